Background: an optimization exercise with open tools, aiming at small area and a short achievable clock period. Do not read the settings as production practice. Only simulation tests tie the RTL to the original design; equivalence was not proved. The runs stand in the order in which they began. Some may have run side by side, so a run need not build on the results above it, and the first need not be the original design. Some runs may be left out. An edit can pass the tests and still lose a function that they never use.

==> design/flow/design.v <==
package raster_fixed_pkg;
    parameter int DEF_SIGFIG = 24;
    parameter int DEF_RADIX  = 10;
    typedef enum logic [3:0] {
        MSAA_1X  = 4'b1000,  
        MSAA_4X  = 4'b0100,  
        MSAA_16X = 4'b0010,  
        MSAA_64X = 4'b0001   
    } msaa_e;
endpackage
`timescale 1ns/1ps
module bbox_extent #(
    parameter int SIGFIG = 24
) (
    input  logic [3*SIGFIG-1:0]      tri_x,
    input  logic [3*SIGFIG-1:0]      tri_y,
    output logic signed [SIGFIG-1:0] raw_ll_x,
    output logic signed [SIGFIG-1:0] raw_ll_y,
    output logic signed [SIGFIG-1:0] raw_ur_x,
    output logic signed [SIGFIG-1:0] raw_ur_y,
    output logic                     backface
);
    logic signed [SIGFIG-1:0] x0, x1, x2;
    logic signed [SIGFIG-1:0] y0, y1, y2;
    logic [2:0] sel_ll_x, sel_ll_y, sel_ur_x, sel_ur_y;
    logic signed [SIGFIG:0]     dx10;
    logic signed [SIGFIG:0]     dx21;
    logic signed [SIGFIG:0]     dy10;
    logic signed [SIGFIG:0]     dy21;
    logic signed [2*SIGFIG+1:0] cross_l;
    logic signed [2*SIGFIG+1:0] cross_r;
    assign x0 = tri_x[0*SIGFIG +: SIGFIG];
    assign x1 = tri_x[1*SIGFIG +: SIGFIG];
    assign x2 = tri_x[2*SIGFIG +: SIGFIG];
    assign y0 = tri_y[0*SIGFIG +: SIGFIG];
    assign y1 = tri_y[1*SIGFIG +: SIGFIG];
    assign y2 = tri_y[2*SIGFIG +: SIGFIG];
    assign sel_ll_x[0] = (x0 <= x1) && (x0 <= x2);
    assign sel_ll_x[1] = (x1 <  x0) && (x1 <= x2);
    assign sel_ll_x[2] = (x2 <  x0) && (x2 <  x1);
    assign sel_ll_y[0] = (y0 <= y1) && (y0 <= y2);
    assign sel_ll_y[1] = (y1 <  y0) && (y1 <= y2);
    assign sel_ll_y[2] = (y2 <  y0) && (y2 <  y1);
    assign sel_ur_x[0] = (x0 >= x1) && (x0 >= x2);
    assign sel_ur_x[1] = (x1 >  x0) && (x1 >= x2);
    assign sel_ur_x[2] = (x2 >  x0) && (x2 >  x1);
    assign sel_ur_y[0] = (y0 >= y1) && (y0 >= y2);
    assign sel_ur_y[1] = (y1 >  y0) && (y1 >= y2);
    assign sel_ur_y[2] = (y2 >  y0) && (y2 >  y1);
    always_comb begin
        raw_ll_x = x0;
        if (sel_ll_x[1]) raw_ll_x = x1;
        if (sel_ll_x[2]) raw_ll_x = x2;
        raw_ll_y = y0;
        if (sel_ll_y[1]) raw_ll_y = y1;
        if (sel_ll_y[2]) raw_ll_y = y2;
        raw_ur_x = x0;
        if (sel_ur_x[1]) raw_ur_x = x1;
        if (sel_ur_x[2]) raw_ur_x = x2;
        raw_ur_y = y0;
        if (sel_ur_y[1]) raw_ur_y = y1;
        if (sel_ur_y[2]) raw_ur_y = y2;
    end
    assign dx10     = x1 - x0;
    assign dx21     = x2 - x1;
    assign dy10     = y1 - y0;
    assign dy21     = y2 - y1;
    assign cross_l  = dx10 * dy21;
    assign cross_r  = dx21 * dy10;
    assign backface = cross_l > cross_r;
endmodule
`timescale 1ns/1ps
module subsample_floor #(
    parameter int SIGFIG = 24,
    parameter int RADIX  = 10
) (
    input  logic signed [SIGFIG-1:0] raw_ll_x,
    input  logic signed [SIGFIG-1:0] raw_ll_y,
    input  logic signed [SIGFIG-1:0] raw_ur_x,
    input  logic signed [SIGFIG-1:0] raw_ur_y,
    input  logic [3:0]               msaa_mode,
    output logic signed [SIGFIG-1:0] flr_ll_x,
    output logic signed [SIGFIG-1:0] flr_ll_y,
    output logic signed [SIGFIG-1:0] flr_ur_x,
    output logic signed [SIGFIG-1:0] flr_ur_y
);
    logic signed [SIGFIG-1:0] pitch;
    logic signed [SIGFIG-1:0] keep_mask;
    always_comb begin
        case (msaa_mode)
            raster_fixed_pkg::MSAA_4X: pitch = SIGFIG'(1) << (RADIX - 1);
            raster_fixed_pkg::MSAA_16X: pitch = SIGFIG'(1) << (RADIX - 2);
            raster_fixed_pkg::MSAA_64X: pitch = SIGFIG'(1) << (RADIX - 3);
            default:  pitch = SIGFIG'(1) << RADIX;
        endcase
        keep_mask = ~(pitch - SIGFIG'(1));
    end
    assign flr_ll_x = raw_ll_x & keep_mask;
    assign flr_ll_y = raw_ll_y & keep_mask;
    assign flr_ur_x = raw_ur_x & keep_mask;
    assign flr_ur_y = raw_ur_y & keep_mask;
endmodule
`timescale 1ns/1ps
module screen_clip #(
    parameter int SIGFIG = 24
) (
    input  logic signed [SIGFIG-1:0] raw_ll_x,
    input  logic signed [SIGFIG-1:0] raw_ll_y,
    input  logic signed [SIGFIG-1:0] raw_ur_x,
    input  logic signed [SIGFIG-1:0] raw_ur_y,
    input  logic signed [SIGFIG-1:0] flr_ll_x,
    input  logic signed [SIGFIG-1:0] flr_ll_y,
    input  logic signed [SIGFIG-1:0] flr_ur_x,
    input  logic signed [SIGFIG-1:0] flr_ur_y,
    input  logic signed [SIGFIG-1:0] screen_x,
    input  logic signed [SIGFIG-1:0] screen_y,
    input  logic                     tri_valid,
    input  logic                     backface,
    output logic signed [SIGFIG-1:0] clp_ll_x,
    output logic signed [SIGFIG-1:0] clp_ll_y,
    output logic signed [SIGFIG-1:0] clp_ur_x,
    output logic signed [SIGFIG-1:0] clp_ur_y,
    output logic                     entry_valid
);
    logic off_x, off_y;
    assign clp_ll_x = (raw_ll_x < 0) ? '0 : flr_ll_x;
    assign clp_ll_y = (raw_ll_y < 0) ? '0 : flr_ll_y;
    assign clp_ur_x = (raw_ur_x > screen_x) ? screen_x : flr_ur_x;
    assign clp_ur_y = (raw_ur_y > screen_y) ? screen_y : flr_ur_y;
    assign off_x = (flr_ur_x < 0) || (flr_ll_x > screen_x);
    assign off_y = (flr_ur_y < 0) || (flr_ll_y > screen_y);
    assign entry_valid = tri_valid && !backface && !off_x && !off_y;
endmodule
`timescale 1ns/1ps
module bbox_stall_pipe #(
    parameter int SIGFIG     = 24,
    parameter int PIPE_DEPTH = 3
) (
    input  logic                     clk,
    input  logic                     arst_n,
    input  logic                     halt_n,
    input  logic [3*SIGFIG-1:0]      tri_x,
    input  logic [3*SIGFIG-1:0]      tri_y,
    input  logic signed [SIGFIG-1:0] clp_ll_x,
    input  logic signed [SIGFIG-1:0] clp_ll_y,
    input  logic signed [SIGFIG-1:0] clp_ur_x,
    input  logic signed [SIGFIG-1:0] clp_ur_y,
    input  logic                     entry_valid,
    output logic [3*SIGFIG-1:0]      out_tri_x,
    output logic [3*SIGFIG-1:0]      out_tri_y,
    output logic signed [SIGFIG-1:0] box_ll_x,
    output logic signed [SIGFIG-1:0] box_ll_y,
    output logic signed [SIGFIG-1:0] box_ur_x,
    output logic signed [SIGFIG-1:0] box_ur_y,
    output logic                     out_valid
);
    localparam int W = 1 + 4*SIGFIG + 6*SIGFIG;
    logic         advance;
    logic [W-1:0] entry;
    logic [W-1:0] st [PIPE_DEPTH+1];
    assign advance = halt_n || !out_valid;
    assign entry = {entry_valid, clp_ur_y, clp_ur_x, clp_ll_y, clp_ll_x, tri_y, tri_x};
    assign st[0] = entry;
    for (genvar s = 1; s <= PIPE_DEPTH; s++) begin : g_stage
        always_ff @(posedge clk or negedge arst_n) begin
            if (!arst_n) begin
                st[s] <= '0;
            end else if (advance) begin
                st[s] <= st[s-1];
            end
        end
    end
    assign {out_valid, box_ur_y, box_ur_x, box_ll_y, box_ll_x, out_tri_y, out_tri_x} = st[PIPE_DEPTH];
endmodule
`timescale 1ns/1ps
module bbox_raster #(
    parameter int SIGFIG     = 24,
    parameter int RADIX      = 10,
    parameter int PIPE_DEPTH = 3
) (
    input  logic                     clk,
    input  logic                     arst_n,
    input  logic [3*SIGFIG-1:0]      tri_x,
    input  logic [3*SIGFIG-1:0]      tri_y,
    input  logic                     tri_valid,
    input  logic                     halt_n,
    input  logic signed [SIGFIG-1:0] screen_x,
    input  logic signed [SIGFIG-1:0] screen_y,
    input  logic [3:0]               msaa_mode,
    output logic [3*SIGFIG-1:0]      out_tri_x,
    output logic [3*SIGFIG-1:0]      out_tri_y,
    output logic signed [SIGFIG-1:0] box_ll_x,
    output logic signed [SIGFIG-1:0] box_ll_y,
    output logic signed [SIGFIG-1:0] box_ur_x,
    output logic signed [SIGFIG-1:0] box_ur_y,
    output logic                     out_valid
);
    logic signed [SIGFIG-1:0] raw_ll_x, raw_ll_y, raw_ur_x, raw_ur_y;
    logic                     backface;
    logic signed [SIGFIG-1:0] flr_ll_x, flr_ll_y, flr_ur_x, flr_ur_y;
    logic signed [SIGFIG-1:0] clp_ll_x, clp_ll_y, clp_ur_x, clp_ur_y;
    logic                     entry_valid;
    bbox_extent #(.SIGFIG(SIGFIG)) extent_i (
        .tri_x    (tri_x),
        .tri_y    (tri_y),
        .raw_ll_x (raw_ll_x),
        .raw_ll_y (raw_ll_y),
        .raw_ur_x (raw_ur_x),
        .raw_ur_y (raw_ur_y),
        .backface (backface)
    );
    subsample_floor #(.SIGFIG(SIGFIG), .RADIX(RADIX)) floor_i (
        .raw_ll_x  (raw_ll_x),
        .raw_ll_y  (raw_ll_y),
        .raw_ur_x  (raw_ur_x),
        .raw_ur_y  (raw_ur_y),
        .msaa_mode (msaa_mode),
        .flr_ll_x  (flr_ll_x),
        .flr_ll_y  (flr_ll_y),
        .flr_ur_x  (flr_ur_x),
        .flr_ur_y  (flr_ur_y)
    );
    screen_clip #(.SIGFIG(SIGFIG)) clip_i (
        .raw_ll_x    (raw_ll_x),
        .raw_ll_y    (raw_ll_y),
        .raw_ur_x    (raw_ur_x),
        .raw_ur_y    (raw_ur_y),
        .flr_ll_x    (flr_ll_x),
        .flr_ll_y    (flr_ll_y),
        .flr_ur_x    (flr_ur_x),
        .flr_ur_y    (flr_ur_y),
        .screen_x    (screen_x),
        .screen_y    (screen_y),
        .tri_valid   (tri_valid),
        .backface    (backface),
        .clp_ll_x    (clp_ll_x),
        .clp_ll_y    (clp_ll_y),
        .clp_ur_x    (clp_ur_x),
        .clp_ur_y    (clp_ur_y),
        .entry_valid (entry_valid)
    );
    bbox_stall_pipe #(.SIGFIG(SIGFIG), .PIPE_DEPTH(PIPE_DEPTH)) pipe_i (
        .clk         (clk),
        .arst_n      (arst_n),
        .halt_n      (halt_n),
        .tri_x       (tri_x),
        .tri_y       (tri_y),
        .clp_ll_x    (clp_ll_x),
        .clp_ll_y    (clp_ll_y),
        .clp_ur_x    (clp_ur_x),
        .clp_ur_y    (clp_ur_y),
        .entry_valid (entry_valid),
        .out_tri_x   (out_tri_x),
        .out_tri_y   (out_tri_y),
        .box_ll_x    (box_ll_x),
        .box_ll_y    (box_ll_y),
        .box_ur_x    (box_ur_x),
        .box_ur_y    (box_ur_y),
        .out_valid   (out_valid)
    );
endmodule
==> design/flow/run.sh <==
#!/bin/bash
# synth_recipe.tcl (not shown) runs the flow's synth.tcl, then flattens the netlist and writes it again
# the make line also repeats each setting of config.mk as NAME=value (left out here)
make -C /OpenROAD-flow-scripts/flow DESIGN_CONFIG=/design/flow/config.mk WORK_HOME=/design/flow/orfs CLKGATE_MAP_FILE= SYNTH_SCRIPT=/design/flow/synth_recipe.tcl finish
==> design/flow/config.mk <==
export PLATFORM = sky130hd
export DESIGN_NAME = bbox_raster
export DESIGN_NICKNAME = bbox_raster
export VERILOG_FILES = /design/flow/design.v
export SDC_FILE = /design/flow/constraint.sdc
export NUM_CORES = 4
export LEC_CHECK = 0
export CAP_MARGIN = 20
export CORE_MARGIN = 2
export CORE_UTILIZATION = 40
export SLEW_MARGIN = 20
==> design/flow/constraint.sdc <==
create_clock -name core_clock -period 14.0 [get_ports {clk}]
set_input_delay 2.8000 -clock core_clock [delete_from_list [all_inputs] [get_ports {clk}]]
set_output_delay 2.8000 -clock core_clock [all_outputs]
set_load 0.01 [all_outputs]
==> results of run 1 <==
-- layer usage --
metal | global-route usage (%) | vias to the layer above | wire (um)
li1 | - | 31600 | -
met3 | 2.78 | 572 | 15300
met1 | 38.2 | 35000 | 124000
met4 | 18.8 | 2 | 23500
met2 | 47.9 | 2136 | 142000
met5 | 0 | - | 17
-- cell families (layout without fill, tap and decap cells) --
family / count (synthesis) / count (layout) / share of synthesized area [%]
compound gates: 1000 / 1000 / 7.93
buf+inv: 1849 / 3270 / 8.61
fa+ha+maj: 1880 / 1880 / 40.9
xor+xnor: 236 / 236 / 2.53
simple gates: 3666 / 3666 / 18.6
other cells: 1 / 23 / 0.00459
mux: 49 / 49 / 0.603
flops: 681 / 681 / 20.8
-- worst max path at each step --
stage,endpoint,start
after floorplan,pipe_i.st[1][240],tri_x[24]
after global placement,pipe_i.st[1][240],tri_x[24]
after detailed placement,pipe_i.st[1][240],tri_x[24]
after CTS,pipe_i.st[1][240],tri_x[24]
after global routing,pipe_i.st[1][240],tri_x[48]
final,pipe_i.st[1][240],tri_x[31]
-- cell usage in the layout (no fill, tap or decap), drive strengths merged, types with 98 or more instances in the layout --
cell type      count
a21o             145
a21oi            249
and2              98
buf             1275
clkdlybuf4s50    403
dfrtp            681
fa              1320
ha               560
inv             1448
nand2           2528
nor2             541
o21ai            251
xnor2            146
-- critical path, delay by kind of cell --
| kind | cells | cell delay [ps] |
|---|---|---|
| compound gates | 14 | 3140 |
| simple gates | 9 | 1330 |
| buf+inv | 12 | 1800 |
| xor+xnor | 2 | 260 |
| mux | 1 | 360 |
| fa+ha+maj | 10 | 4390 |
-- what timing repair did --
action	4_1_cts	5_1_grt
endpoints found under the setup margin	1	1
setup buffers	1	20
pin swaps	6	77
resized for setup	19	190
-- final cells by class --
| type | count | area [um2] | area share (%) |
|---|---|---|---|
| Clock inverter | 28 | 364 | 0.357 |
| Inverter | 1446 | 5440 | 5.33 |
| Tap cell | 2672 | 3340 | 3.28 |
| Sequential cell | 681 | 17000 | 16.7 |
| Clock buffer | 96 | 1960 | 1.92 |
| Antenna cell | 9 | 22.5 | 0.0221 |
| Timing Repair Buffer | 1700 | 15200 | 14.9 |
| Multi-Input combinational cell | 6845 | 58700 | 57.5 |
-- through the flow --
step | area (um2) | instances | hold WS [ps] | worst slack [ps] | TNS (ps)
final | 102000 | 13500 | 454 | 389 | 0
after global routing | 102000 | 13500 | 483 | -26.5 | -26.5
after global placement | 98600 | 13300 | 449 | -985 | -985
after CTS | 101000 | 13400 | 454 | 14.5 | 0
after detailed placement | 98600 | 13300 | 454 | -1030 | -1030
after floorplan | 81800 | 9375 | 430 | 251 | 0
==> impl_results.md, run 1 <==
* Util after Layout at 50.3%
* R2R depth at 5
* Startpoint Class: input port
* Vias per Instance at 5.14
* Setup slack, reg-to-reg at 10550 ps
* Core region area at 203000 um2
* Hold Path End: pipe_i.st[3][1]
* Final Cycle Share at 97.2%
* DR WL/cell at 22.6 um
* Hold/Removal Path Class: reg -> reg
* Synthesized area per cell at 8.73 um2
* ANT nets after route at 0
* Cell taking the most area after synthesis: fa_1
* Setup Skew at 21.7 ps
* Most common cell in the netlist: nand2_1
* Clock root buffer: clkbuf_16
* Mapped cell area at 81800 um2
* Arrival @ worst endpoint at 14140 ps
* Worst-skew pair later-pin latency at 670 ps
* Crit Path Max Fanout at 5
* Drc violations at 0
* Fraction of layout cells with a size suffix above 1 at 14.8%
* CTS tree: built
* Top FF cell, synth: dfrtp_1
* I/O pins at 441
* DP HPWL at 261 mm
* WP data required at 14530 ps
* CTS Buffer Depth at 3
* Worst path slowest cell: fa_1
* Min Tclk post-route at 13610 ps
* Clock transition at path regs at 70 ps
* CTS Sinks at 681
* Status: finished clean
* Top post-synthesis cells by area: fa_1, dfrtp_1, nand2_1
* Fill cell count at 19400
* Initial antenna violation count at 11
* Worst flop-to-flop path startpoint: pipe_i.st[3][240]
* Hold Startpoint: pipe_i.st[2][1]
* Max reg flops at 681
* Syn-to-layout area delta at 24.8%
* Hold Fails Final Rpt at 0
* Wirelength, routed at 305 mm
* Critical path endpoint category: flip-flop
* Die X at 456 um
* Routability Congestion at 1.01
* FMAX at 73.5 MHz
* Nets@finish at 12800
* Syn Inst Count at 9362
* Die height at 456 um
* Vias in the first global route at 73100
* Distinct cells, synth at 83
* FP Rows at 165
* GRT overflow at 0
* Largest net degree at the start of global routing at 231
* Final Setup Violations at 0
* Slew Limit Fails at 0
* Flops & latches, synth at 681
* Hold_buf cts at 0
* Worst hold path depth at 2
* Max_slew headroom at 20.7%
* Reg2reg end: pipe_i.st[1][25]
* Synth warn at 4
* Critical path class: in -> reg
* Number of enable flip-flop cells after synthesis at 0
* H-tree lvl count at 3
* Most frequent CP cell: fa_1
* Yosys top cell area share at 32.3%
* Slew @ Worst Pin at 1180 ps
* Post-synthesis sequential area ratio at 20.8%
* Largest Register: pipe_i.st
* Fraction of registers with async set or reset after synthesis at 100%
* Die Footprint at 208000 um2
* Drt initial violations at 5662
* Initial Util at 40.3%
* Largest regs: pipe_i.st (681)
* Clock buffer count from CTS at 68
* Vias at 69300
* Gr usage total at 29.6%
* DRT Pass-1 Iters at 5
* Synth top cells by count: nand2_1, inv_1, fa_1, dfrtp_1, ha_1
* PortBufs at 426
* Slowest cell delay on critical path at 550 ps
* First-pass GRT wire length at 462 mm
* Max-Cap Viols at 0
Power of run 1 is left out: the tool's default activity adds up to more than one toggle a clock period on the data nets, which glitch-free logic cannot reach.
==> run 2: too many edits to list; what changed since run 1 <==
design/flow/design.v: 261 -> 2240 lines; modules unchanged: 0
  bf_front: new, 1681 lines, shown in part
  bf_back: new, 384 lines, not shown
  box_axis: new, 28 lines
  bbox_raster: edited, 86 -> 134 lines
  removed: bbox_extent, subsample_floor, screen_clip, bbox_stall_pipe
  code outside the modules changed too, not shown
==> module bf_front as of run 2, first 28 of 1681 lines <==
module bf_front (input logic [24:0] a, b, c, d, output logic [280:0] v);
    wire cone0_0 = c[0] ^ 1'b0;
    wire ctwo0_1 = (c[1] & ~c[0] & ~1'b0) | (~c[1] & c[0] & 1'b0);
    wire cneg0_2 = c[1];
    wire pp3 = ((b[0] & cone0_0)) ^ cneg0_2;
    wire pp4 = ((b[1] & cone0_0) | (b[0] & ctwo0_1)) ^ cneg0_2;
    wire pp5 = ((b[2] & cone0_0) | (b[1] & ctwo0_1)) ^ cneg0_2;
    wire pp6 = ((b[3] & cone0_0) | (b[2] & ctwo0_1)) ^ cneg0_2;
    wire pp7 = ((b[4] & cone0_0) | (b[3] & ctwo0_1)) ^ cneg0_2;
    wire pp8 = ((b[5] & cone0_0) | (b[4] & ctwo0_1)) ^ cneg0_2;
    wire pp9 = ((b[6] & cone0_0) | (b[5] & ctwo0_1)) ^ cneg0_2;
    wire pp10 = ((b[7] & cone0_0) | (b[6] & ctwo0_1)) ^ cneg0_2;
    wire pp11 = ((b[8] & cone0_0) | (b[7] & ctwo0_1)) ^ cneg0_2;
    wire pp12 = ((b[9] & cone0_0) | (b[8] & ctwo0_1)) ^ cneg0_2;
    wire pp13 = ((b[10] & cone0_0) | (b[9] & ctwo0_1)) ^ cneg0_2;
    wire pp14 = ((b[11] & cone0_0) | (b[10] & ctwo0_1)) ^ cneg0_2;
    wire pp15 = ((b[12] & cone0_0) | (b[11] & ctwo0_1)) ^ cneg0_2;
    wire pp16 = ((b[13] & cone0_0) | (b[12] & ctwo0_1)) ^ cneg0_2;
    wire pp17 = ((b[14] & cone0_0) | (b[13] & ctwo0_1)) ^ cneg0_2;
    wire pp18 = ((b[15] & cone0_0) | (b[14] & ctwo0_1)) ^ cneg0_2;
    wire pp19 = ((b[16] & cone0_0) | (b[15] & ctwo0_1)) ^ cneg0_2;
    wire pp20 = ((b[17] & cone0_0) | (b[16] & ctwo0_1)) ^ cneg0_2;
    wire pp21 = ((b[18] & cone0_0) | (b[17] & ctwo0_1)) ^ cneg0_2;
    wire pp22 = ((b[19] & cone0_0) | (b[18] & ctwo0_1)) ^ cneg0_2;
    wire pp23 = ((b[20] & cone0_0) | (b[19] & ctwo0_1)) ^ cneg0_2;
    wire pp24 = ((b[21] & cone0_0) | (b[20] & ctwo0_1)) ^ cneg0_2;
    wire pp25 = ((b[22] & cone0_0) | (b[21] & ctwo0_1)) ^ cneg0_2;
    wire pp26 = ((b[23] & cone0_0) | (b[22] & ctwo0_1)) ^ cneg0_2;
==> module box_axis as of run 2 <==
module box_axis #(
    parameter int SIGFIG = 24
) (
    input  logic [3*SIGFIG-1:0]      v,
    input  logic [2:0]               cmp,    
    input  logic [2:0]               keep,   
    input  logic signed [SIGFIG-1:0] lim,
    output logic signed [SIGFIG-1:0] ll,
    output logic signed [SIGFIG-1:0] ur,
    output logic                     off
);
    logic signed [SIGFIG-1:0] v0, v1, v2, mn, mx, mask, mnf, mxf;
    assign {v2, v1, v0} = v;
    always_comb begin
        if (!cmp[0] && !cmp[2])     mn = v0;
        else if (cmp[0] && !cmp[1]) mn = v1;
        else                        mn = v2;
        if (cmp[0] && cmp[2])       mx = v0;
        else if (!cmp[0] && cmp[1]) mx = v1;
        else                        mx = v2;
    end
    assign mask = {{(SIGFIG-10){1'b1}}, keep, 7'd0};
    assign mnf  = mn & mask;
    assign mxf  = mx & mask;
    assign ll  = mn[SIGFIG-1] ? '0 : mnf;
    assign ur  = (mx > lim) ? lim : mxf;
    assign off = mx[SIGFIG-1] || (mnf > lim);
endmodule
==> module bbox_raster as of run 2 <==
module bbox_raster #(
    parameter int SIGFIG     = 24,
    parameter int RADIX      = 10,
    parameter int PIPE_DEPTH = 3
) (
    input  logic                     clk,
    input  logic                     arst_n,
    input  logic [3*SIGFIG-1:0]      tri_x,
    input  logic [3*SIGFIG-1:0]      tri_y,
    input  logic                     tri_valid,
    input  logic                     halt_n,
    input  logic signed [SIGFIG-1:0] screen_x,
    input  logic signed [SIGFIG-1:0] screen_y,
    input  logic [3:0]               msaa_mode,
    output logic [3*SIGFIG-1:0]      out_tri_x,
    output logic [3*SIGFIG-1:0]      out_tri_y,
    output logic signed [SIGFIG-1:0] box_ll_x,
    output logic signed [SIGFIG-1:0] box_ll_y,
    output logic signed [SIGFIG-1:0] box_ur_x,
    output logic signed [SIGFIG-1:0] box_ur_y,
    output logic                     out_valid
);
    localparam int NV = 281;
    logic advance;
    assign advance = halt_n || !out_valid;
    logic [2:0] keep_in;
    always_comb begin
        case (msaa_mode)
            raster_fixed_pkg::MSAA_4X:  keep_in = 3'b100;
            raster_fixed_pkg::MSAA_16X: keep_in = 3'b110;
            raster_fixed_pkg::MSAA_64X: keep_in = 3'b111;
            default:                    keep_in = 3'b000;
        endcase
    end
    logic                     v1;
    logic [3*SIGFIG-1:0]      s1_x, s1_y;
    logic signed [SIGFIG-1:0] s1_sx, s1_sy;
    logic [2:0]               s1_keep;
    always_ff @(posedge clk or negedge arst_n) begin
        if (!arst_n)      v1 <= 1'b0;
        else if (advance) v1 <= tri_valid;
    end
    always_ff @(posedge clk) begin
        if (advance) begin
            s1_x    <= tri_x;
            s1_y    <= tri_y;
            s1_sx   <= screen_x;
            s1_sy   <= screen_y;
            s1_keep <= keep_in;
        end
    end
    logic signed [SIGFIG-1:0] x0, x1, x2, y0, y1, y2;
    assign {x2, x1, x0} = s1_x;
    assign {y2, y1, y0} = s1_y;
    logic signed [SIGFIG:0] dx10, dx21, dy10, dy21;
    assign dx10 = x1 - x0;
    assign dx21 = x2 - x1;
    assign dy10 = y1 - y0;
    assign dy21 = y2 - y1;
    logic [2:0] cmp_x, cmp_y;
    assign cmp_x = {x2 < x0, dx21[SIGFIG], dx10[SIGFIG]};
    assign cmp_y = {y2 < y0, dy21[SIGFIG], dy10[SIGFIG]};
    logic [NV-1:0] bf_vec;
    bf_front bf_front_i (.a(dx10), .b(dx21), .c(dy10), .d(dy21), .v(bf_vec));
    logic                     v2;
    logic [3*SIGFIG-1:0]      s2_x, s2_y;
    logic signed [SIGFIG-1:0] s2_sx, s2_sy;
    logic [2:0]               s2_keep;
    logic [2:0]               s2_cx, s2_cy;
    logic [NV-1:0]            s2_bf;
    always_ff @(posedge clk or negedge arst_n) begin
        if (!arst_n)      v2 <= 1'b0;
        else if (advance) v2 <= v1;
    end
    always_ff @(posedge clk) begin
        if (advance) begin
            s2_x    <= s1_x;
            s2_y    <= s1_y;
            s2_sx   <= s1_sx;
            s2_sy   <= s1_sy;
            s2_keep <= s1_keep;
            s2_cx   <= cmp_x;
            s2_cy   <= cmp_y;
            s2_bf   <= bf_vec;
        end
    end
    logic backface;
    bf_back bf_back_i (.v(s2_bf), .bf(backface));
    logic signed [SIGFIG-1:0] ll_x, ll_y, ur_x, ur_y;
    logic                     off_x, off_y;
    box_axis #(.SIGFIG(SIGFIG)) axis_x (
        .v   (s2_x),
        .cmp (s2_cx),
        .keep(s2_keep),
        .lim (s2_sx),
        .ll  (ll_x),
        .ur  (ur_x),
        .off (off_x)
    );
    box_axis #(.SIGFIG(SIGFIG)) axis_y (
        .v   (s2_y),
        .cmp (s2_cy),
        .keep(s2_keep),
        .lim (s2_sy),
        .ll  (ll_y),
        .ur  (ur_y),
        .off (off_y)
    );
    logic                     v3;
    logic [3*SIGFIG-1:0]      s3_x, s3_y;
    logic [SIGFIG-1:7]        s3_llx, s3_lly;
    logic signed [SIGFIG-1:0] s3_urx, s3_ury;
    always_ff @(posedge clk or negedge arst_n) begin
        if (!arst_n)      v3 <= 1'b0;
        else if (advance) v3 <= v2 && !backface && !off_x && !off_y;
    end
    always_ff @(posedge clk) begin
        if (advance) begin
            s3_x   <= s2_x;
            s3_y   <= s2_y;
            s3_llx <= ll_x[SIGFIG-1:7];
            s3_lly <= ll_y[SIGFIG-1:7];
            s3_urx <= ur_x;
            s3_ury <= ur_y;
        end
    end
    assign out_valid = v3;
    assign out_tri_x = s3_x;
    assign out_tri_y = s3_y;
    assign box_ll_x  = {s3_llx, 7'd0};
    assign box_ll_y  = {s3_lly, 7'd0};
    assign box_ur_x  = s3_urx;
    assign box_ur_y  = s3_ury;
endmodule
==> impl_results.md, run 2 <==
* Syn Inst Count at 7504 (-20%)
* Slowest cell delay on critical path at 740 ps (+190 ps)
* Area of the multi-input gates at 43200 um2 (-26%)
* Slew @ Worst Pin at 1390 ps (+211 ps)
* DRT Pass-1 Iters at 9 (+4)
* PortBufs at 426 (unchanged)
* Status: finished clean
* Largest Register: s2_bf
* FMAX at 130 MHz (+77%)
* Top FF cell, synth: edfxtp_1
* Unrepaired setup endpoints after global routing: no
* Synthesized area per cell at 9.99 um2 (+14%)
* Top post-synthesis cells by area: edfxtp_1, fa_1, ha_1
* Core region area at 186000 um2 (-8.3%)
* GR Util met2 at 51.3% (+3.4 points)
* Distinct cells, synth at 100 (+20%)
* FF/Latch Area at 27200 um2 (+60%)
* Hold Fails Final Rpt at 0 (unchanged)
* Synth top cells by count: edfxtp_1, inv_1, a21oi_1, o21ai_0, clkbuf_1
* WP data required at 14460 ps (-70 ps)
* Syn-to-layout area delta at 14.7%
* Most frequent CP cell: fa_1
* Clock buffer count from CTS at 100 (+47%)
* Flops & latches, synth at 906 (+33%)
* Drc violations at 0 (unchanged)
* Most common cell in the netlist: edfxtp_1
* Slew Limit Fails at 0 (unchanged)
* Startpoint Class: flip-flop
* Die Footprint at 191000 um2 (-8.2%)
* Vias per Instance at 6.50 (+26%)
* Vias in the first global route at 61900 (-15%)
* First-pass GRT wire length at 474 mm (+2.8%)
* Wirelength, routed at 338 mm (+11%)
* Most common cell after layout, fill and taps aside: edfxtp_1
* Final Setup Violations at 0 (unchanged)
* Max reg flops at 281 (-59%)
* Clock root buffer: clkbuf_16
* Setup Fix Bufs, Post-CTS at 0 (-1)
* GRT overflow at 0 (unchanged)
* Number of enable flip-flop cells after synthesis at 903 (+903)
* Drt initial violations at 11400 (+100%)
* Die height at 437 um (-4.2%)
* Vias at 66100 (-4.7%)
* Critical path class: reg -> reg
* Setup Skew at 55.0 ps (+33.2 ps)
* GR Layer Usage met3 at 10.5% (+7.7 points)
* GRT busiest layer: met2
* CTS Sinks at 906 (+33%)
* Arrival @ worst endpoint at 8140 ps (-6000 ps)
* Fraction of layout cells with a size suffix above 1 at 8.26% (-6.5 points)
* Met1 usage in global routing at 45.0% (+6.8 points)
* Max_slew headroom at 7.50% (-13 points)
* Routability Congestion at 1.03 (+1.7%)
* FP Rows at 158 (-4.2%)
* Cell taking the most area after synthesis: edfxtp_1
* DR WL/cell at 33.3 um (+47%)
* CTS Buffer Depth at 3 (unchanged)
* Nets@finish at 8697 (-32%)
* Max-Cap Viols at 0 (unchanged)
* DP HPWL at 246 mm (-5.4%)
* Worst-path cell chain: inv_1 > ha_1 > nor2b_1 > o31a_1 > o22ai_1 > a211oi_2 > a41oi_2 > o21ai_2 > xnor2_4 > buf_4 > nor2_1 > nor3_1 > buf_4 > a221oi_1 > fa_1 > fa_1 > fa_1 > inv_1 > fa_1
* Hold/Removal Path Class: reg -> reg
* CTS tree: built
* Gr usage total at 34.6% (+5.0 points)
* Synth warn at 2 (-2)
* Yosys top cell area share at 36.2% (+3.8 points)
* Mapped cell area at 75000 um2 (-8.3%)
* Clock transition at path regs at 60 ps (about the same)
* Die X at 437 um (-4.2%)
* Crit Path Max Fanout at 46 (+41)
* Initial Util at 40.3% (about the same)
* Hold_buf cts at 0 (unchanged)
* Post-cts resize count at 0 (-19)
* Largest net degree at the start of global routing at 184 (-20%)
* Worst path slowest cell: a221oi_1
* Setup_tns at 0 ps (unchanged)
* Most frequent cells in the layout: edfxtp_1, inv_1, a21oi_1
* H-tree lvl count at 3 (unchanged)
* Critical path endpoint category: flip-flop
* Fill cell count at 17300 (-11%)
* Final Cycle Share at 54.9% (-42 points)
* Worst-skew pair later-pin latency at 760 ps (+90 ps)
* I/O pins at 441 (unchanged)
* Post-synthesis sequential area ratio at 36.3% (+15 points)
* Initial antenna violation count at 24 (+13)
* Min Tclk post-route at 7690 ps (-5930 ps)
* ANT nets after route at 0 (unchanged)
* Fraction of registers with async set or reset after synthesis at 0.331% (-100 points)
run 2: changes by cell type in the layout (fill, tap and decap cells not counted), sizes merged, moves of 388 or more:
cell	delta
dfrtp	-678
buf	-1040
nand2	-2162
fa	-728
edfxtp	+903
o21ai	+388
inv	-620
a21oi	+398
run 2: logic make-up after synthesis:
| family | Yosys count | share of synthesized area (%) |
|---|---|---|
| XOR/XNOR | 255 | 3.02 |
| adder cells (fa/ha/maj) | 961 | 21.8 |
| buffers and inverters | 1523 | 7.77 |
| AND/OR/NAND/NOR | 1145 | 7.05 |
| flip-flops | 906 | 36.3 |
| multiplexers | 147 | 2.02 |
| AO/OA/AOI/OAI | 2566 | 22.1 |
| other | 1 | 0.00500 |
run 2: area by class of cell:
type | instances | share of cell area (%)
multi-input combinational | 5090 | 50.2
clock buffer | 120 | 3.02
tap | 2480 | 3.61
sequential | 906 | 31.6
inverter | 825 | 3.60
timing repair buffer | 661 | 7.05
clock inverter | 64 | 0.838
antenna | 14 | 0.0407
run 2: worst max-delay path, delay by kind of cell (launching register included):
kind                       cells  cell delay [ps]
AOI/OAI and AO/OA              6             2740
xor gates and xnor gates       1              200
adders and majority gates      5             2300
buffers and inverters          4              730
DFF                            1              430
and+or+nand+nor                3              970
run 2: stage by stage:
step / instance area [um2] / worst slack (ps) / hold WS, ps / std cells / util (%)
4_1_cts: 85900 / 6390 / 394 / 10100 / 46.2
5_1_grt: 86000 / 6080 / 403 / 10200 / 46.3
6_report: 86000 / 6310 / 400 / 10200 / 46.3
3_5_place_dp: 82600 / 6440 / 406 / 9961 / 44.4
3_3_place_gp: 82600 / 6530 / 403 / 9961 / 44.4
2_1_floorplan: 75000 / 4040 / 400 / 7519 / -
run 2: metal layers:
| metal | vias to the layer above | routed length, um |
|---|---|---|
| met1 | 32600 | 126000 |
| met3 | 1104 | 43600 |
| met4 | 14 | 24100 |
| met2 | 4879 | 144000 |
| li1 | 27500 | - |
| met5 | - | 101 |
run 2: final timing paths:
check                      depth (start not counted)  slack (ps)      start    endpoint
setup / recovery                                  19        6310    s1_y[1]  s2_bf[130]
hold / removal                                     0         400  s1_sy[13]   s2_sy[13]
setup reg to reg                                  19        6310    s1_y[1]  s2_bf[130]
hold reg to reg                                    0         400  s1_sy[13]   s2_sy[13]
max in group asynchronous                          1       11640     arst_n          v3
min in group asynchronous                          1        2220     arst_n          v1
Power of run 2 is left out for the same reason.
==> run 3: changes to the inputs <==
--- a/design/flow/design.v
+++ b/design/flow/design.v
@@ -2074,6 +2074,286 @@
     wire [49:0] sum = r0 + r1;
     assign bf = sum[49];
 endmodule
+module sub25 (input logic [23:0] p, q, output logic [24:0] d);
+    wire [24:0] pe = {p[23], p};
+    wire [24:0] qn = ~{q[23], q};
+    wire [24:0] t = pe ^ qn;
+    wire g0_0 = 1'b1;
+    wire p0_0 = 1'b0;
+    wire g0_1 = (pe[0] & qn[0]);
+    wire p0_1 = t[0];
+    wire g0_2 = (pe[1] & qn[1]);
+    wire p0_2 = t[1];
+    wire g0_3 = (pe[2] & qn[2]);
+    wire p0_3 = t[2];
+    wire g0_4 = (pe[3] & qn[3]);
+    wire p0_4 = t[3];
+    wire g0_5 = (pe[4] & qn[4]);
+    wire p0_5 = t[4];
+    wire g0_6 = (pe[5] & qn[5]);
+    wire p0_6 = t[5];
+    wire g0_7 = (pe[6] & qn[6]);
+    wire p0_7 = t[6];
+    wire g0_8 = (pe[7] & qn[7]);
+    wire p0_8 = t[7];
+    wire g0_9 = (pe[8] & qn[8]);
+    wire p0_9 = t[8];
+    wire g0_10 = (pe[9] & qn[9]);
+    wire p0_10 = t[9];
+    wire g0_11 = (pe[10] & qn[10]);
+    wire p0_11 = t[10];
+    wire g0_12 = (pe[11] & qn[11]);
+    wire p0_12 = t[11];
+    wire g0_13 = (pe[12] & qn[12]);
+    wire p0_13 = t[12];
+    wire g0_14 = (pe[13] & qn[13]);
+    wire p0_14 = t[13];
+    wire g0_15 = (pe[14] & qn[14]);
+    wire p0_15 = t[14];
+    wire g0_16 = (pe[15] & qn[15]);
+    wire p0_16 = t[15];
+    wire g0_17 = (pe[16] & qn[16]);
+    wire p0_17 = t[16];
+    wire g0_18 = (pe[17] & qn[17]);
+    wire p0_18 = t[17];
+    wire g0_19 = (pe[18] & qn[18]);
+    wire p0_19 = t[18];
+    wire g0_20 = (pe[19] & qn[19]);
+    wire p0_20 = t[19];
+    wire g0_21 = (pe[20] & qn[20]);
+    wire p0_21 = t[20];
+    wire g0_22 = (pe[21] & qn[21]);
+    wire p0_22 = t[21];
+    wire g0_23 = (pe[22] & qn[22]);
+    wire p0_23 = t[22];
+    wire g0_24 = (pe[23] & qn[23]);
+    wire p0_24 = t[23];
+    wire g0_25 = (pe[24] & qn[24]);
+    wire p0_25 = t[24];
+    wire g1_1 = g0_1 | (p0_1 & g0_0);
+    wire p1_1 = p0_1 & p0_0;
+    wire g1_2 = g0_2 | (p0_2 & g0_1);
+    wire p1_2 = p0_2 & p0_1;
+    wire g1_3 = g0_3 | (p0_3 & g0_2);
+    wire p1_3 = p0_3 & p0_2;
+    wire g1_4 = g0_4 | (p0_4 & g0_3);
+    wire p1_4 = p0_4 & p0_3;
+    wire g1_5 = g0_5 | (p0_5 & g0_4);
+    wire p1_5 = p0_5 & p0_4;
+    wire g1_6 = g0_6 | (p0_6 & g0_5);
+    wire p1_6 = p0_6 & p0_5;
+    wire g1_7 = g0_7 | (p0_7 & g0_6);
+    wire p1_7 = p0_7 & p0_6;
+    wire g1_8 = g0_8 | (p0_8 & g0_7);
+    wire p1_8 = p0_8 & p0_7;
+    wire g1_9 = g0_9 | (p0_9 & g0_8);
+    wire p1_9 = p0_9 & p0_8;
+    wire g1_10 = g0_10 | (p0_10 & g0_9);
+    wire p1_10 = p0_10 & p0_9;
+    wire g1_11 = g0_11 | (p0_11 & g0_10);
+    wire p1_11 = p0_11 & p0_10;
+    wire g1_12 = g0_12 | (p0_12 & g0_11);
+    wire p1_12 = p0_12 & p0_11;
+    wire g1_13 = g0_13 | (p0_13 & g0_12);
+    wire p1_13 = p0_13 & p0_12;
+    wire g1_14 = g0_14 | (p0_14 & g0_13);
+    wire p1_14 = p0_14 & p0_13;
+    wire g1_15 = g0_15 | (p0_15 & g0_14);
+    wire p1_15 = p0_15 & p0_14;
+    wire g1_16 = g0_16 | (p0_16 & g0_15);
+    wire p1_16 = p0_16 & p0_15;
+    wire g1_17 = g0_17 | (p0_17 & g0_16);
+    wire p1_17 = p0_17 & p0_16;
+    wire g1_18 = g0_18 | (p0_18 & g0_17);
+    wire p1_18 = p0_18 & p0_17;
+    wire g1_19 = g0_19 | (p0_19 & g0_18);
+    wire p1_19 = p0_19 & p0_18;
+    wire g1_20 = g0_20 | (p0_20 & g0_19);
+    wire p1_20 = p0_20 & p0_19;
+    wire g1_21 = g0_21 | (p0_21 & g0_20);
+    wire p1_21 = p0_21 & p0_20;
+    wire g1_22 = g0_22 | (p0_22 & g0_21);
+    wire p1_22 = p0_22 & p0_21;
+    wire g1_23 = g0_23 | (p0_23 & g0_22);
+    wire p1_23 = p0_23 & p0_22;
+    wire g1_24 = g0_24 | (p0_24 & g0_23);
+    wire p1_24 = p0_24 & p0_23;
+    wire g1_25 = g0_25 | (p0_25 & g0_24);
+    wire p1_25 = p0_25 & p0_24;
+    wire g2_2 = g1_2 | (p1_2 & g0_0);
+    wire p2_2 = p1_2 & p0_0;
+    wire g2_3 = g1_3 | (p1_3 & g1_1);
+    wire p2_3 = p1_3 & p1_1;
+    wire g2_4 = g1_4 | (p1_4 & g1_2);
+    wire p2_4 = p1_4 & p1_2;
+    wire g2_5 = g1_5 | (p1_5 & g1_3);
+    wire p2_5 = p1_5 & p1_3;
+    wire g2_6 = g1_6 | (p1_6 & g1_4);
+    wire p2_6 = p1_6 & p1_4;
+    wire g2_7 = g1_7 | (p1_7 & g1_5);
+    wire p2_7 = p1_7 & p1_5;
+    wire g2_8 = g1_8 | (p1_8 & g1_6);
+    wire p2_8 = p1_8 & p1_6;
+    wire g2_9 = g1_9 | (p1_9 & g1_7);
+    wire p2_9 = p1_9 & p1_7;
+    wire g2_10 = g1_10 | (p1_10 & g1_8);
+    wire p2_10 = p1_10 & p1_8;
+    wire g2_11 = g1_11 | (p1_11 & g1_9);
+    wire p2_11 = p1_11 & p1_9;
+    wire g2_12 = g1_12 | (p1_12 & g1_10);
+    wire p2_12 = p1_12 & p1_10;
+    wire g2_13 = g1_13 | (p1_13 & g1_11);
+    wire p2_13 = p1_13 & p1_11;
+    wire g2_14 = g1_14 | (p1_14 & g1_12);
+    wire p2_14 = p1_14 & p1_12;
+    wire g2_15 = g1_15 | (p1_15 & g1_13);
+    wire p2_15 = p1_15 & p1_13;
+    wire g2_16 = g1_16 | (p1_16 & g1_14);
+    wire p2_16 = p1_16 & p1_14;
+    wire g2_17 = g1_17 | (p1_17 & g1_15);
+    wire p2_17 = p1_17 & p1_15;
+    wire g2_18 = g1_18 | (p1_18 & g1_16);
+    wire p2_18 = p1_18 & p1_16;
+    wire g2_19 = g1_19 | (p1_19 & g1_17);
+    wire p2_19 = p1_19 & p1_17;
+    wire g2_20 = g1_20 | (p1_20 & g1_18);
+    wire p2_20 = p1_20 & p1_18;
+    wire g2_21 = g1_21 | (p1_21 & g1_19);
+    wire p2_21 = p1_21 & p1_19;
+    wire g2_22 = g1_22 | (p1_22 & g1_20);
+    wire p2_22 = p1_22 & p1_20;
+    wire g2_23 = g1_23 | (p1_23 & g1_21);
+    wire p2_23 = p1_23 & p1_21;
+    wire g2_24 = g1_24 | (p1_24 & g1_22);
+    wire p2_24 = p1_24 & p1_22;
+    wire g2_25 = g1_25 | (p1_25 & g1_23);
+    wire p2_25 = p1_25 & p1_23;
+    wire g3_4 = g2_4 | (p2_4 & g0_0);
+    wire p3_4 = p2_4 & p0_0;
+    wire g3_5 = g2_5 | (p2_5 & g1_1);
+    wire p3_5 = p2_5 & p1_1;
+    wire g3_6 = g2_6 | (p2_6 & g2_2);
+    wire p3_6 = p2_6 & p2_2;
+    wire g3_7 = g2_7 | (p2_7 & g2_3);
+    wire p3_7 = p2_7 & p2_3;
+    wire g3_8 = g2_8 | (p2_8 & g2_4);
+    wire p3_8 = p2_8 & p2_4;
+    wire g3_9 = g2_9 | (p2_9 & g2_5);
+    wire p3_9 = p2_9 & p2_5;
+    wire g3_10 = g2_10 | (p2_10 & g2_6);
+    wire p3_10 = p2_10 & p2_6;
+    wire g3_11 = g2_11 | (p2_11 & g2_7);
+    wire p3_11 = p2_11 & p2_7;
+    wire g3_12 = g2_12 | (p2_12 & g2_8);
+    wire p3_12 = p2_12 & p2_8;
+    wire g3_13 = g2_13 | (p2_13 & g2_9);
+    wire p3_13 = p2_13 & p2_9;
+    wire g3_14 = g2_14 | (p2_14 & g2_10);
+    wire p3_14 = p2_14 & p2_10;
+    wire g3_15 = g2_15 | (p2_15 & g2_11);
+    wire p3_15 = p2_15 & p2_11;
+    wire g3_16 = g2_16 | (p2_16 & g2_12);
+    wire p3_16 = p2_16 & p2_12;
+    wire g3_17 = g2_17 | (p2_17 & g2_13);
+    wire p3_17 = p2_17 & p2_13;
+    wire g3_18 = g2_18 | (p2_18 & g2_14);
+    wire p3_18 = p2_18 & p2_14;
+    wire g3_19 = g2_19 | (p2_19 & g2_15);
+    wire p3_19 = p2_19 & p2_15;
+    wire g3_20 = g2_20 | (p2_20 & g2_16);
+    wire p3_20 = p2_20 & p2_16;
+    wire g3_21 = g2_21 | (p2_21 & g2_17);
+    wire p3_21 = p2_21 & p2_17;
+    wire g3_22 = g2_22 | (p2_22 & g2_18);
+    wire p3_22 = p2_22 & p2_18;
+    wire g3_23 = g2_23 | (p2_23 & g2_19);
+    wire p3_23 = p2_23 & p2_19;
+    wire g3_24 = g2_24 | (p2_24 & g2_20);
+    wire p3_24 = p2_24 & p2_20;
+    wire g3_25 = g2_25 | (p2_25 & g2_21);
+    wire p3_25 = p2_25 & p2_21;
+    wire g4_8 = g3_8 | (p3_8 & g0_0);
+    wire p4_8 = p3_8 & p0_0;
+    wire g4_9 = g3_9 | (p3_9 & g1_1);
+    wire p4_9 = p3_9 & p1_1;
+    wire g4_10 = g3_10 | (p3_10 & g2_2);
+    wire p4_10 = p3_10 & p2_2;
+    wire g4_11 = g3_11 | (p3_11 & g2_3);
+    wire p4_11 = p3_11 & p2_3;
+    wire g4_12 = g3_12 | (p3_12 & g3_4);
+    wire p4_12 = p3_12 & p3_4;
+    wire g4_13 = g3_13 | (p3_13 & g3_5);
+    wire p4_13 = p3_13 & p3_5;
+    wire g4_14 = g3_14 | (p3_14 & g3_6);
+    wire p4_14 = p3_14 & p3_6;
+    wire g4_15 = g3_15 | (p3_15 & g3_7);
+    wire p4_15 = p3_15 & p3_7;
+    wire g4_16 = g3_16 | (p3_16 & g3_8);
+    wire p4_16 = p3_16 & p3_8;
+    wire g4_17 = g3_17 | (p3_17 & g3_9);
+    wire p4_17 = p3_17 & p3_9;
+    wire g4_18 = g3_18 | (p3_18 & g3_10);
+    wire p4_18 = p3_18 & p3_10;
+    wire g4_19 = g3_19 | (p3_19 & g3_11);
+    wire p4_19 = p3_19 & p3_11;
+    wire g4_20 = g3_20 | (p3_20 & g3_12);
+    wire p4_20 = p3_20 & p3_12;
+    wire g4_21 = g3_21 | (p3_21 & g3_13);
+    wire p4_21 = p3_21 & p3_13;
+    wire g4_22 = g3_22 | (p3_22 & g3_14);
+    wire p4_22 = p3_22 & p3_14;
+    wire g4_23 = g3_23 | (p3_23 & g3_15);
+    wire p4_23 = p3_23 & p3_15;
+    wire g4_24 = g3_24 | (p3_24 & g3_16);
+    wire p4_24 = p3_24 & p3_16;
+    wire g4_25 = g3_25 | (p3_25 & g3_17);
+    wire p4_25 = p3_25 & p3_17;
+    wire g5_16 = g4_16 | (p4_16 & g0_0);
+    wire p5_16 = p4_16 & p0_0;
+    wire g5_17 = g4_17 | (p4_17 & g1_1);
+    wire p5_17 = p4_17 & p1_1;
+    wire g5_18 = g4_18 | (p4_18 & g2_2);
+    wire p5_18 = p4_18 & p2_2;
+    wire g5_19 = g4_19 | (p4_19 & g2_3);
+    wire p5_19 = p4_19 & p2_3;
+    wire g5_20 = g4_20 | (p4_20 & g3_4);
+    wire p5_20 = p4_20 & p3_4;
+    wire g5_21 = g4_21 | (p4_21 & g3_5);
+    wire p5_21 = p4_21 & p3_5;
+    wire g5_22 = g4_22 | (p4_22 & g3_6);
+    wire p5_22 = p4_22 & p3_6;
+    wire g5_23 = g4_23 | (p4_23 & g3_7);
+    wire p5_23 = p4_23 & p3_7;
+    wire g5_24 = g4_24 | (p4_24 & g4_8);
+    wire p5_24 = p4_24 & p4_8;
+    wire g5_25 = g4_25 | (p4_25 & g4_9);
+    wire p5_25 = p4_25 & p4_9;
+    assign d[0] = t[0] ^ g0_0;
+    assign d[1] = t[1] ^ g1_1;
+    assign d[2] = t[2] ^ g2_2;
+    assign d[3] = t[3] ^ g2_3;
+    assign d[4] = t[4] ^ g3_4;
+    assign d[5] = t[5] ^ g3_5;
+    assign d[6] = t[6] ^ g3_6;
+    assign d[7] = t[7] ^ g3_7;
+    assign d[8] = t[8] ^ g4_8;
+    assign d[9] = t[9] ^ g4_9;
+    assign d[10] = t[10] ^ g4_10;
+    assign d[11] = t[11] ^ g4_11;
+    assign d[12] = t[12] ^ g4_12;
+    assign d[13] = t[13] ^ g4_13;
+    assign d[14] = t[14] ^ g4_14;
+    assign d[15] = t[15] ^ g4_15;
+    assign d[16] = t[16] ^ g5_16;
+    assign d[17] = t[17] ^ g5_17;
+    assign d[18] = t[18] ^ g5_18;
+    assign d[19] = t[19] ^ g5_19;
+    assign d[20] = t[20] ^ g5_20;
+    assign d[21] = t[21] ^ g5_21;
+    assign d[22] = t[22] ^ g5_22;
+    assign d[23] = t[23] ^ g5_23;
+    assign d[24] = t[24] ^ g5_24;
+endmodule
 `timescale 1ns/1ps
 module box_axis #(
     parameter int SIGFIG = 24
@@ -2159,10 +2439,10 @@
     assign {x2, x1, x0} = s1_x;
     assign {y2, y1, y0} = s1_y;
     logic signed [SIGFIG:0] dx10, dx21, dy10, dy21;
-    assign dx10 = x1 - x0;
-    assign dx21 = x2 - x1;
-    assign dy10 = y1 - y0;
-    assign dy21 = y2 - y1;
+    sub25 sub_dx10 (.p(x1), .q(x0), .d(dx10));
+    sub25 sub_dx21 (.p(x2), .q(x1), .d(dx21));
+    sub25 sub_dy10 (.p(y1), .q(y0), .d(dy10));
+    sub25 sub_dy21 (.p(y2), .q(y1), .d(dy21));
     logic [2:0] cmp_x, cmp_y;
     assign cmp_x = {x2 < x0, dx21[SIGFIG], dx10[SIGFIG]};
     assign cmp_y = {y2 < y0, dy21[SIGFIG], dy10[SIGFIG]};
--- a/design/flow/config.mk
+++ b/design/flow/config.mk
@@ -5,6 +5,7 @@
 export SDC_FILE = /design/flow/constraint.sdc
 export NUM_CORES = 4
 export LEC_CHECK = 0
+export ABC_AREA = 1
 export CAP_MARGIN = 20
 export CORE_MARGIN = 2
 export CORE_UTILIZATION = 40
==> impl_results.md, run 3 <==
* Status: finished clean
* Unrepaired setup endpoints after global routing: no
* Most frequent cells in the layout: nand2_1, inv_1, edfxtp_1
* Vias at 59300 (-10%)
* Max_slew headroom at 16.9% (+9.4 points)
* Number of enable flip-flop cells after synthesis at 903 (unchanged)
* Setup_tns at 0 ps (unchanged)
* Startpoint Class: flip-flop
* Max reg flops at 281 (unchanged)
* Gr usage total at 30.8% (-3.8 points)
* Top post-synthesis cells by area: edfxtp_1, fa_1, nand2_1
* Hold/Removal Path Class: reg -> reg
* Most common cell in the netlist: nand2_1
* DR WL/cell at 26.5 um (-20%)
* Vias per Instance at 5.56 (-14%)
* Yosys top cell area share at 38.1% (+1.9 points)
* Die height at 426 um (-2.5%)
* Clock transition at path regs at 60 ps (about the same)
* PortBufs at 426 (unchanged)
* Critical path endpoint category: flip-flop
* Clock root buffer: clkbuf_16
* Fraction of registers with async set or reset after synthesis at 0.331% (unchanged)
* Reg2reg end: s2_bf[130]
* FMAX at 149 MHz (+14%)
* Vias in the first global route at 58000 (-6.2%)
* CTS Sinks at 906 (unchanged)
* CTS tree: built
* Syn-to-layout area delta at 14.2%
* Clock buffer count from CTS at 103 (+3.0%)
* Synth warn at 2 (unchanged)
* Arrival @ worst endpoint at 7180 ps (-960 ps)
* Setup Fix Bufs, Post-CTS at 0 (unchanged)
* Crit Path Max Fanout at 16 (-65%)
* Max-Cap Viols at 0 (unchanged)
* GRT overflow at 0 (unchanged)
* Most common cell after layout, fill and taps aside: nand2_1
* DP HPWL at 214 mm (-13%)
* Distinct cells, synth at 62 (-38%)
* First-pass GRT wire length at 402 mm (-15%)
* Synth top cells by count: nand2_1, inv_1, edfxtp_1, nand3_1, fa_1
* Worst-skew pair later-pin latency at 770 ps (about the same)
* Drc violations at 0 (unchanged)
* Final Setup Violations at 0 (unchanged)
* Largest Register: s2_bf
* Setup slack, reg-to-reg at 7280 ps (+970 ps)
* Wirelength, routed at 282 mm (-17%)
* Die X at 426 um (-2.5%)
* Flops & latches, synth at 906 (unchanged)
* Mapped cell area at 71300 um2 (-5.0%)
* Fraction of layout cells with a size suffix above 1 at 5.24% (-3.0 points)
* Worst setup path start: s1_y[1]
* WP data required at 14470 ps (about the same)
* Nets@finish at 9324 (+7.2%)
* CP endpoint: s2_bf[130]
* Largest net degree at the start of global routing at 170 (-7.6%)
* Die Footprint at 182000 um2 (-4.9%)
* ANT nets after route at 0 (unchanged)
* Critical path class: reg -> reg
* Slew @ Worst Pin at 1250 ps (-142 ps)
* H-tree lvl count at 3 (unchanged)
* FP Rows at 154 (-2.5%)
* Cell taking the most area after synthesis: edfxtp_1
* CTS Buffer Depth at 3 (unchanged)
* Initial Util at 40.4% (about the same)
* Worst flop-to-flop path startpoint: s1_y[1]
* Syn Inst Count at 7904 (+5.3%)
* Core region area at 176000 um2 (-5.0%)
* Post-synthesis sequential area ratio at 38.2% (+1.9 points)
* Synthesized area per cell at 9.01 um2 (-9.8%)
* Post-cts resize count at 0 (unchanged)
* Final Cycle Share at 48.0% (-6.9 points)
* I/O pins at 441 (unchanged)
* Slew Limit Fails at 0 (unchanged)
* Hold Fails Final Rpt at 0 (unchanged)
* Min Tclk post-route at 6720 ps (-969 ps)
* Setup Skew at 52.7 ps (-2.26 ps)
* Hold_buf cts at 0 (unchanged)
* Top FF cell, synth: edfxtp_1
* Routability Congestion at 1.01 (-1.7%)
* Initial antenna violation count at 30 (+25%)
* Drt initial violations at 7253 (-37%)
* DRT Pass-1 Iters at 6 (-3)
* R2R depth at 24 (+5)
==> run 3: changes by cell type in the layout (fill, tap and decap cells not counted), moves of 121 or more <==
cell,previous run,this run
nand2_1,364,2242
nand3_1,121,635
a21oi_1,637,266
inv_1,815,1127
xor2_1,13,302
o21ai_0,611,356
a221oi_1,156,2
o221ai_1,146,5
o22ai_1,273,143
buf_4,232,111
==> run 3: how the worst min path moves through the flow <==
stage | start | end | cells after the start
after floorplan | s1_keep[0] | s2_keep[0] | 0
after global placement | s1_sy[6] | s2_sy[6] | 0
after detailed placement | s1_sy[1] | s2_sy[1] | 0
after CTS | s1_sy[1] | s2_sy[1] | 0
after global routing | s1_sx[2] | s2_sx[2] | 0
final | s1_sy[17] | s2_sy[17] | 0
==> run 3: cell families after synthesis <==
family / Yosys count / share of synthesized area (%)
and+or+nand+nor: 3259 / 18.9
muxes: 2 / 0.0474
xor gates and xnor gates: 347 / 4.54
other: 1 / 0.00526
adders and majority gates: 913 / 22.2
buffers and inverters: 1517 / 8.53
AOI/OAI and AO/OA: 959 / 7.54
DFF: 906 / 38.2
==> run 3: metal layers <==
metal  wire length [um]  track usage, %  share of wire [%]
met5                 96               0              0.034
met2             128000            48.5                 45
met1             107000            39.0                 38
met3              28000            6.98                9.9
met4              18300            17.5                6.5
==> run 3: final cells by class <==
type                       instances  area [um2]
inverter                        1163        4370
clock inverter                    71         802
fill                           16800       95100
clock buffer                     119        2640
multi-input combinational       5496       38200
sequential                       906       27200
timing repair buffer             541        5170
tap                             2340        2930
antenna                           22        55.1
==> run 3: critical path, cell delays in order (launching register included) <==
cell and delay (ps):
edfxtp_1 360, inv_1 80, ha_1 380, nand3b_1 100, nand2_1 160, nand2_1 80
nand2_2 150, nand2_1 160, nand2_2 150, nand2_1 60, nand2_1 650, nand2_1 250
nand2_1 610, inv_1 430, nand2_1 190, o21ai_0 100, nand2_1 100, nand2_1 100
fa_1 510, inv_1 50, fa_1 480, inv_1 160, fa_1 570, inv_1 50
fa_1 450
==> run 3: through the flow <==
step	setup WS [ps]	cell area [um2]	util (%)	hold WS (ps)	cells
after floorplan	4100	71300	-	400	7919
after global placement	7560	77900	44.1	403	10400
after global routing	6920	81400	46.1	425	10700
after CTS	7440	81300	46.1	419	10600
after detailed placement	7500	77900	44.1	405	10400
final	7280	81400	46.1	418	10700
Power of run 3 is left out for the same reason.
## Run 4: large edit since run 3, in outline
design/flow/design.v: 2520 -> 2517 lines; modules unchanged: 2
  bf_front: edited, 1681 -> 1690 lines, shown in part
  bf_back: edited, 384 -> 372 lines
  bbox_raster: edited, 134 -> 134 lines
==> module bf_front as of run 4, first 28 of 1690 lines <==
module bf_front (input logic [24:0] a, b, c, d, output logic [243:0] v);
    wire cone0_0 = c[0] ^ 1'b0;
    wire ctwo0_1 = (c[1] & ~c[0] & ~1'b0) | (~c[1] & c[0] & 1'b0);
    wire cneg0_2 = c[1];
    wire pp3 = ((b[0] & cone0_0)) ^ cneg0_2;
    wire pp4 = ((b[1] & cone0_0) | (b[0] & ctwo0_1)) ^ cneg0_2;
    wire pp5 = ((b[2] & cone0_0) | (b[1] & ctwo0_1)) ^ cneg0_2;
    wire pp6 = ((b[3] & cone0_0) | (b[2] & ctwo0_1)) ^ cneg0_2;
    wire pp7 = ((b[4] & cone0_0) | (b[3] & ctwo0_1)) ^ cneg0_2;
    wire pp8 = ((b[5] & cone0_0) | (b[4] & ctwo0_1)) ^ cneg0_2;
    wire pp9 = ((b[6] & cone0_0) | (b[5] & ctwo0_1)) ^ cneg0_2;
    wire pp10 = ((b[7] & cone0_0) | (b[6] & ctwo0_1)) ^ cneg0_2;
    wire pp11 = ((b[8] & cone0_0) | (b[7] & ctwo0_1)) ^ cneg0_2;
    wire pp12 = ((b[9] & cone0_0) | (b[8] & ctwo0_1)) ^ cneg0_2;
    wire pp13 = ((b[10] & cone0_0) | (b[9] & ctwo0_1)) ^ cneg0_2;
    wire pp14 = ((b[11] & cone0_0) | (b[10] & ctwo0_1)) ^ cneg0_2;
    wire pp15 = ((b[12] & cone0_0) | (b[11] & ctwo0_1)) ^ cneg0_2;
    wire pp16 = ((b[13] & cone0_0) | (b[12] & ctwo0_1)) ^ cneg0_2;
    wire pp17 = ((b[14] & cone0_0) | (b[13] & ctwo0_1)) ^ cneg0_2;
    wire pp18 = ((b[15] & cone0_0) | (b[14] & ctwo0_1)) ^ cneg0_2;
    wire pp19 = ((b[16] & cone0_0) | (b[15] & ctwo0_1)) ^ cneg0_2;
    wire pp20 = ((b[17] & cone0_0) | (b[16] & ctwo0_1)) ^ cneg0_2;
    wire pp21 = ((b[18] & cone0_0) | (b[17] & ctwo0_1)) ^ cneg0_2;
    wire pp22 = ((b[19] & cone0_0) | (b[18] & ctwo0_1)) ^ cneg0_2;
    wire pp23 = ((b[20] & cone0_0) | (b[19] & ctwo0_1)) ^ cneg0_2;
    wire pp24 = ((b[21] & cone0_0) | (b[20] & ctwo0_1)) ^ cneg0_2;
    wire pp25 = ((b[22] & cone0_0) | (b[21] & ctwo0_1)) ^ cneg0_2;
    wire pp26 = ((b[23] & cone0_0) | (b[22] & ctwo0_1)) ^ cneg0_2;
==> module bf_back as of run 4 <==
module bf_back (input logic [243:0] v, output logic bf);
    wire s1687 = v[57] ^ v[58];
    wire c1688 = v[57] & v[58];
    wire s1689 = v[64] ^ v[65];
    wire c1690 = v[64] & v[65];
    wire s1691 = v[70] ^ v[71];
    wire c1692 = v[70] & v[71];
    wire s1693 = v[76] ^ v[77] ^ v[78];
    wire c1694 = (v[76] & v[77]) | (v[76] & v[78]) | (v[77] & v[78]);
    wire s1695 = v[79] ^ v[80];
    wire c1696 = v[79] & v[80];
    wire s1697 = v[84] ^ v[85] ^ v[86];
    wire c1698 = (v[84] & v[85]) | (v[84] & v[86]) | (v[85] & v[86]);
    wire s1699 = v[87] ^ v[88];
    wire c1700 = v[87] & v[88];
    wire s1701 = v[91] ^ v[92] ^ v[93];
    wire c1702 = (v[91] & v[92]) | (v[91] & v[93]) | (v[92] & v[93]);
    wire s1703 = v[94] ^ v[95];
    wire c1704 = v[94] & v[95];
    wire s1705 = v[98] ^ v[99] ^ v[100];
    wire c1706 = (v[98] & v[99]) | (v[98] & v[100]) | (v[99] & v[100]);
    wire s1707 = v[101] ^ v[102] ^ v[103];
    wire c1708 = (v[101] & v[102]) | (v[101] & v[103]) | (v[102] & v[103]);
    wire s1709 = v[104] ^ v[105];
    wire c1710 = v[104] & v[105];
    wire s1711 = v[107] ^ v[108] ^ v[109];
    wire c1712 = (v[107] & v[108]) | (v[107] & v[109]) | (v[108] & v[109]);
    wire s1713 = v[110] ^ v[111] ^ v[112];
    wire c1714 = (v[110] & v[111]) | (v[110] & v[112]) | (v[111] & v[112]);
    wire s1715 = v[113] ^ v[114];
    wire c1716 = v[113] & v[114];
    wire s1717 = v[115] ^ v[116] ^ v[117];
    wire c1718 = (v[115] & v[116]) | (v[115] & v[117]) | (v[116] & v[117]);
    wire s1719 = v[118] ^ v[119] ^ v[120];
    wire c1720 = (v[118] & v[119]) | (v[118] & v[120]) | (v[119] & v[120]);
    wire s1721 = v[121] ^ v[122];
    wire c1722 = v[121] & v[122];
    wire s1723 = v[123] ^ v[124] ^ v[125];
    wire c1724 = (v[123] & v[124]) | (v[123] & v[125]) | (v[124] & v[125]);
    wire s1725 = v[126] ^ v[127] ^ v[128];
    wire c1726 = (v[126] & v[127]) | (v[126] & v[128]) | (v[127] & v[128]);
    wire s1727 = v[129] ^ v[130] ^ 1'b1;
    wire c1728 = (v[129] & v[130]) | (v[129] & 1'b1) | (v[130] & 1'b1);
    wire s1729 = v[131] ^ v[132] ^ v[133];
    wire c1730 = (v[131] & v[132]) | (v[131] & v[133]) | (v[132] & v[133]);
    wire s1731 = v[134] ^ v[135] ^ v[136];
    wire c1732 = (v[134] & v[135]) | (v[134] & v[136]) | (v[135] & v[136]);
    wire s1733 = v[137] ^ v[138];
    wire c1734 = v[137] & v[138];
    wire s1735 = v[139] ^ v[140] ^ v[141];
    wire c1736 = (v[139] & v[140]) | (v[139] & v[141]) | (v[140] & v[141]);
    wire s1737 = v[142] ^ v[143] ^ v[144];
    wire c1738 = (v[142] & v[143]) | (v[142] & v[144]) | (v[143] & v[144]);
    wire s1739 = v[145] ^ v[146] ^ v[147];
    wire c1740 = (v[145] & v[146]) | (v[145] & v[147]) | (v[146] & v[147]);
    wire s1741 = v[148] ^ v[149] ^ v[150];
    wire c1742 = (v[148] & v[149]) | (v[148] & v[150]) | (v[149] & v[150]);
    wire s1743 = v[151] ^ v[152] ^ v[153];
    wire c1744 = (v[151] & v[152]) | (v[151] & v[153]) | (v[152] & v[153]);
    wire s1745 = v[154] ^ 1'b1;
    wire c1746 = v[154] & 1'b1;
    wire s1747 = v[155] ^ v[156] ^ v[157];
    wire c1748 = (v[155] & v[156]) | (v[155] & v[157]) | (v[156] & v[157]);
    wire s1749 = v[158] ^ v[159] ^ v[160];
    wire c1750 = (v[158] & v[159]) | (v[158] & v[160]) | (v[159] & v[160]);
    wire s1751 = v[162] ^ v[163] ^ v[164];
    wire c1752 = (v[162] & v[163]) | (v[162] & v[164]) | (v[163] & v[164]);
    wire s1753 = v[165] ^ v[166];
    wire c1754 = v[165] & v[166];
    wire s1755 = v[169] ^ v[170] ^ v[171];
    wire c1756 = (v[169] & v[170]) | (v[169] & v[171]) | (v[170] & v[171]);
    wire s1757 = v[175] ^ v[176];
    wire c1758 = v[175] & v[176];
    wire s1759 = v[181] ^ v[182] ^ v[183];
    wire c1760 = (v[181] & v[182]) | (v[181] & v[183]) | (v[182] & v[183]);
    wire s1761 = v[188] ^ v[189];
    wire c1762 = v[188] & v[189];
    wire s1763 = v[23] ^ v[24];
    wire c1764 = v[23] & v[24];
    wire s1765 = v[28] ^ v[29];
    wire c1766 = v[28] & v[29];
    wire s1767 = v[32] ^ v[33];
    wire c1768 = v[32] & v[33];
    wire s1769 = v[36] ^ v[37] ^ v[38];
    wire c1770 = (v[36] & v[37]) | (v[36] & v[38]) | (v[37] & v[38]);
    wire s1771 = v[39] ^ v[40];
    wire c1772 = v[39] & v[40];
    wire s1773 = v[42] ^ v[43] ^ v[44];
    wire c1774 = (v[42] & v[43]) | (v[42] & v[44]) | (v[43] & v[44]);
    wire s1775 = v[45] ^ v[46];
    wire c1776 = v[45] & v[46];
    wire s1777 = v[47] ^ v[48] ^ v[49];
    wire c1778 = (v[47] & v[48]) | (v[47] & v[49]) | (v[48] & v[49]);
    wire s1779 = v[50] ^ v[51];
    wire c1780 = v[50] & v[51];
    wire s1781 = v[52] ^ v[53] ^ v[54];
    wire c1782 = (v[52] & v[53]) | (v[52] & v[54]) | (v[53] & v[54]);
    wire s1783 = v[55] ^ v[56];
    wire c1784 = v[55] & v[56];
    wire s1785 = s1687 ^ v[59] ^ v[60];
    wire c1786 = (s1687 & v[59]) | (s1687 & v[60]) | (v[59] & v[60]);
    wire s1787 = v[61] ^ v[62] ^ v[63];
    wire c1788 = (v[61] & v[62]) | (v[61] & v[63]) | (v[62] & v[63]);
    wire s1789 = s1689 ^ v[66] ^ v[67];
    wire c1790 = (s1689 & v[66]) | (s1689 & v[67]) | (v[66] & v[67]);
    wire s1791 = v[68] ^ v[69] ^ c1688;
    wire c1792 = (v[68] & v[69]) | (v[68] & c1688) | (v[69] & c1688);
    wire s1793 = s1691 ^ v[72] ^ v[73];
    wire c1794 = (s1691 & v[72]) | (s1691 & v[73]) | (v[72] & v[73]);
    wire s1795 = v[74] ^ v[75] ^ c1690;
    wire c1796 = (v[74] & v[75]) | (v[74] & c1690) | (v[75] & c1690);
    wire s1797 = s1693 ^ s1695 ^ v[81];
    wire c1798 = (s1693 & s1695) | (s1693 & v[81]) | (s1695 & v[81]);
    wire s1799 = v[82] ^ v[83] ^ c1692;
    wire c1800 = (v[82] & v[83]) | (v[82] & c1692) | (v[83] & c1692);
    wire s1801 = s1697 ^ s1699 ^ v[89];
    wire c1802 = (s1697 & s1699) | (s1697 & v[89]) | (s1699 & v[89]);
    wire s1803 = v[90] ^ c1694 ^ c1696;
    wire c1804 = (v[90] & c1694) | (v[90] & c1696) | (c1694 & c1696);
    wire s1805 = s1701 ^ s1703 ^ v[96];
    wire c1806 = (s1701 & s1703) | (s1701 & v[96]) | (s1703 & v[96]);
    wire s1807 = v[97] ^ c1698 ^ c1700;
    wire c1808 = (v[97] & c1698) | (v[97] & c1700) | (c1698 & c1700);
    wire s1809 = s1705 ^ s1707 ^ s1709;
    wire c1810 = (s1705 & s1707) | (s1705 & s1709) | (s1707 & s1709);
    wire s1811 = v[106] ^ c1702 ^ c1704;
    wire c1812 = (v[106] & c1702) | (v[106] & c1704) | (c1702 & c1704);
    wire s1813 = s1711 ^ s1713 ^ s1715;
    wire c1814 = (s1711 & s1713) | (s1711 & s1715) | (s1713 & s1715);
    wire s1815 = c1706 ^ c1708 ^ c1710;
    wire c1816 = (c1706 & c1708) | (c1706 & c1710) | (c1708 & c1710);
    wire s1817 = s1717 ^ s1719 ^ s1721;
    wire c1818 = (s1717 & s1719) | (s1717 & s1721) | (s1719 & s1721);
    wire s1819 = c1712 ^ c1714 ^ c1716;
    wire c1820 = (c1712 & c1714) | (c1712 & c1716) | (c1714 & c1716);
    wire s1821 = s1723 ^ s1725 ^ s1727;
    wire c1822 = (s1723 & s1725) | (s1723 & s1727) | (s1725 & s1727);
    wire s1823 = c1718 ^ c1720 ^ c1722;
    wire c1824 = (c1718 & c1720) | (c1718 & c1722) | (c1720 & c1722);
    wire s1825 = s1729 ^ s1731 ^ s1733;
    wire c1826 = (s1729 & s1731) | (s1729 & s1733) | (s1731 & s1733);
    wire s1827 = c1724 ^ c1726 ^ c1728;
    wire c1828 = (c1724 & c1726) | (c1724 & c1728) | (c1726 & c1728);
    wire s1829 = s1735 ^ s1737 ^ s1739;
    wire c1830 = (s1735 & s1737) | (s1735 & s1739) | (s1737 & s1739);
    wire s1831 = c1730 ^ c1732 ^ c1734;
    wire c1832 = (c1730 & c1732) | (c1730 & c1734) | (c1732 & c1734);
    wire s1833 = s1741 ^ s1743 ^ s1745;
    wire c1834 = (s1741 & s1743) | (s1741 & s1745) | (s1743 & s1745);
    wire s1835 = c1736 ^ c1738 ^ c1740;
    wire c1836 = (c1736 & c1738) | (c1736 & c1740) | (c1738 & c1740);
    wire s1837 = s1747 ^ s1749 ^ v[161];
    wire c1838 = (s1747 & s1749) | (s1747 & v[161]) | (s1749 & v[161]);
    wire s1839 = c1742 ^ c1744 ^ c1746;
    wire c1840 = (c1742 & c1744) | (c1742 & c1746) | (c1744 & c1746);
    wire s1841 = s1751 ^ s1753 ^ v[167];
    wire c1842 = (s1751 & s1753) | (s1751 & v[167]) | (s1753 & v[167]);
    wire s1843 = v[168] ^ c1748 ^ c1750;
    wire c1844 = (v[168] & c1748) | (v[168] & c1750) | (c1748 & c1750);
    wire s1845 = s1755 ^ v[172] ^ v[173];
    wire c1846 = (s1755 & v[172]) | (s1755 & v[173]) | (v[172] & v[173]);
    wire s1847 = v[174] ^ c1752 ^ c1754;
    wire c1848 = (v[174] & c1752) | (v[174] & c1754) | (c1752 & c1754);
    wire s1849 = s1757 ^ v[177] ^ v[178];
    wire c1850 = (s1757 & v[177]) | (s1757 & v[178]) | (v[177] & v[178]);
    wire s1851 = v[179] ^ v[180] ^ c1756;
    wire c1852 = (v[179] & v[180]) | (v[179] & c1756) | (v[180] & c1756);
    wire s1853 = s1759 ^ v[184] ^ v[185];
    wire c1854 = (s1759 & v[184]) | (s1759 & v[185]) | (v[184] & v[185]);
    wire s1855 = v[186] ^ v[187] ^ c1758;
    wire c1856 = (v[186] & v[187]) | (v[186] & c1758) | (v[187] & c1758);
    wire s1857 = s1761 ^ v[190] ^ v[191];
    wire c1858 = (s1761 & v[190]) | (s1761 & v[191]) | (v[190] & v[191]);
    wire s1859 = v[192] ^ v[193] ^ c1760;
    wire c1860 = (v[192] & v[193]) | (v[192] & c1760) | (v[193] & c1760);
    wire s1861 = v[194] ^ v[195] ^ v[196];
    wire c1862 = (v[194] & v[195]) | (v[194] & v[196]) | (v[195] & v[196]);
    wire s1863 = v[197] ^ v[198] ^ c1762;
    wire c1864 = (v[197] & v[198]) | (v[197] & c1762) | (v[198] & c1762);
    wire s1865 = v[199] ^ v[200] ^ v[201];
    wire c1866 = (v[199] & v[200]) | (v[199] & v[201]) | (v[200] & v[201]);
    wire s1867 = v[202] ^ v[203];
    wire c1868 = v[202] & v[203];
    wire s1869 = v[204] ^ v[205] ^ v[206];
    wire c1870 = (v[204] & v[205]) | (v[204] & v[206]) | (v[205] & v[206]);
    wire s1871 = v[208] ^ v[209];
    wire c1872 = v[208] & v[209];
    wire s1873 = v[212] ^ v[213] ^ v[214];
    wire c1874 = (v[212] & v[213]) | (v[212] & v[214]) | (v[213] & v[214]);
    wire s1875 = v[217] ^ v[218];
    wire c1876 = v[217] & v[218];
    wire s1877 = v[221] ^ v[222] ^ v[223];
    wire c1878 = (v[221] & v[222]) | (v[221] & v[223]) | (v[222] & v[223]);
    wire s1879 = v[226] ^ v[227];
    wire c1880 = v[226] & v[227];
    wire s1881 = v[13] ^ v[14];
    wire c1882 = v[13] & v[14];
    wire s1883 = v[17] ^ v[18];
    wire c1884 = v[17] & v[18];
    wire s1885 = v[20] ^ v[21];
    wire c1886 = v[20] & v[21];
    wire s1887 = s1763 ^ v[25] ^ v[26];
    wire c1888 = (s1763 & v[25]) | (s1763 & v[26]) | (v[25] & v[26]);
    wire s1889 = s1765 ^ v[30] ^ v[31];
    wire c1890 = (s1765 & v[30]) | (s1765 & v[31]) | (v[30] & v[31]);
    wire s1891 = s1767 ^ v[34] ^ v[35];
    wire c1892 = (s1767 & v[34]) | (s1767 & v[35]) | (v[34] & v[35]);
    wire s1893 = s1769 ^ s1771 ^ v[41];
    wire c1894 = (s1769 & s1771) | (s1769 & v[41]) | (s1771 & v[41]);
    wire s1895 = s1773 ^ s1775 ^ c1770;
    wire c1896 = (s1773 & s1775) | (s1773 & c1770) | (s1775 & c1770);
    wire s1897 = s1777 ^ s1779 ^ c1774;
    wire c1898 = (s1777 & s1779) | (s1777 & c1774) | (s1779 & c1774);
    wire s1899 = s1781 ^ s1783 ^ c1778;
    wire c1900 = (s1781 & s1783) | (s1781 & c1778) | (s1783 & c1778);
    wire s1901 = s1785 ^ s1787 ^ c1782;
    wire c1902 = (s1785 & s1787) | (s1785 & c1782) | (s1787 & c1782);
    wire s1903 = s1789 ^ s1791 ^ c1786;
    wire c1904 = (s1789 & s1791) | (s1789 & c1786) | (s1791 & c1786);
    wire s1905 = s1793 ^ s1795 ^ c1790;
    wire c1906 = (s1793 & s1795) | (s1793 & c1790) | (s1795 & c1790);
    wire s1907 = s1797 ^ s1799 ^ c1794;
    wire c1908 = (s1797 & s1799) | (s1797 & c1794) | (s1799 & c1794);
    wire s1909 = s1801 ^ s1803 ^ c1798;
    wire c1910 = (s1801 & s1803) | (s1801 & c1798) | (s1803 & c1798);
    wire s1911 = s1805 ^ s1807 ^ c1802;
    wire c1912 = (s1805 & s1807) | (s1805 & c1802) | (s1807 & c1802);
    wire s1913 = s1809 ^ s1811 ^ c1806;
    wire c1914 = (s1809 & s1811) | (s1809 & c1806) | (s1811 & c1806);
    wire s1915 = s1813 ^ s1815 ^ c1810;
    wire c1916 = (s1813 & s1815) | (s1813 & c1810) | (s1815 & c1810);
    wire s1917 = s1817 ^ s1819 ^ c1814;
    wire c1918 = (s1817 & s1819) | (s1817 & c1814) | (s1819 & c1814);
    wire s1919 = s1821 ^ s1823 ^ c1818;
    wire c1920 = (s1821 & s1823) | (s1821 & c1818) | (s1823 & c1818);
    wire s1921 = s1825 ^ s1827 ^ c1822;
    wire c1922 = (s1825 & s1827) | (s1825 & c1822) | (s1827 & c1822);
    wire s1923 = s1829 ^ s1831 ^ c1826;
    wire c1924 = (s1829 & s1831) | (s1829 & c1826) | (s1831 & c1826);
    wire s1925 = s1833 ^ s1835 ^ c1830;
    wire c1926 = (s1833 & s1835) | (s1833 & c1830) | (s1835 & c1830);
    wire s1927 = s1837 ^ s1839 ^ c1834;
    wire c1928 = (s1837 & s1839) | (s1837 & c1834) | (s1839 & c1834);
    wire s1929 = s1841 ^ s1843 ^ c1838;
    wire c1930 = (s1841 & s1843) | (s1841 & c1838) | (s1843 & c1838);
    wire s1931 = s1845 ^ s1847 ^ c1842;
    wire c1932 = (s1845 & s1847) | (s1845 & c1842) | (s1847 & c1842);
    wire s1933 = s1849 ^ s1851 ^ c1846;
    wire c1934 = (s1849 & s1851) | (s1849 & c1846) | (s1851 & c1846);
    wire s1935 = s1853 ^ s1855 ^ c1850;
    wire c1936 = (s1853 & s1855) | (s1853 & c1850) | (s1855 & c1850);
    wire s1937 = s1857 ^ s1859 ^ c1854;
    wire c1938 = (s1857 & s1859) | (s1857 & c1854) | (s1859 & c1854);
    wire s1939 = s1861 ^ s1863 ^ c1858;
    wire c1940 = (s1861 & s1863) | (s1861 & c1858) | (s1863 & c1858);
    wire s1941 = s1865 ^ s1867 ^ c1862;
    wire c1942 = (s1865 & s1867) | (s1865 & c1862) | (s1867 & c1862);
    wire s1943 = s1869 ^ v[207] ^ c1866;
    wire c1944 = (s1869 & v[207]) | (s1869 & c1866) | (v[207] & c1866);
    wire s1945 = s1871 ^ v[210] ^ v[211];
    wire c1946 = (s1871 & v[210]) | (s1871 & v[211]) | (v[210] & v[211]);
    wire s1947 = s1873 ^ v[215] ^ v[216];
    wire c1948 = (s1873 & v[215]) | (s1873 & v[216]) | (v[215] & v[216]);
    wire s1949 = s1875 ^ v[219] ^ v[220];
    wire c1950 = (s1875 & v[219]) | (s1875 & v[220]) | (v[219] & v[220]);
    wire s1951 = s1877 ^ v[224] ^ v[225];
    wire c1952 = (s1877 & v[224]) | (s1877 & v[225]) | (v[224] & v[225]);
    wire s1953 = s1879 ^ v[228] ^ v[229];
    wire c1954 = (s1879 & v[228]) | (s1879 & v[229]) | (v[228] & v[229]);
    wire s1955 = v[230] ^ v[231] ^ v[232];
    wire c1956 = (v[230] & v[231]) | (v[230] & v[232]) | (v[231] & v[232]);
    wire s1957 = v[233] ^ v[234];
    wire c1958 = v[233] & v[234];
    wire s1959 = v[4] ^ v[5];
    wire c1960 = v[4] & v[5];
    wire s1961 = v[7] ^ v[8];
    wire c1962 = v[7] & v[8];
    wire s1963 = v[9] ^ v[10];
    wire c1964 = v[9] & v[10];
    wire s1965 = v[11] ^ v[12];
    wire c1966 = v[11] & v[12];
    wire s1967 = s1881 ^ v[15] ^ v[16];
    wire c1968 = (s1881 & v[15]) | (s1881 & v[16]) | (v[15] & v[16]);
    wire s1969 = s1883 ^ v[19] ^ c1882;
    wire c1970 = (s1883 & v[19]) | (s1883 & c1882) | (v[19] & c1882);
    wire s1971 = s1885 ^ v[22] ^ c1884;
    wire c1972 = (s1885 & v[22]) | (s1885 & c1884) | (v[22] & c1884);
    wire s1973 = s1887 ^ v[27] ^ c1886;
    wire c1974 = (s1887 & v[27]) | (s1887 & c1886) | (v[27] & c1886);
    wire s1975 = s1889 ^ c1764 ^ c1888;
    wire c1976 = (s1889 & c1764) | (s1889 & c1888) | (c1764 & c1888);
    wire s1977 = s1891 ^ c1766 ^ c1890;
    wire c1978 = (s1891 & c1766) | (s1891 & c1890) | (c1766 & c1890);
    wire s1979 = s1893 ^ c1768 ^ c1892;
    wire c1980 = (s1893 & c1768) | (s1893 & c1892) | (c1768 & c1892);
    wire s1981 = s1895 ^ c1772 ^ c1894;
    wire c1982 = (s1895 & c1772) | (s1895 & c1894) | (c1772 & c1894);
    wire s1983 = s1897 ^ c1776 ^ c1896;
    wire c1984 = (s1897 & c1776) | (s1897 & c1896) | (c1776 & c1896);
    wire s1985 = s1899 ^ c1780 ^ c1898;
    wire c1986 = (s1899 & c1780) | (s1899 & c1898) | (c1780 & c1898);
    wire s1987 = s1901 ^ c1784 ^ c1900;
    wire c1988 = (s1901 & c1784) | (s1901 & c1900) | (c1784 & c1900);
    wire s1989 = s1903 ^ c1788 ^ c1902;
    wire c1990 = (s1903 & c1788) | (s1903 & c1902) | (c1788 & c1902);
    wire s1991 = s1905 ^ c1792 ^ c1904;
    wire c1992 = (s1905 & c1792) | (s1905 & c1904) | (c1792 & c1904);
    wire s1993 = s1907 ^ c1796 ^ c1906;
    wire c1994 = (s1907 & c1796) | (s1907 & c1906) | (c1796 & c1906);
    wire s1995 = s1909 ^ c1800 ^ c1908;
    wire c1996 = (s1909 & c1800) | (s1909 & c1908) | (c1800 & c1908);
    wire s1997 = s1911 ^ c1804 ^ c1910;
    wire c1998 = (s1911 & c1804) | (s1911 & c1910) | (c1804 & c1910);
    wire s1999 = s1913 ^ c1808 ^ c1912;
    wire c2000 = (s1913 & c1808) | (s1913 & c1912) | (c1808 & c1912);
    wire s2001 = s1915 ^ c1812 ^ c1914;
    wire c2002 = (s1915 & c1812) | (s1915 & c1914) | (c1812 & c1914);
    wire s2003 = s1917 ^ c1816 ^ c1916;
    wire c2004 = (s1917 & c1816) | (s1917 & c1916) | (c1816 & c1916);
    wire s2005 = s1919 ^ c1820 ^ c1918;
    wire c2006 = (s1919 & c1820) | (s1919 & c1918) | (c1820 & c1918);
    wire s2007 = s1921 ^ c1824 ^ c1920;
    wire c2008 = (s1921 & c1824) | (s1921 & c1920) | (c1824 & c1920);
    wire s2009 = s1923 ^ c1828 ^ c1922;
    wire c2010 = (s1923 & c1828) | (s1923 & c1922) | (c1828 & c1922);
    wire s2011 = s1925 ^ c1832 ^ c1924;
    wire c2012 = (s1925 & c1832) | (s1925 & c1924) | (c1832 & c1924);
    wire s2013 = s1927 ^ c1836 ^ c1926;
    wire c2014 = (s1927 & c1836) | (s1927 & c1926) | (c1836 & c1926);
    wire s2015 = s1929 ^ c1840 ^ c1928;
    wire c2016 = (s1929 & c1840) | (s1929 & c1928) | (c1840 & c1928);
    wire s2017 = s1931 ^ c1844 ^ c1930;
    wire c2018 = (s1931 & c1844) | (s1931 & c1930) | (c1844 & c1930);
    wire s2019 = s1933 ^ c1848 ^ c1932;
    wire c2020 = (s1933 & c1848) | (s1933 & c1932) | (c1848 & c1932);
    wire s2021 = s1935 ^ c1852 ^ c1934;
    wire c2022 = (s1935 & c1852) | (s1935 & c1934) | (c1852 & c1934);
    wire s2023 = s1937 ^ c1856 ^ c1936;
    wire c2024 = (s1937 & c1856) | (s1937 & c1936) | (c1856 & c1936);
    wire s2025 = s1939 ^ c1860 ^ c1938;
    wire c2026 = (s1939 & c1860) | (s1939 & c1938) | (c1860 & c1938);
    wire s2027 = s1941 ^ c1864 ^ c1940;
    wire c2028 = (s1941 & c1864) | (s1941 & c1940) | (c1864 & c1940);
    wire s2029 = s1943 ^ c1868 ^ c1942;
    wire c2030 = (s1943 & c1868) | (s1943 & c1942) | (c1868 & c1942);
    wire s2031 = s1945 ^ c1870 ^ c1944;
    wire c2032 = (s1945 & c1870) | (s1945 & c1944) | (c1870 & c1944);
    wire s2033 = s1947 ^ c1872 ^ c1946;
    wire c2034 = (s1947 & c1872) | (s1947 & c1946) | (c1872 & c1946);
    wire s2035 = s1949 ^ c1874 ^ c1948;
    wire c2036 = (s1949 & c1874) | (s1949 & c1948) | (c1874 & c1948);
    wire s2037 = s1951 ^ c1876 ^ c1950;
    wire c2038 = (s1951 & c1876) | (s1951 & c1950) | (c1876 & c1950);
    wire s2039 = s1953 ^ c1878 ^ c1952;
    wire c2040 = (s1953 & c1878) | (s1953 & c1952) | (c1878 & c1952);
    wire s2041 = s1955 ^ c1880 ^ c1954;
    wire c2042 = (s1955 & c1880) | (s1955 & c1954) | (c1880 & c1954);
    wire s2043 = s1957 ^ 1'b1 ^ c1956;
    wire c2044 = (s1957 & 1'b1) | (s1957 & c1956) | (1'b1 & c1956);
    wire s2045 = v[235] ^ v[236] ^ c1958;
    wire c2046 = (v[235] & v[236]) | (v[235] & c1958) | (v[236] & c1958);
    wire s2047 = v[237] ^ v[238];
    wire c2048 = v[237] & v[238];
    wire s2049 = v[239] ^ v[240] ^ v[241];
    wire c2050 = (v[239] & v[240]) | (v[239] & v[241]) | (v[240] & v[241]);
    wire s2051 = v[242] ^ v[243];
    wire c2052 = v[242] & v[243];
    wire [49:0] r0 = {s2051, s2049, s2047, s2045, s2043, s2041, s2039, s2037, s2035, s2033, s2031, s2029, s2027, s2025, s2023, s2021, s2019, s2017, s2015, s2013, s2011, s2009, s2007, s2005, s2003, s2001, s1999, s1997, s1995, s1993, s1991, s1989, s1987, s1985, s1983, s1981, s1979, s1977, s1975, s1973, s1971, s1969, s1967, s1965, s1963, s1961, s1959, v[3], v[2], v[0]};
    wire [49:0] r1 = {c2050, c2048, c2046, c2044, c2042, c2040, c2038, c2036, c2034, c2032, c2030, c2028, c2026, c2024, c2022, c2020, c2018, c2016, c2014, c2012, c2010, c2008, c2006, c2004, c2002, c2000, c1998, c1996, c1994, c1992, c1990, c1988, c1986, c1984, c1982, c1980, c1978, c1976, c1974, c1972, c1970, c1968, c1966, c1964, c1962, c1960, v[6], 1'b0, 1'b0, v[1]};
    wire [49:0] sum = r0 + r1;
    assign bf = sum[49];
endmodule
==> module bbox_raster, changes in run 4 <==
@@ -20,7 +20,7 @@
     output logic signed [SIGFIG-1:0] box_ur_y,
     output logic                     out_valid
 );
-    localparam int NV = 281;
+    localparam int NV = 244;
     logic advance;
     assign advance = halt_n || !out_valid;
     logic [2:0] keep_in;
removed: design/flow/run.sh
==> design/flow/flow/run.sh (new file) <==
#!/bin/bash
set -euo pipefail
MARGIN=$(cat flow/margin.txt)
bash standard.sh SETUP_SLACK_MARGIN=$MARGIN finish > make_finish.log 2>&1
==> design/flow/flow/margin.txt (new file) <==
9.0
==> design/flow/standard.sh (new file) <==
#!/bin/bash
# synth_recipe.tcl (not shown) runs the flow's synth.tcl, then flattens the netlist and writes it again
# the make line also repeats each setting of config.mk as NAME=value (left out here)
make -C /OpenROAD-flow-scripts/flow DESIGN_CONFIG=/design/flow/config.mk WORK_HOME=/design/flow/orfs CLKGATE_MAP_FILE= SYNTH_SCRIPT=/design/flow/synth_recipe.tcl "${@:-finish}"
==> impl_results.md, run 4 <==
* Status: finished clean
* CTS Sinks at 869 (-4.1%)
* Nets@finish at 9044 (-3.0%)
* Vias per Instance at 5.71 (+2.6%)
* Initial Util at 40.2% (-0.18 points)
* Vias at 59000 (-0.48%)
* Most common cell in the netlist: nand2_1
* Startpoint Class: flip-flop
* Clock transition at path regs at 60 ps (about the same)
* Worst hold path depth at 0 (unchanged)
* CTS tree: built
* I/O pins at 441 (unchanged)
* Number of enable flip-flop cells after synthesis at 866 (-4.1%)
* Slew Limit Fails at 0 (unchanged)
* Most common cell after layout, fill and taps aside: nand2_1
* Gr usage total at 31.3% (+0.55 points)
* Largest Register: s2_bf
* Distinct cells, synth at 64 (+3.2%)
* Crit Path Max Fanout at 18 (+2)
* Top FF cell, synth: edfxtp_1
* Routability Congestion at 1.03 (+2.0%)
* GRT overflow at 0 (unchanged)
* Compound-Gate Fraction of Synth Area at 8.75% (+1.2 points)
* Worst-skew pair later-pin latency at 780 ps (about the same)
* Hold_buf cts at 0 (unchanged)
* DR WL/cell at 27.7 um (+4.7%)
* Initial antenna violation count at 10 (-67%)
* FMAX at 201 MHz (+35%)
* Unrepaired setup endpoints after global routing: yes
* Hold/Removal Path Class: reg -> reg
* Yosys top cell area share at 37.8% (-0.30 points)
* Syn-to-layout area delta at 22.8%
* Min Tclk post-route at 4970 ps (-1740 ps)
* Post-synthesis xor/xnor area fraction at 5.90% (+1.4 points)
* Die Footprint at 176000 um2 (-3.3%)
* Synth top cells by count: nand2_1, inv_1, edfxtp_1, fa_1, nand3_1
* Max reg flops at 244 (-13%)
* Flops & latches, synth at 869 (-4.1%)
* Final Cycle Share at 35.5% (-12 points)
* Worst slack at placement at 7490 ps (-12.6 ps)
* First-pass GRT wire length at 396 mm (-1.4%)
* Hold Path End: s2_sy[0]
* WP data required at 14480 ps (about the same)
* Largest family of logic cells by synthesized area: adder cells
* ANT nets after route at 0 (unchanged)
* Slew @ Worst Pin at 1250 ps (+8.62 ps)
* Max-Cap Viols at 0 (unchanged)
* Setup Skew at 60.0 ps (+7.27 ps)
* Synthesized area per cell at 9.31 um2 (+3.3%)
* Core region area at 171000 um2 (-2.9%)
* Fraction of registers with async set or reset after synthesis at 0.345% (+0.014 points)
* Clock root buffer: clkbuf_16
* Cell taking the most area after synthesis: edfxtp_1
* Setup slack, reg-to-reg at 9030 ps (+1740 ps)
* Arrival @ worst endpoint at 5450 ps (-1730 ps)
* PortBufs at 426 (unchanged)
* Reg2reg end: s2_bf[197]
* Critical path class: reg -> reg
* Critical path endpoint category: flip-flop
* DRT Pass-1 Iters at 9 (+3)
* Syn Inst Count at 7399 (-6.4%)
* Setup ws final at 9030 ps (+1740 ps)
* Die height at 419 um (-1.7%)
* Most frequent cells in the layout: nand2_1, inv_1, edfxtp_1
* Mapped cell area at 68900 um2 (-3.3%)
* Hold_ws at 396 ps (-21.7 ps)
* Synth warn at 2 (unchanged)
* Drt initial violations at 7196 (-0.79%)
* Final Setup Violations at 0 (unchanged)
* R2R depth at 22 (-8.3%)
* Setup_tns at 0 ps (unchanged)
* Top post-synthesis cells by area: edfxtp_1, fa_1, nand2_1
* Clock buffer count from CTS at 99 (-3.9%)
* Mux contribution to synthesized area at 0.0164% (-0.031 points)
* Fraction of layout cells with a size suffix above 1 at 12.6% (+7.4 points)
* Hold Fails Final Rpt at 0 (unchanged)
* FP Rows at 152 (-1.3%)
* Largest net degree at the start of global routing at 175 (+2.9%)
* Adder-cell share of the synthesized area at 22.9% (+0.63 points)
* Worst flop-to-flop path startpoint: s1_y[7]
* H-tree lvl count at 3 (unchanged)
* Drc violations at 0 (unchanged)
* Post-synthesis sequential area ratio at 37.9% (-0.29 points)
* CTS Buffer Depth at 3 (unchanged)
* Wirelength, routed at 286 mm (+1.5%)
* Hold Startpoint: s1_sy[0]
* Max_slew headroom at 15.5% (-1.4 points)
* Die X at 419 um (-1.7%)
* DP HPWL at 201 mm (-5.8%)
* Fill cell count at 15800 (-5.9%)
* Post-DP Area at 75500 um2 (-3.1%)
* Vias in the first global route at 57100 (-1.6%)
* Final instance area at 84600 um2 (+3.9%)
* Simple-gate share of the synthesized area at 16.4% (-2.6 points)
-- run 4: changes by cell type in the layout (fill, tap and decap cells not counted), sizes merged, moves of 32 or more --
cell	before	now
edfxtp	903	866
clkinvlp	6	38
xor2	320	412
inv	1163	1039
nand2	2303	1838
nand3	638	536
buf	115	306
o21ai	416	477
-- run 4: cell families after synthesis --
logic type               count (synthesis)
AND/OR/NAND/NOR                       2688
buffers and inverters                 1426
AO/OA/AOI/OAI                         1067
adder cells (fa/ha/maj)                907
flip-flops                             869
XOR/XNOR                               440
other                                    1
multiplexers                             1
-- run 4: worst max-delay path by stage --
stage | start | cells after the start | slack, ps | endpoint
6_report | s1_y[7] | 22 | 9030 | s2_bf[197]
5_1_grt | s1_y[40] | 22 | 8940 | s2_bf[207]
4_1_cts | halt_n | 5 | 8950 | s2_bf[138]
3_5_place_dp | s1_y[40] | 17 | 7490 | s2_bf[198]
3_3_place_gp | s1_y[40] | 17 | 7490 | s2_bf[198]
2_1_floorplan | halt_n | 3 | 7170 | v1
-- run 4: through the flow --
step,std cells,util (%)
after floorplan,7414,-
after global routing,10300,49.4
after CTS,10200,47.5
final,10300,49.4
after detailed placement,9899,44.1
after global placement,9895,44.0
-- run 4: critical path, stage by stage (launching register included) --
cell	delay (ps)
edfxtp_1	390
inv_1	100
ha_2	330
nand2_2	140
inv_1	50
a21oi_1	210
nand3_2	180
nand2_2	120
nand2_4	110
xnor2_4	240
buf_12	230
nand2_4	170
nand2_8	180
inv_1	150
nand2_1	120
nand2_1	60
nand2_1	70
nand2_1	170
fa_1	650
inv_1	70
fa_1	480
inv_1	50
fa_1	430
-- run 4: what timing repair did --
action | 4_1_cts | 5_1_grt
gates cloned | 17 | 23
pin swaps | 23 | 55
setup buffers | 94 | 113
gates resized for setup | 377 | 392
endpoints found under the setup margin | 541 | 473
-- run 4: final cells by class --
| type | instances | area, um2 | area share (%) |
|---|---|---|---|
| Tap cell | 2310 | 2890 | 3.42 |
| Antenna cell | 10 | 25.0 | 0.0296 |
| Clock inverter | 68 | 657 | 0.777 |
| Clock buffer | 113 | 2550 | 3.02 |
| Timing Repair Buffer | 748 | 7960 | 9.41 |
| Multi-Input combinational cell | 5138 | 40000 | 47.2 |
| Sequential cell | 869 | 26100 | 30.8 |
| Inverter | 1074 | 4400 | 5.20 |
| Timing Repair inverter | 7 | 67.6 | 0.0799 |
-- run 4: per-layer routing --
metal	vias up	track usage, %	part of all wire [%]
met3	1120	8.20	12
li1	25400	-	-
met4	6	19.6	8.1
met1	28700	39.0	36
met5	-	0	0.010
met2	3871	48.6	44
Power of run 4 is left out for the same reason.
==> run 5: too many edits to list; what changed since run 4 <==
design/flow/design.v: 2517 -> 1876 lines; modules unchanged: 2
  bf_front: edited, 1690 -> 1288 lines, shown in part
  bf_back: edited, 372 -> 125 lines
  bbox_raster: edited, 134 -> 142 lines
==> module bf_front as of run 5, first 28 of 1288 lines <==
module bf_front (input logic [24:0] a, b, c, d, output logic [181:0] v);
    wire cone0_0 = c[0] ^ 1'b0;
    wire ctwo0_1 = (c[1] & ~c[0] & ~1'b0) | (~c[1] & c[0] & 1'b0);
    wire cneg0_2 = c[1];
    wire pp3 = ((b[0] & cone0_0)) ^ cneg0_2;
    wire pp4 = ((b[1] & cone0_0) | (b[0] & ctwo0_1)) ^ cneg0_2;
    wire pp5 = ((b[2] & cone0_0) | (b[1] & ctwo0_1)) ^ cneg0_2;
    wire pp6 = ((b[3] & cone0_0) | (b[2] & ctwo0_1)) ^ cneg0_2;
    wire pp7 = ((b[4] & cone0_0) | (b[3] & ctwo0_1)) ^ cneg0_2;
    wire pp8 = ((b[5] & cone0_0) | (b[4] & ctwo0_1)) ^ cneg0_2;
    wire pp9 = ((b[6] & cone0_0) | (b[5] & ctwo0_1)) ^ cneg0_2;
    wire pp10 = ((b[7] & cone0_0) | (b[6] & ctwo0_1)) ^ cneg0_2;
    wire pp11 = ((b[8] & cone0_0) | (b[7] & ctwo0_1)) ^ cneg0_2;
    wire pp12 = ((b[9] & cone0_0) | (b[8] & ctwo0_1)) ^ cneg0_2;
    wire pp13 = ((b[10] & cone0_0) | (b[9] & ctwo0_1)) ^ cneg0_2;
    wire pp14 = ((b[11] & cone0_0) | (b[10] & ctwo0_1)) ^ cneg0_2;
    wire pp15 = ((b[12] & cone0_0) | (b[11] & ctwo0_1)) ^ cneg0_2;
    wire pp16 = ((b[13] & cone0_0) | (b[12] & ctwo0_1)) ^ cneg0_2;
    wire pp17 = ((b[14] & cone0_0) | (b[13] & ctwo0_1)) ^ cneg0_2;
    wire pp18 = ((b[15] & cone0_0) | (b[14] & ctwo0_1)) ^ cneg0_2;
    wire pp19 = ((b[16] & cone0_0) | (b[15] & ctwo0_1)) ^ cneg0_2;
    wire pp20 = ((b[17] & cone0_0) | (b[16] & ctwo0_1)) ^ cneg0_2;
    wire pp21 = ((b[18] & cone0_0) | (b[17] & ctwo0_1)) ^ cneg0_2;
    wire pp22 = ((b[19] & cone0_0) | (b[18] & ctwo0_1)) ^ cneg0_2;
    wire pp23 = ((b[20] & cone0_0) | (b[19] & ctwo0_1)) ^ cneg0_2;
    wire pp24 = ((b[21] & cone0_0) | (b[20] & ctwo0_1)) ^ cneg0_2;
    wire pp25 = ((b[22] & cone0_0) | (b[21] & ctwo0_1)) ^ cneg0_2;
    wire pp26 = ((b[23] & cone0_0) | (b[22] & ctwo0_1)) ^ cneg0_2;
==> module bf_back as of run 5 <==
module bf_back (input logic [181:0] v, output logic bf);
    wire [1:0] f1285 = {1'b0, v[77]} + {1'b0, v[78]};
    wire [1:0] f1286 = {1'b0, v[84]} + {1'b0, v[85]};
    wire [1:0] f1287 = {1'b0, v[95]} + {1'b0, v[96]};
    wire [1:0] f1288 = {1'b0, v[107]} + {1'b0, v[108]};
    wire [1:0] f1289 = {1'b0, v[31]} + {1'b0, v[32]};
    wire [1:0] f1290 = {1'b0, v[36]} + {1'b0, v[37]};
    wire [1:0] f1291 = {1'b0, v[40]} + {1'b0, v[41]};
    wire [1:0] f1292 = {1'b0, v[44]} + {1'b0, v[45]};
    wire [1:0] f1293 = {1'b0, v[48]} + {1'b0, v[49]};
    wire [1:0] f1294 = {1'b0, v[52]} + {1'b0, v[53]};
    wire [1:0] f1295 = {1'b0, v[56]} + {1'b0, v[57]} + {1'b0, v[58]};
    wire [1:0] f1296 = {1'b0, v[59]} + {1'b0, v[60]};
    wire [1:0] f1297 = {1'b0, v[62]} + {1'b0, v[63]} + {1'b0, v[64]};
    wire [1:0] f1298 = {1'b0, v[65]} + {1'b0, v[66]};
    wire [1:0] f1299 = {1'b0, v[67]} + {1'b0, v[68]} + {1'b0, v[69]};
    wire [1:0] f1300 = {1'b0, v[70]} + {1'b0, v[71]};
    wire [1:0] f1301 = {1'b0, v[72]} + {1'b0, v[73]} + {1'b0, v[74]};
    wire [1:0] f1302 = {1'b0, v[75]} + {1'b0, v[76]};
    wire [1:0] f1303 = {1'b0, f1285[0]} + {1'b0, v[79]} + {1'b0, v[80]};
    wire [1:0] f1304 = {1'b0, v[81]} + {1'b0, v[82]} + {1'b0, v[83]};
    wire [1:0] f1305 = {1'b0, f1286[0]} + {1'b0, v[86]} + {1'b0, v[87]};
    wire [1:0] f1306 = {1'b0, v[88]} + {1'b0, v[89]} + {1'b0, f1285[1]};
    wire [1:0] f1307 = {1'b0, v[90]} + {1'b0, v[91]} + {1'b0, v[92]};
    wire [1:0] f1308 = {1'b0, v[93]} + {1'b0, v[94]} + {1'b0, f1286[1]};
    wire [1:0] f1309 = {1'b0, f1287[0]} + {1'b0, v[97]} + {1'b0, v[98]};
    wire [1:0] f1310 = {1'b0, v[99]} + {1'b0, v[100]} + {1'b0, v[101]};
    wire [1:0] f1311 = {1'b0, v[102]} + {1'b0, v[103]} + {1'b0, v[104]};
    wire [1:0] f1312 = {1'b0, v[105]} + {1'b0, v[106]} + {1'b0, f1287[1]};
    wire [1:0] f1313 = {1'b0, f1288[0]} + {1'b0, v[109]} + {1'b0, v[110]};
    wire [1:0] f1314 = {1'b0, v[111]} + {1'b0, v[112]} + {1'b0, 1'b1};
    wire [1:0] f1315 = {1'b0, v[113]} + {1'b0, v[114]} + {1'b0, v[115]};
    wire [1:0] f1316 = {1'b0, v[116]} + {1'b0, v[117]} + {1'b0, f1288[1]};
    wire [1:0] f1317 = {1'b0, v[118]} + {1'b0, v[119]} + {1'b0, v[120]};
    wire [1:0] f1318 = {1'b0, v[121]} + {1'b0, v[122]};
    wire [1:0] f1319 = {1'b0, v[123]} + {1'b0, v[124]} + {1'b0, v[125]};
    wire [1:0] f1320 = {1'b0, v[127]} + {1'b0, v[128]};
    wire [1:0] f1321 = {1'b0, v[131]} + {1'b0, v[132]} + {1'b0, v[133]};
    wire [1:0] f1322 = {1'b0, v[136]} + {1'b0, v[137]};
    wire [1:0] f1323 = {1'b0, v[140]} + {1'b0, v[141]} + {1'b0, v[142]};
    wire [1:0] f1324 = {1'b0, v[145]} + {1'b0, v[146]};
    wire [1:0] f1325 = {1'b0, v[18]} + {1'b0, v[19]};
    wire [1:0] f1326 = {1'b0, v[22]} + {1'b0, v[23]};
    wire [1:0] f1327 = {1'b0, v[25]} + {1'b0, v[26]};
    wire [1:0] f1328 = {1'b0, v[28]} + {1'b0, v[29]};
    wire [1:0] f1329 = {1'b0, f1289[0]} + {1'b0, v[33]} + {1'b0, v[34]};
    wire [1:0] f1330 = {1'b0, f1290[0]} + {1'b0, v[38]} + {1'b0, v[39]};
    wire [1:0] f1331 = {1'b0, f1291[0]} + {1'b0, v[42]} + {1'b0, v[43]};
    wire [1:0] f1332 = {1'b0, f1292[0]} + {1'b0, v[46]} + {1'b0, v[47]};
    wire [1:0] f1333 = {1'b0, f1293[0]} + {1'b0, v[50]} + {1'b0, v[51]};
    wire [1:0] f1334 = {1'b0, f1294[0]} + {1'b0, v[54]} + {1'b0, v[55]};
    wire [1:0] f1335 = {1'b0, f1295[0]} + {1'b0, f1296[0]} + {1'b0, v[61]};
    wire [1:0] f1336 = {1'b0, f1297[0]} + {1'b0, f1298[0]} + {1'b0, f1295[1]};
    wire [1:0] f1337 = {1'b0, f1299[0]} + {1'b0, f1300[0]} + {1'b0, f1297[1]};
    wire [1:0] f1338 = {1'b0, f1301[0]} + {1'b0, f1302[0]} + {1'b0, f1299[1]};
    wire [1:0] f1339 = {1'b0, f1303[0]} + {1'b0, f1304[0]} + {1'b0, f1301[1]};
    wire [1:0] f1340 = {1'b0, f1305[0]} + {1'b0, f1306[0]} + {1'b0, f1303[1]};
    wire [1:0] f1341 = {1'b0, f1307[0]} + {1'b0, f1308[0]} + {1'b0, f1305[1]};
    wire [1:0] f1342 = {1'b0, f1309[0]} + {1'b0, f1310[0]} + {1'b0, f1307[1]};
    wire [1:0] f1343 = {1'b0, f1311[0]} + {1'b0, f1312[0]} + {1'b0, f1309[1]};
    wire [1:0] f1344 = {1'b0, f1313[0]} + {1'b0, f1314[0]} + {1'b0, f1311[1]};
    wire [1:0] f1345 = {1'b0, f1315[0]} + {1'b0, f1316[0]} + {1'b0, f1313[1]};
    wire [1:0] f1346 = {1'b0, f1317[0]} + {1'b0, f1318[0]} + {1'b0, f1315[1]};
    wire [1:0] f1347 = {1'b0, f1319[0]} + {1'b0, v[126]} + {1'b0, f1317[1]};
    wire [1:0] f1348 = {1'b0, f1320[0]} + {1'b0, v[129]} + {1'b0, v[130]};
    wire [1:0] f1349 = {1'b0, f1321[0]} + {1'b0, v[134]} + {1'b0, v[135]};
    wire [1:0] f1350 = {1'b0, f1322[0]} + {1'b0, v[138]} + {1'b0, v[139]};
    wire [1:0] f1351 = {1'b0, f1323[0]} + {1'b0, v[143]} + {1'b0, v[144]};
    wire [1:0] f1352 = {1'b0, f1324[0]} + {1'b0, v[147]} + {1'b0, v[148]};
    wire [1:0] f1353 = {1'b0, v[149]} + {1'b0, v[150]} + {1'b0, v[151]};
    wire [1:0] f1354 = {1'b0, v[152]} + {1'b0, v[153]};
    wire [1:0] f1355 = {1'b0, v[155]} + {1'b0, v[156]} + {1'b0, v[157]};
    wire [1:0] f1356 = {1'b0, v[159]} + {1'b0, v[160]};
    wire [1:0] f1357 = {1'b0, v[162]} + {1'b0, v[163]} + {1'b0, v[164]};
    wire [1:0] f1358 = {1'b0, v[166]} + {1'b0, v[167]};
    wire [1:0] f1359 = {1'b0, v[5]} + {1'b0, v[6]};
    wire [1:0] f1360 = {1'b0, v[8]} + {1'b0, v[9]};
    wire [1:0] f1361 = {1'b0, v[10]} + {1'b0, v[11]};
    wire [1:0] f1362 = {1'b0, v[12]} + {1'b0, v[13]};
    wire [1:0] f1363 = {1'b0, v[14]} + {1'b0, v[15]};
    wire [1:0] f1364 = {1'b0, v[16]} + {1'b0, v[17]};
    wire [1:0] f1365 = {1'b0, f1325[0]} + {1'b0, v[20]} + {1'b0, v[21]};
    wire [1:0] f1366 = {1'b0, f1326[0]} + {1'b0, v[24]} + {1'b0, f1325[1]};
    wire [1:0] f1367 = {1'b0, f1327[0]} + {1'b0, v[27]} + {1'b0, f1326[1]};
    wire [1:0] f1368 = {1'b0, f1328[0]} + {1'b0, v[30]} + {1'b0, f1327[1]};
    wire [1:0] f1369 = {1'b0, f1329[0]} + {1'b0, v[35]} + {1'b0, f1328[1]};
    wire [1:0] f1370 = {1'b0, f1330[0]} + {1'b0, f1289[1]} + {1'b0, f1329[1]};
    wire [1:0] f1371 = {1'b0, f1331[0]} + {1'b0, f1290[1]} + {1'b0, f1330[1]};
    wire [1:0] f1372 = {1'b0, f1332[0]} + {1'b0, f1291[1]} + {1'b0, f1331[1]};
    wire [1:0] f1373 = {1'b0, f1333[0]} + {1'b0, f1292[1]} + {1'b0, f1332[1]};
    wire [1:0] f1374 = {1'b0, f1334[0]} + {1'b0, f1293[1]} + {1'b0, f1333[1]};
    wire [1:0] f1375 = {1'b0, f1335[0]} + {1'b0, f1294[1]} + {1'b0, f1334[1]};
    wire [1:0] f1376 = {1'b0, f1336[0]} + {1'b0, f1296[1]} + {1'b0, f1335[1]};
    wire [1:0] f1377 = {1'b0, f1337[0]} + {1'b0, f1298[1]} + {1'b0, f1336[1]};
    wire [1:0] f1378 = {1'b0, f1338[0]} + {1'b0, f1300[1]} + {1'b0, f1337[1]};
    wire [1:0] f1379 = {1'b0, f1339[0]} + {1'b0, f1302[1]} + {1'b0, f1338[1]};
    wire [1:0] f1380 = {1'b0, f1340[0]} + {1'b0, f1304[1]} + {1'b0, f1339[1]};
    wire [1:0] f1381 = {1'b0, f1341[0]} + {1'b0, f1306[1]} + {1'b0, f1340[1]};
    wire [1:0] f1382 = {1'b0, f1342[0]} + {1'b0, f1308[1]} + {1'b0, f1341[1]};
    wire [1:0] f1383 = {1'b0, f1343[0]} + {1'b0, f1310[1]} + {1'b0, f1342[1]};
    wire [1:0] f1384 = {1'b0, f1344[0]} + {1'b0, f1312[1]} + {1'b0, f1343[1]};
    wire [1:0] f1385 = {1'b0, f1345[0]} + {1'b0, f1314[1]} + {1'b0, f1344[1]};
    wire [1:0] f1386 = {1'b0, f1346[0]} + {1'b0, f1316[1]} + {1'b0, f1345[1]};
    wire [1:0] f1387 = {1'b0, f1347[0]} + {1'b0, f1318[1]} + {1'b0, f1346[1]};
    wire [1:0] f1388 = {1'b0, f1348[0]} + {1'b0, f1319[1]} + {1'b0, f1347[1]};
    wire [1:0] f1389 = {1'b0, f1349[0]} + {1'b0, f1320[1]} + {1'b0, f1348[1]};
    wire [1:0] f1390 = {1'b0, f1350[0]} + {1'b0, f1321[1]} + {1'b0, f1349[1]};
    wire [1:0] f1391 = {1'b0, f1351[0]} + {1'b0, f1322[1]} + {1'b0, f1350[1]};
    wire [1:0] f1392 = {1'b0, f1352[0]} + {1'b0, f1323[1]} + {1'b0, f1351[1]};
    wire [1:0] f1393 = {1'b0, f1353[0]} + {1'b0, f1324[1]} + {1'b0, f1352[1]};
    wire [1:0] f1394 = {1'b0, f1354[0]} + {1'b0, v[154]} + {1'b0, f1353[1]};
    wire [1:0] f1395 = {1'b0, f1355[0]} + {1'b0, v[158]} + {1'b0, f1354[1]};
    wire [1:0] f1396 = {1'b0, f1356[0]} + {1'b0, v[161]} + {1'b0, f1355[1]};
    wire [1:0] f1397 = {1'b0, f1357[0]} + {1'b0, v[165]} + {1'b0, f1356[1]};
    wire [1:0] f1398 = {1'b0, f1358[0]} + {1'b0, v[168]} + {1'b0, f1357[1]};
    wire [1:0] f1399 = {1'b0, v[169]} + {1'b0, v[170]} + {1'b0, f1358[1]};
    wire [1:0] f1400 = {1'b0, v[171]} + {1'b0, v[172]};
    wire [1:0] f1401 = {1'b0, v[173]} + {1'b0, v[174]} + {1'b0, v[175]};
    wire [1:0] f1402 = {1'b0, v[176]} + {1'b0, v[177]};
    wire [1:0] f1403 = {1'b0, v[179]} + {1'b0, v[180]};
    wire [49:0] r0 = {f1403[0], v[178], f1402[0], f1401[0], f1400[0], f1399[0], f1398[0], f1397[0], f1396[0], f1395[0], f1394[0], f1393[0], f1392[0], f1391[0], f1390[0], f1389[0], f1388[0], f1387[0], f1386[0], f1385[0], f1384[0], f1383[0], f1382[0], f1381[0], f1380[0], f1379[0], f1378[0], f1377[0], f1376[0], f1375[0], f1374[0], f1373[0], f1372[0], f1371[0], f1370[0], f1369[0], f1368[0], f1367[0], f1366[0], f1365[0], f1364[0], f1363[0], f1362[0], f1361[0], f1360[0], f1359[0], v[4], v[3], v[2], v[0]};
    wire [49:0] r1 = {v[181], f1402[1], f1401[1], f1400[1], f1399[1], f1398[1], f1397[1], f1396[1], f1395[1], f1394[1], f1393[1], f1392[1], f1391[1], f1390[1], f1389[1], f1388[1], f1387[1], f1386[1], f1385[1], f1384[1], f1383[1], f1382[1], f1381[1], f1380[1], f1379[1], f1378[1], f1377[1], f1376[1], f1375[1], f1374[1], f1373[1], f1372[1], f1371[1], f1370[1], f1369[1], f1368[1], f1367[1], f1366[1], f1365[1], f1364[1], f1363[1], f1362[1], f1361[1], f1360[1], f1359[1], v[7], 1'b0, 1'b0, 1'b0, v[1]};
    wire [49:0] sum = r0 + r1;
    assign bf = sum[49];
endmodule
==> module bbox_raster, changes in run 5 <==
@@ -20,7 +20,7 @@
     output logic signed [SIGFIG-1:0] box_ur_y,
     output logic                     out_valid
 );
-    localparam int NV = 244;
+    localparam int NV = 182;
     logic advance;
     assign advance = halt_n || !out_valid;
     logic [2:0] keep_in;
@@ -32,10 +32,23 @@
             default:                    keep_in = 3'b000;
         endcase
     end
+    logic signed [SIGFIG-1:0] x0, x1, x2, y0, y1, y2;
+    assign {x2, x1, x0} = tri_x;
+    assign {y2, y1, y0} = tri_y;
+    logic signed [SIGFIG:0] dx10, dx21, dy10, dy21;
+    assign dx10 = x1 - x0;
+    assign dx21 = x2 - x1;
+    assign dy10 = y1 - y0;
+    assign dy21 = y2 - y1;
+    logic [2:0] cmp_x, cmp_y;
+    assign cmp_x = {x2 < x0, dx21[SIGFIG], dx10[SIGFIG]};
+    assign cmp_y = {y2 < y0, dy21[SIGFIG], dy10[SIGFIG]};
     logic                     v1;
     logic [3*SIGFIG-1:0]      s1_x, s1_y;
     logic signed [SIGFIG-1:0] s1_sx, s1_sy;
     logic [2:0]               s1_keep;
+    logic signed [SIGFIG:0]   s1_dx10, s1_dx21, s1_dy10, s1_dy21;
+    logic [2:0]               s1_cx, s1_cy;
     always_ff @(posedge clk or negedge arst_n) begin
         if (!arst_n)      v1 <= 1'b0;
         else if (advance) v1 <= tri_valid;
@@ -47,21 +60,16 @@
             s1_sx   <= screen_x;
             s1_sy   <= screen_y;
             s1_keep <= keep_in;
+            s1_dx10 <= dx10;
+            s1_dx21 <= dx21;
+            s1_dy10 <= dy10;
+            s1_dy21 <= dy21;
+            s1_cx   <= cmp_x;
+            s1_cy   <= cmp_y;
         end
     end
-    logic signed [SIGFIG-1:0] x0, x1, x2, y0, y1, y2;
-    assign {x2, x1, x0} = s1_x;
-    assign {y2, y1, y0} = s1_y;
-    logic signed [SIGFIG:0] dx10, dx21, dy10, dy21;
-    sub25 sub_dx10 (.p(x1), .q(x0), .d(dx10));
-    sub25 sub_dx21 (.p(x2), .q(x1), .d(dx21));
-    sub25 sub_dy10 (.p(y1), .q(y0), .d(dy10));
-    sub25 sub_dy21 (.p(y2), .q(y1), .d(dy21));
-    logic [2:0] cmp_x, cmp_y;
-    assign cmp_x = {x2 < x0, dx21[SIGFIG], dx10[SIGFIG]};
-    assign cmp_y = {y2 < y0, dy21[SIGFIG], dy10[SIGFIG]};
     logic [NV-1:0] bf_vec;
-    bf_front bf_front_i (.a(dx10), .b(dx21), .c(dy10), .d(dy21), .v(bf_vec));
+    bf_front bf_front_i (.a(s1_dx10), .b(s1_dx21), .c(s1_dy10), .d(s1_dy21), .v(bf_vec));
     logic                     v2;
     logic [3*SIGFIG-1:0]      s2_x, s2_y;
     logic signed [SIGFIG-1:0] s2_sx, s2_sy;
@@ -79,8 +87,8 @@
             s2_sx   <= s1_sx;
             s2_sy   <= s1_sy;
             s2_keep <= s1_keep;
-            s2_cx   <= cmp_x;
-            s2_cy   <= cmp_y;
+            s2_cx   <= s1_cx;
+            s2_cy   <= s1_cy;
             s2_bf   <= bf_vec;
         end
     end
==> design/flow/flow/margin.txt (replaced) <==
9.5
==> impl_results.md, run 5 <==
* Synth warn at 2 (unchanged)
* Crit Path Max Fanout at 4 (-14)
* Min Tclk post-route at 4480 ps (-495 ps)
* Nets@finish at 7629 (-16%)
* Vias in the first global route at 48900 (-14%)
* GRT overflow at 0 (unchanged)
* Cell taking the most area after synthesis: edfxtp_1
* Critical path class: in -> reg
* Clock transition at path regs at 60 ps (about the same)
* Hold_buf cts at 0 (unchanged)
* CTS tree: built
* Fraction of layout cells with a size suffix above 1 at 7.40% (-5.2 points)
* Max-Cap Viols at 0 (unchanged)
* Gr usage total at 25.6% (-5.8 points)
* Wirelength, routed at 220 mm (-23%)
* Final Setup Violations at 0 (unchanged)
* Largest net degree at the start of global routing at 145 (-17%)
* Clock buffer count from CTS at 99 (unchanged)
* Hold/Removal Path Class: reg -> reg
* Syn-to-layout area delta at 17.2%
* Die Footprint at 168000 um2 (-4.2%)
* Worst-skew pair later-pin latency at 770 ps (about the same)
* Syn Inst Count at 6139 (-17%)
* Setup ws final at 9520 ps (+495 ps)
* Max_slew headroom at 27.1% (+12 points)
* Slew Limit Fails at 0 (unchanged)
* ANT nets after route at 0 (unchanged)
* Routability Congestion at 0.968 (-5.9%)
* Status: finished clean
* Hold_ws at 387 ps (-9.14 ps)
* CTS Buffer Depth at 3 (unchanged)
* Initial Util at 40.1% (-0.087 points)
* First-pass GRT wire length at 321 mm (-19%)
* DRT Pass-1 Iters at 8 (-1)
* Setup Skew at 80.5 ps (+20.5 ps)
* FP Rows at 149 (-2.0%)
* Flops & latches, synth at 909 (+4.6%)
* Worst slack at placement at 7770 ps (+277 ps)
* Vias at 49100 (-17%)
* Yosys top cell area share at 41.3% (+3.5 points)
* Slew @ Worst Pin at 1080 ps (-173 ps)
* Hold Fails Final Rpt at 0 (unchanged)
* Unrepaired setup endpoints after global routing: yes
* PortBufs at 426 (unchanged)
* Synthesized area per cell at 10.7 um2 (+15%)
* Die X at 410 um (-2.1%)
* Delay-heaviest family, CP: compound AO/OA/AOI/OAI gates
* Drc violations at 0 (unchanged)
* Most common cell in the netlist: inv_1
* Post-synthesis sequential area ratio at 41.4% (+3.5 points)
* Initial antenna violation count at 21 (+11)
* Core region area at 164000 um2 (-4.0%)
* Clock root buffer: clkbuf_16
* Worst-path cell chain: clkdlybuf4s50_1 > inv_1 > ha_1 > a21oi_2 > o21ai_2 > a21boi_2 > o21bai_2 > a21oi_1 > xnor2_1
* Die height at 410 um (-2.1%)
* Fraction of registers with async set or reset after synthesis at 0.330% (-0.015 points)
* DR WL/cell at 24.9 um (-10%)
* Worst path slowest cell: clkdlybuf4s50_1
* Mapped cell area at 65900 um2 (-4.2%)
* Synth top cells by count: inv_1, edfxtp_1, nand2_1, xor2_1, fa_1
* CTS Sinks at 909 (+4.6%)
* Arrival @ worst endpoint at 4960 ps (-490 ps)
* WP data required at 14490 ps (about the same)
* Slowest cell delay on critical path at 560 ps (-90 ps)
* Largest Register: s2_bf
* Max reg flops at 182 (-25%)
* Fill cell count at 15000 (-5.0%)
* Top post-synthesis cells by area: edfxtp_1, fa_1, xor2_1
* DP HPWL at 159 mm (-21%)
* Most common cell after layout, fill and taps aside: edfxtp_1
* H-tree lvl count at 3 (unchanged)
* Number of enable flip-flop cells after synthesis at 906 (+4.6%)
* FMAX at 223 MHz (+11%)
* Final Cycle Share at 32.0% (-3.5 points)
* Most frequent cells in the layout: edfxtp_1, inv_1, nand2_1
* Vias per Instance at 5.58 (-2.3%)
* I/O pins at 441 (unchanged)
* Setup_tns at 0 ps (unchanged)
* Drt initial violations at 5638 (-22%)
* Startpoint Class: input port
* Top FF cell, synth: edfxtp_1
* Distinct cells, synth at 56 (-13%)
* Critical path endpoint category: flip-flop
* Buffers & Inverters on Critical Path at 2 (-4)
-- run 5: cell types whose count changed in the layout (fill, tap and decap cells not counted), moves of 59 or more --
cell             delta
buf_4              -99
clkdlybuf4s50_1   -114
dlygate4sd2_1      +95
inv_1             -104
nand2_1           -936
nand2_2            -61
nand3_1           -394
o21ai_0           -123
o21ai_1            -59
o22ai_1           +409
xor2_1            +262
-- run 5: path summary, 6_finish.rpt --
path                        startpoint  depth (start not counted)  slack, ps     endpoint
max                           tri_x[2]                          9       9520  s1_dx10[15]
min                          s1_sy[21]                          0        390    s2_sy[21]
max reg2reg                s1_dy10[23]                         16       9550   s2_bf[106]
min reg2reg                  s1_sy[21]                          0        390    s2_sy[21]
max in group asynchronous       arst_n                          1      11630           v3
min in group asynchronous       arst_n                          1       2210           v1
-- run 5: logic make-up (layout without fill, tap and decap cells) --
group / Yosys count / after routing / synth area share (%)
AO/OA/AOI/OAI: 1222 / 1222 / 10.8
XOR/XNOR: 683 / 683 / 9.07
adder cells (fa/ha/maj): 907 / 907 / 24.0
buffers and inverters: 1265 / 1715 / 7.63
flip-flops: 909 / 909 / 41.4
multiplexers: 1 / 1 / 0.0171
other: 1 / 32 / 0.00569
AND/OR/NAND/NOR: 1151 / 1154 / 7.12
-- run 5: layout make-up --
cell class | count | area (um2) | share of cell area [%]
diodes | 16 | 40.0 | 0.0518
repair inverters | 4 | 25.0 | 0.0324
clock buffers | 109 | 2510 | 3.25
multi-input cells | 3983 | 34100 | 44.2
well taps | 2189 | 2740 | 3.54
inverters | 935 | 3670 | 4.75
flip-flops and latches | 909 | 27300 | 35.3
repair buffers | 590 | 5870 | 7.59
clock inverters | 77 | 1010 | 1.30
-- run 5: stage by stage --
step                      utilization (%)  cells  area, um2
after global placement               44.0   8550      72400
after global routing                 47.0   8805      77200
after floorplan                         -   6154      66000
final                                47.0   8812      77300
after CTS                            46.4   8758      76300
after detailed placement             44.0   8550      72400
-- run 5: timing repair --
action,4_1_cts,5_1_grt
pin swaps,2,13
setup buffers,17,31
endpoints found under the hold margin,0,0
endpoints found under the setup margin,857,115
gates cloned,5,7
gates resized for setup,169,172
-- run 5: routing by layer --
layer / vias to the layer above / share of wire (%) / track usage (%) / wire length (um)
met5: - / 0.060 / 0.287 / 132
met4: 14 / 5.2 / 12.0 / 11300
met3: 622 / 10 / 6.11 / 22400
met2: 2781 / 46 / 40.3 / 101000
met1: 24300 / 39 / 33.3 / 85200
li1: 21500 / - / - / -
Power of run 5 is left out for the same reason.
==> run 6: changes to the inputs <==
==> design/flow/flow/run.sh (replaced) <==
#!/bin/bash
set -euo pipefail
MARGIN=$(cat flow/margin.txt)
bash standard.sh SETUP_SLACK_MARGIN=$MARGIN \
    "BUFFER_PORTS_ARGS=-buffer_cell sky130_fd_sc_hd__buf_2" finish > make_finish.log 2>&1
==> impl_results.md, run 6 <==
* Status: finished clean
* FP Rows at 149 (unchanged)
* Post-synthesis sequential area ratio at 41.4% (unchanged)
* Most frequent cells in the layout: edfxtp_1, inv_1, nand2_1
* FMAX at 223 MHz (about the same)
* Critical path class: reg -> reg
* Final Cycle Share at 32.0% (about the same)
* H-tree lvl count at 3 (unchanged)
* Top FF cell, synth: edfxtp_1
* Synth warn at 2 (unchanged)
* Vias in the first global route at 48500 (-0.79%)
* Hold Fails Final Rpt at 0 (unchanged)
* Top post-synthesis cells by area: edfxtp_1, fa_1, xor2_1
* Arrival @ worst endpoint at 4920 ps (-40 ps)
* Slew @ Worst Pin at 1120 ps (+36.4 ps)
* Initial Util at 40.1% (unchanged)
* Clock root buffer: clkbuf_16
* DRT Pass-1 Iters at 6 (-2)
* Hold/Removal Path Class: reg -> reg
* Drc violations at 0 (unchanged)
* Gr usage total at 25.5% (-0.076 points)
* Die X at 410 um (unchanged)
* DR WL/cell at 24.7 um (-0.72%)
* Yosys top cell area share at 41.3% (unchanged)
* Startpoint Class: flip-flop
* Fill cell count at 15400 (+2.9%)
* Largest Register: s2_bf
* Crit Path Max Fanout at 25 (+21)
* Syn Inst Count at 6139 (unchanged)
* Synthesized area per cell at 10.7 um2 (unchanged)
* Most common cell in the netlist: inv_1
* Most common cell after layout, fill and taps aside: edfxtp_1
* Syn-to-layout area delta at 12.9%
* Cell taking the most area after synthesis: edfxtp_1
* I/O pins at 441 (unchanged)
* First-pass GRT wire length at 320 mm (-0.27%)
* Core region area at 164000 um2 (unchanged)
* Final Setup Violations at 0 (unchanged)
* Unrepaired setup endpoints after global routing: yes
* ANT nets after route at 0 (unchanged)
* PortBufs at 426 (unchanged)
* Vias per Instance at 5.56 (-0.35%)
* CTS Buffer Depth at 3 (unchanged)
* Min Tclk post-route at 4480 ps (+3.43 ps)
* Synth top cells by count: inv_1, edfxtp_1, nand2_1, xor2_1, fa_1
* Clock buffer count from CTS at 98 (-1.0%)
* Wirelength, routed at 218 mm (-0.86%)
* CTS tree: built
* Clock transition at path regs at 60 ps (about the same)
* Max reg flops at 182 (unchanged)
* Worst-skew pair later-pin latency at 750 ps (-20 ps)
* Slew Limit Fails at 0 (unchanged)
* Setup Skew at 79.4 ps (-1.11 ps)
* Hold_buf cts at 0 (unchanged)
* Mapped cell area at 65900 um2 (unchanged)
* DP HPWL at 159 mm (about the same)
* Die Footprint at 168000 um2 (unchanged)
* Max_slew headroom at 25.4% (-1.7 points)
* Setup_tns at 0 ps (unchanged)
* Fraction of registers with async set or reset after synthesis at 0.330% (unchanged)
* Routability Congestion at 0.960 (-0.85%)
* Distinct cells, synth at 56 (unchanged)
* Flops & latches, synth at 909 (unchanged)
* Max-Cap Viols at 0 (unchanged)
* Initial antenna violation count at 26 (+24%)
* Drt initial violations at 5304 (-5.9%)
* Nets@finish at 7620 (-0.12%)
* WP data required at 14440 ps (-50 ps)
* Vias at 48900 (-0.49%)
* Die height at 410 um (unchanged)
* Number of enable flip-flop cells after synthesis at 906 (unchanged)
* Largest net degree at the start of global routing at 134 (-7.6%)
* Fraction of layout cells with a size suffix above 1 at 12.3% (+4.9 points)
* CTS Sinks at 909 (unchanged)
* Critical path endpoint category: flip-flop
* GRT overflow at 0 (unchanged)
[run 6: changes by cell type in the layout (fill, tap and decap cells not counted), moves of 18 or more]
cell,before,now
dlygate4sd2_1,95,0
clkdlybuf4s50_1,312,0
ha_1,296,314
buf_2,1,427
dlymetal6s2s_1,19,0
[run 6: final cells by class]
class	instances	area, um2	share of cell area (%)
Clock inverter	58	661	0.887
Inverter	935	3640	4.89
Multi-Input combinational cell	3981	33800	45.4
Antenna cell	18	45.0	0.0605
Timing Repair Buffer	587	3730	5.01
Clock buffer	122	2540	3.41
Sequential cell	909	27300	36.6
Timing Repair inverter	1	7.51	0.0101
Tap cell	2189	2740	3.68
[run 6: final timing paths]
path,start,end,slack [ps],depth (start not counted)
max,s1_dy21[7],s2_bf[121],9520,15
min,s1_y[34],s2_y[34],380,0
max in group asynchronous,arst_n,v2,12040,1
min reg2reg,s1_y[34],s2_y[34],380,0
max reg2reg,s1_dy21[7],s2_bf[121],9520,15
min in group asynchronous,arst_n,v1,1840,1
[run 6: through the flow]
stage / instances / utilization [%] / hold slack (ps) / setup slack (ps) / instance area, um2
after floorplan: 6154 / - / 400 / 7000 / 66000
after global placement: 8561 / 42.8 / 400 / 8150 / 70300
after detailed placement: 8561 / 42.8 / 405 / 8100 / 70300
after CTS: 8761 / 45.0 / 370 / 9490 / 74000
after global routing: 8790 / 45.3 / 391 / 9400 / 74400
final: 8800 / 45.3 / 377 / 9520 / 74500
[run 6: per-layer routing]
layer / global-route usage (%) / routed length (um) / vias up
li1: - / - / 21400
met5: 0 / 150 / -
met2: 40.4 / 99600 / 2725
met3: 5.59 / 21400 / 636
met1: 33.7 / 85800 / 24100
met4: 11.0 / 10800 / 20
[run 6: cell families after synthesis]
family / after synthesis / synth area share (%)
compound gates: 1222 / 10.8
buf+inv: 1265 / 7.63
mux: 1 / 0.0171
other cells: 1 / 0.00569
flops: 909 / 41.4
fa+ha+maj: 907 / 24.0
xor+xnor: 683 / 9.07
simple gates: 1151 / 7.12
[run 6: critical path: stages (launching register included)]
cell	delay, ps
edfxtp_1	390
clkbuf_8	300
nor2_2	250
inv_1	90
nand2_1	90
buf_8	270
o22ai_1	130
xor2_1	190
fa_1	620
inv_1	100
fa_1	510
inv_1	60
fa_1	540
inv_1	60
fa_1	530
inv_1	40
[run 6: what timing repair did]
action,CTS,global route
setup buffers,17,18
cloned,3,3
setup endpoints to repair,667,387
pin swaps,1,0
gates resized for setup,75,79
hold endpoints to repair,0,0
Power of run 6 is left out for the same reason.
==> run 7: changes to the inputs <==
--- a/design/flow/design.v
+++ b/design/flow/design.v
@@ -9,7 +9,7 @@
     } msaa_e;
 endpackage
 `timescale 1ns/1ps
-module bf_front (input logic [24:0] a, b, c, d, output logic [181:0] v);
+module bf_front (input logic [24:0] a, b, c, d, output logic [243:0] v);
     wire cone0_0 = c[0] ^ 1'b0;
     wire ctwo0_1 = (c[1] & ~c[0] & ~1'b0) | (~c[1] & c[0] & 1'b0);
     wire cneg0_2 = c[1];
@@ -1231,194 +1231,194 @@
     wire [1:0] f1218 = {1'b0, f1117[1]} + {1'b0, f1118[0]} + {1'b0, f971[0]};
     wire [1:0] f1219 = {1'b0, f1118[1]} + {1'b0, f1119[0]} + {1'b0, pp750};
     wire [1:0] f1220 = {1'b0, f1119[1]} + {1'b0, f1120[0]} + {1'b0, 1'b1};
-    wire [1:0] f1221 = {1'b0, f1122[1]} + {1'b0, f976[0]} + {1'b0, pp410};
-    wire [1:0] f1222 = {1'b0, f1125[1]} + {1'b0, f1126[0]} + {1'b0, f982[0]};
-    wire [1:0] f1223 = {1'b0, f1126[1]} + {1'b0, f1127[0]} + {1'b0, f984[0]};
-    wire [1:0] f1224 = {1'b0, f1127[1]} + {1'b0, f1128[0]} + {1'b0, f1129[0]};
-    wire [1:0] f1225 = {1'b0, f1128[1]} + {1'b0, f1129[1]} + {1'b0, f1130[0]};
-    wire [1:0] f1226 = {1'b0, f1130[1]} + {1'b0, f1131[0]} + {1'b0, f1132[0]};
-    wire [1:0] f1227 = {1'b0, f1131[1]} + {1'b0, f1132[1]} + {1'b0, f1133[0]};
-    wire [1:0] f1228 = {1'b0, f1133[1]} + {1'b0, f1134[1]} + {1'b0, f1135[0]};
-    wire [1:0] f1229 = {1'b0, f1136[0]} + {1'b0, pp528} + {1'b0, pp555};
-    wire [1:0] f1230 = {1'b0, f1135[1]} + {1'b0, f1136[1]} + {1'b0, f1137[0]};
-    wire [1:0] f1231 = {1'b0, f1137[1]} + {1'b0, f1138[1]} + {1'b0, f1139[0]};
-    wire [1:0] f1232 = {1'b0, f1139[1]} + {1'b0, f1140[1]} + {1'b0, f1141[0]};
-    wire [1:0] f1233 = {1'b0, f1141[1]} + {1'b0, f1142[1]} + {1'b0, f1143[1]};
-    wire [1:0] f1234 = {1'b0, f1144[0]} + {1'b0, f1145[0]} + {1'b0, f1011[0]};
-    wire [1:0] f1235 = {1'b0, f1144[1]} + {1'b0, f1145[1]} + {1'b0, f1146[0]};
-    wire [1:0] f1236 = {1'b0, f1147[0]} + {1'b0, f1148[0]} + {1'b0, dneg9_640};
-    wire [1:0] f1237 = {1'b0, f1146[1]} + {1'b0, f1147[1]} + {1'b0, f1148[1]};
-    wire [1:0] f1238 = {1'b0, f1149[0]} + {1'b0, f1150[0]} + {1'b0, f1151[0]};
-    wire [1:0] f1239 = {1'b0, f1149[1]} + {1'b0, f1150[1]} + {1'b0, f1151[1]};
-    wire [1:0] f1240 = {1'b0, f1152[0]} + {1'b0, f1153[0]} + {1'b0, f1154[0]};
-    wire [1:0] f1241 = {1'b0, f1152[1]} + {1'b0, f1153[1]} + {1'b0, f1154[1]};
-    wire [1:0] f1242 = {1'b0, f1155[0]} + {1'b0, f1156[0]} + {1'b0, f1157[0]};
-    wire [1:0] f1243 = {1'b0, f1155[1]} + {1'b0, f1156[1]} + {1'b0, f1157[1]};
-    wire [1:0] f1244 = {1'b0, f1158[0]} + {1'b0, f1159[0]} + {1'b0, f1160[0]};
-    wire [1:0] f1245 = {1'b0, f1158[1]} + {1'b0, f1159[1]} + {1'b0, f1160[1]};
-    wire [1:0] f1246 = {1'b0, f1161[1]} + {1'b0, f1162[0]} + {1'b0, f1163[0]};
-    wire [1:0] f1247 = {1'b0, f1164[0]} + {1'b0, f1040[0]} + {1'b0, f857[0]};
-    wire [1:0] f1248 = {1'b0, f1162[1]} + {1'b0, f1163[1]} + {1'b0, f1164[1]};
-    wire [1:0] f1249 = {1'b0, f1165[0]} + {1'b0, f1166[0]} + {1'b0, f1167[0]};
-    wire [1:0] f1250 = {1'b0, f1165[1]} + {1'b0, f1166[1]} + {1'b0, f1167[1]};
-    wire [1:0] f1251 = {1'b0, f1168[0]} + {1'b0, f1169[0]} + {1'b0, f1170[0]};
-    wire [1:0] f1252 = {1'b0, f1168[1]} + {1'b0, f1169[1]} + {1'b0, f1170[1]};
-    wire [1:0] f1253 = {1'b0, f1171[1]} + {1'b0, f1172[0]} + {1'b0, f1173[0]};
-    wire [1:0] f1254 = {1'b0, f1174[0]} + {1'b0, f1175[0]} + {1'b0, 1'b1};
-    wire [1:0] f1255 = {1'b0, f1172[1]} + {1'b0, f1173[1]} + {1'b0, f1174[1]};
-    wire [1:0] f1256 = {1'b0, f1175[1]} + {1'b0, f1176[0]} + {1'b0, f1177[0]};
-    wire [1:0] f1257 = {1'b0, f1176[1]} + {1'b0, f1177[1]} + {1'b0, f1178[1]};
-    wire [1:0] f1258 = {1'b0, f1179[1]} + {1'b0, f1180[0]} + {1'b0, f1181[0]};
-    wire [1:0] f1259 = {1'b0, f1182[0]} + {1'b0, f1067[0]} + {1'b0, pp732};
-    wire [1:0] f1260 = {1'b0, f1180[1]} + {1'b0, f1181[1]} + {1'b0, f1182[1]};
-    wire [1:0] f1261 = {1'b0, f1183[0]} + {1'b0, f1184[0]} + {1'b0, f1185[0]};
-    wire [1:0] f1262 = {1'b0, f1183[1]} + {1'b0, f1184[1]} + {1'b0, f1185[1]};
-    wire [1:0] f1263 = {1'b0, f1186[0]} + {1'b0, f1187[0]} + {1'b0, f1188[0]};
-    wire [1:0] f1264 = {1'b0, f1186[1]} + {1'b0, f1187[1]} + {1'b0, f1188[1]};
-    wire [1:0] f1265 = {1'b0, f1189[0]} + {1'b0, f1190[0]} + {1'b0, f1191[0]};
-    wire [1:0] f1266 = {1'b0, f1189[1]} + {1'b0, f1190[1]} + {1'b0, f1191[1]};
-    wire [1:0] f1267 = {1'b0, f1192[0]} + {1'b0, f1193[0]} + {1'b0, f1194[0]};
-    wire [1:0] f1268 = {1'b0, f1192[1]} + {1'b0, f1193[1]} + {1'b0, f1194[1]};
-    wire [1:0] f1269 = {1'b0, f1195[0]} + {1'b0, f1196[0]} + {1'b0, f1197[0]};
-    wire [1:0] f1270 = {1'b0, f1195[1]} + {1'b0, f1196[1]} + {1'b0, f1197[1]};
-    wire [1:0] f1271 = {1'b0, f1198[0]} + {1'b0, f1199[0]} + {1'b0, f1092[0]};
-    wire [1:0] f1272 = {1'b0, f1198[1]} + {1'b0, f1199[1]} + {1'b0, f1200[0]};
-    wire [1:0] f1273 = {1'b0, f1201[0]} + {1'b0, f1096[0]} + {1'b0, f1097[0]};
-    wire [1:0] f1274 = {1'b0, f1200[1]} + {1'b0, f1201[1]} + {1'b0, f1202[0]};
-    wire [1:0] f1275 = {1'b0, f1202[1]} + {1'b0, f1203[1]} + {1'b0, f1204[1]};
-    wire [1:0] f1276 = {1'b0, f1205[1]} + {1'b0, f1206[1]} + {1'b0, f1207[0]};
-    wire [1:0] f1277 = {1'b0, f1207[1]} + {1'b0, f1208[1]} + {1'b0, f1209[0]};
-    wire [1:0] f1278 = {1'b0, f1209[1]} + {1'b0, f1210[1]} + {1'b0, f1211[0]};
-    wire [1:0] f1279 = {1'b0, f1211[1]} + {1'b0, f1212[1]} + {1'b0, f1213[0]};
-    wire [1:0] f1280 = {1'b0, f1213[1]} + {1'b0, f1214[1]} + {1'b0, f1215[0]};
-    wire [1:0] f1281 = {1'b0, f1215[1]} + {1'b0, f1216[0]} + {1'b0, f966[0]};
-    wire [1:0] f1282 = {1'b0, f1216[1]} + {1'b0, f1217[0]} + {1'b0, f969[0]};
-    wire [1:0] f1283 = {1'b0, f1217[1]} + {1'b0, f1218[0]} + {1'b0, 1'b1};
-    wire [1:0] f1284 = {1'b0, f1220[1]} + {1'b0, f1120[1]} + {1'b0, f1121[0]};
-    assign v = {f974[0], f1121[1], f1284[1], f1284[0], f1220[0], f1219[1], f1219[0], f1218[1], f1283[1], f1283[0], f1282[1], f1282[0], f1281[1], f967[0], f1281[0], f1280[1], pp746, f1115[0], f1280[0], f1279[1], f1214[0], f1279[0], f1278[1], pp744, f1212[0], f1278[0], f1277[1], f1210[0], f1277[0], f1276[1], f1208[0], f1276[0], f1275[1], f1206[0], f1205[0], f1275[0], f1274[1], f1204[0], f1203[0], f1274[0], f1273[1], f1272[1], f1273[0], f1272[0], f1271[1], f1270[1], f1093[0], f1271[0], f1270[0], f1269[1], f1268[1], f1269[0], f1268[0], f1267[1], f1266[1], f1267[0], f1266[0], f1265[1], f1264[1], f917[0], f1265[0], f1264[0], f1263[1], f1262[1], f1077[0], f1263[0], f1262[0], f1261[1], f1260[1], f1072[0], f1261[0], f1260[0], f1259[1], f1258[1], f1257[1], f1259[0], f1258[0], f1257[0], f1256[1], f1255[1], f1179[0], f1178[0], f1256[0], f1255[0], f1254[1], f1253[1], f1252[1], f1254[0], f1253[0], f1252[0], f1251[1], f1250[1], pp729, f1171[0], f1251[0], f1250[0], f1249[1], f1248[1], f1046[0], f1045[0], f1249[0], f1248[0], f1247[1], f1246[1], f1245[1], f1247[0], f1246[0], f1245[0], f1244[1], f1243[1], f1161[0], f1244[0], f1243[0], f1242[1], f1241[1], pp671, f1242[0], f1241[0], f1240[1], f1239[1], f834[0], f833[0], f1240[0], f1239[0], f1238[1], f1237[1], f1238[0], f1237[0], f1236[1], f1235[1], f1236[0], f1235[0], f1234[1], f1233[1], f1012[0], f1234[0], f1233[0], f1232[1], f1143[0], f1142[0], f1232[0], f1231[1], f1004[0], f1140[0], f1231[0], f1230[1], f796[0], f1138[0], f1230[0], f1229[1], f1228[1], f1229[0], f1228[0], f1227[1], f1134[0], f1227[0], f1226[1], f781[0], f1226[0], f1225[1], f989[0], f988[0], f1225[0], f1224[1], f1224[0], f1223[1], f1223[0], f1222[1], pp468, f1222[0], f1125[0], f1124[1], f1124[0], f1123[1], dneg2_437, f1123[0], f1221[1], f1221[0], f1122[0], f975[0], dneg0_379, f754[0]};
+    assign v = {f974[0], f1121[1], f1121[0], f1120[1], f1220[1], f1220[0], f1219[1], f1219[0], f1218[1], f1218[0], f1217[1], f969[0], f1217[0], f1216[1], f967[0], f966[0], f1216[0], f1215[1], pp746, f1115[0], f1215[0], f1214[1], f1213[1], f1214[0], f1213[0], f1212[1], f1211[1], pp744, f1212[0], f1211[0], f1210[1], f1209[1], f1210[0], f1209[0], f1208[1], f1207[1], f1208[0], f1207[0], f1206[1], f1205[1], f1206[0], f1205[0], f1204[1], f1203[1], f1202[1], f1204[0], f1203[0], f1202[0], f1201[1], f1200[1], f1097[0], f1096[0], f1201[0], f1200[0], f1199[1], f1198[1], f1093[0], f1092[0], f1199[0], f1198[0], f1197[1], f1196[1], f1195[1], f1197[0], f1196[0], f1195[0], f1194[1], f1193[1], f1192[1], f1194[0], f1193[0], f1192[0], f1191[1], f1190[1], f1189[1], f917[0], f1191[0], f1190[0], f1189[0], f1188[1], f1187[1], f1186[1], f1077[0], f1188[0], f1187[0], f1186[0], f1185[1], f1184[1], f1183[1], f1072[0], f1185[0], f1184[0], f1183[0], f1182[1], f1181[1], f1180[1], pp732, f1067[0], f1182[0], f1181[0], f1180[0], f1179[1], f1178[1], f1177[1], f1176[1], f1179[0], f1178[0], f1177[0], f1176[0], f1175[1], f1174[1], f1173[1], f1172[1], f1175[0], f1174[0], f1173[0], f1172[0], f1171[1], f1170[1], f1169[1], f1168[1], pp729, f1171[0], f1170[0], f1169[0], f1168[0], f1167[1], f1166[1], f1165[1], f1046[0], f1045[0], f1167[0], f1166[0], f1165[0], f1164[1], f1163[1], f1162[1], f857[0], f1040[0], f1164[0], f1163[0], f1162[0], f1161[1], f1160[1], f1159[1], f1158[1], f1161[0], f1160[0], f1159[0], f1158[0], f1157[1], f1156[1], f1155[1], pp671, f1157[0], f1156[0], f1155[0], f1154[1], f1153[1], f1152[1], f834[0], f833[0], f1154[0], f1153[0], f1152[0], f1151[1], f1150[1], f1149[1], f1151[0], f1150[0], f1149[0], f1148[1], f1147[1], f1146[1], dneg9_640, f1148[0], f1147[0], f1146[0], f1145[1], f1144[1], f1012[0], f1011[0], f1145[0], f1144[0], f1143[1], f1142[1], f1141[1], f1143[0], f1142[0], f1141[0], f1140[1], f1139[1], f1004[0], f1140[0], f1139[0], f1138[1], f1137[1], f796[0], f1138[0], f1137[0], f1136[1], f1135[1], pp555, pp528, f1136[0], f1135[0], f1134[1], f1133[1], f1134[0], f1133[0], f1132[1], f1131[1], f781[0], f1132[0], f1131[0], f1130[1], f989[0], f988[0], f1130[0], f1129[1], f1128[1], f1129[0], f1128[0], f1127[1], f984[0], f1127[0], f1126[1], pp468, f982[0], f1126[0], f1125[1], f1125[0], f1124[1], f1124[0], f1123[1], dneg2_437, f1123[0], pp410, f976[0], f1122[1], f1122[0], f975[0], dneg0_379, f754[0]};
 endmodule
-module bf_back (input logic [181:0] v, output logic bf);
-    wire [1:0] f1285 = {1'b0, v[77]} + {1'b0, v[78]};
-    wire [1:0] f1286 = {1'b0, v[84]} + {1'b0, v[85]};
-    wire [1:0] f1287 = {1'b0, v[95]} + {1'b0, v[96]};
-    wire [1:0] f1288 = {1'b0, v[107]} + {1'b0, v[108]};
-    wire [1:0] f1289 = {1'b0, v[31]} + {1'b0, v[32]};
-    wire [1:0] f1290 = {1'b0, v[36]} + {1'b0, v[37]};
-    wire [1:0] f1291 = {1'b0, v[40]} + {1'b0, v[41]};
-    wire [1:0] f1292 = {1'b0, v[44]} + {1'b0, v[45]};
-    wire [1:0] f1293 = {1'b0, v[48]} + {1'b0, v[49]};
-    wire [1:0] f1294 = {1'b0, v[52]} + {1'b0, v[53]};
-    wire [1:0] f1295 = {1'b0, v[56]} + {1'b0, v[57]} + {1'b0, v[58]};
-    wire [1:0] f1296 = {1'b0, v[59]} + {1'b0, v[60]};
-    wire [1:0] f1297 = {1'b0, v[62]} + {1'b0, v[63]} + {1'b0, v[64]};
-    wire [1:0] f1298 = {1'b0, v[65]} + {1'b0, v[66]};
-    wire [1:0] f1299 = {1'b0, v[67]} + {1'b0, v[68]} + {1'b0, v[69]};
-    wire [1:0] f1300 = {1'b0, v[70]} + {1'b0, v[71]};
-    wire [1:0] f1301 = {1'b0, v[72]} + {1'b0, v[73]} + {1'b0, v[74]};
-    wire [1:0] f1302 = {1'b0, v[75]} + {1'b0, v[76]};
-    wire [1:0] f1303 = {1'b0, f1285[0]} + {1'b0, v[79]} + {1'b0, v[80]};
-    wire [1:0] f1304 = {1'b0, v[81]} + {1'b0, v[82]} + {1'b0, v[83]};
-    wire [1:0] f1305 = {1'b0, f1286[0]} + {1'b0, v[86]} + {1'b0, v[87]};
-    wire [1:0] f1306 = {1'b0, v[88]} + {1'b0, v[89]} + {1'b0, f1285[1]};
-    wire [1:0] f1307 = {1'b0, v[90]} + {1'b0, v[91]} + {1'b0, v[92]};
-    wire [1:0] f1308 = {1'b0, v[93]} + {1'b0, v[94]} + {1'b0, f1286[1]};
-    wire [1:0] f1309 = {1'b0, f1287[0]} + {1'b0, v[97]} + {1'b0, v[98]};
-    wire [1:0] f1310 = {1'b0, v[99]} + {1'b0, v[100]} + {1'b0, v[101]};
-    wire [1:0] f1311 = {1'b0, v[102]} + {1'b0, v[103]} + {1'b0, v[104]};
-    wire [1:0] f1312 = {1'b0, v[105]} + {1'b0, v[106]} + {1'b0, f1287[1]};
-    wire [1:0] f1313 = {1'b0, f1288[0]} + {1'b0, v[109]} + {1'b0, v[110]};
-    wire [1:0] f1314 = {1'b0, v[111]} + {1'b0, v[112]} + {1'b0, 1'b1};
-    wire [1:0] f1315 = {1'b0, v[113]} + {1'b0, v[114]} + {1'b0, v[115]};
-    wire [1:0] f1316 = {1'b0, v[116]} + {1'b0, v[117]} + {1'b0, f1288[1]};
-    wire [1:0] f1317 = {1'b0, v[118]} + {1'b0, v[119]} + {1'b0, v[120]};
-    wire [1:0] f1318 = {1'b0, v[121]} + {1'b0, v[122]};
-    wire [1:0] f1319 = {1'b0, v[123]} + {1'b0, v[124]} + {1'b0, v[125]};
-    wire [1:0] f1320 = {1'b0, v[127]} + {1'b0, v[128]};
-    wire [1:0] f1321 = {1'b0, v[131]} + {1'b0, v[132]} + {1'b0, v[133]};
-    wire [1:0] f1322 = {1'b0, v[136]} + {1'b0, v[137]};
-    wire [1:0] f1323 = {1'b0, v[140]} + {1'b0, v[141]} + {1'b0, v[142]};
-    wire [1:0] f1324 = {1'b0, v[145]} + {1'b0, v[146]};
-    wire [1:0] f1325 = {1'b0, v[18]} + {1'b0, v[19]};
-    wire [1:0] f1326 = {1'b0, v[22]} + {1'b0, v[23]};
-    wire [1:0] f1327 = {1'b0, v[25]} + {1'b0, v[26]};
-    wire [1:0] f1328 = {1'b0, v[28]} + {1'b0, v[29]};
-    wire [1:0] f1329 = {1'b0, f1289[0]} + {1'b0, v[33]} + {1'b0, v[34]};
-    wire [1:0] f1330 = {1'b0, f1290[0]} + {1'b0, v[38]} + {1'b0, v[39]};
-    wire [1:0] f1331 = {1'b0, f1291[0]} + {1'b0, v[42]} + {1'b0, v[43]};
-    wire [1:0] f1332 = {1'b0, f1292[0]} + {1'b0, v[46]} + {1'b0, v[47]};
-    wire [1:0] f1333 = {1'b0, f1293[0]} + {1'b0, v[50]} + {1'b0, v[51]};
-    wire [1:0] f1334 = {1'b0, f1294[0]} + {1'b0, v[54]} + {1'b0, v[55]};
-    wire [1:0] f1335 = {1'b0, f1295[0]} + {1'b0, f1296[0]} + {1'b0, v[61]};
-    wire [1:0] f1336 = {1'b0, f1297[0]} + {1'b0, f1298[0]} + {1'b0, f1295[1]};
-    wire [1:0] f1337 = {1'b0, f1299[0]} + {1'b0, f1300[0]} + {1'b0, f1297[1]};
-    wire [1:0] f1338 = {1'b0, f1301[0]} + {1'b0, f1302[0]} + {1'b0, f1299[1]};
-    wire [1:0] f1339 = {1'b0, f1303[0]} + {1'b0, f1304[0]} + {1'b0, f1301[1]};
-    wire [1:0] f1340 = {1'b0, f1305[0]} + {1'b0, f1306[0]} + {1'b0, f1303[1]};
-    wire [1:0] f1341 = {1'b0, f1307[0]} + {1'b0, f1308[0]} + {1'b0, f1305[1]};
-    wire [1:0] f1342 = {1'b0, f1309[0]} + {1'b0, f1310[0]} + {1'b0, f1307[1]};
-    wire [1:0] f1343 = {1'b0, f1311[0]} + {1'b0, f1312[0]} + {1'b0, f1309[1]};
-    wire [1:0] f1344 = {1'b0, f1313[0]} + {1'b0, f1314[0]} + {1'b0, f1311[1]};
-    wire [1:0] f1345 = {1'b0, f1315[0]} + {1'b0, f1316[0]} + {1'b0, f1313[1]};
-    wire [1:0] f1346 = {1'b0, f1317[0]} + {1'b0, f1318[0]} + {1'b0, f1315[1]};
-    wire [1:0] f1347 = {1'b0, f1319[0]} + {1'b0, v[126]} + {1'b0, f1317[1]};
-    wire [1:0] f1348 = {1'b0, f1320[0]} + {1'b0, v[129]} + {1'b0, v[130]};
-    wire [1:0] f1349 = {1'b0, f1321[0]} + {1'b0, v[134]} + {1'b0, v[135]};
-    wire [1:0] f1350 = {1'b0, f1322[0]} + {1'b0, v[138]} + {1'b0, v[139]};
-    wire [1:0] f1351 = {1'b0, f1323[0]} + {1'b0, v[143]} + {1'b0, v[144]};
-    wire [1:0] f1352 = {1'b0, f1324[0]} + {1'b0, v[147]} + {1'b0, v[148]};
-    wire [1:0] f1353 = {1'b0, v[149]} + {1'b0, v[150]} + {1'b0, v[151]};
-    wire [1:0] f1354 = {1'b0, v[152]} + {1'b0, v[153]};
-    wire [1:0] f1355 = {1'b0, v[155]} + {1'b0, v[156]} + {1'b0, v[157]};
-    wire [1:0] f1356 = {1'b0, v[159]} + {1'b0, v[160]};
-    wire [1:0] f1357 = {1'b0, v[162]} + {1'b0, v[163]} + {1'b0, v[164]};
-    wire [1:0] f1358 = {1'b0, v[166]} + {1'b0, v[167]};
-    wire [1:0] f1359 = {1'b0, v[5]} + {1'b0, v[6]};
-    wire [1:0] f1360 = {1'b0, v[8]} + {1'b0, v[9]};
-    wire [1:0] f1361 = {1'b0, v[10]} + {1'b0, v[11]};
-    wire [1:0] f1362 = {1'b0, v[12]} + {1'b0, v[13]};
-    wire [1:0] f1363 = {1'b0, v[14]} + {1'b0, v[15]};
-    wire [1:0] f1364 = {1'b0, v[16]} + {1'b0, v[17]};
-    wire [1:0] f1365 = {1'b0, f1325[0]} + {1'b0, v[20]} + {1'b0, v[21]};
-    wire [1:0] f1366 = {1'b0, f1326[0]} + {1'b0, v[24]} + {1'b0, f1325[1]};
-    wire [1:0] f1367 = {1'b0, f1327[0]} + {1'b0, v[27]} + {1'b0, f1326[1]};
-    wire [1:0] f1368 = {1'b0, f1328[0]} + {1'b0, v[30]} + {1'b0, f1327[1]};
-    wire [1:0] f1369 = {1'b0, f1329[0]} + {1'b0, v[35]} + {1'b0, f1328[1]};
-    wire [1:0] f1370 = {1'b0, f1330[0]} + {1'b0, f1289[1]} + {1'b0, f1329[1]};
-    wire [1:0] f1371 = {1'b0, f1331[0]} + {1'b0, f1290[1]} + {1'b0, f1330[1]};
-    wire [1:0] f1372 = {1'b0, f1332[0]} + {1'b0, f1291[1]} + {1'b0, f1331[1]};
-    wire [1:0] f1373 = {1'b0, f1333[0]} + {1'b0, f1292[1]} + {1'b0, f1332[1]};
-    wire [1:0] f1374 = {1'b0, f1334[0]} + {1'b0, f1293[1]} + {1'b0, f1333[1]};
-    wire [1:0] f1375 = {1'b0, f1335[0]} + {1'b0, f1294[1]} + {1'b0, f1334[1]};
-    wire [1:0] f1376 = {1'b0, f1336[0]} + {1'b0, f1296[1]} + {1'b0, f1335[1]};
-    wire [1:0] f1377 = {1'b0, f1337[0]} + {1'b0, f1298[1]} + {1'b0, f1336[1]};
-    wire [1:0] f1378 = {1'b0, f1338[0]} + {1'b0, f1300[1]} + {1'b0, f1337[1]};
-    wire [1:0] f1379 = {1'b0, f1339[0]} + {1'b0, f1302[1]} + {1'b0, f1338[1]};
-    wire [1:0] f1380 = {1'b0, f1340[0]} + {1'b0, f1304[1]} + {1'b0, f1339[1]};
-    wire [1:0] f1381 = {1'b0, f1341[0]} + {1'b0, f1306[1]} + {1'b0, f1340[1]};
-    wire [1:0] f1382 = {1'b0, f1342[0]} + {1'b0, f1308[1]} + {1'b0, f1341[1]};
-    wire [1:0] f1383 = {1'b0, f1343[0]} + {1'b0, f1310[1]} + {1'b0, f1342[1]};
-    wire [1:0] f1384 = {1'b0, f1344[0]} + {1'b0, f1312[1]} + {1'b0, f1343[1]};
-    wire [1:0] f1385 = {1'b0, f1345[0]} + {1'b0, f1314[1]} + {1'b0, f1344[1]};
-    wire [1:0] f1386 = {1'b0, f1346[0]} + {1'b0, f1316[1]} + {1'b0, f1345[1]};
-    wire [1:0] f1387 = {1'b0, f1347[0]} + {1'b0, f1318[1]} + {1'b0, f1346[1]};
-    wire [1:0] f1388 = {1'b0, f1348[0]} + {1'b0, f1319[1]} + {1'b0, f1347[1]};
-    wire [1:0] f1389 = {1'b0, f1349[0]} + {1'b0, f1320[1]} + {1'b0, f1348[1]};
-    wire [1:0] f1390 = {1'b0, f1350[0]} + {1'b0, f1321[1]} + {1'b0, f1349[1]};
-    wire [1:0] f1391 = {1'b0, f1351[0]} + {1'b0, f1322[1]} + {1'b0, f1350[1]};
-    wire [1:0] f1392 = {1'b0, f1352[0]} + {1'b0, f1323[1]} + {1'b0, f1351[1]};
-    wire [1:0] f1393 = {1'b0, f1353[0]} + {1'b0, f1324[1]} + {1'b0, f1352[1]};
-    wire [1:0] f1394 = {1'b0, f1354[0]} + {1'b0, v[154]} + {1'b0, f1353[1]};
-    wire [1:0] f1395 = {1'b0, f1355[0]} + {1'b0, v[158]} + {1'b0, f1354[1]};
-    wire [1:0] f1396 = {1'b0, f1356[0]} + {1'b0, v[161]} + {1'b0, f1355[1]};
-    wire [1:0] f1397 = {1'b0, f1357[0]} + {1'b0, v[165]} + {1'b0, f1356[1]};
-    wire [1:0] f1398 = {1'b0, f1358[0]} + {1'b0, v[168]} + {1'b0, f1357[1]};
-    wire [1:0] f1399 = {1'b0, v[169]} + {1'b0, v[170]} + {1'b0, f1358[1]};
-    wire [1:0] f1400 = {1'b0, v[171]} + {1'b0, v[172]};
-    wire [1:0] f1401 = {1'b0, v[173]} + {1'b0, v[174]} + {1'b0, v[175]};
-    wire [1:0] f1402 = {1'b0, v[176]} + {1'b0, v[177]};
-    wire [1:0] f1403 = {1'b0, v[179]} + {1'b0, v[180]};
-    wire [49:0] r0 = {f1403[0], v[178], f1402[0], f1401[0], f1400[0], f1399[0], f1398[0], f1397[0], f1396[0], f1395[0], f1394[0], f1393[0], f1392[0], f1391[0], f1390[0], f1389[0], f1388[0], f1387[0], f1386[0], f1385[0], f1384[0], f1383[0], f1382[0], f1381[0], f1380[0], f1379[0], f1378[0], f1377[0], f1376[0], f1375[0], f1374[0], f1373[0], f1372[0], f1371[0], f1370[0], f1369[0], f1368[0], f1367[0], f1366[0], f1365[0], f1364[0], f1363[0], f1362[0], f1361[0], f1360[0], f1359[0], v[4], v[3], v[2], v[0]};
-    wire [49:0] r1 = {v[181], f1402[1], f1401[1], f1400[1], f1399[1], f1398[1], f1397[1], f1396[1], f1395[1], f1394[1], f1393[1], f1392[1], f1391[1], f1390[1], f1389[1], f1388[1], f1387[1], f1386[1], f1385[1], f1384[1], f1383[1], f1382[1], f1381[1], f1380[1], f1379[1], f1378[1], f1377[1], f1376[1], f1375[1], f1374[1], f1373[1], f1372[1], f1371[1], f1370[1], f1369[1], f1368[1], f1367[1], f1366[1], f1365[1], f1364[1], f1363[1], f1362[1], f1361[1], f1360[1], f1359[1], v[7], 1'b0, 1'b0, 1'b0, v[1]};
+module bf_back (input logic [243:0] v, output logic bf);
+    wire [1:0] f1221 = {1'b0, v[57]} + {1'b0, v[58]};
+    wire [1:0] f1222 = {1'b0, v[64]} + {1'b0, v[65]};
+    wire [1:0] f1223 = {1'b0, v[70]} + {1'b0, v[71]};
+    wire [1:0] f1224 = {1'b0, v[76]} + {1'b0, v[77]} + {1'b0, v[78]};
+    wire [1:0] f1225 = {1'b0, v[79]} + {1'b0, v[80]};
+    wire [1:0] f1226 = {1'b0, v[84]} + {1'b0, v[85]} + {1'b0, v[86]};
+    wire [1:0] f1227 = {1'b0, v[87]} + {1'b0, v[88]};
+    wire [1:0] f1228 = {1'b0, v[91]} + {1'b0, v[92]} + {1'b0, v[93]};
+    wire [1:0] f1229 = {1'b0, v[94]} + {1'b0, v[95]};
+    wire [1:0] f1230 = {1'b0, v[98]} + {1'b0, v[99]} + {1'b0, v[100]};
+    wire [1:0] f1231 = {1'b0, v[101]} + {1'b0, v[102]} + {1'b0, v[103]};
+    wire [1:0] f1232 = {1'b0, v[104]} + {1'b0, v[105]};
+    wire [1:0] f1233 = {1'b0, v[107]} + {1'b0, v[108]} + {1'b0, v[109]};
+    wire [1:0] f1234 = {1'b0, v[110]} + {1'b0, v[111]} + {1'b0, v[112]};
+    wire [1:0] f1235 = {1'b0, v[113]} + {1'b0, v[114]};
+    wire [1:0] f1236 = {1'b0, v[115]} + {1'b0, v[116]} + {1'b0, v[117]};
+    wire [1:0] f1237 = {1'b0, v[118]} + {1'b0, v[119]} + {1'b0, v[120]};
+    wire [1:0] f1238 = {1'b0, v[121]} + {1'b0, v[122]};
+    wire [1:0] f1239 = {1'b0, v[123]} + {1'b0, v[124]} + {1'b0, v[125]};
+    wire [1:0] f1240 = {1'b0, v[126]} + {1'b0, v[127]} + {1'b0, v[128]};
+    wire [1:0] f1241 = {1'b0, v[129]} + {1'b0, v[130]} + {1'b0, 1'b1};
+    wire [1:0] f1242 = {1'b0, v[131]} + {1'b0, v[132]} + {1'b0, v[133]};
+    wire [1:0] f1243 = {1'b0, v[134]} + {1'b0, v[135]} + {1'b0, v[136]};
+    wire [1:0] f1244 = {1'b0, v[137]} + {1'b0, v[138]};
+    wire [1:0] f1245 = {1'b0, v[139]} + {1'b0, v[140]} + {1'b0, v[141]};
+    wire [1:0] f1246 = {1'b0, v[142]} + {1'b0, v[143]} + {1'b0, v[144]};
+    wire [1:0] f1247 = {1'b0, v[145]} + {1'b0, v[146]} + {1'b0, v[147]};
+    wire [1:0] f1248 = {1'b0, v[148]} + {1'b0, v[149]} + {1'b0, v[150]};
+    wire [1:0] f1249 = {1'b0, v[151]} + {1'b0, v[152]} + {1'b0, v[153]};
+    wire [1:0] f1250 = {1'b0, v[154]} + {1'b0, 1'b1};
+    wire [1:0] f1251 = {1'b0, v[155]} + {1'b0, v[156]} + {1'b0, v[157]};
+    wire [1:0] f1252 = {1'b0, v[158]} + {1'b0, v[159]} + {1'b0, v[160]};
+    wire [1:0] f1253 = {1'b0, v[162]} + {1'b0, v[163]} + {1'b0, v[164]};
+    wire [1:0] f1254 = {1'b0, v[165]} + {1'b0, v[166]};
+    wire [1:0] f1255 = {1'b0, v[169]} + {1'b0, v[170]} + {1'b0, v[171]};
+    wire [1:0] f1256 = {1'b0, v[175]} + {1'b0, v[176]};
+    wire [1:0] f1257 = {1'b0, v[181]} + {1'b0, v[182]} + {1'b0, v[183]};
+    wire [1:0] f1258 = {1'b0, v[188]} + {1'b0, v[189]};
+    wire [1:0] f1259 = {1'b0, v[23]} + {1'b0, v[24]};
+    wire [1:0] f1260 = {1'b0, v[28]} + {1'b0, v[29]};
+    wire [1:0] f1261 = {1'b0, v[32]} + {1'b0, v[33]};
+    wire [1:0] f1262 = {1'b0, v[36]} + {1'b0, v[37]} + {1'b0, v[38]};
+    wire [1:0] f1263 = {1'b0, v[39]} + {1'b0, v[40]};
+    wire [1:0] f1264 = {1'b0, v[42]} + {1'b0, v[43]} + {1'b0, v[44]};
+    wire [1:0] f1265 = {1'b0, v[45]} + {1'b0, v[46]};
+    wire [1:0] f1266 = {1'b0, v[47]} + {1'b0, v[48]} + {1'b0, v[49]};
+    wire [1:0] f1267 = {1'b0, v[50]} + {1'b0, v[51]};
+    wire [1:0] f1268 = {1'b0, v[52]} + {1'b0, v[53]} + {1'b0, v[54]};
+    wire [1:0] f1269 = {1'b0, v[55]} + {1'b0, v[56]};
+    wire [1:0] f1270 = {1'b0, f1221[0]} + {1'b0, v[59]} + {1'b0, v[60]};
+    wire [1:0] f1271 = {1'b0, v[61]} + {1'b0, v[62]} + {1'b0, v[63]};
+    wire [1:0] f1272 = {1'b0, f1222[0]} + {1'b0, v[66]} + {1'b0, v[67]};
+    wire [1:0] f1273 = {1'b0, v[68]} + {1'b0, v[69]} + {1'b0, f1221[1]};
+    wire [1:0] f1274 = {1'b0, f1223[0]} + {1'b0, v[72]} + {1'b0, v[73]};
+    wire [1:0] f1275 = {1'b0, v[74]} + {1'b0, v[75]} + {1'b0, f1222[1]};
+    wire [1:0] f1276 = {1'b0, f1224[0]} + {1'b0, f1225[0]} + {1'b0, v[81]};
+    wire [1:0] f1277 = {1'b0, v[82]} + {1'b0, v[83]} + {1'b0, f1223[1]};
+    wire [1:0] f1278 = {1'b0, f1226[0]} + {1'b0, f1227[0]} + {1'b0, v[89]};
+    wire [1:0] f1279 = {1'b0, v[90]} + {1'b0, f1224[1]} + {1'b0, f1225[1]};
+    wire [1:0] f1280 = {1'b0, f1228[0]} + {1'b0, f1229[0]} + {1'b0, v[96]};
+    wire [1:0] f1281 = {1'b0, v[97]} + {1'b0, f1226[1]} + {1'b0, f1227[1]};
+    wire [1:0] f1282 = {1'b0, f1230[0]} + {1'b0, f1231[0]} + {1'b0, f1232[0]};
+    wire [1:0] f1283 = {1'b0, v[106]} + {1'b0, f1228[1]} + {1'b0, f1229[1]};
+    wire [1:0] f1284 = {1'b0, f1233[0]} + {1'b0, f1234[0]} + {1'b0, f1235[0]};
+    wire [1:0] f1285 = {1'b0, f1230[1]} + {1'b0, f1231[1]} + {1'b0, f1232[1]};
+    wire [1:0] f1286 = {1'b0, f1236[0]} + {1'b0, f1237[0]} + {1'b0, f1238[0]};
+    wire [1:0] f1287 = {1'b0, f1233[1]} + {1'b0, f1234[1]} + {1'b0, f1235[1]};
+    wire [1:0] f1288 = {1'b0, f1239[0]} + {1'b0, f1240[0]} + {1'b0, f1241[0]};
+    wire [1:0] f1289 = {1'b0, f1236[1]} + {1'b0, f1237[1]} + {1'b0, f1238[1]};
+    wire [1:0] f1290 = {1'b0, f1242[0]} + {1'b0, f1243[0]} + {1'b0, f1244[0]};
+    wire [1:0] f1291 = {1'b0, f1239[1]} + {1'b0, f1240[1]} + {1'b0, f1241[1]};
+    wire [1:0] f1292 = {1'b0, f1245[0]} + {1'b0, f1246[0]} + {1'b0, f1247[0]};
+    wire [1:0] f1293 = {1'b0, f1242[1]} + {1'b0, f1243[1]} + {1'b0, f1244[1]};
+    wire [1:0] f1294 = {1'b0, f1248[0]} + {1'b0, f1249[0]} + {1'b0, f1250[0]};
+    wire [1:0] f1295 = {1'b0, f1245[1]} + {1'b0, f1246[1]} + {1'b0, f1247[1]};
+    wire [1:0] f1296 = {1'b0, f1251[0]} + {1'b0, f1252[0]} + {1'b0, v[161]};
+    wire [1:0] f1297 = {1'b0, f1248[1]} + {1'b0, f1249[1]} + {1'b0, f1250[1]};
+    wire [1:0] f1298 = {1'b0, f1253[0]} + {1'b0, f1254[0]} + {1'b0, v[167]};
+    wire [1:0] f1299 = {1'b0, v[168]} + {1'b0, f1251[1]} + {1'b0, f1252[1]};
+    wire [1:0] f1300 = {1'b0, f1255[0]} + {1'b0, v[172]} + {1'b0, v[173]};
+    wire [1:0] f1301 = {1'b0, v[174]} + {1'b0, f1253[1]} + {1'b0, f1254[1]};
+    wire [1:0] f1302 = {1'b0, f1256[0]} + {1'b0, v[177]} + {1'b0, v[178]};
+    wire [1:0] f1303 = {1'b0, v[179]} + {1'b0, v[180]} + {1'b0, f1255[1]};
+    wire [1:0] f1304 = {1'b0, f1257[0]} + {1'b0, v[184]} + {1'b0, v[185]};
+    wire [1:0] f1305 = {1'b0, v[186]} + {1'b0, v[187]} + {1'b0, f1256[1]};
+    wire [1:0] f1306 = {1'b0, f1258[0]} + {1'b0, v[190]} + {1'b0, v[191]};
+    wire [1:0] f1307 = {1'b0, v[192]} + {1'b0, v[193]} + {1'b0, f1257[1]};
+    wire [1:0] f1308 = {1'b0, v[194]} + {1'b0, v[195]} + {1'b0, v[196]};
+    wire [1:0] f1309 = {1'b0, v[197]} + {1'b0, v[198]} + {1'b0, f1258[1]};
+    wire [1:0] f1310 = {1'b0, v[199]} + {1'b0, v[200]} + {1'b0, v[201]};
+    wire [1:0] f1311 = {1'b0, v[202]} + {1'b0, v[203]};
+    wire [1:0] f1312 = {1'b0, v[204]} + {1'b0, v[205]} + {1'b0, v[206]};
+    wire [1:0] f1313 = {1'b0, v[208]} + {1'b0, v[209]};
+    wire [1:0] f1314 = {1'b0, v[212]} + {1'b0, v[213]} + {1'b0, v[214]};
+    wire [1:0] f1315 = {1'b0, v[217]} + {1'b0, v[218]};
+    wire [1:0] f1316 = {1'b0, v[221]} + {1'b0, v[222]} + {1'b0, v[223]};
+    wire [1:0] f1317 = {1'b0, v[226]} + {1'b0, v[227]};
+    wire [1:0] f1318 = {1'b0, v[13]} + {1'b0, v[14]};
+    wire [1:0] f1319 = {1'b0, v[17]} + {1'b0, v[18]};
+    wire [1:0] f1320 = {1'b0, v[20]} + {1'b0, v[21]};
+    wire [1:0] f1321 = {1'b0, f1259[0]} + {1'b0, v[25]} + {1'b0, v[26]};
+    wire [1:0] f1322 = {1'b0, f1260[0]} + {1'b0, v[30]} + {1'b0, v[31]};
+    wire [1:0] f1323 = {1'b0, f1261[0]} + {1'b0, v[34]} + {1'b0, v[35]};
+    wire [1:0] f1324 = {1'b0, f1262[0]} + {1'b0, f1263[0]} + {1'b0, v[41]};
+    wire [1:0] f1325 = {1'b0, f1264[0]} + {1'b0, f1265[0]} + {1'b0, f1262[1]};
+    wire [1:0] f1326 = {1'b0, f1266[0]} + {1'b0, f1267[0]} + {1'b0, f1264[1]};
+    wire [1:0] f1327 = {1'b0, f1268[0]} + {1'b0, f1269[0]} + {1'b0, f1266[1]};
+    wire [1:0] f1328 = {1'b0, f1270[0]} + {1'b0, f1271[0]} + {1'b0, f1268[1]};
+    wire [1:0] f1329 = {1'b0, f1272[0]} + {1'b0, f1273[0]} + {1'b0, f1270[1]};
+    wire [1:0] f1330 = {1'b0, f1274[0]} + {1'b0, f1275[0]} + {1'b0, f1272[1]};
+    wire [1:0] f1331 = {1'b0, f1276[0]} + {1'b0, f1277[0]} + {1'b0, f1274[1]};
+    wire [1:0] f1332 = {1'b0, f1278[0]} + {1'b0, f1279[0]} + {1'b0, f1276[1]};
+    wire [1:0] f1333 = {1'b0, f1280[0]} + {1'b0, f1281[0]} + {1'b0, f1278[1]};
+    wire [1:0] f1334 = {1'b0, f1282[0]} + {1'b0, f1283[0]} + {1'b0, f1280[1]};
+    wire [1:0] f1335 = {1'b0, f1284[0]} + {1'b0, f1285[0]} + {1'b0, f1282[1]};
+    wire [1:0] f1336 = {1'b0, f1286[0]} + {1'b0, f1287[0]} + {1'b0, f1284[1]};
+    wire [1:0] f1337 = {1'b0, f1288[0]} + {1'b0, f1289[0]} + {1'b0, f1286[1]};
+    wire [1:0] f1338 = {1'b0, f1290[0]} + {1'b0, f1291[0]} + {1'b0, f1288[1]};
+    wire [1:0] f1339 = {1'b0, f1292[0]} + {1'b0, f1293[0]} + {1'b0, f1290[1]};
+    wire [1:0] f1340 = {1'b0, f1294[0]} + {1'b0, f1295[0]} + {1'b0, f1292[1]};
+    wire [1:0] f1341 = {1'b0, f1296[0]} + {1'b0, f1297[0]} + {1'b0, f1294[1]};
+    wire [1:0] f1342 = {1'b0, f1298[0]} + {1'b0, f1299[0]} + {1'b0, f1296[1]};
+    wire [1:0] f1343 = {1'b0, f1300[0]} + {1'b0, f1301[0]} + {1'b0, f1298[1]};
+    wire [1:0] f1344 = {1'b0, f1302[0]} + {1'b0, f1303[0]} + {1'b0, f1300[1]};
+    wire [1:0] f1345 = {1'b0, f1304[0]} + {1'b0, f1305[0]} + {1'b0, f1302[1]};
+    wire [1:0] f1346 = {1'b0, f1306[0]} + {1'b0, f1307[0]} + {1'b0, f1304[1]};
+    wire [1:0] f1347 = {1'b0, f1308[0]} + {1'b0, f1309[0]} + {1'b0, f1306[1]};
+    wire [1:0] f1348 = {1'b0, f1310[0]} + {1'b0, f1311[0]} + {1'b0, f1308[1]};
+    wire [1:0] f1349 = {1'b0, f1312[0]} + {1'b0, v[207]} + {1'b0, f1310[1]};
+    wire [1:0] f1350 = {1'b0, f1313[0]} + {1'b0, v[210]} + {1'b0, v[211]};
+    wire [1:0] f1351 = {1'b0, f1314[0]} + {1'b0, v[215]} + {1'b0, v[216]};
+    wire [1:0] f1352 = {1'b0, f1315[0]} + {1'b0, v[219]} + {1'b0, v[220]};
+    wire [1:0] f1353 = {1'b0, f1316[0]} + {1'b0, v[224]} + {1'b0, v[225]};
+    wire [1:0] f1354 = {1'b0, f1317[0]} + {1'b0, v[228]} + {1'b0, v[229]};
+    wire [1:0] f1355 = {1'b0, v[230]} + {1'b0, v[231]} + {1'b0, v[232]};
+    wire [1:0] f1356 = {1'b0, v[233]} + {1'b0, v[234]};
+    wire [1:0] f1357 = {1'b0, v[4]} + {1'b0, v[5]};
+    wire [1:0] f1358 = {1'b0, v[7]} + {1'b0, v[8]};
+    wire [1:0] f1359 = {1'b0, v[9]} + {1'b0, v[10]};
+    wire [1:0] f1360 = {1'b0, v[11]} + {1'b0, v[12]};
+    wire [1:0] f1361 = {1'b0, f1318[0]} + {1'b0, v[15]} + {1'b0, v[16]};
+    wire [1:0] f1362 = {1'b0, f1319[0]} + {1'b0, v[19]} + {1'b0, f1318[1]};
+    wire [1:0] f1363 = {1'b0, f1320[0]} + {1'b0, v[22]} + {1'b0, f1319[1]};
+    wire [1:0] f1364 = {1'b0, f1321[0]} + {1'b0, v[27]} + {1'b0, f1320[1]};
+    wire [1:0] f1365 = {1'b0, f1322[0]} + {1'b0, f1259[1]} + {1'b0, f1321[1]};
+    wire [1:0] f1366 = {1'b0, f1323[0]} + {1'b0, f1260[1]} + {1'b0, f1322[1]};
+    wire [1:0] f1367 = {1'b0, f1324[0]} + {1'b0, f1261[1]} + {1'b0, f1323[1]};
+    wire [1:0] f1368 = {1'b0, f1325[0]} + {1'b0, f1263[1]} + {1'b0, f1324[1]};
+    wire [1:0] f1369 = {1'b0, f1326[0]} + {1'b0, f1265[1]} + {1'b0, f1325[1]};
+    wire [1:0] f1370 = {1'b0, f1327[0]} + {1'b0, f1267[1]} + {1'b0, f1326[1]};
+    wire [1:0] f1371 = {1'b0, f1328[0]} + {1'b0, f1269[1]} + {1'b0, f1327[1]};
+    wire [1:0] f1372 = {1'b0, f1329[0]} + {1'b0, f1271[1]} + {1'b0, f1328[1]};
+    wire [1:0] f1373 = {1'b0, f1330[0]} + {1'b0, f1273[1]} + {1'b0, f1329[1]};
+    wire [1:0] f1374 = {1'b0, f1331[0]} + {1'b0, f1275[1]} + {1'b0, f1330[1]};
+    wire [1:0] f1375 = {1'b0, f1332[0]} + {1'b0, f1277[1]} + {1'b0, f1331[1]};
+    wire [1:0] f1376 = {1'b0, f1333[0]} + {1'b0, f1279[1]} + {1'b0, f1332[1]};
+    wire [1:0] f1377 = {1'b0, f1334[0]} + {1'b0, f1281[1]} + {1'b0, f1333[1]};
+    wire [1:0] f1378 = {1'b0, f1335[0]} + {1'b0, f1283[1]} + {1'b0, f1334[1]};
+    wire [1:0] f1379 = {1'b0, f1336[0]} + {1'b0, f1285[1]} + {1'b0, f1335[1]};
+    wire [1:0] f1380 = {1'b0, f1337[0]} + {1'b0, f1287[1]} + {1'b0, f1336[1]};
+    wire [1:0] f1381 = {1'b0, f1338[0]} + {1'b0, f1289[1]} + {1'b0, f1337[1]};
+    wire [1:0] f1382 = {1'b0, f1339[0]} + {1'b0, f1291[1]} + {1'b0, f1338[1]};
+    wire [1:0] f1383 = {1'b0, f1340[0]} + {1'b0, f1293[1]} + {1'b0, f1339[1]};
+    wire [1:0] f1384 = {1'b0, f1341[0]} + {1'b0, f1295[1]} + {1'b0, f1340[1]};
+    wire [1:0] f1385 = {1'b0, f1342[0]} + {1'b0, f1297[1]} + {1'b0, f1341[1]};
+    wire [1:0] f1386 = {1'b0, f1343[0]} + {1'b0, f1299[1]} + {1'b0, f1342[1]};
+    wire [1:0] f1387 = {1'b0, f1344[0]} + {1'b0, f1301[1]} + {1'b0, f1343[1]};
+    wire [1:0] f1388 = {1'b0, f1345[0]} + {1'b0, f1303[1]} + {1'b0, f1344[1]};
+    wire [1:0] f1389 = {1'b0, f1346[0]} + {1'b0, f1305[1]} + {1'b0, f1345[1]};
+    wire [1:0] f1390 = {1'b0, f1347[0]} + {1'b0, f1307[1]} + {1'b0, f1346[1]};
+    wire [1:0] f1391 = {1'b0, f1348[0]} + {1'b0, f1309[1]} + {1'b0, f1347[1]};
+    wire [1:0] f1392 = {1'b0, f1349[0]} + {1'b0, f1311[1]} + {1'b0, f1348[1]};
+    wire [1:0] f1393 = {1'b0, f1350[0]} + {1'b0, f1312[1]} + {1'b0, f1349[1]};
+    wire [1:0] f1394 = {1'b0, f1351[0]} + {1'b0, f1313[1]} + {1'b0, f1350[1]};
+    wire [1:0] f1395 = {1'b0, f1352[0]} + {1'b0, f1314[1]} + {1'b0, f1351[1]};
+    wire [1:0] f1396 = {1'b0, f1353[0]} + {1'b0, f1315[1]} + {1'b0, f1352[1]};
+    wire [1:0] f1397 = {1'b0, f1354[0]} + {1'b0, f1316[1]} + {1'b0, f1353[1]};
+    wire [1:0] f1398 = {1'b0, f1355[0]} + {1'b0, f1317[1]} + {1'b0, f1354[1]};
+    wire [1:0] f1399 = {1'b0, f1356[0]} + {1'b0, 1'b1} + {1'b0, f1355[1]};
+    wire [1:0] f1400 = {1'b0, v[235]} + {1'b0, v[236]} + {1'b0, f1356[1]};
+    wire [1:0] f1401 = {1'b0, v[237]} + {1'b0, v[238]};
+    wire [1:0] f1402 = {1'b0, v[239]} + {1'b0, v[240]} + {1'b0, v[241]};
+    wire [1:0] f1403 = {1'b0, v[242]} + {1'b0, v[243]};
+    wire [49:0] r0 = {f1403[0], f1402[0], f1401[0], f1400[0], f1399[0], f1398[0], f1397[0], f1396[0], f1395[0], f1394[0], f1393[0], f1392[0], f1391[0], f1390[0], f1389[0], f1388[0], f1387[0], f1386[0], f1385[0], f1384[0], f1383[0], f1382[0], f1381[0], f1380[0], f1379[0], f1378[0], f1377[0], f1376[0], f1375[0], f1374[0], f1373[0], f1372[0], f1371[0], f1370[0], f1369[0], f1368[0], f1367[0], f1366[0], f1365[0], f1364[0], f1363[0], f1362[0], f1361[0], f1360[0], f1359[0], f1358[0], f1357[0], v[3], v[2], v[0]};
+    wire [49:0] r1 = {f1402[1], f1401[1], f1400[1], f1399[1], f1398[1], f1397[1], f1396[1], f1395[1], f1394[1], f1393[1], f1392[1], f1391[1], f1390[1], f1389[1], f1388[1], f1387[1], f1386[1], f1385[1], f1384[1], f1383[1], f1382[1], f1381[1], f1380[1], f1379[1], f1378[1], f1377[1], f1376[1], f1375[1], f1374[1], f1373[1], f1372[1], f1371[1], f1370[1], f1369[1], f1368[1], f1367[1], f1366[1], f1365[1], f1364[1], f1363[1], f1362[1], f1361[1], f1360[1], f1359[1], f1358[1], f1357[1], v[6], 1'b0, 1'b0, v[1]};
     wire [49:0] sum = r0 + r1;
     assign bf = sum[49];
 endmodule
@@ -1754,7 +1754,7 @@
     output logic signed [SIGFIG-1:0] box_ur_y,
     output logic                     out_valid
 );
-    localparam int NV = 182;
+    localparam int NV = 244;
     logic advance;
     assign advance = halt_n || !out_valid;
     logic [2:0] keep_in;
==> impl_results.md, run 7 <==
* WP data required at 14470 ps (+30 ps)
* Hold_buf cts at 0 (unchanged)
* Vias per Instance at 5.55 (about the same)
* Number of enable flip-flop cells after synthesis at 968 (+6.8%)
* Most common cell after layout, fill and taps aside: inv_1
* First-pass GRT wire length at 325 mm (+1.6%)
* Final Setup Violations at 0 (unchanged)
* Die Footprint at 173000 um2 (+3.2%)
* Startpoint Class: flip-flop
* R2R depth at 11 (-4)
* Slowest cell delay on critical path at 690 ps (+70 ps)
* Worst-skew pair later-pin latency at 750 ps (about the same)
* Distinct cells, synth at 55 (-1.8%)
* Fill cell count at 15700 (+1.5%)
* Gr usage total at 25.2% (-0.25 points)
* Clock buffer count from CTS at 103 (+5.1%)
* Initial antenna violation count at 11 (-58%)
* Die X at 416 um (+1.6%)
* Max reg flops at 244 (+34%)
* Setup slack, reg-to-reg at 9530 ps (about the same)
* Max-Cap Viols at 0 (unchanged)
* Mapped cell area at 68000 um2 (+3.2%)
* Post-synthesis sequential area ratio at 42.8% (+1.5 points)
* Top post-synthesis cells by area: edfxtp_1, fa_1, xor2_1
* Clock root buffer: clkbuf_16
* Syn Inst Count at 6284 (+2.4%)
* GRT busiest layer: met2
* Setup_tns at 0 ps (unchanged)
* Top FF cell, synth: edfxtp_1
* Synth top cells by count: inv_1, edfxtp_1, nand2_1, xor2_1, fa_1
* Flops & latches, synth at 971 (+6.8%)
* Worst setup path start: s1_dy21[13]
* Util after Layout at 45.0% (-0.24 points)
* Hold Path End: s2_y[49]
* Max_slew headroom at 21.5% (-3.9 points)
* Arrival @ worst endpoint at 4930 ps (about the same)
* Drc violations at 0 (unchanged)
* Hold Fails Final Rpt at 0 (unchanged)
* Critical path endpoint category: flip-flop
* Cell taking the most area after synthesis: edfxtp_1
* Critical path class: reg -> reg
* Largest net degree at the start of global routing at 167 (+25%)
* GRT overflow at 0 (unchanged)
* FP Rows at 151 (+1.3%)
* Largest Register: s2_bf
* Buffers & Inverters on Critical Path at 5 (-2)
* Wirelength, routed at 222 mm (+1.8%)
* Final Cycle Share at 31.9% (-0.073 points)
* ANT nets after route at 0 (unchanged)
* GR Layer Usage met3 at 6.74% (+1.1 points)
* CTS tree: built
* H-tree lvl count at 3 (unchanged)
* Slew @ Worst Pin at 1180 ps (+57.2 ps)
* Worst-path cell chain: buf_4 > inv_1 > o21ai_4 > buf_4 > o22ai_1 > xor2_1 > fa_1 > inv_1 > fa_1 > fa_1 > inv_1
* Worst path slowest cell: fa_1
* Crit Path Max Fanout at 27 (+8.0%)
* Met1 usage in global routing at 33.1% (-0.53 points)
* PortBufs at 426 (unchanged)
* I/O pins at 441 (unchanged)
* Hold/Removal Path Class: reg -> reg
* FMAX at 224 MHz (+0.23%)
* Most common cell in the netlist: inv_1
* Core region area at 169000 um2 (+2.8%)
* Yosys top cell area share at 42.7% (+1.5 points)
* Status: finished clean
* Setup Skew at 46.0 ps (-33.4 ps)
* Unrepaired setup endpoints after global routing: yes
* Reg2reg end: s2_bf[185]
* DRT Pass-1 Iters at 8 (+2)
* CTS Sinks at 971 (+6.8%)
* Delay-heaviest family, CP: buffers and inverters
* Syn-to-layout area delta at 11.9%
* Synthesized area per cell at 10.8 um2 (+0.80%)
* Synth warn at 2 (unchanged)
* Drt initial violations at 5334 (+0.57%)
* GR Util met2 at 39.0% (-1.4 points)
* Vias in the first global route at 49700 (+2.5%)
* Routability Congestion at 0.982 (+2.4%)
* Worst hold path depth at 0 (unchanged)
* DP HPWL at 163 mm (+2.4%)
* Worst flop-to-flop path startpoint: s1_dy21[13]
* Hold Startpoint: s1_y[49]
* Nets@finish at 7726 (+1.4%)
* Initial Util at 40.2% (+0.14 points)
* Clock transition at path regs at 60 ps (about the same)
* Most frequent cells in the layout: inv_1, edfxtp_1, nand2_1
* Min Tclk post-route at 4470 ps (-10.2 ps)
* Fraction of registers with async set or reset after synthesis at 0.309% (-0.021 points)
* Vias at 49600 (+1.5%)
* DR WL/cell at 24.8 um (+0.33%)
* Slew Limit Fails at 0 (unchanged)
* Fraction of layout cells with a size suffix above 1 at 11.8% (-0.49 points)
* CTS Buffer Depth at 3 (unchanged)
* Die height at 416 um (+1.6%)
-- run 7: cell families (layout without fill, tap and decap cells) --
logic type | after synthesis | in the layout | synth area share (%)
DFF | 971 | 971 | 42.8
buffers and inverters | 1369 | 1770 | 7.97
and+or+nand+nor | 1138 | 1139 | 6.83
muxes | 1 | 1 | 0.0165
xor gates and xnor gates | 682 | 682 | 8.78
other | 1 | 27 | 0.00551
adders and majority gates | 907 | 907 | 23.2
AOI/OAI and AO/OA | 1215 | 1218 | 10.3
-- run 7: what timing repair did --
item | in CTS | in global routing
endpoints found under the setup margin | 546 | 359
gates resized for setup | 19 | 36
setup buffers | 1 | 13
hold endpoints to repair | 0 | 0
pin swaps | 4 | 9
gates cloned | 4 | 2
-- run 7: per-layer routing --
metal | vias up | part of all wire [%]
met1 | 24500 | 39
met5 | - | 0.030
li1 | 21700 | -
met3 | 589 | 11
met4 | 10 | 5.2
met2 | 2798 | 45
-- run 7: area by class of cell --
class / instances / area, um2 / share of cell area [%]
timing repair buffer: 540 / 3130 / 4.11
inverter: 1040 / 3920 / 5.15
clock inverter: 63 / 671 / 0.881
tap: 2218 / 2780 / 3.64
antenna: 11 / 27.5 / 0.0361
multi-input combinational: 3963 / 33800 / 44.3
sequential: 971 / 29100 / 38.3
clock buffer: 127 / 2730 / 3.59
-- run 7: how the worst max path moves through the flow --
| stage | to | slack (ps) | cells after the start |
|---|---|---|---|
| global route | s2_bf[97] | 9490 | 5 |
| floorplan | v1 | 6740 | 3 |
| detailed placement | s1_x[20] | 8160 | 5 |
| finish | s2_bf[185] | 9530 | 11 |
| CTS | v3 | 9510 | 16 |
| global placement | s1_x[20] | 8190 | 5 |
-- run 7: per-stage QoR --
| stage | worst slack [ps] | std cells | hold WS (ps) | cell area [um2] |
|---|---|---|---|---|
| 3_3_place_gp | 8190 | 8712 | 400 | 72300 |
| 5_1_grt | 9490 | 8928 | 411 | 76100 |
| 3_5_place_dp | 8160 | 8712 | 405 | 72300 |
| 2_1_floorplan | 6740 | 6299 | 400 | 68100 |
| 6_report | 9530 | 8933 | 402 | 76200 |
| 4_1_cts | 9510 | 8907 | 408 | 75900 |
-- run 7: worst register-to-register path, delay by kind of cell (launching register included) --
family / cells / cell delay (ps)
xor+xnor: 1 / 200
fa+ha+maj: 3 / 1640
buf+inv: 5 / 1660
compound gates: 2 / 390
flops: 1 / 340
Power of run 7 is left out for the same reason.
==> run 8: changes to the inputs <==
==> design/flow/flow/margin.txt (replaced) <==
9.8
==> impl_results.md, run 8 <==
* Top FF cell, synth: edfxtp_1
* FP Rows at 151 (unchanged)
* Synth top cells by count: inv_1, edfxtp_1, nand2_1, xor2_1, fa_1
* Clock transition at path regs at 60 ps (about the same)
* Number of enable flip-flop cells after synthesis at 968 (unchanged)
* Nets@finish at 7744 (+0.23%)
* Hold/Removal Path Class: reg -> reg
* Largest Register: s2_bf
* Worst slack at placement at 8160 ps (unchanged)
* Post-DP Area at 72300 um2 (unchanged)
* Final instance area at 76900 um2 (+0.93%)
* Fraction of registers with async set or reset after synthesis at 0.309% (unchanged)
* Min Tclk post-route at 4170 ps (-303 ps)
* Fraction of layout cells with a size suffix above 1 at 13.1% (+1.3 points)
* Vias at 50000 (+0.84%)
* Max-Cap Viols at 0 (unchanged)
* Startpoint Class: flip-flop
* Slowest cell delay on critical path at 450 ps (-240 ps)
* Setup ws final at 9830 ps (+303 ps)
* Buffers & Inverters on Critical Path at 1 (-4)
* Critical path class: reg -> out
* CTS Sinks at 971 (unchanged)
* Status: finished clean
* Vias in the first global route at 50000 (+0.45%)
* GRT busiest layer: met2
* Worst path slowest cell: edfxtp_1
* GR Util met2 at 39.2% (+0.22 points)
* Largest net degree at the start of global routing at 96 (-43%)
* Clock root buffer: clkbuf_16
* Syn-to-layout area delta at 13.0%
* Mapped cell area at 68000 um2 (unchanged)
* Most frequent cells in the layout: inv_1, edfxtp_1, nand2_1
* Max reg flops at 244 (unchanged)
* Most common cell in the netlist: inv_1
* DP HPWL at 163 mm (unchanged)
* CTS tree: built
* Critical path endpoint category: output port
* Top post-synthesis cells by area: edfxtp_1, fa_1, xor2_1
* Die X at 416 um (unchanged)
* Distinct cells, synth at 55 (unchanged)
* Die height at 416 um (unchanged)
* Arrival @ worst endpoint at 1370 ps (-3560 ps)
* First-pass GRT wire length at 326 mm (+0.33%)
* Slew Limit Fails at 0 (unchanged)
* Worst-path cell chain: buf_2
* Initial antenna violation count at 10 (-1)
* Post-synthesis sequential area ratio at 42.8% (unchanged)
* DRT Pass-1 Iters at 10 (+2)
* GRT overflow at 0 (unchanged)
* DR WL/cell at 25.0 um (+0.54%)
* PortBufs at 426 (unchanged)
* Drc violations at 0 (unchanged)
* FMAX at 240 MHz (+7.3%)
* Final Setup Violations at 0 (unchanged)
* Flops & latches, synth at 971 (unchanged)
* ANT nets after route at 0 (unchanged)
* Slew @ Worst Pin at 1110 ps (-61.1 ps)
* Hold Fails Final Rpt at 0 (unchanged)
* Max_slew headroom at 25.7% (+4.3 points)
* Delay-heaviest family, CP: flip-flops
* Crit Path Max Fanout at 1 (-96%)
* Die Footprint at 173000 um2 (unchanged)
* Wirelength, routed at 223 mm (+0.78%)
* Gr usage total at 25.3% (+0.091 points)
* Syn Inst Count at 6284 (unchanged)
* Clock buffer count from CTS at 103 (unchanged)
* Cell taking the most area after synthesis: edfxtp_1
* Drt initial violations at 5716 (+7.2%)
* Core region area at 169000 um2 (unchanged)
* WP data required at 11200 ps (-3270 ps)
* GR Layer Usage met3 at 6.44% (-0.31 points)
* Worst-skew pair later-pin latency at 750 ps (about the same)
* Synth warn at 2 (unchanged)
* Yosys top cell area share at 42.7% (unchanged)
* Routability Congestion at 0.982 (unchanged)
* Unrepaired setup endpoints after global routing: yes
* Initial Util at 40.2% (unchanged)
* Final Cycle Share at 29.8% (-2.2 points)
* Setup Skew at 42.7 ps (-3.34 ps)
* Setup_tns at 0 ps (unchanged)
* CTS Buffer Depth at 3 (unchanged)
* Synthesized area per cell at 10.8 um2 (unchanged)
* Vias per Instance at 5.59 (+0.60%)
* H-tree lvl count at 3 (unchanged)
* Met1 usage in global routing at 33.3% (+0.21 points)
* Most common cell after layout, fill and taps aside: inv_1
* I/O pins at 441 (unchanged)
run 8: cell counts after synthesis:
No cell type changed its count.
run 8: timing repair:
action,in CTS,in global routing
pin swaps,18,57
setup endpoints to repair,702,372
hold buffers,0,0
gates resized for setup,86,103
setup buffers,10,17
cloned,6,4
run 8: kinds of logic (layout without fill, tap and decap cells):
kind of cell,count (synthesis),after routing,synth area share [%]
mux,1,1,0.0165
simple gates,1138,1141,6.83
fa+ha+maj,907,907,23.2
compound gates,1215,1217,10.3
xor+xnor,682,682,8.78
other cells,1,30,0.00551
flops,971,971,42.8
buf+inv,1369,1787,7.97
run 8: final timing paths:
check | to | start | slack (ps) | depth (start not counted)
setup / recovery | out_tri_x[57] | s3_x[57] | 9830 | 1
hold / removal | s2_y[49] | s1_y[49] | 410 | 0
setup reg to reg | s2_bf[112] | s1_dx21[12] | 9850 | 7
hold reg to reg | s2_y[49] | s1_y[49] | 410 | 0
max in group asynchronous | v3 | arst_n | 12030 | 1
min in group asynchronous | v2 | arst_n | 1840 | 1
run 8: per-stage QoR:
stage / std cells / util, % / hold WS [ps]
4_1_cts: 8918 / 45.1 / 408
2_1_floorplan: 6299 / - / 400
3_3_place_gp: 8712 / 42.8 / 400
6_report: 8954 / 45.5 / 405
3_5_place_dp: 8712 / 42.8 / 405
5_1_grt: 8945 / 45.4 / 411
run 8: layer usage:
layer	part of all wire (%)	routed length, um
met1	39	87800
met2	45	101000
met3	11	23500
met4	5.2	11600
met5	0.012	26
run 8: layout make-up:
type	instances	area (um2)
diodes	14	35.0
clock buffers	127	2730
clock inverters	63	671
fillers	15600	92200
inverters	1040	3980
multi-input cells	3964	34100
flip-flops and latches	971	29100
well taps	2218	2780
repair buffers	555	3400
repair inverters	2	12.5
Power of run 8 is left out for the same reason.
==> run 9: changes to the inputs <==
==> design/flow/flow/margin.txt (replaced) <==
10.1
==> impl_results.md, run 9 <==
* Final Cycle Share at 29.7% (about the same)
* Max reg flops at 244 (unchanged)
* Largest Register: s2_bf
* Arrival @ worst endpoint at 1360 ps (about the same)
* Drt initial violations at 5460 (-4.5%)
* First-pass GRT wire length at 331 mm (+1.5%)
* Mapped cell area at 68000 um2 (unchanged)
* Initial Util at 40.2% (unchanged)
* Worst flop-to-flop path startpoint: s2_bf[142]
* FF/Latch Area at 29100 um2 (unchanged)
* Delay-heaviest family, CP: flip-flops
* Max-Cap Viols at 0 (unchanged)
* Top post-synthesis cells by area: edfxtp_1, fa_1, xor2_1
* R2R depth at 16 (+9)
* Yosys top cell area share at 42.7% (unchanged)
* Gr usage total at 25.7% (+0.39 points)
* I/O pins at 441 (unchanged)
* Critical path class: reg -> out
* Adder-cell share of the synthesized area at 23.2% (unchanged)
* Status: finished clean
* Simple-gate share of the synthesized area at 6.83% (unchanged)
* Flops & latches, synth at 971 (unchanged)
* Largest family of logic cells by synthesized area: adder cells
* Clock transition at path regs at 60 ps (about the same)
* GRT overflow at 0 (unchanged)
* Setup_tns at 0 ps (unchanged)
* DR WL/cell at 25.5 um (+2.3%)
* Met2 Wirelength at 103 mm (+2.2%)
* Util after Layout at 47.4% (+2.0 points)
* Post-DP Area at 72300 um2 (unchanged)
* PortBufs at 426 (unchanged)
* DRT Pass-1 Iters at 6 (-4)
* Vias per Instance at 5.62 (+0.55%)
* Core region area at 169000 um2 (unchanged)
* Hold Path End: s2_y[49]
* Fraction of layout cells with a size suffix above 1 at 18.4% (+5.3 points)
* Distinct cells, synth at 55 (unchanged)
* Hold_ws at 405 ps (-0.785 ps)
* Hold/Removal Path Class: reg -> reg
* Slowest cell delay on critical path at 450 ps (about the same)
* Top FF cell, synth: edfxtp_1
* Slew @ Worst Pin at 1050 ps (-61.9 ps)
* Most common cell in the netlist: inv_1
* FP Rows at 151 (unchanged)
* Final instance area at 80200 um2 (+4.3%)
* Area of the multi-input gates at 35700 um2 (+4.6%)
* Post-synthesis xor/xnor area fraction at 8.78% (unchanged)
* FMAX at 240 MHz (about the same)
* Die X at 416 um (unchanged)
* Min Tclk post-route at 4160 ps (-1.76 ps)
* Cell taking the most area after synthesis: edfxtp_1
* Die Footprint at 173000 um2 (unchanged)
* Wirelength, routed at 232 mm (+3.7%)
* Setup slack, reg-to-reg at 10000 ps (+150 ps)
* Worst-path cell chain: buf_2
* Vias in the first global route at 50600 (+1.3%)
* Slew Limit Fails at 0 (unchanged)
* Reg2reg end: v3
* Hold Startpoint: s1_y[49]
* M1 WL at 89.0 mm (+1.3%)
* Syn-to-layout area delta at 17.8%
* H-tree lvl count at 3 (unchanged)
* Worst path slowest cell: edfxtp_1
* Vias at 51000 (+1.9%)
* Final Setup Violations at 0 (unchanged)
* DP HPWL at 163 mm (unchanged)
* Synth top cells by count: inv_1, edfxtp_1, nand2_1, xor2_1, fa_1
* Max_slew headroom at 29.8% (+4.1 points)
* Worst hold path depth at 0 (unchanged)
* CTS tree: built
* Fraction of registers with async set or reset after synthesis at 0.309% (unchanged)
* Initial antenna violation count at 12 (+2)
* Most common cell after layout, fill and taps aside: inv_1
* Mux contribution to synthesized area at 0.0165% (unchanged)
* Nets@finish at 7865 (+1.6%)
* DR top layer: met5
* Synth warn at 2 (unchanged)
* Hold_buf cts at 0 (unchanged)
* Clock root buffer: clkbuf_16
* Compound-Gate Fraction of Synth Area at 10.3% (unchanged)
* Unrepaired setup endpoints after global routing: yes
* CTS Sinks at 971 (unchanged)
* Syn Inst Count at 6284 (unchanged)
* CTS Buffer Depth at 3 (unchanged)
* Synthesized area per cell at 10.8 um2 (unchanged)
* Die height at 416 um (unchanged)
* Routability Congestion at 0.982 (unchanged)
* Largest net degree at the start of global routing at 95 (-1.0%)
* Metal3 WL at 25.6 mm (+8.7%)
* Startpoint Class: flip-flop
* Drc violations at 0 (unchanged)
* Buffers & Inverters on Critical Path at 1 (unchanged)
* Worst-skew pair later-pin latency at 750 ps (about the same)
* Critical path endpoint category: output port
* Post-synthesis sequential area ratio at 42.8% (unchanged)
* Most frequent cells in the layout: inv_1, edfxtp_1, nand2_1
* Setup Skew at 42.9 ps (+0.261 ps)
* Number of enable flip-flop cells after synthesis at 968 (unchanged)
* WP data required at 11200 ps (about the same)
* ANT nets after route at 0 (unchanged)
* Fill cell count at 15300 (-2.2%)
* Crit Path Max Fanout at 1 (unchanged)
* Clock buffer count from CTS at 103 (unchanged)
* Hold Fails Final Rpt at 0 (unchanged)
[run 9: logic make-up after synthesis]
group,count (synthesis)
compound gates,1215
xor+xnor,682
fa+ha+maj,907
buf+inv,1369
flops,971
mux,1
other cells,1
simple gates,1138
[run 9: metal layers]
layer	GRT usage, %	up-vias
met3	7.17	738
li1	-	22000
met4	12.7	10
met2	39.5	2948
met5	0	-
met1	33.5	25300
[run 9: layout make-up]
type | count | share of cell area, %
sequential | 971 | 36.3
clock inverter | 63 | 0.836
timing repair inverter | 18 | 0.153
timing repair buffer | 659 | 6.07
multi-input combinational | 3965 | 44.5
antenna | 12 | 0.0374
tap | 2218 | 3.46
inverter | 1040 | 5.16
clock buffer | 127 | 3.41
[run 9: per-stage QoR]
step,setup WS (ps),std cells
2_1_floorplan,6740,6299
3_3_place_gp,8190,8712
3_5_place_dp,8160,8712
4_1_cts,9770,8964
5_1_grt,9800,9067
6_report,9840,9073
[run 9: how the worst max path moves through the flow]
stage,from,to,slack (ps),cells after the start
floorplan,halt_n,v1,6740,3
global placement,halt_n,s1_x[20],8190,5
detailed placement,halt_n,s1_x[20],8160,5
CTS,s3_y[30],out_tri_y[30],9770,1
global route,s3_y[30],out_tri_y[30],9800,1
finish,s3_y[33],out_tri_y[33],9840,1
[run 9: repair_timing]
item / CTS / global route
gates resized for setup: 324 / 354
setup endpoints to repair: 1394 / 758
endpoints found under the hold margin: 0 / 0
pin swaps: 97 / 84
gates cloned: 15 / 22
setup buffers: 47 / 74
Power of run 9 is left out for the same reason.
==> run 10: changes to the inputs <==
==> design/flow/design.v: back to that of run 5 <==
==> design/flow/flow/margin.txt (replaced) <==
9.8
==> impl_results.md, run 10 <==
* Top FF cell, synth: edfxtp_1
* Critical path endpoint category: flip-flop
* CTS Sinks at 909 (-6.4%)
* Vias at 52100 (+2.2%)
* H-tree lvl count at 3 (unchanged)
* Cell taking the most area after synthesis: edfxtp_1
* ANT nets after route at 0 (unchanged)
* Synthesized area per cell at 10.7 um2 (-0.80%)
* Critical path class: reg -> reg
* Slew Limit Fails at 0 (unchanged)
* Setup slack, reg-to-reg at 9610 ps (-390 ps)
* DRT Pass-1 Iters at 11 (+5)
* Crit Path Max Fanout at 8 (+7)
* Flops & latches, synth at 909 (-6.4%)
* Drt initial violations at 6864 (+26%)
* DP HPWL at 159 mm (-2.3%)
* Final Setup Violations at 0 (unchanged)
* Util after Layout at 47.9% (+0.47 points)
* Most common cell in the netlist: inv_1
* Routability Congestion at 0.960 (-2.3%)
* Most frequent cells in the layout: edfxtp_1, inv_1, nand2_1
* Synth warn at 2 (unchanged)
* Status: finished clean
* Die height at 410 um (-1.5%)
* Wirelength, routed at 248 mm (+7.2%)
* Largest Register: s2_bf
* Yosys top cell area share at 41.3% (-1.5 points)
* Drc violations at 0 (unchanged)
* GRT overflow at 0 (unchanged)
* Clock root buffer: clkbuf_16
* Worst flop-to-flop path startpoint: s1_dy10[19]
* Slew @ Worst Pin at 1080 ps (+28.8 ps)
* Vias in the first global route at 49300 (-2.6%)
* Number of enable flip-flop cells after synthesis at 906 (-6.4%)
* PortBufs at 426 (unchanged)
* I/O pins at 441 (unchanged)
* Nets@finish at 7853 (-0.15%)
* Clock buffer count from CTS at 98 (-4.9%)
* Setup Skew at 80.5 ps (+37.6 ps)
* Fraction of registers with async set or reset after synthesis at 0.330% (+0.021 points)
* Startpoint Class: flip-flop
* Hold Startpoint: s1_y[34]
* CTS Buffer Depth at 3 (unchanged)
* Vias per Instance at 5.76 (+2.6%)
* Hold_buf cts at 0 (unchanged)
* Arrival @ worst endpoint at 4840 ps (+3480 ps)
* Min Tclk post-route at 4390 ps (+227 ps)
* Die Footprint at 168000 um2 (-3.1%)
* Mapped cell area at 65900 um2 (-3.1%)
* Initial antenna violation count at 29 (+17)
* Final Cycle Share at 31.4% (+1.6 points)
* Syn Inst Count at 6139 (-2.3%)
* Worst setup path start: s1_dy10[19]
* Fraction of layout cells with a size suffix above 1 at 17.8% (-0.60 points)
* FMAX at 228 MHz (-5.2%)
* Max-Cap Viols at 0 (unchanged)
* Gr usage total at 26.5% (+0.80 points)
* Die X at 410 um (-1.5%)
* Hold/Removal Path Class: reg -> reg
* Hold_ws at 373 ps (-32.0 ps)
* Max_slew headroom at 27.9% (-1.8 points)
* Distinct cells, synth at 56 (+1.8%)
* Core region area at 164000 um2 (-2.8%)
* Worst-skew pair later-pin latency at 760 ps (about the same)
* Most common cell after layout, fill and taps aside: edfxtp_1
* Fill cell count at 15000 (-2.1%)
* Initial Util at 40.1% (-0.14 points)
* Top post-synthesis cells by area: edfxtp_1, fa_1, xor2_1
* Setup_tns at 0 ps (unchanged)
* Max reg flops at 182 (-25%)
* Clock transition at path regs at 60 ps (about the same)
* Synth top cells by count: inv_1, edfxtp_1, nand2_1, xor2_1, fa_1
* Syn-to-layout area delta at 19.4%
* Hold Fails Final Rpt at 0 (unchanged)
* CTS tree: built
* First-pass GRT wire length at 330 mm (-0.23%)
* Post-synthesis sequential area ratio at 41.4% (-1.5 points)
* Largest net degree at the start of global routing at 94 (-1.1%)
* FP Rows at 149 (-1.3%)
* WP data required at 14440 ps (+3240 ps)
* DR WL/cell at 27.5 um (+7.6%)
* Unrepaired setup endpoints after global routing: yes
run 10: routing by layer:
| layer | up-vias | GRT usage, % | wire length (um) |
|---|---|---|---|
| li1 | 21900 | - | - |
| met5 | - | 0 | 507 |
| met4 | 23 | 13.2 | 19600 |
| met1 | 25500 | 34.4 | 91300 |
| met3 | 1149 | 6.87 | 31300 |
| met2 | 3534 | 41.2 | 106000 |
run 10: cell families after synthesis:
| group | after synthesis | share of synthesized area (%) |
|---|---|---|
| AND/OR/NAND/NOR | 1151 | 7.12 |
| flip-flops | 909 | 41.4 |
| AO/OA/AOI/OAI | 1222 | 10.8 |
| other | 1 | 0.00569 |
| adder cells (fa/ha/maj) | 907 | 24.0 |
| XOR/XNOR | 683 | 9.07 |
| buffers and inverters | 1265 | 7.63 |
| multiplexers | 1 | 0.0171 |
run 10: layout make-up:
type,instances,area (um2),share of cell area (%)
multi-input cells,3981,34700,44.1
flip-flops and latches,909,27300,34.6
repair buffers,802,6780,8.62
inverters,935,3820,4.85
well taps,2189,2740,3.48
clock buffers,122,2540,3.23
clock inverters,58,661,0.839
repair inverters,19,149,0.189
diodes,24,60.1,0.0763
run 10: repair_timing:
| action | 4_1_cts | 5_1_grt |
|---|---|---|
| cloned | 24 | 50 |
| endpoints found under the setup margin | 731 | 433 |
| resized for setup | 213 | 348 |
| setup buffers | 70 | 130 |
| endpoints found under the hold margin | 0 | 0 |
| pin swaps | 7 | 92 |
run 10: metrics by stage:
stage	instances	setup WS (ps)	instance area [um2]
global route	9024	9580	78700
CTS	8835	9620	75300
finish	9039	9610	78700
detailed placement	8561	8100	70300
global placement	8561	8150	70300
floorplan	6154	7000	66000
run 10: critical path, cell delays in order, from the launching register on:
cell and delay [ps]:
edfxtp_1 370, buf_12 170, inv_8 40, buf_12 130
o21ai_4 420, buf_8 270, buf_4 140, o22ai_2 60
xor2_1 210, fa_1 480, fa_2 620, inv_2 60
fa_1 560, inv_2 40, fa_1 480, inv_1 40
run 10: worst paths after layout:
kind                            cells after the start          to
worst max register to register                     15  s2_bf[121]
worst max-delay path                               15  s2_bf[121]
worst min-delay path                                0    s2_y[34]
min in group asynchronous                           1          v1
max in group asynchronous                           1          v3
worst min register to register                      0    s2_y[34]
Power of run 10 is left out for the same reason.
==> run 11: changes to the inputs <==
==> design/flow/design.v: back to that of run 7 <==
--- a/design/flow/config.mk
+++ b/design/flow/config.mk
@@ -9,4 +9,6 @@
 export CAP_MARGIN = 20
 export CORE_MARGIN = 2
 export CORE_UTILIZATION = 40
+export CTS_BUF_LIST = sky130_fd_sc_hd__clkbuf_8 sky130_fd_sc_hd__clkbuf_16
+export CTS_CLUSTER_SIZE = 32
 export SLEW_MARGIN = 20
==> impl_results.md, run 11 <==
* Mux contribution to synthesized area at 0.0165% (-0.00053 points)
* Setup slack, reg-to-reg at 9850 ps (+240 ps)
* H-tree lvl count at 3 (unchanged)
* I/O pins at 441 (unchanged)
* Hold_ws at 406 ps (+32.9 ps)
* Post-synthesis sequential area ratio at 42.8% (+1.5 points)
* Top FF cell, synth: edfxtp_1
* Gr usage total at 25.3% (-1.2 points)
* Most common cell after layout, fill and taps aside: inv_1
* Critical path endpoint category: output port
* Flops & latches, synth at 971 (+6.8%)
* Initial Util at 40.2% (+0.14 points)
* Hold Fails Final Rpt at 0 (unchanged)
* Drt initial violations at 5668 (-17%)
* Hold/Removal Path Class: reg -> reg
* Nets@finish at 7744 (-1.4%)
* ANT nets after route at 0 (unchanged)
* Startpoint Class: flip-flop
* Die Footprint at 173000 um2 (+3.2%)
* Yosys top cell area share at 42.7% (+1.5 points)
* Slowest cell delay on critical path at 450 ps (-170 ps)
* Max_slew headroom at 24.7% (-3.2 points)
* Worst flop-to-flop path startpoint: s1_dx21[12]
* Die X at 416 um (+1.6%)
* First-pass GRT wire length at 326 mm (-1.2%)
* Drc violations at 0 (unchanged)
* Hold Path End: s2_y[49]
* Slew @ Worst Pin at 1130 ps (+47.0 ps)
* Die height at 416 um (+1.6%)
* Mapped cell area at 68000 um2 (+3.2%)
* FMAX at 240 MHz (+5.2%)
* WP data required at 11200 ps (-3240 ps)
* Synth top cells by count: inv_1, edfxtp_1, nand2_1, xor2_1, fa_1
* Reg2reg end: s2_bf[112]
* Max-Cap Viols at 0 (unchanged)
* Syn-to-layout area delta at 13.0%
* Clock buffer count from CTS at 103 (+5.1%)
* Final std cells w/o fill at 8950 (-0.98%)
* Final instance area at 76900 um2 (-2.4%)
* Critical path class: reg -> out
* Simple-gate share of the synthesized area at 6.83% (-0.29 points)
* PortBufs at 426 (unchanged)
* Setup Skew at 45.0 ps (-35.5 ps)
* Worst path slowest cell: edfxtp_1
* Wirelength, routed at 223 mm (-10%)
* Fraction of registers with async set or reset after synthesis at 0.309% (-0.021 points)
* Core region area at 169000 um2 (+2.8%)
* Final Cycle Share at 29.8% (-1.6 points)
* CTS tree: built
* Syn Inst Count at 6284 (+2.4%)
* Crit Path Max Fanout at 1 (-7)
* Worst hold path depth at 0 (unchanged)
* R2R depth at 7 (-8)
* Final Setup Violations at 0 (unchanged)
* Min Tclk post-route at 4170 ps (-217 ps)
* Vias at 49900 (-4.2%)
* Top post-synthesis cells by area: edfxtp_1, fa_1, xor2_1
* Post-synthesis xor/xnor area fraction at 8.78% (-0.29 points)
* Worst-path cell chain: buf_2
* Worst-skew pair later-pin latency at 740 ps (-20 ps)
* Routability Congestion at 0.982 (+2.4%)
* Adder-cell share of the synthesized area at 23.2% (-0.74 points)
* Status: finished clean
* DP HPWL at 163 mm (+2.4%)
* DRT Pass-1 Iters at 9 (-2)
* Most common cell in the netlist: inv_1
* CTS Sinks at 971 (+6.8%)
* Slew Limit Fails at 0 (unchanged)
* FP Rows at 151 (+1.3%)
* Hold_buf cts at 0 (unchanged)
* Vias per Instance at 5.58 (-3.3%)
* Hold Startpoint: s1_y[49]
* Fraction of layout cells with a size suffix above 1 at 13.1% (-4.7 points)
* Distinct cells, synth at 55 (-1.8%)
* Clock root buffer: clkbuf_16
* Clock transition at path regs at 60 ps (about the same)
* Buffers & Inverters on Critical Path at 1 (-7)
* Unrepaired setup endpoints after global routing: yes
* Post-DP Area at 72300 um2 (+2.8%)
* Most frequent cells in the layout: inv_1, edfxtp_1, nand2_1
* Largest Register: s2_bf
* Placed Cells at 8712 (+1.8%)
* GRT overflow at 0 (unchanged)
* DR WL/cell at 25.0 um (-9.2%)
* CTS Buffer Depth at 3 (unchanged)
* Largest net degree at the start of global routing at 96 (+2.1%)
* Delay-heaviest family, CP: flip-flops
* Initial antenna violation count at 10 (-66%)
* Max reg flops at 244 (+34%)
* Largest family of logic cells by synthesized area: adder cells
* Synth warn at 2 (unchanged)
* Compound-Gate Fraction of Synth Area at 10.3% (-0.48 points)
* Synthesized area per cell at 10.8 um2 (+0.80%)
* Number of enable flip-flop cells after synthesis at 968 (+6.8%)
* Setup_tns at 0 ps (unchanged)
* Cell taking the most area after synthesis: edfxtp_1
* Vias in the first global route at 49900 (+1.3%)
* Arrival @ worst endpoint at 1370 ps (-3470 ps)
run 11: cell count changes after synthesis, sizes merged, moves of 9 or more:
cell	before	now
a21oi	272	289
buf	214	204
clkbuf	116	125
edfxtp	906	968
inv	933	1036
nand2	738	760
nor2	226	204
o21ai	276	292
o22ai	572	547
xnor2	44	34
xor2	639	648
run 11: cells by family after synthesis:
| family | count (synthesis) |
|---|---|
| compound gates | 1215 |
| xor+xnor | 682 |
| fa+ha+maj | 907 |
| buf+inv | 1369 |
| flops | 971 |
| mux | 1 |
| other cells | 1 |
| simple gates | 1138 |
run 11: cell type report:
cell class / count / area [um2]
Antenna cell: 10 / 25.0
Clock buffer: 106 / 2650
Clock inverter: 84 / 749
Fill cell: 15600 / 92200
Inverter: 1040 / 3980
Multi-Input combinational cell: 3964 / 34100
Sequential cell: 971 / 29100
Tap cell: 2218 / 2780
Timing Repair Buffer: 555 / 3400
Timing Repair inverter: 2 / 12.5
run 11: worst reg2reg max path: stages, from the launching register on:
cell        delay (ps)
edfxtp_1           740
clkinvlp_2         900
o22ai_1            460
xor2_1             220
fa_1               470
fa_1               500
fa_1               560
inv_1               40
run 11: repair_timing:
action	4_1_cts	5_1_grt
pin swaps	18	57
cloned	6	4
setup endpoints to repair	702	371
setup buffers	10	17
gates resized for setup	86	103
run 11: worst max-delay path by stage:
stage	startpoint	end	cells past startpoint
floorplan	halt_n	v1	3
global placement	halt_n	s1_x[20]	5
detailed placement	halt_n	s1_x[20]	5
CTS	s3_y[30]	out_tri_y[30]	1
global route	s2_bf[93]	v3	19
finish	s3_y[61]	out_tri_y[61]	1
run 11: per-stage QoR:
stage / setup slack, ps / utilization, %
after floorplan: 6740 / -
after global placement: 8190 / 42.8
after detailed placement: 8160 / 42.8
after CTS: 9770 / 45.1
after global routing: 9780 / 45.4
final: 9830 / 45.5
run 11: metal layers:
metal / part of all wire, % / global-route usage (%) / vias to the layer above
met5: 0.012 / 0 / -
met4: 5.0 / 11.9 / 4
met3: 11 / 6.43 / 560
met2: 45 / 39.2 / 2816
met1: 39 / 33.4 / 24800
li1: - / - / 21800
Power of run 11 is left out for the same reason.
==> run 12: changes to the inputs <==
--- a/design/flow/config.mk
+++ b/design/flow/config.mk
@@ -8,7 +8,6 @@
 export ABC_AREA = 1
 export CAP_MARGIN = 20
 export CORE_MARGIN = 2
-export CORE_UTILIZATION = 40
-export CTS_BUF_LIST = sky130_fd_sc_hd__clkbuf_8 sky130_fd_sc_hd__clkbuf_16
-export CTS_CLUSTER_SIZE = 32
+export CORE_UTILIZATION = 55
+export PLACE_DENSITY = 0.68
 export SLEW_MARGIN = 20
==> impl_results.md, run 12 <==
* Arrival @ worst endpoint at 4720 ps (+3350 ps)
* Slowest cell delay on critical path at 620 ps (+170 ps)
* H-tree lvl count at 3 (unchanged)
* Startpoint Class: flip-flop
* Initial antenna violation count at 15 (+5)
* Most frequent CP cell: fa_1
* Initial Util at 55.3% (+15 points)
* Syn-to-layout area delta at 11.4%
* CTS Sinks at 971 (unchanged)
* Setup slack, reg-to-reg at 9740 ps (-110 ps)
* Max reg flops at 244 (unchanged)
* Clock root buffer: clkbuf_16
* Drt initial violations at 6426 (+13%)
* Vias per Instance at 5.98 (+7.3%)
* Slew Limit Fails at 0 (unchanged)
* Die Footprint at 127000 um2 (-27%)
* Flops & latches, synth at 971 (unchanged)
* Synth top cells by count: inv_1, edfxtp_1, nand2_1, xor2_1, fa_1
* Drc violations at 0 (unchanged)
* Nets@finish at 7747 (+0.039%)
* Core region area at 123000 um2 (-27%)
* DRT Pass-1 Iters at 6 (-3)
* Top FF cell, synth: edfxtp_1
* Most common cell after layout, fill and taps aside: inv_1
* Cell taking the most area after synthesis: edfxtp_1
* Number of enable flip-flop cells after synthesis at 968 (unchanged)
* Clock transition at path regs at 70 ps (about the same)
* Routability Congestion at 1.01 (+3.0%)
* Critical path class: reg -> reg
* CTS tree: built
* Hold Startpoint: s1_x[9]
* DP HPWL at 156 mm (-4.4%)
* Max_slew headroom at 21.7% (-3.0 points)
* Die height at 356 um (-15%)
* Fraction of registers with async set or reset after synthesis at 0.309% (unchanged)
* Largest net degree at the start of global routing at 96 (unchanged)
* Final Setup Violations at 0 (unchanged)
* Wirelength, routed at 215 mm (-3.7%)
* Worst path slowest cell: fa_1
* Synth warn at 2 (unchanged)
* DR WL/cell at 25.7 um (+3.0%)
* Syn Inst Count at 6284 (unchanged)
* Status: finished clean
* Fraction of layout cells with a size suffix above 1 at 12.5% (-0.60 points)
* Clock buffer count from CTS at 100 (-2.9%)
* Max-Cap Viols at 0 (unchanged)
* Critical path endpoint category: flip-flop
* Worst-skew pair later-pin latency at 730 ps (about the same)
* Final instance area at 75800 um2 (-1.4%)
* Synthesized area per cell at 10.8 um2 (unchanged)
* FP Rows at 129 (-15%)
* FMAX at 235 MHz (-1.9%)
* Reg2reg end: s2_bf[185]
* GRT overflow at 0 (unchanged)
* PortBufs at 426 (unchanged)
* Buffers & Inverters on Critical Path at 5 (+4)
* Vias at 50100 (+0.31%)
* ANT nets after route at 0 (unchanged)
* Hold_buf cts at 0 (unchanged)
* Most frequent cells in the layout: inv_1, edfxtp_1, nand2_1
* I/O pins at 441 (unchanged)
* Fill cell count at 9875 (-37%)
* Post-synthesis sequential area ratio at 42.8% (unchanged)
* Min Tclk post-route at 4260 ps (+82.5 ps)
* Delay-heaviest family, CP: adder cells
* Slew @ Worst Pin at 1170 ps (+45.3 ps)
* Worst-path cell chain: buf_6 > clkinvlp_4 > buf_4 > nand2_1 > o21ai_4 > o22ai_1 > xor2_1 > fa_1 > inv_1 > fa_1 > fa_1 > inv_1
* Unrepaired setup endpoints after global routing: yes
* WP data required at 14460 ps (+3260 ps)
* Distinct cells, synth at 55 (unchanged)
* Final Cycle Share at 30.4% (+0.59 points)
* Hold/Removal Path Class: reg -> reg
* Crit Path Max Fanout at 27 (+26)
* Vias in the first global route at 49900 (-0.030%)
* Util after Layout at 61.5% (+16 points)
* Post-DP Area at 71600 um2 (-1.0%)
* Hold_ws at 403 ps (-2.15 ps)
* Hold Path End: s2_x[9]
* Most common cell in the netlist: inv_1
* Yosys top cell area share at 42.7% (unchanged)
* CTS Buffer Depth at 3 (unchanged)
* Setup_tns at 0 ps (unchanged)
* Worst flop-to-flop path startpoint: s1_dy21[13]
* Hold Fails Final Rpt at 0 (unchanged)
* Die X at 356 um (-15%)
* Mapped cell area at 68000 um2 (unchanged)
* Gr usage total at 34.0% (+8.7 points)
* R2R depth at 12 (+5)
* Worst hold path depth at 0 (unchanged)
* First-pass GRT wire length at 318 mm (-2.5%)
* Top post-synthesis cells by area: edfxtp_1, fa_1, xor2_1
* Largest Register: s2_bf
* Setup Skew at 35.8 ps (-9.24 ps)
-- run 12: cell types whose count changed in the layout (fill, tap and decap cells not counted), sizes merged, moves of 2 or more --
cell	delta
inv	-14
buf	+13
clkinv	-3
bufinv	-2
clkbuf	+12
diode	-2
bufbuf	-2
-- run 12: layer usage --
layer	vias to the layer above	GRT usage [%]	wire length [um]
met5	-	0.189	205
li1	21700	-	-
met1	24500	45.8	82900
met3	712	9.42	24900
met4	18	17.9	12900
met2	3138	50.5	94100
-- run 12: layout make-up --
cell class              count  area, um2  share of cell area [%]
repair buffers            564       3420                    4.51
flip-flops and latches    971      29100                    38.5
inverters                1040       3980                    5.25
clock inverters            66        658                   0.868
clock buffers             120       2600                    3.43
diodes                      8       20.0                  0.0264
well taps                1637       2050                    2.70
multi-input cells        3963      33900                    44.8
-- run 12: kinds of logic (layout without fill, tap and decap cells) --
kind of cell    after synthesis  in the layout  synth area share (%)
compound gates             1215           1218                  10.3
xor+xnor                    682            682                  8.78
fa+ha+maj                   907            907                  23.2
buf+inv                    1369           1790                  7.97
flops                       971            971                  42.8
mux                           1              1                0.0165
other cells                   1             24               0.00551
simple gates               1138           1139                  6.83
-- run 12: worst max-delay path by stage --
stage / startpoint / end / slack (ps) / depth (start not counted)
2_1_floorplan: halt_n / v1 / 6740 / 3
3_3_place_gp: halt_n / s1_sy[4] / 8140 / 5
3_5_place_dp: halt_n / s1_y[44] / 8110 / 5
4_1_cts: v3 / out_valid / 9770 / 1
5_1_grt: s2_bf[107] / v3 / 9690 / 18
6_report: s1_dy21[13] / s2_bf[185] / 9740 / 12
-- run 12: per-stage QoR --
stage | std cells | setup slack, ps
2_1_floorplan | 6299 | 6740
4_1_cts | 8337 | 9770
6_report | 8369 | 9740
5_1_grt | 8368 | 9690
3_3_place_gp | 8134 | 8140
3_5_place_dp | 8134 | 8110
-- run 12: what timing repair did --
action	CTS	global route
cloned	6	0
setup buffers	11	23
resized for setup	76	71
pin swaps	27	20
endpoints found under the setup margin	841	355
Power of run 12 is left out for the same reason.
==> run 13: changes to the inputs <==
--- a/design/flow/config.mk
+++ b/design/flow/config.mk
@@ -8,6 +8,8 @@
 export ABC_AREA = 1
 export CAP_MARGIN = 20
 export CORE_MARGIN = 2
-export CORE_UTILIZATION = 55
-export PLACE_DENSITY = 0.68
+export CORE_UTILIZATION = 40
+export CTS_BUF_LIST = sky130_fd_sc_hd__clkbuf_8 sky130_fd_sc_hd__clkbuf_16
+export CTS_CLUSTER_DIAMETER = 150
+export CTS_CLUSTER_SIZE = 22
 export SLEW_MARGIN = 20
==> impl_results.md, run 13 <==
* DP HPWL at 163 mm (+4.6%)
* FF/Latch Area at 29100 um2 (unchanged)
* Synth top cells by count: inv_1, edfxtp_1, nand2_1, xor2_1, fa_1
* Fraction of registers with async set or reset after synthesis at 0.309% (unchanged)
* Worst-path cell chain: buf_2
* Vias in the first global route at 49300 (-1.4%)
* Max-Cap Viols at 0 (unchanged)
* Critical path class: reg -> out
* Routability Congestion at 0.982 (-2.9%)
* Synth warn at 2 (unchanged)
* Hold/Removal Path Class: reg -> reg
* Cell taking the most area after synthesis: edfxtp_1
* CTS tree: built
* Slowest cell delay on critical path at 550 ps (-70 ps)
* Initial Util at 40.2% (-15 points)
* Number of enable flip-flop cells after synthesis at 968 (unchanged)
* Fill cell count at 15800 (+60%)
* Vias at 49400 (-1.3%)
* Post-synthesis sequential area ratio at 42.8% (unchanged)
* Syn Inst Count at 6284 (unchanged)
* Most common cell after layout, fill and taps aside: inv_1
* Startpoint Class: flip-flop
* Largest Register: s2_bf
* DR WL/cell at 25.1 um (-2.1%)
* GR Util met2 at 39.3% (-11 points)
* Initial antenna violation count at 12 (-3)
* Area of the multi-input gates at 34200 um2 (+0.95%)
* DRT Pass-1 Iters at 8 (+2)
* Delay-heaviest family, CP: flip-flops
* Final Setup Violations at 0 (unchanged)
* Vias per Instance at 5.59 (-6.5%)
* Setup_tns at 0 ps (unchanged)
* Met1 usage in global routing at 33.1% (-13 points)
* Nets@finish at 7699 (-0.62%)
* Max reg flops at 244 (unchanged)
* PortBufs at 426 (unchanged)
* Mapped cell area at 68000 um2 (unchanged)
* Slew Limit Fails at 0 (unchanged)
* WP data required at 11200 ps (-3260 ps)
* ANT nets after route at 0 (unchanged)
* Clock transition at path regs at 90 ps (+20 ps)
* FMAX at 237 MHz (+0.74%)
* Worst-skew pair later-pin latency at 700 ps (-30 ps)
* Top post-synthesis cells by area: edfxtp_1, fa_1, xor2_1
* Clock root buffer: clkbuf_16
* Drc violations at 0 (unchanged)
* Max_slew headroom at 23.7% (+2.0 points)
* Min Tclk post-route at 4230 ps (-31.3 ps)
* Flops & latches, synth at 971 (unchanged)
* Gr usage total at 25.0% (-9.0 points)
* Fraction of layout cells with a size suffix above 1 at 12.2% (-0.27 points)
* Unrepaired setup endpoints after global routing: yes
* Final Cycle Share at 30.2% (-0.22 points)
* Drt initial violations at 5242 (-18%)
* GRT busiest layer: met2
* Synthesized area per cell at 10.8 um2 (unchanged)
* Clock buffer count from CTS at 51 (-49%)
* I/O pins at 441 (unchanged)
* Die height at 416 um (+17%)
* Distinct cells, synth at 55 (unchanged)
* Critical path endpoint category: output port
* Top FF cell, synth: edfxtp_1
* Worst path slowest cell: dfrtp_2
* GR Layer Usage met3 at 5.92% (-3.5 points)
* Hold_buf cts at 0 (unchanged)
* Crit Path Max Fanout at 4 (-85%)
* FP Rows at 151 (+17%)
* Die X at 416 um (+17%)
* Most common cell in the netlist: inv_1
* CTS Buffer Depth at 3 (unchanged)
* Syn-to-layout area delta at 10.4%
* First-pass GRT wire length at 323 mm (+1.7%)
* Most frequent cells in the layout: inv_1, edfxtp_1, nand2_1
* H-tree lvl count at 2 (-1)
* Buffers & Inverters on Critical Path at 1 (-4)
* Largest net degree at the start of global routing at 96 (unchanged)
* GRT overflow at 0 (unchanged)
* Setup Skew at 55.0 ps (+19.2 ps)
* CTS Sinks at 971 (unchanged)
* Wirelength, routed at 222 mm (+3.4%)
* Hold Fails Final Rpt at 0 (unchanged)
* Slew @ Worst Pin at 1140 ps (-29.5 ps)
* Core region area at 169000 um2 (+37%)
* Yosys top cell area share at 42.7% (unchanged)
* Status: finished clean
* Die Footprint at 173000 um2 (+37%)
* Arrival @ worst endpoint at 1430 ps (-3290 ps)
==> run 13: cell counts after synthesis <==
No cell type changed its count.
==> run 13: per-layer routing <==
| layer | up-vias | wire length (um) |
|---|---|---|
| met5 | - | 98 |
| met1 | 24700 | 88100 |
| met4 | 12 | 10800 |
| met3 | 514 | 22900 |
| li1 | 21600 | - |
| met2 | 2644 | 100000 |
==> run 13: cells by family after synthesis <==
| kind of cell | after synthesis | share of synthesized area (%) |
|---|---|---|
| multiplexers | 1 | 0.0165 |
| buffers and inverters | 1369 | 7.97 |
| flip-flops | 971 | 42.8 |
| AO/OA/AOI/OAI | 1215 | 10.3 |
| other | 1 | 0.00551 |
| adder cells (fa/ha/maj) | 907 | 23.2 |
| XOR/XNOR | 682 | 8.78 |
| AND/OR/NAND/NOR | 1138 | 6.83 |
==> run 13: layout make-up <==
type,instances,area share [%]
Clock inverter,19,0.235
Tap cell,2218,3.69
Timing Repair Buffer,562,4.60
Antenna cell,10,0.0333
Sequential cell,971,38.8
Multi-Input combinational cell,3965,45.6
Timing Repair inverter,1,0.0100
Inverter,1040,5.31
Clock buffer,52,1.73
==> run 13: path summary, 6_finish.rpt <==
path	start	depth (start not counted)	endpoint	slack, ps
max	v3	1	out_valid	9770
min	s1_sy[21]	0	s2_sy[21]	410
max reg2reg	s1_dy21[5]	12	s2_bf[45]	9860
min reg2reg	s1_sy[21]	0	s2_sy[21]	410
max in group asynchronous	arst_n	1	v3	11970
min in group asynchronous	arst_n	1	v1	1900
==> run 13: stage by stage <==
step	cell area, um2	std cells	hold WS [ps]	utilization, %	setup WS [ps]
finish	75100	8838	410	44.4	9770
global route	75100	8835	426	44.4	9740
CTS	74400	8801	411	44.0	9690
detailed placement	72300	8712	405	42.8	8160
global placement	72300	8712	400	42.8	8190
floorplan	68100	6299	400	-	6740
==> run 13: what timing repair did <==
item | in CTS | in global routing
resized for setup | 92 | 128
pin swaps | 25 | 67
endpoints found under the setup margin | 700 | 450
setup buffers | 12 | 22
cloned | 6 | 4
==> run 13: worst reg2reg max path: stages, from the launching register on <==
cell and delay (ps):
edfxtp_1 330, buf_4 520, nand2_1 290, nand2_4 330, buf_4 330, o22ai_1 140, xor2_1 180, fa_1 530
inv_1 60, fa_1 530, inv_1 60, fa_1 560, inv_1 50
Power of run 13 is left out for the same reason.
==> run 14: changes to the inputs <==
--- a/design/flow/config.mk
+++ b/design/flow/config.mk
@@ -9,7 +9,7 @@
 export CAP_MARGIN = 20
 export CORE_MARGIN = 2
 export CORE_UTILIZATION = 40
-export CTS_BUF_LIST = sky130_fd_sc_hd__clkbuf_8 sky130_fd_sc_hd__clkbuf_16
+export CTS_BUF_LIST = sky130_fd_sc_hd__clkbuf_16
 export CTS_CLUSTER_DIAMETER = 150
-export CTS_CLUSTER_SIZE = 22
+export CTS_CLUSTER_SIZE = 26
 export SLEW_MARGIN = 20
==> impl_results.md, run 14 <==
* Arrival @ worst endpoint at 1430 ps (about the same)
* DP HPWL at 163 mm (unchanged)
* Delay-heaviest family, CP: flip-flops
* Distinct cells, synth at 55 (unchanged)
* Setup_tns at 0 ps (unchanged)
* Die X at 416 um (unchanged)
* I/O pins at 441 (unchanged)
* Startpoint Class: flip-flop
* Worst path slowest cell: dfrtp_2
* Slew Limit Fails at 0 (unchanged)
* FMAX at 236 MHz (-0.18%)
* Die height at 416 um (unchanged)
* H-tree lvl count at 2 (unchanged)
* Drt initial violations at 5468 (+4.3%)
* Max-Cap Viols at 0 (unchanged)
* Critical path endpoint category: output port
* PortBufs at 426 (unchanged)
* Mapped cell area at 68000 um2 (unchanged)
* Max reg flops at 244 (unchanged)
* Setup Skew at 64.1 ps (+9.10 ps)
* Syn Inst Count at 6284 (unchanged)
* Top FF cell, synth: edfxtp_1
* Nets@finish at 7692 (-0.091%)
* Hold/Removal Path Class: reg -> reg
* WP data required at 11200 ps (about the same)
* Yosys top cell area share at 42.7% (unchanged)
* CTS Buffer Depth at 3 (unchanged)
* Hold Fails Final Rpt at 0 (unchanged)
* Syn-to-layout area delta at 10.1%
* Drc violations at 0 (unchanged)
* Synth warn at 2 (unchanged)
* Cell taking the most area after synthesis: edfxtp_1
* Core region area at 169000 um2 (unchanged)
* Final Cycle Share at 30.2% (+0.053 points)
* Initial antenna violation count at 11 (-1)
* Fraction of registers with async set or reset after synthesis at 0.309% (unchanged)
* Crit Path Max Fanout at 4 (unchanged)
* First-pass GRT wire length at 323 mm (about the same)
* Vias per Instance at 5.57 (-0.38%)
* Most frequent cells in the layout: inv_1, edfxtp_1, nand2_1
* Max_slew headroom at 23.3% (-0.39 points)
* GRT overflow at 0 (unchanged)
* Gr usage total at 25.0% (about the same)
* ANT nets after route at 0 (unchanged)
* Initial Util at 40.2% (unchanged)
* Post-synthesis sequential area ratio at 42.8% (unchanged)
* Largest Register: s2_bf
* DRT Pass-1 Iters at 8 (unchanged)
* Clock root buffer: clkbuf_16
* Clock buffer count from CTS at 45 (-12%)
* Largest net degree at the start of global routing at 96 (unchanged)
* Synth top cells by count: inv_1, edfxtp_1, nand2_1, xor2_1, fa_1
* Most common cell in the netlist: inv_1
* Fill cell count at 15800 (+0.044%)
* Worst-skew pair later-pin latency at 690 ps (about the same)
* FP Rows at 151 (unchanged)
* Fraction of layout cells with a size suffix above 1 at 12.0% (-0.23 points)
* Top post-synthesis cells by area: edfxtp_1, fa_1, xor2_1
* Slew @ Worst Pin at 1150 ps (+7.03 ps)
* Vias at 49200 (-0.40%)
* DR WL/cell at 25.0 um (-0.56%)
* Worst-path cell chain: buf_2
* Clock transition at path regs at 100 ps (about the same)
* Vias in the first global route at 49200 (-0.13%)
* Routability Congestion at 0.982 (unchanged)
* CTS Sinks at 971 (unchanged)
* Status: finished clean
* CTS tree: built
* Buffers & Inverters on Critical Path at 1 (unchanged)
* Hold_ws at 394 ps (-16.8 ps)
* Die Footprint at 173000 um2 (unchanged)
* Synthesized area per cell at 10.8 um2 (unchanged)
* Final Setup Violations at 0 (unchanged)
* Min Tclk post-route at 4230 ps (+7.47 ps)
* Wirelength, routed at 221 mm (-0.58%)
* Number of enable flip-flop cells after synthesis at 968 (unchanged)
* Unrepaired setup endpoints after global routing: yes
* Most common cell after layout, fill and taps aside: inv_1
* Critical path class: reg -> out
* Slowest cell delay on critical path at 550 ps (about the same)
* Flops & latches, synth at 971 (unchanged)
[run 14: cell types whose count changed in the layout (fill, tap and decap cells not counted), moves of 2 or more]
cell,change
a21oi_2,+3
buf_6,+2
inv_2,-2
a21oi_1,-2
clkbuf_16,-6
nand2_1,+4
clkinv_16,+3
inv_1,+5
o21ai_1,+2
nand2_4,-3
diode_2,+3
inv_16,-2
[run 14: kinds of logic (layout without fill, tap and decap cells)]
| kind of cell | after synthesis | count (layout) | synth area share (%) |
|---|---|---|---|
| simple gates | 1138 | 1141 | 6.83 |
| mux | 1 | 1 | 0.0165 |
| fa+ha+maj | 907 | 907 | 23.2 |
| buf+inv | 1369 | 1670 | 7.97 |
| flops | 971 | 971 | 42.8 |
| xor+xnor | 682 | 682 | 8.78 |
| other cells | 1 | 29 | 0.00551 |
| compound gates | 1215 | 1217 | 10.3 |
[run 14: per-stage QoR]
stage	setup WS [ps]	utilization (%)	cells	instance area, um2
4_1_cts	9680	43.9	8798	74200
2_1_floorplan	6740	-	6299	68100
3_3_place_gp	8190	42.8	8712	72300
3_5_place_dp	8160	42.8	8712	72300
5_1_grt	9720	44.3	8831	74900
6_report	9770	44.3	8836	74900
[run 14: repair_timing]
action	CTS	global route
setup buffers	13	21
gates resized for setup	87	115
gates cloned	6	3
hold buffers	0	0
setup endpoints to repair	698	440
pin swaps	16	56
[run 14: path summary, 6_finish.rpt]
check,startpoint,end,slack (ps),cells after the start
worst max-delay path,v3,out_valid,9770,1
worst min-delay path,s1_x[67],s2_x[67],390,0
worst max register to register,s1_dy10[5],s2_bf[129],9870,10
worst min register to register,s1_x[67],s2_x[67],390,0
max in group asynchronous,arst_n,v3,11990,1
min in group asynchronous,arst_n,v3,1890,1
[run 14: final cells by class]
cell class,instances,area [um2],share of cell area [%]
tap,2218,2780,3.70
clock inverter,21,195,0.261
sequential,971,29100,38.9
timing repair buffer,562,3440,4.59
clock buffer,46,1150,1.54
antenna,13,32.5,0.0434
multi-input combinational,3964,34200,45.6
timing repair inverter,1,7.51,0.0100
inverter,1040,3980,5.31
[run 14: layer usage]
layer | wire (um) | global-route usage [%] | vias to the layer above
li1 | - | - | 21600
met1 | 87700 | 33.3 | 24500
met2 | 100000 | 39.1 | 2656
met3 | 22300 | 5.72 | 518
met4 | 10900 | 11.1 | 2
met5 | 19 | 0 | -
[run 14: worst register-to-register path: cells and delay by family, from the launching register on]
| family | cells | cell delay [ps] |
|---|---|---|
| compound gates | 1 | 200 |
| fa+ha+maj | 3 | 1700 |
| xor+xnor | 1 | 210 |
| flops | 1 | 780 |
| simple gates | 2 | 780 |
| buf+inv | 3 | 220 |
Power of run 14 is left out for the same reason.
==> run 15: changes to the inputs <==
--- a/design/flow/config.mk
+++ b/design/flow/config.mk
@@ -9,7 +9,8 @@
 export CAP_MARGIN = 20
 export CORE_MARGIN = 2
 export CORE_UTILIZATION = 40
-export CTS_BUF_LIST = sky130_fd_sc_hd__clkbuf_16
+export CTS_BUF_LIST = sky130_fd_sc_hd__clkbuf_8 sky130_fd_sc_hd__clkbuf_16
 export CTS_CLUSTER_DIAMETER = 150
-export CTS_CLUSTER_SIZE = 26
+export CTS_CLUSTER_SIZE = 22
 export SLEW_MARGIN = 20
+export TNS_END_PERCENT = 5
==> impl_results.md, run 15 <==
* Status: finished clean
* Setup ws final at 9690 ps (-76.9 ps)
* Gr usage total at 25.0% (-0.027 points)
* CTS Buffer Depth at 3 (unchanged)
* Slew Limit Fails at 0 (unchanged)
* Die height at 416 um (unchanged)
* Routability Congestion at 0.982 (unchanged)
* Clock root buffer: clkbuf_16
* Worst flop-to-flop path startpoint: s1_dy21[23]
* CTS tree: built
* FMAX at 232 MHz (-1.8%)
* Setup slack, reg-to-reg at 9690 ps (-180 ps)
* Mapped cell area at 68000 um2 (unchanged)
* Nets@finish at 7685 (-0.091%)
* I/O pins at 441 (unchanged)
* Max_slew headroom at 22.4% (-0.89 points)
* Reg2reg end: s2_bf[112]
* Final Cycle Share at 30.8% (+0.55 points)
* DP HPWL at 163 mm (unchanged)
* Startpoint Class: flip-flop
* Unrepaired setup endpoints after global routing: yes
* Die X at 416 um (unchanged)
* Max reg flops at 244 (unchanged)
* Most common cell after layout, fill and taps aside: inv_1
* Hold/Removal Path Class: reg -> reg
* Vias per Instance at 5.58 (+0.22%)
* Drt initial violations at 5488 (+0.37%)
* Arrival @ worst endpoint at 4740 ps (+3310 ps)
* Top post-synthesis cells by area: edfxtp_1, fa_1, xor2_1
* First-pass GRT wire length at 323 mm (about the same)
* DR WL/cell at 25.0 um (about the same)
* Largest net degree at the start of global routing at 96 (unchanged)
* Wirelength, routed at 221 mm (-0.14%)
* Buffers & Inverters on Critical Path at 5 (+4)
* Worst-path cell chain: buf_4 > clkinvlp_4 > buf_4 > nand2_1 > o21ai_4 > o22ai_1 > xor2_1 > fa_1 > fa_1 > inv_1 > fa_1 > inv_1
* H-tree lvl count at 2 (unchanged)
* Most frequent cells in the layout: inv_1, edfxtp_1, nand2_1
* Fill cell count at 15800 (+0.070%)
* Drc violations at 0 (unchanged)
* Critical path class: reg -> reg
* Final Setup Violations at 0 (unchanged)
* Most common cell in the netlist: inv_1
* GRT overflow at 0 (unchanged)
* Met2 Wirelength at 99.8 mm (-0.22%)
* Synthesized area per cell at 10.8 um2 (unchanged)
* Die Footprint at 173000 um2 (unchanged)
* Clock transition at path regs at 90 ps (about the same)
* Setup_tns at 0 ps (unchanged)
* Hold Path End: s2_sy[21]
* Synth warn at 2 (unchanged)
* Distinct cells, synth at 55 (unchanged)
* Metal3 WL at 22.4 mm (+0.68%)
* Top FF cell, synth: edfxtp_1
* Flops & latches, synth at 971 (unchanged)
* WP data required at 14430 ps (+3230 ps)
* Hold Fails Final Rpt at 0 (unchanged)
* DR top layer: met5
* Syn Inst Count at 6284 (unchanged)
* Vias at 49300 (+0.10%)
* Most frequent CP cell: fa_1
* Slew @ Worst Pin at 1160 ps (+12.3 ps)
* Worst-skew pair later-pin latency at 690 ps (about the same)
* Hold Startpoint: s1_sy[21]
* Cell taking the most area after synthesis: edfxtp_1
* Syn-to-layout area delta at 9.80%
* Hold_buf cts at 0 (unchanged)
* Slowest cell delay on critical path at 520 ps (-30 ps)
* FP Rows at 151 (unchanged)
* Synth top cells by count: inv_1, edfxtp_1, nand2_1, xor2_1, fa_1
* Crit Path Max Fanout at 35 (+31)
* Fraction of registers with async set or reset after synthesis at 0.309% (unchanged)
* Worst path slowest cell: fa_1
* Largest Register: s2_bf
* DRT Pass-1 Iters at 8 (unchanged)
* M1 WL at 87.6 mm (-0.14%)
* Yosys top cell area share at 42.7% (unchanged)
* Worst hold path depth at 0 (unchanged)
* Util after Layout at 44.2% (-0.12 points)
* PortBufs at 426 (unchanged)
* Worst slack at placement at 8160 ps (unchanged)
* ANT nets after route at 0 (unchanged)
* Min Tclk post-route at 4310 ps (+76.9 ps)
* Max-Cap Viols at 0 (unchanged)
* CTS Sinks at 971 (unchanged)
* Post-synthesis sequential area ratio at 42.8% (unchanged)
* Fraction of layout cells with a size suffix above 1 at 11.2% (-0.79 points)
* Initial Util at 40.2% (unchanged)
* Core region area at 169000 um2 (unchanged)
* Vias in the first global route at 49200 (-0.067%)
* Critical path endpoint category: flip-flop
* Clock buffer count from CTS at 51 (+13%)
* Setup Skew at 53.9 ps (-10.3 ps)
* Initial antenna violation count at 13 (+2)
* R2R depth at 12 (+2)
* Delay-heaviest family, CP: adder cells
* Number of enable flip-flop cells after synthesis at 968 (unchanged)
==> run 15: cell types whose count changed in the layout (fill, tap and decap cells not counted), moves of 6 or more <==
cell / before / now
a21oi_1: 276 / 284
a21oi_2: 13 / 5
buf_4: 106 / 99
clkbuf_16: 46 / 52
ha_1: 303 / 311
inv_1: 1021 / 1027
==> run 15: logic make-up after synthesis <==
group | after synthesis | synth area share (%)
muxes | 1 | 0.0165
DFF | 971 | 42.8
AOI/OAI and AO/OA | 1215 | 10.3
xor gates and xnor gates | 682 | 8.78
other | 1 | 0.00551
buffers and inverters | 1369 | 7.97
and+or+nand+nor | 1138 | 6.83
adders and majority gates | 907 | 23.2
==> run 15: worst max-delay path by stage <==
stage	cells after the start	from	endpoint
3_5_place_dp	5	halt_n	s1_x[20]
5_1_grt	16	s2_bf[123]	v3
6_report	12	s1_dy21[23]	s2_bf[112]
4_1_cts	13	s1_dy21[5]	s2_bf[45]
3_3_place_gp	5	halt_n	s1_x[20]
2_1_floorplan	3	halt_n	v1
==> run 15: through the flow <==
step | area [um2] | hold WS [ps] | cells
floorplan | 68100 | 400 | 6299
global placement | 72300 | 400 | 8712
detailed placement | 72300 | 405 | 8712
CTS | 74100 | 411 | 8794
global route | 74700 | 426 | 8821
finish | 74700 | 409 | 8825
==> run 15: worst reg2reg max path: stages, from the launching register on <==
cell and delay (ps):
edfxtp_1 330, buf_4 500, clkinvlp_4 220, buf_4 230, nand2_1 320, o21ai_4 300, o22ai_1 390, xor2_1 160
fa_1 510, fa_1 530, inv_1 50, fa_1 480, inv_1 40
==> run 15: repair_timing <==
item / in CTS / in global routing
gates cloned: 6 / 2
pin swaps: 8 / 20
setup buffers: 5 / 17
endpoints found under the setup margin: 700 / 647
resized for setup: 31 / 116
==> run 15: metal layers <==
layer	vias to the layer above	track usage, %
li1	21500	-
met1	24600	33.2
met2	2654	39.1
met3	528	5.76
met4	8	10.9
met5	-	0
==> run 15: layout make-up <==
type	instances	area, um2	share of cell area (%)
sequential	971	29100	39.0
multi-input combinational	3964	34000	45.5
clock inverter	19	176	0.236
antenna	11	27.5	0.0368
tap	2218	2780	3.71
inverter	1040	3960	5.31
clock buffer	52	1300	1.74
timing repair buffer	550	3330	4.46
Power of run 15 is left out for the same reason.
==> run 16: changes to the inputs <==
--- a/design/flow/config.mk
+++ b/design/flow/config.mk
@@ -12,5 +12,5 @@
 export CTS_BUF_LIST = sky130_fd_sc_hd__clkbuf_8 sky130_fd_sc_hd__clkbuf_16
 export CTS_CLUSTER_DIAMETER = 150
 export CTS_CLUSTER_SIZE = 22
+export GPL_ROUTABILITY_DRIVEN = 0
 export SLEW_MARGIN = 20
-export TNS_END_PERCENT = 5
==> impl_results.md, run 16 <==
* Status: finished clean
* CTS tree: built
* Max_slew headroom at 19.0% (-3.4 points)
* FMAX at 239 MHz (+3.2%)
* Yosys top cell area share at 42.7% (unchanged)
* Final instance area at 74800 um2 (+0.13%)
* Hold Path End: s2_y[20]
* Critical path class: reg -> reg
* CTS Sinks at 971 (unchanged)
* Synthesized area per cell at 10.8 um2 (unchanged)
* Setup_tns at 0 ps (unchanged)
* R2R depth at 11 (-1)
* Setup slack, reg-to-reg at 9820 ps (+130 ps)
* Min Tclk post-route at 4180 ps (-133 ps)
* H-tree lvl count at 2 (unchanged)
* Distinct cells, synth at 55 (unchanged)
* Post-DP Area at 72300 um2 (about the same)
* Number of enable flip-flop cells after synthesis at 968 (unchanged)
* Clock buffer count from CTS at 50 (-2.0%)
* Final Setup Violations at 0 (unchanged)
* Hold_buf cts at 0 (unchanged)
* Vias at 49300 (+0.057%)
* Hold/Removal Path Class: reg -> reg
* Fraction of layout cells with a size suffix above 1 at 11.6% (+0.44 points)
* Nets@finish at 7698 (+0.17%)
* Crit Path Max Fanout at 24 (-31%)
* Flops & latches, synth at 971 (unchanged)
* Unrepaired setup endpoints after global routing: yes
* DRT Pass-1 Iters at 6 (-2)
* Cell taking the most area after synthesis: edfxtp_1
* Die X at 416 um (unchanged)
* PortBufs at 426 (unchanged)
* Arrival @ worst endpoint at 4610 ps (-130 ps)
* Drc violations at 0 (unchanged)
* Most frequent cells in the layout: inv_1, edfxtp_1, nand2_1
* DP HPWL at 159 mm (-2.6%)
* Top FF cell, synth: edfxtp_1
* Worst-path cell chain: inv_6 > o21ai_1 > buf_4 > o22ai_1 > xor2_1 > fa_1 > inv_1 > fa_1 > inv_1 > fa_1 > inv_1
* Syn Inst Count at 6284 (unchanged)
* WP data required at 14430 ps (about the same)
* Synth warn at 2 (unchanged)
* Max-Cap Viols at 0 (unchanged)
* Slew @ Worst Pin at 1210 ps (+50.5 ps)
* Reg2reg end: s2_bf[167]
* Initial antenna violation count at 11 (-2)
* First-pass GRT wire length at 317 mm (-1.7%)
* Hold Fails Final Rpt at 0 (unchanged)
* Mapped cell area at 68000 um2 (unchanged)
* Vias per Instance at 5.58 (about the same)
* Die Footprint at 173000 um2 (unchanged)
* Clock transition at path regs at 90 ps (about the same)
* Drt initial violations at 6055 (+10%)
* ANT nets after route at 0 (unchanged)
* Most common cell in the netlist: inv_1
* Final Cycle Share at 29.8% (-0.95 points)
* Worst hold path depth at 0 (unchanged)
* Post-synthesis sequential area ratio at 42.8% (unchanged)
* Largest net degree at the start of global routing at 87 (-9.4%)
* Slew Limit Fails at 0 (unchanged)
* Largest Register: s2_bf
* Worst-skew pair later-pin latency at 700 ps (about the same)
* CTS Buffer Depth at 3 (unchanged)
* DR WL/cell at 24.4 um (-2.6%)
* Syn-to-layout area delta at 9.95%
* Startpoint Class: flip-flop
* I/O pins at 441 (unchanged)
* Most common cell after layout, fill and taps aside: inv_1
* Core region area at 169000 um2 (unchanged)
* Top post-synthesis cells by area: edfxtp_1, fa_1, xor2_1
* Setup Skew at 50.2 ps (-3.61 ps)
* Worst flop-to-flop path startpoint: s1_dy10[21]
* GRT overflow at 0 (unchanged)
* FP Rows at 151 (unchanged)
* Hold Startpoint: s1_y[20]
* Synth top cells by count: inv_1, edfxtp_1, nand2_1, xor2_1, fa_1
* Vias in the first global route at 49100 (-0.11%)
* Max reg flops at 244 (unchanged)
* Critical path endpoint category: flip-flop
* Clock root buffer: clkbuf_16
* Slowest cell delay on critical path at 840 ps (+320 ps)
* Worst path slowest cell: edfxtp_1
* Gr usage total at 24.4% (-0.61 points)
* Fraction of registers with async set or reset after synthesis at 0.309% (unchanged)
* Initial Util at 40.2% (unchanged)
* Die height at 416 um (unchanged)
* Wirelength, routed at 215 mm (-2.5%)
[run 16: cell counts after synthesis]
No cell type changed its count.
[run 16: final cells by class]
| cell class | count | area (um2) |
|---|---|---|
| multi-input cells | 3965 | 34000 |
| flip-flops and latches | 971 | 29100 |
| diodes | 10 | 25.0 |
| well taps | 2218 | 2780 |
| clock buffers | 51 | 1280 |
| repair buffers | 563 | 3460 |
| clock inverters | 17 | 131 |
| fillers | 15600 | 94300 |
| inverters | 1040 | 3970 |
[run 16: metrics by stage]
stage	cells	util, %	hold slack [ps]	setup WS [ps]
5_1_grt	8832	44.2	425	9690
6_report	8835	44.2	415	9820
3_5_place_dp	8709	42.7	405	7550
2_1_floorplan	6299	-	400	6740
4_1_cts	8796	43.9	411	9540
3_3_place_gp	8709	42.7	401	7610
[run 16: logic make-up (layout without fill, tap and decap cells)]
family | after synthesis | after routing | synth area share (%)
buffers and inverters | 1369 | 1671 | 7.97
other | 1 | 26 | 0.00551
DFF | 971 | 971 | 42.8
AOI/OAI and AO/OA | 1215 | 1218 | 10.3
muxes | 1 | 1 | 0.0165
adders and majority gates | 907 | 907 | 23.2
xor gates and xnor gates | 682 | 682 | 8.78
and+or+nand+nor | 1138 | 1141 | 6.83
[run 16: how the worst max path moves through the flow]
stage                      startpoint    endpoint  depth (start not counted)
after floorplan                halt_n          v1                          3
after global placement         halt_n    s3_y[49]                          6
after detailed placement       halt_n    s1_y[24]                          6
after CTS                          v3   out_valid                          1
after global routing       s2_bf[169]          v3                         17
final                     s1_dy10[21]  s2_bf[167]                         11
[run 16: metal layers]
| layer | global-route usage, % | up-vias | share of wire, % |
|---|---|---|---|
| met5 | 0 | - | 0.011 |
| met4 | 11.9 | 6 | 5.7 |
| met1 | 32.5 | 24200 | 39 |
| li1 | - | 21600 | - |
| met2 | 37.2 | 2921 | 44 |
| met3 | 6.11 | 604 | 11 |
[run 16: repair_timing]
| item | CTS | global route |
|---|---|---|
| setup buffers | 11 | 27 |
| gates cloned | 8 | 1 |
| endpoints found under the setup margin | 623 | 295 |
| pin swaps | 25 | 36 |
| gates resized for setup | 92 | 81 |
[run 16: critical path: cells and delay by family (launching register included)]
kind | cells | cell delay, ps
AOI/OAI and AO/OA | 2 | 390
DFF | 1 | 840
buffers and inverters | 5 | 810
adders and majority gates | 3 | 1600
xor gates and xnor gates | 1 | 220
Power of run 16 is left out for the same reason.
==> run 17: changes to the inputs <==
==> design/flow/flow/run.sh (replaced) <==
#!/bin/bash
set -euo pipefail
MARGIN=$(cat flow/margin.txt)
KNOBS=(SETUP_SLACK_MARGIN=$MARGIN "BUFFER_PORTS_ARGS=-buffer_cell sky130_fd_sc_hd__buf_2")
RES=orfs/results/$FLOW_PLATFORM/bbox_raster/base
bash standard.sh "${KNOBS[@]}" synth > make_synth.log 2>&1
cp $RES/1_2_yosys.v $RES/1_2_yosys.standard.v
python3 flow/fixpol.py $RES/1_2_yosys.v > fixpol.log 2>&1
rm -f $RES/1_synth.odb $RES/1_synth.sdc
bash standard.sh "${KNOBS[@]}" finish > make_finish.log 2>&1
==> design/flow/flow/fixpol.py (new file) <==
#!/usr/bin/env python3
"""Inverter clean-up around full adders in a flat Yosys netlist.

Synthesis maps the adder tree to sky130 fa cells but often leaves an inverter
between one adder's output and the next adder's input.  A full adder is
self-dual: FA(~a, ~b, ~c) = (~sum, ~cout).  So an adder whose inputs come from
inverters can take the inverters' inputs instead and hand out complemented
outputs; inverters that then sit on its outputs cancel.  This script flips
adders one at a time whenever that removes more inverters than it adds, until
no flip helps.  Registers and everything else are left as they are.

Usage: fixpol.py NETLIST.v   (rewrites the file in place)
"""
import re
import sys

FA = 'sky130_fd_sc_hd__fa_1'
INV = re.compile(r'sky130_fd_sc_hd__(inv|clkinv)_\d+$')

path = sys.argv[1]
text = open(path).read()
m = re.search(r'(module\s+(\w+)\s*\(.*?\);)(.*?)(endmodule)', text, re.S)
head, body = text[:m.start(3)], m.group(3)
tail = text[m.end(3):]

# Split the body into declarations/assigns and cell instances.
inst_re = re.compile(r'^\s*(sky130_fd_sc_hd__\w+)\s+(\S+)\s*\((.*?)\);\s*$', re.S | re.M)
cells = {}
order = []
for im in inst_re.finditer(body):
    ctype, name, pins = im.group(1), im.group(2), im.group(3)
    pm = {}
    for p, n in re.findall(r'\.(\w+)\(([^()]*)\)', pins):
        pm[p] = n.strip()
    cells[name] = [ctype, pm]
    order.append(name)
other = inst_re.sub('', body)
# Nets named in assigns or port declarations are never renamed or freed.
fixed = set()
for a in re.findall(r'assign\s+(.*?);', other, re.S):
    for t in re.findall(r'[\\]?[\w$.\[\]]+', a):
        fixed.add(t.strip())
portnames = set(re.findall(r'(?:input|output|inout)\s+(?:\[[^\]]*\]\s*)?([\w$\\]+)', other))


def is_fixed(n):
    base = n.split('[')[0].strip()
    return n in fixed or base in portnames or n.startswith("1'") or n in fixed


OUTS = ('X', 'Y', 'Q', 'Q_N', 'SUM', 'COUT', 'HI', 'LO')
newid = [0]


def build():
    drv, loads = {}, {}
    for name, (t, pm) in cells.items():
        for p, n in pm.items():
            if p in OUTS:
                drv[n] = (name, p)
            else:
                loads.setdefault(n, []).append((name, p))
    return drv, loads


def inv_of(n, drv):
    """If n is driven by an inverter, that inverter's name and input."""
    d = drv.get(n)
    if d and INV.match(cells[d[0]][0]):
        return d[0], cells[d[0]][1]['A']
    return None


def existing_inv(n, loads):
    for (c, p) in loads.get(n, []):
        if INV.match(cells[c][0]) and not is_fixed(cells[c][1]['Y']):
            return c
    return None


def gain(fa, drv, loads):
    t, pm = cells[fa]
    g = 0
    for p in ('A', 'B', 'CIN'):
        n = pm[p]
        iv = inv_of(n, drv)
        if iv:
            if len(loads.get(n, [])) == 1 and not is_fixed(n):
                g += 1
        elif not existing_inv(n, loads):
            g -= 1
    for p in ('SUM', 'COUT'):
        n = pm[p]
        ls = loads.get(n, [])
        invl = [c for (c, q) in ls if INV.match(cells[c][0]) and not is_fixed(cells[c][1]['Y'])]
        rest = len(ls) - len(invl)
        g += len(invl)
        if rest or is_fixed(n):
            g -= 1
    return g


def fresh():
    newid[0] += 1
    return f'_pol{newid[0]}_'


def flip(fa, drv, loads):
    t, pm = cells[fa]
    for p in ('A', 'B', 'CIN'):
        n = pm[p]
        iv = inv_of(n, drv)
        if iv:
            pm[p] = iv[1]
            if len(loads.get(n, [])) == 1 and not is_fixed(n):
                del cells[iv[0]]
        else:
            e = existing_inv(n, loads)
            if e:
                pm[p] = cells[e][1]['Y']
            else:
                nn, ni = fresh(), fresh()
                cells[ni] = ['sky130_fd_sc_hd__inv_1', {'A': n, 'Y': nn}]
                pm[p] = nn
    for p in ('SUM', 'COUT'):
        n = pm[p]
        ls = loads.get(n, [])
        nn = fresh()
        pm[p] = nn          # now carries ~n
        invl = [c for (c, q) in ls if INV.match(cells[c][0]) and not is_fixed(cells[c][1]['Y'])]
        rest = [(c, q) for (c, q) in ls if c not in invl]
        for c in invl:
            y = cells[c][1]['Y']
            for (c2, q2) in loads.get(y, []):
                if c2 in cells:
                    cells[c2][1][q2] = nn
            del cells[c]
        if rest or is_fixed(n):
            cells[fresh()] = ['sky130_fd_sc_hd__inv_1', {'A': nn, 'Y': n}]


def count_inv():
    return sum(1 for (t, pm) in cells.values() if INV.match(t))


before = count_inv()
changed = True
passes = 0
while changed and passes < 50:
    changed = False
    passes += 1
    drv, loads = build()
    for fa in [c for c in list(cells) if c in cells and cells[c][0] == FA]:
        if fa not in cells:
            continue
        if gain(fa, drv, loads) > 0:
            flip(fa, drv, loads)
            drv, loads = build()
            changed = True
after = count_inv()

# Declare the new nets and write the netlist back.
decl = ''.join(f'  wire {n};\n' for n in sorted(
    {n for (t, pm) in cells.values() for n in pm.values() if n.startswith('_pol')}))
out = []
for name, (t, pm) in cells.items():
    pins = ',\n'.join(f'    .{p}({n}{" " if n.startswith(chr(92)) else ""})' for p, n in pm.items())
    out.append(f'  {t} {name} (\n{pins}\n  );\n')
open(path, 'w').write(head + decl + other + ''.join(out) + tail)
print(f'fixpol: inverters {before} -> {after} in {passes} passes')
--- a/design/flow/config.mk
+++ b/design/flow/config.mk
@@ -12,5 +12,4 @@
 export CTS_BUF_LIST = sky130_fd_sc_hd__clkbuf_8 sky130_fd_sc_hd__clkbuf_16
 export CTS_CLUSTER_DIAMETER = 150
 export CTS_CLUSTER_SIZE = 22
-export GPL_ROUTABILITY_DRIVEN = 0
 export SLEW_MARGIN = 20
==> impl_results.md, run 17 <==
* Wirelength, routed at 229 mm (+6.5%)
* Hold Fails Final Rpt at 0 (unchanged)
* Worst-path cell chain: inv_1 > o21ai_1 > xor2_1 > fa_1 > fa_1 > fa_1 > inv_1
* Drc violations at 0 (unchanged)
* Gr usage total at 26.6% (+2.2 points)
* DR WL/cell at 26.9 um (+10%)
* Post-DP Area at 71100 um2 (-1.6%)
* Clock buffer count from CTS at 50 (unchanged)
* ANT nets after route at 0 (unchanged)
* FP Rows at 150 (-0.66%)
* Vias at 48800 (-1.1%)
* Setup Skew at 33.1 ps (-17.2 ps)
* Unrepaired setup endpoints after global routing: yes
* Largest net degree at the start of global routing at 147 (+69%)
* Startpoint Class: flip-flop
* Arrival @ worst endpoint at 4690 ps (+80 ps)
* Vias in the first global route at 48300 (-1.6%)
* CTS Buffer Depth at 3 (unchanged)
* Most frequent CP cell: fa_1
* Syn Inst Count at 5965 (-5.1%)
* Max-Cap Viols at 0 (unchanged)
* Hold/Removal Path Class: reg -> reg
* Hold_buf cts at 0 (unchanged)
* Min Tclk post-route at 4230 ps (+50.7 ps)
* Die Footprint at 170000 um2 (-1.7%)
* Critical path endpoint category: flip-flop
* PortBufs at 426 (unchanged)
* Most common cell after layout, fill and taps aside: edfxtp_1
* Vias per Instance at 5.72 (+2.6%)
* DRT Pass-1 Iters at 8 (+2)
* Crit Path Max Fanout at 23 (-4.2%)
* Worst path slowest cell: edfxtp_1
* Mapped cell area at 66800 um2 (-1.8%)
* Die X at 413 um (-0.88%)
* Slew Limit Fails at 0 (unchanged)
* Clock transition at path regs at 100 ps (about the same)
* Routability Congestion at 0.982
* Fill cell count at 15700 (+0.35%)
* Final instance area at 73700 um2 (-1.5%)
* CTS tree: built
* Initial antenna violation count at 11 (unchanged)
* FMAX at 237 MHz (-1.2%)
* Critical path class: reg -> reg
* Clock root buffer: clkbuf_16
* DP HPWL at 165 mm (+3.7%)
* Largest Register: s2_bf
* Max reg flops at 244 (unchanged)
* Die height at 413 um (-0.88%)
* Final Setup Violations at 0 (unchanged)
* First-pass GRT wire length at 331 mm (+4.3%)
* Slowest cell delay on critical path at 830 ps (about the same)
* Nets@finish at 7389 (-4.0%)
* Core region area at 167000 um2 (-1.4%)
* Most frequent cells in the layout: edfxtp_1, nand2_1, inv_1
* GRT overflow at 0 (unchanged)
* Status: finished clean
* WP data required at 14460 ps (+30 ps)
* Synth warn at 2 (unchanged)
* Syn-to-layout area delta at 10.2%
* I/O pins at 441 (unchanged)
* Initial Util at 40.1% (-0.13 points)
* Area of the multi-input gates at 34100 um2 (+0.27%)
* H-tree lvl count at 2 (unchanged)
* Setup_tns at 0 ps (unchanged)
* Fraction of layout cells with a size suffix above 1 at 12.4% (+0.82 points)
* FF/Latch Area at 29100 um2 (about the same)
* Max_slew headroom at 18.5% (-0.47 points)
* CTS Sinks at 971 (unchanged)
* Slew @ Worst Pin at 1220 ps (+7.11 ps)
* Drt initial violations at 5809 (-4.1%)
* Final Cycle Share at 30.2% (+0.36 points)
* Worst-skew pair later-pin latency at 710 ps (about the same)
* Synthesized area per cell at 11.2 um2 (+3.5%)
run 17: worst max-delay path: cells and delay by family (launching register included):
kind | cells | cell delay (ps)
adders and majority gates | 3 | 1660
DFF | 1 | 830
buffers and inverters | 2 | 790
AOI/OAI and AO/OA | 1 | 390
xor gates and xnor gates | 1 | 270
run 17: metal layers:
layer / GRT usage, % / vias to the layer above / share of wire (%)
met5: 0 / - / 0.025
met4: 13.6 / 8 / 6.3
met3: 6.86 / 760 / 11
met2: 40.5 / 2967 / 44
met1: 35.1 / 24100 / 39
li1: - / 21000 / -
run 17: timing repair:
action                     CTS  global route
pin swaps                   19            27
setup buffers               19            23
setup endpoints to repair  610           290
resized for setup           71            84
hold endpoints to repair     0             0
gates cloned                11             2
run 17: final cells by class:
type                            instances  share of cell area, %
Clock buffer                           51                   1.73
Tap cell                             2204                   3.74
Clock inverter                         20                  0.175
Multi-Input combinational cell       3969                   46.3
Timing Repair inverter                  1                 0.0102
Timing Repair Buffer                  568                   4.65
Antenna cell                           13                 0.0442
Inverter                              721                   3.76
Sequential cell                       971                   39.6
run 17: path summary, 6_finish.rpt:
kind,start,end,slack [ps],cells after the start
worst min-delay path,s1_y[26],s2_y[26],410,0
worst min register to register,s1_y[26],s2_y[26],410,0
max in group asynchronous,arst_n,v3,12010,1
worst max register to register,s1_dx21[14],s2_bf[50],9770,7
min in group asynchronous,arst_n,v1,1870,1
worst max-delay path,s1_dx21[14],s2_bf[50],9770,7
run 17: stage by stage:
stage	hold WS, ps	utilization [%]	std cells	worst slack, ps
3_3_place_gp	400	42.7	8379	7680
6_report	411	44.2	8518	9770
2_1_floorplan	400	-	5980	6740
4_1_cts	414	43.9	8480	9620
3_5_place_dp	405	42.7	8379	7630
5_1_grt	413	44.2	8512	9750
Power of run 17 is left out for the same reason.
==> run 18: changes to the inputs <==
==> design/flow/flow/margin.txt (replaced) <==
9.9
==> impl_results.md, run 18 <==
* Max_slew headroom at 19.5% (+0.99 points)
* DP HPWL at 165 mm (unchanged)
* Most frequent cells in the layout: edfxtp_1, nand2_1, inv_1
* Hold/Removal Path Class: reg -> reg
* Worst-path cell chain: buf_4 > inv_1 > a211oi_1 > a21oi_1 > fa_1 > fa_1 > fa_1 > inv_1
* Die Footprint at 170000 um2 (unchanged)
* Die X at 413 um (unchanged)
* Vias per Instance at 5.73 (about the same)
* ANT nets after route at 0 (unchanged)
* H-tree lvl count at 2 (unchanged)
* WP data required at 14470 ps (about the same)
* Setup ws final at 9830 ps (+55.7 ps)
* Largest Register: s2_bf
* Syn-to-layout area delta at 11.3%
* FMAX at 240 MHz (+1.3%)
* Min Tclk post-route at 4170 ps (-55.7 ps)
* Final Cycle Share at 29.8% (-0.40 points)
* CTS Sinks at 971 (unchanged)
* DRT Pass-1 Iters at 7 (-1)
* Arrival @ worst endpoint at 4650 ps (-40 ps)
* Setup slack, reg-to-reg at 9830 ps (+60 ps)
* FP Rows at 150 (unchanged)
* Status: finished clean
* Worst setup path start: s1_cx[0]
* Initial Util at 40.1% (unchanged)
* GRT overflow at 0 (unchanged)
* Worst path slowest cell: a211oi_1
* CTS tree: built
* Max-Cap Viols at 0 (unchanged)
* I/O pins at 441 (unchanged)
* Most common cell after layout, fill and taps aside: edfxtp_1
* Setup Skew at 33.3 ps (+0.232 ps)
* Fraction of layout cells with a size suffix above 1 at 13.8% (+1.3 points)
* Worst-skew pair later-pin latency at 700 ps (about the same)
* Hold Fails Final Rpt at 0 (unchanged)
* Most frequent CP cell: fa_1
* Worst slack at placement at 7630 ps (unchanged)
* Startpoint Class: flip-flop
* Hold Startpoint: s1_y[26]
* Final Setup Violations at 0 (unchanged)
* Vias in the first global route at 48400 (+0.083%)
* DR WL/cell at 27.0 um (+0.29%)
* Slew @ Worst Pin at 1210 ps (-14.8 ps)
* Slew Limit Fails at 0 (unchanged)
* Die height at 413 um (unchanged)
* Routability Congestion at 0.982 (unchanged)
* CTS Buffer Depth at 3 (unchanged)
* Initial antenna violation count at 10 (-1)
* Hold_buf cts at 0 (unchanged)
* Nets@finish at 7411 (+0.30%)
* Clock buffer count from CTS at 50 (unchanged)
* First-pass GRT wire length at 331 mm (about the same)
* Wirelength, routed at 230 mm (+0.54%)
* Critical path endpoint category: flip-flop
* Synthesized area per cell at 11.2 um2 (unchanged)
* Core region area at 167000 um2 (unchanged)
* Largest net degree at the start of global routing at 147 (unchanged)
* Worst hold path depth at 0 (unchanged)
* Gr usage total at 26.6% (about the same)
* Critical path class: reg -> reg
* Mapped cell area at 66800 um2 (unchanged)
* Slowest cell delay on critical path at 900 ps (+70 ps)
* R2R depth at 8 (+1)
* Synth warn at 2 (unchanged)
* Vias at 48900 (+0.26%)
* Setup_tns at 0 ps (unchanged)
* Clock transition at path regs at 100 ps (about the same)
* Syn Inst Count at 5965 (unchanged)
* Max reg flops at 244 (unchanged)
* Clock root buffer: clkbuf_16
* Crit Path Max Fanout at 23 (unchanged)
* Worst flop-to-flop path startpoint: s1_cx[0]
* Unrepaired setup endpoints after global routing: yes
* Drt initial violations at 6116 (+5.3%)
* PortBufs at 426 (unchanged)
* Drc violations at 0 (unchanged)
## run 18: changes by cell type in the layout (fill, tap and decap cells not counted), sizes merged
| cell | before | now |
|---|---|---|
| clkinv | 5 | 6 |
| clkinvlp | 8 | 12 |
| o21ai | 298 | 299 |
| diode | 13 | 12 |
| inv | 729 | 725 |
| clkbuf | 51 | 59 |
| buf | 566 | 578 |
## run 18: worst paths after layout
check / endpoint
setup / recovery: s2_bf[223]
hold / removal: s2_y[26]
setup reg to reg: s2_bf[223]
hold reg to reg: s2_y[26]
max in group asynchronous: v3
min in group asynchronous: v1
## run 18: what timing repair did
action / 4_1_cts / 5_1_grt
pin swaps: 26 / 35
endpoints found under the setup margin: 809 / 356
gates resized for setup: 108 / 156
gates cloned: 12 / 4
setup buffers: 22 / 38
## run 18: final cells by class
cell class,count,area [um2]
Timing Repair Buffer,588,3760
Clock inverter,20,129
Tap cell,2204,2760
Fill cell,15600,92300
Clock buffer,51,1280
Multi-Input combinational cell,3970,34500
Antenna cell,12,30.0
Timing Repair inverter,2,15.0
Inverter,721,2790
Sequential cell,971,29100
## run 18: worst max-delay path, delay by kind of cell, from the launching register on
kind / cells / cell delay [ps]
fa+ha+maj: 3 / 1590
compound gates: 2 / 1060
buf+inv: 3 / 940
flops: 1 / 340
## run 18: routing by layer
| layer | up-vias | track usage (%) | part of all wire [%] |
|---|---|---|---|
| li1 | 21000 | - | - |
| met1 | 24200 | 35.1 | 39 |
| met2 | 2927 | 40.4 | 44 |
| met3 | 776 | 6.99 | 11 |
| met4 | 6 | 13.8 | 6.3 |
| met5 | - | 0 | 0.014 |
## run 18: per-stage QoR
stage          util, %  hold slack, ps  cells  cell area [um2]
5_1_grt           44.6             413   8534            74400
4_1_cts           44.0             414   8484            73300
2_1_floorplan        -             400   5980            66900
6_report          44.6             412   8539            74400
3_3_place_gp      42.7             400   8379            71100
3_5_place_dp      42.7             405   8379            71100
Power of run 18 is left out for the same reason.
==> run 19: changes to the inputs <==
==> design/flow/flow/margin.txt (replaced) <==
9.7
==> impl_results.md, run 19 <==
* CTS Sinks at 971 (unchanged)
* Vias per Instance at 5.72 (-0.15%)
* FMAX at 231 MHz (-3.4%)
* PortBufs at 426 (unchanged)
* Post-DP Area at 71100 um2 (unchanged)
* Max-Cap Viols at 0 (unchanged)
* GRT overflow at 0 (unchanged)
* R2R depth at 10 (+2)
* Syn-to-layout area delta at 9.87%
* WP data required at 14450 ps (-20 ps)
* Nets@finish at 7383 (-0.38%)
* Die height at 413 um (unchanged)
* ANT nets after route at 0 (unchanged)
* Clock buffer count from CTS at 50 (unchanged)
* CTS Buffer Depth at 3 (unchanged)
* Slowest cell delay on critical path at 660 ps (-240 ps)
* Final Setup Violations at 0 (unchanged)
* H-tree lvl count at 2 (unchanged)
* Crit Path Max Fanout at 27 (+17%)
* DR WL/cell at 26.9 um (-0.15%)
* Synthesized area per cell at 11.2 um2 (unchanged)
* Setup_tns at 0 ps (unchanged)
* Synth warn at 2 (unchanged)
* Die X at 413 um (unchanged)
* Vias in the first global route at 48300 (-0.24%)
* Clock root buffer: clkbuf_16
* Setup slack, reg-to-reg at 9680 ps (-150 ps)
* Slew @ Worst Pin at 1230 ps (+20.4 ps)
* Mapped cell area at 66800 um2 (unchanged)
* FP Rows at 150 (unchanged)
* Startpoint Class: flip-flop
* Largest Register: s2_bf
* Placed Cells at 8379 (unchanged)
* DRT Pass-1 Iters at 9 (+2)
* Critical path class: reg -> reg
* First-pass GRT wire length at 329 mm (-0.53%)
* Clock transition at path regs at 110 ps (about the same)
* Final Cycle Share at 30.9% (+1.1 points)
* Max reg flops at 244 (unchanged)
* Critical path endpoint category: flip-flop
* Worst setup path start: s1_dy21[13]
* Initial Util at 40.1% (unchanged)
* Hold_buf cts at 0 (unchanged)
* Wirelength, routed at 229 mm (-0.46%)
* Slew Limit Fails at 0 (unchanged)
* Vias at 48700 (-0.46%)
* Die Footprint at 170000 um2 (unchanged)
* Hold Path End: s2_y[26]
* Drt initial violations at 5709 (-6.7%)
* Min Tclk post-route at 4320 ps (+149 ps)
* Hold Fails Final Rpt at 0 (unchanged)
* Hold/Removal Path Class: reg -> reg
* Final std cells w/o fill at 8513 (-0.30%)
* Initial antenna violation count at 15 (+5)
* Setup Skew at 34.2 ps (+0.847 ps)
* Core region area at 167000 um2 (unchanged)
* Worst flop-to-flop path startpoint: s1_dy21[13]
* CTS tree: built
* Util after Layout at 44.1% (-0.56 points)
* Worst-skew pair later-pin latency at 700 ps (about the same)
* DP HPWL at 165 mm (unchanged)
* Worst-path cell chain: buf_6 > clkinvlp_4 > buf_4 > o21ai_4 > o22ai_1 > xor2_1 > fa_1 > fa_1 > fa_1 > inv_1
* Largest net degree at the start of global routing at 147 (unchanged)
* Unrepaired setup endpoints after global routing: no
* Gr usage total at 26.5% (-0.15 points)
* Routability Congestion at 0.982 (unchanged)
* Arrival @ worst endpoint at 4770 ps (+120 ps)
* Worst hold path depth at 0 (unchanged)
* Most frequent cells in the layout: edfxtp_1, nand2_1, inv_1
* Reg2reg end: s2_bf[160]
* Syn Inst Count at 5965 (unchanged)
* Worst path slowest cell: o21ai_4
* Final instance area at 73400 um2 (-1.2%)
* Most frequent CP cell: fa_1
* Hold Startpoint: s1_y[26]
* Fraction of layout cells with a size suffix above 1 at 11.8% (-2.0 points)
* Fill cell count at 15700 (+0.53%)
* Drc violations at 0 (unchanged)
* Max_slew headroom at 18.2% (-1.4 points)
* Status: finished clean
* I/O pins at 441 (unchanged)
* Most common cell after layout, fill and taps aside: edfxtp_1
[run 19: per-layer routing]
metal  up-vias  GRT usage [%]  routed length [um]  part of all wire [%]
met1     24000           34.9               89900                    39
met2      2942           40.2              100000                    44
met3       735           6.73               24500                    11
li1      21000              -                   -                     -
met4        14           13.8               14800                   6.4
met5         -              0                 115                 0.050
[run 19: timing repair]
action                     4_1_cts  5_1_grt
pin swaps                        8       16
resized for setup               40       62
cloned                           9        4
setup endpoints to repair      559      309
hold endpoints to repair         0        0
setup buffers                   11       24
[run 19: critical path, delay by kind of cell (launching register included)]
family          cells  cell delay (ps)
buf+inv             4             1020
fa+ha+maj           3             1640
flops               1              370
compound gates      2              830
xor+xnor            1              200
[run 19: area by class of cell]
cell class | count | area [um2] | share of cell area (%)
timing repair buffer | 562 | 3390 | 4.61
timing repair inverter | 1 | 7.51 | 0.0102
clock buffer | 51 | 1280 | 1.74
tap | 2204 | 2760 | 3.75
sequential | 971 | 29100 | 39.7
clock inverter | 20 | 129 | 0.175
multi-input combinational | 3969 | 34000 | 46.2
inverter | 721 | 2750 | 3.74
antenna | 14 | 35.0 | 0.0477
[run 19: worst max path at each step]
| stage | endpoint | slack [ps] | depth (start not counted) |
|---|---|---|---|
| final | s2_bf[160] | 9680 | 10 |
| after global routing | s2_bf[160] | 9700 | 10 |
| after CTS | out_valid | 9690 | 1 |
| after detailed placement | s2_bf[176] | 7630 | 6 |
| after global placement | s2_bf[163] | 7680 | 6 |
| after floorplan | v1 | 6740 | 3 |
[run 19: per-stage QoR]
| step | setup slack (ps) | hold slack [ps] |
|---|---|---|
| 6_report | 9680 | 409 |
| 5_1_grt | 9700 | 413 |
| 4_1_cts | 9690 | 414 |
| 3_5_place_dp | 7630 | 405 |
| 3_3_place_gp | 7680 | 400 |
| 2_1_floorplan | 6740 | 400 |
Power of run 19 is left out for the same reason.
--- run 20: outline of the changes from run 19 ---
design/flow/design.v: 1876 -> 1549 lines; modules unchanged: 1
  bf_front: edited, 1224 -> 1212 lines, shown in part
  bf_back: edited, 189 -> 125 lines
  bf_enc: new, 10 lines
  bbox_raster: edited, 142 -> 161 lines
  removed: sub25
==> module bf_front as of run 20, first 27 of 1212 lines <==
module bf_front (input logic [24:0] a, b,
                 input logic [12:0] c_one, c_two, c_neg, d_one, d_two, d_neg,
                 output logic [181:0] v);
    wire pp0 = ((b[0] & c_one[0])) ^ c_neg[0];
    wire pp1 = ((b[1] & c_one[0]) | (b[0] & c_two[0])) ^ c_neg[0];
    wire pp2 = ((b[2] & c_one[0]) | (b[1] & c_two[0])) ^ c_neg[0];
    wire pp3 = ((b[3] & c_one[0]) | (b[2] & c_two[0])) ^ c_neg[0];
    wire pp4 = ((b[4] & c_one[0]) | (b[3] & c_two[0])) ^ c_neg[0];
    wire pp5 = ((b[5] & c_one[0]) | (b[4] & c_two[0])) ^ c_neg[0];
    wire pp6 = ((b[6] & c_one[0]) | (b[5] & c_two[0])) ^ c_neg[0];
    wire pp7 = ((b[7] & c_one[0]) | (b[6] & c_two[0])) ^ c_neg[0];
    wire pp8 = ((b[8] & c_one[0]) | (b[7] & c_two[0])) ^ c_neg[0];
    wire pp9 = ((b[9] & c_one[0]) | (b[8] & c_two[0])) ^ c_neg[0];
    wire pp10 = ((b[10] & c_one[0]) | (b[9] & c_two[0])) ^ c_neg[0];
    wire pp11 = ((b[11] & c_one[0]) | (b[10] & c_two[0])) ^ c_neg[0];
    wire pp12 = ((b[12] & c_one[0]) | (b[11] & c_two[0])) ^ c_neg[0];
    wire pp13 = ((b[13] & c_one[0]) | (b[12] & c_two[0])) ^ c_neg[0];
    wire pp14 = ((b[14] & c_one[0]) | (b[13] & c_two[0])) ^ c_neg[0];
    wire pp15 = ((b[15] & c_one[0]) | (b[14] & c_two[0])) ^ c_neg[0];
    wire pp16 = ((b[16] & c_one[0]) | (b[15] & c_two[0])) ^ c_neg[0];
    wire pp17 = ((b[17] & c_one[0]) | (b[16] & c_two[0])) ^ c_neg[0];
    wire pp18 = ((b[18] & c_one[0]) | (b[17] & c_two[0])) ^ c_neg[0];
    wire pp19 = ((b[19] & c_one[0]) | (b[18] & c_two[0])) ^ c_neg[0];
    wire pp20 = ((b[20] & c_one[0]) | (b[19] & c_two[0])) ^ c_neg[0];
    wire pp21 = ((b[21] & c_one[0]) | (b[20] & c_two[0])) ^ c_neg[0];
    wire pp22 = ((b[22] & c_one[0]) | (b[21] & c_two[0])) ^ c_neg[0];
    wire pp23 = ((b[23] & c_one[0]) | (b[22] & c_two[0])) ^ c_neg[0];
==> module bf_back as of run 20 <==
module bf_back (input logic [181:0] v, output logic bf);
    wire [1:0] f1207 = {1'b0, v[77]} + {1'b0, v[78]};
    wire [1:0] f1208 = {1'b0, v[84]} + {1'b0, v[85]};
    wire [1:0] f1209 = {1'b0, v[95]} + {1'b0, v[96]};
    wire [1:0] f1210 = {1'b0, v[107]} + {1'b0, v[108]};
    wire [1:0] f1211 = {1'b0, v[31]} + {1'b0, v[32]};
    wire [1:0] f1212 = {1'b0, v[36]} + {1'b0, v[37]};
    wire [1:0] f1213 = {1'b0, v[40]} + {1'b0, v[41]};
    wire [1:0] f1214 = {1'b0, v[44]} + {1'b0, v[45]};
    wire [1:0] f1215 = {1'b0, v[48]} + {1'b0, v[49]};
    wire [1:0] f1216 = {1'b0, v[52]} + {1'b0, v[53]};
    wire [1:0] f1217 = {1'b0, v[56]} + {1'b0, v[57]} + {1'b0, v[58]};
    wire [1:0] f1218 = {1'b0, v[59]} + {1'b0, v[60]};
    wire [1:0] f1219 = {1'b0, v[62]} + {1'b0, v[63]} + {1'b0, v[64]};
    wire [1:0] f1220 = {1'b0, v[65]} + {1'b0, v[66]};
    wire [1:0] f1221 = {1'b0, v[67]} + {1'b0, v[68]} + {1'b0, v[69]};
    wire [1:0] f1222 = {1'b0, v[70]} + {1'b0, v[71]};
    wire [1:0] f1223 = {1'b0, v[72]} + {1'b0, v[73]} + {1'b0, v[74]};
    wire [1:0] f1224 = {1'b0, v[75]} + {1'b0, v[76]};
    wire [1:0] f1225 = {1'b0, f1207[0]} + {1'b0, v[79]} + {1'b0, v[80]};
    wire [1:0] f1226 = {1'b0, v[81]} + {1'b0, v[82]} + {1'b0, v[83]};
    wire [1:0] f1227 = {1'b0, f1208[0]} + {1'b0, v[86]} + {1'b0, v[87]};
    wire [1:0] f1228 = {1'b0, v[88]} + {1'b0, v[89]} + {1'b0, f1207[1]};
    wire [1:0] f1229 = {1'b0, v[90]} + {1'b0, v[91]} + {1'b0, v[92]};
    wire [1:0] f1230 = {1'b0, v[93]} + {1'b0, v[94]} + {1'b0, f1208[1]};
    wire [1:0] f1231 = {1'b0, f1209[0]} + {1'b0, v[97]} + {1'b0, v[98]};
    wire [1:0] f1232 = {1'b0, v[99]} + {1'b0, v[100]} + {1'b0, v[101]};
    wire [1:0] f1233 = {1'b0, v[102]} + {1'b0, v[103]} + {1'b0, v[104]};
    wire [1:0] f1234 = {1'b0, v[105]} + {1'b0, v[106]} + {1'b0, f1209[1]};
    wire [1:0] f1235 = {1'b0, f1210[0]} + {1'b0, v[109]} + {1'b0, v[110]};
    wire [1:0] f1236 = {1'b0, v[111]} + {1'b0, v[112]} + {1'b0, 1'b1};
    wire [1:0] f1237 = {1'b0, v[113]} + {1'b0, v[114]} + {1'b0, v[115]};
    wire [1:0] f1238 = {1'b0, v[116]} + {1'b0, v[117]} + {1'b0, f1210[1]};
    wire [1:0] f1239 = {1'b0, v[118]} + {1'b0, v[119]} + {1'b0, v[120]};
    wire [1:0] f1240 = {1'b0, v[121]} + {1'b0, v[122]};
    wire [1:0] f1241 = {1'b0, v[123]} + {1'b0, v[124]} + {1'b0, v[125]};
    wire [1:0] f1242 = {1'b0, v[127]} + {1'b0, v[128]};
    wire [1:0] f1243 = {1'b0, v[131]} + {1'b0, v[132]} + {1'b0, v[133]};
    wire [1:0] f1244 = {1'b0, v[136]} + {1'b0, v[137]};
    wire [1:0] f1245 = {1'b0, v[140]} + {1'b0, v[141]} + {1'b0, v[142]};
    wire [1:0] f1246 = {1'b0, v[145]} + {1'b0, v[146]};
    wire [1:0] f1247 = {1'b0, v[18]} + {1'b0, v[19]};
    wire [1:0] f1248 = {1'b0, v[22]} + {1'b0, v[23]};
    wire [1:0] f1249 = {1'b0, v[25]} + {1'b0, v[26]};
    wire [1:0] f1250 = {1'b0, v[28]} + {1'b0, v[29]};
    wire [1:0] f1251 = {1'b0, f1211[0]} + {1'b0, v[33]} + {1'b0, v[34]};
    wire [1:0] f1252 = {1'b0, f1212[0]} + {1'b0, v[38]} + {1'b0, v[39]};
    wire [1:0] f1253 = {1'b0, f1213[0]} + {1'b0, v[42]} + {1'b0, v[43]};
    wire [1:0] f1254 = {1'b0, f1214[0]} + {1'b0, v[46]} + {1'b0, v[47]};
    wire [1:0] f1255 = {1'b0, f1215[0]} + {1'b0, v[50]} + {1'b0, v[51]};
    wire [1:0] f1256 = {1'b0, f1216[0]} + {1'b0, v[54]} + {1'b0, v[55]};
    wire [1:0] f1257 = {1'b0, f1217[0]} + {1'b0, f1218[0]} + {1'b0, v[61]};
    wire [1:0] f1258 = {1'b0, f1219[0]} + {1'b0, f1220[0]} + {1'b0, f1217[1]};
    wire [1:0] f1259 = {1'b0, f1221[0]} + {1'b0, f1222[0]} + {1'b0, f1219[1]};
    wire [1:0] f1260 = {1'b0, f1223[0]} + {1'b0, f1224[0]} + {1'b0, f1221[1]};
    wire [1:0] f1261 = {1'b0, f1225[0]} + {1'b0, f1226[0]} + {1'b0, f1223[1]};
    wire [1:0] f1262 = {1'b0, f1227[0]} + {1'b0, f1228[0]} + {1'b0, f1225[1]};
    wire [1:0] f1263 = {1'b0, f1229[0]} + {1'b0, f1230[0]} + {1'b0, f1227[1]};
    wire [1:0] f1264 = {1'b0, f1231[0]} + {1'b0, f1232[0]} + {1'b0, f1229[1]};
    wire [1:0] f1265 = {1'b0, f1233[0]} + {1'b0, f1234[0]} + {1'b0, f1231[1]};
    wire [1:0] f1266 = {1'b0, f1235[0]} + {1'b0, f1236[0]} + {1'b0, f1233[1]};
    wire [1:0] f1267 = {1'b0, f1237[0]} + {1'b0, f1238[0]} + {1'b0, f1235[1]};
    wire [1:0] f1268 = {1'b0, f1239[0]} + {1'b0, f1240[0]} + {1'b0, f1237[1]};
    wire [1:0] f1269 = {1'b0, f1241[0]} + {1'b0, v[126]} + {1'b0, f1239[1]};
    wire [1:0] f1270 = {1'b0, f1242[0]} + {1'b0, v[129]} + {1'b0, v[130]};
    wire [1:0] f1271 = {1'b0, f1243[0]} + {1'b0, v[134]} + {1'b0, v[135]};
    wire [1:0] f1272 = {1'b0, f1244[0]} + {1'b0, v[138]} + {1'b0, v[139]};
    wire [1:0] f1273 = {1'b0, f1245[0]} + {1'b0, v[143]} + {1'b0, v[144]};
    wire [1:0] f1274 = {1'b0, f1246[0]} + {1'b0, v[147]} + {1'b0, v[148]};
    wire [1:0] f1275 = {1'b0, v[149]} + {1'b0, v[150]} + {1'b0, v[151]};
    wire [1:0] f1276 = {1'b0, v[152]} + {1'b0, v[153]};
    wire [1:0] f1277 = {1'b0, v[155]} + {1'b0, v[156]} + {1'b0, v[157]};
    wire [1:0] f1278 = {1'b0, v[159]} + {1'b0, v[160]};
    wire [1:0] f1279 = {1'b0, v[162]} + {1'b0, v[163]} + {1'b0, v[164]};
    wire [1:0] f1280 = {1'b0, v[166]} + {1'b0, v[167]};
    wire [1:0] f1281 = {1'b0, v[5]} + {1'b0, v[6]};
    wire [1:0] f1282 = {1'b0, v[8]} + {1'b0, v[9]};
    wire [1:0] f1283 = {1'b0, v[10]} + {1'b0, v[11]};
    wire [1:0] f1284 = {1'b0, v[12]} + {1'b0, v[13]};
    wire [1:0] f1285 = {1'b0, v[14]} + {1'b0, v[15]};
    wire [1:0] f1286 = {1'b0, v[16]} + {1'b0, v[17]};
    wire [1:0] f1287 = {1'b0, f1247[0]} + {1'b0, v[20]} + {1'b0, v[21]};
    wire [1:0] f1288 = {1'b0, f1248[0]} + {1'b0, v[24]} + {1'b0, f1247[1]};
    wire [1:0] f1289 = {1'b0, f1249[0]} + {1'b0, v[27]} + {1'b0, f1248[1]};
    wire [1:0] f1290 = {1'b0, f1250[0]} + {1'b0, v[30]} + {1'b0, f1249[1]};
    wire [1:0] f1291 = {1'b0, f1251[0]} + {1'b0, v[35]} + {1'b0, f1250[1]};
    wire [1:0] f1292 = {1'b0, f1252[0]} + {1'b0, f1211[1]} + {1'b0, f1251[1]};
    wire [1:0] f1293 = {1'b0, f1253[0]} + {1'b0, f1212[1]} + {1'b0, f1252[1]};
    wire [1:0] f1294 = {1'b0, f1254[0]} + {1'b0, f1213[1]} + {1'b0, f1253[1]};
    wire [1:0] f1295 = {1'b0, f1255[0]} + {1'b0, f1214[1]} + {1'b0, f1254[1]};
    wire [1:0] f1296 = {1'b0, f1256[0]} + {1'b0, f1215[1]} + {1'b0, f1255[1]};
    wire [1:0] f1297 = {1'b0, f1257[0]} + {1'b0, f1216[1]} + {1'b0, f1256[1]};
    wire [1:0] f1298 = {1'b0, f1258[0]} + {1'b0, f1218[1]} + {1'b0, f1257[1]};
    wire [1:0] f1299 = {1'b0, f1259[0]} + {1'b0, f1220[1]} + {1'b0, f1258[1]};
    wire [1:0] f1300 = {1'b0, f1260[0]} + {1'b0, f1222[1]} + {1'b0, f1259[1]};
    wire [1:0] f1301 = {1'b0, f1261[0]} + {1'b0, f1224[1]} + {1'b0, f1260[1]};
    wire [1:0] f1302 = {1'b0, f1262[0]} + {1'b0, f1226[1]} + {1'b0, f1261[1]};
    wire [1:0] f1303 = {1'b0, f1263[0]} + {1'b0, f1228[1]} + {1'b0, f1262[1]};
    wire [1:0] f1304 = {1'b0, f1264[0]} + {1'b0, f1230[1]} + {1'b0, f1263[1]};
    wire [1:0] f1305 = {1'b0, f1265[0]} + {1'b0, f1232[1]} + {1'b0, f1264[1]};
    wire [1:0] f1306 = {1'b0, f1266[0]} + {1'b0, f1234[1]} + {1'b0, f1265[1]};
    wire [1:0] f1307 = {1'b0, f1267[0]} + {1'b0, f1236[1]} + {1'b0, f1266[1]};
    wire [1:0] f1308 = {1'b0, f1268[0]} + {1'b0, f1238[1]} + {1'b0, f1267[1]};
    wire [1:0] f1309 = {1'b0, f1269[0]} + {1'b0, f1240[1]} + {1'b0, f1268[1]};
    wire [1:0] f1310 = {1'b0, f1270[0]} + {1'b0, f1241[1]} + {1'b0, f1269[1]};
    wire [1:0] f1311 = {1'b0, f1271[0]} + {1'b0, f1242[1]} + {1'b0, f1270[1]};
    wire [1:0] f1312 = {1'b0, f1272[0]} + {1'b0, f1243[1]} + {1'b0, f1271[1]};
    wire [1:0] f1313 = {1'b0, f1273[0]} + {1'b0, f1244[1]} + {1'b0, f1272[1]};
    wire [1:0] f1314 = {1'b0, f1274[0]} + {1'b0, f1245[1]} + {1'b0, f1273[1]};
    wire [1:0] f1315 = {1'b0, f1275[0]} + {1'b0, f1246[1]} + {1'b0, f1274[1]};
    wire [1:0] f1316 = {1'b0, f1276[0]} + {1'b0, v[154]} + {1'b0, f1275[1]};
    wire [1:0] f1317 = {1'b0, f1277[0]} + {1'b0, v[158]} + {1'b0, f1276[1]};
    wire [1:0] f1318 = {1'b0, f1278[0]} + {1'b0, v[161]} + {1'b0, f1277[1]};
    wire [1:0] f1319 = {1'b0, f1279[0]} + {1'b0, v[165]} + {1'b0, f1278[1]};
    wire [1:0] f1320 = {1'b0, f1280[0]} + {1'b0, v[168]} + {1'b0, f1279[1]};
    wire [1:0] f1321 = {1'b0, v[169]} + {1'b0, v[170]} + {1'b0, f1280[1]};
    wire [1:0] f1322 = {1'b0, v[171]} + {1'b0, v[172]};
    wire [1:0] f1323 = {1'b0, v[173]} + {1'b0, v[174]} + {1'b0, v[175]};
    wire [1:0] f1324 = {1'b0, v[176]} + {1'b0, v[177]};
    wire [1:0] f1325 = {1'b0, v[179]} + {1'b0, v[180]};
    wire [49:0] r0 = {f1325[0], v[178], f1324[0], f1323[0], f1322[0], f1321[0], f1320[0], f1319[0], f1318[0], f1317[0], f1316[0], f1315[0], f1314[0], f1313[0], f1312[0], f1311[0], f1310[0], f1309[0], f1308[0], f1307[0], f1306[0], f1305[0], f1304[0], f1303[0], f1302[0], f1301[0], f1300[0], f1299[0], f1298[0], f1297[0], f1296[0], f1295[0], f1294[0], f1293[0], f1292[0], f1291[0], f1290[0], f1289[0], f1288[0], f1287[0], f1286[0], f1285[0], f1284[0], f1283[0], f1282[0], f1281[0], v[4], v[3], v[2], v[0]};
    wire [49:0] r1 = {v[181], f1324[1], f1323[1], f1322[1], f1321[1], f1320[1], f1319[1], f1318[1], f1317[1], f1316[1], f1315[1], f1314[1], f1313[1], f1312[1], f1311[1], f1310[1], f1309[1], f1308[1], f1307[1], f1306[1], f1305[1], f1304[1], f1303[1], f1302[1], f1301[1], f1300[1], f1299[1], f1298[1], f1297[1], f1296[1], f1295[1], f1294[1], f1293[1], f1292[1], f1291[1], f1290[1], f1289[1], f1288[1], f1287[1], f1286[1], f1285[1], f1284[1], f1283[1], f1282[1], f1281[1], v[7], 1'b0, 1'b0, 1'b0, v[1]};
    wire [49:0] sum = r0 + r1;
    assign bf = sum[49];
endmodule
==> module bf_enc as of run 20 <==
module bf_enc #(parameter bit NEGATE = 0) (input logic [24:0] y,
                output logic [12:0] one, two, neg);
    logic [26:0] e;
    assign e = {y[24], y, 1'b0};
    for (genvar j = 0; j < 13; j++) begin : g_dig
        assign one[j] = e[2*j+1] ^ e[2*j];
        assign two[j] = (e[2*j+2] & ~e[2*j+1] & ~e[2*j]) | (~e[2*j+2] & e[2*j+1] & e[2*j]);
        assign neg[j] = e[2*j+2] ^ NEGATE;
    end
endmodule
==> module bbox_raster, changes in run 20 <==
@@ -20,7 +20,7 @@
     output logic signed [SIGFIG-1:0] box_ur_y,
     output logic                     out_valid
 );
-    localparam int NV = 244;
+    localparam int NV = 182;
     logic advance;
     assign advance = halt_n || !out_valid;
     logic [2:0] keep_in;
@@ -43,11 +43,16 @@
     logic [2:0] cmp_x, cmp_y;
     assign cmp_x = {x2 < x0, dx21[SIGFIG], dx10[SIGFIG]};
     assign cmp_y = {y2 < y0, dy21[SIGFIG], dy10[SIGFIG]};
+    logic [12:0] c_one, c_two, c_neg, d_one, d_two, d_neg;
+    bf_enc #(.NEGATE(1'b0)) enc_c (.y(dy10), .one(c_one), .two(c_two), .neg(c_neg));
+    bf_enc #(.NEGATE(1'b1)) enc_d (.y(dy21), .one(d_one), .two(d_two), .neg(d_neg));
     logic                     v1;
     logic [3*SIGFIG-1:0]      s1_x, s1_y;
     logic signed [SIGFIG-1:0] s1_sx, s1_sy;
     logic [2:0]               s1_keep;
-    logic signed [SIGFIG:0]   s1_dx10, s1_dx21, s1_dy10, s1_dy21;
+    logic signed [SIGFIG:0]   s1_dx10, s1_dx21;
+    logic [12:0]              s1_c_one, s1_c_two, s1_c_neg;
+    logic [12:0]              s1_d_one, s1_d_two, s1_d_neg;
     logic [2:0]               s1_cx, s1_cy;
     always_ff @(posedge clk or negedge arst_n) begin
         if (!arst_n)      v1 <= 1'b0;
@@ -60,16 +65,30 @@
             s1_sx   <= screen_x;
             s1_sy   <= screen_y;
             s1_keep <= keep_in;
-            s1_dx10 <= dx10;
-            s1_dx21 <= dx21;
-            s1_dy10 <= dy10;
-            s1_dy21 <= dy21;
+            s1_dx10  <= dx10;
+            s1_dx21  <= dx21;
+            s1_c_one <= c_one;
+            s1_c_two <= c_two;
+            s1_c_neg <= c_neg;
+            s1_d_one <= d_one;
+            s1_d_two <= d_two;
+            s1_d_neg <= d_neg;
             s1_cx   <= cmp_x;
             s1_cy   <= cmp_y;
         end
     end
     logic [NV-1:0] bf_vec;
-    bf_front bf_front_i (.a(s1_dx10), .b(s1_dx21), .c(s1_dy10), .d(s1_dy21), .v(bf_vec));
+    bf_front bf_front_i (
+        .a    (s1_dx10),
+        .b    (s1_dx21),
+        .c_one(s1_c_one),
+        .c_two(s1_c_two),
+        .c_neg(s1_c_neg),
+        .d_one(s1_d_one),
+        .d_two(s1_d_two),
+        .d_neg(s1_d_neg),
+        .v    (bf_vec)
+    );
     logic                     v2;
     logic [3*SIGFIG-1:0]      s2_x, s2_y;
     logic signed [SIGFIG-1:0] s2_sx, s2_sy;
==> design/flow/flow/margin.txt (replaced) <==
9.8
==> impl_results.md, run 20 <==
* Hold_buf cts at 0 (unchanged)
* FP Rows at 149 (-0.67%)
* Hold/Removal Path Class: reg -> reg
* Hold Path End: s2_y[56]
* Slew Limit Fails at 0 (unchanged)
* DRT Pass-1 Iters at 8 (-1)
* Post-DP Area at 71000 um2 (-0.15%)
* Gr usage total at 25.9% (-0.60 points)
* Vias in the first global route at 48200 (-0.083%)
* Critical path class: reg -> reg
* WP data required at 14440 ps (about the same)
* Max-Cap Viols at 0 (unchanged)
* Die Footprint at 170000 um2 (-0.25%)
* Status: finished clean
* Hold Fails Final Rpt at 0 (unchanged)
* Routability Congestion at 0.974 (-0.83%)
* First-pass GRT wire length at 324 mm (-1.7%)
* Final Cycle Share at 30.7% (-0.16 points)
* Worst-path cell chain: clkinvlp_4 > o22ai_1 > xor2_1 > fa_1 > fa_1 > fa_1 > fa_1 > inv_1
* Delay-heaviest family, CP: adder cells
* Synthesized area per cell at 11.0 um2 (-1.7%)
* Slew @ Worst Pin at 1070 ps (-156 ps)
* Nets@finish at 7524 (+1.9%)
* PortBufs at 426 (unchanged)
* Startpoint Class: flip-flop
* I/O pins at 441 (unchanged)
* Worst hold path depth at 0 (unchanged)
* Most common cell after layout, fill and taps aside: edfxtp_1
* Worst path slowest cell: edfxtp_1
* Initial Util at 40.4% (+0.26 points)
* GRT overflow at 0 (unchanged)
* CTS tree: built
* Slowest cell delay on critical path at 730 ps (+70 ps)
* FMAX at 233 MHz (+0.51%)
* Vias at 49300 (+1.4%)
* Max_slew headroom at 28.6% (+10 points)
* Synth warn at 2 (unchanged)
* Drt initial violations at 5969 (+4.6%)
* Clock buffer count from CTS at 49 (-2.0%)
* Reg2reg end: s2_bf[99]
* Mapped cell area at 66700 um2 (-0.25%)
* Setup_tns at 0 ps (unchanged)
* Max reg flops at 182 (-25%)
* Initial antenna violation count at 22 (+7)
* Drc violations at 0 (unchanged)
* Unrepaired setup endpoints after global routing: yes
* Critical path endpoint category: flip-flop
* Hold_ws at 398 ps (-11.4 ps)
* Largest net degree at the start of global routing at 90 (-39%)
* Setup slack, reg-to-reg at 9700 ps (+20 ps)
* Vias per Instance at 5.71 (about the same)
* R2R depth at 8 (-2)
* Largest Register: s2_bf
* DR WL/cell at 26.5 um (-1.4%)
* Hold Startpoint: s1_y[56]
* Most frequent cells in the layout: edfxtp_1, nand2_1, xor2_1
* Clock transition at path regs at 110 ps (about the same)
* Final instance area at 74600 um2 (+1.6%)
* Die X at 412 um (-0.13%)
* Syn Inst Count at 6052 (+1.5%)
* Wirelength, routed at 229 mm (about the same)
* Crit Path Max Fanout at 12 (-56%)
* DP HPWL at 162 mm (-1.4%)
* Die height at 412 um (-0.13%)
* Fraction of layout cells with a size suffix above 1 at 15.1% (+3.4 points)
* Core region area at 165000 um2 (-0.89%)
* Clock root buffer: clkbuf_16
* Buffers & Inverters on Critical Path at 2 (-2)
* Syn-to-layout area delta at 11.9%
* Final Setup Violations at 0 (unchanged)
* Worst flop-to-flop path startpoint: s1_dx21[3]
* H-tree lvl count at 2 (unchanged)
* CTS Sinks at 936 (-3.6%)
* Setup Skew at 35.3 ps (+1.09 ps)
* CTS Buffer Depth at 3 (unchanged)
* ANT nets after route at 0 (unchanged)
* Arrival @ worst endpoint at 4740 ps (-30 ps)
* Most frequent CP cell: fa_1
* Min Tclk post-route at 4300 ps (-21.7 ps)
* Worst-skew pair later-pin latency at 700 ps (about the same)
[run 20: what timing repair did]
action | 4_1_cts | 5_1_grt
endpoints found under the setup margin | 716 | 335
pin swaps | 8 | 26
resized for setup | 87 | 240
gates cloned | 9 | 16
setup buffers | 15 | 65
endpoints found under the hold margin | 0 | 0
[run 20: final cells by class]
type | instances | area (um2)
well taps | 2189 | 2740
multi-input cells | 4067 | 35500
clock inverters | 18 | 124
flip-flops and latches | 936 | 28100
repair buffers | 594 | 3700
inverters | 749 | 3000
diodes | 14 | 35.0
fillers | 15300 | 90600
repair inverters | 21 | 155
clock buffers | 49 | 1230
[run 20: metrics by stage]
step	setup slack, ps	utilization (%)	cells
detailed placement	8210	43.0	8451
floorplan	6890	-	6067
CTS	9680	44.2	8542
global placement	8270	42.9	8448
finish	9700	45.2	8637
global route	9710	45.2	8633
[run 20: routing by layer]
| layer | track usage, % | vias up | share of wire, % |
|---|---|---|---|
| met5 | 0 | - | 0.023 |
| met2 | 39.8 | 3085 | 44 |
| met3 | 6.21 | 785 | 11 |
| met1 | 34.3 | 24200 | 39 |
| li1 | - | 21200 | - |
| met4 | 12.7 | 8 | 6.4 |
[run 20: how the worst max path moves through the flow]
stage / from / end / slack (ps) / depth (start not counted)
3_3_place_gp: halt_n / s3_y[0] / 8270 / 5
4_1_cts: v3 / out_valid / 9680 / 1
5_1_grt: tri_y[3] / s1_c_two[9] / 9710 / 16
2_1_floorplan: halt_n / v1 / 6890 / 3
3_5_place_dp: halt_n / s3_y[24] / 8210 / 5
6_report: s1_dx21[3] / s2_bf[99] / 9700 / 8
Power of run 20 is left out for the same reason.
==> run 21: changes to the inputs <==
==> design/flow/flow/margin.txt (replaced) <==
9.9
==> impl_results.md, run 21 <==
* Util after Layout at 46.0% (+0.82 points)
* Worst-skew pair later-pin latency at 700 ps (about the same)
* Routability Congestion at 0.974 (unchanged)
* Clock root buffer: clkbuf_16
* PortBufs at 426 (unchanged)
* DP HPWL at 162 mm (unchanged)
* Delay-heaviest family, CP: adder cells
* Worst-path cell chain: clkinvlp_4 > buf_4 > o22ai_1 > xor2_1 > fa_1 > fa_1 > fa_1 > fa_1 > inv_1
* Unrepaired setup endpoints after global routing: yes
* ANT nets after route at 0 (unchanged)
* Most common cell after layout, fill and taps aside: edfxtp_1
* Vias at 49700 (+0.80%)
* FP Rows at 149 (unchanged)
* Die X at 412 um (unchanged)
* Max reg flops at 182 (unchanged)
* GRT overflow at 0 (unchanged)
* Syn Inst Count at 6052 (unchanged)
* Worst path slowest cell: edfxtp_1
* CTS tree: built
* DRT Pass-1 Iters at 8 (unchanged)
* Setup_tns at 0 ps (unchanged)
* Core region area at 165000 um2 (unchanged)
* Critical path class: reg -> reg
* Buffers & Inverters on Critical Path at 3 (+1)
* DR WL/cell at 26.9 um (+1.5%)
* Fraction of layout cells with a size suffix above 1 at 17.2% (+2.1 points)
* FMAX at 240 MHz (+3.1%)
* Crit Path Max Fanout at 12 (unchanged)
* Clock buffer count from CTS at 49 (unchanged)
* H-tree lvl count at 2 (unchanged)
* Min Tclk post-route at 4170 ps (-130 ps)
* Vias per Instance at 5.72 (+0.15%)
* Gr usage total at 26.4% (+0.53 points)
* WP data required at 14470 ps (+30 ps)
* Arrival @ worst endpoint at 4640 ps (-100 ps)
* Syn-to-layout area delta at 13.9%
* First-pass GRT wire length at 329 mm (+1.7%)
* Largest net degree at the start of global routing at 90 (unchanged)
* Wirelength, routed at 234 mm (+2.2%)
* Startpoint Class: flip-flop
* Nets@finish at 7584 (+0.80%)
* Slowest cell delay on critical path at 780 ps (+50 ps)
* Synthesized area per cell at 11.0 um2 (unchanged)
* Slew @ Worst Pin at 996 ps (-74.5 ps)
* Slew Limit Fails at 0 (unchanged)
* Mapped cell area at 66700 um2 (unchanged)
* CTS Buffer Depth at 3 (unchanged)
* Hold_ws at 399 ps (+1.04 ps)
* Setup Skew at 36.6 ps (+1.35 ps)
* Die Footprint at 170000 um2 (unchanged)
* Hold/Removal Path Class: reg -> reg
* Vias in the first global route at 48900 (+1.4%)
* Initial antenna violation count at 18 (-18%)
* CTS Sinks at 936 (unchanged)
* Initial Util at 40.4% (unchanged)
* I/O pins at 441 (unchanged)
* Critical path endpoint category: flip-flop
* Most frequent cells in the layout: edfxtp_1, nand2_1, xor2_1
* Max-Cap Viols at 0 (unchanged)
* Status: finished clean
* Synth warn at 2 (unchanged)
* Drc violations at 0 (unchanged)
* Final Cycle Share at 29.8% (-0.93 points)
* Final Setup Violations at 0 (unchanged)
* Most frequent CP cell: fa_1
* Hold Fails Final Rpt at 0 (unchanged)
* Clock transition at path regs at 100 ps (about the same)
* Max_slew headroom at 32.9% (+4.3 points)
* Die height at 412 um (unchanged)
* Largest Register: s2_bf
* Drt initial violations at 6360 (+6.6%)
## run 21: layout make-up
class / instances / area (um2)
clock buffers: 49 / 1230
flip-flops and latches: 936 / 28100
multi-input cells: 4067 / 36200
fillers: 15200 / 89200
well taps: 2189 / 2740
inverters: 749 / 3030
diodes: 10 / 25.0
repair buffers: 644 / 4310
clock inverters: 18 / 124
repair inverters: 31 / 233
## run 21: through the flow
step	worst slack (ps)	instance area, um2	cells
floorplan	6890	66800	6067
detailed placement	8210	71000	8451
finish	9830	76000	8693
CTS	9800	73700	8580
global route	9760	76000	8691
global placement	8270	70900	8448
## run 21: metal layers
layer  vias to the layer above  GRT usage, %  wire (um)
met4                         8          14.3      15800
met3                       816          7.09      27100
li1                      21400             -          -
met5                         -             0         53
met1                     24400          34.5      89200
met2                      3167          40.0     102000
## run 21: path summary, 6_finish.rpt
kind                            startpoint   endpoint  slack (ps)  depth (start not counted)
worst min register to register    s1_y[56]   s2_y[56]         400                          0
max in group asynchronous           arst_n         v3       12000                          1
min in group asynchronous           arst_n         v1        1880                          1
worst max register to register  s1_dx21[4]  s2_bf[54]        9830                          9
worst min-delay path              s1_y[56]   s2_y[56]         400                          0
worst max-delay path            s1_dx21[4]  s2_bf[54]        9830                          9
## run 21: what timing repair did
action / CTS / global route
pin swaps: 19 / 67
setup endpoints to repair: 847 / 541
cloned: 22 / 13
resized for setup: 205 / 292
hold buffers: 0 / 0
setup buffers: 40 / 90
Power of run 21 is left out for the same reason.
==> run 22: changes to the inputs <==
--- a/design/flow/design.v
+++ b/design/flow/design.v
@@ -11,7 +11,7 @@
 `timescale 1ns/1ps
 module bf_front (input logic [24:0] a, b,
                  input logic [12:0] c_one, c_two, c_neg, d_one, d_two, d_neg,
-                 output logic [181:0] v);
+                 output logic [243:0] v);
     wire pp0 = ((b[0] & c_one[0])) ^ c_neg[0];
     wire pp1 = ((b[1] & c_one[0]) | (b[0] & c_two[0])) ^ c_neg[0];
     wire pp2 = ((b[2] & c_one[0]) | (b[1] & c_two[0])) ^ c_neg[0];
@@ -1155,194 +1155,194 @@
     wire [1:0] f1140 = {1'b0, f1039[1]} + {1'b0, f1040[0]} + {1'b0, f893[0]};
     wire [1:0] f1141 = {1'b0, f1040[1]} + {1'b0, f1041[0]} + {1'b0, pp672};
     wire [1:0] f1142 = {1'b0, f1041[1]} + {1'b0, f1042[0]} + {1'b0, 1'b1};
-    wire [1:0] f1143 = {1'b0, f1044[1]} + {1'b0, f898[0]} + {1'b0, pp365};
-    wire [1:0] f1144 = {1'b0, f1047[1]} + {1'b0, f1048[0]} + {1'b0, f904[0]};
-    wire [1:0] f1145 = {1'b0, f1048[1]} + {1'b0, f1049[0]} + {1'b0, f906[0]};
-    wire [1:0] f1146 = {1'b0, f1049[1]} + {1'b0, f1050[0]} + {1'b0, f1051[0]};
-    wire [1:0] f1147 = {1'b0, f1050[1]} + {1'b0, f1051[1]} + {1'b0, f1052[0]};
-    wire [1:0] f1148 = {1'b0, f1052[1]} + {1'b0, f1053[0]} + {1'b0, f1054[0]};
-    wire [1:0] f1149 = {1'b0, f1053[1]} + {1'b0, f1054[1]} + {1'b0, f1055[0]};
-    wire [1:0] f1150 = {1'b0, f1055[1]} + {1'b0, f1056[1]} + {1'b0, f1057[0]};
-    wire [1:0] f1151 = {1'b0, f1058[0]} + {1'b0, pp471} + {1'b0, pp495};
-    wire [1:0] f1152 = {1'b0, f1057[1]} + {1'b0, f1058[1]} + {1'b0, f1059[0]};
-    wire [1:0] f1153 = {1'b0, f1059[1]} + {1'b0, f1060[1]} + {1'b0, f1061[0]};
-    wire [1:0] f1154 = {1'b0, f1061[1]} + {1'b0, f1062[1]} + {1'b0, f1063[0]};
-    wire [1:0] f1155 = {1'b0, f1063[1]} + {1'b0, f1064[1]} + {1'b0, f1065[1]};
-    wire [1:0] f1156 = {1'b0, f1066[0]} + {1'b0, f1067[0]} + {1'b0, f933[0]};
-    wire [1:0] f1157 = {1'b0, f1066[1]} + {1'b0, f1067[1]} + {1'b0, f1068[0]};
-    wire [1:0] f1158 = {1'b0, f1069[0]} + {1'b0, f1070[0]} + {1'b0, d_neg[9]};
-    wire [1:0] f1159 = {1'b0, f1068[1]} + {1'b0, f1069[1]} + {1'b0, f1070[1]};
-    wire [1:0] f1160 = {1'b0, f1071[0]} + {1'b0, f1072[0]} + {1'b0, f1073[0]};
-    wire [1:0] f1161 = {1'b0, f1071[1]} + {1'b0, f1072[1]} + {1'b0, f1073[1]};
-    wire [1:0] f1162 = {1'b0, f1074[0]} + {1'b0, f1075[0]} + {1'b0, f1076[0]};
-    wire [1:0] f1163 = {1'b0, f1074[1]} + {1'b0, f1075[1]} + {1'b0, f1076[1]};
-    wire [1:0] f1164 = {1'b0, f1077[0]} + {1'b0, f1078[0]} + {1'b0, f1079[0]};
-    wire [1:0] f1165 = {1'b0, f1077[1]} + {1'b0, f1078[1]} + {1'b0, f1079[1]};
-    wire [1:0] f1166 = {1'b0, f1080[0]} + {1'b0, f1081[0]} + {1'b0, f1082[0]};
-    wire [1:0] f1167 = {1'b0, f1080[1]} + {1'b0, f1081[1]} + {1'b0, f1082[1]};
-    wire [1:0] f1168 = {1'b0, f1083[1]} + {1'b0, f1084[0]} + {1'b0, f1085[0]};
-    wire [1:0] f1169 = {1'b0, f1086[0]} + {1'b0, f962[0]} + {1'b0, f779[0]};
-    wire [1:0] f1170 = {1'b0, f1084[1]} + {1'b0, f1085[1]} + {1'b0, f1086[1]};
-    wire [1:0] f1171 = {1'b0, f1087[0]} + {1'b0, f1088[0]} + {1'b0, f1089[0]};
-    wire [1:0] f1172 = {1'b0, f1087[1]} + {1'b0, f1088[1]} + {1'b0, f1089[1]};
-    wire [1:0] f1173 = {1'b0, f1090[0]} + {1'b0, f1091[0]} + {1'b0, f1092[0]};
-    wire [1:0] f1174 = {1'b0, f1090[1]} + {1'b0, f1091[1]} + {1'b0, f1092[1]};
-    wire [1:0] f1175 = {1'b0, f1093[1]} + {1'b0, f1094[0]} + {1'b0, f1095[0]};
-    wire [1:0] f1176 = {1'b0, f1096[0]} + {1'b0, f1097[0]} + {1'b0, 1'b1};
-    wire [1:0] f1177 = {1'b0, f1094[1]} + {1'b0, f1095[1]} + {1'b0, f1096[1]};
-    wire [1:0] f1178 = {1'b0, f1097[1]} + {1'b0, f1098[0]} + {1'b0, f1099[0]};
-    wire [1:0] f1179 = {1'b0, f1098[1]} + {1'b0, f1099[1]} + {1'b0, f1100[1]};
-    wire [1:0] f1180 = {1'b0, f1101[1]} + {1'b0, f1102[0]} + {1'b0, f1103[0]};
-    wire [1:0] f1181 = {1'b0, f1104[0]} + {1'b0, f989[0]} + {1'b0, pp654};
-    wire [1:0] f1182 = {1'b0, f1102[1]} + {1'b0, f1103[1]} + {1'b0, f1104[1]};
-    wire [1:0] f1183 = {1'b0, f1105[0]} + {1'b0, f1106[0]} + {1'b0, f1107[0]};
-    wire [1:0] f1184 = {1'b0, f1105[1]} + {1'b0, f1106[1]} + {1'b0, f1107[1]};
-    wire [1:0] f1185 = {1'b0, f1108[0]} + {1'b0, f1109[0]} + {1'b0, f1110[0]};
-    wire [1:0] f1186 = {1'b0, f1108[1]} + {1'b0, f1109[1]} + {1'b0, f1110[1]};
-    wire [1:0] f1187 = {1'b0, f1111[0]} + {1'b0, f1112[0]} + {1'b0, f1113[0]};
-    wire [1:0] f1188 = {1'b0, f1111[1]} + {1'b0, f1112[1]} + {1'b0, f1113[1]};
-    wire [1:0] f1189 = {1'b0, f1114[0]} + {1'b0, f1115[0]} + {1'b0, f1116[0]};
-    wire [1:0] f1190 = {1'b0, f1114[1]} + {1'b0, f1115[1]} + {1'b0, f1116[1]};
-    wire [1:0] f1191 = {1'b0, f1117[0]} + {1'b0, f1118[0]} + {1'b0, f1119[0]};
-    wire [1:0] f1192 = {1'b0, f1117[1]} + {1'b0, f1118[1]} + {1'b0, f1119[1]};
-    wire [1:0] f1193 = {1'b0, f1120[0]} + {1'b0, f1121[0]} + {1'b0, f1014[0]};
-    wire [1:0] f1194 = {1'b0, f1120[1]} + {1'b0, f1121[1]} + {1'b0, f1122[0]};
-    wire [1:0] f1195 = {1'b0, f1123[0]} + {1'b0, f1018[0]} + {1'b0, f1019[0]};
-    wire [1:0] f1196 = {1'b0, f1122[1]} + {1'b0, f1123[1]} + {1'b0, f1124[0]};
-    wire [1:0] f1197 = {1'b0, f1124[1]} + {1'b0, f1125[1]} + {1'b0, f1126[1]};
-    wire [1:0] f1198 = {1'b0, f1127[1]} + {1'b0, f1128[1]} + {1'b0, f1129[0]};
-    wire [1:0] f1199 = {1'b0, f1129[1]} + {1'b0, f1130[1]} + {1'b0, f1131[0]};
-    wire [1:0] f1200 = {1'b0, f1131[1]} + {1'b0, f1132[1]} + {1'b0, f1133[0]};
-    wire [1:0] f1201 = {1'b0, f1133[1]} + {1'b0, f1134[1]} + {1'b0, f1135[0]};
-    wire [1:0] f1202 = {1'b0, f1135[1]} + {1'b0, f1136[1]} + {1'b0, f1137[0]};
-    wire [1:0] f1203 = {1'b0, f1137[1]} + {1'b0, f1138[0]} + {1'b0, f888[0]};
-    wire [1:0] f1204 = {1'b0, f1138[1]} + {1'b0, f1139[0]} + {1'b0, f891[0]};
-    wire [1:0] f1205 = {1'b0, f1139[1]} + {1'b0, f1140[0]} + {1'b0, 1'b1};
-    wire [1:0] f1206 = {1'b0, f1142[1]} + {1'b0, f1042[1]} + {1'b0, f1043[0]};
-    assign v = {f896[0], f1043[1], f1206[1], f1206[0], f1142[0], f1141[1], f1141[0], f1140[1], f1205[1], f1205[0], f1204[1], f1204[0], f1203[1], f889[0], f1203[0], f1202[1], pp668, f1037[0], f1202[0], f1201[1], f1136[0], f1201[0], f1200[1], pp666, f1134[0], f1200[0], f1199[1], f1132[0], f1199[0], f1198[1], f1130[0], f1198[0], f1197[1], f1128[0], f1127[0], f1197[0], f1196[1], f1126[0], f1125[0], f1196[0], f1195[1], f1194[1], f1195[0], f1194[0], f1193[1], f1192[1], f1015[0], f1193[0], f1192[0], f1191[1], f1190[1], f1191[0], f1190[0], f1189[1], f1188[1], f1189[0], f1188[0], f1187[1], f1186[1], f839[0], f1187[0], f1186[0], f1185[1], f1184[1], f999[0], f1185[0], f1184[0], f1183[1], f1182[1], f994[0], f1183[0], f1182[0], f1181[1], f1180[1], f1179[1], f1181[0], f1180[0], f1179[0], f1178[1], f1177[1], f1101[0], f1100[0], f1178[0], f1177[0], f1176[1], f1175[1], f1174[1], f1176[0], f1175[0], f1174[0], f1173[1], f1172[1], pp651, f1093[0], f1173[0], f1172[0], f1171[1], f1170[1], f968[0], f967[0], f1171[0], f1170[0], f1169[1], f1168[1], f1167[1], f1169[0], f1168[0], f1167[0], f1166[1], f1165[1], f1083[0], f1166[0], f1165[0], f1164[1], f1163[1], pp599, f1164[0], f1163[0], f1162[1], f1161[1], f756[0], f755[0], f1162[0], f1161[0], f1160[1], f1159[1], f1160[0], f1159[0], f1158[1], f1157[1], f1158[0], f1157[0], f1156[1], f1155[1], f934[0], f1156[0], f1155[0], f1154[1], f1065[0], f1064[0], f1154[0], f1153[1], f926[0], f1062[0], f1153[0], f1152[1], f718[0], f1060[0], f1152[0], f1151[1], f1150[1], f1151[0], f1150[0], f1149[1], f1056[0], f1149[0], f1148[1], f703[0], f1148[0], f1147[1], f911[0], f910[0], f1147[0], f1146[1], f1146[0], f1145[1], f1145[0], f1144[1], pp417, f1144[0], f1047[0], f1046[1], f1046[0], f1045[1], d_neg[2], f1045[0], f1143[1], f1143[0], f1044[0], f897[0], d_neg[0], f676[0]};
+    assign v = {f896[0], f1043[1], f1043[0], f1042[1], f1142[1], f1142[0], f1141[1], f1141[0], f1140[1], f1140[0], f1139[1], f891[0], f1139[0], f1138[1], f889[0], f888[0], f1138[0], f1137[1], pp668, f1037[0], f1137[0], f1136[1], f1135[1], f1136[0], f1135[0], f1134[1], f1133[1], pp666, f1134[0], f1133[0], f1132[1], f1131[1], f1132[0], f1131[0], f1130[1], f1129[1], f1130[0], f1129[0], f1128[1], f1127[1], f1128[0], f1127[0], f1126[1], f1125[1], f1124[1], f1126[0], f1125[0], f1124[0], f1123[1], f1122[1], f1019[0], f1018[0], f1123[0], f1122[0], f1121[1], f1120[1], f1015[0], f1014[0], f1121[0], f1120[0], f1119[1], f1118[1], f1117[1], f1119[0], f1118[0], f1117[0], f1116[1], f1115[1], f1114[1], f1116[0], f1115[0], f1114[0], f1113[1], f1112[1], f1111[1], f839[0], f1113[0], f1112[0], f1111[0], f1110[1], f1109[1], f1108[1], f999[0], f1110[0], f1109[0], f1108[0], f1107[1], f1106[1], f1105[1], f994[0], f1107[0], f1106[0], f1105[0], f1104[1], f1103[1], f1102[1], pp654, f989[0], f1104[0], f1103[0], f1102[0], f1101[1], f1100[1], f1099[1], f1098[1], f1101[0], f1100[0], f1099[0], f1098[0], f1097[1], f1096[1], f1095[1], f1094[1], f1097[0], f1096[0], f1095[0], f1094[0], f1093[1], f1092[1], f1091[1], f1090[1], pp651, f1093[0], f1092[0], f1091[0], f1090[0], f1089[1], f1088[1], f1087[1], f968[0], f967[0], f1089[0], f1088[0], f1087[0], f1086[1], f1085[1], f1084[1], f779[0], f962[0], f1086[0], f1085[0], f1084[0], f1083[1], f1082[1], f1081[1], f1080[1], f1083[0], f1082[0], f1081[0], f1080[0], f1079[1], f1078[1], f1077[1], pp599, f1079[0], f1078[0], f1077[0], f1076[1], f1075[1], f1074[1], f756[0], f755[0], f1076[0], f1075[0], f1074[0], f1073[1], f1072[1], f1071[1], f1073[0], f1072[0], f1071[0], f1070[1], f1069[1], f1068[1], d_neg[9], f1070[0], f1069[0], f1068[0], f1067[1], f1066[1], f934[0], f933[0], f1067[0], f1066[0], f1065[1], f1064[1], f1063[1], f1065[0], f1064[0], f1063[0], f1062[1], f1061[1], f926[0], f1062[0], f1061[0], f1060[1], f1059[1], f718[0], f1060[0], f1059[0], f1058[1], f1057[1], pp495, pp471, f1058[0], f1057[0], f1056[1], f1055[1], f1056[0], f1055[0], f1054[1], f1053[1], f703[0], f1054[0], f1053[0], f1052[1], f911[0], f910[0], f1052[0], f1051[1], f1050[1], f1051[0], f1050[0], f1049[1], f906[0], f1049[0], f1048[1], pp417, f904[0], f1048[0], f1047[1], f1047[0], f1046[1], f1046[0], f1045[1], d_neg[2], f1045[0], pp365, f898[0], f1044[1], f1044[0], f897[0], d_neg[0], f676[0]};
 endmodule
-module bf_back (input logic [181:0] v, output logic bf);
-    wire [1:0] f1207 = {1'b0, v[77]} + {1'b0, v[78]};
-    wire [1:0] f1208 = {1'b0, v[84]} + {1'b0, v[85]};
-    wire [1:0] f1209 = {1'b0, v[95]} + {1'b0, v[96]};
-    wire [1:0] f1210 = {1'b0, v[107]} + {1'b0, v[108]};
-    wire [1:0] f1211 = {1'b0, v[31]} + {1'b0, v[32]};
-    wire [1:0] f1212 = {1'b0, v[36]} + {1'b0, v[37]};
-    wire [1:0] f1213 = {1'b0, v[40]} + {1'b0, v[41]};
-    wire [1:0] f1214 = {1'b0, v[44]} + {1'b0, v[45]};
-    wire [1:0] f1215 = {1'b0, v[48]} + {1'b0, v[49]};
-    wire [1:0] f1216 = {1'b0, v[52]} + {1'b0, v[53]};
-    wire [1:0] f1217 = {1'b0, v[56]} + {1'b0, v[57]} + {1'b0, v[58]};
-    wire [1:0] f1218 = {1'b0, v[59]} + {1'b0, v[60]};
-    wire [1:0] f1219 = {1'b0, v[62]} + {1'b0, v[63]} + {1'b0, v[64]};
-    wire [1:0] f1220 = {1'b0, v[65]} + {1'b0, v[66]};
-    wire [1:0] f1221 = {1'b0, v[67]} + {1'b0, v[68]} + {1'b0, v[69]};
-    wire [1:0] f1222 = {1'b0, v[70]} + {1'b0, v[71]};
-    wire [1:0] f1223 = {1'b0, v[72]} + {1'b0, v[73]} + {1'b0, v[74]};
-    wire [1:0] f1224 = {1'b0, v[75]} + {1'b0, v[76]};
-    wire [1:0] f1225 = {1'b0, f1207[0]} + {1'b0, v[79]} + {1'b0, v[80]};
-    wire [1:0] f1226 = {1'b0, v[81]} + {1'b0, v[82]} + {1'b0, v[83]};
-    wire [1:0] f1227 = {1'b0, f1208[0]} + {1'b0, v[86]} + {1'b0, v[87]};
-    wire [1:0] f1228 = {1'b0, v[88]} + {1'b0, v[89]} + {1'b0, f1207[1]};
-    wire [1:0] f1229 = {1'b0, v[90]} + {1'b0, v[91]} + {1'b0, v[92]};
-    wire [1:0] f1230 = {1'b0, v[93]} + {1'b0, v[94]} + {1'b0, f1208[1]};
-    wire [1:0] f1231 = {1'b0, f1209[0]} + {1'b0, v[97]} + {1'b0, v[98]};
-    wire [1:0] f1232 = {1'b0, v[99]} + {1'b0, v[100]} + {1'b0, v[101]};
-    wire [1:0] f1233 = {1'b0, v[102]} + {1'b0, v[103]} + {1'b0, v[104]};
-    wire [1:0] f1234 = {1'b0, v[105]} + {1'b0, v[106]} + {1'b0, f1209[1]};
-    wire [1:0] f1235 = {1'b0, f1210[0]} + {1'b0, v[109]} + {1'b0, v[110]};
-    wire [1:0] f1236 = {1'b0, v[111]} + {1'b0, v[112]} + {1'b0, 1'b1};
-    wire [1:0] f1237 = {1'b0, v[113]} + {1'b0, v[114]} + {1'b0, v[115]};
-    wire [1:0] f1238 = {1'b0, v[116]} + {1'b0, v[117]} + {1'b0, f1210[1]};
-    wire [1:0] f1239 = {1'b0, v[118]} + {1'b0, v[119]} + {1'b0, v[120]};
-    wire [1:0] f1240 = {1'b0, v[121]} + {1'b0, v[122]};
-    wire [1:0] f1241 = {1'b0, v[123]} + {1'b0, v[124]} + {1'b0, v[125]};
-    wire [1:0] f1242 = {1'b0, v[127]} + {1'b0, v[128]};
-    wire [1:0] f1243 = {1'b0, v[131]} + {1'b0, v[132]} + {1'b0, v[133]};
-    wire [1:0] f1244 = {1'b0, v[136]} + {1'b0, v[137]};
-    wire [1:0] f1245 = {1'b0, v[140]} + {1'b0, v[141]} + {1'b0, v[142]};
-    wire [1:0] f1246 = {1'b0, v[145]} + {1'b0, v[146]};
-    wire [1:0] f1247 = {1'b0, v[18]} + {1'b0, v[19]};
-    wire [1:0] f1248 = {1'b0, v[22]} + {1'b0, v[23]};
-    wire [1:0] f1249 = {1'b0, v[25]} + {1'b0, v[26]};
-    wire [1:0] f1250 = {1'b0, v[28]} + {1'b0, v[29]};
-    wire [1:0] f1251 = {1'b0, f1211[0]} + {1'b0, v[33]} + {1'b0, v[34]};
-    wire [1:0] f1252 = {1'b0, f1212[0]} + {1'b0, v[38]} + {1'b0, v[39]};
-    wire [1:0] f1253 = {1'b0, f1213[0]} + {1'b0, v[42]} + {1'b0, v[43]};
-    wire [1:0] f1254 = {1'b0, f1214[0]} + {1'b0, v[46]} + {1'b0, v[47]};
-    wire [1:0] f1255 = {1'b0, f1215[0]} + {1'b0, v[50]} + {1'b0, v[51]};
-    wire [1:0] f1256 = {1'b0, f1216[0]} + {1'b0, v[54]} + {1'b0, v[55]};
-    wire [1:0] f1257 = {1'b0, f1217[0]} + {1'b0, f1218[0]} + {1'b0, v[61]};
-    wire [1:0] f1258 = {1'b0, f1219[0]} + {1'b0, f1220[0]} + {1'b0, f1217[1]};
-    wire [1:0] f1259 = {1'b0, f1221[0]} + {1'b0, f1222[0]} + {1'b0, f1219[1]};
-    wire [1:0] f1260 = {1'b0, f1223[0]} + {1'b0, f1224[0]} + {1'b0, f1221[1]};
-    wire [1:0] f1261 = {1'b0, f1225[0]} + {1'b0, f1226[0]} + {1'b0, f1223[1]};
-    wire [1:0] f1262 = {1'b0, f1227[0]} + {1'b0, f1228[0]} + {1'b0, f1225[1]};
-    wire [1:0] f1263 = {1'b0, f1229[0]} + {1'b0, f1230[0]} + {1'b0, f1227[1]};
-    wire [1:0] f1264 = {1'b0, f1231[0]} + {1'b0, f1232[0]} + {1'b0, f1229[1]};
-    wire [1:0] f1265 = {1'b0, f1233[0]} + {1'b0, f1234[0]} + {1'b0, f1231[1]};
-    wire [1:0] f1266 = {1'b0, f1235[0]} + {1'b0, f1236[0]} + {1'b0, f1233[1]};
-    wire [1:0] f1267 = {1'b0, f1237[0]} + {1'b0, f1238[0]} + {1'b0, f1235[1]};
-    wire [1:0] f1268 = {1'b0, f1239[0]} + {1'b0, f1240[0]} + {1'b0, f1237[1]};
-    wire [1:0] f1269 = {1'b0, f1241[0]} + {1'b0, v[126]} + {1'b0, f1239[1]};
-    wire [1:0] f1270 = {1'b0, f1242[0]} + {1'b0, v[129]} + {1'b0, v[130]};
-    wire [1:0] f1271 = {1'b0, f1243[0]} + {1'b0, v[134]} + {1'b0, v[135]};
-    wire [1:0] f1272 = {1'b0, f1244[0]} + {1'b0, v[138]} + {1'b0, v[139]};
-    wire [1:0] f1273 = {1'b0, f1245[0]} + {1'b0, v[143]} + {1'b0, v[144]};
-    wire [1:0] f1274 = {1'b0, f1246[0]} + {1'b0, v[147]} + {1'b0, v[148]};
-    wire [1:0] f1275 = {1'b0, v[149]} + {1'b0, v[150]} + {1'b0, v[151]};
-    wire [1:0] f1276 = {1'b0, v[152]} + {1'b0, v[153]};
-    wire [1:0] f1277 = {1'b0, v[155]} + {1'b0, v[156]} + {1'b0, v[157]};
-    wire [1:0] f1278 = {1'b0, v[159]} + {1'b0, v[160]};
-    wire [1:0] f1279 = {1'b0, v[162]} + {1'b0, v[163]} + {1'b0, v[164]};
-    wire [1:0] f1280 = {1'b0, v[166]} + {1'b0, v[167]};
-    wire [1:0] f1281 = {1'b0, v[5]} + {1'b0, v[6]};
-    wire [1:0] f1282 = {1'b0, v[8]} + {1'b0, v[9]};
-    wire [1:0] f1283 = {1'b0, v[10]} + {1'b0, v[11]};
-    wire [1:0] f1284 = {1'b0, v[12]} + {1'b0, v[13]};
-    wire [1:0] f1285 = {1'b0, v[14]} + {1'b0, v[15]};
-    wire [1:0] f1286 = {1'b0, v[16]} + {1'b0, v[17]};
-    wire [1:0] f1287 = {1'b0, f1247[0]} + {1'b0, v[20]} + {1'b0, v[21]};
-    wire [1:0] f1288 = {1'b0, f1248[0]} + {1'b0, v[24]} + {1'b0, f1247[1]};
-    wire [1:0] f1289 = {1'b0, f1249[0]} + {1'b0, v[27]} + {1'b0, f1248[1]};
-    wire [1:0] f1290 = {1'b0, f1250[0]} + {1'b0, v[30]} + {1'b0, f1249[1]};
-    wire [1:0] f1291 = {1'b0, f1251[0]} + {1'b0, v[35]} + {1'b0, f1250[1]};
-    wire [1:0] f1292 = {1'b0, f1252[0]} + {1'b0, f1211[1]} + {1'b0, f1251[1]};
-    wire [1:0] f1293 = {1'b0, f1253[0]} + {1'b0, f1212[1]} + {1'b0, f1252[1]};
-    wire [1:0] f1294 = {1'b0, f1254[0]} + {1'b0, f1213[1]} + {1'b0, f1253[1]};
-    wire [1:0] f1295 = {1'b0, f1255[0]} + {1'b0, f1214[1]} + {1'b0, f1254[1]};
-    wire [1:0] f1296 = {1'b0, f1256[0]} + {1'b0, f1215[1]} + {1'b0, f1255[1]};
-    wire [1:0] f1297 = {1'b0, f1257[0]} + {1'b0, f1216[1]} + {1'b0, f1256[1]};
-    wire [1:0] f1298 = {1'b0, f1258[0]} + {1'b0, f1218[1]} + {1'b0, f1257[1]};
-    wire [1:0] f1299 = {1'b0, f1259[0]} + {1'b0, f1220[1]} + {1'b0, f1258[1]};
-    wire [1:0] f1300 = {1'b0, f1260[0]} + {1'b0, f1222[1]} + {1'b0, f1259[1]};
-    wire [1:0] f1301 = {1'b0, f1261[0]} + {1'b0, f1224[1]} + {1'b0, f1260[1]};
-    wire [1:0] f1302 = {1'b0, f1262[0]} + {1'b0, f1226[1]} + {1'b0, f1261[1]};
-    wire [1:0] f1303 = {1'b0, f1263[0]} + {1'b0, f1228[1]} + {1'b0, f1262[1]};
-    wire [1:0] f1304 = {1'b0, f1264[0]} + {1'b0, f1230[1]} + {1'b0, f1263[1]};
-    wire [1:0] f1305 = {1'b0, f1265[0]} + {1'b0, f1232[1]} + {1'b0, f1264[1]};
-    wire [1:0] f1306 = {1'b0, f1266[0]} + {1'b0, f1234[1]} + {1'b0, f1265[1]};
-    wire [1:0] f1307 = {1'b0, f1267[0]} + {1'b0, f1236[1]} + {1'b0, f1266[1]};
-    wire [1:0] f1308 = {1'b0, f1268[0]} + {1'b0, f1238[1]} + {1'b0, f1267[1]};
-    wire [1:0] f1309 = {1'b0, f1269[0]} + {1'b0, f1240[1]} + {1'b0, f1268[1]};
-    wire [1:0] f1310 = {1'b0, f1270[0]} + {1'b0, f1241[1]} + {1'b0, f1269[1]};
-    wire [1:0] f1311 = {1'b0, f1271[0]} + {1'b0, f1242[1]} + {1'b0, f1270[1]};
-    wire [1:0] f1312 = {1'b0, f1272[0]} + {1'b0, f1243[1]} + {1'b0, f1271[1]};
-    wire [1:0] f1313 = {1'b0, f1273[0]} + {1'b0, f1244[1]} + {1'b0, f1272[1]};
-    wire [1:0] f1314 = {1'b0, f1274[0]} + {1'b0, f1245[1]} + {1'b0, f1273[1]};
-    wire [1:0] f1315 = {1'b0, f1275[0]} + {1'b0, f1246[1]} + {1'b0, f1274[1]};
-    wire [1:0] f1316 = {1'b0, f1276[0]} + {1'b0, v[154]} + {1'b0, f1275[1]};
-    wire [1:0] f1317 = {1'b0, f1277[0]} + {1'b0, v[158]} + {1'b0, f1276[1]};
-    wire [1:0] f1318 = {1'b0, f1278[0]} + {1'b0, v[161]} + {1'b0, f1277[1]};
-    wire [1:0] f1319 = {1'b0, f1279[0]} + {1'b0, v[165]} + {1'b0, f1278[1]};
-    wire [1:0] f1320 = {1'b0, f1280[0]} + {1'b0, v[168]} + {1'b0, f1279[1]};
-    wire [1:0] f1321 = {1'b0, v[169]} + {1'b0, v[170]} + {1'b0, f1280[1]};
-    wire [1:0] f1322 = {1'b0, v[171]} + {1'b0, v[172]};
-    wire [1:0] f1323 = {1'b0, v[173]} + {1'b0, v[174]} + {1'b0, v[175]};
-    wire [1:0] f1324 = {1'b0, v[176]} + {1'b0, v[177]};
-    wire [1:0] f1325 = {1'b0, v[179]} + {1'b0, v[180]};
-    wire [49:0] r0 = {f1325[0], v[178], f1324[0], f1323[0], f1322[0], f1321[0], f1320[0], f1319[0], f1318[0], f1317[0], f1316[0], f1315[0], f1314[0], f1313[0], f1312[0], f1311[0], f1310[0], f1309[0], f1308[0], f1307[0], f1306[0], f1305[0], f1304[0], f1303[0], f1302[0], f1301[0], f1300[0], f1299[0], f1298[0], f1297[0], f1296[0], f1295[0], f1294[0], f1293[0], f1292[0], f1291[0], f1290[0], f1289[0], f1288[0], f1287[0], f1286[0], f1285[0], f1284[0], f1283[0], f1282[0], f1281[0], v[4], v[3], v[2], v[0]};
-    wire [49:0] r1 = {v[181], f1324[1], f1323[1], f1322[1], f1321[1], f1320[1], f1319[1], f1318[1], f1317[1], f1316[1], f1315[1], f1314[1], f1313[1], f1312[1], f1311[1], f1310[1], f1309[1], f1308[1], f1307[1], f1306[1], f1305[1], f1304[1], f1303[1], f1302[1], f1301[1], f1300[1], f1299[1], f1298[1], f1297[1], f1296[1], f1295[1], f1294[1], f1293[1], f1292[1], f1291[1], f1290[1], f1289[1], f1288[1], f1287[1], f1286[1], f1285[1], f1284[1], f1283[1], f1282[1], f1281[1], v[7], 1'b0, 1'b0, 1'b0, v[1]};
+module bf_back (input logic [243:0] v, output logic bf);
+    wire [1:0] f1143 = {1'b0, v[57]} + {1'b0, v[58]};
+    wire [1:0] f1144 = {1'b0, v[64]} + {1'b0, v[65]};
+    wire [1:0] f1145 = {1'b0, v[70]} + {1'b0, v[71]};
+    wire [1:0] f1146 = {1'b0, v[76]} + {1'b0, v[77]} + {1'b0, v[78]};
+    wire [1:0] f1147 = {1'b0, v[79]} + {1'b0, v[80]};
+    wire [1:0] f1148 = {1'b0, v[84]} + {1'b0, v[85]} + {1'b0, v[86]};
+    wire [1:0] f1149 = {1'b0, v[87]} + {1'b0, v[88]};
+    wire [1:0] f1150 = {1'b0, v[91]} + {1'b0, v[92]} + {1'b0, v[93]};
+    wire [1:0] f1151 = {1'b0, v[94]} + {1'b0, v[95]};
+    wire [1:0] f1152 = {1'b0, v[98]} + {1'b0, v[99]} + {1'b0, v[100]};
+    wire [1:0] f1153 = {1'b0, v[101]} + {1'b0, v[102]} + {1'b0, v[103]};
+    wire [1:0] f1154 = {1'b0, v[104]} + {1'b0, v[105]};
+    wire [1:0] f1155 = {1'b0, v[107]} + {1'b0, v[108]} + {1'b0, v[109]};
+    wire [1:0] f1156 = {1'b0, v[110]} + {1'b0, v[111]} + {1'b0, v[112]};
+    wire [1:0] f1157 = {1'b0, v[113]} + {1'b0, v[114]};
+    wire [1:0] f1158 = {1'b0, v[115]} + {1'b0, v[116]} + {1'b0, v[117]};
+    wire [1:0] f1159 = {1'b0, v[118]} + {1'b0, v[119]} + {1'b0, v[120]};
+    wire [1:0] f1160 = {1'b0, v[121]} + {1'b0, v[122]};
+    wire [1:0] f1161 = {1'b0, v[123]} + {1'b0, v[124]} + {1'b0, v[125]};
+    wire [1:0] f1162 = {1'b0, v[126]} + {1'b0, v[127]} + {1'b0, v[128]};
+    wire [1:0] f1163 = {1'b0, v[129]} + {1'b0, v[130]} + {1'b0, 1'b1};
+    wire [1:0] f1164 = {1'b0, v[131]} + {1'b0, v[132]} + {1'b0, v[133]};
+    wire [1:0] f1165 = {1'b0, v[134]} + {1'b0, v[135]} + {1'b0, v[136]};
+    wire [1:0] f1166 = {1'b0, v[137]} + {1'b0, v[138]};
+    wire [1:0] f1167 = {1'b0, v[139]} + {1'b0, v[140]} + {1'b0, v[141]};
+    wire [1:0] f1168 = {1'b0, v[142]} + {1'b0, v[143]} + {1'b0, v[144]};
+    wire [1:0] f1169 = {1'b0, v[145]} + {1'b0, v[146]} + {1'b0, v[147]};
+    wire [1:0] f1170 = {1'b0, v[148]} + {1'b0, v[149]} + {1'b0, v[150]};
+    wire [1:0] f1171 = {1'b0, v[151]} + {1'b0, v[152]} + {1'b0, v[153]};
+    wire [1:0] f1172 = {1'b0, v[154]} + {1'b0, 1'b1};
+    wire [1:0] f1173 = {1'b0, v[155]} + {1'b0, v[156]} + {1'b0, v[157]};
+    wire [1:0] f1174 = {1'b0, v[158]} + {1'b0, v[159]} + {1'b0, v[160]};
+    wire [1:0] f1175 = {1'b0, v[162]} + {1'b0, v[163]} + {1'b0, v[164]};
+    wire [1:0] f1176 = {1'b0, v[165]} + {1'b0, v[166]};
+    wire [1:0] f1177 = {1'b0, v[169]} + {1'b0, v[170]} + {1'b0, v[171]};
+    wire [1:0] f1178 = {1'b0, v[175]} + {1'b0, v[176]};
+    wire [1:0] f1179 = {1'b0, v[181]} + {1'b0, v[182]} + {1'b0, v[183]};
+    wire [1:0] f1180 = {1'b0, v[188]} + {1'b0, v[189]};
+    wire [1:0] f1181 = {1'b0, v[23]} + {1'b0, v[24]};
+    wire [1:0] f1182 = {1'b0, v[28]} + {1'b0, v[29]};
+    wire [1:0] f1183 = {1'b0, v[32]} + {1'b0, v[33]};
+    wire [1:0] f1184 = {1'b0, v[36]} + {1'b0, v[37]} + {1'b0, v[38]};
+    wire [1:0] f1185 = {1'b0, v[39]} + {1'b0, v[40]};
+    wire [1:0] f1186 = {1'b0, v[42]} + {1'b0, v[43]} + {1'b0, v[44]};
+    wire [1:0] f1187 = {1'b0, v[45]} + {1'b0, v[46]};
+    wire [1:0] f1188 = {1'b0, v[47]} + {1'b0, v[48]} + {1'b0, v[49]};
+    wire [1:0] f1189 = {1'b0, v[50]} + {1'b0, v[51]};
+    wire [1:0] f1190 = {1'b0, v[52]} + {1'b0, v[53]} + {1'b0, v[54]};
+    wire [1:0] f1191 = {1'b0, v[55]} + {1'b0, v[56]};
+    wire [1:0] f1192 = {1'b0, f1143[0]} + {1'b0, v[59]} + {1'b0, v[60]};
+    wire [1:0] f1193 = {1'b0, v[61]} + {1'b0, v[62]} + {1'b0, v[63]};
+    wire [1:0] f1194 = {1'b0, f1144[0]} + {1'b0, v[66]} + {1'b0, v[67]};
+    wire [1:0] f1195 = {1'b0, v[68]} + {1'b0, v[69]} + {1'b0, f1143[1]};
+    wire [1:0] f1196 = {1'b0, f1145[0]} + {1'b0, v[72]} + {1'b0, v[73]};
+    wire [1:0] f1197 = {1'b0, v[74]} + {1'b0, v[75]} + {1'b0, f1144[1]};
+    wire [1:0] f1198 = {1'b0, f1146[0]} + {1'b0, f1147[0]} + {1'b0, v[81]};
+    wire [1:0] f1199 = {1'b0, v[82]} + {1'b0, v[83]} + {1'b0, f1145[1]};
+    wire [1:0] f1200 = {1'b0, f1148[0]} + {1'b0, f1149[0]} + {1'b0, v[89]};
+    wire [1:0] f1201 = {1'b0, v[90]} + {1'b0, f1146[1]} + {1'b0, f1147[1]};
+    wire [1:0] f1202 = {1'b0, f1150[0]} + {1'b0, f1151[0]} + {1'b0, v[96]};
+    wire [1:0] f1203 = {1'b0, v[97]} + {1'b0, f1148[1]} + {1'b0, f1149[1]};
+    wire [1:0] f1204 = {1'b0, f1152[0]} + {1'b0, f1153[0]} + {1'b0, f1154[0]};
+    wire [1:0] f1205 = {1'b0, v[106]} + {1'b0, f1150[1]} + {1'b0, f1151[1]};
+    wire [1:0] f1206 = {1'b0, f1155[0]} + {1'b0, f1156[0]} + {1'b0, f1157[0]};
+    wire [1:0] f1207 = {1'b0, f1152[1]} + {1'b0, f1153[1]} + {1'b0, f1154[1]};
+    wire [1:0] f1208 = {1'b0, f1158[0]} + {1'b0, f1159[0]} + {1'b0, f1160[0]};
+    wire [1:0] f1209 = {1'b0, f1155[1]} + {1'b0, f1156[1]} + {1'b0, f1157[1]};
+    wire [1:0] f1210 = {1'b0, f1161[0]} + {1'b0, f1162[0]} + {1'b0, f1163[0]};
+    wire [1:0] f1211 = {1'b0, f1158[1]} + {1'b0, f1159[1]} + {1'b0, f1160[1]};
+    wire [1:0] f1212 = {1'b0, f1164[0]} + {1'b0, f1165[0]} + {1'b0, f1166[0]};
+    wire [1:0] f1213 = {1'b0, f1161[1]} + {1'b0, f1162[1]} + {1'b0, f1163[1]};
+    wire [1:0] f1214 = {1'b0, f1167[0]} + {1'b0, f1168[0]} + {1'b0, f1169[0]};
+    wire [1:0] f1215 = {1'b0, f1164[1]} + {1'b0, f1165[1]} + {1'b0, f1166[1]};
+    wire [1:0] f1216 = {1'b0, f1170[0]} + {1'b0, f1171[0]} + {1'b0, f1172[0]};
+    wire [1:0] f1217 = {1'b0, f1167[1]} + {1'b0, f1168[1]} + {1'b0, f1169[1]};
+    wire [1:0] f1218 = {1'b0, f1173[0]} + {1'b0, f1174[0]} + {1'b0, v[161]};
+    wire [1:0] f1219 = {1'b0, f1170[1]} + {1'b0, f1171[1]} + {1'b0, f1172[1]};
+    wire [1:0] f1220 = {1'b0, f1175[0]} + {1'b0, f1176[0]} + {1'b0, v[167]};
+    wire [1:0] f1221 = {1'b0, v[168]} + {1'b0, f1173[1]} + {1'b0, f1174[1]};
+    wire [1:0] f1222 = {1'b0, f1177[0]} + {1'b0, v[172]} + {1'b0, v[173]};
+    wire [1:0] f1223 = {1'b0, v[174]} + {1'b0, f1175[1]} + {1'b0, f1176[1]};
+    wire [1:0] f1224 = {1'b0, f1178[0]} + {1'b0, v[177]} + {1'b0, v[178]};
+    wire [1:0] f1225 = {1'b0, v[179]} + {1'b0, v[180]} + {1'b0, f1177[1]};
+    wire [1:0] f1226 = {1'b0, f1179[0]} + {1'b0, v[184]} + {1'b0, v[185]};
+    wire [1:0] f1227 = {1'b0, v[186]} + {1'b0, v[187]} + {1'b0, f1178[1]};
+    wire [1:0] f1228 = {1'b0, f1180[0]} + {1'b0, v[190]} + {1'b0, v[191]};
+    wire [1:0] f1229 = {1'b0, v[192]} + {1'b0, v[193]} + {1'b0, f1179[1]};
+    wire [1:0] f1230 = {1'b0, v[194]} + {1'b0, v[195]} + {1'b0, v[196]};
+    wire [1:0] f1231 = {1'b0, v[197]} + {1'b0, v[198]} + {1'b0, f1180[1]};
+    wire [1:0] f1232 = {1'b0, v[199]} + {1'b0, v[200]} + {1'b0, v[201]};
+    wire [1:0] f1233 = {1'b0, v[202]} + {1'b0, v[203]};
+    wire [1:0] f1234 = {1'b0, v[204]} + {1'b0, v[205]} + {1'b0, v[206]};
+    wire [1:0] f1235 = {1'b0, v[208]} + {1'b0, v[209]};
+    wire [1:0] f1236 = {1'b0, v[212]} + {1'b0, v[213]} + {1'b0, v[214]};
+    wire [1:0] f1237 = {1'b0, v[217]} + {1'b0, v[218]};
+    wire [1:0] f1238 = {1'b0, v[221]} + {1'b0, v[222]} + {1'b0, v[223]};
+    wire [1:0] f1239 = {1'b0, v[226]} + {1'b0, v[227]};
+    wire [1:0] f1240 = {1'b0, v[13]} + {1'b0, v[14]};
+    wire [1:0] f1241 = {1'b0, v[17]} + {1'b0, v[18]};
+    wire [1:0] f1242 = {1'b0, v[20]} + {1'b0, v[21]};
+    wire [1:0] f1243 = {1'b0, f1181[0]} + {1'b0, v[25]} + {1'b0, v[26]};
+    wire [1:0] f1244 = {1'b0, f1182[0]} + {1'b0, v[30]} + {1'b0, v[31]};
+    wire [1:0] f1245 = {1'b0, f1183[0]} + {1'b0, v[34]} + {1'b0, v[35]};
+    wire [1:0] f1246 = {1'b0, f1184[0]} + {1'b0, f1185[0]} + {1'b0, v[41]};
+    wire [1:0] f1247 = {1'b0, f1186[0]} + {1'b0, f1187[0]} + {1'b0, f1184[1]};
+    wire [1:0] f1248 = {1'b0, f1188[0]} + {1'b0, f1189[0]} + {1'b0, f1186[1]};
+    wire [1:0] f1249 = {1'b0, f1190[0]} + {1'b0, f1191[0]} + {1'b0, f1188[1]};
+    wire [1:0] f1250 = {1'b0, f1192[0]} + {1'b0, f1193[0]} + {1'b0, f1190[1]};
+    wire [1:0] f1251 = {1'b0, f1194[0]} + {1'b0, f1195[0]} + {1'b0, f1192[1]};
+    wire [1:0] f1252 = {1'b0, f1196[0]} + {1'b0, f1197[0]} + {1'b0, f1194[1]};
+    wire [1:0] f1253 = {1'b0, f1198[0]} + {1'b0, f1199[0]} + {1'b0, f1196[1]};
+    wire [1:0] f1254 = {1'b0, f1200[0]} + {1'b0, f1201[0]} + {1'b0, f1198[1]};
+    wire [1:0] f1255 = {1'b0, f1202[0]} + {1'b0, f1203[0]} + {1'b0, f1200[1]};
+    wire [1:0] f1256 = {1'b0, f1204[0]} + {1'b0, f1205[0]} + {1'b0, f1202[1]};
+    wire [1:0] f1257 = {1'b0, f1206[0]} + {1'b0, f1207[0]} + {1'b0, f1204[1]};
+    wire [1:0] f1258 = {1'b0, f1208[0]} + {1'b0, f1209[0]} + {1'b0, f1206[1]};
+    wire [1:0] f1259 = {1'b0, f1210[0]} + {1'b0, f1211[0]} + {1'b0, f1208[1]};
+    wire [1:0] f1260 = {1'b0, f1212[0]} + {1'b0, f1213[0]} + {1'b0, f1210[1]};
+    wire [1:0] f1261 = {1'b0, f1214[0]} + {1'b0, f1215[0]} + {1'b0, f1212[1]};
+    wire [1:0] f1262 = {1'b0, f1216[0]} + {1'b0, f1217[0]} + {1'b0, f1214[1]};
+    wire [1:0] f1263 = {1'b0, f1218[0]} + {1'b0, f1219[0]} + {1'b0, f1216[1]};
+    wire [1:0] f1264 = {1'b0, f1220[0]} + {1'b0, f1221[0]} + {1'b0, f1218[1]};
+    wire [1:0] f1265 = {1'b0, f1222[0]} + {1'b0, f1223[0]} + {1'b0, f1220[1]};
+    wire [1:0] f1266 = {1'b0, f1224[0]} + {1'b0, f1225[0]} + {1'b0, f1222[1]};
+    wire [1:0] f1267 = {1'b0, f1226[0]} + {1'b0, f1227[0]} + {1'b0, f1224[1]};
+    wire [1:0] f1268 = {1'b0, f1228[0]} + {1'b0, f1229[0]} + {1'b0, f1226[1]};
+    wire [1:0] f1269 = {1'b0, f1230[0]} + {1'b0, f1231[0]} + {1'b0, f1228[1]};
+    wire [1:0] f1270 = {1'b0, f1232[0]} + {1'b0, f1233[0]} + {1'b0, f1230[1]};
+    wire [1:0] f1271 = {1'b0, f1234[0]} + {1'b0, v[207]} + {1'b0, f1232[1]};
+    wire [1:0] f1272 = {1'b0, f1235[0]} + {1'b0, v[210]} + {1'b0, v[211]};
+    wire [1:0] f1273 = {1'b0, f1236[0]} + {1'b0, v[215]} + {1'b0, v[216]};
+    wire [1:0] f1274 = {1'b0, f1237[0]} + {1'b0, v[219]} + {1'b0, v[220]};
+    wire [1:0] f1275 = {1'b0, f1238[0]} + {1'b0, v[224]} + {1'b0, v[225]};
+    wire [1:0] f1276 = {1'b0, f1239[0]} + {1'b0, v[228]} + {1'b0, v[229]};
+    wire [1:0] f1277 = {1'b0, v[230]} + {1'b0, v[231]} + {1'b0, v[232]};
+    wire [1:0] f1278 = {1'b0, v[233]} + {1'b0, v[234]};
+    wire [1:0] f1279 = {1'b0, v[4]} + {1'b0, v[5]};
+    wire [1:0] f1280 = {1'b0, v[7]} + {1'b0, v[8]};
+    wire [1:0] f1281 = {1'b0, v[9]} + {1'b0, v[10]};
+    wire [1:0] f1282 = {1'b0, v[11]} + {1'b0, v[12]};
+    wire [1:0] f1283 = {1'b0, f1240[0]} + {1'b0, v[15]} + {1'b0, v[16]};
+    wire [1:0] f1284 = {1'b0, f1241[0]} + {1'b0, v[19]} + {1'b0, f1240[1]};
+    wire [1:0] f1285 = {1'b0, f1242[0]} + {1'b0, v[22]} + {1'b0, f1241[1]};
+    wire [1:0] f1286 = {1'b0, f1243[0]} + {1'b0, v[27]} + {1'b0, f1242[1]};
+    wire [1:0] f1287 = {1'b0, f1244[0]} + {1'b0, f1181[1]} + {1'b0, f1243[1]};
+    wire [1:0] f1288 = {1'b0, f1245[0]} + {1'b0, f1182[1]} + {1'b0, f1244[1]};
+    wire [1:0] f1289 = {1'b0, f1246[0]} + {1'b0, f1183[1]} + {1'b0, f1245[1]};
+    wire [1:0] f1290 = {1'b0, f1247[0]} + {1'b0, f1185[1]} + {1'b0, f1246[1]};
+    wire [1:0] f1291 = {1'b0, f1248[0]} + {1'b0, f1187[1]} + {1'b0, f1247[1]};
+    wire [1:0] f1292 = {1'b0, f1249[0]} + {1'b0, f1189[1]} + {1'b0, f1248[1]};
+    wire [1:0] f1293 = {1'b0, f1250[0]} + {1'b0, f1191[1]} + {1'b0, f1249[1]};
+    wire [1:0] f1294 = {1'b0, f1251[0]} + {1'b0, f1193[1]} + {1'b0, f1250[1]};
+    wire [1:0] f1295 = {1'b0, f1252[0]} + {1'b0, f1195[1]} + {1'b0, f1251[1]};
+    wire [1:0] f1296 = {1'b0, f1253[0]} + {1'b0, f1197[1]} + {1'b0, f1252[1]};
+    wire [1:0] f1297 = {1'b0, f1254[0]} + {1'b0, f1199[1]} + {1'b0, f1253[1]};
+    wire [1:0] f1298 = {1'b0, f1255[0]} + {1'b0, f1201[1]} + {1'b0, f1254[1]};
+    wire [1:0] f1299 = {1'b0, f1256[0]} + {1'b0, f1203[1]} + {1'b0, f1255[1]};
+    wire [1:0] f1300 = {1'b0, f1257[0]} + {1'b0, f1205[1]} + {1'b0, f1256[1]};
+    wire [1:0] f1301 = {1'b0, f1258[0]} + {1'b0, f1207[1]} + {1'b0, f1257[1]};
+    wire [1:0] f1302 = {1'b0, f1259[0]} + {1'b0, f1209[1]} + {1'b0, f1258[1]};
+    wire [1:0] f1303 = {1'b0, f1260[0]} + {1'b0, f1211[1]} + {1'b0, f1259[1]};
+    wire [1:0] f1304 = {1'b0, f1261[0]} + {1'b0, f1213[1]} + {1'b0, f1260[1]};
+    wire [1:0] f1305 = {1'b0, f1262[0]} + {1'b0, f1215[1]} + {1'b0, f1261[1]};
+    wire [1:0] f1306 = {1'b0, f1263[0]} + {1'b0, f1217[1]} + {1'b0, f1262[1]};
+    wire [1:0] f1307 = {1'b0, f1264[0]} + {1'b0, f1219[1]} + {1'b0, f1263[1]};
+    wire [1:0] f1308 = {1'b0, f1265[0]} + {1'b0, f1221[1]} + {1'b0, f1264[1]};
+    wire [1:0] f1309 = {1'b0, f1266[0]} + {1'b0, f1223[1]} + {1'b0, f1265[1]};
+    wire [1:0] f1310 = {1'b0, f1267[0]} + {1'b0, f1225[1]} + {1'b0, f1266[1]};
+    wire [1:0] f1311 = {1'b0, f1268[0]} + {1'b0, f1227[1]} + {1'b0, f1267[1]};
+    wire [1:0] f1312 = {1'b0, f1269[0]} + {1'b0, f1229[1]} + {1'b0, f1268[1]};
+    wire [1:0] f1313 = {1'b0, f1270[0]} + {1'b0, f1231[1]} + {1'b0, f1269[1]};
+    wire [1:0] f1314 = {1'b0, f1271[0]} + {1'b0, f1233[1]} + {1'b0, f1270[1]};
+    wire [1:0] f1315 = {1'b0, f1272[0]} + {1'b0, f1234[1]} + {1'b0, f1271[1]};
+    wire [1:0] f1316 = {1'b0, f1273[0]} + {1'b0, f1235[1]} + {1'b0, f1272[1]};
+    wire [1:0] f1317 = {1'b0, f1274[0]} + {1'b0, f1236[1]} + {1'b0, f1273[1]};
+    wire [1:0] f1318 = {1'b0, f1275[0]} + {1'b0, f1237[1]} + {1'b0, f1274[1]};
+    wire [1:0] f1319 = {1'b0, f1276[0]} + {1'b0, f1238[1]} + {1'b0, f1275[1]};
+    wire [1:0] f1320 = {1'b0, f1277[0]} + {1'b0, f1239[1]} + {1'b0, f1276[1]};
+    wire [1:0] f1321 = {1'b0, f1278[0]} + {1'b0, 1'b1} + {1'b0, f1277[1]};
+    wire [1:0] f1322 = {1'b0, v[235]} + {1'b0, v[236]} + {1'b0, f1278[1]};
+    wire [1:0] f1323 = {1'b0, v[237]} + {1'b0, v[238]};
+    wire [1:0] f1324 = {1'b0, v[239]} + {1'b0, v[240]} + {1'b0, v[241]};
+    wire [1:0] f1325 = {1'b0, v[242]} + {1'b0, v[243]};
+    wire [49:0] r0 = {f1325[0], f1324[0], f1323[0], f1322[0], f1321[0], f1320[0], f1319[0], f1318[0], f1317[0], f1316[0], f1315[0], f1314[0], f1313[0], f1312[0], f1311[0], f1310[0], f1309[0], f1308[0], f1307[0], f1306[0], f1305[0], f1304[0], f1303[0], f1302[0], f1301[0], f1300[0], f1299[0], f1298[0], f1297[0], f1296[0], f1295[0], f1294[0], f1293[0], f1292[0], f1291[0], f1290[0], f1289[0], f1288[0], f1287[0], f1286[0], f1285[0], f1284[0], f1283[0], f1282[0], f1281[0], f1280[0], f1279[0], v[3], v[2], v[0]};
+    wire [49:0] r1 = {f1324[1], f1323[1], f1322[1], f1321[1], f1320[1], f1319[1], f1318[1], f1317[1], f1316[1], f1315[1], f1314[1], f1313[1], f1312[1], f1311[1], f1310[1], f1309[1], f1308[1], f1307[1], f1306[1], f1305[1], f1304[1], f1303[1], f1302[1], f1301[1], f1300[1], f1299[1], f1298[1], f1297[1], f1296[1], f1295[1], f1294[1], f1293[1], f1292[1], f1291[1], f1290[1], f1289[1], f1288[1], f1287[1], f1286[1], f1285[1], f1284[1], f1283[1], f1282[1], f1281[1], f1280[1], f1279[1], v[6], 1'b0, 1'b0, v[1]};
     wire [49:0] sum = r0 + r1;
     assign bf = sum[49];
 endmodule
@@ -1408,7 +1408,7 @@
     output logic signed [SIGFIG-1:0] box_ur_y,
     output logic                     out_valid
 );
-    localparam int NV = 182;
+    localparam int NV = 244;
     logic advance;
     assign advance = halt_n || !out_valid;
     logic [2:0] keep_in;
==> design/flow/flow/margin.txt (replaced) <==
9.8
==> impl_results.md, run 22 <==
* Die height at 418 um (+1.4%)
* Final Setup Violations at 0 (unchanged)
* Critical path class: in -> reg
* Synth warn at 2 (unchanged)
* Status: finished clean
* Synthesized area per cell at 11.2 um2 (+1.3%)
* Vias in the first global route at 48600 (-0.60%)
* Die X at 418 um (+1.4%)
* Critical path endpoint category: flip-flop
* Die Footprint at 175000 um2 (+2.8%)
* WP data required at 14450 ps (-20 ps)
* Crit Path Max Fanout at 6 (-6)
* DR WL/cell at 25.1 um (-6.8%)
* Startpoint Class: input port
* Hold Fails Final Rpt at 0 (unchanged)
* Mapped cell area at 68600 um2 (+2.8%)
* Clock buffer count from CTS at 52 (+6.1%)
* Final instance area at 75900 um2 (about the same)
* I/O pins at 441 (unchanged)
* GRT overflow at 0 (unchanged)
* Gr usage total at 24.4% (-2.0 points)
* Arrival @ worst endpoint at 4630 ps (about the same)
* Worst setup path start: tri_y[17]
* CTS tree: built
* Slew @ Worst Pin at 1210 ps (+211 ps)
* Initial Util at 40.4% (about the same)
* Placed Cells at 8563 (+1.3%)
* Most common cell after layout, fill and taps aside: edfxtp_1
* CTS Buffer Depth at 3 (unchanged)
* Worst flop-to-flop path startpoint: s1_d_neg[4]
* Drt initial violations at 5864 (-7.8%)
* FMAX at 239 MHz (-0.28%)
* Setup Skew at 49.1 ps (+12.5 ps)
* Vias at 49000 (-1.4%)
* Clock transition at path regs at 90 ps (about the same)
* Initial antenna violation count at 22 (+4)
* Hold_ws at 417 ps (+18.9 ps)
* Largest Register: s2_bf
* Unrepaired setup endpoints after global routing: yes
* Fill cell count at 15700 (+3.1%)
* CTS Sinks at 998 (+6.6%)
* H-tree lvl count at 2 (unchanged)
* Min Tclk post-route at 4180 ps (+11.8 ps)
* ANT nets after route at 0 (unchanged)
* Final Cycle Share at 29.9% (+0.084 points)
* Drc violations at 0 (unchanged)
* Wirelength, routed at 218 mm (-6.9%)
* Area of the multi-input gates at 35500 um2 (-1.8%)
* Largest net degree at the start of global routing at 94 (+4.4%)
* PortBufs at 426 (unchanged)
* Final std cells w/o fill at 8680 (-0.15%)
* Core region area at 170000 um2 (+2.8%)
* Syn-to-layout area delta at 10.7%
* Vias per Instance at 5.65 (-1.3%)
* Syn Inst Count at 6141 (+1.5%)
* Max reg flops at 244 (+34%)
* Nets@finish at 7536 (-0.63%)
* Setup_tns at 0 ps (unchanged)
* DRT Pass-1 Iters at 6 (-2)
* FP Rows at 151 (+1.3%)
* Slew Limit Fails at 0 (unchanged)
* Clock root buffer: clkbuf_16
* Max-Cap Viols at 0 (unchanged)
* Max_slew headroom at 19.5% (-13 points)
* First-pass GRT wire length at 318 mm (-3.4%)
* Hold Startpoint: s1_sy[13]
* DP HPWL at 162 mm (about the same)
* Post-DP Area at 72900 um2 (+2.6%)
* Routability Congestion at 0.964 (-0.99%)
* Worst-skew pair later-pin latency at 710 ps (about the same)
* Hold/Removal Path Class: reg -> reg
* Most frequent cells in the layout: edfxtp_1, inv_1, nand2_1
* FF/Latch Area at 30000 um2 (+6.6%)
* Fraction of layout cells with a size suffix above 1 at 13.1% (-4.1 points)
[run 22: per-stage QoR]
step                      util [%]  setup WS (ps)
after CTS                     44.0           9650
after global routing          44.7           9730
after detailed placement      42.9           7680
after floorplan                  -           6630
final                         44.7           9820
after global placement        42.9           7760
[run 22: final cells by class]
cell class,instances,share of cell area (%)
Tap cell,2218,3.66
Timing Repair Buffer,539,4.20
Clock inverter,20,0.190
Antenna cell,14,0.0462
Multi-Input combinational cell,4049,46.8
Sequential cell,998,39.5
Inverter,790,3.92
Clock buffer,52,1.71
[run 22: what timing repair did]
action,4_1_cts,5_1_grt
setup endpoints to repair,725,439
setup buffers,11,16
gates resized for setup,78,203
pin swaps,20,56
hold buffers,0,0
gates cloned,2,1
[run 22: path summary, 6_finish.rpt]
| path | endpoint | slack [ps] | cells past startpoint |
|---|---|---|---|
| setup / recovery | s1_c_two[9] | 9820 | 11 |
| hold / removal | s2_sy[13] | 420 | 0 |
| setup reg to reg | s2_bf[39] | 9860 | 7 |
| hold reg to reg | s2_sy[13] | 420 | 0 |
| max in group asynchronous | v3 | 12000 | 1 |
| min in group asynchronous | v1 | 1880 | 1 |
[run 22: per-layer routing]
layer	global-route usage (%)	vias to the layer above	wire [um]	share of wire, %
met5	0	-	64	0.029
met4	11.6	12	11700	5.4
met3	5.22	567	22100	10
met2	37.9	2767	98300	45
met1	32.7	24300	85800	39
li1	-	21400	-	-
[run 22: worst max-delay path, cell delays in order]
cell and delay, ps:
buf_2 120, inv_1 80, ha_1 420, a21oi_2 220, o21a_1 250, a21boi_0 280
nand3_1 150, nand2_1 90, nand2_1 70, nand3_1 80, nand2_1 70
Power of run 22 is left out for the same reason.
==> run 23: changes to the inputs <==
==> design/flow/flow/margin.txt (replaced) <==
9.9
==> impl_results.md, run 23 <==
* Crit Path Max Fanout at 1 (-5)
* Syn Inst Count at 6141 (unchanged)
* Routability Congestion at 0.964 (unchanged)
* Clock root buffer: clkbuf_16
* Vias in the first global route at 48800 (+0.45%)
* Buffers & Inverters on Critical Path at 1 (-1)
* Hold Fails Final Rpt at 0 (unchanged)
* Die X at 418 um (unchanged)
* Core region area at 170000 um2 (unchanged)
* Arrival @ worst endpoint at 1340 ps (-3290 ps)
* DR WL/cell at 25.2 um (+0.28%)
* Hold_buf cts at 0 (unchanged)
* Max_slew headroom at 17.3% (-2.1 points)
* ANT nets after route at 0 (unchanged)
* H-tree lvl count at 2 (unchanged)
* Mapped cell area at 68600 um2 (unchanged)
* Setup ws final at 9860 ps (+42.0 ps)
* Vias at 49400 (+0.76%)
* Initial antenna violation count at 22 (unchanged)
* Slowest cell delay on critical path at 460 ps (+40 ps)
* Synth warn at 2 (unchanged)
* PortBufs at 426 (unchanged)
* Worst slack at placement at 7680 ps (unchanged)
* Most frequent cells in the layout: edfxtp_1, inv_1, nand2_1
* Critical path endpoint category: output port
* Hold/Removal Path Class: reg -> reg
* Wirelength, routed at 219 mm (+0.59%)
* Final Cycle Share at 29.6% (-0.30 points)
* Slew Limit Fails at 0 (unchanged)
* CTS Buffer Depth at 3 (unchanged)
* FMAX at 242 MHz (+1.0%)
* CTS tree: built
* Worst-path cell chain: buf_2
* Vias per Instance at 5.67 (+0.45%)
* I/O pins at 441 (unchanged)
* Startpoint Class: flip-flop
* Fill cell count at 15600 (-0.46%)
* WP data required at 11200 ps (-3250 ps)
* Status: finished clean
* FP Rows at 151 (unchanged)
* Setup Skew at 49.9 ps (+0.769 ps)
* Nets@finish at 7564 (+0.37%)
* GRT overflow at 0 (unchanged)
* Gr usage total at 24.5% (+0.082 points)
* DP HPWL at 162 mm (unchanged)
* Initial Util at 40.4% (unchanged)
* Slew @ Worst Pin at 1240 ps (+31.7 ps)
* Syn-to-layout area delta at 12.0%
* Hold_ws at 418 ps (+0.817 ps)
* Clock buffer count from CTS at 52 (unchanged)
* Die height at 418 um (unchanged)
* Drc violations at 0 (unchanged)
* Unrepaired setup endpoints after global routing: yes
* First-pass GRT wire length at 319 mm (+0.42%)
* Worst path slowest cell: edfxtp_1
* Largest Register: s2_bf
* Fraction of layout cells with a size suffix above 1 at 14.8% (+1.7 points)
* Largest net degree at the start of global routing at 94 (unchanged)
* Delay-heaviest family, CP: flip-flops
* Max reg flops at 244 (unchanged)
* Max-Cap Viols at 0 (unchanged)
* Drt initial violations at 5746 (-2.0%)
* Setup_tns at 0 ps (unchanged)
* Critical path class: reg -> out
* Final Setup Violations at 0 (unchanged)
* Die Footprint at 175000 um2 (unchanged)
* Synthesized area per cell at 11.2 um2 (unchanged)
* Clock transition at path regs at 90 ps (about the same)
* Min Tclk post-route at 4140 ps (-42.0 ps)
* Worst-skew pair later-pin latency at 710 ps (about the same)
* DRT Pass-1 Iters at 6 (unchanged)
* Most common cell after layout, fill and taps aside: edfxtp_1
* CTS Sinks at 998 (unchanged)
==> run 23: per-stage QoR <==
stage | instances | utilization [%] | cell area [um2]
final | 8707 | 45.2 | 76800
after global routing | 8704 | 45.2 | 76800
after CTS | 8660 | 44.4 | 75300
after detailed placement | 8563 | 42.9 | 72900
after global placement | 8563 | 42.9 | 72900
after floorplan | 6156 | - | 68600
==> run 23: worst paths after layout <==
check	from	end	slack, ps	depth (start not counted)
min in group asynchronous	arst_n	v1	1880	1
setup / recovery	s3_llx[11]	box_ll_x[11]	9860	1
hold / removal	s1_sx[10]	s2_sx[10]	420	0
max in group asynchronous	arst_n	v3	12000	1
setup reg to reg	s2_bf[162]	v3	9920	16
hold reg to reg	s1_sx[10]	s2_sx[10]	420	0
==> run 23: final cells by class <==
class	count	area [um2]	area share, %
Sequential cell	998	30000	39.0
Clock buffer	52	1300	1.69
Inverter	790	3000	3.91
Antenna cell	13	32.5	0.0424
Multi-Input combinational cell	4050	36100	47.0
Clock inverter	20	144	0.187
Tap cell	2218	2780	3.61
Timing Repair Buffer	566	3500	4.56
==> run 23: what timing repair did <==
action | CTS | global route
gates resized for setup | 189 | 246
setup endpoints to repair | 828 | 450
cloned | 4 | 1
setup buffers | 21 | 33
pin swaps | 52 | 72
==> run 23: metal layers <==
metal / up-vias / part of all wire [%] / global-route usage, % / routed length (um)
li1: 21400 / - / - / -
met1: 24500 / 39 / 32.7 / 86500
met2: 2813 / 45 / 38.1 / 99000
met3: 581 / 9.9 / 5.20 / 21700
met4: 12 / 5.5 / 11.8 / 12000
met5: - / 0.032 / 0 / 70
Power of run 23 is left out for the same reason.
==> run 24: changes to the inputs <==
==> design/flow/design.v: back to that of run 7 <==
==> design/flow/flow/margin.txt (replaced) <==
9.8
--- a/design/flow/config.mk
+++ b/design/flow/config.mk
@@ -9,7 +9,7 @@
 export CAP_MARGIN = 20
 export CORE_MARGIN = 2
 export CORE_UTILIZATION = 40
-export CTS_BUF_LIST = sky130_fd_sc_hd__clkbuf_8 sky130_fd_sc_hd__clkbuf_16
+export CTS_BUF_LIST = sky130_fd_sc_hd__clkbuf_16
 export CTS_CLUSTER_DIAMETER = 150
-export CTS_CLUSTER_SIZE = 22
+export CTS_CLUSTER_SIZE = 26
 export SLEW_MARGIN = 20
==> impl_results.md, run 24 <==
* Status: finished clean
* FP Rows at 150 (-0.66%)
* Largest Register: s2_bf
* Startpoint Class: flip-flop
* WP data required at 14450 ps (+3250 ps)
* CTS Sinks at 971 (-2.7%)
* DRT Pass-1 Iters at 7 (+1)
* Most common cell after layout, fill and taps aside: edfxtp_1
* Gr usage total at 26.5% (+2.0 points)
* Mapped cell area at 66800 um2 (-2.5%)
* Drc violations at 0 (unchanged)
* Max reg flops at 244 (unchanged)
* Synthesized area per cell at 11.2 um2 (+0.38%)
* Synth warn at 2 (unchanged)
* Vias at 48600 (-1.6%)
* First-pass GRT wire length at 330 mm (+3.4%)
* Critical path class: reg -> reg
* Setup_tns at 0 ps (unchanged)
* I/O pins at 441 (unchanged)
* Drt initial violations at 5863 (+2.0%)
* Routability Congestion at 0.982 (+1.8%)
* CTS Buffer Depth at 3 (unchanged)
* Core region area at 167000 um2 (-1.9%)
* Hold Startpoint: s1_y[20]
* DP HPWL at 165 mm (+1.5%)
* Syn Inst Count at 5965 (-2.9%)
* Most frequent cells in the layout: edfxtp_1, nand2_1, inv_1
* Max-Cap Viols at 0 (unchanged)
* Arrival @ worst endpoint at 4660 ps (+3320 ps)
* Unrepaired setup endpoints after global routing: yes
* Clock transition at path regs at 110 ps (+20 ps)
* Clock root buffer: clkbuf_16
* Setup slack, reg-to-reg at 9790 ps (-130 ps)
* Crit Path Max Fanout at 23 (+22)
* Die X at 413 um (-1.2%)
* H-tree lvl count at 2 (unchanged)
* Hold/Removal Path Class: reg -> reg
* Hold Path End: s2_y[20]
* Largest net degree at the start of global routing at 147 (+56%)
* Vias in the first global route at 48300 (-1.0%)
* FMAX at 238 MHz (-1.7%)
* Fraction of layout cells with a size suffix above 1 at 12.4% (-2.4 points)
* ANT nets after route at 0 (unchanged)
* Wirelength, routed at 229 mm (+4.5%)
* Hold Fails Final Rpt at 0 (unchanged)
* Clock buffer count from CTS at 45 (-13%)
* Final Cycle Share at 30.1% (+0.50 points)
* Initial Util at 40.1% (-0.25 points)
* Nets@finish at 7386 (-2.4%)
* PortBufs at 426 (unchanged)
* Die height at 413 um (-1.2%)
* Critical path endpoint category: flip-flop
* Final Setup Violations at 0 (unchanged)
* Slew @ Worst Pin at 1230 ps (-4.00 ps)
* Min Tclk post-route at 4210 ps (+70.7 ps)
* Slew Limit Fails at 0 (unchanged)
* Die Footprint at 170000 um2 (-2.5%)
* DR WL/cell at 26.9 um (+6.9%)
* CTS tree: built
* Worst flop-to-flop path startpoint: s1_dx21[14]
* Syn-to-layout area delta at 10.2%
* Worst-skew pair later-pin latency at 710 ps (about the same)
* Reg2reg end: s2_bf[50]
* Setup Skew at 44.4 ps (-5.48 ps)
* Vias per Instance at 5.71 (+0.64%)
* Max_slew headroom at 17.6% (+0.27 points)
* R2R depth at 7 (-9)
* Worst hold path depth at 0 (unchanged)
* Initial antenna violation count at 15 (-32%)
* GRT overflow at 0 (unchanged)
-- run 24: worst max-delay path by stage --
stage | startpoint | endpoint | cells after the start
2_1_floorplan | halt_n | v1 | 3
3_3_place_gp | halt_n | s2_bf[163] | 6
3_5_place_dp | halt_n | s2_bf[176] | 6
4_1_cts | v3 | out_valid | 1
5_1_grt | tri_y[33] | s1_dy21[21] | 11
6_report | s1_dx21[14] | s2_bf[50] | 7
-- run 24: layout make-up --
| type | instances | area, um2 |
|---|---|---|
| clock inverters | 21 | 210 |
| multi-input cells | 3968 | 34100 |
| repair buffers | 571 | 3540 |
| well taps | 2204 | 2760 |
| clock buffers | 46 | 1150 |
| fillers | 15600 | 93000 |
| flip-flops and latches | 971 | 29100 |
| inverters | 721 | 2760 |
| repair inverters | 1 | 7.51 |
| diodes | 13 | 32.5 |
-- run 24: through the flow --
stage,instances,area (um2),hold WS (ps),utilization (%),setup WS (ps)
3_5_place_dp,8379,71100,405,42.7,7630
2_1_floorplan,5980,66900,400,-,6740
5_1_grt,8511,73700,427,44.2,9790
6_report,8516,73700,412,44.2,9790
4_1_cts,8482,73200,405,43.9,9610
3_3_place_gp,8379,71100,400,42.7,7680
-- run 24: per-layer routing --
layer	track usage, %	part of all wire, %	up-vias	wire, um
met1	35.1	39	24000	89900
met5	0	0.030	-	69
met4	13.5	6.3	10	14400
met2	40.3	44	2894	100000
met3	6.83	11	708	24600
li1	-	-	21000	-
-- run 24: worst max-delay path: stages (launching register included) --
cell	delay [ps]
edfxtp_1	860
inv_1	730
o21ai_1	390
xor2_1	260
fa_1	530
fa_1	550
fa_1	570
inv_1	50
-- run 24: timing repair --
item,in CTS,in global routing
pin swaps,16,26
gates cloned,10,2
resized for setup,70,78
setup buffers,26,18
hold buffers,0,0
setup endpoints to repair,610,338
Power of run 24 is left out for the same reason.

[what the ideal ports hide]
The flow's constraints put no driver on any port. The routed layouts listed below were extracted and timed again, unchanged, in two steps.
Step 1 (the two cells are an assumption about what drives the block):
set clk [get_ports {clk}]
set_driving_cell -lib_cell sky130_fd_sc_hd__clkbuf_16 $clk
set_driving_cell -lib_cell sky130_fd_sc_hd__buf_2 [delete_from_list [all_inputs] $clk]
Step 2 also shifts input and output timing later by t, the mid clock arrival at the registers, as if the neighbouring blocks saw the same clock.
a / b / c = ideal ports / drivers / drivers and shift; a / b = the first two.
| run | t, ns | slack for setup (ns) | worst setup path after step 2 | latest minus earliest clock arrival (ns) | worst register clock-pin slew, ns |
|---|---|---|---|---|---|
| run 1 | 0.742 | 0.389 / 0.414 / -0.327 | input to register | 0.027 / 0.027 | 0.07 / 0.07 |
| run 2 | 0.826 | 6.315 / 6.315 / 6.315 | register to register | 0.055 / 0.055 | 0.07 / 0.07 |
| run 3 | 0.833 | 7.284 / 7.284 / 7.284 | register to register | 0.053 / 0.053 | 0.07 / 0.07 |
| run 4 | 0.841 | 9.029 / 9.029 / 8.335 | input to register | 0.060 / 0.061 | 0.07 / 0.07 |
| run 5 | 0.815 | 9.523 / 9.443 / 8.722 | input to register | 0.084 / 0.084 | 0.07 / 0.07 |
| run 6 | 0.797 | 9.520 / 9.520 / 8.896 | input to register | 0.084 / 0.085 | 0.07 / 0.07 |
| run 7 | 0.811 | 9.530 / 9.530 / 8.804 | input to register | 0.051 / 0.052 | 0.07 / 0.07 |
| run 8 | 0.810 | 9.834 / 9.751 / 9.085 | input to register | 0.048 / 0.048 | 0.07 / 0.07 |
| run 9 | 0.809 | 9.835 / 9.752 / 9.287 | input to register | 0.049 / 0.049 | 0.07 / 0.07 |
| run 10 | 0.803 | 9.608 / 9.608 / 9.001 | input to register | 0.090 / 0.090 | 0.07 / 0.07 |
| run 11 | 0.805 | 9.826 / 9.743 / 9.094 | input to register | 0.051 / 0.051 | 0.07 / 0.07 |
| run 12 | 0.787 | 9.743 / 9.743 / 9.147 | input to register | 0.036 / 0.036 | 0.08 / 0.08 |
| run 13 | 0.755 | 9.774 / 9.691 / 9.151 | input to register | 0.059 / 0.060 | 0.10 / 0.10 |
| run 14 | 0.748 | 9.767 / 9.683 / 9.170 | input to register | 0.071 / 0.071 | 0.11 / 0.11 |
| run 15 | 0.751 | 9.690 / 9.659 / 9.043 | input to register | 0.060 / 0.060 | 0.10 / 0.10 |
| run 16 | 0.764 | 9.823 / 9.787 / 9.092 | input to register | 0.051 / 0.051 | 0.10 / 0.10 |
| run 17 | 0.774 | 9.772 / 9.767 / 9.046 | input to register | 0.037 / 0.037 | 0.11 / 0.11 |
| run 18 | 0.773 | 9.828 / 9.761 / 9.139 | input to register | 0.036 / 0.036 | 0.11 / 0.11 |
| run 19 | 0.772 | 9.679 / 9.679 / 9.051 | input to register | 0.038 / 0.037 | 0.11 / 0.11 |
| run 20 | 0.772 | 9.701 / 9.701 / 9.073 | input to register | 0.040 / 0.040 | 0.11 / 0.11 |
| run 21 | 0.771 | 9.831 / 9.792 / 9.135 | input to register | 0.038 / 0.038 | 0.10 / 0.10 |
| run 22 | 0.774 | 9.819 / 9.773 / 9.108 | input to register | 0.049 / 0.049 | 0.10 / 0.10 |
| run 23 | 0.778 | 9.861 / 9.772 / 9.124 | input to register | 0.050 / 0.050 | 0.10 / 0.10 |
| run 24 | 0.772 | 9.791 / 9.752 / 9.019 | input to register | 0.046 / 0.047 | 0.12 / 0.12 |
With both steps, setup timing fails in run 1, where it was met with ideal ports. For run 5, which loses most, drivers alone change the setup slack by -0.080 ns; drivers and shift together by -0.801 ns.
